Background: an optimization exercise with open tools, aiming at small area and a short achievable clock period. Do not read the settings as production practice. At most, simulation tests tie the RTL to the original design; equivalence was not proved. The runs stand in the order in which they began. Some may have run side by side, so a run need not build on the results above it, and the first need not be the original design. Some runs may be left out. An edit can pass the tests and still lose a function that they never use. Only the layout flow was run in runs 2 to 20, 22, 23 and 28; the RTL was not checked for function there. Power figures rest on the tool's default switching activity, not on a simulated workload.

`flow/design.v`:
```
`timescale 1ns/1ps
`default_nettype none
package rob_cfg_pkg;
    localparam int WAY = 2;
    localparam int ROB_DEPTH    = 16;
    localparam int ROB_ID_WIDTH = 4;
    localparam int ARCH_WIDTH = 5;
    localparam int PRF_WIDTH  = 6;
    localparam int CDB_CHANNELS = 3;
    localparam int FULL_THRESHOLD = 2 * WAY;
    typedef logic [ROB_ID_WIDTH-1:0] rob_id_t;
    typedef logic [ROB_ID_WIDTH:0]   rob_ptr_t;
endpackage
`default_nettype wire
`timescale 1ns/1ps
`default_nettype none
module rob_top (
    input  logic         clk,
    input  logic         rst_n,
    input  logic         alloc_en,
    input  logic [27:0]  alloc_lanes,
    output logic [7:0]   tail_ids,
    input  logic [116:0] cdb,
    output logic [23:0]  commit_lanes,
    output logic         flush,
    output logic [31:0]  redirect_pc,
    output logic         full,
    output logic [1:0]   status
);
    localparam int N    = rob_cfg_pkg::ROB_DEPTH;
    localparam int NP   = N / 2;
    localparam int NCDB = rob_cfg_pkg::CDB_CHANNELS;
    logic [N-1:0]      st_a, st_b;
    logic [N-1:0][4:0] e_arch;
    logic [N-1:0][5:0] e_phy;
    logic [4:0] head;       
    logic [3:0] tail_hi;    
    logic [4:0] tail;
    logic [4:0] occ;
    logic        mp_v;      
    logic [3:0]  mp_age;    
    logic [31:0] mp_pc;
    assign tail = {tail_hi, 1'b0};
    assign occ  = tail - head;
    assign full     = occ > 5'd12;
    assign status   = full ? 2'b10 : (occ == 5'd0) ? 2'b01 : 2'b00;
    assign tail_ids = {tail_hi[2:0], 1'b1, tail_hi[2:0], 1'b0};
    logic [2:0] hp, hp1;
    logic [NP-1:0][10:0] ev_d, od_d;
    logic [NP-1:0]       ev_r, od_r;
    logic [10:0] l0_d, l1_d;
    logic        l0_r, l1_r;
    logic        c0, c1, mis0, mis1;
    logic [1:0]  ccnt;
    assign hp  = head[3:1];
    assign hp1 = hp + 3'd1;
    always_comb begin
        for (int p = 0; p < NP; p++) begin
            ev_d[p] = {e_arch[2*p],   e_phy[2*p]};
            od_d[p] = {e_arch[2*p+1], e_phy[2*p+1]};
            ev_r[p] = ~st_a[2*p]   & ~st_b[2*p];
            od_r[p] = ~st_a[2*p+1] & ~st_b[2*p+1];
        end
    end
    assign l0_d = head[0] ? od_d[hp]  : ev_d[hp];
    assign l1_d = head[0] ? ev_d[hp1] : od_d[hp];
    assign l0_r = head[0] ? od_r[hp]  : ev_r[hp];
    assign l1_r = head[0] ? ev_r[hp1] : od_r[hp];
    assign mis0 = mp_v && (mp_age == 4'd0);
    assign mis1 = mp_v && (mp_age == 4'd1);
    assign c0   = (occ != 5'd0) && l0_r;
    assign c1   = c0 && !mis0 && (occ > 5'd1) && l1_r;
    assign flush = (c0 && mis0) || (c1 && mis1);
    assign ccnt  = {c0 && c1, c0 ^ c1};
    assign redirect_pc  = mp_pc;
    assign commit_lanes = {c1, l1_d, c0, l0_d};
    logic       acc;
    logic [4:0] head_n;
    assign acc    = alloc_en && !full;
    assign head_n = head + {3'd0, ccnt};
    always_ff @(posedge clk) begin
        if (!rst_n || flush) begin
            head    <= '0;
            tail_hi <= '0;
        end else begin
            head    <= head_n;
            tail_hi <= tail_hi + {3'd0, acc};
        end
    end
    logic [NCDB-1:0]        cv, ctk;
    logic [NCDB-1:0][3:0]   cid;
    logic [NCDB-1:0][31:0]  cpc;
    logic [NCDB-1:0][N-1:0] cdec;
    logic [N-1:0]           hit;
    logic [1:0]             la, lb;
    always_comb begin
        for (int c = 0; c < NCDB; c++) begin
            cv[c]  = cdb[c*39 + 38];
            cid[c] = cdb[c*39 + 34 +: 4];
            ctk[c] = cdb[c*39 + 32];
            cpc[c] = cdb[c*39 +: 32];
            for (int i = 0; i < N; i++) cdec[c][i] = cv[c] && (cid[c] == 4'(i));
        end
        hit = cdec[0] | cdec[1] | cdec[2];
        for (int l = 0; l < 2; l++) begin
            la[l] = !alloc_lanes[l*14 + 2] && (!alloc_lanes[l*14 + 1] ||  alloc_lanes[l*14 + 0]);
            lb[l] = !alloc_lanes[l*14 + 2] && (!alloc_lanes[l*14 + 1] || !alloc_lanes[l*14 + 0]);
        end
    end
    always_ff @(posedge clk) begin
        for (int i = 0; i < N; i++) begin
            if (tail_hi[2:0] == 3'(i / 2)) begin
                e_arch[i] <= alloc_lanes[(i%2)*14 + 9 +: 5];
                e_phy[i]  <= alloc_lanes[(i%2)*14 + 3 +: 6];
            end
            if (hit[i]) begin
                st_a[i] <= 1'b0;
                st_b[i] <= 1'b0;
            end else if (tail_hi[2:0] == 3'(i / 2)) begin
                st_a[i] <= la[i%2];
                st_b[i] <= lb[i%2];
            end
        end
    end
    logic [NCDB-1:0]      cmis, csel;
    logic [NCDB-1:0][3:0] cage;
    logic [3:0]           hage;
    assign hage = mp_age - {2'd0, ccnt};
    always_comb begin
        for (int c = 0; c < NCDB; c++) begin
            cmis[c] = cv[c] && (ctk[c] ? !st_a[cid[c]] : !st_b[cid[c]]);
            cage[c] = cid[c] - head_n[3:0];
        end
        for (int c = 0; c < NCDB; c++) begin
            csel[c] = cmis[c] && (!mp_v || (cage[c] < hage));
            for (int d = 0; d < NCDB; d++)
                if (d != c) csel[c] = csel[c] && (!cmis[d] || (cage[c] < cage[d]));
        end
    end
    always_ff @(posedge clk) begin
        if (!rst_n || flush) mp_v <= 1'b0;
        else                 mp_v <= mp_v || (|cmis);
        if (csel[0]) begin
            mp_pc  <= cpc[0];
            mp_age <= cage[0];
        end else if (csel[1]) begin
            mp_pc  <= cpc[1];
            mp_age <= cage[1];
        end else if (csel[2]) begin
            mp_pc  <= cpc[2];
            mp_age <= cage[2];
        end else begin
            mp_age <= hage;
        end
    end
endmodule
`default_nettype wire
```
`flow/run.sh`:
```
#!/bin/bash
# synth_recipe.tcl (not shown) runs the flow's synth.tcl, then flattens the netlist and writes it again
# the make line also repeats each setting of config.mk as NAME=value (left out here)
make -C /OpenROAD-flow-scripts/flow DESIGN_CONFIG=/design/flow/config.mk WORK_HOME=/design/flow/orfs CLKGATE_MAP_FILE= SYNTH_SCRIPT=/design/flow/synth_recipe.tcl finish
```
`flow/config.mk`:
```
export PLATFORM = sky130hd
export DESIGN_NAME = rob_top
export DESIGN_NICKNAME = rob_top
export VERILOG_FILES = /design/flow/design.v
export SDC_FILE = /design/flow/constraint.sdc
export NUM_CORES = 4
export LEC_CHECK = 0
export CAP_MARGIN = 20
export CORE_MARGIN = 2
export CORE_UTILIZATION = 40
export PLACE_DENSITY = 0.6
export SLEW_MARGIN = 20
```
`flow/constraint.sdc`:
```
create_clock -name core_clock -period 7.0 [get_ports {clk}]
set_input_delay 1.4000 -clock core_clock [delete_from_list [all_inputs] [get_ports {clk}]]
set_output_delay 1.4000 -clock core_clock [all_outputs]
set_load 0.01 [all_outputs]
```
==> impl_metrics.sql, run 1 <==
INSERT INTO impl_metrics (metric_group, metric, value, unit) VALUES
('route', 'dr.max_layer_used', 'met4', ''),
('critical_path', 'crit_top_cell', 'sky130_fd_sc_hd__ha_1', ''),
('final_layout', 'stdcell_count', '1761', ''),
('critical_path', 'critical-path-max-stage-delay', '0.51', 'ns'),
('final_layout', 'fraction_of_final_layout_cells_with_drive_strength_greater_than_1', '15.3', '%'),
('critical_path', 'cp.arrival', '6.87', 'ns'),
('global_routing', 'global_route.overflow_total', '0', ''),
('route', 'first_pass_detailed_route_iteration_total', '5', ''),
('route', 'route.vias.total', '9621', ''),
('route', 'via_per_inst', '5.46', ''),
('placement', 'post-dp-hpwl', '26300', 'um'),
('critical_path', 'critical_path.n_buffers_inverters', '3', ''),
('synthesis', 'yosysSeqAreaShare', '52.2', '%'),
('final_layout', 'nets_final', '1479', ''),
('final_layout', 'layout-area-overhead-vs-synth', '26.3', '%'),
('route', 'ant_nets', '0', ''),
('power', 'power_leakage', '0.00630', 'uW'),
('route', 'route.met3.wl', '2060', 'um'),
('timing', 'max_freq', '151', 'MHz'),
('cts', 'cts_tree', 'done', ''),
('synthesis', 'async_flop_share', '0', '%'),
('critical_path', 'worstPathCellList', 'inv_1, ha_1, nor2b_1, o21ai_0, nor3b_2, o2111ai_2, o221ai_1, nor2_1, ha_1, ha_1, fa_1, inv_1, ha_1, a21o_1, maj3_1, xnor3_2, ha_1, and3_1, a221o_1, nand2_1, nand3_1, o2111a_2, or3_1, buf_4', ''),
('route', 'drt_wl_total', '37800', 'um'),
('synthesis', 'synth_flop_cell', 'sky130_fd_sc_hd__edfxtp_1', ''),
('synthesis', 'synth.lib_cells_used.distinct', '65', ''),
('synthesis', 'number_of_enable_type_register_cells_in_the_synthesized_netlist', '208', ''),
('critical_path', 'crit_path_end_kind', 'flip-flop', ''),
('final_layout', 'finalCoreUtilization', '51.6', '%'),
('power', 'vdd.ir_drop.worst', '0.000422', 'V'),
('run', 'timing.max_cap.violations', '0', ''),
('route', 'avgRoutedWirePerCell', '21.5', 'um'),
('timing', 'timing.final.setup_violations', '0', ''),
('cts', 'clk_pin_slew_worst_paths', '0.05', 'ns'),
('critical_path', 'worst-endpoint-required', '7.26', 'ns'),
('global_routing', 'globalRouteTotalUtil', '21.1', '%'),
('synthesis', 'syn_inst', '1089', ''),
('cts', 'number_of_clock_buffers_inserted_by_tritoncts', '29', ''),
('synthesis', 'synth.cell_area', '13700', 'um2'),
('global_routing', 'grt_pass1_vias', '9740', ''),
('timing', 'period_needed', '6.62', 'ns'),
('die', 'core_area', '33600', 'um2'),
('die', 'die_h', '189', 'um'),
('die', 'floorplan.die.width', '189', 'um'),
('timing', 'timing.final.crit_share', '94.5', '%'),
('critical_path', 'startpoint_type', 'flip-flop', ''),
('global_routing', 'initial_antenna_violation_count', '1', ''),
('die', 'die-area', '35800', 'um2'),
('placement', 'gp_congestion', '0.917', ''),
('route', 'detail_route.drc_violations', '0', ''),
('global_routing', 'first_pass_grt_wire_length', '57400', 'um'),
('power', 'p_per_area', '476', 'nW/um2'),
('cts', 'clock_tree.htree_level_count', '1', ''),
('route', 'detailroute.wirelength.met2', '18900', 'um'),
('timing', 'timing_worst_slew_pin_value', '1.05', 'ns'),
('critical_path', 'critical_path.max_fanout', '32', ''),
('route', 'wl_on_met1', '16000', 'um'),
('synthesis', 'postSynthRegisterBits', '254', ''),
('placement', 'numPortBuffers', '210', ''),
('status', 'run_status', 'finished clean', ''),
('timing', 'finalHoldViolCount', '0', ''),
('placement', 'placed_cells', '1706', ''),
('die', 'fp-row-count', '67', ''),
('critical_path', 'worst_path_dominant_cell_family', 'adder cells', ''),
('min_path', 'worst_hold_path_type', 'flip-flop to flip-flop', ''),
('route', 'drt_first_iter_violations', '711', ''),
('timing', 'timing_max_transition_violations_final', '0', ''),
('global_routing', 'maximum_number_of_pins_on_one_net_before_global_route_repair', '66', ''),
('cts', 'root_driver', 'sky130_fd_sc_hd__clkbuf_16', ''),
('timing', 'clock_skew', '0.00859', 'ns'),
('synthesis', 'mappedNetlistNets', '1279', ''),
('final_layout', 'fillers', '2900', ''),
('cts', 'cts.sinks', '254', ''),
('cts', 'postCtsHoldBufs', '0', ''),
('timing', 'worst_slew_margin_rel', '29.5', '%'),
('cts', 'clockBufferDepth', '3', ''),
('critical_path', 'worstSetupPathType', 'flip-flop to flip-flop', ''),
('cts', 'worst_skew_pair.late_latency', '0.55', 'ns'),
('synthesis', 'yosys_warnings', '1', ''),
('synthesis', 'synth.avg_cell_area', '12.6', 'um2'),
('die', 'boundaryPins', '216', ''),
('die', 'start_util', '40.8', '%'),
('critical_path', 'crit_path_top_delay_cell', 'sky130_fd_sc_hd__fa_1', '');
## power by group
group	switching, uW	total [uW]	internal [uW]
Sequential	149	2270	2130
Clock	624	1520	897
Combinational	2410	4460	2050
Total	3180	8250	5070
## cells by family (layout without fill, tap and decap cells)
group | Yosys count | after routing | share of synthesized area, %
fa+ha+maj | 47 | 47 | 4.53
other cells | 2 | 3 | 0.0547
xor+xnor | 25 | 25 | 1.96
buf+inv | 123 | 346 | 4.02
mux | 172 | 172 | 20.7
compound gates | 138 | 138 | 6.51
flops | 254 | 254 | 52.2
simple gates | 328 | 328 | 9.99
## metrics by stage
stage | worst slack, ns | cell area (um2) | setup TNS (ns) | power [uW] | hold slack [ns]
after floorplan | 0.131 | 13700 | 0 | 5280 | 0.499
after global placement | 0.265 | 16300 | 0 | 6680 | 0.521
after detailed placement | 0.136 | 16300 | 0 | 6730 | 0.533
after CTS | 0.108 | 17300 | 0 | 8270 | 0.545
after global routing | -0.0257 | 17300 | -0.0813 | 8880 | 0.575
final | 0.384 | 17300 | 0 | 8250 | 0.545
## repair_timing
action | CTS | global route
setup buffers | 0 | 0
setup endpoints to repair | 0 | 68
gates resized for setup | 0 | 14
hold endpoints to repair | 0 | 0
## registers in the layout (all words and copies together) (netlist names)
register  cells
e_phy        96
e_arch       80
mp_pc        32
st_a         16
st_b         16
head          5
mp_age        4
tail_hi       4
mp_v          1
## placed cells by master, fill, tap and decap left out, types with 4 or more instances in the layout
cell type                         instances
sky130_fd_sc_hd__ha_1                    36
sky130_fd_sc_hd__fa_1                     6
sky130_fd_sc_hd__clkbuf_16               29
sky130_fd_sc_hd__o21ai_0                 31
sky130_fd_sc_hd__o21ai_1                  9
sky130_fd_sc_hd__nor3_1                  10
sky130_fd_sc_hd__xnor2_2                  5
sky130_fd_sc_hd__nor2b_1                  8
sky130_fd_sc_hd__mux4_2                  89
sky130_fd_sc_hd__a21o_1                   9
sky130_fd_sc_hd__maj3_1                   4
sky130_fd_sc_hd__nand3_1                 26
sky130_fd_sc_hd__clkdlybuf4s50_1        210
sky130_fd_sc_hd__dfxtp_1                 43
sky130_fd_sc_hd__nand2_1                162
sky130_fd_sc_hd__clkinv_2                10
sky130_fd_sc_hd__a31oi_1                 23
sky130_fd_sc_hd__xor2_1                   4
sky130_fd_sc_hd__a21oi_1                 23
sky130_fd_sc_hd__and3_1                   8
sky130_fd_sc_hd__a22oi_1                 14
sky130_fd_sc_hd__buf_4                   30
sky130_fd_sc_hd__nor2_1                  95
sky130_fd_sc_hd__xnor2_1                 12
sky130_fd_sc_hd__nand2b_1                 4
sky130_fd_sc_hd__edfxtp_1               208
sky130_fd_sc_hd__mux2i_1                 80
sky130_fd_sc_hd__inv_1                   45
## worst paths after layout
check | from | endpoint | slack [ns] | cells after the start
max | head[1] | mp_pc[4] | 0.38 | 24
max reg2reg | head[1] | mp_pc[4] | 0.38 | 24
min reg2reg | tail_hi[3] | tail_hi[3] | 0.54 | 2
min | tail_hi[3] | tail_hi[3] | 0.54 | 2
## synth_stat cells, drive strengths merged, types with 2 or more instances
cell	number	area share, %
dfxtp	46	6.7
buf	43	1.8
o221ai	3	0.19
nand4	2	0.091
o22ai	2	0.14
nand3	26	0.95
xor2	6	0.44
nor2	95	2.6
and3	8	0.36
a21o	9	0.49
mux2	3	0.25
xnor2	17	1.2
and2	2	0.091
ha	36	3.3
xnor3	2	0.33
nand2b	4	0.18
nor3	12	0.44
a2111o	2	0.16
clkbuf	31	0.85
o21ai	40	1.5
a22oi	14	0.77
mux2i	80	5.8
nand3b	2	0.11
inv	48	1.3
o21a	3	0.16
nor2b	8	0.36
a21oi	23	0.84
nand2	162	4.4
mux4	89	15
nor3b	3	0.16
edfxtp	208	46
a21boi	2	0.11
a31oi	23	1.0
conb	2	0.055
fa	6	0.88
maj3	5	0.37
o211ai	2	0.11
a211oi	3	0.20
a221oi	2	0.17
## worst register-to-register path, stage by stage (launching register included)
cell	delay, ns
sky130_fd_sc_hd__dfxtp_4	0.33
sky130_fd_sc_hd__inv_1	0.13
sky130_fd_sc_hd__ha_1	0.28
sky130_fd_sc_hd__nor2b_1	0.13
sky130_fd_sc_hd__o21ai_0	0.22
sky130_fd_sc_hd__nor3b_2	0.29
sky130_fd_sc_hd__o2111ai_2	0.18
sky130_fd_sc_hd__o221ai_1	0.28
sky130_fd_sc_hd__nor2_1	0.10
sky130_fd_sc_hd__ha_1	0.33
sky130_fd_sc_hd__ha_1	0.22
sky130_fd_sc_hd__fa_1	0.51
sky130_fd_sc_hd__inv_1	0.10
sky130_fd_sc_hd__ha_1	0.29
sky130_fd_sc_hd__a21o_1	0.18
sky130_fd_sc_hd__maj3_1	0.37
sky130_fd_sc_hd__xnor3_2	0.44
sky130_fd_sc_hd__ha_1	0.33
sky130_fd_sc_hd__and3_1	0.18
sky130_fd_sc_hd__a221o_1	0.34
sky130_fd_sc_hd__nand2_1	0.08
sky130_fd_sc_hd__nand3_1	0.10
sky130_fd_sc_hd__o2111a_2	0.24
sky130_fd_sc_hd__or3_1	0.38
sky130_fd_sc_hd__buf_4	0.27
## final cells by class
| class | instances | area (um2) | area share (%) |
|---|---|---|---|
| Multi-Input combinational cell | 712 | 6080 | 35.1 |
| Timing Repair Buffer | 243 | 2370 | 13.7 |
| Antenna cell | 1 | 2.50 | 0.0144 |
| Sequential cell | 254 | 7170 | 41.4 |
| Inverter | 49 | 184 | 1.06 |
| Clock inverter | 20 | 200 | 1.16 |
| Clock buffer | 34 | 764 | 4.41 |
| Tap cell | 448 | 561 | 3.23 |
## metal layers
layer,track usage [%],up-vias
met3,3.21,60
met2,35.5,302
met4,5.56,0
li1,-,4463
met5,0,-
met1,28.5,4796
==> run 2, diff against run 1 <==
==> flow/design.v (replaced) <==
`timescale 1ns/1ps
`default_nettype none
package rob_cfg_pkg;
    localparam int WAY = 2;
    localparam int ROB_DEPTH    = 16;
    localparam int ROB_ID_WIDTH = 4;
    localparam int ARCH_WIDTH = 5;
    localparam int PRF_WIDTH  = 6;
    localparam int CDB_CHANNELS = 3;
    localparam int FULL_THRESHOLD = 2 * WAY;
    typedef logic [ROB_ID_WIDTH-1:0] rob_id_t;
    typedef logic [ROB_ID_WIDTH:0]   rob_ptr_t;
endpackage
`default_nettype wire
`timescale 1ns/1ps
`default_nettype none
module rob_top (
    input  logic         clk,
    input  logic         rst_n,
    input  logic         alloc_en,
    input  logic [27:0]  alloc_lanes,
    output logic [7:0]   tail_ids,
    input  logic [116:0] cdb,
    output logic [23:0]  commit_lanes,
    output logic         flush,
    output logic [31:0]  redirect_pc,
    output logic         full,
    output logic [1:0]   status
);
    localparam int N    = rob_cfg_pkg::ROB_DEPTH;
    localparam int NP   = N / 2;
    localparam int NCDB = rob_cfg_pkg::CDB_CHANNELS;
    logic [N-1:0]  st_a, st_b;
    logic [10:0]   e_d [N];     
    logic [3:0]  head;
    logic [2:0]  tail3;         
    logic [3:0]  occ;           
    logic        full_r, empty_r;
    logic        c0_r, c1_r, flush_r;
    logic [10:0] l0_r, l1_r;
    logic        mp_v;          
    logic [3:0]  mp_id;         
    logic [31:0] mp_pc;
    assign tail_ids     = {tail3, 1'b1, tail3, 1'b0};
    assign full         = full_r;
    assign status       = {full_r, empty_r};
    assign flush        = flush_r;
    assign redirect_pc  = mp_pc;
    assign commit_lanes = {c1_r, l1_r, c0_r, l0_r};
    logic [NCDB-1:0]       cv, ctk;
    logic [NCDB-1:0][3:0]  cid;
    logic [NCDB-1:0][31:0] cpc;
    logic [1:0]            la, lb, ldai;
    logic [1:0][10:0]      ld;
    always_comb begin
        for (int c = 0; c < NCDB; c++) begin
            cv[c]  = cdb[c*39 + 38];
            cid[c] = cdb[c*39 + 34 +: 4];
            ctk[c] = cdb[c*39 + 32];
            cpc[c] = cdb[c*39 +: 32];
        end
        for (int l = 0; l < 2; l++) begin
            ld[l]   = alloc_lanes[l*14 + 3 +: 11];
            ldai[l] = alloc_lanes[l*14 + 2];
            la[l] = !alloc_lanes[l*14 + 2] && (!alloc_lanes[l*14 + 1] ||  alloc_lanes[l*14 + 0]);
            lb[l] = !alloc_lanes[l*14 + 2] && (!alloc_lanes[l*14 + 1] || !alloc_lanes[l*14 + 0]);
        end
    end
    logic       clr, acc;
    logic [1:0] ccnt;
    logic [3:0] hn, hn1, k;
    assign clr  = !rst_n || flush_r;
    assign acc  = alloc_en && !full_r;
    assign ccnt = {c1_r, c0_r ^ c1_r};
    assign hn   = head + {2'd0, ccnt};    
    assign hn1  = hn + 4'd1;
    assign k    = occ - {2'd0, ccnt};     
    always_ff @(posedge clk) begin
        if (clr) begin
            head    <= '0;
            tail3   <= '0;
            occ     <= '0;
            full_r  <= 1'b0;
            empty_r <= 1'b1;
        end else begin
            head    <= hn;
            tail3   <= tail3 + {2'd0, acc};
            occ     <= k + {2'd0, acc, 1'b0};
            full_r  <= acc ? (k >= 4'd11) : (k >= 4'd13);
            empty_r <= !acc && (k == 4'd0);
        end
    end
    logic [N-1:0] hit;
    always_comb begin
        for (int i = 0; i < N; i++) begin
            hit[i] = 1'b0;
            for (int c = 0; c < NCDB; c++)
                if (cv[c] && (cid[c] == 4'(i))) hit[i] = 1'b1;
        end
    end
    always_ff @(posedge clk) begin
        for (int i = 0; i < N; i++) begin
            if (tail3 == 3'(i / 2)) e_d[i] <= ld[i%2];
            if (hit[i]) begin
                st_a[i] <= 1'b0;
                st_b[i] <= 1'b0;
            end else if (tail3 == 3'(i / 2)) begin
                st_a[i] <= la[i%2];
                st_b[i] <= lb[i%2];
            end
        end
    end
    logic [2:0]  hp, hp1;
    logic [10:0] ds0, ds1;
    logic        sa0, sb0, sa1, sb1;
    logic        hit0, hit1, cmis0, cmis1;
    logic        rdy0, rdy1, live0, live1, mis0, mis1, c0_n, c1_n;
    assign hp  = hn[3:1];
    assign hp1 = hp + 3'd1;
    assign ds0 = hn[0] ? e_d[{hp, 1'b1}]  : e_d[{hp, 1'b0}];
    assign ds1 = hn[0] ? e_d[{hp1, 1'b0}] : e_d[{hp, 1'b1}];
    assign sa0 = hn[0] ? st_a[{hp, 1'b1}]  : st_a[{hp, 1'b0}];
    assign sb0 = hn[0] ? st_b[{hp, 1'b1}]  : st_b[{hp, 1'b0}];
    assign sa1 = hn[0] ? st_a[{hp1, 1'b0}] : st_a[{hp, 1'b1}];
    assign sb1 = hn[0] ? st_b[{hp1, 1'b0}] : st_b[{hp, 1'b1}];
    always_comb begin
        hit0 = 1'b0; hit1 = 1'b0; cmis0 = 1'b0; cmis1 = 1'b0;
        for (int c = 0; c < NCDB; c++) begin
            if (cv[c] && (cid[c] == hn)) begin
                hit0  = 1'b1;
                cmis0 = cmis0 || (ctk[c] ? (!sa0 && sb0) : (sa0 && !sb0));
            end
            if (cv[c] && (cid[c] == hn1)) begin
                hit1  = 1'b1;
                cmis1 = cmis1 || (ctk[c] ? (!sa1 && sb1) : (sa1 && !sb1));
            end
        end
    end
    assign live0 = (k != 4'd0) || acc;
    assign live1 = (k >= 4'd2) || acc;
    assign rdy0  = (k != 4'd0) ? ((!sa0 && !sb0) || hit0) : ldai[0];
    assign rdy1  = (k >= 4'd2) ? ((!sa1 && !sb1) || hit1) : (k == 4'd1) ? ldai[0] : ldai[1];
    assign mis0  = (k != 4'd0) && ((mp_v && (mp_id == hn))  || cmis0);
    assign mis1  = (k >= 4'd2) && ((mp_v && (mp_id == hn1)) || cmis1);
    assign c0_n  = !clr && live0 && rdy0;
    assign c1_n  = c0_n && !mis0 && live1 && rdy1;
    always_ff @(posedge clk) begin
        c0_r    <= c0_n;
        c1_r    <= c1_n;
        flush_r <= c0_n && (mis0 || (live1 && rdy1 && mis1));
        l0_r    <= (k != 4'd0) ? ds0 : ld[0];
        l1_r    <= (k >= 4'd2) ? ds1 : (k == 4'd1) ? ld[0] : ld[1];
    end
    logic [NCDB-1:0] cmis, cwrap, cbeat, csel;
    logic            hwrap;
    assign hwrap = mp_id < head;
    always_comb begin
        for (int c = 0; c < NCDB; c++) begin
            cmis[c]  = cv[c] && (ctk[c] ? !st_a[cid[c]] : !st_b[cid[c]]);
            cwrap[c] = cid[c] < head;
            cbeat[c] = !mp_v || ((cid[c] < mp_id) ^ cwrap[c] ^ hwrap);
        end
        for (int c = 0; c < NCDB; c++) begin
            csel[c] = cmis[c] && cbeat[c];
            for (int d = 0; d < NCDB; d++)
                if (d != c)
                    csel[c] = csel[c] && (!cmis[d] || ((cid[c] < cid[d]) ^ cwrap[c] ^ cwrap[d]));
        end
    end
    always_ff @(posedge clk) begin
        if (clr) mp_v <= 1'b0;
        else     mp_v <= mp_v || (|cmis);
        if (csel[0]) begin
            mp_pc <= cpc[0];
            mp_id <= cid[0];
        end else if (csel[1]) begin
            mp_pc <= cpc[1];
            mp_id <= cid[1];
        end else if (csel[2]) begin
            mp_pc <= cpc[2];
            mp_id <= cid[2];
        end
    end
endmodule
`default_nettype wire
==> impl_metrics.sql, run 2 <==
INSERT INTO impl_metrics (metric_group, metric, value, unit) VALUES
('power', 'power_report.internal_total', '5270', 'uW'),
('min_path', 'min_path_cells', '2', ''),
('synthesis', 'synth_flop_cell', 'sky130_fd_sc_hd__edfxtp_1', ''),
('power', 'p_per_area', '453', 'nW/um2'),
('synthesis', 'synth.cell_area', '16200', 'um2'),
('synthesis', 'postSynthRegisterBits', '283', ''),
('route', 'drt_wl_total', '51200', 'um'),
('final_layout', 'fillers', '3561', ''),
('route', 'first_pass_detailed_route_iteration_total', '6', ''),
('global_routing', 'global_route.overflow_total', '0', ''),
('synthesis', 'async_flop_share', '0', '%'),
('timing', 'timing_worst_slew_pin_value', '1.06', 'ns'),
('timing', 'timing_max_transition_violations_final', '0', ''),
('synthesis', 'post_synth_xor_area_fraction', '3.30', '%'),
('synthesis', 'synth_commonest_cells', '212 x sky130_fd_sc_hd__edfxtp_1, 126 x sky130_fd_sc_hd__nand2_1, 113 x sky130_fd_sc_hd__nor2_1', ''),
('synthesis', 'mappedNetlistNets', '1641', ''),
('global_routing', 'first_pass_grt_wire_length', '77600', 'um'),
('final_layout', 'finalCoreUtilization', '49.6', '%'),
('critical_path', 'worst_path_dominant_cell_family', 'compound AO/OA/AOI/OAI gates', ''),
('timing', 'fin_hold_ws', '0.577', 'ns'),
('route', 'drt_first_iter_violations', '1210', ''),
('synthesis', 'syn_inst', '1446', ''),
('final_layout', 'most-common-layout-cells', '212 x sky130_fd_sc_hd__edfxtp_1, 210 x sky130_fd_sc_hd__clkdlybuf4s50_1, 125 x sky130_fd_sc_hd__nand2_1', ''),
('global_routing', 'maximum_number_of_pins_on_one_net_before_global_route_repair', '68', ''),
('critical_path', 'ff2ff_path_depth', '12', ''),
('die', 'boundaryPins', '216', ''),
('min_path', 'worst_hold_path_type', 'flip-flop to flip-flop', ''),
('power', 'combinational_share_of_power', '51.3', '%'),
('critical_path', 'critical_path.max_fanout', '37', ''),
('timing', 'grt_setup_unrepaired', 'false', ''),
('synthesis', 'yosys_warnings', '2', ''),
('final_layout', 'largest_register_ff_count', '176', ''),
('synthesis', 'synth-compound-area-share', '18.1', '%'),
('placement', 'post_dp_cell_area', '18700', 'um2'),
('synthesis', 'muxShareOfSynthArea', '11.7', '%'),
('route', 'route.vias.total', '12942', ''),
('final_layout', 'top_regs', 'e_d (176), mp_pc (32)', ''),
('power', 'pwr-share-clk', '19.8', '%'),
('run', 'timing.max_cap.violations', '0', ''),
('critical_path', 'worstSetupPathType', 'input pin to flip-flop', ''),
('global_routing', 'grt_pass1_vias', '12625', ''),
('synthesis', 'synth.avg_cell_area', '11.2', 'um2'),
('final_layout', 'finalInstanceArea', '19800', 'um2'),
('timing', 'timing.final.setup_violations', '0', ''),
('cts', 'cts-resized-gates', '0', ''),
('die', 'start_util', '40.6', '%'),
('cts', 'cts.sinks', '283', ''),
('cts', 'worst_skew_pair.late_latency', '0.59', 'ns'),
('critical_path', 'cp.arrival', '5.66', 'ns'),
('final_layout', 'largest_register', 'e_d', ''),
('die', 'die_h', '205', 'um'),
('die', 'floorplan.die.width', '205', 'um'),
('final_layout', 'mostFrequentLayoutCell', 'sky130_fd_sc_hd__edfxtp_1', ''),
('route', 'detail_route.drc_violations', '0', ''),
('power', 'vdd.ir_drop.worst', '0.000303', 'V'),
('synthesis', 'synth.lib_cells_used.distinct', '87', ''),
('critical_path', 'startpoint_type', 'input pin', ''),
('global_routing', 'globalRouteTotalUtil', '24.1', '%'),
('die', 'core_area', '39900', 'um2'),
('route', 'avgRoutedWirePerCell', '23.7', 'um'),
('critical_path', 'worstPathCellList', 'clkdlybuf4s50_1, buf_4, mux4_2, nand2_1, nand2_1, nand2_1, a41oi_4, o2bb2ai_4, a211o_1, o221ai_4, buf_4', ''),
('synthesis', 'yosys.area_share.simple', '10.2', '%'),
('timing', 'timing.final.crit_share', '76.8', '%'),
('cts', 'clk_pin_slew_worst_paths', '0.06', 'ns'),
('final_layout', 'nets_final', '1802', ''),
('synthesis', 'synthAdderAreaFrac', '3.72', '%'),
('cts', 'postCtsHoldBufs', '0', ''),
('cts', 'post_cts_buffers', '0', ''),
('critical_path', 'crit_path_end_kind', 'flip-flop', ''),
('cts', 'clock_tree.htree_level_count', '1', ''),
('cts', 'root_driver', 'sky130_fd_sc_hd__clkbuf_16', ''),
('critical_path', 'crit_path_top_delay_cell', 'sky130_fd_sc_hd__clkdlybuf4s50_1', ''),
('route', 'via_per_inst', '6.00', ''),
('critical_path', 'critical_path.n_buffers_inverters', '3', ''),
('synthesis', 'synthDominantCellAreaShare', '39.2', '%'),
('timing', 'worst_slew_margin_rel', '29.3', '%'),
('power', 'p_sw', '3700', 'uW'),
('synthesis', 'number_of_enable_type_register_cells_in_the_synthesized_netlist', '212', ''),
('synthesis', 'synth_top_area_cell', 'sky130_fd_sc_hd__edfxtp_1', ''),
('placement', 'numPortBuffers', '210', ''),
('timing', 'max_freq', '186', 'MHz'),
('die', 'fp-row-count', '73', ''),
('synthesis', 'synth_comb_area_leader', 'compound AO/OA/AOI/OAI gates', ''),
('placement', 'gp_congestion', '0.900', ''),
('route', 'ant_nets', '0', ''),
('synthesis', 'yosysSeqAreaShare', '48.0', '%'),
('final_layout', 'layout-area-overhead-vs-synth', '22.1', '%'),
('cts', 'cts_tree', 'done', ''),
('final_layout', 'antenna-diode-count', '0', ''),
('timing', 'setup-tns-final', '0', 'ns'),
('timing', 'finalHoldViolCount', '0', ''),
('critical_path', 'crit_top_cell', 'sky130_fd_sc_hd__nand2_1', ''),
('cts', 'clockBufferDepth', '3', ''),
('timing', 'clock_skew', '0.0142', 'ns'),
('critical_path', 'worst-endpoint-required', '7.29', 'ns'),
('power', 'pwr-share-seq', '29.0', '%'),
('die', 'die-area', '42200', 'um2'),
('synthesis', 'synthMostInstantiatedCell', 'sky130_fd_sc_hd__edfxtp_1', ''),
('status', 'run_status', 'finished clean', ''),
('global_routing', 'initial_antenna_violation_count', '0', ''),
('timing', 'period_needed', '5.38', 'ns'),
('power', 'power.switching_fraction', '41.3', '%'),
('critical_path', 'critical-path-max-stage-delay', '1.00', 'ns'),
('placement', 'post-dp-hpwl', '33000', 'um'),
('final_layout', 'fraction_of_final_layout_cells_with_drive_strength_greater_than_1', '11.6', '%'),
('cts', 'number_of_clock_buffers_inserted_by_tritoncts', '30', ''),
('power', 'power_leakage', '0.00715', 'uW'),
('critical_path', 'cp_num_cells', '11', ''),
('synthesis', 'netlist_top_cells_area', 'sky130_fd_sc_hd__edfxtp_1 39%, sky130_fd_sc_hd__dfxtp_1 8.8%, sky130_fd_sc_hd__mux2i_1 5.4%', '');
-- run 2: worst paths after layout --
path	startpoint	slack [ns]	endpoint
hold / removal	st_a[7]	0.58	st_a[7]
hold reg to reg	st_a[7]	0.58	st_a[7]
setup / recovery	cdb[113]	1.62	mp_pc[10]
setup reg to reg	c1_r	2.49	l1_r[4]
-- run 2: cell type report --
type	count	area, um2	area share [%]
clock buffers	39	866	4.37
clock inverters	17	262	1.32
inverters	39	146	0.739
multi-input cells	1007	7710	38.9
flip-flops and latches	283	7790	39.3
well taps	525	657	3.32
repair buffers	246	2380	12.0
-- run 2: worst reg2reg max path: stages (launching register included) --
cell                       delay, ns
sky130_fd_sc_hd__dfxtp_1        0.41
sky130_fd_sc_hd__xor2_1         0.24
sky130_fd_sc_hd__ha_2           0.24
sky130_fd_sc_hd__and3_1         0.20
sky130_fd_sc_hd__o22ai_4        0.08
sky130_fd_sc_hd__buf_4          0.31
sky130_fd_sc_hd__inv_2          0.70
sky130_fd_sc_hd__buf_4          0.61
sky130_fd_sc_hd__nand3_2        0.68
sky130_fd_sc_hd__o221ai_1       0.43
sky130_fd_sc_hd__a21oi_1        0.09
sky130_fd_sc_hd__mux2_2         0.30
sky130_fd_sc_hd__o21ai_0        0.15
-- run 2: per-layer routing --
layer  GRT usage, %  wire, um
met5          0.357         0
met2           37.6     23100
met1           34.1     22000
met3           4.72      4740
met4           6.37      1370
-- run 2: cells by family (layout without fill, tap and decap cells) --
family          Yosys count  in the layout
simple gates            362            362
compound gates          405            405
fa+ha+maj                47             47
other cells               2              2
mux                     141            141
flops                   283            283
xor+xnor                 50             50
buf+inv                 156            341
-- run 2: power groups by stage --
stage / registers [uW] / clock network, uW / logic (uW)
floorplan: 2640 / 0 / 2990
global placement: 2610 / 0 / 4530
detailed placement: 2630 / 0 / 4570
CTS: 2590 / 1800 / 4580
global route: 2640 / 1870 / 5010
finish: 2600 / 1770 / 4600
-- run 2: per-stage QoR --
step                std cells  setup WS (ns)  power [uW]
floorplan                1446           2.36        5630
global placement         2100           1.03        7140
detailed placement       2100           1.03        7190
CTS                      2156           1.66        8980
global route             2156           1.42        9520
finish                   2156           1.62        8970
==> run 3, diff against run 2 <==
--- a/flow/config.mk
+++ b/flow/config.mk
@@ -9,4 +9,5 @@
 export CORE_MARGIN = 2
 export CORE_UTILIZATION = 40
 export PLACE_DENSITY = 0.6
+export SETUP_SLACK_MARGIN = 4.2
 export SLEW_MARGIN = 20
==> impl_metrics.sql, run 3 <==
INSERT INTO impl_metrics (metric_group, metric, value, unit) VALUES
('global_routing', 'initial_antenna_violation_count', '0', ''),
('critical_path', 'worst-endpoint-required', '7.34', 'ns'),
('timing', 'fin_hold_ws', '0.562', 'ns'),
('cts', 'cts_tree', 'done', ''),
('min_path', 'min_path_cells', '2', ''),
('synthesis', 'synth.cell_area', '16200', 'um2'),
('synthesis', 'async_flop_share', '0', '%'),
('final_layout', 'finalCoreUtilization', '61.3', '%'),
('route', 'first_pass_detailed_route_iteration_total', '8', ''),
('synthesis', 'synthDominantCellAreaShare', '39.2', '%'),
('final_layout', 'most-common-layout-cells', '212 x sky130_fd_sc_hd__edfxtp_1, 130 x sky130_fd_sc_hd__clkdlybuf4s50_1, 118 x sky130_fd_sc_hd__nand2_1', ''),
('die', 'core_area', '39900', 'um2'),
('route', 'ant_nets', '0', ''),
('timing', 'finalHoldViolCount', '0', ''),
('route', 'drt_wl_total', '66300', 'um'),
('final_layout', 'largest_register_ff_count', '176', ''),
('synthesis', 'yosys_warnings', '2', ''),
('global_routing', 'grt_pass1_vias', '14597', ''),
('final_layout', 'nets_final', '2001', ''),
('power', 'p_per_area', '490', 'nW/um2'),
('die', 'fp-row-count', '73', ''),
('synthesis', 'synth.lib_cells_used.distinct', '87', ''),
('timing', 'worst_slew_margin_rel', '29.5', '%'),
('critical_path', 'setup.reg_to_reg.worst_slack', '3.52', 'ns'),
('final_layout', 'fillers', '2992', ''),
('placement', 'gp_congestion', '0.873', ''),
('die', 'die-area', '42200', 'um2'),
('critical_path', 'ff2ff_path_depth', '13', ''),
('die', 'floorplan.die.width', '205', 'um'),
('timing', 'timing_max_transition_violations_final', '0', ''),
('die', 'start_util', '40.6', '%'),
('power', 'power_leakage', '0.00912', 'uW'),
('cts', 'number_of_clock_buffers_inserted_by_tritoncts', '31', ''),
('critical_path', 'startpoint_type', 'input pin', ''),
('timing', 'clock_skew', '0.0288', 'ns'),
('synthesis', 'syn_inst', '1446', ''),
('power', 'vdd.ir_drop.worst', '0.000372', 'V'),
('synthesis', 'synth_flop_cell', 'sky130_fd_sc_hd__edfxtp_1', ''),
('critical_path', 'critical_path.max_fanout', '5', ''),
('status', 'run_status', 'finished clean', ''),
('global_routing', 'global_route.overflow_total', '0', ''),
('timing', 'max_freq', '277', 'MHz'),
('final_layout', 'mostFrequentLayoutCell', 'sky130_fd_sc_hd__edfxtp_1', ''),
('synthesis', 'number_of_enable_type_register_cells_in_the_synthesized_netlist', '212', ''),
('placement', 'post-dp-hpwl', '33400', 'um'),
('global_routing', 'globalRouteTotalUtil', '29.9', '%'),
('cts', 'clockBufferDepth', '3', ''),
('cts', 'worst_skew_pair.late_latency', '0.61', 'ns'),
('route', 'via_per_inst', '6.36', ''),
('critical_path', 'timing.rr.start', 'c1_r', ''),
('cts', 'clk_pin_slew_worst_paths', '0.07', 'ns'),
('placement', 'numPortBuffers', '210', ''),
('timing', 'setup-tns-final', '0', 'ns'),
('min_path', 'worst_hold_path_type', 'flip-flop to flip-flop', ''),
('route', 'detail_route.drc_violations', '0', ''),
('route', 'drt_first_iter_violations', '1739', ''),
('cts', 'clock_tree.htree_level_count', '1', ''),
('timing', 'timing.final.crit_share', '51.5', '%'),
('route', 'route.vias.total', '14995', ''),
('synthesis', 'postSynthRegisterBits', '283', ''),
('synthesis', 'synth.avg_cell_area', '11.2', 'um2'),
('critical_path', 'worstSetupPathType', 'input pin to flip-flop', ''),
('timing', 'grt_setup_unrepaired', 'true', ''),
('critical_path', 'worst_r2r_endpoint', 'flush_r', ''),
('cts', 'cts.sinks', '283', ''),
('critical_path', 'crit_path_end_kind', 'flip-flop', ''),
('die', 'boundaryPins', '216', ''),
('timing', 'period_needed', '3.60', 'ns'),
('synthesis', 'mappedNetlistNets', '1641', ''),
('final_layout', 'fraction_of_final_layout_cells_with_drive_strength_greater_than_1', '32.3', '%'),
('die', 'die_h', '205', 'um'),
('synthesis', 'synthMostInstantiatedCell', 'sky130_fd_sc_hd__edfxtp_1', ''),
('critical_path', 'cp.arrival', '3.95', 'ns'),
('min_path', 'min_to', 'st_a[13]', ''),
('route', 'avgRoutedWirePerCell', '28.1', 'um'),
('synthesis', 'synth_commonest_cells', '212 x sky130_fd_sc_hd__edfxtp_1, 126 x sky130_fd_sc_hd__nand2_1, 113 x sky130_fd_sc_hd__nor2_1', ''),
('final_layout', 'top_regs', 'e_d (176), mp_pc (32)', ''),
('cts', 'root_driver', 'sky130_fd_sc_hd__clkbuf_16', ''),
('final_layout', 'largest_register', 'e_d', ''),
('synthesis', 'netlist_top_cells_area', 'sky130_fd_sc_hd__edfxtp_1 39%, sky130_fd_sc_hd__dfxtp_1 8.8%, sky130_fd_sc_hd__mux2i_1 5.4%', ''),
('final_layout', 'layout-area-overhead-vs-synth', '50.7', '%'),
('run', 'timing.max_cap.violations', '0', ''),
('synthesis', 'synth_top_area_cell', 'sky130_fd_sc_hd__edfxtp_1', ''),
('timing', 'timing.final.setup_violations', '0', ''),
('min_path', 'timing.hold.worst.start', 'st_a[13]', ''),
('timing', 'timing_worst_slew_pin_value', '1.06', 'ns'),
('global_routing', 'maximum_number_of_pins_on_one_net_before_global_route_repair', '46', ''),
('global_routing', 'first_pass_grt_wire_length', '93500', 'um'),
('synthesis', 'yosysSeqAreaShare', '48.0', '%');
-- run 3: cell counts after synthesis --
No cell type changed its count.
-- run 3: where the power goes --
group | switching (uW) | total [uW] | leakage, uW | internal, uW
logic | 4230 | 7750 | 0.00607 | 3510
clock network | 709 | 1640 | 0.000494 | 933
registers | 234 | 2590 | 0.00256 | 2360
total | 5180 | 12000 | 0.00912 | 6810
-- run 3: critical path, stage by stage --
cell                        delay (ns)
sky130_fd_sc_hd__buf_4            0.13
sky130_fd_sc_hd__buf_12           0.14
sky130_fd_sc_hd__inv_8            0.07
sky130_fd_sc_hd__ha_4             0.20
sky130_fd_sc_hd__nor2b_1          0.15
sky130_fd_sc_hd__o21a_1           0.19
sky130_fd_sc_hd__o21a_1           0.22
sky130_fd_sc_hd__o21ai_2          0.23
sky130_fd_sc_hd__xnor2_2          0.17
sky130_fd_sc_hd__o2bb2ai_4        0.11
sky130_fd_sc_hd__buf_8            0.17
sky130_fd_sc_hd__buf_16           0.14
sky130_fd_sc_hd__a2111oi_0        0.52
sky130_fd_sc_hd__a31oi_1          0.08
-- run 3: worst max path at each step --
stage | start | end | slack [ns] | cells past startpoint
after floorplan | cdb[35] | mp_id[0] | 3.08 | 11
after global placement | cdb[74] | mp_pc[5] | 1.57 | 13
after global routing | cdb[35] | mp_pc[1] | 3.34 | 14
after CTS | c1_r | flush_r | 3.56 | 14
after detailed placement | cdb[37] | mp_pc[8] | 1.54 | 10
final | cdb[35] | mp_pc[1] | 3.40 | 14
-- run 3: through the flow --
step | instance area [um2] | cells | worst slack [ns] | power (uW)
after detailed placement | 19100 | 2097 | 1.54 | 7470
after floorplan | 16800 | 1446 | 3.08 | 5950
after CTS | 23600 | 2321 | 3.56 | 11300
final | 24500 | 2359 | 3.40 | 12000
after global routing | 24400 | 2356 | 3.34 | 12400
after global placement | 19100 | 2097 | 1.57 | 7410
-- run 3: timing repair --
| item | CTS | global route |
|---|---|---|
| setup buffers | 127 | 33 |
| cloned | 39 | 2 |
| pin swaps | 120 | 104 |
| hold buffers | 0 | 0 |
| gates resized for setup | 479 | 108 |
| hold endpoints to repair | 0 | 0 |
| endpoints found under the setup margin | 196 | 100 |
-- run 3: kinds of logic after synthesis --
| kind of cell | share of synthesized area (%) |
|---|---|
| DFF | 48.0 |
| AOI/OAI and AO/OA | 18.1 |
| other | 0.0463 |
| muxes | 11.7 |
| and+or+nand+nor | 10.2 |
| xor gates and xnor gates | 3.30 |
| buffers and inverters | 4.95 |
| adders and majority gates | 3.72 |
-- run 3: cell type report --
| type | instances | area, um2 | share of cell area (%) |
|---|---|---|---|
| Antenna cell | 3 | 7.51 | 0.0307 |
| Multi-Input combinational cell | 1009 | 9450 | 38.7 |
| Clock buffer | 42 | 858 | 3.51 |
| Clock inverter | 16 | 141 | 0.578 |
| Sequential cell | 283 | 7810 | 31.9 |
| Tap cell | 525 | 657 | 2.69 |
| Timing Repair Buffer | 442 | 5340 | 21.9 |
| Inverter | 39 | 184 | 0.752 |
-- run 3: routing by layer --
layer	global-route usage, %	vias to the layer above	part of all wire, %
met1	40.3	7333	39
met4	11.2	2	4.4
met5	0	-	0.063
met2	46.6	1058	46
li1	-	6331	-
met3	7.21	271	11
==> run 4, diff against run 3 <==
--- a/flow/design.v
+++ b/flow/design.v
@@ -30,6 +30,23 @@
     localparam int N    = rob_cfg_pkg::ROB_DEPTH;
     localparam int NP   = N / 2;
     localparam int NCDB = rob_cfg_pkg::CDB_CHANNELS;
+    function automatic logic [3:0] inc4(input logic [3:0] x);
+        inc4 = {x[3] ^ (x[2] & x[1] & x[0]), x[2] ^ (x[1] & x[0]), x[1] ^ x[0], !x[0]};
+    endfunction
+    function automatic logic [3:0] dec4(input logic [3:0] x);
+        dec4 = {x[3] ^ !(x[2] | x[1] | x[0]), x[2] ^ !(x[1] | x[0]), x[1] ^ !x[0], !x[0]};
+    endfunction
+    function automatic logic [2:0] inc3(input logic [2:0] x);
+        inc3 = {x[2] ^ (x[1] & x[0]), x[1] ^ x[0], !x[0]};
+    endfunction
+    function automatic logic lt4(input logic [3:0] a, input logic [3:0] b);
+        logic [3:0] e;
+        e = ~(a ^ b);
+        lt4 = (!a[3] && b[3])
+            || (e[3] && !a[2] && b[2])
+            || (e[3] && e[2] && !a[1] && b[1])
+            || (e[3] && e[2] && e[1] && !a[0] && b[0]);
+    endfunction
     logic [N-1:0]  st_a, st_b;
     logic [10:0]   e_d [N];     
     logic [3:0]  head;
@@ -67,14 +84,19 @@
         end
     end
     logic       clr, acc;
-    logic [1:0] ccnt;
-    logic [3:0] hn, hn1, k;
+    logic [3:0] hn, hn1, k, k_in;
+    logic       k0, k1, kge2, kge11, kge13;
     assign clr  = !rst_n || flush_r;
     assign acc  = alloc_en && !full_r;
-    assign ccnt = {c1_r, c0_r ^ c1_r};
-    assign hn   = head + {2'd0, ccnt};    
-    assign hn1  = hn + 4'd1;
-    assign k    = occ - {2'd0, ccnt};     
+    assign hn   = c1_r ? inc4(inc4(head)) : c0_r ? inc4(head) : head;
+    assign hn1  = inc4(hn);
+    assign k    = c1_r ? dec4(dec4(occ)) : c0_r ? dec4(occ) : occ;
+    assign k0    = (k == 4'd0);
+    assign k1    = (k == 4'd1);
+    assign kge2  = k[3] || k[2] || k[1];
+    assign kge11 = k[3] && (k[2] || (k[1] && k[0]));
+    assign kge13 = k[3] && k[2] && (k[1] || k[0]);
+    assign k_in  = {k[3] ^ (k[2] & k[1]), k[2] ^ k[1], !k[1], k[0]};    
     always_ff @(posedge clk) begin
         if (clr) begin
             head    <= '0;
@@ -84,10 +106,10 @@
             empty_r <= 1'b1;
         end else begin
             head    <= hn;
-            tail3   <= tail3 + {2'd0, acc};
-            occ     <= k + {2'd0, acc, 1'b0};
-            full_r  <= acc ? (k >= 4'd11) : (k >= 4'd13);
-            empty_r <= !acc && (k == 4'd0);
+            tail3   <= acc ? inc3(tail3) : tail3;
+            occ     <= acc ? k_in : k;
+            full_r  <= acc ? kge11 : kge13;
+            empty_r <= !acc && k0;
         end
     end
     logic [N-1:0] hit;
@@ -110,19 +132,25 @@
             end
         end
     end
-    logic [2:0]  hp, hp1;
-    logic [10:0] ds0, ds1;
-    logic        sa0, sb0, sa1, sb1;
+    logic [2:0]  pe, po;
+    logic [10:0] dev, dod, ds0, ds1;
+    logic        aev, bev, aod, bod, sa0, sb0, sa1, sb1;
     logic        hit0, hit1, cmis0, cmis1;
     logic        rdy0, rdy1, live0, live1, mis0, mis1, c0_n, c1_n;
-    assign hp  = hn[3:1];
-    assign hp1 = hp + 3'd1;
-    assign ds0 = hn[0] ? e_d[{hp, 1'b1}]  : e_d[{hp, 1'b0}];
-    assign ds1 = hn[0] ? e_d[{hp1, 1'b0}] : e_d[{hp, 1'b1}];
-    assign sa0 = hn[0] ? st_a[{hp, 1'b1}]  : st_a[{hp, 1'b0}];
-    assign sb0 = hn[0] ? st_b[{hp, 1'b1}]  : st_b[{hp, 1'b0}];
-    assign sa1 = hn[0] ? st_a[{hp1, 1'b0}] : st_a[{hp, 1'b1}];
-    assign sb1 = hn[0] ? st_b[{hp1, 1'b0}] : st_b[{hp, 1'b1}];
+    assign po  = hn[3:1];
+    assign pe  = hn1[3:1];
+    assign dev = e_d[{pe, 1'b0}];
+    assign dod = e_d[{po, 1'b1}];
+    assign aev = st_a[{pe, 1'b0}];
+    assign bev = st_b[{pe, 1'b0}];
+    assign aod = st_a[{po, 1'b1}];
+    assign bod = st_b[{po, 1'b1}];
+    assign ds0 = hn[0] ? dod : dev;
+    assign ds1 = hn[0] ? dev : dod;
+    assign sa0 = hn[0] ? aod : aev;
+    assign sb0 = hn[0] ? bod : bev;
+    assign sa1 = hn[0] ? aev : aod;
+    assign sb1 = hn[0] ? bev : bod;
     always_comb begin
         hit0 = 1'b0; hit1 = 1'b0; cmis0 = 1'b0; cmis1 = 1'b0;
         for (int c = 0; c < NCDB; c++) begin
@@ -136,35 +164,35 @@
             end
         end
     end
-    assign live0 = (k != 4'd0) || acc;
-    assign live1 = (k >= 4'd2) || acc;
-    assign rdy0  = (k != 4'd0) ? ((!sa0 && !sb0) || hit0) : ldai[0];
-    assign rdy1  = (k >= 4'd2) ? ((!sa1 && !sb1) || hit1) : (k == 4'd1) ? ldai[0] : ldai[1];
-    assign mis0  = (k != 4'd0) && ((mp_v && (mp_id == hn))  || cmis0);
-    assign mis1  = (k >= 4'd2) && ((mp_v && (mp_id == hn1)) || cmis1);
+    assign live0 = !k0 || acc;
+    assign live1 = kge2 || acc;
+    assign rdy0  = !k0 ? ((!sa0 && !sb0) || hit0) : ldai[0];
+    assign rdy1  = kge2 ? ((!sa1 && !sb1) || hit1) : k1 ? ldai[0] : ldai[1];
+    assign mis0  = !k0 && ((mp_v && (mp_id == hn))  || cmis0);
+    assign mis1  = kge2 && ((mp_v && (mp_id == hn1)) || cmis1);
     assign c0_n  = !clr && live0 && rdy0;
     assign c1_n  = c0_n && !mis0 && live1 && rdy1;
     always_ff @(posedge clk) begin
         c0_r    <= c0_n;
         c1_r    <= c1_n;
         flush_r <= c0_n && (mis0 || (live1 && rdy1 && mis1));
-        l0_r    <= (k != 4'd0) ? ds0 : ld[0];
-        l1_r    <= (k >= 4'd2) ? ds1 : (k == 4'd1) ? ld[0] : ld[1];
+        l0_r    <= !k0 ? ds0 : ld[0];
+        l1_r    <= kge2 ? ds1 : k1 ? ld[0] : ld[1];
     end
     logic [NCDB-1:0] cmis, cwrap, cbeat, csel;
     logic            hwrap;
-    assign hwrap = mp_id < head;
+    assign hwrap = lt4(mp_id, head);
     always_comb begin
         for (int c = 0; c < NCDB; c++) begin
             cmis[c]  = cv[c] && (ctk[c] ? !st_a[cid[c]] : !st_b[cid[c]]);
-            cwrap[c] = cid[c] < head;
-            cbeat[c] = !mp_v || ((cid[c] < mp_id) ^ cwrap[c] ^ hwrap);
+            cwrap[c] = lt4(cid[c], head);
+            cbeat[c] = !mp_v || (lt4(cid[c], mp_id) ^ cwrap[c] ^ hwrap);
         end
         for (int c = 0; c < NCDB; c++) begin
             csel[c] = cmis[c] && cbeat[c];
             for (int d = 0; d < NCDB; d++)
                 if (d != c)
-                    csel[c] = csel[c] && (!cmis[d] || ((cid[c] < cid[d]) ^ cwrap[c] ^ cwrap[d]));
+                    csel[c] = csel[c] && (!cmis[d] || (lt4(cid[c], cid[d]) ^ cwrap[c] ^ cwrap[d]));
         end
     end
     always_ff @(posedge clk) begin
--- a/flow/config.mk
+++ b/flow/config.mk
@@ -9,5 +9,5 @@
 export CORE_MARGIN = 2
 export CORE_UTILIZATION = 40
 export PLACE_DENSITY = 0.6
-export SETUP_SLACK_MARGIN = 4.2
+export SETUP_SLACK_MARGIN = 4.3
 export SLEW_MARGIN = 20
==> impl_metrics.sql, run 4 <==
INSERT INTO impl_metrics (metric_group, metric, value, unit) VALUES
('status', 'run_status', 'finished clean', ''),
('final_layout', 'nets_final', '1898', ''),
('cts', 'root_driver', 'sky130_fd_sc_hd__clkbuf_16', ''),
('final_layout', 'most-common-layout-cells', '212 x sky130_fd_sc_hd__edfxtp_1, 152 x sky130_fd_sc_hd__nand2_1, 132 x sky130_fd_sc_hd__clkdlybuf4s50_1', ''),
('synthesis', 'synth_top_area_cell', 'sky130_fd_sc_hd__edfxtp_1', ''),
('synthesis', 'synth_flop_cell', 'sky130_fd_sc_hd__edfxtp_1', ''),
('cts', 'number_of_clock_buffers_inserted_by_tritoncts', '31', ''),
('route', 'avgRoutedWirePerCell', '24.2', 'um'),
('placement', 'post_dp_cell_area', '18700', 'um2'),
('power', 'power_leakage', '0.00864', 'uW'),
('power', 'p_sw', '4490', 'uW'),
('power', 'power_report.internal_total', '6360', 'uW'),
('power', 'pwr-share-seq', '24.6', '%'),
('route', 'drt_first_iter_violations', '1242', ''),
('critical_path', 'worstPathCellList', 'buf_12, buf_12, mux4_2, mux4_2, nand2_1, nand3_4, a221oi_4, o21ai_4, buf_12, buf_16, mux2_4, mux2_4', ''),
('synthesis', 'synth.cell_area', '15800', 'um2'),
('timing', 'timing_max_transition_violations_final', '0', ''),
('timing', 'timing.final.crit_share', '53.9', '%'),
('final_layout', 'top_regs', 'e_d (176), mp_pc (32)', ''),
('critical_path', 'worst-endpoint-required', '7.35', 'ns'),
('cts', 'cts.sinks', '283', ''),
('critical_path', 'worstSetupPathType', 'input pin to flip-flop', ''),
('route', 'detail_route.drc_violations', '0', ''),
('synthesis', 'synth.lib_cells_used.distinct', '89', ''),
('timing', 'setup-tns-final', '0', 'ns'),
('cts', 'clock_tree.htree_level_count', '1', ''),
('timing', 'finalHoldViolCount', '0', ''),
('route', 'first_pass_detailed_route_iteration_total', '5', ''),
('die', 'floorplan.die.width', '203', 'um'),
('timing', 'max_freq', '265', 'MHz'),
('route', 'drt_wl_total', '54900', 'um'),
('placement', 'place_worst_setup_slack', '0.932', 'ns'),
('synthesis', 'synthMostInstantiatedCell', 'sky130_fd_sc_hd__edfxtp_1', ''),
('final_layout', 'finalInstanceArea', '22200', 'um2'),
('synthesis', 'mappedNetlistNets', '1566', ''),
('final_layout', 'fraction_of_final_layout_cells_with_drive_strength_greater_than_1', '29.0', '%'),
('global_routing', 'global_route.overflow_total', '0', ''),
('placement', 'placed_cells', '2057', ''),
('placement', 'post-dp-hpwl', '33300', 'um'),
('synthesis', 'synth_commonest_cells', '212 x sky130_fd_sc_hd__edfxtp_1, 160 x sky130_fd_sc_hd__nand2_1, 93 x sky130_fd_sc_hd__nor2_1', ''),
('critical_path', 'crit_path_top_delay_cell', 'sky130_fd_sc_hd__mux4_2', ''),
('cts', 'cts_tree', 'done', ''),
('final_layout', 'largest_register', 'e_d', ''),
('critical_path', 'critical_path.n_buffers_inverters', '4', ''),
('timing', 'fin_ws', '3.23', 'ns'),
('timing', 'grt_setup_unrepaired', 'true', ''),
('run', 'timing.max_cap.violations', '0', ''),
('timing', 'clock_skew', '0.0145', 'ns'),
('critical_path', 'worst_path_dominant_cell_family', 'multiplexers', ''),
('synthesis', 'synth.avg_cell_area', '11.3', 'um2'),
('die', 'die-area', '41100', 'um2'),
('cts', 'worst_skew_pair.late_latency', '0.60', 'ns'),
('synthesis', 'async_flop_share', '0', '%'),
('synthesis', 'postSynthRegisterBits', '283', ''),
('critical_path', 'cp.arrival', '4.12', 'ns'),
('power', 'pwr-share-clk', '14.6', '%'),
('power', 'power.switching_fraction', '41.4', '%'),
('critical_path', 'critical-path-max-stage-delay', '0.51', 'ns'),
('synthesis', 'yosys_warnings', '2', ''),
('global_routing', 'grt_pass1_vias', '12907', ''),
('die', 'fp-row-count', '72', ''),
('power', 'p_per_area', '488', 'nW/um2'),
('synthesis', 'number_of_enable_type_register_cells_in_the_synthesized_netlist', '212', ''),
('die', 'boundaryPins', '216', ''),
('critical_path', 'critical_path.max_fanout', '8', ''),
('final_layout', 'layout-area-overhead-vs-synth', '40.5', '%'),
('critical_path', 'startpoint_type', 'input pin', ''),
('global_routing', 'maximum_number_of_pins_on_one_net_before_global_route_repair', '53', ''),
('cts', 'clockBufferDepth', '3', ''),
('cts', 'postCtsHoldBufs', '0', ''),
('timing', 'period_needed', '3.77', 'ns'),
('power', 'combinational_share_of_power', '60.8', '%'),
('synthesis', 'syn_inst', '1393', ''),
('timing', 'timing.final.setup_violations', '0', ''),
('synthesis', 'yosysSeqAreaShare', '49.3', '%'),
('final_layout', 'antenna-diode-count', '0', ''),
('route', 'via_per_inst', '5.84', ''),
('global_routing', 'first_pass_grt_wire_length', '80600', 'um'),
('route', 'route.vias.total', '13240', ''),
('final_layout', 'stdcell_count', '2268', ''),
('die', 'start_util', '40.7', '%'),
('die', 'core_area', '38800', 'um2'),
('global_routing', 'globalRouteTotalUtil', '26.0', '%'),
('min_path', 'worst_hold_path_type', 'flip-flop to flip-flop', ''),
('power', 'vdd.ir_drop.worst', '0.000452', 'V'),
('final_layout', 'largest_register_ff_count', '176', ''),
('critical_path', 'crit_path_end_kind', 'flip-flop', ''),
('die', 'die_h', '203', 'um'),
('timing', 'fin_hold_ws', '0.518', 'ns'),
('route', 'ant_nets', '0', ''),
('critical_path', 'crit_top_cell', 'sky130_fd_sc_hd__buf_12', ''),
('synthesis', 'synthDominantCellAreaShare', '40.3', '%'),
('final_layout', 'mostFrequentLayoutCell', 'sky130_fd_sc_hd__edfxtp_1', ''),
('placement', 'gp_congestion', '0.894', ''),
('timing', 'timing_worst_slew_pin_value', '1.17', 'ns'),
('global_routing', 'initial_antenna_violation_count', '1', ''),
('synthesis', 'netlist_top_cells_area', 'sky130_fd_sc_hd__edfxtp_1 40%, sky130_fd_sc_hd__dfxtp_1 9.0%, sky130_fd_sc_hd__mux2i_1 5.4%', ''),
('cts', 'clk_pin_slew_worst_paths', '0.07', 'ns'),
('timing', 'worst_slew_margin_rel', '21.9', '%'),
('placement', 'numPortBuffers', '210', '');
-- run 4: changes by cell type after synthesis, sizes merged, moves of 23 or more --
cell	previous run	this run
a31oi	46	17
mux2	17	79
o21ai	97	50
nand2	127	160
a2111oi	36	2
o2111ai	32	1
nand3	37	60
-- run 4: through the flow --
| stage | total power, uW | utilization, % |
|---|---|---|
| 4_1_cts | 10400 | 55.6 |
| 2_1_floorplan | 5910 | - |
| 3_3_place_gp | 7390 | 48.1 |
| 6_report | 10800 | 57.2 |
| 5_1_grt | 11300 | 57.2 |
| 3_5_place_dp | 7440 | 48.1 |
-- run 4: metal layers --
layer	vias up	track usage (%)	share of wire (%)
met2	703	42.7	46
li1	5933	-	-
met3	126	5.46	9.2
met4	2	8.89	3.7
met1	6476	34.1	41
met5	-	0	0.024
-- run 4: cells by family after synthesis --
group	Yosys count	share of synthesized area (%)
AOI/OAI and AO/OA	272	11.9
xor gates and xnor gates	54	3.64
adders and majority gates	27	2.11
buffers and inverters	131	3.97
DFF	283	49.3
muxes	196	16.1
other	2	0.0475
and+or+nand+nor	428	13.0
-- run 4: final timing paths --
path                            startpoint         to  slack, ns  depth (start not counted)
worst max-delay path               cdb[73]  mp_pc[23]       3.23                         12
worst min-delay path              st_a[13]   st_a[13]       0.52                          2
worst max register to register     head[3]  mp_pc[23]       3.55                         11
worst min register to register    st_a[13]   st_a[13]       0.52                          2
-- run 4: tightest hold or removal path, cell delays in order, from the launching register on --
cell	delay [ns]
sky130_fd_sc_hd__dfxtp_1	0.35
sky130_fd_sc_hd__nand2_1	0.07
sky130_fd_sc_hd__a21oi_1	0.05
-- run 4: what timing repair did --
action | 4_1_cts | 5_1_grt
setup buffers | 103 | 29
pin swaps | 48 | 44
endpoints found under the setup margin | 197 | 107
gates resized for setup | 309 | 60
cloned | 16 | 4
-- run 4: power groups by stage --
stage / combinational, uW / clock, uW / sequential (uW)
2_1_floorplan: 3260 / 0 / 2650
3_3_place_gp: 4700 / 0 / 2690
3_5_place_dp: 4740 / 0 / 2700
4_1_cts: 6100 / 1610 / 2660
5_1_grt: 6950 / 1680 / 2710
6_report: 6590 / 1580 / 2670
-- run 4: layout make-up --
type | count | area, um2
timing repair buffer | 392 | 4170
inverter | 34 | 205
tap | 518 | 648
multi-input combinational | 982 | 8390
clock inverter | 23 | 176
fill | 3214 | 16600
timing repair inverter | 1 | 11.3
sequential | 283 | 7820
clock buffer | 35 | 801
==> run 5, diff against run 4 <==
--- a/flow/config.mk
+++ b/flow/config.mk
@@ -5,6 +5,7 @@
 export SDC_FILE = /design/flow/constraint.sdc
 export NUM_CORES = 4
 export LEC_CHECK = 0
+export ABC_AREA = 1
 export CAP_MARGIN = 20
 export CORE_MARGIN = 2
 export CORE_UTILIZATION = 40
==> impl_metrics.sql, run 5 <==
INSERT INTO impl_metrics (metric_group, metric, value, unit) VALUES
('final_layout', 'area_of_combinational_cells_with_multiple_inputs', '7960', 'um2'),
('final_layout', 'layout-area-overhead-vs-synth', '46.8', '%'),
('placement', 'gp_congestion', '0.933', ''),
('synthesis', 'async_flop_share', '0', '%'),
('cts', 'number_of_clock_buffers_inserted_by_tritoncts', '31', ''),
('cts', 'clockBufferDepth', '3', ''),
('cts', 'worst_skew_pair.late_latency', '0.60', 'ns'),
('synthesis', 'yosysSeqAreaShare', '50.1', '%'),
('timing', 'grt_setup_unrepaired', 'true', ''),
('critical_path', 'timing.rr.start', 'mp_id[1]', ''),
('min_path', 'min_path_cells', '2', ''),
('critical_path', 'worst_r2r_endpoint', 'mp_pc[17]', ''),
('final_layout', 'nets_final', '2376', ''),
('synthesis', 'synth_top_area_cell', 'sky130_fd_sc_hd__edfxtp_1', ''),
('cts', 'cts_tree', 'done', ''),
('run', 'timing.max_cap.violations', '0', ''),
('critical_path', 'ff2ff_path_depth', '14', ''),
('synthesis', 'yosys_warnings', '2', ''),
('synthesis', 'synthDominantCellAreaShare', '40.9', '%'),
('global_routing', 'global_route.overflow_total', '0', ''),
('final_layout', 'mostFrequentLayoutCell', 'sky130_fd_sc_hd__nand2_1', ''),
('power', 'vdd.ir_drop.worst', '0.000257', 'V'),
('status', 'run_status', 'finished clean', ''),
('route', 'via_per_inst', '5.66', ''),
('critical_path', 'worstSetupPathType', 'input pin to flip-flop', ''),
('die', 'floorplan.die.width', '201', 'um'),
('cts', 'clock_tree.htree_level_count', '1', ''),
('critical_path', 'startpoint_type', 'input pin', ''),
('synthesis', 'number_of_enable_type_register_cells_in_the_synthesized_netlist', '212', ''),
('min_path', 'min_to', 'st_b[14]', ''),
('timing', 'timing_max_transition_violations_final', '0', ''),
('route', 'drt_first_iter_violations', '1543', ''),
('die', 'die-area', '40500', 'um2'),
('synthesis', 'synth.lib_cells_used.distinct', '65', ''),
('synthesis', 'synth_flop_cell', 'sky130_fd_sc_hd__edfxtp_1', ''),
('min_path', 'worst_hold_path_type', 'flip-flop to flip-flop', ''),
('critical_path', 'crit_path_end_kind', 'flip-flop', ''),
('final_layout', 'fillers', '3236', ''),
('synthesis', 'synthMostInstantiatedCell', 'sky130_fd_sc_hd__nand2_1', ''),
('synthesis', 'mappedNetlistNets', '1999', ''),
('power', 'combinational_share_of_power', '60.2', '%'),
('timing', 'timing.final.crit_share', '48.2', '%'),
('route', 'first_pass_detailed_route_iteration_total', '6', ''),
('global_routing', 'grt_pass1_vias', '14444', ''),
('die', 'boundaryPins', '216', ''),
('synthesis', 'netlist_top_cells_area', 'sky130_fd_sc_hd__edfxtp_1 41%, sky130_fd_sc_hd__nand2_1 11%, sky130_fd_sc_hd__dfxtp_1 9.1%', ''),
('critical_path', 'worstPathCellList', 'buf_12, clkinvlp_4, ha_4, nand2_4, nor2_4, nand2_2, o311ai_4, xnor2_2, inv_2, nor2_4, nor2_8, nand2_4, buf_12, o211ai_1, buf_4, buf_6, clkbuf_16', ''),
('power', 'pwr-share-clk', '15.1', '%'),
('die', 'start_util', '40.4', '%'),
('synthesis', 'synth_commonest_cells', '476 x sky130_fd_sc_hd__nand2_1, 223 x sky130_fd_sc_hd__nand3_1, 212 x sky130_fd_sc_hd__edfxtp_1', ''),
('power', 'power_report.internal_total', '5950', 'uW'),
('die', 'fp-row-count', '72', ''),
('power', 'pwr-share-seq', '24.7', '%'),
('global_routing', 'initial_antenna_violation_count', '1', ''),
('critical_path', 'critical-path-max-stage-delay', '0.32', 'ns'),
('final_layout', 'fraction_of_final_layout_cells_with_drive_strength_greater_than_1', '26.6', '%'),
('route', 'ant_nets', '0', ''),
('synthesis', 'synth.avg_cell_area', '8.51', 'um2'),
('global_routing', 'maximum_number_of_pins_on_one_net_before_global_route_repair', '37', ''),
('timing', 'clock_skew', '0.0165', 'ns'),
('power', 'p_sw', '4640', 'uW'),
('timing', 'max_freq', '296', 'MHz'),
('power', 'p_per_area', '464', 'nW/um2'),
('timing', 'finalHoldViolCount', '0', ''),
('route', 'avgRoutedWirePerCell', '22.3', 'um'),
('global_routing', 'globalRouteTotalUtil', '27.8', '%'),
('route', 'route.vias.total', '15544', ''),
('route', 'drt_wl_total', '61400', 'um'),
('timing', 'period_needed', '3.37', 'ns'),
('synthesis', 'synth.cell_area', '15500', 'um2'),
('timing', 'worst_slew_margin_rel', '25.6', '%'),
('critical_path', 'cp.arrival', '3.74', 'ns'),
('power', 'power.switching_fraction', '43.8', '%'),
('critical_path', 'crit_path_top_delay_cell', 'sky130_fd_sc_hd__ha_4', ''),
('synthesis', 'syn_inst', '1826', ''),
('synthesis', 'postSynthRegisterBits', '283', ''),
('final_layout', 'layout.area.seq', '7820', 'um2'),
('final_layout', 'top_regs', 'e_d (176), mp_pc (32)', ''),
('cts', 'root_driver', 'sky130_fd_sc_hd__clkbuf_16', ''),
('final_layout', 'most-common-layout-cells', '402 x sky130_fd_sc_hd__nand2_1, 212 x sky130_fd_sc_hd__edfxtp_1, 182 x sky130_fd_sc_hd__nand3_1', ''),
('die', 'core_area', '38500', 'um2'),
('timing', 'fin_hold_ws', '0.463', 'ns'),
('cts', 'cts.sinks', '283', ''),
('min_path', 'timing.hold.worst.start', 'st_b[14]', ''),
('critical_path', 'critPathLaunch', 'cdb[37]', ''),
('final_layout', 'largest_register_ff_count', '176', ''),
('placement', 'post-dp-hpwl', '35100', 'um'),
('placement', 'numPortBuffers', '210', ''),
('timing', 'setup-tns-final', '0', 'ns'),
('critical_path', 'critical_path.max_fanout', '4', ''),
('critical_path', 'worst-endpoint-required', '7.37', 'ns'),
('cts', 'clk_pin_slew_worst_paths', '0.06', 'ns'),
('timing', 'timing_worst_slew_pin_value', '1.12', 'ns'),
('final_layout', 'largest_register', 'e_d', ''),
('global_routing', 'first_pass_grt_wire_length', '87000', 'um'),
('die', 'die_h', '201', 'um'),
('power', 'power_leakage', '0.00945', 'uW'),
('timing', 'timing.final.setup_violations', '0', ''),
('critical_path', 'setup.reg_to_reg.worst_slack', '3.89', 'ns'),
('route', 'detail_route.drc_violations', '0', '');
run 5: cell count changes in the layout (fill, tap and decap cells not counted), sizes merged, moves of 16 or more:
| cell | delta |
|---|---|
| mux2 | -79 |
| buf | +20 |
| inv | +154 |
| o21ai | +50 |
| mux2i | -86 |
| xnor2 | -36 |
| nor2 | +26 |
| clkbuf | +21 |
| nand4 | +38 |
| nand2 | +339 |
| o22ai | +24 |
| nand3b | -16 |
| mux4 | -31 |
| nand3 | +170 |
run 5: area by class of cell:
type,count,area share (%)
inverters,199,3.71
repair inverters,2,0.0658
clock buffers,48,3.81
well taps,518,2.84
clock inverters,10,0.499
repair buffers,415,19.9
multi-input cells,1271,34.9
diodes,2,0.0219
flip-flops and latches,283,34.2
run 5: power by group through the flow:
stage | combinational [uW] | sequential, uW | clock [uW]
final | 6370 | 2620 | 1600
after global routing | 6790 | 2660 | 1680
after CTS | 5190 | 2600 | 1620
after detailed placement | 4160 | 2630 | 0
after global placement | 4110 | 2630 | 0
after floorplan | 2700 | 2650 | 0
run 5: kinds of logic after synthesis:
family	Yosys count	share of synthesized area [%]
buf+inv	277	7.96
simple gates	941	27.5
xor+xnor	24	1.35
other cells	2	0.0483
compound gates	274	11.0
flops	283	50.1
fa+ha+maj	25	2.01
run 5: how the worst max path moves through the flow:
stage / endpoint / depth (start not counted)
global placement: mp_pc[6] / 15
finish: mp_pc[17] / 17
CTS: mp_pc[26] / 16
floorplan: mp_id[0] / 9
detailed placement: mp_pc[6] / 15
global route: mp_pc[24] / 15
run 5: what timing repair did:
action / 4_1_cts / 5_1_grt
setup buffers: 98 / 58
pin swaps: 41 / 155
endpoints found under the setup margin: 192 / 105
gates cloned: 19 / 17
resized for setup: 362 / 258
hold buffers: 0 / 0
run 5: per-layer routing:
layer  wire length (um)  global-route usage (%)  up-vias
li1                   -                       -     7067
met1              24500                    37.2     7448
met2              28800                    45.9      852
met3               5590                    4.50      177
met4               2490                    9.50        0
met5                  0                       0        -
run 5: metrics by stage:
stage | std cells | area (um2) | utilization [%] | setup slack (ns) | total power (uW)
global placement | 2496 | 18100 | 47.0 | 1.63 | 6740
global route | 2746 | 22800 | 59.3 | 3.55 | 11100
CTS | 2671 | 21100 | 54.7 | 3.77 | 9410
floorplan | 1826 | 15700 | - | 2.35 | 5340
finish | 2748 | 22800 | 59.3 | 3.63 | 10600
detailed placement | 2496 | 18100 | 47.0 | 1.63 | 6790
run 5: worst max-delay path, delay by kind of cell:
kind / cells / cell delay (ns)
adders and majority gates: 1 / 0.32
AOI/OAI and AO/OA: 2 / 0.44
and+or+nand+nor: 6 / 0.57
xor gates and xnor gates: 1 / 0.17
buffers and inverters: 7 / 0.84
==> run 6, diff against run 5 <==
--- a/flow/config.mk
+++ b/flow/config.mk
@@ -9,6 +9,7 @@
 export CAP_MARGIN = 20
 export CORE_MARGIN = 2
 export CORE_UTILIZATION = 40
+export CTS_BUF_LIST = sky130_fd_sc_hd__clkbuf_4 sky130_fd_sc_hd__clkbuf_8
 export PLACE_DENSITY = 0.6
 export SETUP_SLACK_MARGIN = 4.3
 export SLEW_MARGIN = 20
==> impl_metrics.sql, run 6 <==
INSERT INTO impl_metrics (metric_group, metric, value, unit) VALUES
('status', 'run_status', 'finished clean', ''),
('synthesis', 'synth_top_area_cell', 'sky130_fd_sc_hd__edfxtp_1', ''),
('synthesis', 'yosysSeqAreaShare', '50.1', '%'),
('die', 'die-area', '40500', 'um2'),
('final_layout', 'stdcell_count', '2787', ''),
('synthesis', 'syn_inst', '1826', ''),
('synthesis', 'number_of_enable_type_register_cells_in_the_synthesized_netlist', '212', ''),
('synthesis', 'synthDominantCellAreaShare', '40.9', '%'),
('final_layout', 'mostFrequentLayoutCell', 'sky130_fd_sc_hd__nand2_1', ''),
('cts', 'worst_skew_pair.late_latency', '0.65', 'ns'),
('final_layout', 'nets_final', '2400', ''),
('timing', 'timing_max_transition_violations_final', '0', ''),
('route', 'via_per_inst', '5.64', ''),
('die', 'boundaryPins', '216', ''),
('final_layout', 'fillers', '3232', ''),
('global_routing', 'grt_pass1_vias', '14872', ''),
('synthesis', 'synth.cell_area', '15500', 'um2'),
('die', 'fp-row-count', '72', ''),
('timing', 'timing.final.setup_violations', '0', ''),
('cts', 'cts.sinks', '283', ''),
('cts', 'root_driver', 'sky130_fd_sc_hd__clkbuf_8', ''),
('synthesis', 'postSynthRegisterBits', '283', ''),
('critical_path', 'startpoint_type', 'input pin', ''),
('run', 'timing.max_cap.violations', '0', ''),
('timing', 'grt_setup_unrepaired', 'true', ''),
('placement', 'post-dp-hpwl', '35100', 'um'),
('timing', 'period_needed', '3.32', 'ns'),
('final_layout', 'layout-area-overhead-vs-synth', '48.5', '%'),
('timing', 'max_freq', '301', 'MHz'),
('synthesis', 'netlist_top_cells_area', 'sky130_fd_sc_hd__edfxtp_1 41%, sky130_fd_sc_hd__nand2_1 11%, sky130_fd_sc_hd__dfxtp_1 9.1%', ''),
('timing', 'setup-tns-final', '0', 'ns'),
('power', 'power_leakage', '0.00960', 'uW'),
('timing', 'finalHoldViolCount', '0', ''),
('min_path', 'worst_hold_path_type', 'flip-flop to flip-flop', ''),
('final_layout', 'largest_register', 'e_d', ''),
('route', 'drt_wl_total', '61800', 'um'),
('cts', 'postCtsHoldBufs', '0', ''),
('final_layout', 'largest_register_ff_count', '176', ''),
('route', 'detail_route.drc_violations', '0', ''),
('final_layout', 'fraction_of_final_layout_cells_with_drive_strength_greater_than_1', '29.7', '%'),
('route', 'ant_nets', '0', ''),
('critical_path', 'critical_path.max_fanout', '4', ''),
('placement', 'placed_cells', '2496', ''),
('global_routing', 'maximum_number_of_pins_on_one_net_before_global_route_repair', '37', ''),
('critical_path', 'cp.arrival', '3.70', 'ns'),
('synthesis', 'mappedNetlistNets', '1999', ''),
('synthesis', 'async_flop_share', '0', '%'),
('cts', 'number_of_clock_buffers_inserted_by_tritoncts', '50', ''),
('route', 'first_pass_detailed_route_iteration_total', '8', ''),
('synthesis', 'synthMostInstantiatedCell', 'sky130_fd_sc_hd__nand2_1', ''),
('cts', 'cts_tree', 'done', ''),
('cts', 'clockBufferDepth', '3', ''),
('die', 'floorplan.die.width', '201', 'um'),
('critical_path', 'crit_path_end_kind', 'flip-flop', ''),
('synthesis', 'synth.lib_cells_used.distinct', '65', ''),
('synthesis', 'yosys_warnings', '2', ''),
('route', 'drt_first_iter_violations', '1489', ''),
('die', 'die_h', '201', 'um'),
('synthesis', 'synth_commonest_cells', '476 x sky130_fd_sc_hd__nand2_1, 223 x sky130_fd_sc_hd__nand3_1, 212 x sky130_fd_sc_hd__edfxtp_1', ''),
('global_routing', 'first_pass_grt_wire_length', '89100', 'um'),
('route', 'avgRoutedWirePerCell', '22.2', 'um'),
('timing', 'timing.final.crit_share', '47.4', '%'),
('final_layout', 'most-common-layout-cells', '406 x sky130_fd_sc_hd__nand2_1, 212 x sky130_fd_sc_hd__edfxtp_1, 195 x sky130_fd_sc_hd__nand3_1', ''),
('global_routing', 'globalRouteTotalUtil', '28.6', '%'),
('placement', 'gp_congestion', '0.933', ''),
('timing', 'clock_skew', '0.0275', 'ns'),
('final_layout', 'top_regs', 'e_d (176), mp_pc (32)', ''),
('route', 'route.vias.total', '15706', ''),
('global_routing', 'global_route.overflow_total', '0', ''),
('timing', 'fin_hold_ws', '0.462', 'ns'),
('critical_path', 'worstSetupPathType', 'input pin to flip-flop', ''),
('timing', 'worst_slew_margin_rel', '26.6', '%'),
('critical_path', 'worst-endpoint-required', '7.38', 'ns'),
('cts', 'clock_tree.htree_level_count', '2', ''),
('power', 'vdd.ir_drop.worst', '0.000321', 'V'),
('placement', 'numPortBuffers', '210', ''),
('power', 'p_per_area', '475', 'nW/um2'),
('die', 'core_area', '38500', 'um2'),
('global_routing', 'initial_antenna_violation_count', '1', ''),
('power', 'design_power_total', '11000', 'uW'),
('synthesis', 'synth_flop_cell', 'sky130_fd_sc_hd__edfxtp_1', ''),
('die', 'start_util', '40.4', '%'),
('synthesis', 'synth.avg_cell_area', '8.51', 'um2'),
('timing', 'timing_worst_slew_pin_value', '1.10', 'ns'),
('cts', 'clk_pin_slew_worst_paths', '0.07', 'ns');
[run 6: cell types whose count changed in the layout (fill, tap and decap cells not counted), moves of 8 or more]
cell,change
sky130_fd_sc_hd__clkdlybuf4s15_1,+13
sky130_fd_sc_hd__clkbuf_8,+57
sky130_fd_sc_hd__buf_2,+9
sky130_fd_sc_hd__nand3_2,-12
sky130_fd_sc_hd__nand3_1,+13
sky130_fd_sc_hd__clkbuf_16,-33
sky130_fd_sc_hd__dlygate4sd2_1,-43
sky130_fd_sc_hd__clkbuf_1,-14
sky130_fd_sc_hd__clkdlybuf4s15_2,+12
sky130_fd_sc_hd__clkbuf_2,+8
sky130_fd_sc_hd__clkbuf_4,+18
[run 6: where the power goes]
part | leakage, uW | total [uW] | internal (uW) | switching (uW)
logic | 0.00643 | 6580 | 2810 | 3770
clock network | 0.000613 | 1750 | 1030 | 722
registers | 0.00256 | 2630 | 2370 | 256
[run 6: repair_timing]
action,CTS,global route
pin swaps,58,148
resized for setup,440,266
endpoints found under the setup margin,180,110
gates cloned,23,10
setup buffers,102,62
endpoints found under the hold margin,0,0
[run 6: critical path, stage by stage]
cell and delay, ns:
sky130_fd_sc_hd__buf_12 0.08, sky130_fd_sc_hd__clkinvlp_4 0.13, sky130_fd_sc_hd__buf_6 0.17, sky130_fd_sc_hd__ha_1 0.31, sky130_fd_sc_hd__a31oi_1 0.21, sky130_fd_sc_hd__or2_1 0.18
sky130_fd_sc_hd__nand3_1 0.10, sky130_fd_sc_hd__nand2_2 0.13, sky130_fd_sc_hd__o21ai_4 0.07, sky130_fd_sc_hd__nor2_8 0.11, sky130_fd_sc_hd__nand2_4 0.07, sky130_fd_sc_hd__buf_12 0.12
sky130_fd_sc_hd__o211ai_1 0.13, sky130_fd_sc_hd__buf_4 0.20, sky130_fd_sc_hd__buf_12 0.14, sky130_fd_sc_hd__buf_16 0.12
[run 6: per-layer routing]
metal | track usage (%) | share of wire (%) | up-vias
li1 | - | - | 7126
met1 | 37.7 | 40 | 7518
met2 | 46.4 | 47 | 872
met3 | 4.88 | 8.6 | 190
met4 | 12.5 | 4.6 | 0
met5 | 0 | 0 | -
[run 6: final cells by class]
cell class	count	area, um2	share of cell area [%]
clock buffers	79	968	4.19
well taps	518	648	2.81
inverters	199	847	3.67
repair buffers	421	4650	20.1
clock inverters	14	189	0.818
repair inverters	1	7.51	0.0325
flip-flops and latches	283	7820	33.9
diodes	1	2.50	0.0108
multi-input cells	1271	7960	34.5
[run 6: cells by family (layout without fill, tap and decap cells)]
kind of cell               Yosys count  after routing  share of synthesized area, %
adders and majority gates           25             25                          2.01
DFF                                283            283                          50.1
xor gates and xnor gates            24             24                          1.35
AOI/OAI and AO/OA                  274            274                          11.0
other                                2              3                        0.0483
buffers and inverters              277            714                          7.96
and+or+nand+nor                    941            946                          27.5
[run 6: path summary, 6_finish.rpt]
| check | from | endpoint | slack [ns] | depth (start not counted) |
|---|---|---|---|---|
| worst max-delay path | cdb[37] | mp_pc[26] | 3.68 | 16 |
| worst min-delay path | st_b[14] | st_b[14] | 0.46 | 2 |
| worst max register to register | mp_id[1] | mp_pc[26] | 3.84 | 14 |
| worst min register to register | st_b[14] | st_b[14] | 0.46 | 2 |
[run 6: stage by stage]
stage / worst slack, ns / util [%] / instance area [um2]
2_1_floorplan: 2.35 / - / 15700
3_3_place_gp: 1.63 / 47.0 / 18100
3_5_place_dp: 1.63 / 47.0 / 18100
4_1_cts: 3.85 / 55.8 / 21500
5_1_grt: 3.57 / 60.0 / 23100
6_report: 3.68 / 60.0 / 23100
==> run 7, diff against run 6 <==
==> flow/flow/run.sh (new file) <==
#!/bin/bash
# The standard layout (standard.sh), with one change: the port buffers
# that global placement inserts are plain sky130_fd_sc_hd__buf_1 cells
# instead of the delay cells buffer_ports picks by default.
# make's full output goes to standard.log; ORFS keeps each step's log
# under orfs/logs/.
set -euo pipefail
export BUFFER_PORTS_ARGS="-buffer_cell sky130_fd_sc_hd__buf_1"
bash standard.sh > standard.log 2>&1
==> flow/standard.sh (new file) <==
#!/bin/bash
# synth_recipe.tcl (not shown) runs the flow's synth.tcl, then flattens the netlist and writes it again
# the make line also repeats each setting of config.mk as NAME=value (left out here)
make -C /OpenROAD-flow-scripts/flow DESIGN_CONFIG=/design/flow/config.mk WORK_HOME=/design/flow/orfs CLKGATE_MAP_FILE= SYNTH_SCRIPT=/design/flow/synth_recipe.tcl "${@:-finish}"
removed: flow/run.sh
==> impl_metrics.sql, run 7 <==
INSERT INTO impl_metrics (metric_group, metric, value, unit) VALUES
('final_layout', 'largest_register_ff_count', '176', ''),
('route', 'ant_nets', '0', ''),
('min_path', 'min_path_cells', '2', ''),
('timing', 'finalHoldViolCount', '0', ''),
('status', 'run_status', 'finished clean', ''),
('timing', 'timing_worst_slew_pin_value', '0.946', 'ns'),
('synthesis', 'async_flop_share', '0', '%'),
('synthesis', 'synth_top_area_cell', 'sky130_fd_sc_hd__edfxtp_1', ''),
('timing', 'max_freq', '305', 'MHz'),
('final_layout', 'top_regs', 'e_d (176), mp_pc (32)', ''),
('placement', 'numPortBuffers', '210', ''),
('cts', 'clockBufferDepth', '3', ''),
('die', 'fp-row-count', '72', ''),
('critical_path', 'critPathLaunch', 'cdb[76]', ''),
('critical_path', 'critical_path.max_fanout', '5', ''),
('cts', 'root_driver', 'sky130_fd_sc_hd__clkbuf_8', ''),
('final_layout', 'fillers', '3376', ''),
('cts', 'cts_tree', 'done', ''),
('critical_path', 'startpoint_type', 'input pin', ''),
('final_layout', 'mostFrequentLayoutCell', 'sky130_fd_sc_hd__nand2_1', ''),
('final_layout', 'fraction_of_final_layout_cells_with_drive_strength_greater_than_1', '27.6', '%'),
('critical_path', 'worst_path_dominant_cell_family', 'buffers and inverters', ''),
('final_layout', 'layout-area-overhead-vs-synth', '37.6', '%'),
('die', 'core_area', '38500', 'um2'),
('critical_path', 'setup.reg_to_reg.worst_slack', '3.94', 'ns'),
('synthesis', 'synth.avg_cell_area', '8.51', 'um2'),
('final_layout', 'largest_register', 'e_d', ''),
('timing', 'period_needed', '3.28', 'ns'),
('die', 'die-area', '40500', 'um2'),
('cts', 'number_of_clock_buffers_inserted_by_tritoncts', '49', ''),
('global_routing', 'grt_pass1_vias', '14456', ''),
('synthesis', 'synthDominantCellAreaShare', '40.9', '%'),
('timing', 'grt_setup_unrepaired', 'true', ''),
('synthesis', 'synthMostInstantiatedCell', 'sky130_fd_sc_hd__nand2_1', ''),
('run', 'timing.max_cap.violations', '0', ''),
('critical_path', 'worstSetupPathType', 'input pin to flip-flop', ''),
('synthesis', 'number_of_enable_type_register_cells_in_the_synthesized_netlist', '212', ''),
('placement', 'post-dp-hpwl', '33500', 'um'),
('synthesis', 'synth.cell_area', '15500', 'um2'),
('final_layout', 'nets_final', '2368', ''),
('synthesis', 'postSynthRegisterBits', '283', ''),
('critical_path', 'timing.rr.start', 'mp_id[3]', ''),
('placement', 'place_worst_setup_slack', '1.71', 'ns'),
('timing', 'timing.final.setup_violations', '0', ''),
('critical_path', 'worst_r2r_endpoint', 'mp_pc[29]', ''),
('route', 'drt_wl_total', '58400', 'um'),
('synthesis', 'syn_inst', '1826', ''),
('placement', 'gp_congestion', '0.907', ''),
('timing', 'worst_slew_margin_rel', '36.7', '%'),
('power', 'p_per_area', '477', 'nW/um2'),
('synthesis', 'yosysSeqAreaShare', '50.1', '%'),
('critical_path', 'crit_path_top_delay_cell', 'sky130_fd_sc_hd__xor2_2', ''),
('route', 'avgRoutedWirePerCell', '21.2', 'um'),
('route', 'via_per_inst', '5.66', ''),
('route', 'drt_first_iter_violations', '1540', ''),
('route', 'route.vias.total', '15588', ''),
('critical_path', 'crit_path_end_kind', 'flip-flop', ''),
('route', 'first_pass_detailed_route_iteration_total', '6', ''),
('synthesis', 'synth.lib_cells_used.distinct', '65', ''),
('min_path', 'min_to', 'st_a[15]', ''),
('critical_path', 'critical_path.n_buffers_inverters', '7', ''),
('min_path', 'timing.hold.worst.start', 'st_a[15]', ''),
('global_routing', 'maximum_number_of_pins_on_one_net_before_global_route_repair', '26', ''),
('die', 'start_util', '40.4', '%'),
('synthesis', 'netlist_top_cells_area', 'sky130_fd_sc_hd__edfxtp_1 41%, sky130_fd_sc_hd__nand2_1 11%, sky130_fd_sc_hd__dfxtp_1 9.1%', ''),
('synthesis', 'yosys_warnings', '2', ''),
('placement', 'post_dp_cell_area', '16700', 'um2'),
('global_routing', 'globalRouteTotalUtil', '27.1', '%'),
('power', 'vdd.ir_drop.worst', '0.000325', 'V'),
('timing', 'fin_ws', '3.72', 'ns'),
('timing', 'fin_hold_ws', '0.473', 'ns'),
('timing', 'clock_skew', '0.0540', 'ns'),
('power', 'power_leakage', '0.00868', 'uW'),
('critical_path', 'cp.arrival', '3.65', 'ns'),
('die', 'floorplan.die.width', '201', 'um'),
('timing', 'timing.final.crit_share', '46.9', '%'),
('timing', 'setup-tns-final', '0', 'ns'),
('global_routing', 'first_pass_grt_wire_length', '84600', 'um'),
('synthesis', 'synth_flop_cell', 'sky130_fd_sc_hd__edfxtp_1', ''),
('critical_path', 'worst-endpoint-required', '7.37', 'ns'),
('min_path', 'worst_hold_path_type', 'flip-flop to flip-flop', ''),
('cts', 'cts.sinks', '283', ''),
('die', 'die_h', '201', 'um'),
('route', 'detail_route.drc_violations', '0', ''),
('cts', 'worst_skew_pair.late_latency', '0.65', 'ns'),
('critical_path', 'worstPathCellList', 'buf_12, clkinvlp_4, buf_4, ha_4, nand3_4, inv_1, a21oi_2, nand2_2, a31oi_4, xor2_2, nand2_4, nand3_4, buf_8, buf_12, buf_16, nand2_2, nand3_2, nand2_1', ''),
('timing', 'timing_max_transition_violations_final', '0', ''),
('synthesis', 'synth_commonest_cells', '476 x sky130_fd_sc_hd__nand2_1, 223 x sky130_fd_sc_hd__nand3_1, 212 x sky130_fd_sc_hd__edfxtp_1', ''),
('critical_path', 'ff2ff_path_depth', '12', ''),
('cts', 'clock_tree.htree_level_count', '2', ''),
('global_routing', 'initial_antenna_violation_count', '2', ''),
('global_routing', 'global_route.overflow_total', '0', ''),
('die', 'boundaryPins', '216', ''),
('critical_path', 'critical-path-max-stage-delay', '0.27', 'ns'),
('synthesis', 'mappedNetlistNets', '1999', ''),
('cts', 'clk_pin_slew_worst_paths', '0.06', 'ns'),
('final_layout', 'most-common-layout-cells', '391 x sky130_fd_sc_hd__nand2_1, 212 x sky130_fd_sc_hd__edfxtp_1, 196 x sky130_fd_sc_hd__buf_1', ''),
('final_layout', 'finalInstanceArea', '21400', 'um2');
[run 7: cell counts after synthesis]
Identical to the previous run, type by type.
[run 7: worst max-delay path by stage]
stage                     slack (ns)  cells after the start         to
after floorplan                 2.35                      9   mp_id[0]
after global placement          1.72                     13  mp_pc[11]
after detailed placement        1.71                     13   mp_pc[6]
after CTS                       3.86                     17  mp_pc[29]
after global routing            3.67                     18  mp_pc[14]
final                           3.72                     18   mp_id[1]
[run 7: routing by layer]
| layer | part of all wire, % | track usage [%] | vias up |
|---|---|---|---|
| li1 | - | - | 7050 |
| met1 | 39 | 35.7 | 7410 |
| met2 | 47 | 43.8 | 941 |
| met3 | 10 | 5.59 | 185 |
| met4 | 4.1 | 11.1 | 2 |
| met5 | 0.021 | 0 | - |
[run 7: logic make-up (layout without fill, tap and decap cells)]
logic type,count (synthesis),after routing,synth area share (%)
AOI/OAI and AO/OA,274,274,11.0
xor gates and xnor gates,24,24,1.35
adders and majority gates,25,25,2.01
buffers and inverters,277,678,7.96
DFF,283,283,50.1
other,2,3,0.0483
and+or+nand+nor,941,949,27.5
[run 7: through the flow]
| stage | total power (uW) | instances | util, % |
|---|---|---|---|
| final | 10200 | 2754 | 55.6 |
| after global routing | 10700 | 2753 | 55.6 |
| after global placement | 6430 | 2492 | 43.5 |
| after detailed placement | 6480 | 2492 | 43.5 |
| after floorplan | 5340 | 1826 | - |
| after CTS | 9260 | 2699 | 51.9 |
[run 7: area by class of cell]
cell class | instances | area (um2) | area share [%]
diodes | 1 | 2.50 | 0.0117
clock buffers | 78 | 942 | 4.41
clock inverters | 13 | 73.8 | 0.345
inverters | 199 | 853 | 3.99
multi-input cells | 1274 | 8170 | 38.2
flip-flops and latches | 283 | 7810 | 36.5
well taps | 518 | 648 | 3.03
repair buffers | 387 | 2880 | 13.4
repair inverters | 1 | 7.51 | 0.0351
[run 7: worst min-delay path, cell delays in order (launching register included)]
cell	delay (ns)
sky130_fd_sc_hd__dfxtp_1	0.31
sky130_fd_sc_hd__nand2_1	0.06
sky130_fd_sc_hd__a21oi_1	0.06
[run 7: timing repair]
item | CTS | global route
setup buffers | 95 | 51
setup endpoints to repair | 102 | 102
cloned | 21 | 2
pin swaps | 65 | 134
resized for setup | 267 | 240
hold buffers | 0 | 0
[run 7: report_power, final]
part	switching [uW]	internal (uW)
Sequential	252	2370
Combinational	3690	2320
Clock	704	856
Total	4650	5550
==> run 8, diff against run 7 <==
--- a/flow/design.v
+++ b/flow/design.v
@@ -179,25 +179,29 @@
         l0_r    <= !k0 ? ds0 : ld[0];
         l1_r    <= kge2 ? ds1 : k1 ? ld[0] : ld[1];
     end
-    logic [NCDB-1:0] cmis, cwrap, cbeat, csel;
+    logic [N-1:0]    wt, wn;
+    logic [NCDB-1:0] cand, cwrap, csel;
     logic            hwrap;
     assign hwrap = lt4(mp_id, head);
     always_comb begin
-        for (int c = 0; c < NCDB; c++) begin
-            cmis[c]  = cv[c] && (ctk[c] ? !st_a[cid[c]] : !st_b[cid[c]]);
+        for (int i = 0; i < N; i++) begin
+            wt[i] = !st_a[i] && (!mp_v || (lt4(4'(i), mp_id) ^ lt4(4'(i), head) ^ hwrap));
+            wn[i] = !st_b[i] && (!mp_v || (lt4(4'(i), mp_id) ^ lt4(4'(i), head) ^ hwrap));
+        end
+        for (int c = 0; c < NCDB; c++) begin
+            cand[c]  = cv[c] && (ctk[c] ? wt[cid[c]] : wn[cid[c]]);
             cwrap[c] = lt4(cid[c], head);
-            cbeat[c] = !mp_v || (lt4(cid[c], mp_id) ^ cwrap[c] ^ hwrap);
-        end
-        for (int c = 0; c < NCDB; c++) begin
-            csel[c] = cmis[c] && cbeat[c];
+        end
+        for (int c = 0; c < NCDB; c++) begin
+            csel[c] = cand[c];
             for (int d = 0; d < NCDB; d++)
                 if (d != c)
-                    csel[c] = csel[c] && (!cmis[d] || (lt4(cid[c], cid[d]) ^ cwrap[c] ^ cwrap[d]));
+                    csel[c] = csel[c] && (!cand[d] || (lt4(cid[c], cid[d]) ^ cwrap[c] ^ cwrap[d]));
         end
     end
     always_ff @(posedge clk) begin
         if (clr) mp_v <= 1'b0;
-        else     mp_v <= mp_v || (|cmis);
+        else     mp_v <= mp_v || (|cand);
         if (csel[0]) begin
             mp_pc <= cpc[0];
             mp_id <= cid[0];
==> flow/run.sh (new file) <==
#!/bin/bash
# synth_recipe.tcl (not shown) runs the flow's synth.tcl, then flattens the netlist and writes it again
# the make line also repeats each setting of config.mk as NAME=value (left out here)
make -C /OpenROAD-flow-scripts/flow DESIGN_CONFIG=/design/flow/config.mk WORK_HOME=/design/flow/orfs CLKGATE_MAP_FILE= SYNTH_SCRIPT=/design/flow/synth_recipe.tcl finish
--- a/flow/config.mk
+++ b/flow/config.mk
@@ -9,7 +9,6 @@
 export CAP_MARGIN = 20
 export CORE_MARGIN = 2
 export CORE_UTILIZATION = 40
-export CTS_BUF_LIST = sky130_fd_sc_hd__clkbuf_4 sky130_fd_sc_hd__clkbuf_8
 export PLACE_DENSITY = 0.6
 export SETUP_SLACK_MARGIN = 4.3
 export SLEW_MARGIN = 20
removed: flow/flow/run.sh
removed: flow/standard.sh
==> impl_metrics.sql, run 8 <==
INSERT INTO impl_metrics (metric_group, metric, value, unit) VALUES
('status', 'run_status', 'finished clean', ''),
('placement', 'post_dp_cell_area', '18800', 'um2'),
('final_layout', 'mostFrequentLayoutCell', 'sky130_fd_sc_hd__nand2_1', ''),
('final_layout', 'largest_register', 'e_d', ''),
('route', 'avgRoutedWirePerCell', '21.6', 'um'),
('global_routing', 'global_route.overflow_total', '0', ''),
('synthesis', 'synth_commonest_cells', '511 x sky130_fd_sc_hd__nand2_1, 307 x sky130_fd_sc_hd__nand3_1, 233 x sky130_fd_sc_hd__inv_1', ''),
('synthesis', 'synthDominantCellAreaShare', '39.1', '%'),
('synthesis', 'synth.cell_area', '16300', 'um2'),
('timing', 'clock_skew', '0.0306', 'ns'),
('cts', 'worst_skew_pair.late_latency', '0.60', 'ns'),
('cts', 'cts.sinks', '283', ''),
('synthesis', 'synth.avg_cell_area', '8.08', 'um2'),
('power', 'p_per_area', '492', 'nW/um2'),
('power', 'pwr-share-clk', '14.3', '%'),
('synthesis', 'synthMostInstantiatedCell', 'sky130_fd_sc_hd__nand2_1', ''),
('critical_path', 'crit_path_end_kind', 'flip-flop', ''),
('cts', 'postCtsHoldBufs', '0', ''),
('final_layout', 'layout-area-overhead-vs-synth', '41.3', '%'),
('timing', 'timing.final.setup_violations', '0', ''),
('final_layout', 'fraction_of_final_layout_cells_with_drive_strength_greater_than_1', '25.5', '%'),
('route', 'drt_first_iter_violations', '1511', ''),
('die', 'die-area', '42400', 'um2'),
('route', 'via_per_inst', '5.58', ''),
('final_layout', 'finalCoreUtilization', '57.6', '%'),
('synthesis', 'postSynthRegisterBits', '283', ''),
('timing', 'timing.final.crit_share', '49.1', '%'),
('die', 'core_area', '40000', 'um2'),
('critical_path', 'critical_path.max_fanout', '8', ''),
('placement', 'gp_congestion', '0.969', ''),
('timing', 'max_freq', '291', 'MHz'),
('route', 'ant_nets', '0', ''),
('synthesis', 'async_flop_share', '0', '%'),
('power', 'power_report.internal_total', '6080', 'uW'),
('power', 'p_sw', '5240', 'uW'),
('timing', 'worst_slew_margin_rel', '29.8', '%'),
('cts', 'number_of_clock_buffers_inserted_by_tritoncts', '31', ''),
('final_layout', 'finalInstanceArea', '23000', 'um2'),
('critical_path', 'worstSetupPathType', 'flip-flop to flip-flop', ''),
('synthesis', 'synth_flop_cell', 'sky130_fd_sc_hd__edfxtp_1', ''),
('route', 'detail_route.drc_violations', '0', ''),
('cts', 'clock_tree.htree_level_count', '1', ''),
('run', 'timing.max_cap.violations', '0', ''),
('die', 'floorplan.die.width', '206', 'um'),
('die', 'boundaryPins', '216', ''),
('timing', 'grt_setup_unrepaired', 'true', ''),
('cts', 'clk_pin_slew_worst_paths', '0.07', 'ns'),
('global_routing', 'grt_pass1_vias', '14566', ''),
('die', 'start_util', '40.7', '%'),
('global_routing', 'initial_antenna_violation_count', '0', ''),
('global_routing', 'globalRouteTotalUtil', '27.6', '%'),
('power', 'power.switching_fraction', '46.3', '%'),
('min_path', 'timing.hold.worst.start', 'st_a[12]', ''),
('final_layout', 'largest_register_ff_count', '176', ''),
('power', 'power_leakage', '0.00972', 'uW'),
('die', 'die_h', '206', 'um'),
('synthesis', 'netlist_top_cells_area', 'sky130_fd_sc_hd__edfxtp_1 39%, sky130_fd_sc_hd__nand2_1 12%, sky130_fd_sc_hd__nand3_1 9.4%', ''),
('power', 'combinational_share_of_power', '62.4', '%'),
('timing', 'timing_worst_slew_pin_value', '1.05', 'ns'),
('synthesis', 'synth_top_area_cell', 'sky130_fd_sc_hd__edfxtp_1', ''),
('timing', 'timing_max_transition_violations_final', '0', ''),
('timing', 'fin_hold_ws', '0.466', 'ns'),
('power', 'pwr-share-seq', '23.3', '%'),
('global_routing', 'maximum_number_of_pins_on_one_net_before_global_route_repair', '37', ''),
('synthesis', 'synth.lib_cells_used.distinct', '56', ''),
('critical_path', 'cp.arrival', '3.81', 'ns'),
('critical_path', 'critPathLaunch', 'mp_id[3]', ''),
('die', 'fp-row-count', '73', ''),
('power', 'vdd.ir_drop.worst', '0.000270', 'V'),
('critical_path', 'timing.rr.start', 'mp_id[3]', ''),
('route', 'route.vias.total', '16109', ''),
('critical_path', 'worst-endpoint-required', '7.37', 'ns'),
('final_layout', 'top_regs', 'e_d (176), mp_pc (32)', ''),
('cts', 'clockBufferDepth', '3', ''),
('timing', 'finalHoldViolCount', '0', ''),
('final_layout', 'antenna-diode-count', '0', ''),
('critical_path', 'startpoint_type', 'flip-flop', ''),
('synthesis', 'yosys_warnings', '2', ''),
('timing', 'period_needed', '3.44', 'ns'),
('route', 'first_pass_detailed_route_iteration_total', '6', ''),
('final_layout', 'nets_final', '2506', ''),
('global_routing', 'first_pass_grt_wire_length', '88000', 'um'),
('placement', 'numPortBuffers', '210', ''),
('cts', 'cts_tree', 'done', ''),
('synthesis', 'yosysSeqAreaShare', '47.8', '%'),
('synthesis', 'number_of_enable_type_register_cells_in_the_synthesized_netlist', '212', ''),
('timing', 'setup-tns-final', '0', 'ns'),
('cts', 'root_driver', 'sky130_fd_sc_hd__clkbuf_16', ''),
('synthesis', 'mappedNetlistNets', '2187', ''),
('min_path', 'worst_hold_path_type', 'flip-flop to flip-flop', ''),
('placement', 'post-dp-hpwl', '38700', 'um'),
('route', 'drt_wl_total', '62300', 'um'),
('final_layout', 'most-common-layout-cells', '444 x sky130_fd_sc_hd__nand2_1, 232 x sky130_fd_sc_hd__nand3_1, 212 x sky130_fd_sc_hd__edfxtp_1', ''),
('synthesis', 'syn_inst', '2017', '');
[run 8: worst paths after layout]
kind,endpoint,slack (ns),depth (start not counted)
setup / recovery,mp_pc[6],3.56,20
hold / removal,st_a[12],0.47,2
setup reg to reg,mp_pc[6],3.56,20
hold reg to reg,st_a[12],0.47,2
[run 8: kinds of logic (layout without fill, tap and decap cells)]
| family | after synthesis | after routing | synth area share, % |
|---|---|---|---|
| AND/OR/NAND/NOR | 1095 | 1098 | 30.7 |
| buffers and inverters | 344 | 685 | 8.92 |
| AO/OA/AOI/OAI | 240 | 240 | 9.21 |
| flip-flops | 283 | 283 | 47.8 |
| adder cells (fa/ha/maj) | 22 | 22 | 1.69 |
| other | 2 | 2 | 0.0461 |
| XOR/XNOR | 31 | 31 | 1.67 |
[run 8: layout make-up]
type / count / area [um2]
clock buffers: 38 / 812
clock inverters: 20 / 180
fillers: 3621 / 17000
inverters: 247 / 1070
multi-input cells: 1393 / 8650
flip-flops and latches: 283 / 7820
well taps: 525 / 657
repair buffers: 377 / 3820
repair inverters: 3 / 20.0
[run 8: metal layers]
layer	GRT usage [%]	part of all wire, %	vias to the layer above
li1	-	-	7509
met1	37.5	41	7720
met2	45.3	47	753
met3	3.71	7.9	127
met4	9.26	3.8	0
met5	0	0	-
[run 8: critical path, stage by stage, from the launching register on]
cell	delay, ns
sky130_fd_sc_hd__edfxtp_1	0.52
sky130_fd_sc_hd__inv_2	0.12
sky130_fd_sc_hd__ha_4	0.30
sky130_fd_sc_hd__inv_4	0.04
sky130_fd_sc_hd__a21oi_4	0.14
sky130_fd_sc_hd__nand3_4	0.17
sky130_fd_sc_hd__nand2_8	0.15
sky130_fd_sc_hd__inv_2	0.07
sky130_fd_sc_hd__nand2_2	0.07
sky130_fd_sc_hd__nand2_1	0.10
sky130_fd_sc_hd__o211ai_1	0.23
sky130_fd_sc_hd__nand4_1	0.15
sky130_fd_sc_hd__nand2_1	0.10
sky130_fd_sc_hd__nand2_2	0.07
sky130_fd_sc_hd__nor2_4	0.22
sky130_fd_sc_hd__buf_6	0.14
sky130_fd_sc_hd__nand2_2	0.03
sky130_fd_sc_hd__nand3b_1	0.12
sky130_fd_sc_hd__nand3_4	0.16
sky130_fd_sc_hd__buf_12	0.18
sky130_fd_sc_hd__buf_16	0.13
[run 8: power by group through the flow]
stage | registers [uW] | clock network [uW] | logic, uW
after floorplan | 2620 | 0 | 3200
after global placement | 2680 | 0 | 4670
after detailed placement | 2680 | 0 | 4750
after CTS | 2620 | 1630 | 5660
after global routing | 2670 | 1700 | 7580
final | 2640 | 1620 | 7070
[run 8: metrics by stage]
step                      power [uW]  std cells  worst slack, ns
after floorplan                 5820       2017             3.35
after global placement          7350       2674             1.79
after detailed placement        7430       2675             1.81
after CTS                       9910       2802             3.68
after global routing           11900       2886             3.47
final                          11300       2886             3.56
[run 8: repair_timing]
item	in CTS	in global routing
setup buffers	57	79
endpoints found under the hold margin	0	0
setup endpoints to repair	186	107
pin swaps	42	110
resized for setup	331	282
cloned	12	4
==> run 9, diff against run 8 <==
==> flow/flow/run.sh (new file) <==
#!/bin/bash
# The standard layout (standard.sh), with one change: the port buffers
# that global placement inserts are plain sky130_fd_sc_hd__buf_1 cells
# instead of the delay cells buffer_ports picks by default.
# make's full output goes to standard.log; ORFS keeps each step's log
# under orfs/logs/.
set -euo pipefail
export BUFFER_PORTS_ARGS="-buffer_cell sky130_fd_sc_hd__buf_1"
bash standard.sh > standard.log 2>&1
==> flow/standard.sh (new file) <==
#!/bin/bash
# synth_recipe.tcl (not shown) runs the flow's synth.tcl, then flattens the netlist and writes it again
# the make line also repeats each setting of config.mk as NAME=value (left out here)
make -C /OpenROAD-flow-scripts/flow DESIGN_CONFIG=/design/flow/config.mk WORK_HOME=/design/flow/orfs CLKGATE_MAP_FILE= SYNTH_SCRIPT=/design/flow/synth_recipe.tcl "${@:-finish}"
removed: flow/run.sh
==> impl_metrics.sql, run 9 <==
INSERT INTO impl_metrics (metric_group, metric, value, unit) VALUES
('power', 'vdd.ir_drop.worst', '0.000293', 'V'),
('synthesis', 'postSynthRegisterBits', '283', ''),
('power', 'power_report.internal_total', '5480', 'uW'),
('power', 'power_leakage', '0.00887', 'uW'),
('timing', 'timing.final.setup_violations', '0', ''),
('global_routing', 'first_pass_grt_wire_length', '90900', 'um'),
('die', 'fp-row-count', '73', ''),
('global_routing', 'globalRouteTotalUtil', '28.3', '%'),
('timing', 'finalHoldViolCount', '0', ''),
('die', 'core_area', '40000', 'um2'),
('critical_path', 'worstPathCellList', 'inv_2, ha_4, inv_4, a21oi_4, nand3_4, nand2_8, buf_12, nand2_4, nand3_4, nand3_1, nand3_1, nand2_1, o21ai_2, nand3_4, nor2_4, buf_8, nand2_2, nand3b_1, buf_4, nand3_4, clkbuf_16', ''),
('critical_path', 'worstSetupPathType', 'flip-flop to flip-flop', ''),
('critical_path', 'critical_path.max_fanout', '7', ''),
('global_routing', 'grt_pass1_vias', '15490', ''),
('critical_path', 'cp.arrival', '3.84', 'ns'),
('final_layout', 'fraction_of_final_layout_cells_with_drive_strength_greater_than_1', '20.5', '%'),
('placement', 'numPortBuffers', '210', ''),
('min_path', 'min_path_cells', '2', ''),
('critical_path', 'startpoint_type', 'flip-flop', ''),
('power', 'p_per_area', '487', 'nW/um2'),
('synthesis', 'synth_flop_cell', 'sky130_fd_sc_hd__edfxtp_1', ''),
('synthesis', 'synthMostInstantiatedCell', 'sky130_fd_sc_hd__nand2_1', ''),
('power', 'pwr-share-clk', '16.0', '%'),
('timing', 'grt_setup_unrepaired', 'true', ''),
('placement', 'gp_congestion', '0.967', ''),
('synthesis', 'synth.cell_area', '16300', 'um2'),
('synthesis', 'netlist_top_cells_area', 'sky130_fd_sc_hd__edfxtp_1 39%, sky130_fd_sc_hd__nand2_1 12%, sky130_fd_sc_hd__nand3_1 9.4%', ''),
('placement', 'post-dp-hpwl', '37200', 'um'),
('final_layout', 'largest_register', 'e_d', ''),
('synthesis', 'yosysSeqAreaShare', '47.8', '%'),
('global_routing', 'global_route.overflow_total', '0', ''),
('synthesis', 'synth.avg_cell_area', '8.08', 'um2'),
('die', 'boundaryPins', '216', ''),
('route', 'drt_first_iter_violations', '1857', ''),
('cts', 'clock_tree.htree_level_count', '1', ''),
('critical_path', 'ff2ff_path_depth', '21', ''),
('route', 'ant_nets', '0', ''),
('synthesis', 'number_of_enable_type_register_cells_in_the_synthesized_netlist', '212', ''),
('timing', 'max_freq', '287', 'MHz'),
('critical_path', 'worst-endpoint-required', '7.36', 'ns'),
('final_layout', 'fillers', '3642', ''),
('timing', 'clock_skew', '0.0129', 'ns'),
('global_routing', 'maximum_number_of_pins_on_one_net_before_global_route_repair', '27', ''),
('critical_path', 'critical-path-max-stage-delay', '0.50', 'ns'),
('min_path', 'min_to', 'st_b[7]', ''),
('power', 'pwr-share-seq', '25.4', '%'),
('timing', 'worst_slew_margin_rel', '49.3', '%'),
('final_layout', 'nets_final', '2495', ''),
('synthesis', 'yosys_warnings', '2', ''),
('timing', 'timing_worst_slew_pin_value', '0.761', 'ns'),
('final_layout', 'finalCoreUtilization', '53.1', '%'),
('route', 'avgRoutedWirePerCell', '21.4', 'um'),
('timing', 'timing_max_transition_violations_final', '0', ''),
('route', 'route.vias.total', '16451', ''),
('cts', 'cts.sinks', '283', ''),
('critical_path', 'critical_path.n_buffers_inverters', '6', ''),
('critical_path', 'worst_path_dominant_cell_family', 'simple AND/OR/NAND/NOR gates', ''),
('route', 'drt_wl_total', '61600', 'um'),
('final_layout', 'largest_register_ff_count', '176', ''),
('synthesis', 'synth.lib_cells_used.distinct', '56', ''),
('cts', 'clk_pin_slew_worst_paths', '0.06', 'ns'),
('critical_path', 'crit_path_top_delay_cell', 'sky130_fd_sc_hd__edfxtp_1', ''),
('cts', 'clockBufferDepth', '3', ''),
('synthesis', 'async_flop_share', '0', '%'),
('global_routing', 'initial_antenna_violation_count', '3', ''),
('timing', 'period_needed', '3.48', 'ns'),
('die', 'die_h', '206', 'um'),
('critical_path', 'timing.rr.start', 'mp_id[3]', ''),
('synthesis', 'syn_inst', '2017', ''),
('cts', 'worst_skew_pair.late_latency', '0.60', 'ns'),
('power', 'power.switching_fraction', '47.1', '%'),
('route', 'first_pass_detailed_route_iteration_total', '7', ''),
('die', 'start_util', '40.7', '%'),
('status', 'run_status', 'finished clean', ''),
('die', 'die-area', '42400', 'um2'),
('cts', 'root_driver', 'sky130_fd_sc_hd__clkbuf_16', ''),
('final_layout', 'mostFrequentLayoutCell', 'sky130_fd_sc_hd__nand2_1', ''),
('run', 'timing.max_cap.violations', '0', ''),
('cts', 'number_of_clock_buffers_inserted_by_tritoncts', '31', ''),
('critical_path', 'worst_r2r_endpoint', 'mp_pc[5]', ''),
('min_path', 'timing.hold.worst.start', 'st_b[7]', ''),
('final_layout', 'layout-area-overhead-vs-synth', '30.4', '%'),
('final_layout', 'top_regs', 'e_d (176), mp_pc (32)', ''),
('critical_path', 'crit_top_cell', 'sky130_fd_sc_hd__nand3_4', ''),
('cts', 'cts_tree', 'done', ''),
('timing', 'setup-tns-final', '0', 'ns'),
('die', 'floorplan.die.width', '206', 'um'),
('synthesis', 'synth_commonest_cells', '511 x sky130_fd_sc_hd__nand2_1, 307 x sky130_fd_sc_hd__nand3_1, 233 x sky130_fd_sc_hd__inv_1', ''),
('power', 'combinational_share_of_power', '58.6', '%'),
('synthesis', 'synth_top_area_cell', 'sky130_fd_sc_hd__edfxtp_1', ''),
('final_layout', 'most-common-layout-cells', '464 x sky130_fd_sc_hd__nand2_1, 251 x sky130_fd_sc_hd__nand3_1, 212 x sky130_fd_sc_hd__edfxtp_1', ''),
('timing', 'timing.final.crit_share', '49.7', '%'),
('synthesis', 'mappedNetlistNets', '2187', ''),
('route', 'via_per_inst', '5.72', ''),
('synthesis', 'synthDominantCellAreaShare', '39.1', '%'),
('critical_path', 'crit_path_end_kind', 'flip-flop', ''),
('power', 'p_sw', '4880', 'uW'),
('min_path', 'worst_hold_path_type', 'flip-flop to flip-flop', ''),
('route', 'detail_route.drc_violations', '0', ''),
('critical_path', 'setup.reg_to_reg.worst_slack', '3.52', 'ns');
run 9: cell counts after synthesis:
No cell type changed its count.
run 9: routing by layer:
metal	GRT usage (%)	up-vias	part of all wire [%]
met5	0	-	0.044
met4	12.8	4	5.4
met3	6.27	231	10
met2	44.7	986	45
met1	37.2	7708	39
li1	-	7522	-
run 9: worst max-delay path by stage:
stage / startpoint / end / slack, ns / depth (start not counted)
global placement: cdb[74] / mp_pc[13] / 1.11 / 10
detailed placement: cdb[74] / mp_pc[13] / 1.04 / 10
floorplan: cdb[37] / mp_id[0] / 3.35 / 11
CTS: mp_id[3] / mp_pc[18] / 3.64 / 21
global route: cdb[73] / mp_pc[16] / 3.48 / 15
finish: mp_id[3] / mp_pc[5] / 3.52 / 21
run 9: cell families (layout without fill, tap and decap cells):
group | Yosys count | in the layout | share of synthesized area (%)
AOI/OAI and AO/OA | 240 | 240 | 9.21
xor gates and xnor gates | 31 | 31 | 1.67
adders and majority gates | 22 | 22 | 1.69
buffers and inverters | 344 | 658 | 8.92
DFF | 283 | 283 | 47.8
other | 2 | 3 | 0.0461
and+or+nand+nor | 1095 | 1114 | 30.7
run 9: power groups by stage:
stage               clock (uW)  combinational, uW  sequential (uW)
floorplan                    0               3200             2620
global placement             0               4350             2670
detailed placement           0               4440             2670
CTS                       1660               5760             2610
global route              1730               6580             2660
finish                    1660               6070             2630
run 9: worst reg2reg max path: cells and delay by family, from the launching register on:
| family | cells | cell delay [ns] |
|---|---|---|
| AOI/OAI and AO/OA | 2 | 0.34 |
| adders and majority gates | 1 | 0.29 |
| buffers and inverters | 6 | 0.80 |
| DFF | 1 | 0.50 |
| and+or+nand+nor | 12 | 1.32 |
run 9: area by class of cell:
| cell class | count | area (um2) | share of cell area [%] |
|---|---|---|---|
| timing repair inverter | 2 | 15.0 | 0.0706 |
| inverter | 247 | 1020 | 4.79 |
| sequential | 283 | 7810 | 36.7 |
| clock inverter | 9 | 93.8 | 0.442 |
| antenna | 1 | 2.50 | 0.0118 |
| tap | 525 | 657 | 3.09 |
| timing repair buffer | 351 | 2410 | 11.3 |
| multi-input combinational | 1409 | 8310 | 39.1 |
| clock buffer | 49 | 945 | 4.44 |
run 9: stage by stage:
step / instances / setup WS, ns / instance area (um2) / hold slack (ns) / power [uW]
finish: 2876 / 3.52 / 21300 / 0.462 / 10400
floorplan: 2017 / 3.35 / 16500 / 0.439 / 5820
global route: 2876 / 3.48 / 21300 / 0.489 / 11000
global placement: 2669 / 1.11 / 17400 / 0.449 / 7020
detailed placement: 2672 / 1.04 / 17500 / 0.454 / 7120
CTS: 2855 / 3.64 / 20800 / 0.463 / 10000
run 9: repair_timing:
item | CTS | global route
pin swaps | 62 | 28
setup endpoints to repair | 107 | 122
cloned | 29 | 1
setup buffers | 96 | 17
hold buffers | 0 | 0
gates resized for setup | 257 | 68
==> run 10, diff against run 9 <==
--- a/flow/design.v
+++ b/flow/design.v
@@ -179,29 +179,25 @@
         l0_r    <= !k0 ? ds0 : ld[0];
         l1_r    <= kge2 ? ds1 : k1 ? ld[0] : ld[1];
     end
-    logic [N-1:0]    wt, wn;
-    logic [NCDB-1:0] cand, cwrap, csel;
+    logic [NCDB-1:0] cmis, cwrap, cbeat, csel;
     logic            hwrap;
     assign hwrap = lt4(mp_id, head);
     always_comb begin
-        for (int i = 0; i < N; i++) begin
-            wt[i] = !st_a[i] && (!mp_v || (lt4(4'(i), mp_id) ^ lt4(4'(i), head) ^ hwrap));
-            wn[i] = !st_b[i] && (!mp_v || (lt4(4'(i), mp_id) ^ lt4(4'(i), head) ^ hwrap));
-        end
-        for (int c = 0; c < NCDB; c++) begin
-            cand[c]  = cv[c] && (ctk[c] ? wt[cid[c]] : wn[cid[c]]);
+        for (int c = 0; c < NCDB; c++) begin
+            cmis[c]  = cv[c] && (ctk[c] ? !st_a[cid[c]] : !st_b[cid[c]]);
             cwrap[c] = lt4(cid[c], head);
-        end
-        for (int c = 0; c < NCDB; c++) begin
-            csel[c] = cand[c];
+            cbeat[c] = !mp_v || (lt4(cid[c], mp_id) ^ cwrap[c] ^ hwrap);
+        end
+        for (int c = 0; c < NCDB; c++) begin
+            csel[c] = cmis[c] && cbeat[c];
             for (int d = 0; d < NCDB; d++)
                 if (d != c)
-                    csel[c] = csel[c] && (!cand[d] || (lt4(cid[c], cid[d]) ^ cwrap[c] ^ cwrap[d]));
+                    csel[c] = csel[c] && (!cmis[d] || (lt4(cid[c], cid[d]) ^ cwrap[c] ^ cwrap[d]));
         end
     end
     always_ff @(posedge clk) begin
         if (clr) mp_v <= 1'b0;
-        else     mp_v <= mp_v || (|cand);
+        else     mp_v <= mp_v || (|cmis);
         if (csel[0]) begin
             mp_pc <= cpc[0];
             mp_id <= cid[0];
--- a/flow/config.mk
+++ b/flow/config.mk
@@ -9,6 +9,7 @@
 export CAP_MARGIN = 20
 export CORE_MARGIN = 2
 export CORE_UTILIZATION = 40
+export CTS_BUF_LIST = sky130_fd_sc_hd__clkbuf_4 sky130_fd_sc_hd__clkbuf_8
 export PLACE_DENSITY = 0.6
-export SETUP_SLACK_MARGIN = 4.3
+export SETUP_SLACK_MARGIN = 4.6
 export SLEW_MARGIN = 20
==> impl_metrics.sql, run 10 <==
INSERT INTO impl_metrics (metric_group, metric, value, unit) VALUES
('synthesis', 'number_of_enable_type_register_cells_in_the_synthesized_netlist', '212', ''),
('synthesis', 'synth_flop_cell', 'sky130_fd_sc_hd__edfxtp_1', ''),
('timing', 'timing_worst_slew_pin_value', '0.703', 'ns'),
('placement', 'numPortBuffers', '210', ''),
('cts', 'number_of_clock_buffers_inserted_by_tritoncts', '48', ''),
('final_layout', 'most-common-layout-cells', '396 x sky130_fd_sc_hd__nand2_1, 212 x sky130_fd_sc_hd__edfxtp_1, 181 x sky130_fd_sc_hd__nand3_1', ''),
('die', 'die-area', '40500', 'um2'),
('synthesis', 'synth_top_area_cell', 'sky130_fd_sc_hd__edfxtp_1', ''),
('cts', 'cts.sinks', '283', ''),
('synthesis', 'synth.cell_area', '15500', 'um2'),
('min_path', 'worst_hold_path_type', 'flip-flop to flip-flop', ''),
('synthesis', 'synthMostInstantiatedCell', 'sky130_fd_sc_hd__nand2_1', ''),
('synthesis', 'netlist_top_cells_area', 'sky130_fd_sc_hd__edfxtp_1 41%, sky130_fd_sc_hd__nand2_1 11%, sky130_fd_sc_hd__dfxtp_1 9.1%', ''),
('power', 'power_leakage', '0.00912', 'uW'),
('synthesis', 'synth-compound-area-share', '11.0', '%'),
('route', 'avgRoutedWirePerCell', '22.1', 'um'),
('critical_path', 'crit_path_top_delay_cell', 'sky130_fd_sc_hd__xor2_1', ''),
('route', 'first_pass_detailed_route_iteration_total', '5', ''),
('synthesis', 'synth_comb_area_leader', 'simple AND/OR/NAND/NOR gates', ''),
('final_layout', 'area_of_combinational_cells_with_multiple_inputs', '8220', 'um2'),
('timing', 'max_freq', '304', 'MHz'),
('synthesis', 'mappedNetlistNets', '1999', ''),
('critical_path', 'critical_path.max_fanout', '7', ''),
('power', 'vdd.ir_drop.worst', '0.000296', 'V'),
('cts', 'worst_skew_pair.late_latency', '0.62', 'ns'),
('final_layout', 'fraction_of_final_layout_cells_with_drive_strength_greater_than_1', '31.6', '%'),
('final_layout', 'stdcell_count', '2773', ''),
('synthesis', 'muxShareOfSynthArea', '0', '%'),
('final_layout', 'mostFrequentLayoutCell', 'sky130_fd_sc_hd__nand2_1', ''),
('route', 'drt_first_iter_violations', '1559', ''),
('critical_path', 'worstPathCellList', 'buf_12, clkinvlp_4, buf_6, buf_12, ha_4, a31oi_4, inv_2, nand2_2, nand2_2, xor2_1, nand2_2, nand3_4, o211ai_1, buf_4, buf_12, clkbuf_16', ''),
('synthesis', 'syn_inst', '1826', ''),
('placement', 'post-dp-hpwl', '34500', 'um'),
('synthesis', 'yosys_warnings', '2', ''),
('cts', 'clockBufferDepth', '3', ''),
('timing', 'timing_max_transition_violations_final', '0', ''),
('timing', 'finalHoldViolCount', '0', ''),
('route', 'via_per_inst', '5.71', ''),
('synthesis', 'yosys.area_share.simple', '27.5', '%'),
('final_layout', 'finalCoreUtilization', '57.5', '%'),
('synthesis', 'synth.lib_cells_used.distinct', '65', ''),
('critical_path', 'critical-path-max-stage-delay', '0.28', 'ns'),
('cts', 'cts_tree', 'done', ''),
('final_layout', 'nets_final', '2388', ''),
('synthesis', 'synthDominantCellAreaShare', '40.9', '%'),
('critical_path', 'worst-endpoint-required', '7.38', 'ns'),
('route', 'route.vias.total', '15830', ''),
('timing', 'clock_skew', '0.0256', 'ns'),
('timing', 'timing.final.setup_violations', '0', ''),
('placement', 'placed_cells', '2497', ''),
('synthesis', 'async_flop_share', '0', '%'),
('route', 'detail_route.drc_violations', '0', ''),
('cts', 'clock_tree.htree_level_count', '2', ''),
('global_routing', 'global_route.overflow_total', '0', ''),
('synthesis', 'post_synth_xor_area_fraction', '1.35', '%'),
('placement', 'gp_congestion', '0.931', ''),
('timing', 'period_needed', '3.29', 'ns'),
('global_routing', 'globalRouteTotalUtil', '27.6', '%'),
('critical_path', 'startpoint_type', 'input pin', ''),
('timing', 'setup-tns-final', '0', 'ns'),
('die', 'die_h', '201', 'um'),
('timing', 'worst_slew_margin_rel', '52.8', '%'),
('power', 'design_power_total', '10900', 'uW'),
('power', 'p_per_area', '494', 'nW/um2'),
('status', 'run_status', 'finished clean', ''),
('die', 'core_area', '38500', 'um2'),
('critical_path', 'crit_path_end_kind', 'flip-flop', ''),
('synthesis', 'synthAdderAreaFrac', '2.01', '%'),
('synthesis', 'synth_commonest_cells', '476 x sky130_fd_sc_hd__nand2_1, 223 x sky130_fd_sc_hd__nand3_1, 212 x sky130_fd_sc_hd__edfxtp_1', ''),
('critical_path', 'worst_path_dominant_cell_family', 'buffers and inverters', ''),
('die', 'floorplan.die.width', '201', 'um'),
('final_layout', 'layout-area-overhead-vs-synth', '42.2', '%'),
('global_routing', 'initial_antenna_violation_count', '2', ''),
('synthesis', 'synth.avg_cell_area', '8.51', 'um2'),
('final_layout', 'top_regs', 'e_d (176), mp_pc (32)', ''),
('die', 'boundaryPins', '216', ''),
('final_layout', 'largest_register_ff_count', '176', ''),
('die', 'fp-row-count', '72', ''),
('cts', 'clk_pin_slew_worst_paths', '0.06', 'ns'),
('route', 'ant_nets', '0', ''),
('final_layout', 'largest_register', 'e_d', ''),
('synthesis', 'postSynthRegisterBits', '283', ''),
('global_routing', 'grt_pass1_vias', '14609', ''),
('final_layout', 'fillers', '3268', ''),
('final_layout', 'layout.area.seq', '7850', 'um2'),
('cts', 'postCtsHoldBufs', '0', ''),
('critical_path', 'cp.arrival', '3.67', 'ns'),
('timing', 'timing.final.crit_share', '46.9', '%'),
('die', 'start_util', '40.4', '%'),
('critical_path', 'critical_path.n_buffers_inverters', '8', ''),
('global_routing', 'first_pass_grt_wire_length', '86300', 'um'),
('critical_path', 'worstSetupPathType', 'input pin to flip-flop', ''),
('global_routing', 'maximum_number_of_pins_on_one_net_before_global_route_repair', '37', ''),
('timing', 'grt_setup_unrepaired', 'true', ''),
('synthesis', 'yosysSeqAreaShare', '50.1', '%'),
('cts', 'root_driver', 'sky130_fd_sc_hd__clkbuf_8', ''),
('route', 'drt_wl_total', '61400', 'um'),
('run', 'timing.max_cap.violations', '0', '');
-- run 10: cells by family (layout without fill, tap and decap cells) --
kind of cell,after synthesis,in the layout
XOR/XNOR,24,24
AO/OA/AOI/OAI,274,274
AND/OR/NAND/NOR,941,952
flip-flops,283,283
adder cells (fa/ha/maj),25,25
other,2,3
buffers and inverters,277,694
-- run 10: through the flow --
stage | hold slack (ns) | setup slack [ns] | area [um2]
finish | 0.464 | 3.71 | 22100
global route | 0.499 | 3.63 | 22100
CTS | 0.468 | 3.87 | 20600
detailed placement | 0.459 | 1.37 | 16800
global placement | 0.450 | 1.34 | 16800
floorplan | 0.439 | 2.35 | 15800
-- run 10: tightest hold or removal path: stages, from the launching register on --
cell and delay, ns:
sky130_fd_sc_hd__dfxtp_1 0.31, sky130_fd_sc_hd__nand2_1 0.06, sky130_fd_sc_hd__a21oi_1 0.05
-- run 10: layer usage --
metal  wire (um)  vias to the layer above  share of wire [%]  global-route usage (%)
li1            -                     7088                  -                       -
met1       23800                     7548                 39                    35.9
met2       28900                      982                 47                    45.8
met3        6190                      210                 10                    5.04
met4        2540                        2                4.1                    10.8
met5          13                        -              0.021                       0
-- run 10: worst paths after layout --
path	startpoint	end	slack, ns	cells after the start
max	cdb[37]	mp_pc[5]	3.71	16
min	st_a[14]	st_a[14]	0.46	2
max reg2reg	mp_id[3]	mp_pc[5]	4.01	12
min reg2reg	st_a[14]	st_a[14]	0.46	2
-- run 10: layout make-up --
type / instances / area share, %
sequential: 283 / 35.5
clock inverter: 21 / 0.702
clock buffer: 68 / 3.70
timing repair inverter: 2 / 0.0623
multi-input combinational: 1277 / 37.2
timing repair buffer: 404 / 16.1
inverter: 199 / 3.86
antenna: 1 / 0.0113
tap: 518 / 2.93
-- run 10: report_power, final --
part | switching [uW] | total, uW | internal (uW)
sequential | 276 | 2660 | 2380
clock | 696 | 1530 | 832
combinational | 3940 | 6740 | 2800
total | 4910 | 10900 | 6010
-- run 10: repair_timing --
action | CTS | global route
pin swaps | 112 | 129
endpoints found under the setup margin | 186 | 166
cloned | 17 | 16
hold endpoints to repair | 0 | 0
gates resized for setup | 397 | 215
setup buffers | 114 | 39
==> run 11, diff against run 10 <==
--- a/flow/config.mk
+++ b/flow/config.mk
@@ -9,7 +9,8 @@
 export CAP_MARGIN = 20
 export CORE_MARGIN = 2
 export CORE_UTILIZATION = 40
-export CTS_BUF_LIST = sky130_fd_sc_hd__clkbuf_4 sky130_fd_sc_hd__clkbuf_8
+export CTS_CLUSTER_DIAMETER = 80
+export CTS_CLUSTER_SIZE = 30
 export PLACE_DENSITY = 0.6
-export SETUP_SLACK_MARGIN = 4.6
+export SETUP_SLACK_MARGIN = 4.3
 export SLEW_MARGIN = 20
==> impl_metrics.sql, run 11 <==
INSERT INTO impl_metrics (metric_group, metric, value, unit) VALUES
('die', 'die_h', '201', 'um'),
('cts', 'postCtsHoldBufs', '0', ''),
('die', 'die-area', '40500', 'um2'),
('critical_path', 'startpoint_type', 'input pin', ''),
('placement', 'numPortBuffers', '210', ''),
('cts', 'clockBufferDepth', '3', ''),
('global_routing', 'globalRouteTotalUtil', '26.5', '%'),
('die', 'start_util', '40.4', '%'),
('cts', 'cts_tree', 'done', ''),
('placement', 'post_dp_cell_area', '16700', 'um2'),
('synthesis', 'netlist_top_cells_area', 'sky130_fd_sc_hd__edfxtp_1 41%, sky130_fd_sc_hd__nand2_1 11%, sky130_fd_sc_hd__dfxtp_1 9.1%', ''),
('synthesis', 'async_flop_share', '0', '%'),
('critical_path', 'cp.arrival', '3.64', 'ns'),
('global_routing', 'grt_pass1_vias', '14232', ''),
('timing', 'finalHoldViolCount', '0', ''),
('die', 'floorplan.die.width', '201', 'um'),
('global_routing', 'top_usage_layer', 'met2', ''),
('power', 'p_per_area', '470', 'nW/um2'),
('synthesis', 'mappedNetlistNets', '1999', ''),
('timing', 'setup-tns-final', '0', 'ns'),
('timing', 'grt_setup_unrepaired', 'true', ''),
('global_routing', 'initial_antenna_violation_count', '2', ''),
('final_layout', 'most-common-layout-cells', '417 x sky130_fd_sc_hd__nand2_1, 212 x sky130_fd_sc_hd__edfxtp_1, 197 x sky130_fd_sc_hd__buf_1', ''),
('timing', 'worst_slew_margin_rel', '41.3', '%'),
('timing', 'timing.final.crit_share', '48.1', '%'),
('route', 'avgRoutedWirePerCell', '21.6', 'um'),
('final_layout', 'largest_register_ff_count', '176', ''),
('synthesis', 'number_of_enable_type_register_cells_in_the_synthesized_netlist', '212', ''),
('synthesis', 'yosys_warnings', '2', ''),
('synthesis', 'synthMostInstantiatedCell', 'sky130_fd_sc_hd__nand2_1', ''),
('critical_path', 'worst-endpoint-required', '7.27', 'ns'),
('route', 'first_pass_detailed_route_iteration_total', '6', ''),
('power', 'vdd.ir_drop.worst', '0.000342', 'V'),
('cts', 'clock_tree.htree_level_count', '1', ''),
('global_routing', 'global_route.usage.met1', '35.1', '%'),
('route', 'via_per_inst', '5.69', ''),
('route', 'drt_first_iter_violations', '1523', ''),
('final_layout', 'top_regs', 'e_d (176), mp_pc (32)', ''),
('final_layout', 'layout-area-overhead-vs-synth', '34.7', '%'),
('synthesis', 'synth_commonest_cells', '476 x sky130_fd_sc_hd__nand2_1, 223 x sky130_fd_sc_hd__nand3_1, 212 x sky130_fd_sc_hd__edfxtp_1', ''),
('synthesis', 'synth.lib_cells_used.distinct', '65', ''),
('power', 'power_leakage', '0.00843', 'uW'),
('final_layout', 'largest_register', 'e_d', ''),
('synthesis', 'yosysSeqAreaShare', '50.1', '%'),
('synthesis', 'synth_flop_cell', 'sky130_fd_sc_hd__edfxtp_1', ''),
('timing', 'fin_hold_ws', '0.477', 'ns'),
('status', 'run_status', 'finished clean', ''),
('cts', 'clk_pin_slew_worst_paths', '0.10', 'ns'),
('global_routing', 'global_route.usage.met3', '4.42', '%'),
('synthesis', 'synth_top_area_cell', 'sky130_fd_sc_hd__edfxtp_1', ''),
('route', 'detail_route.drc_violations', '0', ''),
('min_path', 'timing.hold.worst.start', 'st_a[15]', ''),
('die', 'boundaryPins', '216', ''),
('route', 'route.vias.total', '15361', ''),
('synthesis', 'syn_inst', '1826', ''),
('synthesis', 'synth.cell_area', '15500', 'um2'),
('die', 'core_area', '38500', 'um2'),
('critical_path', 'critPathLaunch', 'cdb[36]', ''),
('cts', 'cts.sinks', '283', ''),
('final_layout', 'mostFrequentLayoutCell', 'sky130_fd_sc_hd__nand2_1', ''),
('cts', 'worst_skew_pair.late_latency', '0.55', 'ns'),
('timing', 'period_needed', '3.36', 'ns'),
('final_layout', 'nets_final', '2340', ''),
('placement', 'post-dp-hpwl', '33500', 'um'),
('global_routing', 'met2_usage', '43.6', '%'),
('timing', 'timing_worst_slew_pin_value', '0.877', 'ns'),
('cts', 'root_driver', 'sky130_fd_sc_hd__clkbuf_16', ''),
('final_layout', 'finalInstanceArea', '20900', 'um2'),
('critical_path', 'timing.rr.start', 'mp_id[1]', ''),
('die', 'fp-row-count', '72', ''),
('route', 'drt_wl_total', '58200', 'um'),
('timing', 'timing_max_transition_violations_final', '0', ''),
('final_layout', 'fraction_of_final_layout_cells_with_drive_strength_greater_than_1', '23.3', '%'),
('timing', 'max_freq', '297', 'MHz'),
('critical_path', 'critical_path.max_fanout', '13', ''),
('synthesis', 'synth.avg_cell_area', '8.51', 'um2'),
('final_layout', 'stdcell_count', '2698', ''),
('global_routing', 'global_route.overflow_total', '0', ''),
('timing', 'clock_skew', '0.0314', 'ns'),
('synthesis', 'postSynthRegisterBits', '283', ''),
('min_path', 'worst_hold_path_type', 'flip-flop to flip-flop', ''),
('timing', 'timing.final.setup_violations', '0', ''),
('placement', 'gp_congestion', '0.907', ''),
('critical_path', 'crit_path_end_kind', 'flip-flop', ''),
('global_routing', 'first_pass_grt_wire_length', '83400', 'um'),
('route', 'ant_nets', '0', ''),
('placement', 'placed_cells', '2492', ''),
('critical_path', 'worstSetupPathType', 'input pin to flip-flop', ''),
('final_layout', 'fillers', '3396', ''),
('cts', 'number_of_clock_buffers_inserted_by_tritoncts', '18', ''),
('global_routing', 'maximum_number_of_pins_on_one_net_before_global_route_repair', '37', ''),
('run', 'timing.max_cap.violations', '0', ''),
('synthesis', 'synthDominantCellAreaShare', '40.9', '%');
==> run 11: cell counts after synthesis <==
Identical to the previous run, type by type.
==> run 11: cells by family (layout without fill, tap and decap cells) <==
group | count (synthesis) | after routing | synth area share (%)
AOI/OAI and AO/OA | 274 | 274 | 11.0
xor gates and xnor gates | 24 | 24 | 1.35
adders and majority gates | 25 | 25 | 2.01
buffers and inverters | 277 | 621 | 7.96
DFF | 283 | 283 | 50.1
other | 2 | 3 | 0.0483
and+or+nand+nor | 941 | 950 | 27.5
==> run 11: worst max-delay path: stages <==
cell	delay, ns
sky130_fd_sc_hd__buf_4	0.22
sky130_fd_sc_hd__inv_2	0.11
sky130_fd_sc_hd__nor2_1	0.15
sky130_fd_sc_hd__nor2_1	0.07
sky130_fd_sc_hd__nand2_2	0.08
sky130_fd_sc_hd__inv_1	0.06
sky130_fd_sc_hd__a221o_1	0.31
sky130_fd_sc_hd__a31oi_2	0.21
sky130_fd_sc_hd__nand2_1	0.15
sky130_fd_sc_hd__nand3_4	0.15
sky130_fd_sc_hd__buf_12	0.13
sky130_fd_sc_hd__nand2_8	0.04
sky130_fd_sc_hd__o211ai_1	0.10
sky130_fd_sc_hd__buf_4	0.19
sky130_fd_sc_hd__buf_6	0.13
sky130_fd_sc_hd__buf_12	0.13
==> run 11: worst paths after layout <==
| path | to | slack (ns) | cells past startpoint |
|---|---|---|---|
| max | mp_pc[22] | 3.64 | 16 |
| min | st_a[15] | 0.48 | 2 |
| max reg2reg | mp_pc[22] | 3.96 | 13 |
| min reg2reg | st_a[15] | 0.48 | 2 |
==> run 11: metrics by stage <==
| stage | worst slack (ns) | util (%) | total power, uW |
|---|---|---|---|
| 4_1_cts | 3.76 | 51.0 | 8940 |
| 2_1_floorplan | 2.35 | - | 5340 |
| 6_report | 3.64 | 54.4 | 9830 |
| 3_3_place_gp | 1.72 | 43.5 | 6430 |
| 3_5_place_dp | 1.71 | 43.5 | 6480 |
| 5_1_grt | 3.55 | 54.4 | 10300 |
==> run 11: layer usage <==
metal	vias to the layer above	share of wire [%]
met5	-	0.022
met4	2	3.7
met3	135	9.9
met2	913	47
met1	7346	40
li1	6965	-
==> run 11: where the power goes <==
| group | total, uW | internal (uW) | switching [uW] | leakage, uW |
|---|---|---|---|---|
| Sequential | 2610 | 2360 | 248 | 0.00256 |
| Clock | 1250 | 557 | 695 | 0.000326 |
| Combinational | 5980 | 2360 | 3610 | 0.00554 |
==> run 11: area by class of cell <==
cell class | instances | area, um2 | share of cell area, %
multi-input combinational | 1275 | 7930 | 37.9
antenna | 1 | 2.50 | 0.0119
tap | 518 | 648 | 3.09
timing repair inverter | 3 | 22.5 | 0.108
clock inverter | 12 | 201 | 0.962
timing repair buffer | 387 | 3000 | 14.3
inverter | 199 | 843 | 4.03
clock buffer | 20 | 479 | 2.29
sequential | 283 | 7810 | 37.3
==> run 11: what timing repair did <==
item / in CTS / in global routing
gates cloned: 23 / 8
pin swaps: 57 / 93
setup buffers: 87 / 54
endpoints found under the setup margin: 102 / 99
endpoints found under the hold margin: 0 / 0
gates resized for setup: 260 / 168
==> run 12, diff against run 11 <==
--- a/flow/config.mk
+++ b/flow/config.mk
@@ -12,5 +12,5 @@
 export CTS_CLUSTER_DIAMETER = 80
 export CTS_CLUSTER_SIZE = 30
 export PLACE_DENSITY = 0.6
-export SETUP_SLACK_MARGIN = 4.3
+export SETUP_SLACK_MARGIN = 4.0
 export SLEW_MARGIN = 20
==> impl_metrics.sql, run 12 <==
INSERT INTO impl_metrics (metric_group, metric, value, unit) VALUES
('final_layout', 'area_of_combinational_cells_with_multiple_inputs', '7330', 'um2'),
('synthesis', 'yosys_warnings', '2', ''),
('critical_path', 'startpoint_type', 'input pin', ''),
('timing', 'max_freq', '292', 'MHz'),
('global_routing', 'grt_pass1_vias', '13658', ''),
('synthesis', 'synth.cell_area', '15500', 'um2'),
('timing', 'fin_hold_ws', '0.473', 'ns'),
('route', 'avgRoutedWirePerCell', '21.0', 'um'),
('synthesis', 'number_of_enable_type_register_cells_in_the_synthesized_netlist', '212', ''),
('final_layout', 'most-common-layout-cells', '449 x sky130_fd_sc_hd__nand2_1, 215 x sky130_fd_sc_hd__nand3_1, 212 x sky130_fd_sc_hd__edfxtp_1', ''),
('placement', 'place_worst_setup_slack', '1.66', 'ns'),
('critical_path', 'critical_path.max_fanout', '5', ''),
('die', 'core_area', '38500', 'um2'),
('route', 'ant_nets', '0', ''),
('final_layout', 'largest_register', 'e_d', ''),
('power', 'p_per_area', '451', 'nW/um2'),
('global_routing', 'first_pass_grt_wire_length', '81300', 'um'),
('cts', 'number_of_clock_buffers_inserted_by_tritoncts', '18', ''),
('status', 'run_status', 'finished clean', ''),
('timing', 'timing_max_transition_violations_final', '0', ''),
('placement', 'post-dp-hpwl', '33900', 'um'),
('cts', 'clock_tree.htree_level_count', '1', ''),
('synthesis', 'synth.lib_cells_used.distinct', '65', ''),
('route', 'drt_wl_total', '55600', 'um'),
('timing', 'finalHoldViolCount', '0', ''),
('synthesis', 'async_flop_share', '0', '%'),
('synthesis', 'synth_top_area_cell', 'sky130_fd_sc_hd__edfxtp_1', ''),
('cts', 'cts_tree', 'done', ''),
('timing', 'worst_slew_margin_rel', '49.7', '%'),
('cts', 'clockBufferDepth', '3', ''),
('run', 'timing.max_cap.violations', '0', ''),
('global_routing', 'globalRouteTotalUtil', '25.9', '%'),
('route', 'first_pass_detailed_route_iteration_total', '6', ''),
('die', 'boundaryPins', '216', ''),
('timing', 'fin_ws', '3.57', 'ns'),
('final_layout', 'layout-area-overhead-vs-synth', '26.9', '%'),
('placement', 'gp_congestion', '0.981', ''),
('cts', 'root_driver', 'sky130_fd_sc_hd__clkbuf_16', ''),
('die', 'die-area', '40500', 'um2'),
('final_layout', 'largest_register_ff_count', '176', ''),
('synthesis', 'synthDominantCellAreaShare', '40.9', '%'),
('route', 'via_per_inst', '5.60', ''),
('die', 'start_util', '40.4', '%'),
('route', 'detail_route.drc_violations', '0', ''),
('cts', 'postCtsHoldBufs', '0', ''),
('critical_path', 'worstSetupPathType', 'input pin to flip-flop', ''),
('global_routing', 'maximum_number_of_pins_on_one_net_before_global_route_repair', '50', ''),
('final_layout', 'fillers', '3589', ''),
('die', 'fp-row-count', '72', ''),
('synthesis', 'synth_commonest_cells', '476 x sky130_fd_sc_hd__nand2_1, 223 x sky130_fd_sc_hd__nand3_1, 212 x sky130_fd_sc_hd__edfxtp_1', ''),
('final_layout', 'fraction_of_final_layout_cells_with_drive_strength_greater_than_1', '18.4', '%'),
('synthesis', 'syn_inst', '1826', ''),
('final_layout', 'finalInstanceArea', '19700', 'um2'),
('timing', 'timing.final.setup_violations', '0', ''),
('global_routing', 'global_route.overflow_total', '0', ''),
('cts', 'worst_skew_pair.late_latency', '0.56', 'ns'),
('final_layout', 'stdcell_count', '2654', ''),
('critical_path', 'cp.arrival', '3.67', 'ns'),
('placement', 'placed_cells', '2497', ''),
('synthesis', 'synth_flop_cell', 'sky130_fd_sc_hd__edfxtp_1', ''),
('route', 'route.vias.total', '14853', ''),
('timing', 'grt_setup_unrepaired', 'true', ''),
('timing', 'timing_worst_slew_pin_value', '0.755', 'ns'),
('timing', 'clock_skew', '0.0557', 'ns'),
('final_layout', 'layout.area.seq', '7800', 'um2'),
('final_layout', 'nets_final', '2296', ''),
('synthesis', 'mappedNetlistNets', '1999', ''),
('timing', 'timing.final.crit_share', '48.9', '%'),
('synthesis', 'synthMostInstantiatedCell', 'sky130_fd_sc_hd__nand2_1', ''),
('die', 'floorplan.die.width', '201', 'um'),
('synthesis', 'synth.avg_cell_area', '8.51', 'um2'),
('min_path', 'worst_hold_path_type', 'flip-flop to flip-flop', ''),
('cts', 'clk_pin_slew_worst_paths', '0.09', 'ns'),
('timing', 'setup-tns-final', '0', 'ns'),
('final_layout', 'top_regs', 'e_d (176), mp_pc (32)', ''),
('critical_path', 'worst-endpoint-required', '7.25', 'ns'),
('synthesis', 'yosysSeqAreaShare', '50.1', '%'),
('global_routing', 'initial_antenna_violation_count', '3', ''),
('final_layout', 'mostFrequentLayoutCell', 'sky130_fd_sc_hd__nand2_1', ''),
('synthesis', 'postSynthRegisterBits', '283', ''),
('route', 'drt_first_iter_violations', '1598', ''),
('cts', 'cts.sinks', '283', ''),
('critical_path', 'crit_path_end_kind', 'flip-flop', ''),
('power', 'power_leakage', '0.00788', 'uW'),
('die', 'die_h', '201', 'um'),
('power', 'vdd.ir_drop.worst', '0.000264', 'V'),
('critical_path', 'setup.reg_to_reg.worst_slack', '3.96', 'ns'),
('synthesis', 'netlist_top_cells_area', 'sky130_fd_sc_hd__edfxtp_1 41%, sky130_fd_sc_hd__nand2_1 11%, sky130_fd_sc_hd__dfxtp_1 9.1%', ''),
('timing', 'period_needed', '3.43', 'ns'),
('placement', 'post_dp_cell_area', '16800', 'um2'),
('placement', 'numPortBuffers', '210', '');
-- run 12: cell count changes in the layout (fill, tap and decap cells not counted), sizes merged --
cell	previous run	this run
clkinvlp	18	17
clkbuf	26	24
buf	376	342
bufbuf	5	2
clkinv	7	5
nand2	504	501
nor2	120	121
-- run 12: cell families after synthesis --
kind of cell,Yosys count,share of synthesized area (%)
and+or+nand+nor,941,27.5
adders and majority gates,25,2.01
buffers and inverters,277,7.96
other,2,0.0483
AOI/OAI and AO/OA,274,11.0
xor gates and xnor gates,24,1.35
DFF,283,50.1
-- run 12: metrics by stage --
stage                     utilization [%]  total power, uW
after floorplan                         -             5340
after global placement               43.6             6440
after detailed placement             43.6             6490
after CTS                            49.6             8510
after global routing                 51.3             9400
final                                51.3             8890
-- run 12: worst paths after layout --
kind	from	depth (start not counted)	end
worst min-delay path	st_a[14]	2	st_a[14]
worst max register to register	mp_id[3]	13	mp_pc[9]
worst max-delay path	cdb[37]	18	mp_pc[9]
worst min register to register	st_a[14]	2	st_a[14]
-- run 12: repair_timing --
item	4_1_cts	5_1_grt
setup buffers	72	33
endpoints found under the setup margin	100	97
cloned	15	4
pin swaps	36	43
resized for setup	201	79
-- run 12: area by class of cell --
class                   count  share of cell area, %
clock inverters            11                  0.895
inverters                 199                   4.21
repair inverters            1                 0.0381
well taps                 518                   3.29
diodes                      1                 0.0127
repair buffers            347                   12.4
flip-flops and latches    283                   39.6
clock buffers              21                   2.39
multi-input cells        1273                   37.1
-- run 12: metal layers --
| metal | vias up | share of wire, % | GRT usage [%] |
|---|---|---|---|
| met2 | 778 | 47 | 43.0 |
| met3 | 144 | 8.1 | 3.27 |
| li1 | 6872 | - | - |
| met5 | - | 0.047 | 0 |
| met4 | 4 | 3.5 | 8.36 |
| met1 | 7055 | 42 | 35.3 |
-- run 12: where the power goes --
| group | leakage, uW | internal (uW) | switching [uW] |
|---|---|---|---|
| clock | 0.000310 | 536 | 665 |
| sequential | 0.00256 | 2360 | 249 |
| combinational | 0.00501 | 1880 | 3200 |
-- run 12: critical path, stage by stage --
cell and delay [ns]:
sky130_fd_sc_hd__buf_12 0.08, sky130_fd_sc_hd__clkinvlp_4 0.14, sky130_fd_sc_hd__buf_6 0.15, sky130_fd_sc_hd__buf_6 0.11
sky130_fd_sc_hd__ha_4 0.21, sky130_fd_sc_hd__a31oi_4 0.24, sky130_fd_sc_hd__inv_2 0.08, sky130_fd_sc_hd__nand2_2 0.09
sky130_fd_sc_hd__nand2_4 0.07, sky130_fd_sc_hd__xor2_2 0.15, sky130_fd_sc_hd__nand2_2 0.10, sky130_fd_sc_hd__buf_12 0.12
sky130_fd_sc_hd__nand3_4 0.08, sky130_fd_sc_hd__buf_12 0.14, sky130_fd_sc_hd__o211ai_1 0.10, sky130_fd_sc_hd__buf_6 0.16
sky130_fd_sc_hd__buf_12 0.12, sky130_fd_sc_hd__buf_16 0.12
==> run 13, diff against run 12 <==
--- a/flow/config.mk
+++ b/flow/config.mk
@@ -12,5 +12,5 @@
 export CTS_CLUSTER_DIAMETER = 80
 export CTS_CLUSTER_SIZE = 30
 export PLACE_DENSITY = 0.6
-export SETUP_SLACK_MARGIN = 4.0
+export SETUP_SLACK_MARGIN = 3.6
 export SLEW_MARGIN = 20
==> impl_metrics.sql, run 13 <==
INSERT INTO impl_metrics (metric_group, metric, value, unit) VALUES
('synthesis', 'synth_commonest_cells', '476 x sky130_fd_sc_hd__nand2_1, 223 x sky130_fd_sc_hd__nand3_1, 212 x sky130_fd_sc_hd__edfxtp_1', ''),
('power', 'p_per_area', '440', 'nW/um2'),
('placement', 'gp_congestion', '0.910', ''),
('global_routing', 'initial_antenna_violation_count', '1', ''),
('timing', 'setup-tns-final', '0', 'ns'),
('cts', 'cts.sinks', '283', ''),
('route', 'drt_wl_total', '52100', 'um'),
('cts', 'number_of_clock_buffers_inserted_by_tritoncts', '17', ''),
('synthesis', 'synthMostInstantiatedCell', 'sky130_fd_sc_hd__nand2_1', ''),
('timing', 'max_freq', '299', 'MHz'),
('cts', 'cts_tree', 'done', ''),
('global_routing', 'first_pass_grt_wire_length', '77300', 'um'),
('synthesis', 'synth.cell_area', '15500', 'um2'),
('synthesis', 'synth.avg_cell_area', '8.51', 'um2'),
('timing', 'finalHoldViolCount', '0', ''),
('synthesis', 'async_flop_share', '0', '%'),
('die', 'fp-row-count', '72', ''),
('synthesis', 'synthDominantCellAreaShare', '40.9', '%'),
('route', 'detail_route.drc_violations', '0', ''),
('route', 'route.vias.total', '14223', ''),
('final_layout', 'fraction_of_final_layout_cells_with_drive_strength_greater_than_1', '14.0', '%'),
('min_path', 'worst_hold_path_type', 'flip-flop to flip-flop', ''),
('route', 'ant_nets', '0', ''),
('power', 'power_leakage', '0.00742', 'uW'),
('critical_path', 'cp.arrival', '3.58', 'ns'),
('min_path', 'min_path_cells', '2', ''),
('final_layout', 'finalCoreUtilization', '48.5', '%'),
('cts', 'worst_skew_pair.late_latency', '0.55', 'ns'),
('synthesis', 'synth.lib_cells_used.distinct', '65', ''),
('die', 'die-area', '40500', 'um2'),
('critical_path', 'ff2ff_path_depth', '18', ''),
('final_layout', 'largest_register', 'e_d', ''),
('cts', 'clock_tree.htree_level_count', '1', ''),
('final_layout', 'nets_final', '2239', ''),
('final_layout', 'antenna-diode-count', '0', ''),
('critical_path', 'worst-endpoint-required', '7.24', 'ns'),
('route', 'drt_first_iter_violations', '1363', ''),
('placement', 'place_worst_setup_slack', '1.62', 'ns'),
('synthesis', 'yosysSeqAreaShare', '50.1', '%'),
('min_path', 'timing.hold.worst.start', 'st_a[14]', ''),
('timing', 'timing.final.setup_violations', '0', ''),
('critical_path', 'crit_path_end_kind', 'flip-flop', ''),
('final_layout', 'stdcell_count', '2595', ''),
('global_routing', 'maximum_number_of_pins_on_one_net_before_global_route_repair', '50', ''),
('route', 'avgRoutedWirePerCell', '20.1', 'um'),
('die', 'start_util', '40.4', '%'),
('synthesis', 'synth_flop_cell', 'sky130_fd_sc_hd__edfxtp_1', ''),
('placement', 'post-dp-hpwl', '33900', 'um'),
('critical_path', 'worstSetupPathType', 'input pin to flip-flop', ''),
('route', 'via_per_inst', '5.48', ''),
('global_routing', 'globalRouteTotalUtil', '24.5', '%'),
('min_path', 'min_to', 'st_a[14]', ''),
('synthesis', 'number_of_enable_type_register_cells_in_the_synthesized_netlist', '212', ''),
('critical_path', 'setup.reg_to_reg.worst_slack', '3.85', 'ns'),
('cts', 'root_driver', 'sky130_fd_sc_hd__clkbuf_16', ''),
('timing', 'clock_skew', '0.0590', 'ns'),
('cts', 'clk_pin_slew_worst_paths', '0.09', 'ns'),
('synthesis', 'synth_top_area_cell', 'sky130_fd_sc_hd__edfxtp_1', ''),
('power', 'vdd.ir_drop.worst', '0.000262', 'V'),
('critical_path', 'worst_r2r_endpoint', 'l1_r[7]', ''),
('final_layout', 'top_regs', 'e_d (176), mp_pc (32)', ''),
('final_layout', 'layout-area-overhead-vs-synth', '20.0', '%'),
('synthesis', 'syn_inst', '1826', ''),
('timing', 'timing.final.crit_share', '47.7', '%'),
('final_layout', 'most-common-layout-cells', '458 x sky130_fd_sc_hd__nand2_1, 223 x sky130_fd_sc_hd__nand3_1, 212 x sky130_fd_sc_hd__edfxtp_1', ''),
('cts', 'clockBufferDepth', '3', ''),
('cts', 'postCtsHoldBufs', '0', ''),
('critical_path', 'critical_path.max_fanout', '5', ''),
('synthesis', 'postSynthRegisterBits', '283', ''),
('final_layout', 'largest_register_ff_count', '176', ''),
('run', 'timing.max_cap.violations', '0', ''),
('power', 'design_power_total', '8220', 'uW'),
('die', 'core_area', '38500', 'um2'),
('timing', 'period_needed', '3.34', 'ns'),
('timing', 'timing_max_transition_violations_final', '0', ''),
('timing', 'fin_ws', '3.66', 'ns'),
('synthesis', 'netlist_top_cells_area', 'sky130_fd_sc_hd__edfxtp_1 41%, sky130_fd_sc_hd__nand2_1 11%, sky130_fd_sc_hd__dfxtp_1 9.1%', ''),
('route', 'first_pass_detailed_route_iteration_total', '5', ''),
('critical_path', 'startpoint_type', 'input pin', ''),
('timing', 'worst_slew_margin_rel', '50.5', '%'),
('status', 'run_status', 'finished clean', ''),
('placement', 'numPortBuffers', '210', ''),
('synthesis', 'yosys_warnings', '2', ''),
('die', 'boundaryPins', '216', ''),
('critical_path', 'timing.rr.start', 'head[0]', ''),
('global_routing', 'global_route.overflow_total', '0', ''),
('die', 'die_h', '201', 'um'),
('placement', 'placed_cells', '2496', ''),
('synthesis', 'mappedNetlistNets', '1999', ''),
('timing', 'grt_setup_unrepaired', 'true', ''),
('final_layout', 'mostFrequentLayoutCell', 'sky130_fd_sc_hd__nand2_1', ''),
('die', 'floorplan.die.width', '201', 'um'),
('timing', 'timing_worst_slew_pin_value', '0.740', 'ns'),
('global_routing', 'grt_pass1_vias', '13211', '');
## run 13: cell counts after synthesis
Identical to the previous run, type by type.
## run 13: power by group
group	leakage, uW	internal (uW)	switching [uW]	total [uW]
Combinational	0.00460	1510	3000	4510
Clock	0.000270	502	601	1100
Sequential	0.00256	2350	246	2600
## run 13: logic make-up after synthesis
group,after synthesis,share of synthesized area [%]
AOI/OAI and AO/OA,274,11.0
xor gates and xnor gates,24,1.35
adders and majority gates,25,2.01
buffers and inverters,277,7.96
DFF,283,50.1
other,2,0.0483
and+or+nand+nor,941,27.5
## run 13: through the flow
stage                     instance area, um2  hold WS (ns)
after floorplan                        15700         0.439
after global placement                 16800         0.451
after detailed placement               16800         0.458
after CTS                              18000         0.472
after global routing                   18700         0.497
final                                  18700         0.470
## run 13: layout make-up
type | count | area, um2
fillers | 3716 | 19800
flip-flops and latches | 283 | 7790
multi-input cells | 1272 | 7100
repair buffers | 293 | 1750
inverters | 199 | 810
well taps | 518 | 648
clock buffers | 22 | 465
clock inverters | 8 | 97.6
## run 13: metal layers
layer / GRT usage [%] / wire length (um)
met1: 33.6 / 22300
met2: 40.5 / 24400
met3: 3.34 / 3820
met4: 7.28 / 1570
met5: 0 / 13
## run 13: repair_timing
| item | CTS | global route |
|---|---|---|
| setup endpoints to repair | 98 | 97 |
| gates cloned | 8 | 4 |
| setup buffers | 29 | 28 |
| pin swaps | 13 | 36 |
| resized for setup | 84 | 93 |
## run 13: how the worst max path moves through the flow
stage          startpoint         to  slack [ns]
2_1_floorplan     cdb[37]   mp_id[0]        2.35
3_3_place_gp      cdb[74]   mp_pc[5]        1.65
3_5_place_dp      cdb[74]  mp_pc[11]        1.62
4_1_cts           cdb[37]  mp_pc[16]        3.60
5_1_grt           cdb[74]  mp_pc[18]        3.54
6_report          cdb[37]   mp_pc[9]        3.66
## run 13: critical path, cell delays in order
cell                         delay (ns)
sky130_fd_sc_hd__buf_12            0.08
sky130_fd_sc_hd__clkinvlp_4        0.10
sky130_fd_sc_hd__buf_4             0.15
sky130_fd_sc_hd__ha_4              0.23
sky130_fd_sc_hd__nand2_4           0.09
sky130_fd_sc_hd__inv_1             0.05
sky130_fd_sc_hd__a221o_1           0.36
sky130_fd_sc_hd__a31oi_4           0.21
sky130_fd_sc_hd__nand2_2           0.09
sky130_fd_sc_hd__nand3_4           0.11
sky130_fd_sc_hd__buf_12            0.11
sky130_fd_sc_hd__nand2_8           0.04
sky130_fd_sc_hd__o211ai_1          0.16
sky130_fd_sc_hd__buf_4             0.23
sky130_fd_sc_hd__clkbuf_16         0.15
==> run 14, diff against run 13 <==
--- a/flow/config.mk
+++ b/flow/config.mk
@@ -12,5 +12,5 @@
 export CTS_CLUSTER_DIAMETER = 80
 export CTS_CLUSTER_SIZE = 30
 export PLACE_DENSITY = 0.6
-export SETUP_SLACK_MARGIN = 3.6
+export SETUP_SLACK_MARGIN = 3.3
 export SLEW_MARGIN = 20
==> impl_metrics.sql, run 14 <==
INSERT INTO impl_metrics (metric_group, metric, value, unit) VALUES
('cts', 'cts_tree', 'done', ''),
('timing', 'grt_setup_unrepaired', 'true', ''),
('final_layout', 'top_regs', 'e_d (176), mp_pc (32)', ''),
('critical_path', 'worst_path_dominant_cell_family', 'buffers and inverters', ''),
('placement', 'post-dp-hpwl', '34100', 'um'),
('route', 'dr.max_layer_used', 'met5', ''),
('synthesis', 'yosys_warnings', '2', ''),
('run', 'timing.max_cap.violations', '0', ''),
('placement', 'numPortBuffers', '210', ''),
('global_routing', 'first_pass_grt_wire_length', '76300', 'um'),
('timing', 'clock_skew', '0.0255', 'ns'),
('synthesis', 'synth.cell_area', '15500', 'um2'),
('final_layout', 'layout-area-overhead-vs-synth', '14.8', '%'),
('power', 'power_leakage', '0.00713', 'uW'),
('synthesis', 'synth_commonest_cells', '476 x sky130_fd_sc_hd__nand2_1, 223 x sky130_fd_sc_hd__nand3_1, 212 x sky130_fd_sc_hd__edfxtp_1', ''),
('final_layout', 'fraction_of_final_layout_cells_with_drive_strength_greater_than_1', '10.7', '%'),
('cts', 'root_driver', 'sky130_fd_sc_hd__clkbuf_16', ''),
('min_path', 'min_path_cells', '2', ''),
('synthesis', 'synth_top_area_cell', 'sky130_fd_sc_hd__edfxtp_1', ''),
('global_routing', 'initial_antenna_violation_count', '4', ''),
('critical_path', 'crit_path_top_delay_cell', 'sky130_fd_sc_hd__buf_2', ''),
('timing', 'timing_worst_slew_pin_value', '0.745', 'ns'),
('critical_path', 'timing.rr.start', 'head[1]', ''),
('min_path', 'worst_hold_path_type', 'flip-flop to flip-flop', ''),
('route', 'detailroute.wirelength.met2', '23800', 'um'),
('placement', 'placed_cells', '2501', ''),
('critical_path', 'worst_r2r_endpoint', 'l0_r[6]', ''),
('critical_path', 'startpoint_type', 'input pin', ''),
('synthesis', 'mappedNetlistNets', '1999', ''),
('global_routing', 'grt_pass1_vias', '13254', ''),
('status', 'run_status', 'finished clean', ''),
('timing', 'max_freq', '272', 'MHz'),
('cts', 'clockBufferDepth', '3', ''),
('route', 'wl_on_met1', '21700', 'um'),
('synthesis', 'synthDominantCellAreaShare', '40.9', '%'),
('die', 'floorplan.die.width', '201', 'um'),
('route', 'avgRoutedWirePerCell', '19.8', 'um'),
('placement', 'gp_congestion', '0.960', ''),
('timing', 'period_needed', '3.67', 'ns'),
('final_layout', 'finalCoreUtilization', '46.4', '%'),
('cts', 'cts.sinks', '283', ''),
('route', 'via_per_inst', '5.54', ''),
('synthesis', 'synthMostInstantiatedCell', 'sky130_fd_sc_hd__nand2_1', ''),
('synthesis', 'postSynthRegisterBits', '283', ''),
('critical_path', 'worst-endpoint-required', '7.28', 'ns'),
('critical_path', 'critPathLaunch', 'cdb[113]', ''),
('cts', 'clk_pin_slew_worst_paths', '0.09', 'ns'),
('min_path', 'timing.hold.worst.start', 'st_b[14]', ''),
('synthesis', 'netlist_top_cells_area', 'sky130_fd_sc_hd__edfxtp_1 41%, sky130_fd_sc_hd__nand2_1 11%, sky130_fd_sc_hd__dfxtp_1 9.1%', ''),
('final_layout', 'finalInstanceArea', '17900', 'um2'),
('global_routing', 'maximum_number_of_pins_on_one_net_before_global_route_repair', '50', ''),
('route', 'route.vias.total', '14139', ''),
('power', 'vdd.ir_drop.worst', '0.000293', 'V'),
('placement', 'post_dp_cell_area', '16800', 'um2'),
('final_layout', 'largest_register_ff_count', '176', ''),
('critical_path', 'setup.reg_to_reg.worst_slack', '3.49', 'ns'),
('critical_path', 'critical-path-max-stage-delay', '0.28', 'ns'),
('final_layout', 'area_of_combinational_cells_with_multiple_inputs', '6790', 'um2'),
('synthesis', 'number_of_enable_type_register_cells_in_the_synthesized_netlist', '212', ''),
('critical_path', 'critical_path.n_buffers_inverters', '6', ''),
('synthesis', 'syn_inst', '1826', ''),
('die', 'core_area', '38500', 'um2'),
('critical_path', 'critical_path.max_fanout', '19', ''),
('die', 'start_util', '40.4', '%'),
('critical_path', 'crit_path_end_kind', 'flip-flop', ''),
('timing', 'finalHoldViolCount', '0', ''),
('synthesis', 'synth.avg_cell_area', '8.51', 'um2'),
('placement', 'place_worst_setup_slack', '1.90', 'ns'),
('critical_path', 'worstPathCellList', 'buf_2, nor2_1, inv_2, o21ai_0, o21ai_0, nand4_1, a21oi_1, nand2_1, inv_2, nand3_2, nand2_4, buf_12, o211ai_1, buf_4, clkbuf_16', ''),
('route', 'detail_route.drc_violations', '0', ''),
('critical_path', 'worstSetupPathType', 'input pin to flip-flop', ''),
('timing', 'timing.final.crit_share', '52.5', '%'),
('synthesis', 'async_flop_share', '0', '%'),
('global_routing', 'global_route.overflow_total', '0', ''),
('die', 'die-area', '40500', 'um2'),
('critical_path', 'cp.arrival', '3.96', 'ns'),
('synthesis', 'yosysSeqAreaShare', '50.1', '%'),
('final_layout', 'mostFrequentLayoutCell', 'sky130_fd_sc_hd__nand2_1', ''),
('timing', 'setup-tns-final', '0', 'ns'),
('route', 'drt_wl_total', '50700', 'um'),
('critical_path', 'ff2ff_path_depth', '20', ''),
('timing', 'worst_slew_margin_rel', '50.2', '%'),
('timing', 'fin_ws', '3.33', 'ns'),
('synthesis', 'synth.lib_cells_used.distinct', '65', ''),
('final_layout', 'fillers', '3836', ''),
('timing', 'timing.final.setup_violations', '0', ''),
('timing', 'timing_max_transition_violations_final', '0', ''),
('final_layout', 'most-common-layout-cells', '463 x sky130_fd_sc_hd__nand2_1, 223 x sky130_fd_sc_hd__nand3_1, 212 x sky130_fd_sc_hd__edfxtp_1', ''),
('cts', 'clock_tree.htree_level_count', '1', ''),
('synthesis', 'synth_flop_cell', 'sky130_fd_sc_hd__edfxtp_1', ''),
('final_layout', 'nets_final', '2196', ''),
('cts', 'number_of_clock_buffers_inserted_by_tritoncts', '16', ''),
('power', 'p_per_area', '443', 'nW/um2'),
('final_layout', 'stdcell_count', '2553', ''),
('route', 'route.met3.wl', '3810', 'um'),
('global_routing', 'globalRouteTotalUtil', '23.9', '%'),
('die', 'die_h', '201', 'um'),
('cts', 'worst_skew_pair.late_latency', '0.52', 'ns'),
('route', 'ant_nets', '0', ''),
('final_layout', 'largest_register', 'e_d', ''),
('die', 'fp-row-count', '72', ''),
('die', 'boundaryPins', '216', ''),
('min_path', 'min_to', 'st_b[14]', ''),
('final_layout', 'layout.area.seq', '7790', 'um2'),
('route', 'drt_first_iter_violations', '1433', ''),
('route', 'first_pass_detailed_route_iteration_total', '5', '');
## run 14: cell counts after synthesis
Identical to the previous run, type by type.
## run 14: worst max-delay path by stage
stage | slack (ns) | cells past startpoint | end
floorplan | 2.35 | 9 | mp_id[0]
global placement | 1.86 | 14 | mp_pc[12]
detailed placement | 1.90 | 14 | mp_pc[12]
CTS | 3.32 | 13 | mp_id[2]
global route | 3.26 | 19 | c1_r
finish | 3.33 | 15 | mp_id[2]
## run 14: worst min-delay path, delay by kind of cell (launching register included)
family / cells / cell delay (ns)
flip-flops: 1 / 0.32
AND/OR/NAND/NOR: 1 / 0.06
AO/OA/AOI/OAI: 1 / 0.05
## run 14: layout make-up
cell class                 instances  share of cell area (%)
sequential                       283                    43.7
antenna                            2                  0.0280
inverter                         199                    4.39
clock buffer                      19                    2.43
tap                              518                    3.63
timing repair inverter             1                  0.0280
timing repair buffer             254                    7.10
clock inverter                     9                   0.722
multi-input combinational       1268                    38.0
## run 14: through the flow
| stage | hold slack [ns] | power (uW) |
|---|---|---|
| after CTS | 0.466 | 7720 |
| final | 0.467 | 7910 |
| after global placement | 0.451 | 6460 |
| after floorplan | 0.439 | 5340 |
| after global routing | 0.485 | 8450 |
| after detailed placement | 0.454 | 6530 |
## run 14: kinds of logic after synthesis
kind of cell | synth area share (%)
xor+xnor | 1.35
flops | 50.1
other cells | 0.0483
compound gates | 11.0
fa+ha+maj | 2.01
buf+inv | 7.96
simple gates | 27.5
## run 14: metal layers
metal,vias to the layer above,track usage [%]
li1,6660,-
met1,6747,32.6
met2,637,40.1
met3,93,3.26
met4,2,6.35
met5,-,0
## run 14: what timing repair did
| item | CTS | global route |
|---|---|---|
| endpoints found under the setup margin | 96 | 94 |
| cloned | 1 | 5 |
| hold buffers | 0 | 0 |
| setup buffers | 3 | 13 |
| pin swaps | 1 | 2 |
| gates resized for setup | 32 | 43 |
## run 14: where the power goes
part	total [uW]	switching (uW)	internal [uW]
Clock	1120	629	488
Sequential	2600	243	2350
Combinational	4200	2880	1320
==> run 15, diff against run 14 <==
--- a/flow/config.mk
+++ b/flow/config.mk
@@ -12,5 +12,5 @@
 export CTS_CLUSTER_DIAMETER = 80
 export CTS_CLUSTER_SIZE = 30
 export PLACE_DENSITY = 0.6
-export SETUP_SLACK_MARGIN = 3.3
+export SETUP_SLACK_MARGIN = 3.0
 export SLEW_MARGIN = 20
==> impl_metrics.sql, run 15 <==
INSERT INTO impl_metrics (metric_group, metric, value, unit) VALUES
('cts', 'cts.sinks', '283', ''),
('power', 'power.switching_fraction', '47.5', '%'),
('cts', 'clock_tree.htree_level_count', '1', ''),
('timing', 'period_needed', '3.86', 'ns'),
('cts', 'worst_skew_pair.late_latency', '0.53', 'ns'),
('die', 'core_area', '38500', 'um2'),
('power', 'p_per_area', '440', 'nW/um2'),
('power', 'combinational_share_of_power', '51.8', '%'),
('cts', 'cts_tree', 'done', ''),
('final_layout', 'nets_final', '2178', ''),
('die', 'floorplan.die.width', '201', 'um'),
('timing', 'timing_worst_slew_pin_value', '0.732', 'ns'),
('synthesis', 'async_flop_share', '0', '%'),
('power', 'pwr-share-seq', '33.7', '%'),
('synthesis', 'yosys_warnings', '2', ''),
('cts', 'root_driver', 'sky130_fd_sc_hd__clkbuf_16', ''),
('critical_path', 'startpoint_type', 'input pin', ''),
('final_layout', 'layout-area-overhead-vs-synth', '12.5', '%'),
('placement', 'gp_congestion', '0.960', ''),
('timing', 'timing.final.crit_share', '55.1', '%'),
('route', 'ant_nets', '0', ''),
('synthesis', 'synth_top_area_cell', 'sky130_fd_sc_hd__edfxtp_1', ''),
('power', 'vdd.ir_drop.worst', '0.000283', 'V'),
('critical_path', 'crit_path_end_kind', 'flip-flop', ''),
('power', 'power_report.internal_total', '4050', 'uW'),
('power', 'pwr-share-clk', '14.5', '%'),
('global_routing', 'maximum_number_of_pins_on_one_net_before_global_route_repair', '50', ''),
('final_layout', 'largest_register', 'e_d', ''),
('placement', 'numPortBuffers', '210', ''),
('placement', 'post-dp-hpwl', '34100', 'um'),
('power', 'power_leakage', '0.00703', 'uW'),
('die', 'die-area', '40500', 'um2'),
('final_layout', 'fraction_of_final_layout_cells_with_drive_strength_greater_than_1', '8.93', '%'),
('timing', 'worst_slew_margin_rel', '51.0', '%'),
('synthesis', 'synth.lib_cells_used.distinct', '65', ''),
('synthesis', 'synth_flop_cell', 'sky130_fd_sc_hd__edfxtp_1', ''),
('timing', 'timing.final.setup_violations', '0', ''),
('final_layout', 'mostFrequentLayoutCell', 'sky130_fd_sc_hd__nand2_1', ''),
('die', 'fp-row-count', '72', ''),
('status', 'run_status', 'finished clean', ''),
('route', 'detail_route.drc_violations', '0', ''),
('route', 'drt_wl_total', '49700', 'um'),
('die', 'die_h', '201', 'um'),
('synthesis', 'number_of_enable_type_register_cells_in_the_synthesized_netlist', '212', ''),
('cts', 'clk_pin_slew_worst_paths', '0.09', 'ns'),
('power', 'p_sw', '3660', 'uW'),
('critical_path', 'worst_path_dominant_cell_family', 'buffers and inverters', ''),
('critical_path', 'worst-endpoint-required', '7.27', 'ns'),
('synthesis', 'postSynthRegisterBits', '283', ''),
('synthesis', 'yosysSeqAreaShare', '50.1', '%'),
('run', 'timing.max_cap.violations', '0', ''),
('route', 'avgRoutedWirePerCell', '19.6', 'um'),
('timing', 'timing_max_transition_violations_final', '0', ''),
('critical_path', 'cp.arrival', '4.13', 'ns'),
('critical_path', 'worstSetupPathType', 'input pin to flip-flop', ''),
('synthesis', 'synth.avg_cell_area', '8.51', 'um2'),
('global_routing', 'initial_antenna_violation_count', '4', ''),
('min_path', 'worst_hold_path_type', 'flip-flop to flip-flop', ''),
('synthesis', 'synth.cell_area', '15500', 'um2'),
('synthesis', 'synthMostInstantiatedCell', 'sky130_fd_sc_hd__nand2_1', ''),
('critical_path', 'crit_top_cell', 'sky130_fd_sc_hd__nor2_1', ''),
('final_layout', 'finalCoreUtilization', '45.5', '%'),
('timing', 'finalHoldViolCount', '0', ''),
('synthesis', 'mappedNetlistNets', '1999', ''),
('timing', 'max_freq', '259', 'MHz'),
('final_layout', 'top_regs', 'e_d (176), mp_pc (32)', ''),
('timing', 'fin_hold_ws', '0.467', 'ns'),
('cts', 'number_of_clock_buffers_inserted_by_tritoncts', '16', ''),
('route', 'route.vias.total', '14012', ''),
('synthesis', 'synthDominantCellAreaShare', '40.9', '%'),
('critical_path', 'critical_path.max_fanout', '37', ''),
('final_layout', 'largest_register_ff_count', '176', ''),
('global_routing', 'global_route.overflow_total', '0', ''),
('timing', 'clock_skew', '0.0303', 'ns'),
('synthesis', 'syn_inst', '1826', ''),
('synthesis', 'netlist_top_cells_area', 'sky130_fd_sc_hd__edfxtp_1 41%, sky130_fd_sc_hd__nand2_1 11%, sky130_fd_sc_hd__dfxtp_1 9.1%', ''),
('critical_path', 'worstPathCellList', 'buf_2, clkinvlp_4, nor2_1, o21ai_0, a41oi_1, nor2_1, nand2_1, inv_2, o21ai_2, nor2_8, nand2_4, buf_6, o211ai_1, buf_12', ''),
('die', 'start_util', '40.4', '%'),
('timing', 'grt_setup_unrepaired', 'false', ''),
('critical_path', 'critical_path.n_buffers_inverters', '5', ''),
('global_routing', 'first_pass_grt_wire_length', '76200', 'um'),
('critical_path', 'critical-path-max-stage-delay', '0.52', 'ns'),
('power', 'design_power_total', '7700', 'uW'),
('timing', 'setup-tns-final', '0', 'ns'),
('global_routing', 'globalRouteTotalUtil', '23.9', '%'),
('synthesis', 'synth_commonest_cells', '476 x sky130_fd_sc_hd__nand2_1, 223 x sky130_fd_sc_hd__nand3_1, 212 x sky130_fd_sc_hd__edfxtp_1', ''),
('global_routing', 'grt_pass1_vias', '13251', ''),
('final_layout', 'most-common-layout-cells', '469 x sky130_fd_sc_hd__nand2_1, 223 x sky130_fd_sc_hd__nand3_1, 212 x sky130_fd_sc_hd__edfxtp_1', ''),
('die', 'boundaryPins', '216', ''),
('cts', 'clockBufferDepth', '3', ''),
('route', 'via_per_inst', '5.53', ''),
('route', 'first_pass_detailed_route_iteration_total', '5', ''),
('critical_path', 'crit_path_top_delay_cell', 'sky130_fd_sc_hd__nor2_1', ''),
('route', 'drt_first_iter_violations', '1343', '');
==> run 15: changes by cell type in the layout (fill, tap and decap cells not counted), moves of 3 or more <==
cell | before | now
sky130_fd_sc_hd__nor2_4 | 14 | 9
sky130_fd_sc_hd__buf_4 | 33 | 24
sky130_fd_sc_hd__nor2_2 | 4 | 7
sky130_fd_sc_hd__buf_12 | 4 | 1
sky130_fd_sc_hd__clkbuf_2 | 1 | 5
sky130_fd_sc_hd__inv_1 | 173 | 179
sky130_fd_sc_hd__nand2_1 | 463 | 469
sky130_fd_sc_hd__clkbuf_4 | 4 | 0
sky130_fd_sc_hd__nand2_2 | 22 | 19
sky130_fd_sc_hd__nand2_4 | 12 | 9
sky130_fd_sc_hd__clkinvlp_4 | 7 | 1
==> run 15: cell type report <==
cell class / count / area [um2]
repair buffers: 238 / 1050
clock buffers: 19 / 433
multi-input cells: 1267 / 6680
clock inverters: 9 / 129
diodes: 2 / 5.00
well taps: 518 / 648
flip-flops and latches: 283 / 7790
fillers: 3868 / 21000
inverters: 199 / 758
==> run 15: worst paths after layout <==
| kind | slack [ns] | start | end | depth (start not counted) |
|---|---|---|---|---|
| worst min-delay path | 0.47 | st_b[14] | st_b[14] | 2 |
| worst max-delay path | 3.14 | cdb[37] | mp_id[1] | 14 |
| worst max register to register | 3.30 | head[1] | l1_r[10] | 19 |
| worst min register to register | 0.47 | st_b[14] | st_b[14] | 2 |
==> run 15: power by group through the flow <==
stage / Sequential, uW / Combinational [uW] / Clock, uW
after floorplan: 2650 / 2690 / 0
after global placement: 2620 / 3840 / 0
after detailed placement: 2630 / 3900 / 0
after CTS: 2590 / 3960 / 1140
after global routing: 2640 / 4410 / 1200
final: 2600 / 3990 / 1120
==> run 15: cells by family after synthesis <==
kind of cell,share of synthesized area [%]
AND/OR/NAND/NOR,27.5
flip-flops,50.1
buffers and inverters,7.96
AO/OA/AOI/OAI,11.0
adder cells (fa/ha/maj),2.01
XOR/XNOR,1.35
other,0.0483
==> run 15: stage by stage <==
stage,setup WS (ns),instance area [um2],instances
after global placement,1.86,16800,2500
final,3.14,17500,2535
after detailed placement,1.90,16800,2501
after floorplan,2.35,15700,1826
after global routing,2.98,17500,2533
after CTS,3.01,17400,2532
==> run 15: layer usage <==
layer,track usage [%],part of all wire [%],vias up
li1,-,-,6630
met1,32.5,43,6693
met2,40.1,47,600
met3,3.34,7.5,87
met4,6.35,2.6,2
met5,0,0.022,-
==> run 15: tightest hold or removal path, cell delays in order (launching register included) <==
cell	delay, ns
sky130_fd_sc_hd__dfxtp_1	0.32
sky130_fd_sc_hd__nand2_1	0.06
sky130_fd_sc_hd__a21oi_1	0.05
==> run 15: timing repair <==
action / CTS / global route
hold buffers: 0 / 0
endpoints found under the setup margin: 94 / 95
cloned: 1 / 0
resized for setup: 15 / 14
pin swaps: 1 / 1
setup buffers: 2 / 1
==> run 16, diff against run 15 <==
--- a/flow/config.mk
+++ b/flow/config.mk
@@ -12,5 +12,5 @@
 export CTS_CLUSTER_DIAMETER = 80
 export CTS_CLUSTER_SIZE = 30
 export PLACE_DENSITY = 0.6
-export SETUP_SLACK_MARGIN = 3.0
+export SETUP_SLACK_MARGIN = 3.75
 export SLEW_MARGIN = 20
==> impl_metrics.sql, run 16 <==
INSERT INTO impl_metrics (metric_group, metric, value, unit) VALUES
('placement', 'placed_cells', '2497', ''),
('power', 'p_per_area', '446', 'nW/um2'),
('die', 'die_h', '201', 'um'),
('timing', 'clock_skew', '0.0578', 'ns'),
('global_routing', 'global_route.overflow_total', '0', ''),
('final_layout', 'fillers', '3619', ''),
('cts', 'postCtsHoldBufs', '0', ''),
('final_layout', 'fraction_of_final_layout_cells_with_drive_strength_greater_than_1', '16.6', '%'),
('synthesis', 'number_of_enable_type_register_cells_in_the_synthesized_netlist', '212', ''),
('run', 'timing.max_cap.violations', '0', ''),
('synthesis', 'synth_flop_cell', 'sky130_fd_sc_hd__edfxtp_1', ''),
('route', 'via_per_inst', '5.57', ''),
('synthesis', 'synth_commonest_cells', '476 x sky130_fd_sc_hd__nand2_1, 223 x sky130_fd_sc_hd__nand3_1, 212 x sky130_fd_sc_hd__edfxtp_1', ''),
('synthesis', 'yosys_warnings', '2', ''),
('synthesis', 'synth.lib_cells_used.distinct', '65', ''),
('final_layout', 'stdcell_count', '2635', ''),
('min_path', 'min_path_cells', '2', ''),
('cts', 'number_of_clock_buffers_inserted_by_tritoncts', '18', ''),
('placement', 'post-dp-hpwl', '33900', 'um'),
('route', 'first_pass_detailed_route_iteration_total', '6', ''),
('timing', 'setup-tns-final', '0', 'ns'),
('final_layout', 'top_regs', 'e_d (176), mp_pc (32)', ''),
('cts', 'root_driver', 'sky130_fd_sc_hd__clkbuf_16', ''),
('min_path', 'worst_hold_path_type', 'flip-flop to flip-flop', ''),
('synthesis', 'mappedNetlistNets', '1999', ''),
('final_layout', 'layout.area.seq', '7800', 'um2'),
('timing', 'timing.final.crit_share', '48.0', '%'),
('synthesis', 'synthMostInstantiatedCell', 'sky130_fd_sc_hd__nand2_1', ''),
('synthesis', 'yosysSeqAreaShare', '50.1', '%'),
('timing', 'period_needed', '3.36', 'ns'),
('status', 'run_status', 'finished clean', ''),
('die', 'fp-row-count', '72', ''),
('final_layout', 'layout-area-overhead-vs-synth', '24.5', '%'),
('die', 'start_util', '40.4', '%'),
('critical_path', 'worstSetupPathType', 'input pin to flip-flop', ''),
('synthesis', 'netlist_top_cells_area', 'sky130_fd_sc_hd__edfxtp_1 41%, sky130_fd_sc_hd__nand2_1 11%, sky130_fd_sc_hd__dfxtp_1 9.1%', ''),
('critical_path', 'worst_r2r_endpoint', 'l0_r[2]', ''),
('timing', 'worst_slew_margin_rel', '48.6', '%'),
('power', 'vdd.ir_drop.worst', '0.000264', 'V'),
('route', 'avgRoutedWirePerCell', '20.8', 'um'),
('cts', 'clock_tree.htree_level_count', '1', ''),
('critical_path', 'ff2ff_path_depth', '19', ''),
('route', 'ant_nets', '0', ''),
('final_layout', 'most-common-layout-cells', '454 x sky130_fd_sc_hd__nand2_1, 219 x sky130_fd_sc_hd__nand3_1, 212 x sky130_fd_sc_hd__edfxtp_1', ''),
('critical_path', 'setup.reg_to_reg.worst_slack', '3.87', 'ns'),
('route', 'detail_route.drc_violations', '0', ''),
('timing', 'finalHoldViolCount', '0', ''),
('route', 'drt_wl_total', '54700', 'um'),
('cts', 'clockBufferDepth', '3', ''),
('synthesis', 'synth.avg_cell_area', '8.51', 'um2'),
('critical_path', 'crit_path_end_kind', 'flip-flop', ''),
('timing', 'max_freq', '297', 'MHz'),
('global_routing', 'globalRouteTotalUtil', '25.8', '%'),
('synthesis', 'synth_top_area_cell', 'sky130_fd_sc_hd__edfxtp_1', ''),
('synthesis', 'syn_inst', '1826', ''),
('die', 'core_area', '38500', 'um2'),
('synthesis', 'postSynthRegisterBits', '283', ''),
('global_routing', 'initial_antenna_violation_count', '3', ''),
('critical_path', 'startpoint_type', 'input pin', ''),
('global_routing', 'grt_pass1_vias', '13524', ''),
('power', 'power_leakage', '0.00774', 'uW'),
('die', 'die-area', '40500', 'um2'),
('timing', 'timing.final.setup_violations', '0', ''),
('critical_path', 'worst-endpoint-required', '7.24', 'ns'),
('timing', 'timing_worst_slew_pin_value', '0.768', 'ns'),
('min_path', 'timing.hold.worst.start', 'st_a[14]', ''),
('final_layout', 'largest_register_ff_count', '176', ''),
('placement', 'gp_congestion', '0.981', ''),
('min_path', 'min_to', 'st_a[14]', ''),
('timing', 'timing_max_transition_violations_final', '0', ''),
('global_routing', 'maximum_number_of_pins_on_one_net_before_global_route_repair', '50', ''),
('timing', 'grt_setup_unrepaired', 'true', ''),
('final_layout', 'mostFrequentLayoutCell', 'sky130_fd_sc_hd__nand2_1', ''),
('synthesis', 'synth.cell_area', '15500', 'um2'),
('cts', 'clk_pin_slew_worst_paths', '0.09', 'ns'),
('synthesis', 'synthDominantCellAreaShare', '40.9', '%'),
('cts', 'worst_skew_pair.late_latency', '0.56', 'ns'),
('critical_path', 'timing.rr.start', 'head[1]', ''),
('final_layout', 'nets_final', '2277', ''),
('die', 'floorplan.die.width', '201', 'um'),
('route', 'route.vias.total', '14679', ''),
('global_routing', 'first_pass_grt_wire_length', '80800', 'um'),
('final_layout', 'finalCoreUtilization', '50.3', '%'),
('critical_path', 'cp.arrival', '3.61', 'ns'),
('cts', 'cts_tree', 'done', ''),
('placement', 'numPortBuffers', '210', ''),
('cts', 'cts.sinks', '283', ''),
('die', 'boundaryPins', '216', ''),
('synthesis', 'async_flop_share', '0', '%'),
('route', 'drt_first_iter_violations', '1722', ''),
('final_layout', 'area_of_combinational_cells_with_multiple_inputs', '7200', 'um2'),
('critical_path', 'critical_path.max_fanout', '8', ''),
('final_layout', 'largest_register', 'e_d', '');
==> run 16: cell counts after synthesis <==
No cell type changed its count.
==> run 16: how the worst max path moves through the flow <==
stage,from,to,slack [ns],cells past startpoint
6_report,cdb[34],mp_pc[13],3.64,19
5_1_grt,cdb[34],mp_pc[9],3.55,19
4_1_cts,cdb[37],mp_pc[19],3.68,16
3_5_place_dp,cdb[37],mp_pc[12],1.66,14
3_3_place_gp,cdb[37],mp_pc[7],1.66,14
2_1_floorplan,cdb[37],mp_id[0],2.35,9
==> run 16: worst max-delay path, stage by stage <==
cell and delay [ns]:
sky130_fd_sc_hd__buf_8 0.14, sky130_fd_sc_hd__clkinv_8 0.10, sky130_fd_sc_hd__nor2_4 0.13, sky130_fd_sc_hd__buf_4 0.15, sky130_fd_sc_hd__nand2_1 0.05, sky130_fd_sc_hd__o21ai_1 0.10
sky130_fd_sc_hd__o21ai_1 0.11, sky130_fd_sc_hd__a41oi_2 0.22, sky130_fd_sc_hd__nor2_2 0.08, sky130_fd_sc_hd__nand2_2 0.11, sky130_fd_sc_hd__inv_2 0.07, sky130_fd_sc_hd__nand2_2 0.10
sky130_fd_sc_hd__buf_12 0.12, sky130_fd_sc_hd__nand3_4 0.08, sky130_fd_sc_hd__buf_12 0.13, sky130_fd_sc_hd__o211ai_1 0.09, sky130_fd_sc_hd__buf_6 0.17, sky130_fd_sc_hd__buf_12 0.13
sky130_fd_sc_hd__buf_16 0.11
==> run 16: cells by family after synthesis <==
| kind of cell | after synthesis | synth area share, % |
|---|---|---|
| xor+xnor | 24 | 1.35 |
| buf+inv | 277 | 7.96 |
| simple gates | 941 | 27.5 |
| other cells | 2 | 0.0483 |
| compound gates | 274 | 11.0 |
| flops | 283 | 50.1 |
| fa+ha+maj | 25 | 2.01 |
==> run 16: metal layers <==
| layer | global-route usage, % | up-vias | wire, um |
|---|---|---|---|
| li1 | - | 6832 | - |
| met1 | 35.2 | 6970 | 22400 |
| met2 | 42.6 | 745 | 25500 |
| met3 | 3.16 | 128 | 4700 |
| met4 | 8.73 | 4 | 2000 |
| met5 | 0 | - | 26 |
==> run 16: area by class of cell <==
type                       instances  share of cell area (%)
inverter                         199                    4.28
multi-input combinational       1271                    37.2
tap                              518                    3.35
clock inverter                    11                   0.912
timing repair buffer             330                    11.5
sequential                       283                    40.3
timing repair inverter             1                  0.0388
antenna                            1                  0.0129
clock buffer                      21                    2.44
==> run 16: timing repair <==
item	in CTS	in global routing
endpoints found under the setup margin	98	97
gates resized for setup	163	79
setup buffers	58	31
pin swaps	30	47
gates cloned	14	2
==> run 16: power by group <==
group	internal [uW]	switching (uW)
combinational	1720	3110
sequential	2360	253
clock	536	664
==> run 16: metrics by stage <==
| step | area [um2] | hold slack, ns | power, uW | setup slack, ns |
|---|---|---|---|---|
| after floorplan | 15700 | 0.439 | 5340 | 2.35 |
| after global placement | 16800 | 0.450 | 6440 | 1.66 |
| after detailed placement | 16800 | 0.459 | 6490 | 1.66 |
| after CTS | 18800 | 0.473 | 8370 | 3.68 |
| after global routing | 19300 | 0.492 | 9140 | 3.55 |
| final | 19400 | 0.471 | 8640 | 3.64 |
==> run 17, diff against run 16 <==
--- a/flow/config.mk
+++ b/flow/config.mk
@@ -8,9 +8,9 @@
 export ABC_AREA = 1
 export CAP_MARGIN = 20
 export CORE_MARGIN = 2
-export CORE_UTILIZATION = 40
+export CORE_UTILIZATION = 55
 export CTS_CLUSTER_DIAMETER = 80
 export CTS_CLUSTER_SIZE = 30
-export PLACE_DENSITY = 0.6
-export SETUP_SLACK_MARGIN = 3.75
+export PLACE_DENSITY = 0.7
+export SETUP_SLACK_MARGIN = 3.6
 export SLEW_MARGIN = 20
==> impl_metrics.sql, run 17 <==
INSERT INTO impl_metrics (metric_group, metric, value, unit) VALUES
('status', 'run_status', 'finished clean', ''),
('power', 'design_power_total', '8190', 'uW'),
('synthesis', 'synth.lib_cells_used.distinct', '65', ''),
('final_layout', 'largest_register', 'e_d', ''),
('synthesis', 'post_synth_xor_area_fraction', '1.35', '%'),
('global_routing', 'maximum_number_of_pins_on_one_net_before_global_route_repair', '50', ''),
('power', 'vdd.ir_drop.worst', '0.000312', 'V'),
('cts', 'clock_tree.htree_level_count', '1', ''),
('global_routing', 'first_pass_grt_wire_length', '74100', 'um'),
('synthesis', 'yosys_warnings', '2', ''),
('timing', 'max_freq', '294', 'MHz'),
('power', 'p_per_area', '448', 'nW/um2'),
('critical_path', 'critical_path.max_fanout', '7', ''),
('final_layout', 'most-common-layout-cells', '458 x sky130_fd_sc_hd__nand2_1, 222 x sky130_fd_sc_hd__nand3_1, 212 x sky130_fd_sc_hd__edfxtp_1', ''),
('die', 'floorplan.die.width', '172', 'um'),
('route', 'avgRoutedWirePerCell', '20.8', 'um'),
('route', 'route.vias.total', '14541', ''),
('critical_path', 'ff2ff_path_depth', '19', ''),
('route', 'ant_nets', '0', ''),
('placement', 'numPortBuffers', '210', ''),
('synthesis', 'yosysSeqAreaShare', '50.1', '%'),
('global_routing', 'grt_pass1_vias', '13089', ''),
('synthesis', 'yosys.area_share.simple', '27.5', '%'),
('cts', 'root_driver', 'sky130_fd_sc_hd__clkbuf_16', ''),
('synthesis', 'async_flop_share', '0', '%'),
('cts', 'postCtsHoldBufs', '0', ''),
('global_routing', 'globalRouteTotalUtil', '32.9', '%'),
('timing', 'timing.final.crit_share', '48.5', '%'),
('route', 'first_pass_detailed_route_iteration_total', '6', ''),
('cts', 'clockBufferDepth', '3', ''),
('synthesis', 'synth_commonest_cells', '476 x sky130_fd_sc_hd__nand2_1, 223 x sky130_fd_sc_hd__nand3_1, 212 x sky130_fd_sc_hd__edfxtp_1', ''),
('placement', 'placed_cells', '2359', ''),
('synthesis', 'synth.avg_cell_area', '8.51', 'um2'),
('die', 'die-area', '29600', 'um2'),
('global_routing', 'global_route.overflow_total', '0', ''),
('synthesis', 'mappedNetlistNets', '1999', ''),
('die', 'die_h', '172', 'um'),
('synthesis', 'synthMostInstantiatedCell', 'sky130_fd_sc_hd__nand2_1', ''),
('timing', 'period_needed', '3.40', 'ns'),
('synthesis', 'synth.cell_area', '15500', 'um2'),
('global_routing', 'initial_antenna_violation_count', '0', ''),
('final_layout', 'fraction_of_final_layout_cells_with_drive_strength_greater_than_1', '13.7', '%'),
('route', 'drt_wl_total', '51000', 'um'),
('timing', 'grt_setup_unrepaired', 'true', ''),
('timing', 'timing_max_transition_violations_final', '0', ''),
('route', 'via_per_inst', '5.94', ''),
('min_path', 'timing.hold.worst.start', 'st_b[15]', ''),
('placement', 'gp_congestion', '0.941', ''),
('die', 'boundaryPins', '216', ''),
('route', 'drt_first_iter_violations', '1618', ''),
('cts', 'cts.sinks', '283', ''),
('power', 'power_leakage', '0.00734', 'uW'),
('final_layout', 'fillers', '2328', ''),
('synthesis', 'synth_comb_area_leader', 'simple AND/OR/NAND/NOR gates', ''),
('route', 'detail_route.drc_violations', '0', ''),
('die', 'fp-row-count', '61', ''),
('final_layout', 'mostFrequentLayoutCell', 'sky130_fd_sc_hd__nand2_1', ''),
('timing', 'clock_skew', '0.0242', 'ns'),
('critical_path', 'worst-endpoint-required', '7.30', 'ns'),
('synthesis', 'syn_inst', '1826', ''),
('min_path', 'worst_hold_path_type', 'flip-flop to flip-flop', ''),
('synthesis', 'muxShareOfSynthArea', '0', '%'),
('synthesis', 'number_of_enable_type_register_cells_in_the_synthesized_netlist', '212', ''),
('critical_path', 'cp.arrival', '3.69', 'ns'),
('cts', 'cts_tree', 'done', ''),
('synthesis', 'netlist_top_cells_area', 'sky130_fd_sc_hd__edfxtp_1 41%, sky130_fd_sc_hd__nand2_1 11%, sky130_fd_sc_hd__dfxtp_1 9.1%', ''),
('final_layout', 'layout-area-overhead-vs-synth', '17.7', '%'),
('final_layout', 'nets_final', '2237', ''),
('cts', 'worst_skew_pair.late_latency', '0.52', 'ns'),
('final_layout', 'largest_register_ff_count', '176', ''),
('timing', 'timing_worst_slew_pin_value', '0.751', 'ns'),
('final_layout', 'antenna-diode-count', '0', ''),
('die', 'start_util', '56.0', '%'),
('critical_path', 'crit_path_end_kind', 'flip-flop', ''),
('die', 'core_area', '27800', 'um2'),
('critical_path', 'startpoint_type', 'input pin', ''),
('timing', 'timing.final.setup_violations', '0', ''),
('cts', 'number_of_clock_buffers_inserted_by_tritoncts', '15', ''),
('critical_path', 'worstSetupPathType', 'input pin to flip-flop', ''),
('synthesis', 'synthDominantCellAreaShare', '40.9', '%'),
('synthesis', 'synth_top_area_cell', 'sky130_fd_sc_hd__edfxtp_1', ''),
('synthesis', 'synthAdderAreaFrac', '2.01', '%'),
('timing', 'setup-tns-final', '0', 'ns'),
('cts', 'clk_pin_slew_worst_paths', '0.11', 'ns'),
('critical_path', 'critPathLaunch', 'cdb[76]', ''),
('placement', 'post-dp-hpwl', '32800', 'um'),
('synthesis', 'postSynthRegisterBits', '283', ''),
('synthesis', 'synth_flop_cell', 'sky130_fd_sc_hd__edfxtp_1', ''),
('critical_path', 'setup.reg_to_reg.worst_slack', '3.76', 'ns'),
('timing', 'finalHoldViolCount', '0', ''),
('timing', 'worst_slew_margin_rel', '49.6', '%'),
('final_layout', 'top_regs', 'e_d (176), mp_pc (32)', ''),
('final_layout', 'stdcell_count', '2449', ''),
('synthesis', 'synth-compound-area-share', '11.0', '%'),
('critical_path', 'timing.rr.start', 'head[0]', ''),
('run', 'timing.max_cap.violations', '0', ''),
('min_path', 'min_path_cells', '2', '');
## run 17: cell counts after synthesis
Identical to the previous run, type by type.
## run 17: worst paths after layout
kind	endpoint
min	st_b[15]
min reg2reg	st_b[15]
max	mp_pc[14]
max reg2reg	flush_r
## run 17: cell families (layout without fill, tap and decap cells)
logic type      Yosys count  after routing
simple gates            941            947
fa+ha+maj                25             25
xor+xnor                 24             24
other cells               2              2
flops                   283            283
compound gates          274            274
buf+inv                 277            516
## run 17: final cells by class
type                       instances  area [um2]  share of cell area (%)
inverter                         199         808                    4.42
clock buffer                      18         387                    2.11
multi-input combinational       1272        7050                    38.5
tap                              378         473                    2.58
sequential                       283        7800                    42.6
timing repair buffer             293        1700                    9.28
clock inverter                     6        90.1                   0.492
## run 17: metal layers
layer,vias up,GRT usage [%],routed length (um)
li1,6753,-,-
met1,6804,44.2,20000
met2,846,55.1,24300
met3,138,4.44,4910
met4,0,11.4,1790
met5,-,0,0
## run 17: power breakdown
group | internal, uW | switching, uW | leakage [uW]
Combinational | 1550 | 3040 | 0.00455
Sequential | 2350 | 239 | 0.00256
Clock | 428 | 584 | 0.000229
## run 17: worst max-delay path: stages
cell and delay [ns]:
sky130_fd_sc_hd__buf_12 0.11, sky130_fd_sc_hd__clkinvlp_4 0.21, sky130_fd_sc_hd__ha_4 0.31, sky130_fd_sc_hd__nand3_1 0.12, sky130_fd_sc_hd__inv_1 0.08, sky130_fd_sc_hd__a21oi_1 0.14
sky130_fd_sc_hd__nand2_1 0.11, sky130_fd_sc_hd__a31oi_4 0.21, sky130_fd_sc_hd__xor2_2 0.24, sky130_fd_sc_hd__nand2_4 0.14, sky130_fd_sc_hd__nand3_4 0.13, sky130_fd_sc_hd__o211ai_1 0.12
sky130_fd_sc_hd__buf_6 0.18, sky130_fd_sc_hd__clkbuf_16 0.17
## run 17: metrics by stage
stage          setup slack, ns  util [%]  hold slack, ns  area, um2
6_report                  3.60      65.9           0.472      18300
3_5_place_dp              1.70      59.8           0.456      16600
5_1_grt                   3.52      65.9           0.500      18300
4_1_cts                   3.61      63.3           0.471      17600
2_1_floorplan             2.35         -           0.439      15700
3_3_place_gp              1.69      59.8           0.453      16600
## run 17: timing repair
item,in CTS,in global routing
gates resized for setup,70,83
setup buffers,20,36
endpoints found under the hold margin,0,0
pin swaps,10,27
cloned,7,3
setup endpoints to repair,97,96
==> run 18, diff against run 17 <==
--- a/flow/design.v
+++ b/flow/design.v
@@ -112,13 +112,13 @@
             empty_r <= !acc && k0;
         end
     end
-    logic [N-1:0] hit;
-    always_comb begin
-        for (int i = 0; i < N; i++) begin
-            hit[i] = 1'b0;
-            for (int c = 0; c < NCDB; c++)
-                if (cv[c] && (cid[c] == 4'(i))) hit[i] = 1'b1;
-        end
+    logic [NCDB-1:0][N-1:0] cdec;
+    logic [N-1:0]           hit;
+    always_comb begin
+        for (int c = 0; c < NCDB; c++)
+            for (int i = 0; i < N; i++)
+                cdec[c][i] = cv[c] && (cid[c] == 4'(i));
+        hit = cdec[0] | cdec[1] | cdec[2];
     end
     always_ff @(posedge clk) begin
         for (int i = 0; i < N; i++) begin
@@ -139,12 +139,17 @@
     logic        rdy0, rdy1, live0, live1, mis0, mis1, c0_n, c1_n;
     assign po  = hn[3:1];
     assign pe  = hn1[3:1];
-    assign dev = e_d[{pe, 1'b0}];
-    assign dod = e_d[{po, 1'b1}];
-    assign aev = st_a[{pe, 1'b0}];
-    assign bev = st_b[{pe, 1'b0}];
-    assign aod = st_a[{po, 1'b1}];
-    assign bod = st_b[{po, 1'b1}];
+    always_comb begin
+        dev = '0; dod = '0; aev = 1'b0; bev = 1'b0; aod = 1'b0; bod = 1'b0;
+        for (int p = 0; p < NP; p++) begin
+            dev = dev | (e_d[2*p]   & {11{pe == 3'(p)}});
+            dod = dod | (e_d[2*p+1] & {11{po == 3'(p)}});
+            aev = aev | (st_a[2*p]   && pe == 3'(p));
+            bev = bev | (st_b[2*p]   && pe == 3'(p));
+            aod = aod | (st_a[2*p+1] && po == 3'(p));
+            bod = bod | (st_b[2*p+1] && po == 3'(p));
+        end
+    end
     assign ds0 = hn[0] ? dod : dev;
     assign ds1 = hn[0] ? dev : dod;
     assign sa0 = hn[0] ? aod : aev;
@@ -184,7 +189,7 @@
     assign hwrap = lt4(mp_id, head);
     always_comb begin
         for (int c = 0; c < NCDB; c++) begin
-            cmis[c]  = cv[c] && (ctk[c] ? !st_a[cid[c]] : !st_b[cid[c]]);
+            cmis[c]  = |(cdec[c] & (ctk[c] ? ~st_a : ~st_b));
             cwrap[c] = lt4(cid[c], head);
             cbeat[c] = !mp_v || (lt4(cid[c], mp_id) ^ cwrap[c] ^ hwrap);
         end
--- a/flow/config.mk
+++ b/flow/config.mk
@@ -8,9 +8,9 @@
 export ABC_AREA = 1
 export CAP_MARGIN = 20
 export CORE_MARGIN = 2
-export CORE_UTILIZATION = 55
+export CORE_UTILIZATION = 40
 export CTS_CLUSTER_DIAMETER = 80
 export CTS_CLUSTER_SIZE = 30
-export PLACE_DENSITY = 0.7
+export PLACE_DENSITY = 0.6
 export SETUP_SLACK_MARGIN = 3.6
 export SLEW_MARGIN = 20
==> impl_metrics.sql, run 18 <==
INSERT INTO impl_metrics (metric_group, metric, value, unit) VALUES
('placement', 'numPortBuffers', '210', ''),
('power', 'vdd.ir_drop.worst', '0.000304', 'V'),
('timing', 'grt_setup_unrepaired', 'true', ''),
('timing', 'timing.final.crit_share', '49.4', '%'),
('cts', 'clk_pin_slew_worst_paths', '0.10', 'ns'),
('final_layout', 'most-common-layout-cells', '381 x sky130_fd_sc_hd__nand2_1, 212 x sky130_fd_sc_hd__edfxtp_1, 194 x sky130_fd_sc_hd__buf_1', ''),
('timing', 'fin_ws', '3.54', 'ns'),
('critical_path', 'critical_path.n_buffers_inverters', '6', ''),
('final_layout', 'layout-area-overhead-vs-synth', '26.9', '%'),
('synthesis', 'synth.avg_cell_area', '8.93', 'um2'),
('power', 'pwr-share-seq', '29.7', '%'),
('timing', 'clock_skew', '0.0481', 'ns'),
('cts', 'number_of_clock_buffers_inserted_by_tritoncts', '18', ''),
('route', 'route.vias.total', '13441', ''),
('synthesis', 'syn_inst', '1637', ''),
('timing', 'worst_slew_margin_rel', '43.6', '%'),
('route', 'ant_nets', '0', ''),
('final_layout', 'nets_final', '2087', ''),
('route', 'drt_first_iter_violations', '1029', ''),
('power', 'p_per_area', '505', 'nW/um2'),
('critical_path', 'critical-path-max-stage-delay', '0.48', 'ns'),
('die', 'boundaryPins', '216', ''),
('synthesis', 'mappedNetlistNets', '1810', ''),
('die', 'die_h', '195', 'um'),
('synthesis', 'synth.lib_cells_used.distinct', '61', ''),
('die', 'fp-row-count', '70', ''),
('global_routing', 'global_route.overflow_total', '0', ''),
('power', 'design_power_total', '9360', 'uW'),
('route', 'drt_wl_total', '51800', 'um'),
('global_routing', 'first_pass_grt_wire_length', '74800', 'um'),
('final_layout', 'largest_register_ff_count', '176', ''),
('placement', 'post-dp-hpwl', '33700', 'um'),
('route', 'avgRoutedWirePerCell', '21.6', 'um'),
('min_path', 'worst_hold_path_type', 'flip-flop to flip-flop', ''),
('critical_path', 'critical_path.max_fanout', '8', ''),
('die', 'floorplan.die.width', '195', 'um'),
('synthesis', 'synth.cell_area', '14600', 'um2'),
('critical_path', 'crit_path_end_kind', 'flip-flop', ''),
('cts', 'clockBufferDepth', '3', ''),
('final_layout', 'finalCoreUtilization', '51.2', '%'),
('final_layout', 'fillers', '3335', ''),
('synthesis', 'yosys_warnings', '2', ''),
('synthesis', 'synth_flop_cell', 'sky130_fd_sc_hd__edfxtp_1', ''),
('critical_path', 'crit_path_top_delay_cell', 'sky130_fd_sc_hd__nor4_2', ''),
('final_layout', 'top_regs', 'e_d (176), mp_pc (32)', ''),
('cts', 'cts.sinks', '283', ''),
('placement', 'gp_congestion', '0.962', ''),
('timing', 'setup-tns-final', '0', 'ns'),
('timing', 'fin_hold_ws', '0.540', 'ns'),
('status', 'run_status', 'finished clean', ''),
('synthesis', 'synth_commonest_cells', '402 x sky130_fd_sc_hd__nand2_1, 212 x sky130_fd_sc_hd__edfxtp_1, 141 x sky130_fd_sc_hd__inv_1', ''),
('timing', 'timing_max_transition_violations_final', '0', ''),
('timing', 'max_freq', '289', 'MHz'),
('synthesis', 'synthMostInstantiatedCell', 'sky130_fd_sc_hd__nand2_1', ''),
('global_routing', 'maximum_number_of_pins_on_one_net_before_global_route_repair', '38', ''),
('route', 'via_per_inst', '5.61', ''),
('cts', 'worst_skew_pair.late_latency', '0.55', 'ns'),
('run', 'timing.max_cap.violations', '0', ''),
('timing', 'timing.final.setup_violations', '0', ''),
('critical_path', 'startpoint_type', 'input pin', ''),
('synthesis', 'netlist_top_cells_area', 'sky130_fd_sc_hd__edfxtp_1 44%, sky130_fd_sc_hd__nand2_1 10%, sky130_fd_sc_hd__dfxtp_1 9.7%', ''),
('cts', 'clock_tree.htree_level_count', '1', ''),
('global_routing', 'globalRouteTotalUtil', '25.7', '%'),
('critical_path', 'worstSetupPathType', 'input pin to flip-flop', ''),
('cts', 'root_driver', 'sky130_fd_sc_hd__clkbuf_16', ''),
('power', 'power_report.internal_total', '4900', 'uW'),
('critical_path', 'worst_path_dominant_cell_family', 'buffers and inverters', ''),
('cts', 'cts_tree', 'done', ''),
('die', 'start_util', '40.3', '%'),
('power', 'p_sw', '4470', 'uW'),
('synthesis', 'postSynthRegisterBits', '283', ''),
('route', 'detail_route.drc_violations', '0', ''),
('global_routing', 'initial_antenna_violation_count', '3', ''),
('die', 'core_area', '36300', 'um2'),
('timing', 'period_needed', '3.46', 'ns'),
('power', 'pwr-share-clk', '12.6', '%'),
('power', 'combinational_share_of_power', '57.8', '%'),
('power', 'power.switching_fraction', '47.7', '%'),
('final_layout', 'fraction_of_final_layout_cells_with_drive_strength_greater_than_1', '19.5', '%'),
('global_routing', 'grt_pass1_vias', '12424', ''),
('critical_path', 'worst-endpoint-required', '7.30', 'ns'),
('synthesis', 'yosysSeqAreaShare', '53.3', '%'),
('route', 'first_pass_detailed_route_iteration_total', '6', ''),
('placement', 'place_worst_setup_slack', '1.57', 'ns'),
('power', 'power_leakage', '0.00707', 'uW'),
('synthesis', 'number_of_enable_type_register_cells_in_the_synthesized_netlist', '212', ''),
('synthesis', 'synth_top_area_cell', 'sky130_fd_sc_hd__edfxtp_1', ''),
('die', 'die-area', '38100', 'um2'),
('final_layout', 'mostFrequentLayoutCell', 'sky130_fd_sc_hd__nand2_1', ''),
('critical_path', 'worstPathCellList', 'buf_1, inv_1, o21ai_1, nor4_2, o22ai_2, o211ai_1, a21oi_4, buf_12, buf_12, nor2_4, nand2_4, buf_12, buf_12', ''),
('synthesis', 'async_flop_share', '0', '%'),
('critical_path', 'crit_top_cell', 'sky130_fd_sc_hd__buf_12', ''),
('synthesis', 'synthDominantCellAreaShare', '43.5', '%'),
('final_layout', 'largest_register', 'e_d', ''),
('critical_path', 'cp.arrival', '3.76', 'ns'),
('timing', 'finalHoldViolCount', '0', ''),
('timing', 'timing_worst_slew_pin_value', '0.844', 'ns');
run 18: cell families (layout without fill, tap and decap cells):
family	after synthesis	count (layout)	share of synthesized area, %
AND/OR/NAND/NOR	742	748	22.2
XOR/XNOR	24	24	1.57
buffers and inverters	222	504	6.51
AO/OA/AOI/OAI	339	339	14.2
flip-flops	283	283	53.3
adder cells (fa/ha/maj)	25	25	2.14
other	2	3	0.0514
run 18: cell type report:
cell class	count	area, um2	area share (%)
Multi-Input combinational cell	1138	6810	36.7
Timing Repair Buffer	309	2010	10.9
Inverter	164	718	3.87
Antenna cell	1	2.50	0.0135
Clock inverter	13	183	0.985
Tap cell	468	586	3.16
Sequential cell	283	7790	42.0
Clock buffer	18	450	2.43
run 18: final timing paths:
| path | to | cells after the start | slack, ns | from |
|---|---|---|---|---|
| max | mp_pc[29] | 13 | 3.54 | cdb[32] |
| min reg2reg | st_a[9] | 2 | 0.54 | st_a[9] |
| min | st_a[9] | 2 | 0.54 | st_a[9] |
| max reg2reg | l1_r[2] | 14 | 3.71 | head[0] |
run 18: power by group through the flow:
stage          Sequential, uW  Combinational (uW)  Clock (uW)
2_1_floorplan            2750                2920           0
3_3_place_gp             2780                4200           0
3_5_place_dp             2780                4240           0
4_1_cts                  2760                4890        1200
5_1_grt                  2820                5850        1250
6_report                 2780                5410        1180
run 18: routing by layer:
| layer | global-route usage, % | wire length [um] |
|---|---|---|
| met3 | 3.26 | 3680 |
| met5 | 0 | 21 |
| met1 | 33.9 | 21400 |
| met2 | 43.6 | 24600 |
| met4 | 8.88 | 2070 |
run 18: repair_timing:
action / in CTS / in global routing
pin swaps: 21 / 46
setup endpoints to repair: 99 / 96
hold buffers: 0 / 0
resized for setup: 174 / 126
setup buffers: 43 / 39
cloned: 7 / 6
run 18: stage by stage:
stage	std cells	instance area (um2)
after floorplan	1637	14700
after global placement	2267	15800
after global routing	2393	18600
final	2394	18600
after CTS	2348	17700
after detailed placement	2267	15800
run 18: worst register-to-register path, delay by kind of cell (launching register included):
family                   cells  cell delay [ns]
AO/OA/AOI/OAI                2             0.53
XOR/XNOR                     1             0.22
AND/OR/NAND/NOR              7             0.95
adder cells (fa/ha/maj)      2             0.56
flip-flops                   1             0.45
buffers and inverters        2             0.52
==> run 19, diff against run 18 <==
--- a/flow/config.mk
+++ b/flow/config.mk
@@ -8,9 +8,9 @@
 export ABC_AREA = 1
 export CAP_MARGIN = 20
 export CORE_MARGIN = 2
-export CORE_UTILIZATION = 40
+export CORE_UTILIZATION = 55
 export CTS_CLUSTER_DIAMETER = 80
 export CTS_CLUSTER_SIZE = 30
-export PLACE_DENSITY = 0.6
+export PLACE_DENSITY = 0.7
 export SETUP_SLACK_MARGIN = 3.6
 export SLEW_MARGIN = 20
==> impl_metrics.sql, run 19 <==
INSERT INTO impl_metrics (metric_group, metric, value, unit) VALUES
('placement', 'numPortBuffers', '210', ''),
('final_layout', 'layout-area-overhead-vs-synth', '25.1', '%'),
('global_routing', 'grt_pass1_vias', '13100', ''),
('final_layout', 'fraction_of_final_layout_cells_with_drive_strength_greater_than_1', '19.2', '%'),
('synthesis', 'synthMostInstantiatedCell', 'sky130_fd_sc_hd__nand2_1', ''),
('synthesis', 'syn_inst', '1637', ''),
('synthesis', 'yosys_warnings', '2', ''),
('timing', 'clock_skew', '0.0308', 'ns'),
('final_layout', 'area_of_combinational_cells_with_multiple_inputs', '6800', 'um2'),
('timing', 'fin_hold_ws', '0.549', 'ns'),
('synthesis', 'number_of_enable_type_register_cells_in_the_synthesized_netlist', '212', ''),
('timing', 'finalHoldViolCount', '0', ''),
('global_routing', 'initial_antenna_violation_count', '0', ''),
('final_layout', 'most-common-layout-cells', '388 x sky130_fd_sc_hd__nand2_1, 212 x sky130_fd_sc_hd__edfxtp_1, 195 x sky130_fd_sc_hd__buf_1', ''),
('synthesis', 'synth.avg_cell_area', '8.93', 'um2'),
('critical_path', 'startpoint_type', 'input pin', ''),
('die', 'die_h', '167', 'um'),
('timing', 'timing.final.crit_share', '49.1', '%'),
('route', 'detail_route.drc_violations', '0', ''),
('placement', 'gp_congestion', '1.05', ''),
('final_layout', 'largest_register_ff_count', '176', ''),
('global_routing', 'maximum_number_of_pins_on_one_net_before_global_route_repair', '38', ''),
('synthesis', 'synth_top_area_cell', 'sky130_fd_sc_hd__edfxtp_1', ''),
('timing', 'setup-tns-final', '0', 'ns'),
('critical_path', 'crit_path_top_delay_cell', 'sky130_fd_sc_hd__xnor2_1', ''),
('die', 'start_util', '56.1', '%'),
('synthesis', 'synth_flop_cell', 'sky130_fd_sc_hd__edfxtp_1', ''),
('power', 'vdd.ir_drop.worst', '0.000655', 'V'),
('route', 'drt_first_iter_violations', '1369', ''),
('route', 'ant_nets', '0', ''),
('synthesis', 'postSynthRegisterBits', '283', ''),
('placement', 'post-dp-hpwl', '32100', 'um'),
('critical_path', 'critical_path.max_fanout', '7', ''),
('cts', 'postCtsHoldBufs', '0', ''),
('route', 'avgRoutedWirePerCell', '22.6', 'um'),
('global_routing', 'first_pass_grt_wire_length', '74600', 'um'),
('timing', 'fin_ws', '3.56', 'ns'),
('die', 'floorplan.die.width', '167', 'um'),
('critical_path', 'crit_path_end_kind', 'flip-flop', ''),
('timing', 'grt_setup_unrepaired', 'true', ''),
('final_layout', 'nets_final', '2092', ''),
('placement', 'post_dp_cell_area', '15600', 'um2'),
('final_layout', 'top_regs', 'e_d (176), mp_pc (32)', ''),
('timing', 'timing.final.setup_violations', '0', ''),
('final_layout', 'mostFrequentLayoutCell', 'sky130_fd_sc_hd__nand2_1', ''),
('cts', 'number_of_clock_buffers_inserted_by_tritoncts', '17', ''),
('critical_path', 'worst-endpoint-required', '7.31', 'ns'),
('synthesis', 'synthDominantCellAreaShare', '43.5', '%'),
('cts', 'clockBufferDepth', '3', ''),
('synthesis', 'async_flop_share', '0', '%'),
('cts', 'worst_skew_pair.late_latency', '0.54', 'ns'),
('critical_path', 'worstSetupPathType', 'input pin to flip-flop', ''),
('run', 'timing.max_cap.violations', '0', ''),
('cts', 'cts.sinks', '283', ''),
('timing', 'timing_max_transition_violations_final', '0', ''),
('synthesis', 'synth_commonest_cells', '402 x sky130_fd_sc_hd__nand2_1, 212 x sky130_fd_sc_hd__edfxtp_1, 141 x sky130_fd_sc_hd__inv_1', ''),
('final_layout', 'antenna-diode-count', '0', ''),
('route', 'via_per_inst', '6.09', ''),
('synthesis', 'synth.cell_area', '14600', 'um2'),
('route', 'drt_wl_total', '51100', 'um'),
('synthesis', 'mappedNetlistNets', '1810', ''),
('cts', 'root_driver', 'sky130_fd_sc_hd__clkbuf_16', ''),
('final_layout', 'fillers', '2052', ''),
('critical_path', 'critical_path.n_buffers_inverters', '8', ''),
('final_layout', 'finalCoreUtilization', '70.2', '%'),
('timing', 'period_needed', '3.44', 'ns'),
('global_routing', 'global_route.overflow_total', '0', ''),
('cts', 'clock_tree.htree_level_count', '1', ''),
('route', 'route.vias.total', '13792', ''),
('critical_path', 'critical-path-max-stage-delay', '0.23', 'ns'),
('critical_path', 'cp.arrival', '3.75', 'ns'),
('final_layout', 'finalInstanceArea', '18300', 'um2'),
('power', 'power_leakage', '0.00698', 'uW'),
('die', 'boundaryPins', '216', ''),
('cts', 'clk_pin_slew_worst_paths', '0.10', 'ns'),
('cts', 'cts_tree', 'done', ''),
('placement', 'place_worst_setup_slack', '1.53', 'ns'),
('die', 'fp-row-count', '59', ''),
('power', 'p_per_area', '513', 'nW/um2'),
('synthesis', 'yosysSeqAreaShare', '53.3', '%'),
('synthesis', 'netlist_top_cells_area', 'sky130_fd_sc_hd__edfxtp_1 44%, sky130_fd_sc_hd__nand2_1 10%, sky130_fd_sc_hd__dfxtp_1 9.7%', ''),
('synthesis', 'synth.lib_cells_used.distinct', '61', ''),
('final_layout', 'largest_register', 'e_d', ''),
('status', 'run_status', 'finished clean', ''),
('timing', 'worst_slew_margin_rel', '25.5', '%'),
('timing', 'timing_worst_slew_pin_value', '1.12', 'ns'),
('critical_path', 'worst_path_dominant_cell_family', 'buffers and inverters', ''),
('global_routing', 'globalRouteTotalUtil', '34.6', '%'),
('critical_path', 'worstPathCellList', 'buf_12, clkinvlp_4, buf_6, buf_6, buf_6, ha_4, a31oi_1, o211ai_1, xnor2_1, nand2_2, nand2_4, nor2_4, buf_12, nor2_4, buf_12, nand2_8, buf_16', ''),
('die', 'die-area', '27900', 'um2'),
('final_layout', 'layout.area.seq', '7800', 'um2'),
('die', 'core_area', '26100', 'um2'),
('min_path', 'worst_hold_path_type', 'flip-flop to flip-flop', ''),
('route', 'first_pass_detailed_route_iteration_total', '8', ''),
('timing', 'max_freq', '291', 'MHz');
## run 19: changes by cell type in the layout (fill, tap and decap cells not counted), sizes merged
| cell | delta |
|---|---|
| clkinvlp | -1 |
| inv | -3 |
| clkbuf | +6 |
| nor2 | +2 |
| nand2 | -1 |
| diode | -1 |
| buf | +2 |
## run 19: final timing paths
path                            depth (start not counted)  slack (ns)       end    start
worst min-delay path                                    2        0.55   st_a[9]  st_a[9]
worst min register to register                          2        0.55   st_a[9]  st_a[9]
worst max-delay path                                   17        3.56  mp_pc[0]  cdb[76]
worst max register to register                         19        3.77   l1_r[1]  head[0]
## run 19: cell type report
class / count / share of cell area (%)
Multi-Input combinational cell: 1139 / 37.2
Tap cell: 335 / 2.29
Clock buffer: 21 / 2.41
Inverter: 164 / 3.87
Clock inverter: 9 / 0.910
Timing Repair Buffer: 314 / 10.7
Sequential cell: 283 / 42.6
## run 19: repair_timing
| action | CTS | global route |
|---|---|---|
| gates resized for setup | 145 | 154 |
| setup buffers | 49 | 44 |
| cloned | 8 | 4 |
| setup endpoints to repair | 99 | 99 |
| pin swaps | 20 | 39 |
## run 19: report_power, final
| group | leakage, uW | internal, uW | switching [uW] |
|---|---|---|---|
| logic | 0.00414 | 1910 | 3550 |
| clock network | 0.000287 | 502 | 640 |
| registers | 0.00256 | 2440 | 350 |
## run 19: per-stage QoR
stage	total power, uW	std cells
final	9390	2265
after CTS	8800	2217
after detailed placement	6990	2130
after global placement	6880	2130
after global routing	9910	2265
after floorplan	5670	1637
## run 19: cell families (layout without fill, tap and decap cells)
logic type	count (synthesis)	in the layout	synth area share, %
other	2	2	0.0514
buffers and inverters	222	508	6.51
DFF	283	283	53.3
and+or+nand+nor	742	749	22.2
AOI/OAI and AO/OA	339	339	14.2
xor gates and xnor gates	24	24	1.57
adders and majority gates	25	25	2.14
## run 19: worst register-to-register path, cell delays in order, from the launching register on
cell and delay, ns:
sky130_fd_sc_hd__dfxtp_2 0.42, sky130_fd_sc_hd__ha_1 0.26, sky130_fd_sc_hd__inv_1 0.08, sky130_fd_sc_hd__nand2_1 0.06, sky130_fd_sc_hd__nand3_1 0.13, sky130_fd_sc_hd__nand2_4 0.19
sky130_fd_sc_hd__ha_4 0.27, sky130_fd_sc_hd__inv_1 0.06, sky130_fd_sc_hd__nand2_1 0.06, sky130_fd_sc_hd__nand2_2 0.20, sky130_fd_sc_hd__nor2_4 0.11, sky130_fd_sc_hd__nand2_1 0.13
sky130_fd_sc_hd__clkinvlp_4 0.17, sky130_fd_sc_hd__buf_4 0.20, sky130_fd_sc_hd__nand2_1 0.06, sky130_fd_sc_hd__nand4_1 0.13, sky130_fd_sc_hd__nor4_4 0.33, sky130_fd_sc_hd__nand2_1 0.10
sky130_fd_sc_hd__o211ai_1 0.10, sky130_fd_sc_hd__nand3_1 0.09
## run 19: per-layer routing
metal | track usage [%] | share of wire, % | vias to the layer above
met5 | 0 | 0 | -
met4 | 16.3 | 5.7 | 0
met3 | 5.18 | 9.2 | 169
met2 | 57.9 | 48 | 825
met1 | 44.5 | 38 | 6552
li1 | - | - | 6246
==> run 20, diff against run 19 <==
--- a/flow/design.v
+++ b/flow/design.v
@@ -184,34 +184,35 @@
         l0_r    <= !k0 ? ds0 : ld[0];
         l1_r    <= kge2 ? ds1 : k1 ? ld[0] : ld[1];
     end
-    logic [NCDB-1:0] cmis, cwrap, cbeat, csel;
+    logic [NCDB-1:0] cmis, cmist, cmisn, cwrap, cbeat, csel;
+    logic [NCDB-1:0][NCDB-1:0] cold;    
     logic            hwrap;
+    logic [NCDB-1:0] cltm;
     assign hwrap = lt4(mp_id, head);
     always_comb begin
         for (int c = 0; c < NCDB; c++) begin
-            cmis[c]  = |(cdec[c] & (ctk[c] ? ~st_a : ~st_b));
+            cmist[c] = |(cdec[c] & ~st_a);
+            cmisn[c] = |(cdec[c] & ~st_b);
+            cmis[c]  = ctk[c] ? cmist[c] : cmisn[c];
             cwrap[c] = lt4(cid[c], head);
-            cbeat[c] = !mp_v || (lt4(cid[c], mp_id) ^ cwrap[c] ^ hwrap);
-        end
+            cltm[c]  = lt4(cid[c], mp_id);
+            cbeat[c] = !mp_v || (cwrap[c] ? (hwrap && cltm[c]) : (hwrap || cltm[c]));
+        end
+        for (int c = 0; c < NCDB; c++)
+            for (int d = 0; d < NCDB; d++)
+                cold[c][d] = cwrap[c] ? (cwrap[d] && lt4(cid[c], cid[d])) : (cwrap[d] || lt4(cid[c], cid[d]));
         for (int c = 0; c < NCDB; c++) begin
             csel[c] = cmis[c] && cbeat[c];
             for (int d = 0; d < NCDB; d++)
-                if (d != c)
-                    csel[c] = csel[c] && (!cmis[d] || (lt4(cid[c], cid[d]) ^ cwrap[c] ^ cwrap[d]));
+                if (d != c) csel[c] = csel[c] && (!cmis[d] || cold[c][d]);
         end
     end
     always_ff @(posedge clk) begin
         if (clr) mp_v <= 1'b0;
         else     mp_v <= mp_v || (|cmis);
-        if (csel[0]) begin
-            mp_pc <= cpc[0];
-            mp_id <= cid[0];
-        end else if (csel[1]) begin
-            mp_pc <= cpc[1];
-            mp_id <= cid[1];
-        end else if (csel[2]) begin
-            mp_pc <= cpc[2];
-            mp_id <= cid[2];
+        if (|csel) begin
+            mp_pc <= ({32{csel[0]}} & cpc[0]) | ({32{csel[1]}} & cpc[1]) | ({32{csel[2]}} & cpc[2]);
+            mp_id <= ({4{csel[0]}} & cid[0]) | ({4{csel[1]}} & cid[1]) | ({4{csel[2]}} & cid[2]);
         end
     end
 endmodule
--- a/flow/config.mk
+++ b/flow/config.mk
@@ -8,9 +8,9 @@
 export ABC_AREA = 1
 export CAP_MARGIN = 20
 export CORE_MARGIN = 2
-export CORE_UTILIZATION = 55
+export CORE_UTILIZATION = 40
 export CTS_CLUSTER_DIAMETER = 80
 export CTS_CLUSTER_SIZE = 30
-export PLACE_DENSITY = 0.7
+export PLACE_DENSITY = 0.6
 export SETUP_SLACK_MARGIN = 3.6
 export SLEW_MARGIN = 20
==> impl_metrics.sql, run 20 <==
INSERT INTO impl_metrics (metric_group, metric, value, unit) VALUES
('timing', 'timing.final.setup_violations', '0', ''),
('final_layout', 'largest_register_ff_count', '176', ''),
('final_layout', 'fraction_of_final_layout_cells_with_drive_strength_greater_than_1', '17.7', '%'),
('synthesis', 'yosys_warnings', '2', ''),
('timing', 'worst_slew_margin_rel', '43.7', '%'),
('global_routing', 'globalRouteTotalUtil', '24.4', '%'),
('final_layout', 'most-common-layout-cells', '365 x sky130_fd_sc_hd__nand2_1, 212 x sky130_fd_sc_hd__edfxtp_1, 196 x sky130_fd_sc_hd__buf_1', ''),
('critical_path', 'critical-path-max-stage-delay', '0.36', 'ns'),
('run', 'timing.max_cap.violations', '0', ''),
('critical_path', 'critical_path.max_fanout', '10', ''),
('die', 'start_util', '40.5', '%'),
('synthesis', 'number_of_enable_type_register_cells_in_the_synthesized_netlist', '212', ''),
('synthesis', 'synth.cell_area', '14400', 'um2'),
('timing', 'finalHoldViolCount', '0', ''),
('die', 'boundaryPins', '216', ''),
('route', 'ant_nets', '0', ''),
('die', 'die-area', '37500', 'um2'),
('placement', 'place_worst_setup_slack', '1.91', 'ns'),
('final_layout', 'top_regs', 'e_d (176), mp_pc (32)', ''),
('synthesis', 'synth_top_area_cell', 'sky130_fd_sc_hd__edfxtp_1', ''),
('final_layout', 'finalCoreUtilization', '49.6', '%'),
('placement', 'gp_congestion', '0.982', ''),
('final_layout', 'layout-area-overhead-vs-synth', '22.5', '%'),
('synthesis', 'synth.lib_cells_used.distinct', '60', ''),
('placement', 'post-dp-hpwl', '33300', 'um'),
('timing', 'timing.final.crit_share', '49.1', '%'),
('synthesis', 'syn_inst', '1589', ''),
('cts', 'clock_tree.htree_level_count', '1', ''),
('critical_path', 'cp.arrival', '3.68', 'ns'),
('synthesis', 'synth_flop_cell', 'sky130_fd_sc_hd__edfxtp_1', ''),
('die', 'floorplan.die.width', '194', 'um'),
('synthesis', 'synthMostInstantiatedCell', 'sky130_fd_sc_hd__nand2_1', ''),
('cts', 'clk_pin_slew_worst_paths', '0.11', 'ns'),
('synthesis', 'async_flop_share', '0', '%'),
('synthesis', 'mappedNetlistNets', '1762', ''),
('cts', 'worst_skew_pair.late_latency', '0.53', 'ns'),
('die', 'fp-row-count', '69', ''),
('critical_path', 'crit_path_top_delay_cell', 'sky130_fd_sc_hd__nor4_4', ''),
('critical_path', 'worst-endpoint-required', '7.24', 'ns'),
('critical_path', 'worst_path_dominant_cell_family', 'simple AND/OR/NAND/NOR gates', ''),
('final_layout', 'nets_final', '2008', ''),
('route', 'first_pass_detailed_route_iteration_total', '7', ''),
('synthesis', 'synthDominantCellAreaShare', '44.3', '%'),
('timing', 'clock_skew', '0.0317', 'ns'),
('critical_path', 'crit_path_end_kind', 'flip-flop', ''),
('power', 'power_leakage', '0.00665', 'uW'),
('timing', 'timing_worst_slew_pin_value', '0.841', 'ns'),
('critical_path', 'worstPathCellList', 'buf_8, inv_6, nand2_8, nor2_4, inv_1, nor2_2, inv_2, o22ai_2, nor4_4, nand3_2, nand2_4, nor3_4, nor3b_4, buf_12, nand3b_1, buf_6, clkbuf_16', ''),
('global_routing', 'maximum_number_of_pins_on_one_net_before_global_route_repair', '41', ''),
('status', 'run_status', 'finished clean', ''),
('cts', 'number_of_clock_buffers_inserted_by_tritoncts', '15', ''),
('timing', 'fin_hold_ws', '0.473', 'ns'),
('cts', 'root_driver', 'sky130_fd_sc_hd__clkbuf_16', ''),
('timing', 'grt_setup_unrepaired', 'true', ''),
('timing', 'max_freq', '291', 'MHz'),
('route', 'drt_wl_total', '47900', 'um'),
('synthesis', 'netlist_top_cells_area', 'sky130_fd_sc_hd__edfxtp_1 44%, sky130_fd_sc_hd__nand2_1 10%, sky130_fd_sc_hd__dfxtp_1 9.9%', ''),
('min_path', 'worst_hold_path_type', 'flip-flop to flip-flop', ''),
('global_routing', 'global_route.overflow_total', '0', ''),
('route', 'avgRoutedWirePerCell', '20.8', 'um'),
('power', 'vdd.ir_drop.worst', '0.000300', 'V'),
('synthesis', 'postSynthRegisterBits', '283', ''),
('timing', 'timing_max_transition_violations_final', '0', ''),
('route', 'route.vias.total', '12875', ''),
('final_layout', 'largest_register', 'e_d', ''),
('critical_path', 'critical_path.n_buffers_inverters', '7', ''),
('global_routing', 'grt_pass1_vias', '11888', ''),
('global_routing', 'initial_antenna_violation_count', '1', ''),
('cts', 'cts_tree', 'done', ''),
('timing', 'setup-tns-final', '0', 'ns'),
('final_layout', 'mostFrequentLayoutCell', 'sky130_fd_sc_hd__nand2_1', ''),
('cts', 'clockBufferDepth', '3', ''),
('critical_path', 'worstSetupPathType', 'input pin to flip-flop', ''),
('power', 'p_per_area', '501', 'nW/um2'),
('die', 'die_h', '194', 'um'),
('timing', 'fin_ws', '3.56', 'ns'),
('route', 'drt_first_iter_violations', '1054', ''),
('timing', 'period_needed', '3.44', 'ns'),
('synthesis', 'synth.avg_cell_area', '9.05', 'um2'),
('route', 'via_per_inst', '5.58', ''),
('placement', 'numPortBuffers', '210', ''),
('synthesis', 'yosysSeqAreaShare', '54.2', '%'),
('synthesis', 'synth_commonest_cells', '387 x sky130_fd_sc_hd__nand2_1, 212 x sky130_fd_sc_hd__edfxtp_1, 144 x sky130_fd_sc_hd__nor2_1', ''),
('route', 'detail_route.drc_violations', '0', ''),
('cts', 'cts.sinks', '283', ''),
('die', 'core_area', '35500', 'um2'),
('global_routing', 'first_pass_grt_wire_length', '71200', 'um'),
('critical_path', 'startpoint_type', 'input pin', '');
[run 20: cells by family (layout without fill, tap and decap cells)]
group	after synthesis	in the layout	share of synthesized area, %
AOI/OAI and AO/OA	311	311	13.6
adders and majority gates	26	26	2.25
and+or+nand+nor	760	761	23.4
DFF	283	283	54.2
other	2	3	0.0522
xor gates and xnor gates	12	12	0.731
buffers and inverters	195	449	5.76
[run 20: timing repair]
action                     4_1_cts  5_1_grt
resized for setup               94      131
setup endpoints to repair       98       96
hold buffers                     0        0
setup buffers                   26       33
gates cloned                     3        3
pin swaps                       14       30
[run 20: worst paths after layout]
path                                from   endpoint  slack, ns  cells after the start
worst min register to register  st_a[13]   st_a[13]       0.47                      2
worst max-delay path             cdb[74]  mp_pc[22]       3.56                     17
worst min-delay path            st_a[13]   st_a[13]       0.47                      2
worst max register to register      c1_r    l1_r[1]       3.77                     17
[run 20: metrics by stage]
| step | area (um2) | total power [uW] | std cells |
|---|---|---|---|
| after floorplan | 14600 | 5700 | 1589 |
| after global placement | 15700 | 7060 | 2214 |
| after detailed placement | 15700 | 7100 | 2214 |
| after CTS | 16700 | 8510 | 2269 |
| after global routing | 17600 | 9440 | 2305 |
| final | 17600 | 8830 | 2306 |
[run 20: worst reg2reg max path: stages (launching register included)]
cell and delay (ns):
sky130_fd_sc_hd__dfxtp_4 0.37, sky130_fd_sc_hd__inv_1 0.17, sky130_fd_sc_hd__nand2_1 0.14, sky130_fd_sc_hd__nand2_2 0.23, sky130_fd_sc_hd__nand2_8 0.10, sky130_fd_sc_hd__buf_4 0.17, sky130_fd_sc_hd__a21oi_4 0.17, sky130_fd_sc_hd__nand2_4 0.10
sky130_fd_sc_hd__nand3_2 0.10, sky130_fd_sc_hd__nand2_4 0.19, sky130_fd_sc_hd__nand2_1 0.19, sky130_fd_sc_hd__clkinvlp_4 0.18, sky130_fd_sc_hd__a22o_1 0.24, sky130_fd_sc_hd__a221oi_1 0.24, sky130_fd_sc_hd__and2_1 0.24, sky130_fd_sc_hd__nand2_1 0.07
sky130_fd_sc_hd__o211ai_1 0.08, sky130_fd_sc_hd__nand2_1 0.14
[run 20: layout make-up]
| cell class | count | area (um2) |
|---|---|---|
| Fill cell | 3313 | 17900 |
| Sequential cell | 283 | 7800 |
| Multi-Input combinational cell | 1112 | 6470 |
| Timing Repair Buffer | 286 | 1630 |
| Inverter | 137 | 622 |
| Tap cell | 461 | 577 |
| Clock buffer | 18 | 400 |
| Clock inverter | 8 | 103 |
| Antenna cell | 1 | 2.50 |
[run 20: report_power, final]
part	switching (uW)	leakage [uW]	internal [uW]
combinational	3300	0.00383	1760
clock	574	0.000247	439
sequential	326	0.00257	2430
[run 20: routing by layer]
| metal | track usage [%] | vias to the layer above | part of all wire [%] |
|---|---|---|---|
| li1 | - | 6042 | - |
| met1 | 32.4 | 6231 | 41 |
| met2 | 41.2 | 500 | 48 |
| met3 | 2.70 | 102 | 6.5 |
| met4 | 8.85 | 0 | 3.9 |
| met5 | 0 | - | 0 |
==> run 21, diff against run 20 <==
--- a/flow/design.v
+++ b/flow/design.v
@@ -184,27 +184,20 @@
         l0_r    <= !k0 ? ds0 : ld[0];
         l1_r    <= kge2 ? ds1 : k1 ? ld[0] : ld[1];
     end
-    logic [NCDB-1:0] cmis, cmist, cmisn, cwrap, cbeat, csel;
-    logic [NCDB-1:0][NCDB-1:0] cold;    
+    logic [NCDB-1:0] cmis, cwrap, cbeat, csel;
     logic            hwrap;
-    logic [NCDB-1:0] cltm;
     assign hwrap = lt4(mp_id, head);
     always_comb begin
         for (int c = 0; c < NCDB; c++) begin
-            cmist[c] = |(cdec[c] & ~st_a);
-            cmisn[c] = |(cdec[c] & ~st_b);
-            cmis[c]  = ctk[c] ? cmist[c] : cmisn[c];
+            cmis[c]  = |(cdec[c] & (ctk[c] ? ~st_a : ~st_b));
             cwrap[c] = lt4(cid[c], head);
-            cltm[c]  = lt4(cid[c], mp_id);
-            cbeat[c] = !mp_v || (cwrap[c] ? (hwrap && cltm[c]) : (hwrap || cltm[c]));
-        end
-        for (int c = 0; c < NCDB; c++)
-            for (int d = 0; d < NCDB; d++)
-                cold[c][d] = cwrap[c] ? (cwrap[d] && lt4(cid[c], cid[d])) : (cwrap[d] || lt4(cid[c], cid[d]));
+            cbeat[c] = !mp_v || (lt4(cid[c], mp_id) ^ cwrap[c] ^ hwrap);
+        end
         for (int c = 0; c < NCDB; c++) begin
             csel[c] = cmis[c] && cbeat[c];
             for (int d = 0; d < NCDB; d++)
-                if (d != c) csel[c] = csel[c] && (!cmis[d] || cold[c][d]);
+                if (d != c)
+                    csel[c] = csel[c] && (!cmis[d] || (lt4(cid[c], cid[d]) ^ cwrap[c] ^ cwrap[d]));
         end
     end
     always_ff @(posedge clk) begin
==> impl_metrics.sql, run 21 <==
INSERT INTO impl_metrics (metric_group, metric, value, unit) VALUES
('final_layout', 'largest_register', 'e_d', ''),
('min_path', 'min_path_cells', '2', ''),
('power', 'p_per_area', '506', 'nW/um2'),
('route', 'via_per_inst', '5.67', ''),
('synthesis', 'synth_top_area_cell', 'sky130_fd_sc_hd__edfxtp_1', ''),
('timing', 'max_freq', '295', 'MHz'),
('cts', 'clock_tree.htree_level_count', '1', ''),
('synthesis', 'synthDominantCellAreaShare', '44.1', '%'),
('final_layout', 'layout-area-overhead-vs-synth', '22.3', '%'),
('min_path', 'worst_hold_path_type', 'flip-flop to flip-flop', ''),
('synthesis', 'synth.lib_cells_used.distinct', '58', ''),
('cts', 'cts_tree', 'done', ''),
('synthesis', 'yosys_warnings', '2', ''),
('power', 'power_leakage', '0.00668', 'uW'),
('power', 'power.switching_fraction', '47.6', '%'),
('power', 'p_sw', '4250', 'uW'),
('synthesis', 'synth.avg_cell_area', '9.03', 'um2'),
('synthesis', 'synth.cell_area', '14500', 'um2'),
('route', 'first_pass_detailed_route_iteration_total', '6', ''),
('synthesis', 'mappedNetlistNets', '1774', ''),
('timing', 'finalHoldViolCount', '0', ''),
('synthesis', 'netlist_top_cells_area', 'sky130_fd_sc_hd__edfxtp_1 44%, sky130_fd_sc_hd__nand2_1 10%, sky130_fd_sc_hd__dfxtp_1 9.8%', ''),
('global_routing', 'first_pass_grt_wire_length', '74100', 'um'),
('critical_path', 'setup.reg_to_reg.worst_slack', '3.76', 'ns'),
('critical_path', 'timing.rr.start', 'c0_r', ''),
('power', 'power_report.internal_total', '4690', 'uW'),
('global_routing', 'globalRouteTotalUtil', '25.4', '%'),
('cts', 'clk_pin_slew_worst_paths', '0.10', 'ns'),
('critical_path', 'worst-endpoint-required', '7.24', 'ns'),
('timing', 'worst_slew_margin_rel', '33.2', '%'),
('final_layout', 'top_regs', 'e_d (176), mp_pc (32)', ''),
('synthesis', 'synth_flop_cell', 'sky130_fd_sc_hd__edfxtp_1', ''),
('final_layout', 'mostFrequentLayoutCell', 'sky130_fd_sc_hd__nand2_1', ''),
('route', 'ant_nets', '0', ''),
('final_layout', 'finalCoreUtilization', '49.7', '%'),
('timing', 'grt_setup_unrepaired', 'true', ''),
('die', 'die-area', '37700', 'um2'),
('final_layout', 'largest_register_ff_count', '176', ''),
('timing', 'period_needed', '3.39', 'ns'),
('critical_path', 'cp.arrival', '3.64', 'ns'),
('critical_path', 'critical_path.max_fanout', '11', ''),
('critical_path', 'worstSetupPathType', 'input pin to flip-flop', ''),
('timing', 'timing.final.crit_share', '48.5', '%'),
('power', 'combinational_share_of_power', '57.1', '%'),
('die', 'die_h', '194', 'um'),
('cts', 'worst_skew_pair.late_latency', '0.54', 'ns'),
('timing', 'clock_skew', '0.0322', 'ns'),
('synthesis', 'synth_commonest_cells', '403 x sky130_fd_sc_hd__nand2_1, 212 x sky130_fd_sc_hd__edfxtp_1, 159 x sky130_fd_sc_hd__nor2_1', ''),
('global_routing', 'global_route.overflow_total', '0', ''),
('cts', 'clockBufferDepth', '3', ''),
('final_layout', 'nets_final', '2025', ''),
('final_layout', 'most-common-layout-cells', '389 x sky130_fd_sc_hd__nand2_1, 212 x sky130_fd_sc_hd__edfxtp_1, 194 x sky130_fd_sc_hd__buf_1', ''),
('die', 'boundaryPins', '216', ''),
('route', 'drt_first_iter_violations', '1135', ''),
('critical_path', 'crit_path_end_kind', 'flip-flop', ''),
('synthesis', 'synthMostInstantiatedCell', 'sky130_fd_sc_hd__nand2_1', ''),
('synthesis', 'yosysSeqAreaShare', '53.9', '%'),
('placement', 'post-dp-hpwl', '33200', 'um'),
('power', 'vdd.ir_drop.worst', '0.000382', 'V'),
('route', 'drt_wl_total', '49800', 'um'),
('placement', 'gp_congestion', '0.975', ''),
('die', 'fp-row-count', '69', ''),
('die', 'start_util', '40.6', '%'),
('cts', 'root_driver', 'sky130_fd_sc_hd__clkbuf_16', ''),
('placement', 'place_worst_setup_slack', '1.66', 'ns'),
('timing', 'timing.final.setup_violations', '0', ''),
('critical_path', 'startpoint_type', 'input pin', ''),
('final_layout', 'fillers', '3343', ''),
('status', 'run_status', 'finished clean', ''),
('die', 'core_area', '35600', 'um2'),
('critical_path', 'worst_r2r_endpoint', 'l0_r[3]', ''),
('synthesis', 'postSynthRegisterBits', '283', ''),
('timing', 'timing_max_transition_violations_final', '0', ''),
('critical_path', 'ff2ff_path_depth', '15', ''),
('final_layout', 'fraction_of_final_layout_cells_with_drive_strength_greater_than_1', '16.2', '%'),
('die', 'floorplan.die.width', '194', 'um'),
('cts', 'cts.sinks', '283', ''),
('final_layout', 'antenna-diode-count', '0', ''),
('placement', 'numPortBuffers', '210', ''),
('power', 'pwr-share-seq', '30.9', '%'),
('synthesis', 'number_of_enable_type_register_cells_in_the_synthesized_netlist', '212', ''),
('synthesis', 'async_flop_share', '0', '%'),
('timing', 'setup-tns-final', '0', 'ns'),
('power', 'pwr-share-clk', '12.0', '%'),
('route', 'route.vias.total', '13168', ''),
('timing', 'fin_ws', '3.61', 'ns'),
('cts', 'number_of_clock_buffers_inserted_by_tritoncts', '16', ''),
('timing', 'timing_worst_slew_pin_value', '0.996', 'ns'),
('route', 'detail_route.drc_violations', '0', ''),
('min_path', 'timing.hold.worst.start', 'st_a[14]', ''),
('min_path', 'min_to', 'st_a[14]', ''),
('global_routing', 'initial_antenna_violation_count', '0', ''),
('route', 'avgRoutedWirePerCell', '21.4', 'um'),
('run', 'timing.max_cap.violations', '0', ''),
('global_routing', 'maximum_number_of_pins_on_one_net_before_global_route_repair', '39', ''),
('global_routing', 'grt_pass1_vias', '12522', ''),
('synthesis', 'syn_inst', '1601', '');
## run 21: changes by cell type in the layout (fill, tap and decap cells not counted), moves of 6 or more
cell,previous run,this run
sky130_fd_sc_hd__nand2_1,365,389
sky130_fd_sc_hd__o221ai_1,2,10
sky130_fd_sc_hd__nor2_1,111,138
sky130_fd_sc_hd__nor4_1,7,15
sky130_fd_sc_hd__a21oi_2,9,1
sky130_fd_sc_hd__buf_12,7,13
sky130_fd_sc_hd__inv_4,9,2
sky130_fd_sc_hd__nand2_2,24,13
sky130_fd_sc_hd__a21oi_1,84,68
sky130_fd_sc_hd__inv_2,18,27
## run 21: critical path: stages
cell and delay, ns:
sky130_fd_sc_hd__clkbuf_4 0.16, sky130_fd_sc_hd__nand2_4 0.08, sky130_fd_sc_hd__nor2_1 0.05, sky130_fd_sc_hd__inv_2 0.10, sky130_fd_sc_hd__buf_6 0.12, sky130_fd_sc_hd__nor2_1 0.03, sky130_fd_sc_hd__nand2_1 0.06, sky130_fd_sc_hd__o221ai_2 0.10
sky130_fd_sc_hd__o41ai_4 0.46, sky130_fd_sc_hd__o21ai_2 0.20, sky130_fd_sc_hd__buf_4 0.19, sky130_fd_sc_hd__a21oi_4 0.15, sky130_fd_sc_hd__buf_12 0.13, sky130_fd_sc_hd__nor2_4 0.04, sky130_fd_sc_hd__buf_6 0.12, sky130_fd_sc_hd__o21ai_4 0.08
sky130_fd_sc_hd__buf_12 0.16
## run 21: layout make-up
type | instances | area (um2) | area share (%)
repair buffers | 289 | 1730 | 9.77
multi-input cells | 1129 | 6470 | 36.6
clock inverters | 8 | 121 | 0.687
flip-flops and latches | 283 | 7790 | 44.1
inverters | 133 | 569 | 3.22
clock buffers | 20 | 415 | 2.35
well taps | 461 | 577 | 3.26
## run 21: power by group through the flow
stage / Sequential (uW) / Combinational (uW) / Clock (uW)
after global placement: 2780 / 4140 / 0
after global routing: 2800 / 5580 / 1140
after detailed placement: 2780 / 4180 / 0
after CTS: 2740 / 4870 / 1090
final: 2760 / 5110 / 1070
after floorplan: 2730 / 2900 / 0
## run 21: worst max-delay path by stage
stage,startpoint,end,slack (ns),cells after the start
floorplan,cdb[37],mp_id[0],3.31,10
global placement,cdb[37],mp_pc[12],1.69,13
detailed placement,cdb[37],mp_pc[11],1.66,13
CTS,cdb[77],mp_id[2],3.60,16
global route,cdb[37],mp_id[2],3.54,17
finish,cdb[77],mp_pc[10],3.61,17
## run 21: per-layer routing
metal	vias to the layer above	share of wire, %	GRT usage, %
li1	6091	-	-
met1	6284	41	31.9
met2	656	48	43.7
met3	137	7.2	3.55
met4	0	4.6	10.7
met5	-	0	0
## run 21: what timing repair did
action,in CTS,in global routing
cloned,6,1
pin swaps,18,33
hold buffers,0,0
setup buffers,43,22
endpoints found under the hold margin,0,0
resized for setup,120,80
endpoints found under the setup margin,99,93
## run 21: per-stage QoR
step                      total power [uW]  hold slack (ns)  std cells  instance area [um2]
after detailed placement              6960            0.536       2223                15700
after global placement                6910            0.528       2223                15700
final                                 8940            0.567       2323                17700
after floorplan                       5640            0.465       1601                14600
after global routing                  9520            0.570       2323                17700
after CTS                             8700            0.555       2300                17100
## run 21: logic make-up after synthesis
group / after synthesis / share of synthesized area (%)
fa+ha+maj: 25 / 2.16
other cells: 2 / 0.0520
xor+xnor: 20 / 1.34
flops: 283 / 53.9
compound gates: 288 / 13.0
simple gates: 790 / 23.7
buf+inv: 193 / 5.81
==> run 22, diff against run 21 <==
--- a/flow/design.v
+++ b/flow/design.v
@@ -50,6 +50,7 @@
     logic [N-1:0]  st_a, st_b;
     logic [10:0]   e_d [N];     
     logic [3:0]  head;
+    logic [N-1:0] hoh;          
     logic [2:0]  tail3;         
     logic [3:0]  occ;           
     logic        full_r, empty_r;
@@ -83,13 +84,15 @@
             lb[l] = !alloc_lanes[l*14 + 2] && (!alloc_lanes[l*14 + 1] || !alloc_lanes[l*14 + 0]);
         end
     end
-    logic       clr, acc;
+    logic         clr, acc;
+    logic [N-1:0] hnoh;
     logic [3:0] hn, hn1, k, k_in;
     logic       k0, k1, kge2, kge11, kge13;
     assign clr  = !rst_n || flush_r;
     assign acc  = alloc_en && !full_r;
     assign hn   = c1_r ? inc4(inc4(head)) : c0_r ? inc4(head) : head;
     assign hn1  = inc4(hn);
+    assign hnoh = c1_r ? {hoh[N-3:0], hoh[N-1:N-2]} : c0_r ? {hoh[N-2:0], hoh[N-1]} : hoh;
     assign k    = c1_r ? dec4(dec4(occ)) : c0_r ? dec4(occ) : occ;
     assign k0    = (k == 4'd0);
     assign k1    = (k == 4'd1);
@@ -100,12 +103,14 @@
     always_ff @(posedge clk) begin
         if (clr) begin
             head    <= '0;
+            hoh     <= N'(1);
             tail3   <= '0;
             occ     <= '0;
             full_r  <= 1'b0;
             empty_r <= 1'b1;
         end else begin
             head    <= hn;
+            hoh     <= hnoh;
             tail3   <= acc ? inc3(tail3) : tail3;
             occ     <= acc ? k_in : k;
             full_r  <= acc ? kge11 : kge13;
@@ -132,22 +137,24 @@
             end
         end
     end
-    logic [2:0]  pe, po;
     logic [10:0] dev, dod, ds0, ds1;
     logic        aev, bev, aod, bod, sa0, sb0, sa1, sb1;
     logic        hit0, hit1, cmis0, cmis1;
     logic        rdy0, rdy1, live0, live1, mis0, mis1, c0_n, c1_n;
-    assign po  = hn[3:1];
-    assign pe  = hn1[3:1];
-    always_comb begin
+    logic [NP-1:0] poh, peh;
+    always_comb begin
+        for (int p = 0; p < NP; p++) begin
+            poh[p] = hnoh[2*p] | hnoh[2*p+1];
+            peh[p] = hnoh[2*p] | hnoh[(2*p+N-1)%N];
+        end
         dev = '0; dod = '0; aev = 1'b0; bev = 1'b0; aod = 1'b0; bod = 1'b0;
         for (int p = 0; p < NP; p++) begin
-            dev = dev | (e_d[2*p]   & {11{pe == 3'(p)}});
-            dod = dod | (e_d[2*p+1] & {11{po == 3'(p)}});
-            aev = aev | (st_a[2*p]   && pe == 3'(p));
-            bev = bev | (st_b[2*p]   && pe == 3'(p));
-            aod = aod | (st_a[2*p+1] && po == 3'(p));
-            bod = bod | (st_b[2*p+1] && po == 3'(p));
+            dev = dev | (e_d[2*p]   & {11{peh[p]}});
+            dod = dod | (e_d[2*p+1] & {11{poh[p]}});
+            aev = aev | (st_a[2*p]   && peh[p]);
+            bev = bev | (st_b[2*p]   && peh[p]);
+            aod = aod | (st_a[2*p+1] && poh[p]);
+            bod = bod | (st_b[2*p+1] && poh[p]);
         end
     end
     assign ds0 = hn[0] ? dod : dev;
==> impl_metrics.sql, run 22 <==
INSERT INTO impl_metrics (metric_group, metric, value, unit) VALUES
('die', 'fp-row-count', '71', ''),
('synthesis', 'number_of_enable_type_register_cells_in_the_synthesized_netlist', '212', ''),
('timing', 'fin_ws', '3.65', 'ns'),
('synthesis', 'mappedNetlistNets', '1990', ''),
('cts', 'clk_pin_slew_worst_paths', '0.11', 'ns'),
('synthesis', 'async_flop_share', '0', '%'),
('synthesis', 'syn_inst', '1817', ''),
('synthesis', 'synth.avg_cell_area', '8.50', 'um2'),
('route', 'first_pass_detailed_route_iteration_total', '6', ''),
('timing', 'worst_slew_margin_rel', '36.3', '%'),
('synthesis', 'synthMostInstantiatedCell', 'sky130_fd_sc_hd__nand2_1', ''),
('global_routing', 'global_route.overflow_total', '0', ''),
('critical_path', 'startpoint_type', 'input pin', ''),
('die', 'die-area', '40200', 'um2'),
('synthesis', 'yosys_warnings', '2', ''),
('cts', 'cts.sinks', '299', ''),
('power', 'power_leakage', '0.00710', 'uW'),
('die', 'boundaryPins', '216', ''),
('critical_path', 'cp.arrival', '3.65', 'ns'),
('final_layout', 'finalCoreUtilization', '47.3', '%'),
('synthesis', 'synth_commonest_cells', '650 x sky130_fd_sc_hd__nand2_1, 212 x sky130_fd_sc_hd__edfxtp_1, 147 x sky130_fd_sc_hd__nand3_1', ''),
('timing', 'clock_skew', '0.0353', 'ns'),
('timing', 'setup-tns-final', '0', 'ns'),
('placement', 'placed_cells', '2476', ''),
('global_routing', 'maximum_number_of_pins_on_one_net_before_global_route_repair', '39', ''),
('timing', 'timing_max_transition_violations_final', '0', ''),
('timing', 'timing.final.crit_share', '47.9', '%'),
('route', 'detail_route.drc_violations', '0', ''),
('final_layout', 'mostFrequentLayoutCell', 'sky130_fd_sc_hd__nand2_1', ''),
('placement', 'numPortBuffers', '210', ''),
('synthesis', 'netlist_top_cells_area', 'sky130_fd_sc_hd__edfxtp_1 41%, sky130_fd_sc_hd__nand2_1 16%, sky130_fd_sc_hd__dfxtp_1 11%', ''),
('final_layout', 'top_regs', 'e_d (176), mp_pc (32)', ''),
('final_layout', 'fraction_of_final_layout_cells_with_drive_strength_greater_than_1', '10.0', '%'),
('placement', 'place_worst_setup_slack', '1.95', 'ns'),
('final_layout', 'finalInstanceArea', '17900', 'um2'),
('cts', 'number_of_clock_buffers_inserted_by_tritoncts', '17', ''),
('global_routing', 'first_pass_grt_wire_length', '73400', 'um'),
('global_routing', 'global_route.usage.met1', '31.0', '%'),
('synthesis', 'yosysSeqAreaShare', '52.5', '%'),
('global_routing', 'top_usage_layer', 'met2', ''),
('die', 'die_h', '201', 'um'),
('die', 'core_area', '37800', 'um2'),
('synthesis', 'synth_top_area_cell', 'sky130_fd_sc_hd__edfxtp_1', ''),
('route', 'avgRoutedWirePerCell', '19.2', 'um'),
('synthesis', 'synth_flop_cell', 'sky130_fd_sc_hd__edfxtp_1', ''),
('placement', 'post_dp_cell_area', '16500', 'um2'),
('critical_path', 'critical_path.max_fanout', '10', ''),
('final_layout', 'layout-area-overhead-vs-synth', '15.9', '%'),
('final_layout', 'stdcell_count', '2549', ''),
('synthesis', 'postSynthRegisterBits', '299', ''),
('global_routing', 'globalRouteTotalUtil', '23.3', '%'),
('global_routing', 'initial_antenna_violation_count', '5', ''),
('route', 'via_per_inst', '5.35', ''),
('final_layout', 'fillers', '3681', ''),
('final_layout', 'most-common-layout-cells', '632 x sky130_fd_sc_hd__nand2_1, 212 x sky130_fd_sc_hd__edfxtp_1, 197 x sky130_fd_sc_hd__buf_1', ''),
('timing', 'timing_worst_slew_pin_value', '0.943', 'ns'),
('global_routing', 'met2_usage', '39.0', '%'),
('synthesis', 'synth.cell_area', '15400', 'um2'),
('cts', 'worst_skew_pair.late_latency', '0.53', 'ns'),
('power', 'p_per_area', '419', 'nW/um2'),
('placement', 'post-dp-hpwl', '32900', 'um'),
('critical_path', 'setup.reg_to_reg.worst_slack', '3.85', 'ns'),
('timing', 'finalHoldViolCount', '0', ''),
('cts', 'postCtsHoldBufs', '0', ''),
('status', 'run_status', 'finished clean', ''),
('global_routing', 'global_route.usage.met3', '3.41', '%'),
('final_layout', 'largest_register_ff_count', '176', ''),
('cts', 'clock_tree.htree_level_count', '1', ''),
('global_routing', 'grt_pass1_vias', '12828', ''),
('power', 'vdd.ir_drop.worst', '0.000212', 'V'),
('cts', 'root_driver', 'sky130_fd_sc_hd__clkbuf_16', ''),
('final_layout', 'largest_register', 'e_d', ''),
('critical_path', 'worst-endpoint-required', '7.29', 'ns'),
('run', 'timing.max_cap.violations', '0', ''),
('timing', 'max_freq', '298', 'MHz'),
('route', 'ant_nets', '0', ''),
('die', 'floorplan.die.width', '201', 'um'),
('placement', 'gp_congestion', '0.871', ''),
('route', 'route.vias.total', '13642', ''),
('route', 'drt_first_iter_violations', '1119', ''),
('synthesis', 'synthDominantCellAreaShare', '41.2', '%'),
('final_layout', 'nets_final', '2199', ''),
('timing', 'timing.final.setup_violations', '0', ''),
('cts', 'clockBufferDepth', '3', ''),
('route', 'drt_wl_total', '48900', 'um'),
('die', 'start_util', '40.8', '%'),
('critical_path', 'crit_path_end_kind', 'flip-flop', ''),
('cts', 'cts_tree', 'done', ''),
('min_path', 'worst_hold_path_type', 'flip-flop to flip-flop', ''),
('critical_path', 'worstSetupPathType', 'input pin to flip-flop', ''),
('synthesis', 'synth.lib_cells_used.distinct', '53', ''),
('timing', 'grt_setup_unrepaired', 'false', ''),
('timing', 'period_needed', '3.35', 'ns');
## run 22: changes by cell type after synthesis, sizes merged, moves of 17 or more
cell / change
nand2: +238
buf: +18
inv: -25
a32o: -19
nor2: -18
nor4: -17
## run 22: critical path: stages
cell and delay, ns:
sky130_fd_sc_hd__buf_2 0.18, sky130_fd_sc_hd__inv_2 0.15, sky130_fd_sc_hd__nand2_2 0.09, sky130_fd_sc_hd__nor2_1 0.35
sky130_fd_sc_hd__nand2_1 0.16, sky130_fd_sc_hd__o21ai_1 0.16, sky130_fd_sc_hd__nor4_1 0.08, sky130_fd_sc_hd__nand2_1 0.21
sky130_fd_sc_hd__nand3_2 0.14, sky130_fd_sc_hd__nand2_4 0.12, sky130_fd_sc_hd__nor2_8 0.05, sky130_fd_sc_hd__nor2_4 0.23
sky130_fd_sc_hd__o21ai_4 0.15, sky130_fd_sc_hd__clkbuf_16 0.18
## run 22: worst paths after layout
path         depth (start not counted)    start       end
max                                 14  cdb[35]  mp_pc[3]
min reg2reg                          2  st_b[6]   st_b[6]
min                                  2  st_b[6]   st_b[6]
max reg2reg                         15   occ[0]      c1_r
## run 22: report_power, final
| group | switching, uW | leakage, uW | internal (uW) | total (uW) |
|---|---|---|---|---|
| combinational | 2500 | 0.00412 | 1200 | 3690 |
| clock | 642 | 0.000284 | 496 | 1140 |
| sequential | 261 | 0.00270 | 2410 | 2670 |
## run 22: layer usage
metal	vias to the layer above	routed length, um
li1	6581	-
met1	6470	21100
met2	491	22900
met3	92	3120
met4	8	1710
met5	-	57
## run 22: cell families after synthesis
| logic type | count (synthesis) | synth area share [%] |
|---|---|---|
| buf+inv | 185 | 5.66 |
| xor+xnor | 12 | 0.680 |
| flops | 299 | 52.5 |
| fa+ha+maj | 25 | 2.03 |
| compound gates | 248 | 10.2 |
| mux | 6 | 0.389 |
| other cells | 2 | 0.0486 |
| simple gates | 1040 | 28.5 |
## run 22: metrics by stage
stage          total power [uW]  hold slack, ns
6_report                   7500           0.505
5_1_grt                    7980           0.535
3_3_place_gp               5930           0.471
4_1_cts                    7370           0.505
3_5_place_dp               5990           0.488
2_1_floorplan              4930           0.452
## run 22: what timing repair did
| item | CTS | global route |
|---|---|---|
| setup buffers | 19 | 16 |
| pin swaps | 12 | 22 |
| resized for setup | 42 | 48 |
| endpoints found under the setup margin | 92 | 91 |
| gates cloned | 5 | 2 |
## run 22: layout make-up
| cell class | count | area (um2) | area share (%) |
|---|---|---|---|
| Antenna cell | 1 | 2.50 | 0.0140 |
| Clock buffer | 20 | 437 | 2.44 |
| Clock inverter | 10 | 149 | 0.831 |
| Inverter | 110 | 435 | 2.43 |
| Multi-Input combinational cell | 1338 | 6770 | 37.8 |
| Sequential cell | 299 | 8110 | 45.3 |
| Tap cell | 511 | 639 | 3.57 |
| Timing Repair Buffer | 259 | 1350 | 7.56 |
| Timing Repair inverter | 1 | 5.00 | 0.0279 |
==> run 23, diff against run 22 <==
--- a/flow/design.v
+++ b/flow/design.v
@@ -50,7 +50,6 @@
     logic [N-1:0]  st_a, st_b;
     logic [10:0]   e_d [N];     
     logic [3:0]  head;
-    logic [N-1:0] hoh;          
     logic [2:0]  tail3;         
     logic [3:0]  occ;           
     logic        full_r, empty_r;
@@ -84,15 +83,13 @@
             lb[l] = !alloc_lanes[l*14 + 2] && (!alloc_lanes[l*14 + 1] || !alloc_lanes[l*14 + 0]);
         end
     end
-    logic         clr, acc;
-    logic [N-1:0] hnoh;
+    logic       clr, acc;
     logic [3:0] hn, hn1, k, k_in;
     logic       k0, k1, kge2, kge11, kge13;
     assign clr  = !rst_n || flush_r;
     assign acc  = alloc_en && !full_r;
     assign hn   = c1_r ? inc4(inc4(head)) : c0_r ? inc4(head) : head;
     assign hn1  = inc4(hn);
-    assign hnoh = c1_r ? {hoh[N-3:0], hoh[N-1:N-2]} : c0_r ? {hoh[N-2:0], hoh[N-1]} : hoh;
     assign k    = c1_r ? dec4(dec4(occ)) : c0_r ? dec4(occ) : occ;
     assign k0    = (k == 4'd0);
     assign k1    = (k == 4'd1);
@@ -103,14 +100,12 @@
     always_ff @(posedge clk) begin
         if (clr) begin
             head    <= '0;
-            hoh     <= N'(1);
             tail3   <= '0;
             occ     <= '0;
             full_r  <= 1'b0;
             empty_r <= 1'b1;
         end else begin
             head    <= hn;
-            hoh     <= hnoh;
             tail3   <= acc ? inc3(tail3) : tail3;
             occ     <= acc ? k_in : k;
             full_r  <= acc ? kge11 : kge13;
@@ -137,24 +132,22 @@
             end
         end
     end
+    logic [2:0]  pe, po;
     logic [10:0] dev, dod, ds0, ds1;
     logic        aev, bev, aod, bod, sa0, sb0, sa1, sb1;
     logic        hit0, hit1, cmis0, cmis1;
     logic        rdy0, rdy1, live0, live1, mis0, mis1, c0_n, c1_n;
-    logic [NP-1:0] poh, peh;
-    always_comb begin
-        for (int p = 0; p < NP; p++) begin
-            poh[p] = hnoh[2*p] | hnoh[2*p+1];
-            peh[p] = hnoh[2*p] | hnoh[(2*p+N-1)%N];
-        end
+    assign po  = hn[3:1];
+    assign pe  = hn1[3:1];
+    always_comb begin
         dev = '0; dod = '0; aev = 1'b0; bev = 1'b0; aod = 1'b0; bod = 1'b0;
         for (int p = 0; p < NP; p++) begin
-            dev = dev | (e_d[2*p]   & {11{peh[p]}});
-            dod = dod | (e_d[2*p+1] & {11{poh[p]}});
-            aev = aev | (st_a[2*p]   && peh[p]);
-            bev = bev | (st_b[2*p]   && peh[p]);
-            aod = aod | (st_a[2*p+1] && poh[p]);
-            bod = bod | (st_b[2*p+1] && poh[p]);
+            dev = dev | (e_d[2*p]   & {11{pe == 3'(p)}});
+            dod = dod | (e_d[2*p+1] & {11{po == 3'(p)}});
+            aev = aev | (st_a[2*p]   && pe == 3'(p));
+            bev = bev | (st_b[2*p]   && pe == 3'(p));
+            aod = aod | (st_a[2*p+1] && po == 3'(p));
+            bod = bod | (st_b[2*p+1] && po == 3'(p));
         end
     end
     assign ds0 = hn[0] ? dod : dev;
@@ -210,10 +203,10 @@
     always_ff @(posedge clk) begin
         if (clr) mp_v <= 1'b0;
         else     mp_v <= mp_v || (|cmis);
-        if (|csel) begin
-            mp_pc <= ({32{csel[0]}} & cpc[0]) | ({32{csel[1]}} & cpc[1]) | ({32{csel[2]}} & cpc[2]);
-            mp_id <= ({4{csel[0]}} & cid[0]) | ({4{csel[1]}} & cid[1]) | ({4{csel[2]}} & cid[2]);
-        end
+        mp_pc <= ({32{csel[0]}} & cpc[0]) | ({32{csel[1]}} & cpc[1]) | ({32{csel[2]}} & cpc[2])
+               | ({32{!(|csel)}} & mp_pc);
+        mp_id <= ({4{csel[0]}} & cid[0]) | ({4{csel[1]}} & cid[1]) | ({4{csel[2]}} & cid[2])
+               | ({4{!(|csel)}} & mp_id);
     end
 endmodule
 `default_nettype wire
==> impl_metrics.sql, run 23 <==
INSERT INTO impl_metrics (metric_group, metric, value, unit) VALUES
('timing', 'timing.final.setup_violations', '0', ''),
('route', 'avgRoutedWirePerCell', '21.4', 'um'),
('power', 'pwr-share-clk', '13.8', '%'),
('synthesis', 'syn_inst', '1651', ''),
('timing', 'period_needed', '3.50', 'ns'),
('status', 'run_status', 'finished clean', ''),
('route', 'drt_first_iter_violations', '958', ''),
('timing', 'timing.final.crit_share', '50.0', '%'),
('run', 'timing.max_cap.violations', '0', ''),
('final_layout', 'largest_register_ff_count', '176', ''),
('cts', 'postCtsHoldBufs', '0', ''),
('die', 'start_util', '40.7', '%'),
('die', 'die-area', '38000', 'um2'),
('final_layout', 'most-common-layout-cells', '374 x sky130_fd_sc_hd__nand2_1, 197 x sky130_fd_sc_hd__buf_1, 176 x sky130_fd_sc_hd__edfxtp_1', ''),
('global_routing', 'globalRouteTotalUtil', '25.1', '%'),
('global_routing', 'initial_antenna_violation_count', '0', ''),
('critical_path', 'startpoint_type', 'input pin', ''),
('cts', 'number_of_clock_buffers_inserted_by_tritoncts', '19', ''),
('synthesis', 'synth.cell_area', '14600', 'um2'),
('timing', 'max_freq', '286', 'MHz'),
('timing', 'timing_worst_slew_pin_value', '0.740', 'ns'),
('synthesis', 'synthDominantCellAreaShare', '36.3', '%'),
('critical_path', 'crit_path_end_kind', 'flip-flop', ''),
('synthesis', 'synth_flop_cell', 'sky130_fd_sc_hd__edfxtp_1', ''),
('synthesis', 'async_flop_share', '0', '%'),
('synthesis', 'synth.avg_cell_area', '8.82', 'um2'),
('final_layout', 'mostFrequentLayoutCell', 'sky130_fd_sc_hd__nand2_1', ''),
('synthesis', 'synth.lib_cells_used.distinct', '55', ''),
('placement', 'place_worst_setup_slack', '1.85', 'ns'),
('final_layout', 'fraction_of_final_layout_cells_with_drive_strength_greater_than_1', '16.2', '%'),
('critical_path', 'cp.arrival', '3.90', 'ns'),
('power', 'pwr-share-seq', '29.1', '%'),
('critical_path', 'critical-path-max-stage-delay', '0.38', 'ns'),
('power', 'vdd.ir_drop.worst', '0.000301', 'V'),
('timing', 'clock_skew', '0.0300', 'ns'),
('final_layout', 'nets_final', '2069', ''),
('final_layout', 'antenna-diode-count', '0', ''),
('die', 'die_h', '195', 'um'),
('route', 'route.vias.total', '13202', ''),
('cts', 'clk_pin_slew_worst_paths', '0.08', 'ns'),
('cts', 'root_driver', 'sky130_fd_sc_hd__clkbuf_16', ''),
('synthesis', 'synth_top_area_cell', 'sky130_fd_sc_hd__edfxtp_1', ''),
('timing', 'fin_ws', '3.50', 'ns'),
('final_layout', 'layout-area-overhead-vs-synth', '20.9', '%'),
('global_routing', 'maximum_number_of_pins_on_one_net_before_global_route_repair', '36', ''),
('placement', 'post-dp-hpwl', '34200', 'um'),
('global_routing', 'grt_pass1_vias', '12281', ''),
('power', 'p_sw', '4360', 'uW'),
('synthesis', 'yosys_warnings', '2', ''),
('timing', 'grt_setup_unrepaired', 'true', ''),
('power', 'power.switching_fraction', '48.1', '%'),
('route', 'first_pass_detailed_route_iteration_total', '5', ''),
('cts', 'worst_skew_pair.late_latency', '0.55', 'ns'),
('cts', 'cts_tree', 'done', ''),
('final_layout', 'top_regs', 'e_d (176), mp_pc (32)', ''),
('timing', 'setup-tns-final', '0', 'ns'),
('route', 'drt_wl_total', '50600', 'um'),
('global_routing', 'first_pass_grt_wire_length', '73500', 'um'),
('cts', 'cts.sinks', '283', ''),
('final_layout', 'largest_register', 'e_d', ''),
('cts', 'clock_tree.htree_level_count', '1', ''),
('synthesis', 'number_of_enable_type_register_cells_in_the_synthesized_netlist', '176', ''),
('critical_path', 'critical_path.max_fanout', '8', ''),
('synthesis', 'synth_commonest_cells', '382 x sky130_fd_sc_hd__nand2_1, 176 x sky130_fd_sc_hd__edfxtp_1, 149 x sky130_fd_sc_hd__nor2_1', ''),
('route', 'ant_nets', '0', ''),
('critical_path', 'worstSetupPathType', 'input pin to flip-flop', ''),
('final_layout', 'fillers', '3431', ''),
('power', 'power_report.internal_total', '4710', 'uW'),
('critical_path', 'worstPathCellList', 'buf_1, buf_6, clkinvlp_4, nor3_4, inv_4, nor2_1, inv_1, o22ai_1, nor4_2, o22ai_2, buf_4, nand4_4, clkbuf_16, nand3_2, nand4_1', ''),
('critical_path', 'crit_path_top_delay_cell', 'sky130_fd_sc_hd__o22ai_2', ''),
('min_path', 'worst_hold_path_type', 'flip-flop to flip-flop', ''),
('synthesis', 'synthMostInstantiatedCell', 'sky130_fd_sc_hd__nand2_1', ''),
('synthesis', 'postSynthRegisterBits', '283', ''),
('die', 'core_area', '35700', 'um2'),
('power', 'combinational_share_of_power', '57.1', '%'),
('die', 'fp-row-count', '69', ''),
('placement', 'numPortBuffers', '210', ''),
('power', 'power_leakage', '0.00678', 'uW'),
('timing', 'worst_slew_margin_rel', '50.3', '%'),
('route', 'via_per_inst', '5.57', ''),
('route', 'detail_route.drc_violations', '0', ''),
('placement', 'gp_congestion', '0.933', ''),
('global_routing', 'global_route.overflow_total', '0', ''),
('synthesis', 'yosysSeqAreaShare', '51.0', '%'),
('synthesis', 'netlist_top_cells_area', 'sky130_fd_sc_hd__edfxtp_1 36%, sky130_fd_sc_hd__dfxtp_1 15%, sky130_fd_sc_hd__nand2_1 9.8%', ''),
('die', 'boundaryPins', '216', ''),
('critical_path', 'worst-endpoint-required', '7.40', 'ns'),
('synthesis', 'mappedNetlistNets', '1824', ''),
('timing', 'finalHoldViolCount', '0', ''),
('die', 'floorplan.die.width', '195', 'um'),
('power', 'design_power_total', '9070', 'uW'),
('cts', 'clockBufferDepth', '3', ''),
('timing', 'timing_max_transition_violations_final', '0', ''),
('power', 'p_per_area', '516', 'nW/um2');
==> run 23: cell types whose count changed in the layout (fill, tap and decap cells not counted), moves of 18 or more <==
cell                       change
sky130_fd_sc_hd__buf_4        +21
sky130_fd_sc_hd__inv_1        +36
sky130_fd_sc_hd__nand3_2      +18
sky130_fd_sc_hd__edfxtp_1     -36
sky130_fd_sc_hd__nand3_1      -35
sky130_fd_sc_hd__nand2_1     -258
sky130_fd_sc_hd__nand4_1      +25
sky130_fd_sc_hd__dfxtp_1      +19
==> run 23: power groups by stage <==
stage | Combinational, uW | Sequential, uW | Clock, uW
after floorplan | 3140 | 2610 | 0
after global placement | 4350 | 2650 | 0
after detailed placement | 4400 | 2650 | 0
after CTS | 4840 | 2610 | 1280
after global routing | 5660 | 2680 | 1330
final | 5180 | 2640 | 1250
==> run 23: path summary, 6_finish.rpt <==
path / slack (ns) / startpoint / cells after the start / end
min: 0.49 / mp_pc[21] / 2 / mp_pc[21]
max: 3.50 / cdb[34] / 15 / mp_pc[31]
min reg2reg: 0.49 / mp_pc[21] / 2 / mp_pc[21]
max reg2reg: 3.74 / c0_r / 15 / l0_r[4]
==> run 23: timing repair <==
| action | 4_1_cts | 5_1_grt |
|---|---|---|
| endpoints found under the setup margin | 62 | 61 |
| pin swaps | 11 | 18 |
| resized for setup | 79 | 84 |
| setup buffers | 28 | 24 |
| cloned | 4 | 8 |
==> run 23: metal layers <==
layer  up-vias  GRT usage, %  share of wire (%)
li1       6219             -                  -
met1      6327          32.3                 41
met2       553          43.6                 49
met3       103          3.07                6.7
met4         0          8.57                3.5
met5         -             0                  0
==> run 23: cell type report <==
class                      count  area (um2)  area share [%]
sequential                   283        7430            42.2
multi-input combinational   1147        6680            38.0
timing repair buffer         282        1550            8.80
inverter                     162         679            3.86
tap                          461         577            3.28
clock buffer                  22         497            2.82
clock inverter                12         176            1.00
timing repair inverter         1        7.51          0.0427
==> run 23: cells by family (layout without fill, tap and decap cells) <==
kind of cell             count (synthesis)  in the layout  share of synthesized area [%]
adder cells (fa/ha/maj)                 25             25                           2.15
AO/OA/AOI/OAI                          280            280                           12.7
other                                    2              2                         0.0516
AND/OR/NAND/NOR                        802            807                           24.9
XOR/XNOR                                33             33                           2.11
flip-flops                             283            283                           51.0
buffers and inverters                  226            479                           7.06
==> run 23: worst max-delay path, delay by kind of cell <==
family	cells	cell delay [ns]
buffers and inverters	7	1.07
and+or+nand+nor	6	0.83
AOI/OAI and AO/OA	2	0.59
==> run 23: through the flow <==
step,utilization [%],instance area (um2),instances,hold WS (ns)
2_1_floorplan,-,14600,1651,0.452
5_1_grt,49.2,17600,2370,0.520
3_5_place_dp,43.9,15700,2272,0.476
6_report,49.2,17600,2370,0.493
3_3_place_gp,43.9,15700,2272,0.470
4_1_cts,47.3,16900,2338,0.496
==> run 24, diff against run 23 <==
--- a/flow/design.v
+++ b/flow/design.v
@@ -203,10 +203,10 @@
     always_ff @(posedge clk) begin
         if (clr) mp_v <= 1'b0;
         else     mp_v <= mp_v || (|cmis);
-        mp_pc <= ({32{csel[0]}} & cpc[0]) | ({32{csel[1]}} & cpc[1]) | ({32{csel[2]}} & cpc[2])
-               | ({32{!(|csel)}} & mp_pc);
-        mp_id <= ({4{csel[0]}} & cid[0]) | ({4{csel[1]}} & cid[1]) | ({4{csel[2]}} & cid[2])
-               | ({4{!(|csel)}} & mp_id);
+        if (|csel) begin
+            mp_pc <= ({32{csel[0]}} & cpc[0]) | ({32{csel[1]}} & cpc[1]) | ({32{csel[2]}} & cpc[2]);
+            mp_id <= ({4{csel[0]}} & cid[0]) | ({4{csel[1]}} & cid[1]) | ({4{csel[2]}} & cid[2]);
+        end
     end
 endmodule
 `default_nettype wire
--- a/flow/config.mk
+++ b/flow/config.mk
@@ -5,7 +5,7 @@
 export SDC_FILE = /design/flow/constraint.sdc
 export NUM_CORES = 4
 export LEC_CHECK = 0
-export ABC_AREA = 1
+export ABC_AREA = 0
 export CAP_MARGIN = 20
 export CORE_MARGIN = 2
 export CORE_UTILIZATION = 40
==> impl_metrics.sql, run 24 <==
INSERT INTO impl_metrics (metric_group, metric, value, unit) VALUES
('status', 'run_status', 'finished clean', ''),
('synthesis', 'yosys_warnings', '2', ''),
('synthesis', 'yosysSeqAreaShare', '52.7', '%'),
('synthesis', 'postSynthRegisterBits', '283', ''),
('critical_path', 'worst-endpoint-required', '7.27', 'ns'),
('final_layout', 'fraction_of_final_layout_cells_with_drive_strength_greater_than_1', '21.6', '%'),
('synthesis', 'synth.cell_area', '14800', 'um2'),
('timing', 'timing_worst_slew_pin_value', '1.02', 'ns'),
('die', 'die-area', '38500', 'um2'),
('route', 'avgRoutedWirePerCell', '23.7', 'um'),
('power', 'power_leakage', '0.00693', 'uW'),
('critical_path', 'worst_r2r_endpoint', 'flush_r', ''),
('synthesis', 'synth_flop_cell', 'sky130_fd_sc_hd__edfxtp_1', ''),
('min_path', 'worst_hold_path_type', 'flip-flop to flip-flop', ''),
('timing', 'fin_hold_ws', '0.575', 'ns'),
('global_routing', 'grt_pass1_vias', '11808', ''),
('synthesis', 'synth_commonest_cells', '212 x sky130_fd_sc_hd__edfxtp_1, 140 x sky130_fd_sc_hd__nand2_1, 93 x sky130_fd_sc_hd__nor2_1', ''),
('die', 'fp-row-count', '70', ''),
('global_routing', 'globalRouteTotalUtil', '24.4', '%'),
('placement', 'post-dp-hpwl', '30700', 'um'),
('final_layout', 'layout-area-overhead-vs-synth', '28.0', '%'),
('critical_path', 'crit_path_end_kind', 'flip-flop', ''),
('critical_path', 'startpoint_type', 'input pin', ''),
('final_layout', 'top_regs', 'e_d (176), mp_pc (32)', ''),
('critical_path', 'worstSetupPathType', 'input pin to flip-flop', ''),
('final_layout', 'nets_final', '1788', ''),
('placement', 'post_dp_cell_area', '16100', 'um2'),
('route', 'route.vias.total', '12365', ''),
('run', 'timing.max_cap.violations', '0', ''),
('synthesis', 'synthDominantCellAreaShare', '43.1', '%'),
('cts', 'root_driver', 'sky130_fd_sc_hd__clkbuf_16', ''),
('critical_path', 'ff2ff_path_depth', '11', ''),
('cts', 'number_of_clock_buffers_inserted_by_tritoncts', '17', ''),
('synthesis', 'synth.avg_cell_area', '11.1', 'um2'),
('synthesis', 'yosys.area_share.simple', '12.0', '%'),
('timing', 'timing.final.setup_violations', '0', ''),
('critical_path', 'critical_path.max_fanout', '9', ''),
('critical_path', 'setup.reg_to_reg.worst_slack', '3.62', 'ns'),
('timing', 'worst_slew_margin_rel', '31.8', '%'),
('synthesis', 'synth.lib_cells_used.distinct', '88', ''),
('critical_path', 'timing.rr.start', 'head[0]', ''),
('timing', 'timing_max_transition_violations_final', '0', ''),
('synthesis', 'post_synth_xor_area_fraction', '3.82', '%'),
('critical_path', 'cp.arrival', '3.88', 'ns'),
('route', 'via_per_inst', '5.90', ''),
('final_layout', 'mostFrequentLayoutCell', 'sky130_fd_sc_hd__edfxtp_1', ''),
('global_routing', 'global_route.usage.met1', '30.8', '%'),
('die', 'floorplan.die.width', '196', 'um'),
('global_routing', 'global_route.overflow_total', '0', ''),
('cts', 'cts.sinks', '283', ''),
('final_layout', 'largest_register', 'e_d', ''),
('final_layout', 'most-common-layout-cells', '212 x sky130_fd_sc_hd__edfxtp_1, 195 x sky130_fd_sc_hd__buf_1, 135 x sky130_fd_sc_hd__nand2_1', ''),
('cts', 'cts_tree', 'done', ''),
('power', 'vdd.ir_drop.worst', '0.000344', 'V'),
('synthesis', 'mappedNetlistNets', '1509', ''),
('cts', 'clock_tree.htree_level_count', '1', ''),
('timing', 'clock_skew', '0.0224', 'ns'),
('synthesis', 'number_of_enable_type_register_cells_in_the_synthesized_netlist', '212', ''),
('cts', 'worst_skew_pair.late_latency', '0.53', 'ns'),
('placement', 'numPortBuffers', '210', ''),
('die', 'die_h', '196', 'um'),
('timing', 'period_needed', '3.61', 'ns'),
('synthesis', 'synth_comb_area_leader', 'compound AO/OA/AOI/OAI gates', ''),
('timing', 'timing.final.crit_share', '51.6', '%'),
('global_routing', 'global_route.usage.met3', '4.18', '%'),
('timing', 'max_freq', '277', 'MHz'),
('synthesis', 'synthMostInstantiatedCell', 'sky130_fd_sc_hd__edfxtp_1', ''),
('route', 'drt_first_iter_violations', '1321', ''),
('route', 'drt_wl_total', '49500', 'um'),
('route', 'first_pass_detailed_route_iteration_total', '8', ''),
('die', 'start_util', '40.4', '%'),
('timing', 'setup-tns-final', '0', 'ns'),
('route', 'detail_route.drc_violations', '0', ''),
('synthesis', 'syn_inst', '1336', ''),
('final_layout', 'largest_register_ff_count', '176', ''),
('final_layout', 'fillers', '3197', ''),
('synthesis', 'synthAdderAreaFrac', '3.21', '%'),
('route', 'ant_nets', '0', ''),
('die', 'core_area', '36500', 'um2'),
('global_routing', 'initial_antenna_violation_count', '1', ''),
('timing', 'grt_setup_unrepaired', 'true', ''),
('synthesis', 'async_flop_share', '0', '%'),
('critical_path', 'critPathLaunch', 'cdb[37]', ''),
('global_routing', 'maximum_number_of_pins_on_one_net_before_global_route_repair', '37', ''),
('cts', 'clk_pin_slew_worst_paths', '0.09', 'ns'),
('synthesis', 'synth-compound-area-share', '15.4', '%'),
('synthesis', 'netlist_top_cells_area', 'sky130_fd_sc_hd__edfxtp_1 43%, sky130_fd_sc_hd__dfxtp_1 9.6%, sky130_fd_sc_hd__mux2i_1 4.3%', ''),
('synthesis', 'muxShareOfSynthArea', '8.18', '%'),
('global_routing', 'top_usage_layer', 'met2', ''),
('global_routing', 'met2_usage', '41.6', '%'),
('cts', 'clockBufferDepth', '3', ''),
('final_layout', 'finalInstanceArea', '18900', 'um2'),
('critical_path', 'crit_path_end', 'mp_pc[1]', ''),
('cts', 'postCtsHoldBufs', '0', ''),
('timing', 'finalHoldViolCount', '0', ''),
('global_routing', 'first_pass_grt_wire_length', '71500', 'um'),
('placement', 'gp_congestion', '0.913', ''),
('power', 'p_per_area', '435', 'nW/um2'),
('synthesis', 'synth_top_area_cell', 'sky130_fd_sc_hd__edfxtp_1', ''),
('die', 'boundaryPins', '216', '');
[run 24: cells by family after synthesis]
| family | after synthesis |
|---|---|
| AO/OA/AOI/OAI | 310 |
| XOR/XNOR | 58 |
| adder cells (fa/ha/maj) | 41 |
| buffers and inverters | 157 |
| flip-flops | 283 |
| multiplexers | 107 |
| other | 2 |
| AND/OR/NAND/NOR | 378 |
[run 24: what timing repair did]
| action | in CTS | in global routing |
|---|---|---|
| cloned | 10 | 7 |
| setup endpoints to repair | 98 | 89 |
| setup buffers | 62 | 34 |
| resized for setup | 125 | 116 |
| pin swaps | 26 | 70 |
[run 24: worst min-delay path by stage]
stage	from	end	slack, ns	depth (start not counted)
after global placement	st_b[11]	st_b[11]	0.53	2
final	st_b[11]	st_b[11]	0.57	2
after global routing	st_b[10]	st_b[10]	0.59	2
after detailed placement	st_b[10]	st_b[10]	0.56	2
after CTS	st_b[11]	st_b[11]	0.57	2
after floorplan	st_a[13]	st_a[13]	0.47	2
[run 24: worst max-delay path, stage by stage]
cell	delay [ns]
sky130_fd_sc_hd__buf_6	0.11
sky130_fd_sc_hd__buf_12	0.13
sky130_fd_sc_hd__clkinvlp_4	0.10
sky130_fd_sc_hd__buf_8	0.14
sky130_fd_sc_hd__or3_1	0.10
sky130_fd_sc_hd__o21ai_0	0.07
sky130_fd_sc_hd__a221o_1	0.38
sky130_fd_sc_hd__a221oi_4	0.45
sky130_fd_sc_hd__a221oi_2	0.07
sky130_fd_sc_hd__o21a_4	0.19
sky130_fd_sc_hd__buf_12	0.15
sky130_fd_sc_hd__clkbuf_16	0.16
sky130_fd_sc_hd__a222oi_1	0.34
sky130_fd_sc_hd__inv_1	0.08
[run 24: cell type report]
cell class / count / area (um2) / share of cell area [%]
timing repair buffer: 347 / 2560 / 13.5
tap: 468 / 586 / 3.10
timing repair inverter: 1 / 8.76 / 0.0463
multi-input combinational: 899 / 7040 / 37.2
clock inverter: 11 / 168 / 0.887
antenna: 1 / 2.50 / 0.0132
clock buffer: 19 / 443 / 2.34
inverter: 66 / 298 / 1.58
sequential: 283 / 7800 / 41.3
[run 24: where the power goes]
part / total [uW] / internal (uW) / switching (uW) / leakage [uW]
clock: 1160 / 538 / 627 / 0.000293
sequential: 2660 / 2330 / 331 / 0.00257
combinational: 4390 / 1950 / 2450 / 0.00406
total: 8220 / 4820 / 3400 / 0.00693
[run 24: through the flow]
stage               utilization [%]  cells  setup WS (ns)  power, uW
finish                         51.8   2095           3.39       8220
global route                   51.8   2095           3.31       8680
CTS                            49.1   2051           3.40       7890
detailed placement             44.1   1949           1.46       6180
global placement               44.1   1949           1.54       6120
floorplan                         -   1336           3.05       5140
[run 24: per-layer routing]
metal	part of all wire (%)	vias to the layer above
met5	0	-
met4	4.8	0
met3	7.1	173
met2	47	626
met1	41	5973
li1	-	5593
==> run 25, diff against run 24 <==
--- a/flow/config.mk
+++ b/flow/config.mk
@@ -5,12 +5,12 @@
 export SDC_FILE = /design/flow/constraint.sdc
 export NUM_CORES = 4
 export LEC_CHECK = 0
-export ABC_AREA = 0
+export ABC_AREA = 1
 export CAP_MARGIN = 20
 export CORE_MARGIN = 2
 export CORE_UTILIZATION = 40
 export CTS_CLUSTER_DIAMETER = 80
 export CTS_CLUSTER_SIZE = 30
 export PLACE_DENSITY = 0.6
-export SETUP_SLACK_MARGIN = 3.6
+export SETUP_SLACK_MARGIN = 3.9
 export SLEW_MARGIN = 20
==> impl_metrics.sql, run 25 <==
INSERT INTO impl_metrics (metric_group, metric, value, unit) VALUES
('cts', 'cts_tree', 'done', ''),
('placement', 'placed_cells', '2224', ''),
('global_routing', 'globalRouteTotalUtil', '26.3', '%'),
('synthesis', 'number_of_enable_type_register_cells_in_the_synthesized_netlist', '212', ''),
('route', 'drt_wl_total', '51900', 'um'),
('power', 'vdd.ir_drop.worst', '0.000415', 'V'),
('min_path', 'worst_hold_path_type', 'flip-flop to flip-flop', ''),
('critical_path', 'crit_path_end', 'mp_pc[20]', ''),
('final_layout', 'layout-area-overhead-vs-synth', '29.2', '%'),
('synthesis', 'netlist_top_cells_area', 'sky130_fd_sc_hd__edfxtp_1 44%, sky130_fd_sc_hd__nand2_1 10%, sky130_fd_sc_hd__dfxtp_1 9.8%', ''),
('synthesis', 'syn_inst', '1601', ''),
('timing', 'clock_skew', '0.0342', 'ns'),
('cts', 'clockBufferDepth', '3', ''),
('timing', 'period_needed', '3.40', 'ns'),
('final_layout', 'stdcell_count', '2371', ''),
('die', 'die_h', '194', 'um'),
('synthesis', 'yosysSeqAreaShare', '53.9', '%'),
('timing', 'setup-tns-final', '0', 'ns'),
('final_layout', 'most-common-layout-cells', '357 x sky130_fd_sc_hd__nand2_1, 212 x sky130_fd_sc_hd__edfxtp_1, 197 x sky130_fd_sc_hd__buf_1', ''),
('critical_path', 'critical_path.max_fanout', '9', ''),
('cts', 'number_of_clock_buffers_inserted_by_tritoncts', '17', ''),
('synthesis', 'synth_flop_cell', 'sky130_fd_sc_hd__edfxtp_1', ''),
('critical_path', 'worst-endpoint-required', '7.39', 'ns'),
('placement', 'numPortBuffers', '210', ''),
('synthesis', 'synthDominantCellAreaShare', '44.1', '%'),
('critical_path', 'crit_path_end_kind', 'flip-flop', ''),
('run', 'timing.max_cap.violations', '0', ''),
('final_layout', 'largest_register_ff_count', '176', ''),
('synthesis', 'synth.cell_area', '14500', 'um2'),
('final_layout', 'fraction_of_final_layout_cells_with_drive_strength_greater_than_1', '22.8', '%'),
('die', 'floorplan.die.width', '194', 'um'),
('synthesis', 'synth_top_area_cell', 'sky130_fd_sc_hd__edfxtp_1', ''),
('power', 'p_per_area', '512', 'nW/um2'),
('final_layout', 'top_regs', 'e_d (176), mp_pc (32)', ''),
('synthesis', 'synthMostInstantiatedCell', 'sky130_fd_sc_hd__nand2_1', ''),
('synthesis', 'mappedNetlistNets', '1774', ''),
('critical_path', 'critPathLaunch', 'cdb[112]', ''),
('synthesis', 'synth.lib_cells_used.distinct', '58', ''),
('route', 'ant_nets', '0', ''),
('critical_path', 'timing.rr.start', 'head[3]', ''),
('die', 'boundaryPins', '216', ''),
('final_layout', 'largest_register', 'e_d', ''),
('final_layout', 'fillers', '3234', ''),
('critical_path', 'worst_r2r_endpoint', 'l0_r[4]', ''),
('critical_path', 'startpoint_type', 'input pin', ''),
('critical_path', 'setup.reg_to_reg.worst_slack', '4.03', 'ns'),
('synthesis', 'postSynthRegisterBits', '283', ''),
('timing', 'timing_max_transition_violations_final', '0', ''),
('placement', 'post-dp-hpwl', '33700', 'um'),
('global_routing', 'first_pass_grt_wire_length', '76400', 'um'),
('final_layout', 'mostFrequentLayoutCell', 'sky130_fd_sc_hd__nand2_1', ''),
('power', 'power_leakage', '0.00710', 'uW'),
('timing', 'timing_worst_slew_pin_value', '1.05', 'ns'),
('global_routing', 'grt_pass1_vias', '12861', ''),
('route', 'first_pass_detailed_route_iteration_total', '5', ''),
('cts', 'postCtsHoldBufs', '0', ''),
('min_path', 'min_path_cells', '2', ''),
('critical_path', 'ff2ff_path_depth', '14', ''),
('timing', 'timing.final.setup_violations', '0', ''),
('timing', 'grt_setup_unrepaired', 'true', ''),
('cts', 'clk_pin_slew_worst_paths', '0.10', 'ns'),
('die', 'die-area', '37700', 'um2'),
('synthesis', 'synth_commonest_cells', '403 x sky130_fd_sc_hd__nand2_1, 212 x sky130_fd_sc_hd__edfxtp_1, 159 x sky130_fd_sc_hd__nor2_1', ''),
('cts', 'cts.sinks', '283', ''),
('die', 'start_util', '40.6', '%'),
('route', 'via_per_inst', '5.64', ''),
('die', 'fp-row-count', '69', ''),
('synthesis', 'yosys_warnings', '2', ''),
('global_routing', 'global_route.overflow_total', '0', ''),
('synthesis', 'async_flop_share', '0', '%'),
('critical_path', 'worstSetupPathType', 'input pin to flip-flop', ''),
('cts', 'worst_skew_pair.late_latency', '0.55', 'ns'),
('route', 'drt_first_iter_violations', '1199', ''),
('critical_path', 'cp.arrival', '3.79', 'ns'),
('die', 'core_area', '35600', 'um2'),
('route', 'avgRoutedWirePerCell', '21.9', 'um'),
('route', 'route.vias.total', '13370', ''),
('final_layout', 'nets_final', '2072', ''),
('final_layout', 'antenna-diode-count', '0', ''),
('global_routing', 'initial_antenna_violation_count', '0', ''),
('cts', 'clock_tree.htree_level_count', '1', ''),
('timing', 'worst_slew_margin_rel', '29.5', '%'),
('synthesis', 'synth.avg_cell_area', '9.03', 'um2'),
('timing', 'max_freq', '294', 'MHz'),
('final_layout', 'finalCoreUtilization', '52.5', '%'),
('timing', 'finalHoldViolCount', '0', ''),
('status', 'run_status', 'finished clean', ''),
('cts', 'root_driver', 'sky130_fd_sc_hd__clkbuf_16', ''),
('placement', 'gp_congestion', '0.958', ''),
('timing', 'timing.final.crit_share', '48.5', '%'),
('global_routing', 'maximum_number_of_pins_on_one_net_before_global_route_repair', '39', ''),
('route', 'detail_route.drc_violations', '0', '');
-- run 25: worst min-delay path by stage --
stage	from	to	slack [ns]
2_1_floorplan	st_a[9]	st_a[9]	0.46
3_3_place_gp	st_a[11]	st_a[11]	0.52
3_5_place_dp	st_a[11]	st_a[11]	0.51
4_1_cts	st_a[11]	st_a[11]	0.53
5_1_grt	st_a[11]	st_a[11]	0.57
6_report	st_a[11]	st_a[11]	0.53
-- run 25: repair_timing --
action                                  CTS  global route
pin swaps                                40            38
endpoints found under the setup margin   99            99
cloned                                   12             1
setup buffers                            82            22
gates resized for setup                 197           119
-- run 25: kinds of logic after synthesis --
kind of cell	share of synthesized area, %
simple gates	23.7
compound gates	13.0
flops	53.9
buf+inv	5.81
fa+ha+maj	2.16
xor+xnor	1.34
other cells	0.0520
-- run 25: layout make-up --
class                   instances  area, um2  area share [%]
flip-flops and latches        283       7800            41.8
clock inverters                12        184           0.985
well taps                     461        577            3.09
clock buffers                  18        450            2.41
multi-input cells            1133       7030            37.6
inverters                     133        582            3.12
repair buffers                331       2050            11.0
-- run 25: metal layers --
layer  part of all wire (%)  track usage [%]  routed length, um  vias up
li1                       -                -                  -     6194
met5                      0                0                  0        -
met4                    5.9             13.6               3080        0
met2                     47             44.7              24300      712
met1                     39             32.3              20300     6289
met3                    8.1             4.44               4230      175
-- run 25: per-stage QoR --
stage	setup slack [ns]	hold WS, ns	area (um2)	power (uW)
finish	3.60	0.534	18700	9560
global route	3.53	0.566	18700	10100
CTS	3.71	0.530	18000	9120
detailed placement	1.79	0.515	15700	6980
global placement	1.72	0.516	15700	6930
floorplan	3.31	0.465	14600	5660
-- run 25: power breakdown --
group          leakage [uW]  internal [uW]  total, uW  switching (uW)
clock              0.000302            517       1160             641
combinational       0.00422           2060       5620            3560
sequential          0.00257           2420       2780             359
total               0.00710           5000       9560            4560
-- run 25: critical path: stages --
cell,delay [ns]
sky130_fd_sc_hd__buf_6,0.16
sky130_fd_sc_hd__clkinvlp_4,0.16
sky130_fd_sc_hd__nor2_4,0.18
sky130_fd_sc_hd__nand2_1,0.13
sky130_fd_sc_hd__o21ai_0,0.24
sky130_fd_sc_hd__nor4_2,0.09
sky130_fd_sc_hd__o22ai_2,0.37
sky130_fd_sc_hd__buf_4,0.19
sky130_fd_sc_hd__nand3_2,0.08
sky130_fd_sc_hd__a21oi_4,0.18
sky130_fd_sc_hd__buf_6,0.17
sky130_fd_sc_hd__buf_12,0.12
sky130_fd_sc_hd__buf_16,0.13
sky130_fd_sc_hd__nand2_1,0.07
sky130_fd_sc_hd__nand3_1,0.10
==> run 26, diff against run 25 <==
--- a/flow/config.mk
+++ b/flow/config.mk
@@ -12,5 +12,6 @@
 export CTS_CLUSTER_DIAMETER = 80
 export CTS_CLUSTER_SIZE = 30
 export PLACE_DENSITY = 0.6
-export SETUP_SLACK_MARGIN = 3.9
+export SETUP_SLACK_MARGIN = 3.6
 export SLEW_MARGIN = 20
+export TNS_END_PERCENT = 10
==> impl_metrics.sql, run 26 <==
INSERT INTO impl_metrics (metric_group, metric, value, unit) VALUES
('die', 'core_area', '35600', 'um2'),
('critical_path', 'crit_path_end_kind', 'flip-flop', ''),
('die', 'floorplan.die.width', '194', 'um'),
('final_layout', 'layout-area-overhead-vs-synth', '23.7', '%'),
('placement', 'gp_congestion', '0.956', ''),
('cts', 'clockBufferDepth', '3', ''),
('synthesis', 'synthMostInstantiatedCell', 'sky130_fd_sc_hd__nand2_1', ''),
('final_layout', 'largest_register', 'e_d', ''),
('timing', 'finalHoldViolCount', '0', ''),
('route', 'ant_nets', '0', ''),
('global_routing', 'grt_pass1_vias', '12454', ''),
('power', 'p_per_area', '505', 'nW/um2'),
('power', 'power_leakage', '0.00672', 'uW'),
('route', 'route.vias.total', '13052', ''),
('synthesis', 'postSynthRegisterBits', '283', ''),
('timing', 'setup-tns-final', '0', 'ns'),
('synthesis', 'synth.cell_area', '14500', 'um2'),
('die', 'die_h', '194', 'um'),
('synthesis', 'synth_flop_cell', 'sky130_fd_sc_hd__edfxtp_1', ''),
('synthesis', 'synth.avg_cell_area', '9.03', 'um2'),
('global_routing', 'globalRouteTotalUtil', '25.4', '%'),
('timing', 'max_freq', '292', 'MHz'),
('synthesis', 'yosys_warnings', '2', ''),
('synthesis', 'synthDominantCellAreaShare', '44.1', '%'),
('die', 'fp-row-count', '69', ''),
('timing', 'worst_slew_margin_rel', '41.9', '%'),
('synthesis', 'async_flop_share', '0', '%'),
('min_path', 'worst_hold_path_type', 'flip-flop to flip-flop', ''),
('final_layout', 'nets_final', '2038', ''),
('cts', 'root_driver', 'sky130_fd_sc_hd__clkbuf_16', ''),
('cts', 'postCtsHoldBufs', '0', ''),
('critical_path', 'worst_r2r_endpoint', 'l1_r[0]', ''),
('cts', 'clk_pin_slew_worst_paths', '0.10', 'ns'),
('critical_path', 'setup.reg_to_reg.worst_slack', '3.68', 'ns'),
('timing', 'clock_skew', '0.0500', 'ns'),
('route', 'detail_route.drc_violations', '0', ''),
('status', 'run_status', 'finished clean', ''),
('final_layout', 'largest_register_ff_count', '176', ''),
('synthesis', 'syn_inst', '1601', ''),
('timing', 'grt_setup_unrepaired', 'true', ''),
('global_routing', 'maximum_number_of_pins_on_one_net_before_global_route_repair', '39', ''),
('cts', 'number_of_clock_buffers_inserted_by_tritoncts', '18', ''),
('die', 'start_util', '40.6', '%'),
('route', 'avgRoutedWirePerCell', '21.3', 'um'),
('timing', 'fin_ws', '3.58', 'ns'),
('min_path', 'min_path_cells', '2', ''),
('critical_path', 'cp.arrival', '3.68', 'ns'),
('cts', 'cts_tree', 'done', ''),
('timing', 'timing.final.crit_share', '48.9', '%'),
('placement', 'place_worst_setup_slack', '1.78', 'ns'),
('die', 'die-area', '37700', 'um2'),
('final_layout', 'mostFrequentLayoutCell', 'sky130_fd_sc_hd__nand2_1', ''),
('global_routing', 'first_pass_grt_wire_length', '74300', 'um'),
('synthesis', 'synth.lib_cells_used.distinct', '58', ''),
('synthesis', 'number_of_enable_type_register_cells_in_the_synthesized_netlist', '212', ''),
('cts', 'worst_skew_pair.late_latency', '0.57', 'ns'),
('timing', 'timing_max_transition_violations_final', '0', ''),
('synthesis', 'mappedNetlistNets', '1774', ''),
('final_layout', 'fraction_of_final_layout_cells_with_drive_strength_greater_than_1', '17.2', '%'),
('route', 'via_per_inst', '5.58', ''),
('cts', 'clock_tree.htree_level_count', '1', ''),
('global_routing', 'global_route.overflow_total', '0', ''),
('timing', 'period_needed', '3.42', 'ns'),
('die', 'boundaryPins', '216', ''),
('route', 'first_pass_detailed_route_iteration_total', '5', ''),
('min_path', 'min_to', 'st_a[14]', ''),
('critical_path', 'critPathLaunch', 'cdb[75]', ''),
('synthesis', 'netlist_top_cells_area', 'sky130_fd_sc_hd__edfxtp_1 44%, sky130_fd_sc_hd__nand2_1 10%, sky130_fd_sc_hd__dfxtp_1 9.8%', ''),
('final_layout', 'top_regs', 'e_d (176), mp_pc (32)', ''),
('critical_path', 'worst-endpoint-required', '7.26', 'ns'),
('synthesis', 'synth_top_area_cell', 'sky130_fd_sc_hd__edfxtp_1', ''),
('placement', 'numPortBuffers', '210', ''),
('critical_path', 'worstSetupPathType', 'input pin to flip-flop', ''),
('synthesis', 'yosysSeqAreaShare', '53.9', '%'),
('route', 'drt_first_iter_violations', '1151', ''),
('route', 'drt_wl_total', '49700', 'um'),
('critical_path', 'startpoint_type', 'input pin', ''),
('run', 'timing.max_cap.violations', '0', ''),
('critical_path', 'timing.rr.start', 'c0_r', ''),
('min_path', 'timing.hold.worst.start', 'st_a[14]', ''),
('timing', 'timing.final.setup_violations', '0', ''),
('power', 'vdd.ir_drop.worst', '0.000401', 'V'),
('timing', 'timing_worst_slew_pin_value', '0.868', 'ns'),
('synthesis', 'synth_commonest_cells', '403 x sky130_fd_sc_hd__nand2_1, 212 x sky130_fd_sc_hd__edfxtp_1, 159 x sky130_fd_sc_hd__nor2_1', ''),
('final_layout', 'most-common-layout-cells', '387 x sky130_fd_sc_hd__nand2_1, 212 x sky130_fd_sc_hd__edfxtp_1, 195 x sky130_fd_sc_hd__buf_1', ''),
('critical_path', 'critical_path.max_fanout', '12', ''),
('cts', 'cts.sinks', '283', ''),
('placement', 'post-dp-hpwl', '33900', 'um'),
('critical_path', 'ff2ff_path_depth', '17', ''),
('global_routing', 'initial_antenna_violation_count', '2', '');
-- run 26: cell counts after synthesis --
No cell type changed its count.
-- run 26: worst max-delay path: stages --
cell and delay, ns:
sky130_fd_sc_hd__buf_6 0.14, sky130_fd_sc_hd__inv_6 0.09, sky130_fd_sc_hd__nor2_1 0.05, sky130_fd_sc_hd__inv_2 0.11, sky130_fd_sc_hd__nor2_1 0.06, sky130_fd_sc_hd__inv_1 0.13, sky130_fd_sc_hd__o221ai_2 0.11, sky130_fd_sc_hd__o41ai_2 0.52
sky130_fd_sc_hd__o21ai_2 0.20, sky130_fd_sc_hd__nand2_1 0.13, sky130_fd_sc_hd__nand2_2 0.06, sky130_fd_sc_hd__nor2_4 0.12, sky130_fd_sc_hd__buf_12 0.12, sky130_fd_sc_hd__nor2_4 0.04, sky130_fd_sc_hd__buf_12 0.13, sky130_fd_sc_hd__o21ai_4 0.08
sky130_fd_sc_hd__buf_12 0.16
-- run 26: cell families after synthesis --
kind of cell               count (synthesis)  synth area share, %
AOI/OAI and AO/OA                        288                 13.0
and+or+nand+nor                          790                 23.7
other                                      2               0.0520
xor gates and xnor gates                  20                 1.34
buffers and inverters                    193                 5.81
DFF                                      283                 53.9
adders and majority gates                 25                 2.16
-- run 26: timing repair --
action                                  4_1_cts  5_1_grt
resized for setup                           108       95
setup buffers                                34       42
endpoints found under the setup margin       99       97
gates cloned                                  6        1
pin swaps                                    17       40
hold endpoints to repair                      0        0
-- run 26: metal layers --
metal | vias up | wire length (um) | global-route usage [%]
met5 | - | 15 | 0
met4 | 2 | 2420 | 10.5
met3 | 125 | 3680 | 3.67
met2 | 632 | 23700 | 43.7
met1 | 6163 | 19900 | 31.9
li1 | 6130 | - | -
-- run 26: final cells by class --
type | count | area, um2
tap | 461 | 577
clock inverter | 11 | 204
clock buffer | 21 | 462
antenna | 1 | 2.50
fill | 3380 | 17700
multi-input combinational | 1131 | 6520
sequential | 283 | 7790
inverter | 133 | 587
timing repair buffer | 298 | 1720
-- run 26: stage by stage --
stage / cells / hold slack (ns) / power, uW / cell area (um2) / utilization (%)
2_1_floorplan: 1601 / 0.465 / 5630 / 14600 / -
3_3_place_gp: 2222 / 0.523 / 6910 / 15700 / 44.1
3_5_place_dp: 2222 / 0.527 / 6960 / 15700 / 44.1
4_1_cts: 2294 / 0.539 / 8650 / 17100 / 48.1
5_1_grt: 2338 / 0.567 / 9610 / 17900 / 50.2
6_report: 2339 / 0.547 / 9020 / 17900 / 50.2
-- run 26: worst max path at each step --
stage | end
floorplan | mp_id[0]
global placement | mp_pc[11]
detailed placement | mp_pc[11]
CTS | mp_id[0]
global route | c1_r
finish | mp_id[0]
-- run 26: power by group --
part	switching [uW]	internal, uW	leakage, uW
Combinational	3300	1750	0.00383
Sequential	342	2420	0.00257
Clock	669	535	0.000313
==> run 27, diff against run 26 <==
--- a/flow/config.mk
+++ b/flow/config.mk
@@ -12,6 +12,6 @@
 export CTS_CLUSTER_DIAMETER = 80
 export CTS_CLUSTER_SIZE = 30
 export PLACE_DENSITY = 0.6
-export SETUP_SLACK_MARGIN = 3.6
+export SETUP_SLACK_MARGIN = 4.0
 export SLEW_MARGIN = 20
-export TNS_END_PERCENT = 10
+export TNS_END_PERCENT = 5
==> impl_metrics.sql, run 27 <==
INSERT INTO impl_metrics (metric_group, metric, value, unit) VALUES
('status', 'run_status', 'finished clean', ''),
('cts', 'clk_pin_slew_worst_paths', '0.10', 'ns'),
('die', 'fp-row-count', '69', ''),
('synthesis', 'synth_commonest_cells', '403 x sky130_fd_sc_hd__nand2_1, 212 x sky130_fd_sc_hd__edfxtp_1, 159 x sky130_fd_sc_hd__nor2_1', ''),
('critical_path', 'worstSetupPathType', 'input pin to flip-flop', ''),
('final_layout', 'nets_final', '2057', ''),
('synthesis', 'number_of_enable_type_register_cells_in_the_synthesized_netlist', '212', ''),
('final_layout', 'top_regs', 'e_d (176), mp_pc (32)', ''),
('critical_path', 'worstPathCellList', 'buf_1, o21ai_0, o41ai_4, o21ai_2, nand2_1, nand2_2, nor2_4, buf_12, nor2_4, buf_12, o21ai_4, buf_12', ''),
('power', 'power_leakage', '0.00688', 'uW'),
('critical_path', 'crit_path_top_delay_cell', 'sky130_fd_sc_hd__o41ai_4', ''),
('synthesis', 'synthMostInstantiatedCell', 'sky130_fd_sc_hd__nand2_1', ''),
('final_layout', 'most-common-layout-cells', '379 x sky130_fd_sc_hd__nand2_1, 212 x sky130_fd_sc_hd__edfxtp_1, 195 x sky130_fd_sc_hd__buf_1', ''),
('run', 'timing.max_cap.violations', '0', ''),
('route', 'avgRoutedWirePerCell', '21.6', 'um'),
('synthesis', 'synth.lib_cells_used.distinct', '58', ''),
('synthesis', 'netlist_top_cells_area', 'sky130_fd_sc_hd__edfxtp_1 44%, sky130_fd_sc_hd__nand2_1 10%, sky130_fd_sc_hd__dfxtp_1 9.8%', ''),
('die', 'start_util', '40.6', '%'),
('synthesis', 'synth_flop_cell', 'sky130_fd_sc_hd__edfxtp_1', ''),
('global_routing', 'maximum_number_of_pins_on_one_net_before_global_route_repair', '39', ''),
('synthesis', 'synth.cell_area', '14500', 'um2'),
('synthesis', 'mappedNetlistNets', '1774', ''),
('placement', 'post_dp_cell_area', '15700', 'um2'),
('timing', 'max_freq', '300', 'MHz'),
('cts', 'clockBufferDepth', '3', ''),
('global_routing', 'global_route.overflow_total', '0', ''),
('global_routing', 'first_pass_grt_wire_length', '76500', 'um'),
('critical_path', 'startpoint_type', 'input pin', ''),
('synthesis', 'synthDominantCellAreaShare', '44.1', '%'),
('critical_path', 'critical_path.max_fanout', '7', ''),
('critical_path', 'crit_top_cell', 'sky130_fd_sc_hd__buf_12', ''),
('final_layout', 'largest_register_ff_count', '176', ''),
('global_routing', 'initial_antenna_violation_count', '2', ''),
('timing', 'setup-tns-final', '0', 'ns'),
('synthesis', 'postSynthRegisterBits', '283', ''),
('synthesis', 'yosysSeqAreaShare', '53.9', '%'),
('final_layout', 'fraction_of_final_layout_cells_with_drive_strength_greater_than_1', '19.7', '%'),
('cts', 'cts.sinks', '283', ''),
('placement', 'gp_congestion', '0.956', ''),
('power', 'design_power_total', '9170', 'uW'),
('timing', 'worst_slew_margin_rel', '39.5', '%'),
('route', 'first_pass_detailed_route_iteration_total', '6', ''),
('placement', 'post-dp-hpwl', '33900', 'um'),
('timing', 'timing.final.crit_share', '47.7', '%'),
('min_path', 'worst_hold_path_type', 'flip-flop to flip-flop', ''),
('synthesis', 'syn_inst', '1601', ''),
('critical_path', 'critical-path-max-stage-delay', '0.46', 'ns'),
('final_layout', 'largest_register', 'e_d', ''),
('die', 'die-area', '37700', 'um2'),
('power', 'p_per_area', '503', 'nW/um2'),
('route', 'drt_first_iter_violations', '1159', ''),
('route', 'route.vias.total', '13256', ''),
('placement', 'numPortBuffers', '210', ''),
('timing', 'period_needed', '3.34', 'ns'),
('final_layout', 'mostFrequentLayoutCell', 'sky130_fd_sc_hd__nand2_1', ''),
('route', 'detail_route.drc_violations', '0', ''),
('route', 'ant_nets', '0', ''),
('timing', 'timing_max_transition_violations_final', '0', ''),
('synthesis', 'synth_top_area_cell', 'sky130_fd_sc_hd__edfxtp_1', ''),
('critical_path', 'cp.arrival', '3.59', 'ns'),
('final_layout', 'layout-area-overhead-vs-synth', '26.3', '%'),
('critical_path', 'crit_path_end_kind', 'flip-flop', ''),
('timing', 'finalHoldViolCount', '0', ''),
('global_routing', 'grt_pass1_vias', '12797', ''),
('power', 'vdd.ir_drop.worst', '0.000451', 'V'),
('final_layout', 'stdcell_count', '2358', ''),
('cts', 'cts_tree', 'done', ''),
('timing', 'fin_hold_ws', '0.544', 'ns'),
('cts', 'worst_skew_pair.late_latency', '0.57', 'ns'),
('synthesis', 'async_flop_share', '0', '%'),
('die', 'boundaryPins', '216', ''),
('die', 'floorplan.die.width', '194', 'um'),
('final_layout', 'fillers', '3328', ''),
('synthesis', 'yosys_warnings', '2', ''),
('route', 'drt_wl_total', '50800', 'um'),
('die', 'core_area', '35600', 'um2'),
('critical_path', 'worst-endpoint-required', '7.25', 'ns'),
('timing', 'grt_setup_unrepaired', 'true', ''),
('global_routing', 'globalRouteTotalUtil', '26.2', '%'),
('placement', 'placed_cells', '2222', ''),
('timing', 'clock_skew', '0.0479', 'ns'),
('synthesis', 'synth.avg_cell_area', '9.03', 'um2'),
('route', 'via_per_inst', '5.62', ''),
('final_layout', 'finalInstanceArea', '18200', 'um2'),
('die', 'die_h', '194', 'um'),
('cts', 'number_of_clock_buffers_inserted_by_tritoncts', '18', ''),
('timing', 'timing_worst_slew_pin_value', '0.904', 'ns'),
('cts', 'clock_tree.htree_level_count', '1', ''),
('cts', 'root_driver', 'sky130_fd_sc_hd__clkbuf_16', ''),
('timing', 'timing.final.setup_violations', '0', '');
[run 27: critical path: cells and delay by family]
family          cells  cell delay (ns)
compound gates      4             1.00
buf+inv             4             0.83
simple gates        4             0.34
[run 27: kinds of logic after synthesis]
logic type | synth area share (%)
AND/OR/NAND/NOR | 23.7
flip-flops | 53.9
buffers and inverters | 5.81
other | 0.0520
AO/OA/AOI/OAI | 13.0
adder cells (fa/ha/maj) | 2.16
XOR/XNOR | 1.34
[run 27: final timing paths]
check	startpoint	to	slack [ns]	cells after the start
worst max-delay path	cdb[71]	mp_id[0]	3.66	12
worst min-delay path	st_a[14]	st_a[14]	0.54	2
worst max register to register	head[0]	l1_r[4]	3.90	18
worst min register to register	st_a[14]	st_a[14]	0.54	2
[run 27: through the flow]
step	worst slack, ns	utilization [%]
2_1_floorplan	3.31	-
3_3_place_gp	1.79	44.1
3_5_place_dp	1.78	44.1
4_1_cts	3.73	50.3
5_1_grt	3.55	51.3
6_report	3.66	51.3
[run 27: layout make-up]
type                            instances  area [um2]  share of cell area (%)
Sequential cell                       283        7800                    42.8
Multi-Input combinational cell       1132        6720                    36.8
Timing Repair Buffer                  315        1900                    10.4
Inverter                              133         577                    3.16
Tap cell                              461         577                    3.16
Clock buffer                           21         462                    2.53
Clock inverter                         11         204                    1.12
Timing Repair inverter                  1        7.51                  0.0411
Antenna cell                            1        2.50                  0.0137
[run 27: routing by layer]
layer,wire (um),vias up,global-route usage (%)
li1,-,6166,-
met1,20200,6266,32.8
met2,23900,672,45.0
met3,4000,150,3.81
met4,2700,2,11.4
met5,13,-,0
[run 27: report_power, final]
part           total [uW]  leakage [uW]  switching (uW)  internal [uW]
Combinational        5190       0.00399            3380           1810
Sequential           2780       0.00257             354           2420
Clock                1200      0.000313             667            535
Total                9170       0.00688            4400           4770
[run 27: repair_timing]
item | 4_1_cts | 5_1_grt
setup buffers | 76 | 17
pin swaps | 49 | 26
endpoints found under the setup margin | 99 | 99
gates cloned | 9 | 0
hold buffers | 0 | 0
resized for setup | 217 | 41
==> run 28, diff against run 27 <==
--- a/flow/design.v
+++ b/flow/design.v
@@ -40,12 +40,10 @@
         inc3 = {x[2] ^ (x[1] & x[0]), x[1] ^ x[0], !x[0]};
     endfunction
     function automatic logic lt4(input logic [3:0] a, input logic [3:0] b);
-        logic [3:0] e;
-        e = ~(a ^ b);
-        lt4 = (!a[3] && b[3])
-            || (e[3] && !a[2] && b[2])
-            || (e[3] && e[2] && !a[1] && b[1])
-            || (e[3] && e[2] && e[1] && !a[0] && b[0]);
+        logic [3:0] g, p;
+        g = ~a & b;
+        p = ~a | b;
+        lt4 = g[3] || (p[3] && g[2]) || (p[3] && p[2] && g[1]) || (p[3] && p[2] && p[1] && g[0]);
     endfunction
     logic [N-1:0]  st_a, st_b;
     logic [10:0]   e_d [N];     
@@ -184,20 +182,27 @@
         l0_r    <= !k0 ? ds0 : ld[0];
         l1_r    <= kge2 ? ds1 : k1 ? ld[0] : ld[1];
     end
-    logic [NCDB-1:0] cmis, cwrap, cbeat, csel;
+    logic [NCDB-1:0] cmis, cmist, cmisn, cwrap, cbeat, csel;
+    logic [NCDB-1:0][NCDB-1:0] cold;    
     logic            hwrap;
+    logic [NCDB-1:0] cltm;
     assign hwrap = lt4(mp_id, head);
     always_comb begin
         for (int c = 0; c < NCDB; c++) begin
-            cmis[c]  = |(cdec[c] & (ctk[c] ? ~st_a : ~st_b));
+            cmist[c] = |(cdec[c] & ~st_a);
+            cmisn[c] = |(cdec[c] & ~st_b);
+            cmis[c]  = ctk[c] ? cmist[c] : cmisn[c];
             cwrap[c] = lt4(cid[c], head);
-            cbeat[c] = !mp_v || (lt4(cid[c], mp_id) ^ cwrap[c] ^ hwrap);
-        end
+            cltm[c]  = lt4(cid[c], mp_id);
+            cbeat[c] = !mp_v || (cwrap[c] ? (hwrap && cltm[c]) : (hwrap || cltm[c]));
+        end
+        for (int c = 0; c < NCDB; c++)
+            for (int d = 0; d < NCDB; d++)
+                cold[c][d] = cwrap[c] ? (cwrap[d] && lt4(cid[c], cid[d])) : (cwrap[d] || lt4(cid[c], cid[d]));
         for (int c = 0; c < NCDB; c++) begin
             csel[c] = cmis[c] && cbeat[c];
             for (int d = 0; d < NCDB; d++)
-                if (d != c)
-                    csel[c] = csel[c] && (!cmis[d] || (lt4(cid[c], cid[d]) ^ cwrap[c] ^ cwrap[d]));
+                if (d != c) csel[c] = csel[c] && (!cmis[d] || cold[c][d]);
         end
     end
     always_ff @(posedge clk) begin
--- a/flow/config.mk
+++ b/flow/config.mk
@@ -12,6 +12,5 @@
 export CTS_CLUSTER_DIAMETER = 80
 export CTS_CLUSTER_SIZE = 30
 export PLACE_DENSITY = 0.6
-export SETUP_SLACK_MARGIN = 4.0
+export SETUP_SLACK_MARGIN = 3.6
 export SLEW_MARGIN = 20
-export TNS_END_PERCENT = 5
==> impl_metrics.sql, run 28 <==
INSERT INTO impl_metrics (metric_group, metric, value, unit) VALUES
('critical_path', 'critical_path.n_buffers_inverters', '7', ''),
('critical_path', 'worst_r2r_endpoint', 'l1_r[10]', ''),
('synthesis', 'syn_inst', '1574', ''),
('power', 'vdd.ir_drop.worst', '0.000282', 'V'),
('critical_path', 'worstSetupPathType', 'input pin to flip-flop', ''),
('synthesis', 'async_flop_share', '0', '%'),
('route', 'drt_wl_total', '52100', 'um'),
('final_layout', 'stdcell_count', '2313', ''),
('global_routing', 'globalRouteTotalUtil', '26.3', '%'),
('final_layout', 'antenna-diode-count', '0', ''),
('critical_path', 'startpoint_type', 'input pin', ''),
('critical_path', 'ff2ff_path_depth', '16', ''),
('die', 'fp-row-count', '69', ''),
('route', 'drt_first_iter_violations', '1240', ''),
('final_layout', 'top_regs', 'e_d (176), mp_pc (32)', ''),
('global_routing', 'first_pass_grt_wire_length', '73000', 'um'),
('global_routing', 'grt_pass1_vias', '11893', ''),
('critical_path', 'critical_path.max_fanout', '8', ''),
('critical_path', 'setup.reg_to_reg.worst_slack', '3.77', 'ns'),
('critical_path', 'critical-path-max-stage-delay', '0.31', 'ns'),
('timing', 'timing_worst_slew_pin_value', '0.750', 'ns'),
('critical_path', 'crit_top_cell', 'sky130_fd_sc_hd__buf_6', ''),
('route', 'detail_route.drc_violations', '0', ''),
('status', 'run_status', 'finished clean', ''),
('critical_path', 'timing.rr.start', 'head[1]', ''),
('power', 'power_leakage', '0.00693', 'uW'),
('die', 'core_area', '35400', 'um2'),
('synthesis', 'yosysSeqAreaShare', '54.5', '%'),
('min_path', 'min_path_cells', '2', ''),
('route', 'ant_nets', '0', ''),
('final_layout', 'most-common-layout-cells', '318 x sky130_fd_sc_hd__nand2_1, 212 x sky130_fd_sc_hd__edfxtp_1, 196 x sky130_fd_sc_hd__buf_1', ''),
('cts', 'cts_tree', 'done', ''),
('timing', 'clock_skew', '0.0476', 'ns'),
('placement', 'placed_cells', '2206', ''),
('power', 'p_per_area', '490', 'nW/um2'),
('die', 'die_h', '193', 'um'),
('global_routing', 'global_route.overflow_total', '0', ''),
('timing', 'max_freq', '289', 'MHz'),
('synthesis', 'synth_top_area_cell', 'sky130_fd_sc_hd__edfxtp_1', ''),
('timing', 'timing_max_transition_violations_final', '0', ''),
('min_path', 'timing.hold.worst.start', 'st_a[13]', ''),
('synthesis', 'synthMostInstantiatedCell', 'sky130_fd_sc_hd__nand2_1', ''),
('route', 'avgRoutedWirePerCell', '22.5', 'um'),
('cts', 'root_driver', 'sky130_fd_sc_hd__clkbuf_16', ''),
('timing', 'setup-tns-final', '0', 'ns'),
('route', 'route.vias.total', '13263', ''),
('final_layout', 'mostFrequentLayoutCell', 'sky130_fd_sc_hd__nand2_1', ''),
('power', 'design_power_total', '8690', 'uW'),
('synthesis', 'mappedNetlistNets', '1734', ''),
('timing', 'worst_slew_margin_rel', '49.9', '%'),
('final_layout', 'largest_register_ff_count', '176', ''),
('critical_path', 'worstPathCellList', 'buf_6, buf_8, buf_4, nand2_4, nor2_4, nand3_1, o21ai_1, inv_1, o221ai_1, nor3_2, nand4_1, buf_6, nand3_4, o2111ai_4, buf_6, nand3_4, clkbuf_16', ''),
('timing', 'timing.final.crit_share', '49.4', '%'),
('critical_path', 'cp.arrival', '3.68', 'ns'),
('global_routing', 'initial_antenna_violation_count', '1', ''),
('die', 'boundaryPins', '216', ''),
('synthesis', 'synth_commonest_cells', '338 x sky130_fd_sc_hd__nand2_1, 212 x sky130_fd_sc_hd__edfxtp_1, 173 x sky130_fd_sc_hd__inv_1', ''),
('min_path', 'worst_hold_path_type', 'flip-flop to flip-flop', ''),
('critical_path', 'worst-endpoint-required', '7.23', 'ns'),
('synthesis', 'synth_flop_cell', 'sky130_fd_sc_hd__edfxtp_1', ''),
('cts', 'cts.sinks', '283', ''),
('final_layout', 'layout-area-overhead-vs-synth', '24.2', '%'),
('critical_path', 'worst_path_dominant_cell_family', 'simple AND/OR/NAND/NOR gates', ''),
('global_routing', 'maximum_number_of_pins_on_one_net_before_global_route_repair', '40', ''),
('cts', 'worst_skew_pair.late_latency', '0.54', 'ns'),
('critical_path', 'crit_path_top_delay_cell', 'sky130_fd_sc_hd__nor3_2', ''),
('synthesis', 'synth.cell_area', '14300', 'um2'),
('synthesis', 'netlist_top_cells_area', 'sky130_fd_sc_hd__edfxtp_1 45%, sky130_fd_sc_hd__dfxtp_1 10%, sky130_fd_sc_hd__nand2_1 8.9%', ''),
('cts', 'clk_pin_slew_worst_paths', '0.10', 'ns'),
('synthesis', 'synth.lib_cells_used.distinct', '58', ''),
('cts', 'clock_tree.htree_level_count', '1', ''),
('timing', 'period_needed', '3.46', 'ns'),
('synthesis', 'postSynthRegisterBits', '283', ''),
('die', 'die-area', '37200', 'um2'),
('placement', 'gp_congestion', '0.938', ''),
('timing', 'timing.final.setup_violations', '0', ''),
('final_layout', 'largest_register', 'e_d', ''),
('route', 'first_pass_detailed_route_iteration_total', '8', ''),
('synthesis', 'synthDominantCellAreaShare', '44.6', '%'),
('placement', 'numPortBuffers', '210', ''),
('die', 'start_util', '40.3', '%'),
('die', 'floorplan.die.width', '193', 'um'),
('synthesis', 'synth.avg_cell_area', '9.07', 'um2'),
('final_layout', 'fraction_of_final_layout_cells_with_drive_strength_greater_than_1', '17.1', '%'),
('min_path', 'min_to', 'st_a[13]', ''),
('synthesis', 'yosys_warnings', '2', ''),
('final_layout', 'fillers', '3314', ''),
('timing', 'grt_setup_unrepaired', 'true', ''),
('synthesis', 'number_of_enable_type_register_cells_in_the_synthesized_netlist', '212', ''),
('run', 'timing.max_cap.violations', '0', ''),
('route', 'via_per_inst', '5.73', ''),
('final_layout', 'nets_final', '2001', ''),
('cts', 'postCtsHoldBufs', '0', ''),
('cts', 'clockBufferDepth', '3', ''),
('timing', 'finalHoldViolCount', '0', ''),
('critical_path', 'crit_path_end_kind', 'flip-flop', ''),
('cts', 'number_of_clock_buffers_inserted_by_tritoncts', '17', ''),
('placement', 'post-dp-hpwl', '33500', 'um');
[run 28: cell count changes in the layout (fill, tap and decap cells not counted), sizes merged, moves of 12 or more]
cell | previous run | this run
inv | 125 | 191
nand2 | 419 | 361
nand3 | 135 | 95
o221ai | 14 | 50
buf | 314 | 283
a21oi | 71 | 89
nor4 | 21 | 7
o21ai | 83 | 69
ha | 25 | 12
clkbuf | 21 | 33
nor2 | 177 | 165
[run 28: worst max-delay path by stage]
stage | cells after the start | endpoint | slack [ns] | startpoint
CTS | 16 | mp_id[1] | 3.55 | cdb[74]
global route | 11 | mp_id[0] | 3.51 | cdb[71]
floorplan | 15 | mp_id[0] | 3.53 | cdb[74]
detailed placement | 10 | mp_pc[15] | 1.82 | cdb[74]
global placement | 11 | mp_pc[10] | 1.80 | cdb[74]
finish | 17 | mp_pc[22] | 3.54 | cdb[113]
[run 28: tightest hold or removal path: cells and delay by family (launching register included)]
kind            cells  cell delay [ns]
simple gates        1             0.08
compound gates      1             0.05
flops               1             0.36
[run 28: metrics by stage]
stage | hold slack [ns] | utilization [%] | setup WS, ns | instance area (um2)
finish | 0.524 | 50.1 | 3.54 | 17700
global route | 0.551 | 50.1 | 3.51 | 17700
CTS | 0.509 | 47.6 | 3.55 | 16900
detailed placement | 0.496 | 44.2 | 1.82 | 15700
global placement | 0.492 | 44.2 | 1.80 | 15700
floorplan | 0.452 | - | 3.53 | 14500
[run 28: cell families after synthesis]
kind of cell | after synthesis | share of synthesized area, %
flops | 283 | 54.5
xor+xnor | 10 | 0.613
other cells | 2 | 0.0526
compound gates | 335 | 15.6
simple gates | 680 | 20.9
buf+inv | 252 | 7.20
fa+ha+maj | 12 | 1.05
[run 28: final cells by class]
cell class	instances	area (um2)	area share, %
inverter	199	838	4.73
timing repair buffer	294	1800	10.1
multi-input combinational	1044	6150	34.7
clock inverter	8	92.6	0.522
timing repair inverter	2	11.3	0.0635
clock buffer	22	465	2.62
tap	461	577	3.25
sequential	283	7800	44.0
[run 28: what timing repair did]
| item | 4_1_cts | 5_1_grt |
|---|---|---|
| gates cloned | 5 | 11 |
| setup buffers | 27 | 34 |
| pin swaps | 14 | 24 |
| resized for setup | 84 | 94 |
| setup endpoints to repair | 98 | 97 |
[run 28: power breakdown]
part           switching (uW)  total, uW  leakage [uW]  internal (uW)
Combinational            3200       4860       0.00409           1660
Clock                     594       1090      0.000268            500
Sequential                352       2740       0.00257           2390
Total                    4150       8690       0.00693           4540
[run 28: metal layers]
metal / track usage (%) / vias up / wire length, um
li1: - / 6092 / -
met1: 33.3 / 6335 / 20400
met2: 45.7 / 694 / 25000
met3: 3.15 / 140 / 4200
met4: 11.0 / 2 / 2510
met5: 0 / - / 13
==> run 29, diff against run 28 <==
--- a/flow/design.v
+++ b/flow/design.v
@@ -186,11 +186,16 @@
     logic [NCDB-1:0][NCDB-1:0] cold;    
     logic            hwrap;
     logic [NCDB-1:0] cltm;
+    logic [3:0][3:0] cgt, cgn;
     assign hwrap = lt4(mp_id, head);
     always_comb begin
         for (int c = 0; c < NCDB; c++) begin
-            cmist[c] = |(cdec[c] & ~st_a);
-            cmisn[c] = |(cdec[c] & ~st_b);
+            for (int g = 0; g < 4; g++) begin
+                cgt[g] = (~st_a[4*g +: 4]) >> cid[c][1:0];
+                cgn[g] = (~st_b[4*g +: 4]) >> cid[c][1:0];
+            end
+            cmist[c] = cv[c] && cgt[cid[c][3:2]][0];
+            cmisn[c] = cv[c] && cgn[cid[c][3:2]][0];
             cmis[c]  = ctk[c] ? cmist[c] : cmisn[c];
             cwrap[c] = lt4(cid[c], head);
             cltm[c]  = lt4(cid[c], mp_id);
==> impl_metrics.sql, run 29 <==
INSERT INTO impl_metrics (metric_group, metric, value, unit) VALUES
('die', 'core_area', '36300', 'um2'),
('placement', 'gp_congestion', '0.972', ''),
('synthesis', 'netlist_top_cells_area', 'sky130_fd_sc_hd__edfxtp_1 44%, sky130_fd_sc_hd__dfxtp_1 9.7%, sky130_fd_sc_hd__nand2_1 9.1%', ''),
('timing', 'timing_worst_slew_pin_value', '0.780', 'ns'),
('timing', 'fin_ws', '3.64', 'ns'),
('critical_path', 'crit_path_end_kind', 'flip-flop', ''),
('cts', 'root_driver', 'sky130_fd_sc_hd__clkbuf_16', ''),
('final_layout', 'layout-area-overhead-vs-synth', '18.6', '%'),
('critical_path', 'startpoint_type', 'input pin', ''),
('synthesis', 'async_flop_share', '0', '%'),
('global_routing', 'globalRouteTotalUtil', '24.2', '%'),
('min_path', 'min_path_cells', '2', ''),
('critical_path', 'crit_top_cell', 'sky130_fd_sc_hd__buf_12', ''),
('critical_path', 'worstSetupPathType', 'input pin to flip-flop', ''),
('critical_path', 'worstPathCellList', 'buf_4, inv_4, nor2_1, inv_2, buf_12, a21oi_1, o21ai_0, a41oi_1, a21oi_2, nand2_2, inv_1, nand2_1, nand3_4, buf_12, nand3b_1, buf_6, buf_12', ''),
('critical_path', 'worst_path_dominant_cell_family', 'buffers and inverters', ''),
('timing', 'clock_skew', '0.0337', 'ns'),
('global_routing', 'first_pass_grt_wire_length', '71100', 'um'),
('global_routing', 'maximum_number_of_pins_on_one_net_before_global_route_repair', '40', ''),
('synthesis', 'yosysSeqAreaShare', '53.2', '%'),
('timing', 'timing_max_transition_violations_final', '0', ''),
('critical_path', 'ff2ff_path_depth', '18', ''),
('synthesis', 'yosys_warnings', '2', ''),
('status', 'run_status', 'finished clean', ''),
('final_layout', 'largest_register', 'e_d', ''),
('global_routing', 'global_route.overflow_total', '0', ''),
('synthesis', 'synth.avg_cell_area', '8.83', 'um2'),
('synthesis', 'postSynthRegisterBits', '283', ''),
('cts', 'worst_skew_pair.late_latency', '0.54', 'ns'),
('route', 'detail_route.drc_violations', '0', ''),
('final_layout', 'finalInstanceArea', '17400', 'um2'),
('cts', 'clock_tree.htree_level_count', '1', ''),
('placement', 'post-dp-hpwl', '32800', 'um'),
('route', 'drt_wl_total', '48000', 'um'),
('die', 'die-area', '38100', 'um2'),
('timing', 'grt_setup_unrepaired', 'true', ''),
('timing', 'period_needed', '3.36', 'ns'),
('critical_path', 'critical_path.n_buffers_inverters', '8', ''),
('power', 'vdd.ir_drop.worst', '0.000336', 'V'),
('die', 'boundaryPins', '216', ''),
('critical_path', 'critical-path-max-stage-delay', '0.25', 'ns'),
('timing', 'max_freq', '298', 'MHz'),
('route', 'via_per_inst', '5.52', ''),
('cts', 'clockBufferDepth', '3', ''),
('synthesis', 'synth.lib_cells_used.distinct', '55', ''),
('synthesis', 'mappedNetlistNets', '1817', ''),
('global_routing', 'grt_pass1_vias', '11936', ''),
('placement', 'numPortBuffers', '210', ''),
('timing', 'timing.final.setup_violations', '0', ''),
('timing', 'finalHoldViolCount', '0', ''),
('global_routing', 'initial_antenna_violation_count', '1', ''),
('timing', 'worst_slew_margin_rel', '47.8', '%'),
('final_layout', 'largest_register_ff_count', '176', ''),
('critical_path', 'critical_path.max_fanout', '16', ''),
('critical_path', 'worst-endpoint-required', '7.23', 'ns'),
('power', 'power_leakage', '0.00672', 'uW'),
('run', 'timing.max_cap.violations', '0', ''),
('die', 'fp-row-count', '70', ''),
('route', 'drt_first_iter_violations', '1053', ''),
('die', 'floorplan.die.width', '195', 'um'),
('cts', 'cts.sinks', '283', ''),
('placement', 'post_dp_cell_area', '15800', 'um2'),
('cts', 'clk_pin_slew_worst_paths', '0.11', 'ns'),
('synthesis', 'synthMostInstantiatedCell', 'sky130_fd_sc_hd__nand2_1', ''),
('final_layout', 'nets_final', '2053', ''),
('final_layout', 'most-common-layout-cells', '349 x sky130_fd_sc_hd__nand2_1, 212 x sky130_fd_sc_hd__edfxtp_1, 195 x sky130_fd_sc_hd__buf_1', ''),
('synthesis', 'synth_flop_cell', 'sky130_fd_sc_hd__edfxtp_1', ''),
('final_layout', 'top_regs', 'e_d (176), mp_pc (32)', ''),
('critical_path', 'cp_num_cells', '17', ''),
('cts', 'postCtsHoldBufs', '0', ''),
('critical_path', 'crit_path_top_delay_cell', 'sky130_fd_sc_hd__a41oi_1', ''),
('timing', 'setup-tns-final', '0', 'ns'),
('synthesis', 'synthDominantCellAreaShare', '43.5', '%'),
('route', 'ant_nets', '0', ''),
('final_layout', 'fillers', '3495', ''),
('final_layout', 'fraction_of_final_layout_cells_with_drive_strength_greater_than_1', '13.8', '%'),
('synthesis', 'synth_commonest_cells', '354 x sky130_fd_sc_hd__nand2_1, 212 x sky130_fd_sc_hd__edfxtp_1, 193 x sky130_fd_sc_hd__inv_1', ''),
('critical_path', 'cp.arrival', '3.58', 'ns'),
('timing', 'timing.final.crit_share', '47.9', '%'),
('synthesis', 'syn_inst', '1657', ''),
('die', 'start_util', '40.3', '%'),
('synthesis', 'number_of_enable_type_register_cells_in_the_synthesized_netlist', '212', ''),
('cts', 'number_of_clock_buffers_inserted_by_tritoncts', '17', ''),
('synthesis', 'synth_top_area_cell', 'sky130_fd_sc_hd__edfxtp_1', ''),
('cts', 'cts_tree', 'done', ''),
('die', 'die_h', '195', 'um'),
('power', 'p_per_area', '484', 'nW/um2'),
('route', 'route.vias.total', '13099', ''),
('min_path', 'worst_hold_path_type', 'flip-flop to flip-flop', ''),
('placement', 'place_worst_setup_slack', '1.78', 'ns'),
('synthesis', 'synth.cell_area', '14600', 'um2'),
('route', 'first_pass_detailed_route_iteration_total', '5', ''),
('route', 'avgRoutedWirePerCell', '20.2', 'um'),
('final_layout', 'mostFrequentLayoutCell', 'sky130_fd_sc_hd__nand2_1', '');
[run 29: cell types whose count changed after synthesis, moves of 14 or more]
cell / delta
sky130_fd_sc_hd__clkbuf_1: +14
sky130_fd_sc_hd__o22ai_1: -25
sky130_fd_sc_hd__a21oi_1: +52
sky130_fd_sc_hd__inv_1: +20
sky130_fd_sc_hd__nor2_1: -29
sky130_fd_sc_hd__nand4_1: +14
sky130_fd_sc_hd__o21ai_0: +52
sky130_fd_sc_hd__nand2_1: +16
[run 29: kinds of logic after synthesis]
group,share of synthesized area [%]
XOR/XNOR,1.14
adder cells (fa/ha/maj),1.03
buffers and inverters,7.99
AO/OA/AOI/OAI,15.7
other,0.0513
flip-flops,53.2
AND/OR/NAND/NOR,20.9
[run 29: what timing repair did]
| item | 4_1_cts | 5_1_grt |
|---|---|---|
| cloned | 6 | 2 |
| endpoints found under the setup margin | 98 | 96 |
| setup buffers | 15 | 40 |
| pin swaps | 9 | 18 |
| gates resized for setup | 81 | 56 |
[run 29: report_power, final]
group          internal [uW]  total, uW  switching (uW)
Combinational           1540       4610            3070
Clock                    505       1120             613
Sequential              2390       2670             278
Total                   4440       8400            3960
[run 29: final timing paths]
kind | startpoint | slack, ns | end
worst max-delay path | cdb[112] | 3.64 | mp_id[3]
worst min-delay path | st_a[11] | 0.47 | st_a[11]
worst max register to register | head[0] | 3.74 | l1_r[0]
worst min register to register | st_a[11] | 0.47 | st_a[11]
[run 29: per-layer routing]
layer	vias to the layer above	wire [um]	global-route usage, %
li1	6209	-	-
met1	6214	20300	32.4
met2	583	22700	40.9
met3	93	3440	3.26
met4	0	1610	7.52
met5	-	0	0
[run 29: final cells by class]
| class | count | area, um2 | share of cell area, % |
|---|---|---|---|
| sequential | 283 | 7800 | 44.9 |
| multi-input combinational | 1094 | 5900 | 34.0 |
| timing repair buffer | 286 | 1640 | 9.42 |
| inverter | 210 | 853 | 4.91 |
| tap | 468 | 586 | 3.37 |
| clock buffer | 19 | 454 | 2.62 |
| clock inverter | 11 | 128 | 0.735 |
| timing repair inverter | 1 | 5.00 | 0.0288 |
| antenna | 1 | 2.50 | 0.0144 |
[run 29: stage by stage]
stage | hold WS [ns] | utilization (%) | cells | power (uW)
after floorplan | 0.443 | - | 1657 | 5430
after global placement | 0.455 | 43.5 | 2278 | 6640
after detailed placement | 0.458 | 43.6 | 2279 | 6700
after CTS | 0.475 | 46.3 | 2330 | 8080
after global routing | 0.509 | 47.8 | 2373 | 8940
final | 0.472 | 47.8 | 2373 | 8400
[run 29: worst min-delay path, stage by stage, from the launching register on]
cell                      delay, ns
sky130_fd_sc_hd__dfxtp_1       0.33
sky130_fd_sc_hd__nand2_1       0.06
sky130_fd_sc_hd__a21oi_1       0.05
==> run 30, diff against run 29 <==
--- a/flow/config.mk
+++ b/flow/config.mk
@@ -12,5 +12,5 @@
 export CTS_CLUSTER_DIAMETER = 80
 export CTS_CLUSTER_SIZE = 30
 export PLACE_DENSITY = 0.6
-export SETUP_SLACK_MARGIN = 3.6
+export SETUP_SLACK_MARGIN = 4.0
 export SLEW_MARGIN = 20
==> impl_metrics.sql, run 30 <==
INSERT INTO impl_metrics (metric_group, metric, value, unit) VALUES
('synthesis', 'number_of_enable_type_register_cells_in_the_synthesized_netlist', '212', ''),
('power', 'power_leakage', '0.00709', 'uW'),
('timing', 'clock_skew', '0.0496', 'ns'),
('critical_path', 'cp.arrival', '3.50', 'ns'),
('synthesis', 'yosysSeqAreaShare', '53.2', '%'),
('die', 'start_util', '40.3', '%'),
('synthesis', 'synth_commonest_cells', '354 x sky130_fd_sc_hd__nand2_1, 212 x sky130_fd_sc_hd__edfxtp_1, 193 x sky130_fd_sc_hd__inv_1', ''),
('critical_path', 'crit_path_end', 'mp_pc[10]', ''),
('final_layout', 'finalInstanceArea', '18300', 'um2'),
('timing', 'timing_max_transition_violations_final', '0', ''),
('timing', 'grt_setup_unrepaired', 'true', ''),
('cts', 'cts.sinks', '283', ''),
('route', 'dr.max_layer_used', 'met5', ''),
('placement', 'placed_cells', '2277', ''),
('synthesis', 'postSynthRegisterBits', '283', ''),
('placement', 'post-dp-hpwl', '32600', 'um'),
('final_layout', 'antenna-diode-count', '0', ''),
('placement', 'numPortBuffers', '210', ''),
('placement', 'gp_congestion', '0.908', ''),
('route', 'route.met3.wl', '3470', 'um'),
('run', 'timing.max_cap.violations', '0', ''),
('timing', 'fin_ws', '3.74', 'ns'),
('final_layout', 'fraction_of_final_layout_cells_with_drive_strength_greater_than_1', '18.2', '%'),
('route', 'drt_wl_total', '50200', 'um'),
('final_layout', 'fillers', '3352', ''),
('synthesis', 'async_flop_share', '0', '%'),
('timing', 'timing.final.crit_share', '46.6', '%'),
('critical_path', 'critPathLaunch', 'cdb[35]', ''),
('synthesis', 'synth.avg_cell_area', '8.83', 'um2'),
('final_layout', 'layout-area-overhead-vs-synth', '25.2', '%'),
('critical_path', 'worst_r2r_endpoint', 'mp_pc[10]', ''),
('timing', 'max_freq', '307', 'MHz'),
('final_layout', 'top_regs', 'e_d (176), mp_pc (32)', ''),
('critical_path', 'critical_path.max_fanout', '12', ''),
('timing', 'period_needed', '3.26', 'ns'),
('die', 'die_h', '195', 'um'),
('synthesis', 'mappedNetlistNets', '1817', ''),
('route', 'ant_nets', '0', ''),
('die', 'boundaryPins', '216', ''),
('global_routing', 'global_route.overflow_total', '0', ''),
('cts', 'number_of_clock_buffers_inserted_by_tritoncts', '16', ''),
('final_layout', 'most-common-layout-cells', '333 x sky130_fd_sc_hd__nand2_1, 212 x sky130_fd_sc_hd__edfxtp_1, 195 x sky130_fd_sc_hd__buf_1', ''),
('timing', 'worst_slew_margin_rel', '38.6', '%'),
('critical_path', 'crit_path_end_kind', 'flip-flop', ''),
('die', 'fp-row-count', '70', ''),
('synthesis', 'netlist_top_cells_area', 'sky130_fd_sc_hd__edfxtp_1 44%, sky130_fd_sc_hd__dfxtp_1 9.7%, sky130_fd_sc_hd__nand2_1 9.1%', ''),
('cts', 'clk_pin_slew_worst_paths', '0.10', 'ns'),
('synthesis', 'synth.cell_area', '14600', 'um2'),
('synthesis', 'synth.lib_cells_used.distinct', '55', ''),
('die', 'floorplan.die.width', '195', 'um'),
('critical_path', 'setup.reg_to_reg.worst_slack', '3.96', 'ns'),
('power', 'p_per_area', '486', 'nW/um2'),
('timing', 'setup-tns-final', '0', 'ns'),
('final_layout', 'largest_register_ff_count', '176', ''),
('route', 'wl_on_met1', '20600', 'um'),
('synthesis', 'syn_inst', '1657', ''),
('route', 'avgRoutedWirePerCell', '20.7', 'um'),
('power', 'vdd.ir_drop.worst', '0.000250', 'V'),
('synthesis', 'synth_flop_cell', 'sky130_fd_sc_hd__edfxtp_1', ''),
('final_layout', 'nets_final', '2105', ''),
('critical_path', 'worstSetupPathType', 'input pin to flip-flop', ''),
('critical_path', 'startpoint_type', 'input pin', ''),
('status', 'run_status', 'finished clean', ''),
('synthesis', 'synthMostInstantiatedCell', 'sky130_fd_sc_hd__nand2_1', ''),
('route', 'detailroute.wirelength.met2', '24600', 'um'),
('global_routing', 'globalRouteTotalUtil', '25.2', '%'),
('placement', 'post_dp_cell_area', '15800', 'um2'),
('critical_path', 'worst-endpoint-required', '7.24', 'ns'),
('cts', 'root_driver', 'sky130_fd_sc_hd__clkbuf_16', ''),
('die', 'die-area', '38100', 'um2'),
('critical_path', 'timing.rr.start', 'mp_id[3]', ''),
('cts', 'cts_tree', 'done', ''),
('final_layout', 'mostFrequentLayoutCell', 'sky130_fd_sc_hd__nand2_1', ''),
('route', 'first_pass_detailed_route_iteration_total', '8', ''),
('final_layout', 'largest_register', 'e_d', ''),
('global_routing', 'maximum_number_of_pins_on_one_net_before_global_route_repair', '32', ''),
('placement', 'place_worst_setup_slack', '1.94', 'ns'),
('power', 'design_power_total', '8890', 'uW'),
('synthesis', 'yosys_warnings', '2', ''),
('critical_path', 'ff2ff_path_depth', '14', ''),
('cts', 'clockBufferDepth', '3', ''),
('route', 'via_per_inst', '5.56', ''),
('global_routing', 'initial_antenna_violation_count', '1', ''),
('global_routing', 'first_pass_grt_wire_length', '73900', 'um'),
('global_routing', 'grt_pass1_vias', '12190', ''),
('min_path', 'worst_hold_path_type', 'flip-flop to flip-flop', ''),
('final_layout', 'stdcell_count', '2423', ''),
('route', 'route.vias.total', '13461', ''),
('synthesis', 'synthDominantCellAreaShare', '43.5', '%'),
('route', 'drt_first_iter_violations', '1171', ''),
('timing', 'timing_worst_slew_pin_value', '0.917', 'ns'),
('die', 'core_area', '36300', 'um2'),
('route', 'detail_route.drc_violations', '0', ''),
('cts', 'worst_skew_pair.late_latency', '0.55', 'ns'),
('timing', 'timing.final.setup_violations', '0', ''),
('cts', 'clock_tree.htree_level_count', '1', ''),
('synthesis', 'synth_top_area_cell', 'sky130_fd_sc_hd__edfxtp_1', ''),
('timing', 'finalHoldViolCount', '0', '');
-- run 30: cell counts after synthesis --
Identical to the previous run, type by type.
-- run 30: per-stage QoR --
step	hold slack, ns	util (%)
final	0.472	50.4
after global routing	0.518	50.4
after CTS	0.475	48.1
after detailed placement	0.459	43.5
after global placement	0.454	43.5
after floorplan	0.443	-
-- run 30: final cells by class --
class                      count  area (um2)  area share, %
clock inverter                 9         150          0.820
timing repair buffer         335        2260           12.3
tap                          468         586           3.20
clock buffer                  19         422           2.30
timing repair inverter         2        12.5         0.0683
multi-input combinational   1097        6170           33.7
inverter                     210         910           4.97
sequential                   283        7810           42.6
-- run 30: worst min-delay path by stage --
stage / start / slack (ns) / depth (start not counted) / end
finish: st_a[11] / 0.47 / 2 / st_a[11]
detailed placement: st_a[11] / 0.46 / 2 / st_a[11]
floorplan: st_a[11] / 0.44 / 2 / st_a[11]
CTS: st_a[11] / 0.47 / 2 / st_a[11]
global route: st_a[11] / 0.52 / 2 / st_a[11]
global placement: st_a[11] / 0.45 / 2 / st_a[11]
-- run 30: cell families (layout without fill, tap and decap cells) --
logic type	after synthesis	count (layout)	share of synthesized area (%)
buffers and inverters	282	575	7.99
adder cells (fa/ha/maj)	12	12	1.03
XOR/XNOR	19	19	1.14
other	2	2	0.0513
AO/OA/AOI/OAI	380	380	15.7
AND/OR/NAND/NOR	679	684	20.9
flip-flops	283	283	53.2
-- run 30: critical path, stage by stage --
cell and delay [ns]:
sky130_fd_sc_hd__buf_12 0.13, sky130_fd_sc_hd__nor2_1 0.13, sky130_fd_sc_hd__inv_2 0.09, sky130_fd_sc_hd__buf_4 0.14
sky130_fd_sc_hd__a21oi_1 0.11, sky130_fd_sc_hd__o21ai_1 0.09, sky130_fd_sc_hd__a41oi_2 0.26, sky130_fd_sc_hd__a21oi_2 0.06
sky130_fd_sc_hd__nand2_2 0.12, sky130_fd_sc_hd__inv_2 0.05, sky130_fd_sc_hd__o211ai_1 0.10, sky130_fd_sc_hd__and3_4 0.25
sky130_fd_sc_hd__buf_12 0.10, sky130_fd_sc_hd__nand3b_1 0.14, sky130_fd_sc_hd__buf_6 0.15, sky130_fd_sc_hd__clkbuf_16 0.15
-- run 30: power breakdown --
part / leakage, uW / internal, uW / total [uW] / switching (uW)
clock network: 0.000270 / 474 / 1090 / 614
registers: 0.00257 / 2390 / 2670 / 280
logic: 0.00425 / 1890 / 5140 / 3250
-- run 30: routing by layer --
layer  global-route usage, %  up-vias
met2                    44.1      541
met3                    3.56       92
met4                    7.24        2
li1                        -     6299
met1                    32.4     6527
met5                       0        -
-- run 30: repair_timing --
action	CTS	global route
setup endpoints to repair	99	97
gates cloned	15	5
setup buffers	45	53
pin swaps	26	37
gates resized for setup	163	91
hold buffers	0	0
==> run 31, diff against run 30 <==
--- a/flow/config.mk
+++ b/flow/config.mk
@@ -12,5 +12,5 @@
 export CTS_CLUSTER_DIAMETER = 80
 export CTS_CLUSTER_SIZE = 30
 export PLACE_DENSITY = 0.6
-export SETUP_SLACK_MARGIN = 4.0
+export SETUP_SLACK_MARGIN = 3.8
 export SLEW_MARGIN = 20
==> impl_metrics.sql, run 31 <==
INSERT INTO impl_metrics (metric_group, metric, value, unit) VALUES
('cts', 'clk_pin_slew_worst_paths', '0.10', 'ns'),
('timing', 'setup-tns-final', '0', 'ns'),
('timing', 'max_freq', '313', 'MHz'),
('synthesis', 'synth_commonest_cells', '354 x sky130_fd_sc_hd__nand2_1, 212 x sky130_fd_sc_hd__edfxtp_1, 193 x sky130_fd_sc_hd__inv_1', ''),
('die', 'start_util', '40.3', '%'),
('synthesis', 'synth_flop_cell', 'sky130_fd_sc_hd__edfxtp_1', ''),
('synthesis', 'synth_top_area_cell', 'sky130_fd_sc_hd__edfxtp_1', ''),
('timing', 'finalHoldViolCount', '0', ''),
('final_layout', 'mostFrequentLayoutCell', 'sky130_fd_sc_hd__nand2_1', ''),
('global_routing', 'grt_pass1_vias', '11558', ''),
('status', 'run_status', 'finished clean', ''),
('route', 'route.vias.total', '13034', ''),
('timing', 'timing_worst_slew_pin_value', '0.860', 'ns'),
('synthesis', 'yosys_warnings', '2', ''),
('cts', 'cts.sinks', '283', ''),
('critical_path', 'worstSetupPathType', 'input pin to flip-flop', ''),
('synthesis', 'synthDominantCellAreaShare', '43.5', '%'),
('global_routing', 'maximum_number_of_pins_on_one_net_before_global_route_repair', '40', ''),
('synthesis', 'synth.lib_cells_used.distinct', '55', ''),
('timing', 'period_needed', '3.19', 'ns'),
('synthesis', 'postSynthRegisterBits', '283', ''),
('route', 'first_pass_detailed_route_iteration_total', '5', ''),
('synthesis', 'netlist_top_cells_area', 'sky130_fd_sc_hd__edfxtp_1 44%, sky130_fd_sc_hd__dfxtp_1 9.7%, sky130_fd_sc_hd__nand2_1 9.1%', ''),
('timing', 'timing.final.crit_share', '45.6', '%'),
('die', 'floorplan.die.width', '195', 'um'),
('die', 'core_area', '36300', 'um2'),
('critical_path', 'worst_r2r_endpoint', 'l1_r[6]', ''),
('critical_path', 'worst-endpoint-required', '7.24', 'ns'),
('cts', 'number_of_clock_buffers_inserted_by_tritoncts', '16', ''),
('route', 'detail_route.drc_violations', '0', ''),
('final_layout', 'area_of_combinational_cells_with_multiple_inputs', '6080', 'um2'),
('power', 'power_leakage', '0.00677', 'uW'),
('run', 'timing.max_cap.violations', '0', ''),
('synthesis', 'synthMostInstantiatedCell', 'sky130_fd_sc_hd__nand2_1', ''),
('route', 'ant_nets', '0', ''),
('timing', 'grt_setup_unrepaired', 'true', ''),
('final_layout', 'nets_final', '2053', ''),
('min_path', 'min_path_cells', '2', ''),
('die', 'fp-row-count', '70', ''),
('timing', 'worst_slew_margin_rel', '42.5', '%'),
('timing', 'timing_max_transition_violations_final', '0', ''),
('synthesis', 'synth.avg_cell_area', '8.83', 'um2'),
('final_layout', 'fillers', '3392', ''),
('global_routing', 'first_pass_grt_wire_length', '69700', 'um'),
('synthesis', 'number_of_enable_type_register_cells_in_the_synthesized_netlist', '212', ''),
('global_routing', 'initial_antenna_violation_count', '1', ''),
('route', 'dr.max_layer_used', 'met4', ''),
('min_path', 'timing.hold.worst.start', 'st_a[11]', ''),
('final_layout', 'layout-area-overhead-vs-synth', '20.8', '%'),
('route', 'via_per_inst', '5.49', ''),
('synthesis', 'yosysSeqAreaShare', '53.2', '%'),
('cts', 'cts_tree', 'done', ''),
('critical_path', 'startpoint_type', 'input pin', ''),
('power', 'p_per_area', '483', 'nW/um2'),
('final_layout', 'top_regs', 'e_d (176), mp_pc (32)', ''),
('cts', 'root_driver', 'sky130_fd_sc_hd__clkbuf_16', ''),
('critical_path', 'ff2ff_path_depth', '16', ''),
('route', 'avgRoutedWirePerCell', '20.1', 'um'),
('critical_path', 'worstPathCellList', 'buf_6, buf_12, clkinvlp_4, buf_4, o21ai_0, a41oi_1, a21oi_2, nand2_2, a21oi_2, and3_4, nand3b_1, buf_6, clkbuf_16', ''),
('global_routing', 'global_route.overflow_total', '0', ''),
('die', 'die-area', '38100', 'um2'),
('critical_path', 'cp.arrival', '3.43', 'ns'),
('cts', 'worst_skew_pair.late_latency', '0.53', 'ns'),
('die', 'die_h', '195', 'um'),
('die', 'boundaryPins', '216', ''),
('timing', 'timing.final.setup_violations', '0', ''),
('placement', 'post-dp-hpwl', '31700', 'um'),
('cts', 'clock_tree.htree_level_count', '1', ''),
('critical_path', 'crit_path_top_delay_cell', 'sky130_fd_sc_hd__and3_4', ''),
('route', 'detailroute.wirelength.met2', '22700', 'um'),
('critical_path', 'critPathLaunch', 'cdb[110]', '');
==> run 31: cell count changes in the layout (fill, tap and decap cells not counted), moves of 9 or more <==
cell,change
sky130_fd_sc_hd__buf_4,-47
sky130_fd_sc_hd__o21ai_1,-9
sky130_fd_sc_hd__nand2_1,+10
sky130_fd_sc_hd__nand2_2,-10
sky130_fd_sc_hd__o21ai_0,+12
==> run 31: cell families after synthesis <==
kind of cell	count (synthesis)	synth area share (%)
AND/OR/NAND/NOR	679	20.9
AO/OA/AOI/OAI	380	15.7
flip-flops	283	53.2
buffers and inverters	282	7.99
XOR/XNOR	19	1.14
adder cells (fa/ha/maj)	12	1.03
other	2	0.0513
==> run 31: repair_timing <==
action	in CTS	in global routing
setup endpoints to repair	98	97
gates cloned	7	8
setup buffers	17	34
pin swaps	13	28
gates resized for setup	92	105
==> run 31: area by class of cell <==
class | instances | share of cell area [%]
Sequential cell | 283 | 44.2
Clock inverter | 8 | 0.757
Antenna cell | 1 | 0.0142
Clock buffer | 20 | 2.53
Timing Repair Buffer | 284 | 9.80
Multi-Input combinational cell | 1097 | 34.4
Tap cell | 468 | 3.31
Timing Repair inverter | 1 | 0.0283
Inverter | 210 | 5.02
==> run 31: worst max-delay path: cells and delay by family <==
| kind | cells | cell delay, ns |
|---|---|---|
| AOI/OAI and AO/OA | 4 | 0.66 |
| buffers and inverters | 6 | 0.83 |
| and+or+nand+nor | 3 | 0.53 |
==> run 31: power breakdown <==
part	total, uW	switching [uW]	leakage (uW)	internal, uW
combinational	4750	3120	0.00392	1630
clock	1100	604	0.000280	496
sequential	2670	286	0.00257	2390
==> run 31: routing by layer <==
| metal | vias to the layer above | global-route usage, % |
|---|---|---|
| li1 | 6215 | - |
| met2 | 571 | 40.3 |
| met1 | 6160 | 31.8 |
| met4 | 0 | 7.86 |
| met5 | - | 0 |
| met3 | 88 | 3.14 |
==> run 31: through the flow <==
stage | instance area (um2) | util [%] | hold slack, ns | setup slack, ns
2_1_floorplan | 14800 | - | 0.443 | 2.68
3_3_place_gp | 15800 | 43.5 | 0.456 | 2.22
3_5_place_dp | 15800 | 43.5 | 0.460 | 2.24
4_1_cts | 16900 | 46.4 | 0.476 | 3.79
5_1_grt | 17700 | 48.6 | 0.525 | 3.76
6_report | 17700 | 48.6 | 0.478 | 3.81
==> run 31: worst max-delay path by stage <==
stage                endpoint  slack (ns)  depth (start not counted)
floorplan            mp_id[0]        2.68                         15
global placement    mp_pc[23]        2.22                         10
detailed placement  mp_pc[19]        2.24                         10
CTS                 mp_pc[29]        3.79                         12
global route          l1_r[5]        3.76                         20
finish               mp_pc[2]        3.81                         13

==> re-timing with driven ports <==
Ports are ideal in the flow. The routed layouts listed here were re-timed in OpenROAD.
Step 1, drivers: a clkbuf_16 drives clk and a buf_2 each remaining input, both assumed.
Step 2 moves the port delays by t, midway between the first and last clock arrival at a register: inputs arrive t later, outputs are due t later. That takes back most of the time a late clock gives input paths.
Slacks: ideal ports / drivers / drivers and shift; pairs: ideal ports / drivers.
| run | shift t [ns] | setup slack, ns | clock arrival spread, ns | cell pins on the clock port's net |
|---|---|---|---|---|
| run 1 | 0.601 | 0.384 / 0.384 / 0.384 | 0.011 / 0.011 | 1 |
| run 2 | 0.621 | 1.622 / 1.640 / 1.019 | 0.016 / 0.015 | 1 |
| run 3 | 0.642 | 3.396 / 3.388 / 2.746 | 0.030 / 0.030 | 1 |
| run 4 | 0.648 | 3.230 / 3.198 / 2.550 | 0.016 / 0.016 | 1 |
| run 5 | 0.647 | 3.627 / 3.605 / 2.957 | 0.018 / 0.019 | 1 |
| run 6 | 0.684 | 3.680 / 3.645 / 2.961 | 0.037 / 0.037 | 1 |
| run 7 | 0.673 | 3.717 / 3.691 / 3.018 | 0.055 / 0.054 | 1 |
| run 8 | 0.643 | 3.563 / 3.563 / 2.992 | 0.031 / 0.031 | 1 |
| run 9 | 0.643 | 3.520 / 3.520 / 2.924 | 0.018 / 0.018 | 1 |
| run 10 | 0.659 | 3.714 / 3.700 / 3.041 | 0.026 / 0.026 | 1 |
| run 11 | 0.587 | 3.635 / 3.645 / 3.058 | 0.031 / 0.031 | 1 |
| run 12 | 0.587 | 3.574 / 3.546 / 2.960 | 0.059 / 0.059 | 1 |
| run 13 | 0.572 | 3.659 / 3.636 / 3.064 | 0.059 / 0.059 | 1 |
| run 14 | 0.568 | 3.328 / 3.353 / 2.786 | 0.027 / 0.027 | 1 |
| run 15 | 0.568 | 3.142 / 3.175 / 2.607 | 0.034 / 0.034 | 1 |
| run 16 | 0.585 | 3.638 / 3.623 / 3.038 | 0.058 / 0.058 | 1 |
| run 17 | 0.562 | 3.604 / 3.583 / 3.021 | 0.026 / 0.026 | 1 |
| run 18 | 0.582 | 3.539 / 3.556 / 2.974 | 0.051 / 0.051 | 1 |
| run 19 | 0.577 | 3.561 / 3.546 / 2.969 | 0.036 / 0.037 | 1 |
| run 20 | 0.566 | 3.561 / 3.557 / 2.991 | 0.033 / 0.034 | 1 |
| run 21 | 0.578 | 3.608 / 3.597 / 3.019 | 0.035 / 0.034 | 1 |
| run 22 | 0.568 | 3.646 / 3.637 / 3.070 | 0.035 / 0.035 | 1 |
| run 23 | 0.583 | 3.499 / 3.510 / 2.926 | 0.036 / 0.037 | 1 |
| run 24 | 0.575 | 3.385 / 3.370 / 2.795 | 0.025 / 0.025 | 1 |
| run 25 | 0.580 | 3.603 / 3.604 / 3.024 | 0.034 / 0.035 | 1 |
| run 26 | 0.597 | 3.577 / 3.584 / 2.987 | 0.050 / 0.050 | 1 |
| run 27 | 0.598 | 3.663 / 3.657 / 3.059 | 0.048 / 0.048 | 1 |
| run 28 | 0.572 | 3.545 / 3.560 / 2.988 | 0.048 / 0.048 | 1 |
| run 29 | 0.570 | 3.644 / 3.654 / 3.084 | 0.034 / 0.034 | 1 |
| run 30 | 0.574 | 3.740 / 3.708 / 3.134 | 0.050 / 0.049 | 1 |
| run 31 | 0.565 | 3.806 / 3.818 / 3.253 | 0.045 / 0.045 | 1 |
After both steps every run listed still meets setup and hold. The setup slack of run 6, which loses most, moves by -0.035 ns with the drivers and by -0.719 ns with both steps.
